This design comes from an exercise in tuning for small area, a short achievable clock period and few clock cycles on the open sky130 flow, not from production work. Where RTL was checked, it was by simulation tests only, not by an equivalence proof against the original. The runs stand in the order in which they began. Some may have run side by side, so a run need not build on the results above it, and the first need not be the original design. Not every run is shown, and edits may drop behaviour that the tests do not exercise. The RTL of runs 4 to 14, 23, 24 and 36 was laid out without a check of its function. Power figures rest on the tool's default switching activity, not on a simulated workload.

==> design/flow/design.v <==
`timescale 1ns / 1ps
package sitda_pkg;
  localparam int unsigned VALUE_BITS_DEF = 32;
  localparam int unsigned DABBLE_BITS    = 4;
  localparam int unsigned DIG_IDX_W      = 5;
  localparam int unsigned CHAR_W         = 8;
  localparam logic [CHAR_W-1:0] CH_ZERO  = 8'd48;
  localparam logic [CHAR_W-1:0] CH_MINUS = 8'd45;
  localparam logic [63:0]       RADIX    = 64'd10;
  function automatic int unsigned num_digits(input int unsigned bits);
    logic [63:0] v;
    int unsigned n;
    v = 64'd1 << (bits - 1);
    n = 0;
    for (int i = 0; i < 64; i = i + 1) begin
      if (v != 64'd0) begin
        n = n + 1;
        v = v / RADIX;
      end
    end
    num_digits = n;
  endfunction
  typedef struct packed {
    logic                 neg;
    logic [DIG_IDX_W-1:0] top_idx;
  } num_info_t;
endpackage
`timescale 1ns / 1ps
module sitda_bcd_pipe #(
  parameter int unsigned VALUE_BITS = sitda_pkg::VALUE_BITS_DEF,
  localparam int unsigned NumDigits = sitda_pkg::num_digits(VALUE_BITS)
) (
  input  logic                        clk_i,
  input  logic                        rst_ni,
  input  logic                        in_valid_i,
  output logic                        in_ready_o,
  input  logic signed [VALUE_BITS-1:0] value_i,
  output logic                        out_valid_o,
  input  logic                        out_ready_i,
  output logic [NumDigits*4-1:0]      bcd_o,
  output sitda_pkg::num_info_t        info_o
);
  localparam int unsigned NumStages = (VALUE_BITS + sitda_pkg::DABBLE_BITS - 1) / sitda_pkg::DABBLE_BITS;
  localparam int unsigned PadW      = NumStages * sitda_pkg::DABBLE_BITS;
  localparam int unsigned BcdW      = NumDigits * 4;
  localparam int unsigned IdxW      = $clog2(NumDigits);
  localparam int unsigned LenStg    = NumStages + 1;
  function automatic logic [BcdW+PadW-1:0] dabble(input logic [BcdW+PadW-1:0] x);
    logic [BcdW+PadW-1:0] r;
    r = x;
    for (int b = 0; b < sitda_pkg::DABBLE_BITS; b++) begin
      for (int d = 0; d < NumDigits; d++) begin
        if (r[PadW+4*d +: 4] >= 4'd5) begin
          r[PadW+4*d +: 4] = r[PadW+4*d +: 4] + 4'd3;
        end
      end
      r = r << 1;
    end
    dabble = r;
  endfunction
  logic [LenStg:0]       vld_q;
  logic [LenStg+1:0]     ld;
  logic [PadW-1:0]       mag_q [NumStages];
  logic [BcdW-1:0]       bcd_q [1:LenStg];
  logic                  neg_q [LenStg+1];
  logic [IdxW-1:0]       top_q;
  logic [IdxW-1:0]       top_d;
  logic [VALUE_BITS-1:0] neg_mag;
  logic [PadW-1:0]       mag_d;
  assign ld[LenStg+1] = out_ready_i;
  for (genvar s = 0; s <= LenStg; s++) begin : g_ld
    assign ld[s] = !vld_q[s] || ld[s+1];
  end
  always_ff @(posedge clk_i or negedge rst_ni) begin
    if (!rst_ni) begin
      vld_q <= '0;
    end else begin
      if (ld[0]) begin
        vld_q[0] <= in_valid_i;
      end
      for (int s = 1; s <= LenStg; s++) begin
        if (ld[s]) begin
          vld_q[s] <= vld_q[s-1];
        end
      end
    end
  end
  assign neg_mag = ~value_i + 1'b1;
  assign mag_d   = value_i[VALUE_BITS-1] ? PadW'(neg_mag)
                                         : PadW'(unsigned'(value_i));
  always_ff @(posedge clk_i) begin
    if (ld[0]) begin
      mag_q[0] <= mag_d;
      neg_q[0] <= value_i[VALUE_BITS-1];
    end
  end
  for (genvar s = 1; s <= NumStages; s++) begin : g_stage
    logic [BcdW-1:0]      bcd_in;
    logic [BcdW+PadW-1:0] res;
    if (s == 1) begin : g_first
      assign bcd_in = '0;
    end else begin : g_rest
      assign bcd_in = bcd_q[s-1];
    end
    assign res = dabble({bcd_in, mag_q[s-1]});
    always_ff @(posedge clk_i) begin
      if (ld[s]) begin
        bcd_q[s] <= res[PadW +: BcdW];
        neg_q[s] <= neg_q[s-1];
      end
    end
    if (s < NumStages) begin : g_mag
      always_ff @(posedge clk_i) begin
        if (ld[s]) begin
          mag_q[s] <= res[PadW-1:0];
        end
      end
    end
  end
  always_comb begin
    top_d = '0;
    for (int d = 1; d < NumDigits; d++) begin
      if (bcd_q[NumStages][4*d +: 4] != 4'd0) begin
        top_d = IdxW'(d);
      end
    end
  end
  always_ff @(posedge clk_i) begin
    if (ld[LenStg]) begin
      bcd_q[LenStg] <= bcd_q[NumStages];
      neg_q[LenStg] <= neg_q[NumStages];
      top_q         <= top_d;
    end
  end
  assign in_ready_o     = ld[0];
  assign out_valid_o    = vld_q[LenStg];
  assign bcd_o          = bcd_q[LenStg];
  assign info_o.neg     = neg_q[LenStg];
  assign info_o.top_idx = sitda_pkg::DIG_IDX_W'(top_q);
endmodule
`timescale 1ns / 1ps
module sitda_emit #(
  parameter int unsigned VALUE_BITS = sitda_pkg::VALUE_BITS_DEF,
  localparam int unsigned NumDigits = sitda_pkg::num_digits(VALUE_BITS)
) (
  input  logic                          clk_i,
  input  logic                          rst_ni,
  input  logic                          in_valid_i,
  output logic                          in_ready_o,
  input  logic [NumDigits*4-1:0]        bcd_i,
  input  sitda_pkg::num_info_t          info_i,
  output logic                          out_valid_o,
  input  logic                          out_ready_i,
  output logic [sitda_pkg::CHAR_W-1:0]  char_code_o,
  output logic                          last_char_o
);
  localparam int unsigned BcdW = NumDigits * 4;
  localparam int unsigned IdxW = $clog2(NumDigits);
  logic              busy_q;
  logic              sign_q;
  logic [IdxW-1:0]   pos_q;
  logic [BcdW-1:0]   dig_q;
  logic              oval_q;
  logic [sitda_pkg::CHAR_W-1:0] char_q;
  logic              last_q;
  logic              out_take;
  logic              emit;
  logic              is_last;
  logic              finishing;
  logic              load;
  logic [sitda_pkg::CHAR_W-1:0] char_d;
  assign out_take  = !oval_q || out_ready_i;
  assign emit      = busy_q && out_take;
  assign is_last   = !sign_q && (pos_q == '0);
  assign finishing = emit && is_last;
  assign in_ready_o = !busy_q || finishing;
  assign load      = in_valid_i && in_ready_o;
  assign char_d    = sign_q ? sitda_pkg::CH_MINUS : (sitda_pkg::CH_ZERO + sitda_pkg::CHAR_W'(dig_q[4*pos_q +: 4]));
  always_ff @(posedge clk_i or negedge rst_ni) begin
    if (!rst_ni) begin
      busy_q <= 1'b0;
      sign_q <= 1'b0;
      pos_q  <= '0;
    end else if (load) begin
      busy_q <= 1'b1;
      sign_q <= info_i.neg;
      pos_q  <= info_i.top_idx[IdxW-1:0];
    end else if (emit) begin
      if (sign_q) begin
        sign_q <= 1'b0;
      end else if (pos_q == '0) begin
        busy_q <= 1'b0;
      end else begin
        pos_q <= pos_q - 1'b1;
      end
    end
  end
  always_ff @(posedge clk_i) begin
    if (load) begin
      dig_q <= bcd_i;
    end
  end
  always_ff @(posedge clk_i or negedge rst_ni) begin
    if (!rst_ni) begin
      oval_q <= 1'b0;
    end else if (out_take) begin
      oval_q <= busy_q;
    end
  end
  always_ff @(posedge clk_i) begin
    if (emit) begin
      char_q <= char_d;
      last_q <= is_last;
    end
  end
  assign out_valid_o = oval_q;
  assign char_code_o = char_q;
  assign last_char_o = last_q;
endmodule
`timescale 1ns / 1ps
module signed_int_to_decimal_ascii_top #(
  parameter int unsigned VALUE_BITS = sitda_pkg::VALUE_BITS_DEF
) (
  input  logic                         clk_i,
  input  logic                         rst_ni,
  input  logic                         in_valid_i,
  output logic                         in_ready_o,
  input  logic signed [VALUE_BITS-1:0] value_i,
  output logic                         out_valid_o,
  input  logic                         out_ready_i,
  output logic [sitda_pkg::CHAR_W-1:0] char_code_o,
  output logic                         last_char_o
);
  localparam int unsigned NumDigits = sitda_pkg::num_digits(VALUE_BITS);
  logic                  pipe_valid;
  logic                  pipe_ready;
  logic [NumDigits*4-1:0] pipe_bcd;
  sitda_pkg::num_info_t             pipe_info;
  sitda_bcd_pipe #(
    .VALUE_BITS(VALUE_BITS)
  ) u_pipe (
    .clk_i      (clk_i),
    .rst_ni     (rst_ni),
    .in_valid_i (in_valid_i),
    .in_ready_o (in_ready_o),
    .value_i    (value_i),
    .out_valid_o(pipe_valid),
    .out_ready_i(pipe_ready),
    .bcd_o      (pipe_bcd),
    .info_o     (pipe_info)
  );
  sitda_emit #(
    .VALUE_BITS(VALUE_BITS)
  ) u_emit (
    .clk_i      (clk_i),
    .rst_ni     (rst_ni),
    .in_valid_i (pipe_valid),
    .in_ready_o (pipe_ready),
    .bcd_i      (pipe_bcd),
    .info_i     (pipe_info),
    .out_valid_o(out_valid_o),
    .out_ready_i(out_ready_i),
    .char_code_o(char_code_o),
    .last_char_o(last_char_o)
  );
endmodule
==> design/flow/run.sh <==
#!/bin/bash
# synth_recipe.tcl (not shown) runs the flow's synth.tcl, then flattens the netlist and writes it again
# the make line also repeats each setting of config.mk as NAME=value (left out here)
make -C /OpenROAD-flow-scripts/flow DESIGN_CONFIG=/design/flow/config.mk WORK_HOME=/design/flow/orfs CLKGATE_MAP_FILE= SYNTH_SCRIPT=/design/flow/synth_recipe.tcl finish
==> design/flow/config.mk <==
export PLATFORM = sky130hd
export DESIGN_NAME = signed_int_to_decimal_ascii_top
export DESIGN_NICKNAME = signed_int_to_decimal_ascii_top
export VERILOG_FILES = /design/flow/design.v
export SDC_FILE = /design/flow/constraint.sdc
export NUM_CORES = 4
export LEC_CHECK = 0
export CAP_MARGIN = 20
export CORE_MARGIN = 2
export CORE_UTILIZATION = 40
export SLEW_MARGIN = 20
==> design/flow/constraint.sdc <==
create_clock -name core_clock -period 4.5 [get_ports {clk_i}]
set_input_delay 0.9000 -clock core_clock [delete_from_list [all_inputs] [get_ports {clk_i}]]
set_output_delay 0.9000 -clock core_clock [all_outputs]
set_load 0.01 [all_outputs]
==> results of run 1 <==
## critical path, delay by kind of cell, from the launching register on
kind            cells  cell delay [ns]
compound gates      6             1.21
simple gates        3             0.42
fa+ha+maj           2             0.47
mux                 2             0.94
flops               1             0.43
buf+inv             2             0.30
## per-stage QoR
step / cells / instance area [um2]
6_report: 4376 / 35000
5_1_grt: 4376 / 35000
4_1_cts: 4376 / 35000
3_5_place_dp: 4285 / 33300
3_3_place_gp: 4285 / 33300
2_1_floorplan: 3258 / 31700
## registers in the layout, indices dropped and copies added (netlist names)
register       cells
u_pipe.top_q       4
u_pipe.vld_q      10
u_emit.busy_q      1
u_emit.last_q      1
u_emit.sign_q      1
u_pipe.bcd_q     225
u_emit.char_q      5
u_pipe.neg_q      10
u_pipe.mag_q     144
u_emit.pos_q       4
u_emit.dig_q      40
u_emit.oval_q      1
## metal layers
metal  wire length [um]  vias to the layer above
met5                  0                        -
met4                939                        0
met3               1840                       62
met2              26200                      321
met1              26800                    10975
li1                   -                    12378
## placed cells by master, fill, tap and decap left out, types with 14 or more instances in the layout
cell and count:
a211oi_1 48, a21o_1 35, a21oi_1 305, a21oi_2 20, a22oi_1 25, a31o_2 18
a31oi_1 67, and2_1 15, buf_4 31, clkbuf_16 51, clkdlybuf4s50_1 42, dfrtp_1 17
edfxtp_1 429, ha_1 146, inv_1 203, mux2_2 67, mux2i_1 75, nand2_1 216
nand2b_1 91, nand3_1 47, nor2_1 217, nor2b_1 32, nor3_1 54, nor3b_1 54
nor4_1 18, o211ai_1 31, o21a_1 38, o21ai_0 260, o21ai_1 33, o21bai_1 22
o22ai_1 32, o31ai_1 34, xnor2_1 154, xnor2_2 14, xor2_1 29
## final cells by class
cell class / count / area [um2]
clock buffer: 57 / 1330
clock inverter: 34 / 377
fill: 7556 / 43600
inverter: 212 / 797
multi-input combinational: 2502 / 17200
sequential: 446 / 13300
tap: 1050 / 1310
timing repair buffer: 75 / 678
## where the power goes
part	switching [W]	internal [W]	total, W
logic	0.00407	0.00301	0.00708
clock network	0.00168	0.00248	0.00416
registers	0.000250	0.00536	0.00561
## logic make-up after synthesis
logic type / after synthesis / synth area share (%)
compound gates: 1157 / 23.6
xor+xnor: 199 / 5.92
fa+ha+maj: 151 / 5.93
buf+inv: 310 / 3.75
flops: 446 / 42.0
mux: 155 / 5.54
other cells: 2 / 0.0237
simple gates: 837 / 13.2
## path summary, 6_finish.rpt
kind | slack, ns | depth (start not counted) | from | to
max in group asynchronous | 3.84 | 1 | rst_ni | u_pipe.vld_q[0]$_DFFE_PN0P_
min reg2reg | 0.41 | 0 | u_pipe.bcd_q[9][34]$_DFFE_PP_ | u_emit.dig_q[34]$_DFFE_PP_
min | 0.29 | 1 | rst_ni | u_emit.oval_q$_DFFE_PN0P_
max | 0.47 | 15 | u_pipe.bcd_q[2][4]$_DFFE_PP_ | u_pipe.bcd_q[3][8]$_DFFE_PP_
min in group core_clock | 0.41 | 0 | u_pipe.bcd_q[9][34]$_DFFE_PP_ | u_emit.dig_q[34]$_DFFE_PP_
max reg2reg | 0.47 | 15 | u_pipe.bcd_q[2][4]$_DFFE_PP_ | u_pipe.bcd_q[3][8]$_DFFE_PP_
## cells in the mapped netlist, types with 33 or more instances
cell	instances	share of area [%]
o21ai_0	260	4.1
mux2i_1	75	2.4
mux2_2	67	2.4
a211oi_1	48	1.1
edfxtp_1	429	41
o21a_1	38	0.90
clkbuf_1	76	0.90
o21ai_1	33	0.52
ha_1	146	5.8
nand2_1	217	2.6
nor2_1	217	2.6
xnor2_1	154	4.3
nand2b_1	91	1.8
a21o_1	35	0.83
inv_1	203	2.4
nand3_1	51	0.81
a31oi_1	67	1.3
nor3_1	54	0.85
a21oi_1	305	4.8
o31ai_1	34	0.81
nor3b_1	54	1.3
==> flow_summary.yaml, run 1 <==
status:
  status: "complete, no violations"
sta:
  period_share_pct: 89.7
  fin_skew_ns: 0.0286
  period_needed_ns: 4.03
  hold_slack_ns: 0.290
  fmax_ghz: 0.248
  slew_headroom_pct: 31.8
  tightestPinTransition_ns: 1.02
  rsz0062_at_grt: "no"
  setup_ws_ns: 0.466
  setup_tns_ns: 0
  hold_viol: 0
  maxSlewViolCount: 0
  setup_violations: 0
clock_tree:
  cts-resized-gates: 0
  cts_buffers: 51
  cts.sinks: 446
  cts_setup_buffers: 0
  cts_tree: "done"
  clock_latency_ns: 0.60
  clockRootBuffer: "clkbuf_16"
  holdBufCountCts: 0
  htree_levels: 2
  clock_path_buffers: 3
  path_clk_slew_ns: 0.06
place:
  gp_congestion: 0.804
  pre_cts_slack_ns: 0.554
  port_buffers: 43
  hpwlAfterDp_mm: 40.4
synthesis:
  syn_inst: 3257
  ys_async_sr_fraction_pct: 3.81
  yosysWarnings: 5
  synth_edf_count: 429
  synth-seq-cells: 446
  synth-main-ff-cell: "edfxtp_1"
  ys_seq_area_share_pct: 42.0
  synth.distinct_cells: 104
  avgSynthCellArea_um2: 9.72
  synth_area_um2: 31700
power:
  p_total_w: 0.0169
  vdd_drop_max_mv: 0.307
  powerDensity_nw_per_um2: 482
  leakage_nw: 12.6
global_routing:
  grt-ovfl-total: 0
  grt_max_degree: 47
  grt_usage_pct: 13.5
  grtUsageMet2_pct: 23.6
  grt_most_used_layer: "met2"
  antenna_found_initial: 0
  met1_usage_pct: 17.7
  grt_pass1_wl_mm: 97.4
  grt_pass1_vias: 21671
  grtUsageMet3_pct: 1.85
die:
  die_width_um: 285
  die_h_um: 285
  io_pins: 47
  die-area_um2: 81400
  coreArea_um2: 78600
  start_util_pct: 40.3
  fp-row-count: 103
run:
  max_cap_violations: 0
layout:
  n_antenna_cell: 0
  drive_gt1_share_pct: 9.14
  area_delta_synth_final_pct: 10.5
  fin_util_pct: 44.5
  fin_nets: 3470
critical_path:
  critPathCaptureType: "flip-flop"
  cp.required_ns: 4.85
  crit_type: "flip-flop to flip-flop"
  worstPathMaxFanout: 11
  crit_path_cell_trace: "inv_1 > ha_1 > nand2b_1 > a21oi_2 > mux2_2 > o21a_1 > mux2i_1 > inv_1 > ha_1 > a22oi_1 > o22ai_1 > a21oi_1 > nand4_1 > o211ai_1 > and3b_1"
  crit_slowest_cell: "mux2i_1"
  critical_path.max_stage_delay_ns: 0.49
  cp.arrival_ns: 4.39
  worstSetupStartpointType: "flip-flop"
drt:
  totalWireLength_mm: 55.8
  avgRoutedWirePerCell_um: 12.7
  num_vias: 23736
  drc: 0
  firstDrtPassIters: 5
  vias_per_cell: 5.42
  drt_iter0_markers: 1237
  ant_nets: 0
hold_path:
  hp-class: "input port to asynchronous set/reset pin"
Testbench counts, summed over its fixed seeds: cycles 66,829.
==> inputs of run 2 (changes only) <==
==> design/flow/design.v (replaced) <==
`timescale 1ns / 1ps
package sitda_pkg;
  localparam int unsigned VALUE_BITS_DEF = 32;
  localparam int unsigned CHAR_W         = 8;
  localparam int unsigned BCD_W          = 38;
  function automatic logic [BCD_W-1:0] dabble4(input logic [BCD_W-1:0] b,
                                               input logic [3:0] n);
    logic [BCD_W+3:0] r;
    r = {b, n};
    for (int s = 0; s < 4; s++) begin
      for (int d = 0; d < 9; d++) begin
        if (r[4 + 4*d +: 4] >= 4'd5) begin
          r[4 + 4*d +: 4] = r[4 + 4*d +: 4] + 4'd3;
        end
      end
      r = r << 1;
    end
    dabble4 = r[BCD_W+3:4];
  endfunction
endpackage
`timescale 1ns / 1ps
module signed_int_to_decimal_ascii_top #(
  parameter int unsigned VALUE_BITS = sitda_pkg::VALUE_BITS_DEF
) (
  input  logic                         clk_i,
  input  logic                         rst_ni,
  input  logic                         in_valid_i,
  output logic                         in_ready_o,
  input  logic signed [VALUE_BITS-1:0] value_i,
  output logic                         out_valid_o,
  input  logic                         out_ready_i,
  output logic [sitda_pkg::CHAR_W-1:0] char_code_o,
  output logic                         last_char_o
);
  localparam int unsigned BcdW = sitda_pkg::BCD_W;
  logic        f_act_q;       
  logic [2:0]  fj_q;
  logic        f_acc_q;       
  logic        nib_v_q;
  logic [3:0]  nib_q;
  logic        nib_first_q;
  logic        nib_last_q;
  logic        nib_neg_q;
  logic            cact_q;    
  logic            cdone_q;   
  logic            cneg_q;
  logic [BcdW-1:0] bcd_q;
  logic            ebusy_q;
  logic            efirst_q;  
  logic            enegp_q;   
  logic [3:0]      pos_q;
  logic [BcdW-1:0] dig_q;
  logic            sd_q;      
  logic            oval_q;
  logic [4:0]      ochr_q;    
  logic            olast_q;
  logic        neg;
  logic [31:0] u;
  logic [7:0]  zlow;
  logic [3:0]  mag_nib [8];
  logic [7:0]  flag;
  logic [2:0]  jstart;
  logic [2:0]  fsel;
  logic [3:0]  fnib;
  assign neg = value_i[VALUE_BITS-1];
  assign u   = value_i ^ {32{neg}};
  always_comb begin
    zlow[0] = 1'b1;
    for (int j = 1; j < 8; j++) begin
      zlow[j] = zlow[j-1] && (value_i[4*j-4 +: 4] == 4'd0);
    end
    for (int j = 0; j < 8; j++) begin
      mag_nib[j] = u[4*j +: 4] + {3'd0, neg && zlow[j]};
    end
    flag[0] = 1'b1;
    for (int j = 1; j < 8; j++) begin
      flag[j] = (u[4*j +: 4] != 4'd0) || (neg && (u[4*j-4 +: 4] == 4'hF));
    end
    jstart = 3'd0;
    for (int j = 1; j < 8; j++) begin
      if (flag[j]) jstart = 3'(j);
    end
  end
  assign fsel = f_act_q ? fj_q : jstart;
  assign fnib = mag_nib[fsel];
  logic [3:0] top_dig;
  logic [3:0] epos;
  logic [3:0] edig;
  logic       take;
  logic       e_last;
  logic       e_free;
  logic       emit_now;
  always_comb begin
    top_dig = 4'd0;
    for (int d = 1; d < 10; d++) begin
      if (d == 9) begin
        if (dig_q[36 +: 2] != 2'd0) top_dig = 4'd9;
      end else if (dig_q[4*d +: 4] != 4'd0) begin
        top_dig = 4'(d);
      end
    end
  end
  assign epos = efirst_q ? top_dig : pos_q;
  always_comb begin
    edig = 4'd0;
    for (int d = 0; d < 10; d++) begin
      if (epos == 4'(d)) begin
        if (d == 9) edig = {2'd0, dig_q[36 +: 2]};
        else        edig = dig_q[4*d +: 4];
      end
    end
  end
  assign take     = !oval_q || out_ready_i;
  assign emit_now = ebusy_q && take;
  assign e_last   = !enegp_q && (epos == 4'd0);
  assign e_free   = !ebusy_q || (take && e_last);
  logic            step;
  logic            handoff;
  logic            direct;
  logic [BcdW-1:0] bcd_in;
  logic [BcdW-1:0] bcd_nx;
  logic            p_valid;
  logic            p_neg;
  logic            sign_early;
  assign step    = nib_v_q && (!cdone_q || e_free);
  assign handoff = e_free && (cdone_q || (step && nib_last_q));
  assign direct  = handoff && !cdone_q;
  assign bcd_in  = nib_first_q ? '0 : bcd_q;
  assign bcd_nx  = sitda_pkg::dabble4(bcd_in, nib_q);
  assign p_valid = cdone_q || cact_q || (nib_v_q && nib_first_q);
  assign p_neg   = (cdone_q || cact_q) ? cneg_q : nib_neg_q;
  assign sign_early = 1'b0;
  logic fetch_ok_reg;
  logic fetch;
  logic f_is_last;
  assign fetch_ok_reg = !nib_v_q || !cdone_q;
  assign in_ready_o   = f_acc_q || (f_act_q && (fj_q == 3'd0) && fetch_ok_reg);
  assign f_is_last    = f_act_q && (fj_q == 3'd0);
  assign fetch        = in_valid_i && !f_acc_q &&
                        (f_is_last ? fetch_ok_reg : (!nib_v_q || step));
  always_ff @(posedge clk_i or negedge rst_ni) begin
    if (!rst_ni) begin
      f_act_q <= 1'b0;
      f_acc_q <= 1'b0;
      nib_v_q <= 1'b0;
      cact_q  <= 1'b0;
      cdone_q <= 1'b0;
      ebusy_q <= 1'b0;
      sd_q    <= 1'b0;
      oval_q  <= 1'b0;
    end else begin
      if (f_acc_q && in_valid_i) begin
        f_acc_q <= 1'b0;
      end else if (fetch) begin
        if (!f_act_q) begin
          if (jstart == 3'd0) begin
            f_acc_q <= 1'b1;
          end else begin
            f_act_q <= 1'b1;
          end
        end else if (fj_q == 3'd0) begin
          f_act_q <= 1'b0;
        end
      end
      if (fetch) begin
        nib_v_q <= 1'b1;
      end else if (step) begin
        nib_v_q <= 1'b0;
      end
      if (step) begin
        cact_q <= !nib_last_q;
      end
      if (step && nib_last_q && !direct) begin
        cdone_q <= 1'b1;
      end else if (handoff && cdone_q) begin
        cdone_q <= 1'b0;
      end
      if (handoff) begin
        ebusy_q <= 1'b1;
      end else if (emit_now && e_last) begin
        ebusy_q <= 1'b0;
      end
      if (handoff) begin
        sd_q <= 1'b0;
      end else if (sign_early) begin
        sd_q <= 1'b1;
      end
      if (take) begin
        oval_q <= emit_now || sign_early;
      end
    end
  end
  always_ff @(posedge clk_i) begin
    if (fetch) begin
      nib_q       <= fnib;
      nib_first_q <= !f_act_q;
      nib_last_q  <= f_act_q ? (fj_q == 3'd0) : (jstart == 3'd0);
      nib_neg_q   <= neg;
      fj_q        <= fsel - 3'd1;
    end
    if (step) begin
      if (!(nib_last_q && direct)) begin
        bcd_q <= bcd_nx;
      end
      if (nib_first_q) begin
        cneg_q <= nib_neg_q;
      end
    end
    if (handoff) begin
      dig_q    <= cdone_q ? bcd_q : bcd_nx;
      efirst_q <= 1'b1;
      enegp_q  <= p_neg && !sd_q;
    end else if (emit_now) begin
      if (enegp_q) begin
        enegp_q <= 1'b0;
      end else begin
        efirst_q <= 1'b0;
        pos_q    <= epos - 4'd1;
      end
    end
    if (take) begin
      if (emit_now) begin
        ochr_q  <= enegp_q ? 5'h0D : {1'b1, edig};
        olast_q <= e_last;
      end else begin
        ochr_q  <= 5'h0D;
        olast_q <= 1'b0;
      end
    end
  end
  assign out_valid_o = oval_q;
  assign char_code_o = {3'b001, ochr_q};
  assign last_char_o = olast_q;
endmodule
==> flow_summary.yaml, run 2 <==
clock_tree:
  cts.sinks: 106
  clockRootBuffer: "clkbuf_16"
  clock_path_buffers: 2
  htree_levels: 3
  holdBufCountCts: 0
  cts_tree: "done"
  cts_buffers: 9
  clock_latency_ns: 0.36
  path_clk_slew_ns: 0.07
synthesis:
  synth_area_leaders: "edfxtp_1 28%, ha_1 12%, mux2_2 5.1%"
  netlist_top_cells_count: "98 x edfxtp_1, 98 x ha_1, 96 x nand2_1"
  avgSynthCellArea_um2: 9.28
  syn_inst: 1139
  synth-main-ff-cell: "edfxtp_1"
  yosysWarnings: 2
  synth_top_cell_area_share_pct: 27.8
  yosysTopAreaCell: "edfxtp_1"
  synth_edf_count: 98
  synth-seq-cells: 106
  synth_area_um2: 10600
  synth.distinct_cells: 93
  ys_async_sr_fraction_pct: 6.60
  ys_seq_area_share_pct: 29.7
sta:
  hold_viol: 0
  maxSlewViolCount: 0
  setup_violations: 57
  period_needed_ns: 5.05
  setup_ws_ns: -0.546
  tightestPinTransition_ns: 0.723
  period_share_pct: 112
  slew_headroom_pct: 51.8
  rsz0062_at_grt: "yes"
  fmax_ghz: 0.198
  fin_skew_ns: 0.00764
die:
  start_util_pct: 40.7
  coreArea_um2: 26000
  fp-row-count: 59
  die-area_um2: 27700
  die_width_um: 167
  die_h_um: 167
  io_pins: 47
global_routing:
  grt_usage_pct: 19.5
  antenna_found_initial: 0
  grt-ovfl-total: 0
  grt_pass1_vias: 9587
  grt_max_degree: 39
  grt_pass1_wl_mm: 45.3
critical_path:
  worstPathMaxFanout: 4
  crit_type: "flip-flop to flip-flop"
  critPathCaptureType: "flip-flop"
  worstSetupStartpointType: "flip-flop"
  cp.arrival_ns: 5.16
  cp.required_ns: 4.61
drt:
  num_vias: 9731
  totalWireLength_mm: 29.2
  vias_per_cell: 5.36
  firstDrtPassIters: 5
  avgRoutedWirePerCell_um: 16.1
  ant_nets: 0
  drc: 0
  drt_iter0_markers: 559
place:
  gp_congestion: 0.874
  hpwlAfterDp_mm: 19.7
  port_buffers: 43
  place_inst: 1696
layout:
  fin_nets: 1611
  final_cell_count_no_fill: 1817
  nFillCells: 2046
  fin_util_pct: 62.9
  drive_gt1_share_pct: 49.1
  n_antenna_cell: 0
  mostFrequentLayoutCells: "275 x buf_4, 98 x edfxtp_1, 78 x nand2_1"
  final_common_cell: "buf_4"
  top_regs: "bcd_q: 38 flops, dig_q: 38 flops, ochr_q: 5 flops"
  area_delta_synth_final_pct: 54.6
run:
  max_cap_violations: 0
hold_path:
  hp-class: "flip-flop to flip-flop"
status:
  violations: "setup timing"
  status: "complete, but fails checks"
==> run 2: cells by family after synthesis <==
| kind of cell | after synthesis | synth area share [%] |
|---|---|---|
| compound gates | 264 | 17.9 |
| xor+xnor | 72 | 6.04 |
| fa+ha+maj | 99 | 11.7 |
| buf+inv | 118 | 4.61 |
| flops | 106 | 29.7 |
| mux | 105 | 11.4 |
| other cells | 2 | 0.0711 |
| simple gates | 373 | 18.6 |
==> run 2: final timing paths <==
path	start	end	slack, ns	cells after the start
setup / recovery	nib_first_q$_DFFE_PP_	dig_q[18]$_DFFE_PP_	-0.55	27
hold / removal	nib_neg_q$_DFFE_PP_	cneg_q$_DFFE_PP_	0.47	0
setup reg to reg	nib_first_q$_DFFE_PP_	dig_q[18]$_DFFE_PP_	-0.55	27
hold reg to reg	nib_neg_q$_DFFE_PP_	cneg_q$_DFFE_PP_	0.47	0
max in group asynchronous	rst_ni	ebusy_q$_DFFE_PN0P_	3.47	1
min in group asynchronous	rst_ni	f_acc_q$_DFFE_PN0P_	0.80	1
==> run 2: timing repair <==
action / CTS / global route
setup endpoints to repair: 65 / 157
endpoints found under the hold margin: 0 / 0
pin swaps: 108 / 88
resized for setup: 233 / 169
setup buffers: 77 / 46
==> run 2: final cells by class <==
type                    instances  area (um2)  share of cell area (%)
repair buffers                361        3000                    18.4
flip-flops and latches        106        3140                    19.2
well taps                     335         419                    2.57
multi-input cells             916        9160                    56.0
clock buffers                  11         275                    1.68
inverters                      83         319                    1.95
clock inverters                 5        31.3                   0.191
==> run 2: worst max-delay path, stage by stage (launching register included) <==
cell      delay (ns)
edfxtp_1        0.51
buf_4           0.20
buf_6           0.11
nand2b_4        0.16
ha_4            0.18
nand2b_4        0.07
or3b_4          0.40
a21oi_4         0.16
inv_2           0.06
ha_4            0.16
inv_2           0.06
nor2_2          0.03
o41a_2          0.41
xnor2_2         0.17
inv_2           0.08
ha_4            0.16
nor2b_4         0.12
nand2b_4        0.13
or3_4           0.40
nand3_4         0.09
inv_2           0.05
ha_4            0.17
nand2_4         0.08
nand2_2         0.06
a32oi_2         0.21
o22ai_2         0.15
mux2i_1         0.16
mux2_4          0.27
==> run 2: layer usage <==
metal	up-vias	global-route usage (%)	wire length, um
met4	0	4.91	550
met1	4719	24.8	12900
met2	150	35.3	15100
met5	-	0	0
met3	45	1.95	636
li1	4817	-	-
==> run 2: through the flow <==
step | TNS (ns) | worst slack (ns) | hold WS (ns) | cell area [um2]
after CTS | -5.48 | -0.328 | 0.466 | 15200
after floorplan | -11.26 | -0.565 | 0.422 | 11000
after global placement | -9.69 | -0.449 | 0.444 | 13200
final | -11.72 | -0.546 | 0.473 | 16300
after detailed placement | -16.86 | -0.562 | 0.448 | 13200
after global routing | -23.20 | -0.708 | 0.480 | 16300
Testbench counts for the RTL of run 2, summed over its fixed seeds: cycles 74,798.
Power of run 2 is not shown: the default activity estimate is doubtful for this run.
==> inputs of run 3 (changes only) <==
==> design/flow/design.v (replaced) <==
`timescale 1ns / 1ps
package sitda_pkg;
  localparam int unsigned VALUE_BITS_DEF = 32;
  localparam int unsigned CHAR_W         = 8;
  localparam int unsigned BCD_W          = 38;
  function automatic logic [BCD_W-1:0] bcd_dbl(input logic [BCD_W-1:0] b, input logic c);
    logic [BCD_W-1:0] r;
    logic             k;
    logic [3:0]       d;
    k = c;
    for (int i = 0; i < 9; i++) begin
      d = b[4*i +: 4];
      r[4*i]   = k;
      r[4*i+3] = (d[3] & d[0]) | (d[2] & ~d[1] & ~d[0]);
      r[4*i+2] = (~d[2] & d[1]) | (d[2] & d[1] & d[0]) | (d[3] & ~d[0]);
      r[4*i+1] = (~d[3] & ~d[2] & d[0]) | (d[2] & d[1] & ~d[0]) | (d[3] & ~d[0]);
      k        = d[3] | (d[2] & (d[1] | d[0]));
    end
    r[36] = k;
    r[37] = b[36];
    bcd_dbl = r;
  endfunction
  function automatic logic [BCD_W-1:0] dabble4(input logic [BCD_W-1:0] b,
                                               input logic [3:0] n);
    logic [BCD_W-1:0] r;
    r = b;
    for (int s = 3; s >= 0; s--) begin
      r = bcd_dbl(r, n[s]);
    end
    dabble4 = r;
  endfunction
endpackage
`timescale 1ns / 1ps
module signed_int_to_decimal_ascii_top #(
  parameter int unsigned VALUE_BITS = sitda_pkg::VALUE_BITS_DEF
) (
  input  logic                         clk_i,
  input  logic                         rst_ni,
  input  logic                         in_valid_i,
  output logic                         in_ready_o,
  input  logic signed [VALUE_BITS-1:0] value_i,
  output logic                         out_valid_o,
  input  logic                         out_ready_i,
  output logic [sitda_pkg::CHAR_W-1:0] char_code_o,
  output logic                         last_char_o
);
  localparam int unsigned BcdW = sitda_pkg::BCD_W;
  typedef struct packed {
    logic [3:0] u;
    logic       c;
    logic       first;
    logic       last;
    logic       neg;
  } nib_t;
  logic        f_act_q;       
  logic [7:0]  fptr_q;        
  logic        h_v_q;         
  nib_t        h_q;
  logic        t_v_q;         
  nib_t        t_q;
  logic            cneg_q;
  logic [BcdW-1:0] bcd_q;
  logic            ebusy_q;
  logic            efirst_q;  
  logic            enegp_q;   
  logic [3:0]      pos_q;
  logic [BcdW-1:0] dig_q;
  logic            oval_q;
  logic [4:0]      ochr_q;    
  logic            olast_q;
  logic        neg;
  logic [31:0] u;
  logic [7:0]  zlow;          
  logic [7:0]  flag;          
  logic [7:0]  first1h;       
  logic [7:0]  sel;
  nib_t        fnib;
  assign neg = value_i[VALUE_BITS-1];
  assign u   = value_i ^ {32{neg}};
  always_comb begin
    zlow[0] = 1'b1;
    for (int j = 1; j < 8; j++) begin
      zlow[j] = zlow[j-1] && (value_i[4*j-4 +: 4] == 4'd0);
    end
    flag[0] = 1'b0;
    flag[1] = 1'b1;
    for (int j = 2; j < 8; j++) begin
      flag[j] = (u[4*j +: 4] != 4'd0) || (neg && (u[4*j-4 +: 4] == 4'hF));
    end
    for (int j = 0; j < 8; j++) begin
      first1h[j] = flag[j];
      for (int m = j + 1; m < 8; m++) begin
        if (flag[m]) first1h[j] = 1'b0;
      end
    end
  end
  assign sel = f_act_q ? fptr_q : first1h;
  always_comb begin
    fnib.u = 4'd0;
    fnib.c = 1'b0;
    for (int j = 0; j < 8; j++) begin
      fnib.u = fnib.u | (u[4*j +: 4] & {4{sel[j]}});
      fnib.c = fnib.c | (zlow[j] & sel[j]);
    end
    fnib.c     = fnib.c & neg;
    fnib.first = !f_act_q;
    fnib.last  = sel[0];
    fnib.neg   = neg;
  end
  logic [3:0] top_dig;
  logic [3:0] epos;
  logic [3:0] edig;
  logic       take;
  logic       e_last;
  logic       e_free;
  logic       emit_now;
  always_comb begin
    top_dig = 4'd0;
    for (int d = 1; d < 9; d++) begin
      if (dig_q[4*d +: 4] != 4'd0) top_dig = 4'(d);
    end
    if (dig_q[36 +: 2] != 2'd0) top_dig = 4'd9;
  end
  assign epos = efirst_q ? top_dig : pos_q;
  always_comb begin
    edig = 4'd0;
    for (int d = 0; d < 9; d++) begin
      if (epos == 4'(d)) edig = dig_q[4*d +: 4];
    end
    if (epos == 4'd9) edig = {2'd0, dig_q[36 +: 2]};
  end
  assign take     = !oval_q || out_ready_i;
  assign emit_now = ebusy_q && take;
  assign e_last   = !enegp_q && (epos == 4'd0);
  assign e_free   = !ebusy_q || (take && e_last);
  logic            inprog_q;
  logic            cons1;
  logic            cons2;
  logic            finish;
  logic            start_t;
  logic [3:0]      hnib;
  logic [3:0]      snib;
  logic [4:0]      sbcd;
  logic [BcdW-1:0] bcd_nx;
  assign finish  = h_v_q && h_q.last && e_free;
  assign start_t = finish && t_v_q && t_q.first;
  assign cons2   = start_t;
  assign cons1   = h_v_q && (!h_q.last || e_free) && !start_t;
  assign hnib    = h_q.u + {3'd0, h_q.c};
  assign snib    = start_t ? (t_q.u + {3'd0, t_q.c}) : hnib;
  assign sbcd    = (snib >= 4'd10) ? {1'b1, snib - 4'd10} : {1'b0, snib};
  assign bcd_nx  = sitda_pkg::dabble4(bcd_q, hnib);
  logic fetch;
  logic f_is_last;
  logic cons_any;
  assign cons_any   = cons1 || cons2;
  assign f_is_last  = f_act_q && fptr_q[0];
  assign in_ready_o = f_is_last && !t_v_q;
  assign fetch      = in_valid_i && (f_is_last ? !t_v_q : (!t_v_q || cons_any));
  always_ff @(posedge clk_i or negedge rst_ni) begin
    if (!rst_ni) begin
      f_act_q  <= 1'b0;
      h_v_q    <= 1'b0;
      t_v_q    <= 1'b0;
      inprog_q <= 1'b0;
      ebusy_q  <= 1'b0;
      oval_q   <= 1'b0;
    end else begin
      if (fetch) begin
        f_act_q <= !(f_act_q && fptr_q[0]);
      end
      if (cons2) begin
        h_v_q <= fetch;
        t_v_q <= 1'b0;
      end else if (cons1 || !h_v_q) begin
        h_v_q <= t_v_q || fetch;
        t_v_q <= t_v_q && fetch;
      end else begin
        t_v_q <= t_v_q || fetch;
      end
      if (cons1 || cons2) begin
        inprog_q <= start_t || !h_q.last;
      end
      if (finish) begin
        ebusy_q <= 1'b1;
      end else if (emit_now && e_last) begin
        ebusy_q <= 1'b0;
      end
      if (take) begin
        oval_q <= emit_now;
      end
    end
  end
  always_ff @(posedge clk_i) begin
    if (fetch) begin
      fptr_q <= sel >> 1;
    end
    if (cons2) begin
      h_q <= fnib;
    end else if (cons1 || !h_v_q) begin
      h_q <= t_v_q ? t_q : fnib;
      if (t_v_q) begin
        t_q <= fnib;
      end
    end else if (fetch) begin
      t_q <= fnib;
    end
    if (start_t || (cons1 && h_q.first)) begin
      bcd_q  <= {{(BcdW-5){1'b0}}, sbcd};
      cneg_q <= start_t ? t_q.neg : h_q.neg;
    end else if (cons1 && !h_q.last) begin
      bcd_q <= bcd_nx;
    end
    if (finish) begin
      dig_q    <= bcd_nx;
      efirst_q <= 1'b1;
      enegp_q  <= cneg_q;
    end else if (emit_now) begin
      if (enegp_q) begin
        enegp_q <= 1'b0;
      end else begin
        efirst_q <= 1'b0;
        pos_q    <= epos - 4'd1;
      end
    end
    if (emit_now) begin
      ochr_q  <= enegp_q ? 5'h0D : {1'b1, edig};
      olast_q <= e_last;
    end
  end
  assign out_valid_o = oval_q;
  assign char_code_o = {3'b001, ochr_q};
  assign last_char_o = olast_q;
endmodule
==> flow_summary.yaml, run 3 <==
status:
  status: "complete, no violations"
critical_path:
  crit_path_cell_trace: "or4_1 > o21ai_0 > a21boi_0 > o22ai_1 > ha_1 > or4bb_1 > o21a_1 > nor2_1 > mux2i_1 > ha_1 > a22o_1 > a21oi_1"
  cp.buffers_inverters: 0
  worstPathMaxFanout: 6
  crit_type: "flip-flop to flip-flop"
  critPathCaptureType: "flip-flop"
  crit_slowest_cell: "or4_1"
  crit_family: "simple AND/OR/NAND/NOR gates"
  cp.required_ns: 4.77
  cp_common_cell: "ha_1"
  critical_path.max_stage_delay_ns: 0.59
  cp.arrival_ns: 4.34
  timing.rr.start: "dig_q[20]$_DFFE_PP_"
  worstSetupStartpointType: "flip-flop"
  startpoint: "dig_q[20]$_DFFE_PP_"
die:
  io_pins: 47
  die_width_um: 162
  die-area_um2: 26400
  start_util_pct: 41.0
  fp-row-count: 57
  die_h_um: 162
  coreArea_um2: 24500
synthesis:
  synth_edf_count: 78
  syn_inst: 1245
  avgSynthCellArea_um2: 8.06
  synth.distinct_cells: 99
  yosysMostFrequentCell: "nand2_1"
  synth_area_leaders: "edfxtp_1 23%, dfxtp_1 6.4%, o21ai_0 5.1%"
  synth-main-ff-cell: "edfxtp_1"
  yosysWarnings: 1
  ys_async_sr_fraction_pct: 4.35
  netlist_top_cells_count: "104 x nand2_1, 102 x o21ai_0, 83 x nor2_1"
  yosysTopAreaCell: "edfxtp_1"
  ys_seq_area_share_pct: 31.0
  synth_area_um2: 10000
  synth-seq-cells: 115
  synth_top_cell_area_share_pct: 23.3
layout:
  n_antenna_cell: 0
  mostFrequentLayoutCells: "104 x nand2_1, 101 x o21ai_0, 83 x nor2_1"
  top_regs: "dig_q: 38 flops, bcd_q: 36 flops"
  largest_register: "dig_q"
  nFillCells: 2378
  area_delta_synth_final_pct: 11.9
  final_cell_count_no_fill: 1578
  drive_gt1_share_pct: 8.45
  fin_nets: 1287
  multiInputGateArea_um2: 6320
  largest_register_ffs: 38
  final_common_cell: "nand2_1"
  seqCellArea_um2: 3110
clock_tree:
  cts_tree: "done"
  clockRootBuffer: "clkbuf_16"
  holdBufCountCts: 0
  cts_buffers: 17
  clock_latency_ns: 0.42
  path_clk_slew_ns: 0.06
  clock_path_buffers: 2
  htree_levels: 4
  cts_setup_buffers: 0
  cts.sinks: 115
  cts-resized-gates: 0
sta:
  tightestPinTransition_ns: 1.01
  slew_headroom_pct: 32.2
  fmax_ghz: 0.246
  period_share_pct: 90.4
  setup_violations: 0
  maxSlewViolCount: 0
  rsz0062_at_grt: "no"
  period_needed_ns: 4.07
  hold_viol: 0
  setup_tns_ns: 0
  fin_skew_ns: 0.00806
run:
  max_cap_violations: 0
global_routing:
  grt_max_degree: 41
  grt_usage_pct: 21.2
  grt-ovfl-total: 0
  antenna_found_initial: 1
  grt_pass1_vias: 8941
  grt_pass1_wl_mm: 45.9
place:
  port_buffers: 43
  hpwlAfterDp_mm: 20.5
  gp_congestion: 0.938
  place_inst: 1546
drt:
  drc: 0
  vias_per_cell: 6.31
  avgRoutedWirePerCell_um: 17.8
  ant_nets: 0
  firstDrtPassIters: 6
  drt_iter0_markers: 1074
  num_vias: 9951
  totalWireLength_mm: 28.0
hold_path:
  hold_start: "t_q[1]$_DFFE_PP_"
  hp-class: "flip-flop to flip-flop"
-- run 3: final timing paths --
| path | end | slack, ns | cells past startpoint |
|---|---|---|---|
| setup / recovery | bcd_q[2]$_DFFE_PP_ | 0.43 | 12 |
| hold / removal | h_q[1]$_DFFE_PP_ | 0.52 | 2 |
| setup reg to reg | bcd_q[2]$_DFFE_PP_ | 0.43 | 12 |
| hold reg to reg | h_q[1]$_DFFE_PP_ | 0.52 | 2 |
| max in group asynchronous | ebusy_q$_DFFE_PN0P_ | 3.44 | 1 |
| min in group asynchronous | oval_q$_DFFE_PN0P_ | 0.77 | 1 |
-- run 3: worst min-delay path: cells and delay by family (launching register included) --
kind             cells  cell delay (ns)
flip-flops           1             0.32
AO/OA/AOI/OAI        1             0.06
AND/OR/NAND/NOR      1             0.04
-- run 3: through the flow --
| step | hold slack [ns] | setup WS, ns | instance area [um2] | util [%] |
|---|---|---|---|---|
| floorplan | 0.483 | 0.0541 | 10000 | - |
| finish | 0.524 | 0.434 | 11200 | 45.9 |
| detailed placement | 0.513 | 0.370 | 10700 | 43.6 |
| global route | 0.572 | 0.180 | 11200 | 45.9 |
| global placement | 0.507 | 0.361 | 10700 | 43.6 |
| CTS | 0.528 | 0.458 | 11200 | 45.9 |
-- run 3: logic make-up (layout without fill, tap and decap cells) --
group | count (synthesis) | after routing | synth area share [%]
AOI/OAI and AO/OA | 480 | 480 | 34.0
DFF | 115 | 115 | 31.0
buffers and inverters | 154 | 162 | 6.12
xor gates and xnor gates | 13 | 13 | 1.13
other | 2 | 3 | 0.0748
muxes | 25 | 25 | 2.73
and+or+nand+nor | 442 | 442 | 23.3
adders and majority gates | 14 | 14 | 1.65
-- run 3: final cells by class --
type                            count  area share (%)
Multi-Input combinational cell    977            56.3
Sequential cell                   115            27.7
Timing Repair Buffer               63            5.17
Clock buffer                       17            3.79
Tap cell                          324            3.61
Inverter                           67            2.24
Clock inverter                     15            1.19
-- run 3: routing by layer --
layer | wire length (um) | share of wire [%] | vias up | GRT usage (%)
met2 | 13100 | 47 | 345 | 34.5
met4 | 364 | 1.3 | 0 | 5.07
li1 | - | - | 4857 | -
met5 | 0 | 0 | - | 0
met1 | 13000 | 46 | 4713 | 29.6
met3 | 1590 | 5.7 | 36 | 3.62
Testbench counts for the RTL of run 3, summed over its fixed seeds: cycles 75,155.
Power of run 3 is not shown: the default activity estimate is doubtful for this run.
==> inputs of run 4 (changes only) <==
--- a/design/flow/design.v
+++ b/design/flow/design.v
@@ -4,20 +4,22 @@
   localparam int unsigned CHAR_W         = 8;
   localparam int unsigned BCD_W          = 38;
+  function automatic logic [3:0] dig_dbl(input logic [2:0] r, input logic c);
+    logic [3:0] o;
+    o[3] = ~((~r[2] & ~r[1]) | (~r[0] & ~c));
+    o[2] = (r[2] & c) | (r[1] & ~r[0] & ~c);
+    o[1] = (~r[2] & r[0] & c) | (~r[1] & r[0] & ~c);
+    o[0] = ~((~r[2] & ~r[1] & ~c) | (r[1] & c));
+    dig_dbl = o;
+  endfunction
   function automatic logic [BCD_W-1:0] bcd_dbl(input logic [BCD_W-1:0] b, input logic c);
-    logic [BCD_W-1:0] r;
-    logic             k;
-    logic [3:0]       d;
-    k = c;
-    for (int i = 0; i < 9; i++) begin
-      d = b[4*i +: 4];
-      r[4*i]   = k;
-      r[4*i+3] = (d[3] & d[0]) | (d[2] & ~d[1] & ~d[0]);
-      r[4*i+2] = (~d[2] & d[1]) | (d[2] & d[1] & d[0]) | (d[3] & ~d[0]);
-      r[4*i+1] = (~d[3] & ~d[2] & d[0]) | (d[2] & d[1] & ~d[0]) | (d[3] & ~d[0]);
-      k        = d[3] | (d[2] & (d[1] | d[0]));
-    end
-    r[36] = k;
-    r[37] = b[36];
-    bcd_dbl = r;
+    logic [BCD_W-1:0] o;
+    logic [3:0]       t;
+    o[3:0] = dig_dbl(b[2:0], c);
+    for (int i = 1; i < 9; i++) begin
+      o[4*i +: 4] = dig_dbl(b[4*i +: 3], b[4*i-1]);
+    end
+    t = dig_dbl({1'b0, b[37:36]}, b[35]);
+    o[37:36] = t[1:0];
+    bcd_dbl = o;
   endfunction
   function automatic logic [BCD_W-1:0] dabble4(input logic [BCD_W-1:0] b,
@@ -29,4 +31,31 @@
     end
     dabble4 = r;
+  endfunction
+  function automatic logic [7:0] nib_code(input logic [3:0] n);
+    logic [7:0] o;
+    case (n)
+      4'd0:  o = 8'h00;
+      4'd1:  o = 8'h01;
+      4'd2:  o = 8'h02;
+      4'd3:  o = 8'h03;
+      4'd4:  o = 8'h05;
+      4'd5:  o = 8'h08;
+      4'd6:  o = 8'h09;
+      4'd7:  o = 8'h0A;
+      4'd8:  o = 8'h0B;
+      4'd9:  o = 8'h0D;
+      4'd10: o = 8'h10;
+      4'd11: o = 8'h11;
+      4'd12: o = 8'h12;
+      4'd13: o = 8'h13;
+      4'd14: o = 8'h15;
+      default: o = 8'h18;
+    endcase
+    nib_code = o;
+  endfunction
+  function automatic logic [3:0] dig_bin(input logic [3:0] d);
+    logic [3:0] v;
+    v = {1'b0, d[2], d[1], d[0] & ~d[2]};
+    dig_bin = d[3] ? v + 4'd5 : v;
   endfunction
 endpackage
@@ -132,5 +161,5 @@
   assign take     = !oval_q || out_ready_i;
   assign emit_now = ebusy_q && take;
-  assign e_last   = !enegp_q && (epos == 4'd0);
+  assign e_last   = !enegp_q && (efirst_q ? (dig_q[BcdW-1:4] == '0) : (pos_q == 4'd0));
   assign e_free   = !ebusy_q || (take && e_last);
   logic            inprog_q;
@@ -141,5 +170,5 @@
   logic [3:0]      hnib;
   logic [3:0]      snib;
-  logic [4:0]      sbcd;
+  logic [7:0]      sbcd;
   logic [BcdW-1:0] bcd_nx;
   assign finish  = h_v_q && h_q.last && e_free;
@@ -149,5 +178,5 @@
   assign hnib    = h_q.u + {3'd0, h_q.c};
   assign snib    = start_t ? (t_q.u + {3'd0, t_q.c}) : hnib;
-  assign sbcd    = (snib >= 4'd10) ? {1'b1, snib - 4'd10} : {1'b0, snib};
+  assign sbcd    = sitda_pkg::nib_code(snib);
   assign bcd_nx  = sitda_pkg::dabble4(bcd_q, hnib);
   logic fetch;
@@ -207,5 +236,5 @@
     end
     if (start_t || (cons1 && h_q.first)) begin
-      bcd_q  <= {{(BcdW-5){1'b0}}, sbcd};
+      bcd_q  <= {{(BcdW-8){1'b0}}, sbcd};
       cneg_q <= start_t ? t_q.neg : h_q.neg;
     end else if (cons1 && !h_q.last) begin
@@ -225,5 +254,5 @@
     end
     if (emit_now) begin
-      ochr_q  <= enegp_q ? 5'h0D : {1'b1, edig};
+      ochr_q  <= enegp_q ? 5'h0D : {1'b1, sitda_pkg::dig_bin(edig)};
       olast_q <= e_last;
     end
--- a/design/flow/config.mk
+++ b/design/flow/config.mk
@@ -6,4 +6,5 @@
 export NUM_CORES = 4
 export LEC_CHECK = 0
+export ABC_AREA = 1
 export CAP_MARGIN = 20
 export CORE_MARGIN = 2
==> flow_summary.yaml, run 4 <==
status:
  status: "complete, no violations"
clock_tree:
  cts-resized-gates: 0
  clock_path_buffers: 2
  htree_levels: 4
  cts_buffers: 17
  cts.sinks: 117
  path_clk_slew_ns: 0.05
  holdBufCountCts: 0
  clockRootBuffer: "clkbuf_16"
  cts_setup_buffers: 0
  clock_latency_ns: 0.41
  cts_tree: "done"
die:
  die_h_um: 146
  die-area_um2: 21400
  start_util_pct: 40.4
  fp-row-count: 52
  coreArea_um2: 20000
  io_pins: 47
  die_width_um: 146
drt:
  drt_iter0_markers: 450
  totalWireLength_mm: 17.8
  topRoutingLayerUsed: "met4"
  num_vias: 7037
  firstDrtPassIters: 5
  met1_length_mm: 9.24
  wl_met3_um: 687
  ant_nets: 0
  dr_wl_met2_mm: 7.61
  vias_per_cell: 4.79
  avgRoutedWirePerCell_um: 12.1
  drc: 0
global_routing:
  grt_usage_pct: 17.2
  antenna_found_initial: 0
  grt_pass1_vias: 6301
  grt-ovfl-total: 0
  grt_max_degree: 44
  grt_pass1_wl_mm: 29.8
hold_path:
  hp-class: "flip-flop to flip-flop"
synthesis:
  avgSynthCellArea_um2: 7.11
  ys_seq_area_share_pct: 39.3
  ys_async_sr_fraction_pct: 4.27
  synth.distinct_cells: 59
  netlist_top_cells_count: "269 x nand2_1, 182 x inv_1, 139 x nor2_1"
  synth_edf_count: 81
  yosysTopAreaCell: "edfxtp_1"
  synth-seq-cells: 117
  syn_inst: 1138
  synth_area_um2: 8090
  synth-main-ff-cell: "edfxtp_1"
  synth_top_cell_area_share_pct: 30.1
  yosysMostFrequentCell: "nand2_1"
  yosysWarnings: 1
  synth_area_leaders: "edfxtp_1 30%, nand2_1 12%, inv_1 8.4%"
critical_path:
  worstSetupStartpointType: "flip-flop"
  cp.arrival_ns: 3.71
  cp.required_ns: 4.67
  critPathCaptureType: "flip-flop"
  crit_type: "flip-flop to flip-flop"
  worstPathMaxFanout: 5
  crit_slowest_cell: "edfxtp_1"
  critical_path.max_stage_delay_ns: 0.40
place:
  port_buffers: 43
  gp_congestion: 0.862
  hpwlAfterDp_mm: 13.8
layout:
  drive_gt1_share_pct: 7.59
  mostFrequentLayoutCells: "269 x nand2_1, 182 x inv_1, 138 x nor2_1"
  final_common_cell: "nand2_1"
  n_antenna_cell: 0
  fin_nets: 1236
  area_delta_synth_final_pct: 15.5
  top_regs: "bcd_q: 38 flops, dig_q: 38 flops"
sta:
  setup_tns_ns: 0
  fmax_ghz: 0.282
  period_needed_ns: 3.54
  maxSlewViolCount: 0
  rsz0062_at_grt: "no"
  hold_viol: 0
  period_share_pct: 78.7
  slew_headroom_pct: 34.2
  setup_violations: 0
  fin_skew_ns: 0.00740
  tightestPinTransition_ns: 0.987
run:
  max_cap_violations: 0
==> run 4: worst max-delay path: cells and delay by family (launching register included) <==
family / cells / cell delay, ns
adder cells (fa/ha/maj): 2 / 0.51
AND/OR/NAND/NOR: 19 / 1.67
flip-flops: 1 / 0.40
AO/OA/AOI/OAI: 3 / 0.45
buffers and inverters: 3 / 0.28
==> run 4: stage by stage <==
stage                     cells  hold slack (ns)  cell area, um2  worst slack, ns  utilization, %
after floorplan            1139            0.437            8090             1.37               -
after global placement     1437            0.453            8780            0.975            43.8
after detailed placement   1437            0.460            8780            0.904            43.8
after CTS                  1469            0.467            9340            0.940            46.6
after global routing       1469            0.483            9340            0.516            46.6
final                      1469            0.465            9340            0.960            46.6
==> run 4: worst paths after layout <==
| path | from | end | slack, ns | cells past startpoint |
|---|---|---|---|---|
| worst max register to register | dig_q[5]$_DFFE_PP_ | ochr_q[1]$_SDFFCE_PP0P_ | 0.96 | 27 |
| min in group asynchronous | rst_ni | f_act_q$_DFFE_PN0P_ | 0.77 | 1 |
| max in group asynchronous | rst_ni | ebusy_q$_DFFE_PN0P_ | 3.44 | 1 |
| worst min register to register | bcd_q[36]$_SDFFE_PN0P_ | bcd_q[36]$_SDFFE_PN0P_ | 0.47 | 2 |
| worst max-delay path | dig_q[5]$_DFFE_PP_ | ochr_q[1]$_SDFFCE_PP0P_ | 0.96 | 27 |
| worst min-delay path | bcd_q[36]$_SDFFE_PN0P_ | bcd_q[36]$_SDFFE_PN0P_ | 0.47 | 2 |
==> run 4: cells by family after synthesis <==
family	share of synthesized area (%)
and+or+nand+nor	27.7
AOI/OAI and AO/OA	16.5
buffers and inverters	10.6
DFF	39.3
xor gates and xnor gates	3.74
adders and majority gates	2.17
other	0.0928
==> run 4: cell type report <==
| type | count | area (um2) |
|---|---|---|
| Multi-Input combinational cell | 805 | 4060 |
| Timing Repair Buffer | 48 | 463 |
| Tap cell | 270 | 338 |
| Clock buffer | 27 | 514 |
| Inverter | 197 | 739 |
| Fill cell | 2037 | 10700 |
| Sequential cell | 117 | 3180 |
| Clock inverter | 5 | 48.8 |
==> run 4: metal layers <==
layer | GRT usage, % | vias up
li1 | - | 3813
met1 | 24.5 | 3079
met2 | 26.6 | 127
met3 | 3.38 | 18
met4 | 5.44 | 0
met5 | 0 | -
Power of run 4 is not shown: the default activity estimate is doubtful for this run.
==> inputs of run 5 (changes only) <==
--- a/design/flow/config.mk
+++ b/design/flow/config.mk
@@ -10,3 +10,4 @@
 export CORE_MARGIN = 2
 export CORE_UTILIZATION = 40
+export SETUP_SLACK_MARGIN = 2.0
 export SLEW_MARGIN = 20
==> flow_summary.yaml, run 5 <==
sta:
  setup_tns_ns: 0
  fin_skew_ns: 0.00806
  rsz0062_at_grt: "yes"
  fmax_ghz: 0.298
  period_share_pct: 74.5
  hold_viol: 0
  period_needed_ns: 3.35
  setup_violations: 0
  maxSlewViolCount: 0
drt:
  vias_per_cell: 4.89
  drc: 0
  firstDrtPassIters: 6
  avgRoutedWirePerCell_um: 13.1
  totalWireLength_mm: 19.9
  drt_iter0_markers: 454
  num_vias: 7427
  ant_nets: 0
synthesis:
  yosysTopAreaCell: "edfxtp_1"
  ys_async_sr_fraction_pct: 4.27
  synth_xor_area_share_pct: 3.74
  synth_compound_area_share_pct: 16.5
  synth-simple-area-share_pct: 27.7
  ys_seq_area_share_pct: 39.3
  yosysWarnings: 1
  syn_inst: 1138
  synth_top_cell_area_share_pct: 30.1
  yosysMostFrequentCell: "nand2_1"
  synth.distinct_cells: 59
  avgSynthCellArea_um2: 7.11
  synthAdderAreaFrac_pct: 2.17
  synth_edf_count: 81
  synthMuxAreaShare_pct: 0
  netlist_top_cells_count: "269 x nand2_1, 182 x inv_1, 139 x nor2_1"
  synth-main-ff-cell: "edfxtp_1"
  synth_area_leaders: "edfxtp_1 30%, nand2_1 12%, inv_1 8.4%"
  synth_area_um2: 8090
  synth_comb_area_leader: "simple AND/OR/NAND/NOR gates"
  synth-seq-cells: 117
global_routing:
  grt-ovfl-total: 0
  grt_max_degree: 44
  grt_pass1_vias: 6983
  grt_pass1_wl_mm: 32.9
  antenna_found_initial: 0
  grt_usage_pct: 18.8
critical_path:
  worstPathMaxFanout: 4
  r2r_setup_slack_ns: 1.15
  crit_slowest_cell: "edfxtp_1"
  critical_path.max_stage_delay_ns: 0.43
  cp_common_cell: "nand2_1"
  cp.arrival_ns: 3.53
  crit_type: "flip-flop to flip-flop"
  critPathCaptureType: "flip-flop"
  worstSetupStartpointType: "flip-flop"
  cp.required_ns: 4.67
clock_tree:
  cts_tree: "done"
  cts_buffers: 17
  clock_latency_ns: 0.42
  htree_levels: 4
  holdBufCountCts: 0
  path_clk_slew_ns: 0.06
  clockRootBuffer: "clkbuf_16"
  clock_path_buffers: 2
  cts.sinks: 117
layout:
  area_delta_synth_final_pct: 29.1
  mostFrequentLayoutCells: "248 x nand2_1, 168 x inv_1, 128 x nor2_1"
  drive_gt1_share_pct: 20.6
  final_common_cell: "nand2_1"
  n_antenna_cell: 0
  top_regs: "bcd_q: 38 flops, dig_q: 38 flops"
  fin_nets: 1285
place:
  gp_congestion: 0.826
  port_buffers: 43
  hpwlAfterDp_mm: 14.1
die:
  fp-row-count: 52
  coreArea_um2: 20000
  start_util_pct: 40.4
  die_h_um: 146
  die-area_um2: 21400
  io_pins: 47
  die_width_um: 146
run:
  max_cap_violations: 0
status:
  status: "complete, no violations"
hold_path:
  hp-class: "flip-flop to flip-flop"
run 5: cell counts after synthesis:
No cell type changed its count.
run 5: critical path, delay by kind of cell, from the launching register on:
| kind | cells | cell delay, ns |
|---|---|---|
| and+or+nand+nor | 20 | 1.61 |
| buffers and inverters | 2 | 0.15 |
| AOI/OAI and AO/OA | 4 | 0.56 |
| adders and majority gates | 2 | 0.33 |
| DFF | 1 | 0.43 |
run 5: per-stage QoR:
step / instances / cell area (um2) / setup WS [ns] / hold slack, ns / util (%)
final: 1518 / 10400 / 1.15 / 0.466 / 52.1
after global routing: 1518 / 10400 / 0.890 / 0.492 / 52.1
after CTS: 1502 / 10000 / 1.14 / 0.463 / 50.1
after detailed placement: 1438 / 8910 / 0.814 / 0.455 / 44.5
after global placement: 1438 / 8910 / 0.895 / 0.455 / 44.5
after floorplan: 1139 / 8240 / 1.54 / 0.437 / -
run 5: cell families after synthesis:
| family | Yosys count |
|---|---|
| AOI/OAI and AO/OA | 233 |
| adders and majority gates | 14 |
| and+or+nand+nor | 523 |
| DFF | 117 |
| xor gates and xnor gates | 32 |
| other | 2 |
| buffers and inverters | 217 |
run 5: cell type report:
cell class	instances	area [um2]
Clock buffer	24	515
Timing Repair Buffer	96	865
Sequential cell	117	3180
Multi-Input combinational cell	806	4710
Clock inverter	8	68.8
Fill cell	1940	9600
Inverter	197	763
Tap cell	270	338
run 5: repair_timing:
item | CTS | global route
setup endpoints to repair | 116 | 120
setup buffers | 30 | 15
pin swaps | 24 | 26
cloned | 2 | 1
resized for setup | 100 | 97
run 5: metal layers:
metal,vias to the layer above,GRT usage (%),wire (um)
met4,0,5.44,252
met1,3350,25.2,9660
met2,145,30.8,9250
met5,-,0,0
li1,3907,-,-
met3,25,4.00,719
run 5: path summary, 6_finish.rpt:
path / depth (start not counted) / end / startpoint
worst max-delay path: 28 / ochr_q[1]$_SDFFCE_PP0P_ / dig_q[6]$_DFFE_PP_
worst min-delay path: 2 / bcd_q[36]$_SDFFE_PN0P_ / bcd_q[36]$_SDFFE_PN0P_
worst max register to register: 28 / ochr_q[1]$_SDFFCE_PP0P_ / dig_q[6]$_DFFE_PP_
worst min register to register: 2 / bcd_q[36]$_SDFFE_PN0P_ / bcd_q[36]$_SDFFE_PN0P_
max in group asynchronous: 1 / f_act_q$_DFFE_PN0P_ / rst_ni
min in group asynchronous: 1 / oval_q$_DFFE_PN0P_ / rst_ni
Power of run 5 is not shown: the default activity estimate is doubtful for this run.
==> inputs of run 6 (changes only) <==
--- a/design/flow/design.v
+++ b/design/flow/design.v
@@ -82,20 +82,25 @@
     logic       neg;
   } nib_t;
-  logic        f_act_q;       
-  logic [7:0]  fptr_q;        
-  logic        h_v_q;         
-  nib_t        h_q;
-  logic        t_v_q;         
-  nib_t        t_q;
-  logic            cneg_q;
+  typedef struct packed {
+    logic [4:0] chr;
+    logic       last;
+  } och_t;
+  logic            f_act_q;   
+  logic [7:0]      fptr_q;    
+  logic            h_v_q;     
+  nib_t            h_q;
+  logic            t_v_q;     
+  nib_t            t_q;
+  logic            cneg_q;    
   logic [BcdW-1:0] bcd_q;
   logic            ebusy_q;
   logic            efirst_q;  
   logic            enegp_q;   
-  logic [3:0]      pos_q;
+  logic [9:0]      p1h_q;     
   logic [BcdW-1:0] dig_q;
-  logic            oval_q;
-  logic [4:0]      ochr_q;    
-  logic            olast_q;
+  logic            o0_v_q;    
+  och_t            o0_q;
+  logic            o1_v_q;    
+  och_t            o1_q;
   logic        neg;
   logic [31:0] u;
@@ -108,35 +113,33 @@
   assign u   = value_i ^ {32{neg}};
   always_comb begin
-    zlow[0] = 1'b1;
-    for (int j = 1; j < 8; j++) begin
-      zlow[j] = zlow[j-1] && (value_i[4*j-4 +: 4] == 4'd0);
+    for (int j = 0; j < 8; j++) begin
+      zlow[j] = (j == 0) ? 1'b1 : ~|(value_i & ((32'd1 << (4*j)) - 32'd1));
     end
     flag[0] = 1'b0;
     flag[1] = 1'b1;
     for (int j = 2; j < 8; j++) begin
-      flag[j] = (u[4*j +: 4] != 4'd0) || (neg && (u[4*j-4 +: 4] == 4'hF));
+      flag[j] = (|u[4*j +: 4]) || (neg && (&u[4*j-4 +: 4]));
     end
     for (int j = 0; j < 8; j++) begin
-      first1h[j] = flag[j];
-      for (int m = j + 1; m < 8; m++) begin
-        if (flag[m]) first1h[j] = 1'b0;
-      end
+      first1h[j] = flag[j] && !(|(flag & (8'hFF << (j+1))));
     end
   end
   assign sel = f_act_q ? fptr_q : first1h;
   always_comb begin
-    fnib.u = 4'd0;
-    fnib.c = 1'b0;
-    for (int j = 0; j < 8; j++) begin
-      fnib.u = fnib.u | (u[4*j +: 4] & {4{sel[j]}});
-      fnib.c = fnib.c | (zlow[j] & sel[j]);
-    end
-    fnib.c     = fnib.c & neg;
+    for (int b = 0; b < 4; b++) begin
+      logic [7:0] ub;
+      for (int j = 0; j < 8; j++) begin
+        ub[j] = u[4*j+b];
+      end
+      fnib.u[b] = |(ub & sel);
+    end
+    fnib.c     = neg && (|(zlow & sel));
     fnib.first = !f_act_q;
     fnib.last  = sel[0];
     fnib.neg   = neg;
   end
-  logic [3:0] top_dig;
-  logic [3:0] epos;
+  logic [9:0] nz;             
+  logic [9:0] top1h;          
+  logic [9:0] esel;
   logic [3:0] edig;
   logic       take;
@@ -144,58 +147,68 @@
   logic       e_free;
   logic       emit_now;
-  always_comb begin
-    top_dig = 4'd0;
-    for (int d = 1; d < 9; d++) begin
-      if (dig_q[4*d +: 4] != 4'd0) top_dig = 4'(d);
-    end
-    if (dig_q[36 +: 2] != 2'd0) top_dig = 4'd9;
-  end
-  assign epos = efirst_q ? top_dig : pos_q;
-  always_comb begin
-    edig = 4'd0;
+  och_t       ech;
+  always_comb begin
     for (int d = 0; d < 9; d++) begin
-      if (epos == 4'(d)) edig = dig_q[4*d +: 4];
-    end
-    if (epos == 4'd9) edig = {2'd0, dig_q[36 +: 2]};
-  end
-  assign take     = !oval_q || out_ready_i;
+      nz[d] = |dig_q[4*d +: 4];
+    end
+    nz[9] = |dig_q[36 +: 2];
+    for (int d = 1; d < 10; d++) begin
+      top1h[d] = nz[d] && !(|(nz & (10'h3FF << (d+1))));
+    end
+    top1h[0] = !(|nz[9:1]);
+  end
+  assign esel = efirst_q ? top1h : p1h_q;
+  always_comb begin
+    for (int b = 0; b < 4; b++) begin
+      logic [9:0] db;
+      for (int d = 0; d < 9; d++) begin
+        db[d] = dig_q[4*d+b];
+      end
+      db[9] = (b < 2) ? dig_q[36+b] : 1'b0;
+      edig[b] = |(db & esel);
+    end
+  end
+  assign take     = !o1_v_q;
   assign emit_now = ebusy_q && take;
-  assign e_last   = !enegp_q && (efirst_q ? (dig_q[BcdW-1:4] == '0) : (pos_q == 4'd0));
+  assign e_last   = !enegp_q && esel[0];
   assign e_free   = !ebusy_q || (take && e_last);
-  logic            inprog_q;
+  assign ech.chr  = enegp_q ? 5'h0D : {1'b1, sitda_pkg::dig_bin(edig)};
+  assign ech.last = e_last;
+  logic            finish;
+  logic            start_t;
   logic            cons1;
   logic            cons2;
-  logic            finish;
-  logic            start_t;
+  logic            cons_any;
   logic [3:0]      hnib;
-  logic [3:0]      snib;
-  logic [7:0]      sbcd;
   logic [BcdW-1:0] bcd_nx;
-  assign finish  = h_v_q && h_q.last && e_free;
-  assign start_t = finish && t_v_q && t_q.first;
-  assign cons2   = start_t;
-  assign cons1   = h_v_q && (!h_q.last || e_free) && !start_t;
-  assign hnib    = h_q.u + {3'd0, h_q.c};
-  assign snib    = start_t ? (t_q.u + {3'd0, t_q.c}) : hnib;
-  assign sbcd    = sitda_pkg::nib_code(snib);
-  assign bcd_nx  = sitda_pkg::dabble4(bcd_q, hnib);
+  logic [7:0]      hcode;
+  logic [7:0]      tcode;
+  assign finish   = h_v_q && h_q.last && e_free;
+  assign start_t  = finish && t_v_q && t_q.first;
+  assign cons2    = start_t;
+  assign cons1    = h_v_q && (!h_q.last || e_free) && !start_t;
+  assign cons_any = h_v_q && (!h_q.last || e_free);
+  assign hnib     = h_q.u + {3'd0, h_q.c};
+  assign hcode    = sitda_pkg::nib_code(hnib);
+  assign tcode    = sitda_pkg::nib_code(t_q.u + {3'd0, t_q.c});
+  assign bcd_nx   = sitda_pkg::dabble4(bcd_q, hnib);
   logic fetch;
   logic f_is_last;
-  logic cons_any;
-  assign cons_any   = cons1 || cons2;
   assign f_is_last  = f_act_q && fptr_q[0];
   assign in_ready_o = f_is_last && !t_v_q;
   assign fetch      = in_valid_i && (f_is_last ? !t_v_q : (!t_v_q || cons_any));
+  logic pop;
+  assign pop = o0_v_q && out_ready_i;
   always_ff @(posedge clk_i or negedge rst_ni) begin
     if (!rst_ni) begin
-      f_act_q  <= 1'b0;
-      h_v_q    <= 1'b0;
-      t_v_q    <= 1'b0;
-      inprog_q <= 1'b0;
-      ebusy_q  <= 1'b0;
-      oval_q   <= 1'b0;
+      f_act_q <= 1'b0;
+      h_v_q   <= 1'b0;
+      t_v_q   <= 1'b0;
+      ebusy_q <= 1'b0;
+      o0_v_q  <= 1'b0;
+      o1_v_q  <= 1'b0;
     end else begin
       if (fetch) begin
-        f_act_q <= !(f_act_q && fptr_q[0]);
+        f_act_q <= !f_is_last;
       end
       if (cons2) begin
@@ -208,7 +221,4 @@
         t_v_q <= t_v_q || fetch;
       end
-      if (cons1 || cons2) begin
-        inprog_q <= start_t || !h_q.last;
-      end
       if (finish) begin
         ebusy_q <= 1'b1;
@@ -216,6 +226,9 @@
         ebusy_q <= 1'b0;
       end
-      if (take) begin
-        oval_q <= emit_now;
+      if (!o0_v_q || pop) begin
+        o0_v_q <= o1_v_q || emit_now;
+        o1_v_q <= 1'b0;
+      end else if (emit_now) begin
+        o1_v_q <= 1'b1;
       end
     end
@@ -235,9 +248,17 @@
       t_q <= fnib;
     end
-    if (start_t || (cons1 && h_q.first)) begin
-      bcd_q  <= {{(BcdW-8){1'b0}}, sbcd};
-      cneg_q <= start_t ? t_q.neg : h_q.neg;
-    end else if (cons1 && !h_q.last) begin
-      bcd_q <= bcd_nx;
+    if (start_t || (h_v_q && !h_q.last)) begin
+      if (start_t) begin
+        bcd_q <= {{(BcdW-8){1'b0}}, tcode};
+      end else if (h_q.first) begin
+        bcd_q <= {{(BcdW-8){1'b0}}, hcode};
+      end else begin
+        bcd_q <= bcd_nx;
+      end
+    end
+    if (start_t) begin
+      cneg_q <= t_q.neg;
+    end else if (h_v_q && h_q.first) begin
+      cneg_q <= h_q.neg;
     end
     if (finish) begin
@@ -250,14 +271,16 @@
       end else begin
         efirst_q <= 1'b0;
-        pos_q    <= epos - 4'd1;
-      end
+        p1h_q    <= esel >> 1;
+      end
+    end
+    if (!o0_v_q || pop) begin
+      o0_q <= o1_v_q ? o1_q : ech;
     end
     if (emit_now) begin
-      ochr_q  <= enegp_q ? 5'h0D : {1'b1, sitda_pkg::dig_bin(edig)};
-      olast_q <= e_last;
-    end
-  end
-  assign out_valid_o = oval_q;
-  assign char_code_o = {3'b001, ochr_q};
-  assign last_char_o = olast_q;
+      o1_q <= ech;
+    end
+  end
+  assign out_valid_o = o0_v_q;
+  assign char_code_o = {3'b001, o0_q.chr};
+  assign last_char_o = o0_q.last;
 endmodule
--- a/design/flow/config.mk
+++ b/design/flow/config.mk
@@ -10,4 +10,3 @@
 export CORE_MARGIN = 2
 export CORE_UTILIZATION = 40
-export SETUP_SLACK_MARGIN = 2.0
 export SLEW_MARGIN = 20
==> flow_summary.yaml, run 6 <==
status:
  status: "complete, no violations"
clock_tree:
  cts_tree: "done"
  holdBufCountCts: 0
  cts_setup_buffers: 0
  clock_latency_ns: 0.42
  clockRootBuffer: "clkbuf_16"
  clock_path_buffers: 2
  htree_levels: 4
  cts-resized-gates: 0
  cts.sinks: 129
  path_clk_slew_ns: 0.06
  cts_buffers: 17
drt:
  vias_per_cell: 4.91
  firstDrtPassIters: 5
  num_vias: 7326
  drc: 0
  avgRoutedWirePerCell_um: 13.0
  drt_iter0_markers: 404
  ant_nets: 0
  totalWireLength_mm: 19.5
critical_path:
  crit_type: "flip-flop to flip-flop"
  crit_family: "compound AO/OA/AOI/OAI gates"
  worstPathMaxFanout: 21
  startpoint: "efirst_q$_SDFFE_PP1P_"
  critPathCaptureType: "flip-flop"
  cp.buffers_inverters: 3
  timing.rr.start: "efirst_q$_SDFFE_PP1P_"
  cp.arrival_ns: 3.19
  crit_slowest_cell: "a21oi_4"
  worstSetupStartpointType: "flip-flop"
  cp_common_cell: "nand2_4"
  cp.required_ns: 4.63
  crit_path_cell_trace: "inv_2 > nor2_2 > nand4_1 > o21ai_4 > nand2_4 > nand2_4 > nand2_4 > nor2_8 > inv_4 > a21oi_4 > buf_12"
  critical_path.max_stage_delay_ns: 0.63
sta:
  hold_viol: 0
  maxSlewViolCount: 0
  period_share_pct: 68.1
  tightestPinTransition_ns: 0.869
  fin_skew_ns: 0.0120
  slew_headroom_pct: 41.7
  setup_violations: 0
  fmax_ghz: 0.326
  rsz0062_at_grt: "no"
  period_needed_ns: 3.07
  setup_tns_ns: 0
hold_path:
  hp-class: "flip-flop to flip-flop"
  hold_start: "h_q[0]$_DFFE_PP_"
layout:
  n_antenna_cell: 0
  final_common_cell: "nand2_1"
  area_delta_synth_final_pct: 14.8
  mostFrequentLayoutCells: "309 x nand2_1, 153 x nor2_1, 148 x inv_1"
  fin_nets: 1253
  top_regs: "bcd_q: 38 flops, dig_q: 38 flops, p1h_q: 9 flops"
  drive_gt1_share_pct: 6.43
synthesis:
  netlist_top_cells_count: "309 x nand2_1, 153 x nor2_1, 148 x inv_1"
  yosysMostFrequentCell: "nand2_1"
  yosysTopAreaCell: "edfxtp_1"
  synth_area_um2: 8730
  synth.distinct_cells: 56
  avgSynthCellArea_um2: 7.59
  synth_edf_count: 122
  synth_top_cell_area_share_pct: 41.9
  synth-seq-cells: 129
  synth_area_leaders: "edfxtp_1 42%, nand2_1 13%, nor2_1 6.6%"
  ys_seq_area_share_pct: 43.9
  ys_async_sr_fraction_pct: 4.65
  yosysWarnings: 1
  synth-main-ff-cell: "edfxtp_1"
  syn_inst: 1151
die:
  start_util_pct: 40.4
  io_pins: 47
  die-area_um2: 23000
  fp-row-count: 54
  coreArea_um2: 21600
  die_h_um: 152
  die_width_um: 152
global_routing:
  grt_max_degree: 36
  antenna_found_initial: 0
  grt-ovfl-total: 0
  grt_usage_pct: 17.5
  grt_pass1_wl_mm: 31.7
  grt_pass1_vias: 6896
place:
  gp_congestion: 0.896
  hpwlAfterDp_mm: 15.0
  port_buffers: 43
run:
  max_cap_violations: 0
run 6: cell types whose count changed in the layout (fill, tap and decap cells not counted), moves of 25 or more:
cell,before,now
nand2_1,248,309
edfxtp_1,81,122
clkdlybuf4s50_1,11,42
buf_4,46,2
nand3_1,45,98
nor2_1,128,153
dfxtp_1,31,1
run 6: final timing paths:
path,end,cells after the start,slack (ns)
worst max-delay path,bcd_q[19]$_SDFFCE_PP0P_,11,1.43
max in group asynchronous,h_v_q$_DFFE_PN0P_,1,3.57
worst min register to register,cneg_q$_DFFE_PP_,2,0.52
min in group asynchronous,ebusy_q$_DFFE_PN0P_,1,0.72
worst max register to register,bcd_q[19]$_SDFFCE_PP0P_,11,1.43
worst min-delay path,cneg_q$_DFFE_PP_,2,0.52
run 6: through the flow:
| stage | setup slack (ns) | hold slack [ns] | cells | util, % | area [um2] |
|---|---|---|---|---|---|
| final | 1.43 | 0.520 | 1493 | 46.4 | 10000 |
| after CTS | 1.40 | 0.522 | 1493 | 46.4 | 10000 |
| after global placement | 1.36 | 0.493 | 1461 | 43.7 | 9440 |
| after floorplan | 0.640 | 0.487 | 1152 | - | 8740 |
| after global routing | 1.23 | 0.553 | 1493 | 46.4 | 10000 |
| after detailed placement | 1.32 | 0.507 | 1461 | 43.7 | 9440 |
run 6: layout make-up:
| class | count | area, um2 |
|---|---|---|
| multi-input cells | 853 | 4220 |
| clock inverters | 14 | 155 |
| inverters | 153 | 577 |
| repair buffers | 46 | 460 |
| clock buffers | 18 | 429 |
| fillers | 2121 | 11600 |
| flip-flops and latches | 129 | 3830 |
| well taps | 280 | 350 |
run 6: logic make-up (layout without fill, tap and decap cells):
group,after synthesis,count (layout),share of synthesized area (%)
and+or+nand+nor,634,634,31.5
xor gates and xnor gates,33,33,3.39
other,2,3,0.0860
DFF,129,129,43.9
AOI/OAI and AO/OA,166,166,10.7
buffers and inverters,170,231,7.99
adders and majority gates,17,17,2.44
run 6: worst reg2reg max path: stages (launching register included):
cell	delay, ns
dfxtp_1	0.49
inv_2	0.21
nor2_2	0.20
nand4_1	0.15
o21ai_4	0.28
nand2_4	0.10
nand2_4	0.09
nand2_4	0.08
nor2_8	0.17
inv_4	0.11
a21oi_4	0.63
buf_12	0.26
run 6: layer usage:
layer / share of wire [%] / GRT usage (%)
met1: 45 / 20.9
met2: 51 / 31.9
met5: 0 / 0
met3: 3.0 / 2.93
met4: 1.2 / 5.32
Power of run 6 is not shown: the default activity estimate is doubtful for this run.
==> inputs of run 7 (changes only) <==
--- a/design/flow/config.mk
+++ b/design/flow/config.mk
@@ -6,5 +6,4 @@
 export NUM_CORES = 4
 export LEC_CHECK = 0
-export ABC_AREA = 1
 export CAP_MARGIN = 20
 export CORE_MARGIN = 2
==> flow_summary.yaml, run 7 <==
synthesis:
  yosysMostFrequentCell: "nand2_1"
  ys_async_sr_fraction_pct: 4.65
  avgSynthCellArea_um2: 8.23
  yosysWarnings: 1
  synth_area_leaders: "edfxtp_1 30%, nand2_1 4.3%, o21ai_0 4.3%"
  synth_area_um2: 12100
  yosysTopAreaCell: "edfxtp_1"
  synth-seq-cells: 129
  synth_edf_count: 122
  synth-main-ff-cell: "edfxtp_1"
  netlist_top_cells_count: "139 x nand2_1, 124 x nor2_1, 122 x edfxtp_1"
  ys_seq_area_share_pct: 31.6
  synth.distinct_cells: 108
  syn_inst: 1474
  synth_top_cell_area_share_pct: 30.2
status:
  status: "complete, no violations"
global_routing:
  antenna_found_initial: 0
  grt_pass1_wl_mm: 52.8
  grt-ovfl-total: 0
  grt_usage_pct: 20.2
  grt_max_degree: 42
  grt_pass1_vias: 10462
place:
  port_buffers: 43
  gp_congestion: 0.932
  hpwlAfterDp_mm: 23.2
clock_tree:
  cts-resized-gates: 0
  clock_latency_ns: 0.42
  cts.sinks: 129
  cts_buffers: 17
  cts_setup_buffers: 0
  holdBufCountCts: 0
  htree_levels: 4
  path_clk_slew_ns: 0.06
  clockRootBuffer: "clkbuf_16"
  clock_path_buffers: 2
  cts_tree: "done"
run:
  max_cap_violations: 0
layout:
  nFillCells: 2850
  drive_gt1_share_pct: 8.82
  final_common_cell: "nand2_1"
  top_regs: "bcd_q: 38 flops, dig_q: 38 flops, p1h_q: 9 flops"
  n_antenna_cell: 0
  area_delta_synth_final_pct: 10.2
  multiInputGateArea_um2: 7680
  fin_nets: 1502
  mostFrequentLayoutCells: "139 x nand2_1, 122 x nor2_1, 122 x edfxtp_1"
  seqCellArea_um2: 3830
sta:
  hold_slack_ns: 0.530
  period_share_pct: 82.6
  maxSlewViolCount: 0
  setup_tns_ns: 0
  setup_violations: 0
  rsz0062_at_grt: "no"
  fin_skew_ns: 0.0105
  period_needed_ns: 3.72
  slew_headroom_pct: 37.0
  fmax_ghz: 0.269
  tightestPinTransition_ns: 0.944
  hold_viol: 0
drt:
  vias_per_cell: 6.25
  num_vias: 11584
  drt_iter0_markers: 870
  totalWireLength_mm: 32.3
  avgRoutedWirePerCell_um: 17.5
  ant_nets: 0
  firstDrtPassIters: 7
  drc: 0
critical_path:
  critPathCaptureType: "flip-flop"
  worstPathMaxFanout: 6
  worstSetupStartpointType: "input port"
  cp.arrival_ns: 3.88
  cp.required_ns: 4.66
  crit_type: "input port to flip-flop"
hold_path:
  hp-class: "flip-flop to flip-flop"
die:
  coreArea_um2: 29700
  start_util_pct: 40.8
  die_width_um: 178
  die_h_um: 178
  fp-row-count: 63
  die-area_um2: 31700
  io_pins: 47
[run 7: routing by layer]
metal	part of all wire, %	vias to the layer above	global-route usage (%)
met3	4.5	27	2.37
met4	0.99	0	4.75
met5	0	-	0
li1	-	5704	-
met2	48	339	33.8
met1	46	5514	27.9
[run 7: cell families (layout without fill, tap and decap cells)]
family | count (synthesis) | in the layout | share of synthesized area, %
mux | 32 | 32 | 2.82
simple gates | 533 | 533 | 22.4
buf+inv | 162 | 149 | 5.28
fa+ha+maj | 22 | 22 | 2.18
other cells | 2 | 3 | 0.0619
xor+xnor | 24 | 24 | 2.12
flops | 129 | 129 | 31.6
compound gates | 570 | 570 | 33.5
[run 7: critical path, cell delays in order]
cell and delay (ns):
clkdlybuf4s50_1 0.53, or4_4 0.58, a21oi_1 0.28, nand3b_1 0.28
or2b_1 0.21, a211oi_1 0.07, a2111oi_0 0.47, o2111ai_1 0.25
mux2_2 0.31
[run 7: area by class of cell]
type	instances	area share, %
Sequential cell	129	28.7
Tap cell	390	3.65
Timing Repair Buffer	65	4.55
Inverter	52	1.48
Clock inverter	14	0.983
Multi-Input combinational cell	1184	57.5
Clock buffer	18	3.21
[run 7: path summary, 6_finish.rpt]
| kind | startpoint | end | slack, ns | cells after the start |
|---|---|---|---|---|
| setup reg to reg | dig_q[29]$_DFFE_PP_ | bcd_q[22]$_SDFFCE_PP0P_ | 0.85 | 10 |
| setup / recovery | value_i[25] | h_q[4]$_DFFE_PP_ | 0.78 | 9 |
| hold / removal | t_q[1]$_DFFE_PP_ | h_q[1]$_DFFE_PP_ | 0.53 | 2 |
| min in group asynchronous | rst_ni | o0_v_q$_DFFE_PN0N_ | 0.72 | 1 |
| max in group asynchronous | rst_ni | h_v_q$_DFFE_PN0P_ | 3.56 | 1 |
| hold reg to reg | t_q[1]$_DFFE_PP_ | h_q[1]$_DFFE_PP_ | 0.53 | 2 |
[run 7: metrics by stage]
step                util [%]  instances  setup slack, ns  area, um2
finish                  45.0       1852            0.782      13400
global route            45.0       1852            0.540      13400
CTS                     45.0       1852            0.783      13400
detailed placement      43.1       1820            0.343      12800
global placement        43.1       1820            0.402      12800
floorplan                  -       1475           0.0369      12100
Power of run 7 is not shown: the default activity estimate is doubtful for this run.
==> inputs of run 8 (changes only) <==
--- a/design/flow/design.v
+++ b/design/flow/design.v
@@ -75,4 +75,5 @@
 );
   localparam int unsigned BcdW = sitda_pkg::BCD_W;
+  localparam int unsigned PartW = 33;
   typedef struct packed {
     logic [3:0] u;
@@ -93,5 +94,8 @@
   nib_t            t_q;
   logic            cneg_q;    
-  logic [BcdW-1:0] bcd_q;
+  logic            czero_q;   
+  logic            esingle_q;  
+  logic            elast_q;   
+  logic [PartW-1:0] bcd_q;
   logic            ebusy_q;
   logic            efirst_q;  
@@ -171,6 +175,6 @@
   assign take     = !o1_v_q;
   assign emit_now = ebusy_q && take;
-  assign e_last   = !enegp_q && esel[0];
-  assign e_free   = !ebusy_q || (take && e_last);
+  assign e_last   = elast_q;
+  assign e_free   = !ebusy_q || (take && elast_q);
   assign ech.chr  = enegp_q ? 5'h0D : {1'b1, sitda_pkg::dig_bin(edig)};
   assign ech.last = e_last;
@@ -181,4 +185,5 @@
   logic            cons_any;
   logic [3:0]      hnib;
+  logic [3:0]      tnib;
   logic [BcdW-1:0] bcd_nx;
   logic [7:0]      hcode;
@@ -191,6 +196,7 @@
   assign hnib     = h_q.u + {3'd0, h_q.c};
   assign hcode    = sitda_pkg::nib_code(hnib);
-  assign tcode    = sitda_pkg::nib_code(t_q.u + {3'd0, t_q.c});
-  assign bcd_nx   = sitda_pkg::dabble4(bcd_q, hnib);
+  assign tnib     = t_q.u + {3'd0, t_q.c};
+  assign tcode    = sitda_pkg::nib_code(tnib);
+  assign bcd_nx   = sitda_pkg::dabble4({{(BcdW-PartW){1'b0}}, bcd_q}, hnib);
   logic fetch;
   logic f_is_last;
@@ -250,26 +256,34 @@
     if (start_t || (h_v_q && !h_q.last)) begin
       if (start_t) begin
-        bcd_q <= {{(BcdW-8){1'b0}}, tcode};
+        bcd_q <= {{(PartW-8){1'b0}}, tcode};
       end else if (h_q.first) begin
-        bcd_q <= {{(BcdW-8){1'b0}}, hcode};
+        bcd_q <= {{(PartW-8){1'b0}}, hcode};
       end else begin
-        bcd_q <= bcd_nx;
+        bcd_q <= bcd_nx[PartW-1:0];
       end
     end
     if (start_t) begin
-      cneg_q <= t_q.neg;
+      cneg_q  <= t_q.neg;
+      czero_q <= tnib == 4'd0;
     end else if (h_v_q && h_q.first) begin
-      cneg_q <= h_q.neg;
+      cneg_q  <= h_q.neg;
+      czero_q <= hnib == 4'd0;
+    end else if (h_v_q && !h_q.last) begin
+      czero_q <= czero_q && (hnib == 4'd0);
     end
     if (finish) begin
-      dig_q    <= bcd_nx;
-      efirst_q <= 1'b1;
-      enegp_q  <= cneg_q;
+      dig_q     <= bcd_nx;
+      efirst_q  <= 1'b1;
+      enegp_q   <= cneg_q;
+      esingle_q <= czero_q && (hnib < 4'd10);
+      elast_q   <= !cneg_q && czero_q && (hnib < 4'd10);
     end else if (emit_now) begin
       if (enegp_q) begin
         enegp_q <= 1'b0;
+        elast_q <= esingle_q;
       end else begin
         efirst_q <= 1'b0;
         p1h_q    <= esel >> 1;
+        elast_q  <= esel[1];
       end
     end
--- a/design/flow/config.mk
+++ b/design/flow/config.mk
@@ -6,4 +6,5 @@
 export NUM_CORES = 4
 export LEC_CHECK = 0
+export ABC_AREA = 1
 export CAP_MARGIN = 20
 export CORE_MARGIN = 2
==> flow_summary.yaml, run 8 <==
status:
  status: "complete, no violations"
sta:
  rsz0062_at_grt: "no"
  setup_violations: 0
  period_needed_ns: 3.07
  maxSlewViolCount: 0
  hold_viol: 0
  setup_tns_ns: 0
  hold_slack_ns: 0.492
  fin_skew_ns: 0.00823
  period_share_pct: 68.2
  slew_headroom_pct: 30.0
  fmax_ghz: 0.326
  tightestPinTransition_ns: 1.05
critical_path:
  worstSetupStartpointType: "flip-flop"
  critPathCaptureType: "primary output"
  cp.required_ns: 3.60
  r2r_end: "bcd_q[27]$_SDFFCE_PP0P_"
  reg2reg_depth: 10
  timing.rr.start: "o1_v_q$_DFFE_PN0P_"
  crit_type: "flip-flop to primary output"
  worstPathMaxFanout: 12
  r2r_setup_slack_ns: 1.62
  cp.arrival_ns: 2.17
layout:
  seqCellArea_um2: 3770
  n_antenna_cell: 0
  drive_gt1_share_pct: 5.90
  final_common_cell: "nand2_1"
  largest_register: "dig_q"
  top_regs: "dig_q: 38 flops, bcd_q: 33 flops, p1h_q: 9 flops"
  multiInputGateArea_um2: 4040
  mostFrequentLayoutCells: "331 x nand2_1, 149 x inv_1, 137 x nor2_1"
  largest_register_ffs: 38
  fin_nets: 1244
  final_cell_count_no_fill: 1479
  nFillCells: 2124
  area_delta_synth_final_pct: 14.1
drt:
  drc: 0
  ant_nets: 0
  firstDrtPassIters: 5
  vias_per_cell: 4.97
  num_vias: 7350
  drt_iter0_markers: 333
  totalWireLength_mm: 19.4
  avgRoutedWirePerCell_um: 13.1
place:
  hpwlAfterDp_mm: 14.9
  port_buffers: 43
  gp_congestion: 0.895
  place_inst: 1447
die:
  die_h_um: 150
  fp-row-count: 53
  coreArea_um2: 21000
  start_util_pct: 40.7
  die_width_um: 150
  die-area_um2: 22500
  io_pins: 47
synthesis:
  synth_comb_area_leader: "simple AND/OR/NAND/NOR gates"
  synthMuxAreaShare_pct: 0.117
  avgSynthCellArea_um2: 7.47
  yosysTopAreaCell: "edfxtp_1"
  synth-seq-cells: 127
  synth_area_um2: 8540
  ys_async_sr_fraction_pct: 4.72
  netlist_top_cells_count: "331 x nand2_1, 149 x inv_1, 137 x nor2_1"
  synth_xor_area_share_pct: 3.08
  yosysWarnings: 1
  synth_edf_count: 120
  synth.distinct_cells: 45
  synth_area_leaders: "edfxtp_1 42%, nand2_1 15%, inv_1 6.6%"
  ys_seq_area_share_pct: 44.2
  synth_top_cell_area_share_pct: 42.2
  synth-main-ff-cell: "edfxtp_1"
  synth-simple-area-share_pct: 31.0
  syn_inst: 1143
  synthAdderAreaFrac_pct: 2.49
  synth_compound_area_share_pct: 10.5
  yosysMostFrequentCell: "nand2_1"
clock_tree:
  cts.sinks: 127
  htree_levels: 4
  cts_tree: "done"
  holdBufCountCts: 0
  cts_setup_buffers: 0
  cts_buffers: 17
  clockRootBuffer: "clkbuf_16"
  clock_latency_ns: 0.42
  clock_path_buffers: 2
  cts-resized-gates: 0
  path_clk_slew_ns: 0.06
run:
  max_cap_violations: 0
global_routing:
  grt_pass1_vias: 6854
  met1_usage_pct: 21.9
  grt_usage_pct: 18.0
  grt_max_degree: 43
  grt-ovfl-total: 0
  grt_pass1_wl_mm: 32.3
  grtUsageMet3_pct: 3.55
  grt_most_used_layer: "met2"
  grtUsageMet2_pct: 31.8
  antenna_found_initial: 0
hold_path:
  hold_start: "elast_q$_DFFE_PP_"
  whs_path_depth: 0
  hp-class: "flip-flop to flip-flop"
  min_to: "o1_q[0]$_DFFE_PP_"
## run 8: cells by family (layout without fill, tap and decap cells)
kind of cell | after synthesis | in the layout
AO/OA/AOI/OAI | 164 | 164
adder cells (fa/ha/maj) | 17 | 17
XOR/XNOR | 30 | 30
flip-flops | 127 | 127
multiplexers | 1 | 1
AND/OR/NAND/NOR | 628 | 628
buffers and inverters | 174 | 234
other | 2 | 3
## run 8: worst max path at each step
stage,start,end,slack (ns),depth (start not counted)
after floorplan,o1_v_q$_DFFE_PN0P_,bcd_q[0]$_DFFE_PP_,0.96,11
after global placement,value_i[31],t_q[6]$_DFFE_PP_,1.22,11
after detailed placement,value_i[31],t_q[6]$_DFFE_PP_,1.18,11
after CTS,f_act_q$_DFFE_PN0P_,in_ready_o,1.39,3
after global routing,efirst_q$_SDFFE_PP1P_,o0_q[2]$_DFFE_PN_,1.21,15
final,f_act_q$_DFFE_PN0P_,in_ready_o,1.43,3
## run 8: routing by layer
layer	share of wire [%]	vias to the layer above
met3	2.5	31
met1	45	3370
li1	-	3855
met5	0	-
met2	51	94
met4	1.8	0
## run 8: per-stage QoR
step                      utilization, %  instance area, um2  setup WS, ns
after floorplan                        -                8540         0.960
after global placement              43.9                9190          1.22
after detailed placement            43.9                9190          1.18
after CTS                           46.5                9740          1.39
after global routing                46.5                9740          1.21
final                               46.5                9740          1.43
## run 8: critical path, cell delays in order, from the launching register on
cell	delay (ns)
dfrtp_1	0.63
nand2_1	0.32
nor2_1	0.22
clkdlybuf4s50_1	0.57
## run 8: final cells by class
type	count	area share [%]
well taps	275	3.53
repair buffers	45	4.52
clock buffers	19	4.44
flip-flops and latches	127	38.7
inverters	157	6.05
multi-input cells	843	41.5
clock inverters	13	1.21
Power of run 8 is left out: the tool's default activity adds up to more than one toggle a clock period on the data nets, which glitch-free logic cannot reach.
==> inputs of run 9 (changes only) <==
--- a/design/flow/design.v
+++ b/design/flow/design.v
@@ -77,6 +77,5 @@
   localparam int unsigned PartW = 33;
   typedef struct packed {
-    logic [3:0] u;
-    logic       c;
+    logic [3:0] n;
     logic       first;
     logic       last;
@@ -84,5 +83,6 @@
   } nib_t;
   typedef struct packed {
-    logic [4:0] chr;
+    logic       minus;
+    logic [3:0] dig;
     logic       last;
   } och_t;
@@ -110,4 +110,5 @@
   logic [31:0] u;
   logic [7:0]  zlow;          
+  logic [3:0]  mag [8];       
   logic [7:0]  flag;          
   logic [7:0]  first1h;       
@@ -120,4 +121,7 @@
       zlow[j] = (j == 0) ? 1'b1 : ~|(value_i & ((32'd1 << (4*j)) - 32'd1));
     end
+    for (int j = 0; j < 8; j++) begin
+      mag[j] = u[4*j +: 4] + {3'd0, neg && zlow[j]};
+    end
     flag[0] = 1'b0;
     flag[1] = 1'b1;
@@ -132,11 +136,10 @@
   always_comb begin
     for (int b = 0; b < 4; b++) begin
-      logic [7:0] ub;
+      logic [7:0] mb;
       for (int j = 0; j < 8; j++) begin
-        ub[j] = u[4*j+b];
+        mb[j] = mag[j][b];
       end
-      fnib.u[b] = |(ub & sel);
+      fnib.n[b] = |(mb & sel);
     end
-    fnib.c     = neg && (|(zlow & sel));
     fnib.first = !f_act_q;
     fnib.last  = sel[0];
@@ -177,5 +180,6 @@
   assign e_last   = elast_q;
   assign e_free   = !ebusy_q || (take && elast_q);
-  assign ech.chr  = enegp_q ? 5'h0D : {1'b1, sitda_pkg::dig_bin(edig)};
+  assign ech.minus = enegp_q;
+  assign ech.dig   = edig;
   assign ech.last = e_last;
   logic            finish;
@@ -194,7 +198,7 @@
   assign cons1    = h_v_q && (!h_q.last || e_free) && !start_t;
   assign cons_any = h_v_q && (!h_q.last || e_free);
-  assign hnib     = h_q.u + {3'd0, h_q.c};
+  assign hnib     = h_q.n;
   assign hcode    = sitda_pkg::nib_code(hnib);
-  assign tnib     = t_q.u + {3'd0, t_q.c};
+  assign tnib     = t_q.n;
   assign tcode    = sitda_pkg::nib_code(tnib);
   assign bcd_nx   = sitda_pkg::dabble4({{(BcdW-PartW){1'b0}}, bcd_q}, hnib);
@@ -202,5 +206,13 @@
   logic f_is_last;
   assign f_is_last  = f_act_q && fptr_q[0];
-  assign in_ready_o = f_is_last && !t_v_q;
+  logic ir_q;
+  logic f_act_d;
+  logic fptr0_d;
+  logic t_v_d;
+  assign in_ready_o = ir_q;
+  assign f_act_d    = fetch ? !f_is_last : f_act_q;
+  assign fptr0_d    = fetch ? sel[1] : fptr_q[0];
+  assign t_v_d      = cons2 ? 1'b0 :
+                      (cons1 || !h_v_q) ? (t_v_q && fetch) : (t_v_q || fetch);
   assign fetch      = in_valid_i && (f_is_last ? !t_v_q : (!t_v_q || cons_any));
   logic pop;
@@ -209,4 +221,5 @@
     if (!rst_ni) begin
       f_act_q <= 1'b0;
+      ir_q    <= 1'b0;
       h_v_q   <= 1'b0;
       t_v_q   <= 1'b0;
@@ -215,15 +228,11 @@
       o1_v_q  <= 1'b0;
     end else begin
-      if (fetch) begin
-        f_act_q <= !f_is_last;
-      end
+      f_act_q <= f_act_d;
+      ir_q    <= f_act_d && fptr0_d && !t_v_d;
+      t_v_q   <= t_v_d;
       if (cons2) begin
         h_v_q <= fetch;
-        t_v_q <= 1'b0;
       end else if (cons1 || !h_v_q) begin
         h_v_q <= t_v_q || fetch;
-        t_v_q <= t_v_q && fetch;
-      end else begin
-        t_v_q <= t_v_q || fetch;
       end
       if (finish) begin
@@ -255,11 +264,6 @@
     end
     if (start_t || (h_v_q && !h_q.last)) begin
-      if (start_t) begin
-        bcd_q <= {{(PartW-8){1'b0}}, tcode};
-      end else if (h_q.first) begin
-        bcd_q <= {{(PartW-8){1'b0}}, hcode};
-      end else begin
-        bcd_q <= bcd_nx[PartW-1:0];
-      end
+      bcd_q <= (start_t || h_q.first) ? {{(PartW-8){1'b0}}, start_t ? tcode : hcode}
+                                      : bcd_nx[PartW-1:0];
     end
     if (start_t) begin
@@ -296,5 +300,5 @@
   end
   assign out_valid_o = o0_v_q;
-  assign char_code_o = {3'b001, o0_q.chr};
+  assign char_code_o = o0_q.minus ? 8'h2D : {4'h3, sitda_pkg::dig_bin(o0_q.dig)};
   assign last_char_o = o0_q.last;
 endmodule
==> flow_summary.yaml, run 9 <==
critical_path:
  crit_path_end: "hcode[1]$_DFF_P_"
  startpoint: "value_i[7]"
  timing.rr.start: "o1_v_q$_DFFE_PN0P_"
  worstPathMaxFanout: 4
  reg2reg_depth: 20
  cp.required_ns: 4.82
  r2r_setup_slack_ns: 1.10
  r2r_end: "tcode[2]$_DFF_P_"
  critPathCaptureType: "flip-flop"
  worstSetupStartpointType: "input port"
  crit_type: "input port to flip-flop"
  cp.arrival_ns: 4.22
global_routing:
  grt_max_degree: 44
  antenna_found_initial: 0
  grt-ovfl-total: 0
  grt_pass1_wl_mm: 33.8
  grt_pass1_vias: 7290
  grt_usage_pct: 17.5
clock_tree:
  cts_buffers: 17
  htree_levels: 4
  cts_setup_buffers: 0
  cts.sinks: 136
  clock_latency_ns: 0.43
  clock_path_buffers: 2
  cts-resized-gates: 0
  path_clk_slew_ns: 0.06
  clockRootBuffer: "clkbuf_16"
  cts_tree: "done"
  holdBufCountCts: 0
synthesis:
  synth_top_cell_area_share_pct: 39.2
  synth_edf_count: 118
  yosysMostFrequentCell: "nand2_1"
  ys_async_sr_fraction_pct: 5.15
  netlist_top_cells_count: "376 x nand2_1, 196 x inv_1, 124 x nor2_1"
  yosysTopAreaCell: "edfxtp_1"
  yosysWarnings: 2
  syn_inst: 1223
  ys_seq_area_share_pct: 43.6
  avgSynthCellArea_um2: 7.39
  synth_comb_area_leader: "simple AND/OR/NAND/NOR gates"
  synth-simple-area-share_pct: 28.8
  synth-main-ff-cell: "edfxtp_1"
  synth.distinct_cells: 49
  synth_area_leaders: "edfxtp_1 39%, nand2_1 16%, inv_1 8.1%"
  synth-seq-cells: 136
  synth_compound_area_share_pct: 10.8
  synth_area_um2: 9040
  synth_xor_area_share_pct: 2.71
  synthMuxAreaShare_pct: 0.111
  synthAdderAreaFrac_pct: 4.01
layout:
  final_common_cell: "nand2_1"
  drive_gt1_share_pct: 5.80
  largest_register: "dig_q"
  top_regs: "dig_q: 38 flops, bcd_q: 33 flops, p1h_q: 9 flops"
  nFillCells: 2209
  multiInputGateArea_um2: 4210
  area_delta_synth_final_pct: 14.8
  n_antenna_cell: 0
  fin_nets: 1346
  mostFrequentLayoutCells: "376 x nand2_1, 196 x inv_1, 124 x nor2_1"
  seqCellArea_um2: 3940
  largest_register_ffs: 38
die:
  fp-row-count: 55
  die-area_um2: 23800
  start_util_pct: 40.3
  die_h_um: 154
  coreArea_um2: 22400
  die_width_um: 154
  io_pins: 47
hold_path:
  hp-class: "flip-flop to flip-flop"
drt:
  drc: 0
  firstDrtPassIters: 6
  ant_nets: 0
  num_vias: 7582
  totalWireLength_mm: 19.5
  avgRoutedWirePerCell_um: 12.3
  vias_per_cell: 4.80
  drt_iter0_markers: 414
sta:
  hold_slack_ns: 0.486
  slew_headroom_pct: 45.5
  rsz0062_at_grt: "no"
  maxSlewViolCount: 0
  setup_violations: 0
  tightestPinTransition_ns: 0.812
  period_share_pct: 86.8
  setup_tns_ns: 0
  fmax_ghz: 0.256
  hold_viol: 0
  fin_skew_ns: 0.0118
  period_needed_ns: 3.91
run:
  max_cap_violations: 0
place:
  hpwlAfterDp_mm: 15.3
  port_buffers: 43
  gp_congestion: 0.835
status:
  status: "complete, no violations"
run 9: worst min path at each step:
stage / from / cells after the start / end
after floorplan: elast_q$_DFFE_PP_ / 0 / o1_q[0]$_DFFE_PP_
after global placement: elast_q$_DFFE_PP_ / 0 / o1_q[0]$_DFFE_PP_
after detailed placement: elast_q$_DFFE_PP_ / 0 / o1_q[0]$_DFFE_PP_
after CTS: elast_q$_DFFE_PP_ / 0 / o1_q[0]$_DFFE_PP_
after global routing: elast_q$_DFFE_PP_ / 0 / o1_q[0]$_DFFE_PP_
final: elast_q$_DFFE_PP_ / 0 / o1_q[0]$_DFFE_PP_
run 9: logic make-up after synthesis:
group | count (synthesis)
adders and majority gates | 29
other | 2
xor gates and xnor gates | 28
and+or+nand+nor | 627
buffers and inverters | 227
AOI/OAI and AO/OA | 173
muxes | 1
DFF | 136
run 9: layout make-up:
type,count,share of cell area (%)
clock buffers,18,4.13
clock inverters,13,1.18
inverters,208,7.57
multi-input cells,861,40.6
flip-flops and latches,136,37.9
well taps,285,3.44
repair buffers,57,5.16
run 9: worst max-delay path, stage by stage:
cell,delay [ns]
clkdlybuf4s50_1,0.43
nor3_1,0.21
nand2_1,0.11
nor3_1,0.26
nand2_1,0.12
nor2_1,0.14
and3_1,0.19
and3_1,0.15
ha_1,0.16
ha_1,0.22
nand2_1,0.06
nand2_1,0.04
a21oi_1,0.11
nand2_1,0.07
nor2_1,0.10
buf_4,0.13
nand3_1,0.07
nand3_1,0.11
nand2_1,0.15
ha_1,0.25
inv_1,0.05
nand2_1,0.05
nand3_1,0.09
nand2_1,0.05
run 9: metal layers:
metal	track usage, %	share of wire, %	vias to the layer above
met2	29.4	46	127
met1	23.0	49	3356
met4	5.82	1.6	0
met3	3.19	3.1	23
li1	-	-	4076
met5	0	0	-
run 9: per-stage QoR:
step	instances	utilization, %	cell area [um2]	setup WS, ns
final	1578	46.3	10400	0.595
after CTS	1578	46.3	10400	0.568
after detailed placement	1547	43.8	9830	0.115
after global routing	1578	46.3	10400	0.149
after floorplan	1224	-	9040	0.654
after global placement	1547	43.8	9830	0.168
Power of run 9 is not shown: the default activity estimate is doubtful for this run.
==> inputs of run 10 (changes only) <==
--- a/design/flow/design.v
+++ b/design/flow/design.v
@@ -33,24 +33,13 @@
   endfunction
   function automatic logic [7:0] nib_code(input logic [3:0] n);
-    logic [7:0] o;
-    case (n)
-      4'd0:  o = 8'h00;
-      4'd1:  o = 8'h01;
-      4'd2:  o = 8'h02;
-      4'd3:  o = 8'h03;
-      4'd4:  o = 8'h05;
-      4'd5:  o = 8'h08;
-      4'd6:  o = 8'h09;
-      4'd7:  o = 8'h0A;
-      4'd8:  o = 8'h0B;
-      4'd9:  o = 8'h0D;
-      4'd10: o = 8'h10;
-      4'd11: o = 8'h11;
-      4'd12: o = 8'h12;
-      4'd13: o = 8'h13;
-      4'd14: o = 8'h15;
-      default: o = 8'h18;
-    endcase
-    nib_code = o;
+    logic       hi;
+    logic [3:0] m;
+    logic       q;
+    logic [2:0] r;
+    hi = n >= 4'd10;
+    m  = hi ? n - 4'd10 : n;
+    q  = m >= 4'd5;
+    r  = q ? 3'(m - 4'd5) : m[2:0];
+    nib_code = {3'b000, hi, q, r == 3'd4, r[1] & ~r[2], (r[0] | r[2])};
   endfunction
   function automatic logic [3:0] dig_bin(input logic [3:0] d);
==> flow_summary.yaml, run 10 <==
status:
  status: "complete, no violations"
place:
  port_buffers: 43
  hpwlAfterDp_mm: 14.4
  gp_congestion: 0.886
  pre_cts_slack_ns: 0.458
sta:
  maxSlewViolCount: 0
  tightestPinTransition_ns: 0.733
  slew_headroom_pct: 51.1
  fin_skew_ns: 0.0122
  setup_violations: 0
  hold_viol: 0
  setup_ws_ns: 0.893
  rsz0062_at_grt: "no"
  period_needed_ns: 3.61
  setup_tns_ns: 0
  period_share_pct: 80.2
  fmax_ghz: 0.277
die:
  start_util_pct: 41.0
  io_pins: 47
  coreArea_um2: 21200
  die_h_um: 151
  fp-row-count: 53
  die-area_um2: 22900
  die_width_um: 151
layout:
  mostFrequentLayoutCells: "371 x nand2_1, 164 x inv_1, 122 x nor2_1"
  largest_register_ffs: 38
  drive_gt1_share_pct: 6.44
  largest_register: "dig_q"
  multiInputGateArea_um2: 4170
  area_delta_synth_final_pct: 14.6
  fin_nets: 1289
  seqCellArea_um2: 3740
  n_antenna_cell: 0
  nFillCells: 2081
  top_regs: "dig_q: 38 flops, bcd_q: 33 flops, p1h_q: 9 flops"
  final_common_cell: "nand2_1"
hold_path:
  hp-class: "flip-flop to flip-flop"
clock_tree:
  cts_tree: "done"
  holdBufCountCts: 0
  cts-resized-gates: 0
  cts_buffers: 17
  clock_latency_ns: 0.41
  clockRootBuffer: "clkbuf_16"
  htree_levels: 4
  clock_path_buffers: 2
  cts.sinks: 126
  path_clk_slew_ns: 0.05
  cts_setup_buffers: 0
synthesis:
  synth.distinct_cells: 47
  yosysMostFrequentCell: "nand2_1"
  yosysTopAreaCell: "edfxtp_1"
  avgSynthCellArea_um2: 7.36
  synth_area_leaders: "edfxtp_1 41%, nand2_1 16%, inv_1 7.1%"
  yosysWarnings: 2
  syn_inst: 1179
  netlist_top_cells_count: "371 x nand2_1, 164 x inv_1, 122 x nor2_1"
  synth_edf_count: 118
  synth_top_cell_area_share_pct: 40.8
  synth-main-ff-cell: "edfxtp_1"
  ys_seq_area_share_pct: 43.1
  ys_async_sr_fraction_pct: 5.56
  synth_area_um2: 8680
  synth-seq-cells: 126
global_routing:
  grt_pass1_vias: 6706
  grt-ovfl-total: 0
  grt_max_degree: 40
  antenna_found_initial: 0
  grt_pass1_wl_mm: 30.6
  grt_usage_pct: 16.7
drt:
  avgRoutedWirePerCell_um: 12.0
  ant_nets: 0
  totalWireLength_mm: 18.2
  drc: 0
  vias_per_cell: 4.83
  num_vias: 7333
  drt_iter0_markers: 432
  firstDrtPassIters: 7
run:
  max_cap_violations: 0
critical_path:
  worstPathMaxFanout: 3
  cp.required_ns: 4.67
  crit_type: "input port to flip-flop"
  critPathCaptureType: "flip-flop"
  worstSetupStartpointType: "input port"
  cp.arrival_ns: 3.78
-- run 10: changes by cell type after synthesis, sizes merged, moves of 7 or more --
cell   previous run  this run
dfxtp            11         1
inv             204       169
nand2           383       390
nand3            69        86
nand4             6        14
nor3             21         6
nor4             10         2
o21ai            85       103
or2               5        12
-- run 10: per-layer routing --
layer | track usage, % | part of all wire, % | vias to the layer above
li1 | - | - | 3935
met5 | 0 | 0 | -
met4 | 4.77 | 1.3 | 0
met1 | 22.2 | 49 | 3258
met2 | 28.2 | 47 | 122
met3 | 2.77 | 2.8 | 18
-- run 10: logic make-up (layout without fill, tap and decap cells) --
| kind of cell | Yosys count | in the layout | share of synthesized area [%] |
|---|---|---|---|
| AOI/OAI and AO/OA | 165 | 165 | 9.95 |
| xor gates and xnor gates | 28 | 28 | 3.08 |
| adders and majority gates | 23 | 23 | 3.32 |
| buffers and inverters | 186 | 249 | 8.95 |
| DFF | 126 | 126 | 43.1 |
| other | 2 | 3 | 0.0865 |
| and+or+nand+nor | 649 | 649 | 31.5 |
-- run 10: per-stage QoR --
stage          hold slack [ns]  utilization, %  instance area [um2]  cells
2_1_floorplan            0.427               -                 8680   1180
3_5_place_dp             0.436            44.2                 9350   1486
5_1_grt                  0.463            47.0                 9950   1518
3_3_place_gp             0.428            44.2                 9350   1486
6_report                 0.451            47.0                 9950   1518
4_1_cts                  0.454            47.0                 9950   1518
-- run 10: final timing paths --
path | startpoint | to | slack (ns) | depth (start not counted)
max | value_i[2] | h_q[4]$_DFFE_PP_ | 0.89 | 18
min | elast_q$_DFFE_PP_ | o1_q[0]$_DFFE_PP_ | 0.45 | 0
max reg2reg | o1_v_q$_DFFE_PN0P_ | bcd_q[1]$_DFFE_PP_ | 1.75 | 9
min reg2reg | elast_q$_DFFE_PP_ | o1_q[0]$_DFFE_PP_ | 0.45 | 0
max in group asynchronous | rst_ni | o1_v_q$_DFFE_PN0P_ | 3.46 | 1
min in group asynchronous | rst_ni | ebusy_q$_DFFE_PN0P_ | 0.77 | 1
-- run 10: cell type report --
cell class	instances	area share, %
timing repair buffer	48	4.65
sequential	126	37.6
tap	275	3.46
clock buffer	26	5.22
inverter	169	6.38
multi-input combinational	868	41.9
clock inverter	6	0.793
-- run 10: worst max-delay path, stage by stage --
cell,delay [ns]
clkdlybuf4s50_1,0.43
nor4_1,0.54
inv_1,0.18
nor3_2,0.18
nand2_1,0.10
nor2_1,0.14
and3_1,0.19
and3_1,0.15
ha_1,0.16
ha_1,0.23
nand2_1,0.07
nand2_1,0.05
a21oi_1,0.12
nand2_1,0.08
nor2_2,0.12
nand2_2,0.05
nand2_1,0.06
nand2_1,0.05
Power of run 10 is not shown: the default activity estimate is doubtful for this run.
==> inputs of run 11 (changes only) <==
--- a/design/flow/config.mk
+++ b/design/flow/config.mk
@@ -10,3 +10,4 @@
 export CORE_MARGIN = 2
 export CORE_UTILIZATION = 40
+export SETUP_SLACK_MARGIN = 2.0
 export SLEW_MARGIN = 20
==> flow_summary.yaml, run 11 <==
status:
  status: "complete, no violations"
global_routing:
  grtUsageMet2_pct: 28.1
  grt_usage_pct: 16.7
  grt-ovfl-total: 0
  antenna_found_initial: 0
  grt_pass1_vias: 6770
  grtUsageMet3_pct: 2.95
  grt_pass1_wl_mm: 30.6
  grt_most_used_layer: "met2"
  met1_usage_pct: 22.0
  grt_max_degree: 43
sta:
  tightestPinTransition_ns: 0.825
  fin_skew_ns: 0.00573
  period_share_pct: 65.2
  rsz0062_at_grt: "yes"
  maxSlewViolCount: 0
  fmax_ghz: 0.341
  hold_viol: 0
  setup_ws_ns: 1.57
  period_needed_ns: 2.93
  setup_tns_ns: 0
  slew_headroom_pct: 44.7
  setup_violations: 0
critical_path:
  r2r_setup_slack_ns: 1.83
  r2r_end: "bcd_q[4]$_DFFE_PP_"
  worstSetupStartpointType: "input port"
  reg2reg_depth: 9
  cp.arrival_ns: 3.11
  cp.required_ns: 4.68
  worstPathMaxFanout: 2
  critPathCaptureType: "flip-flop"
  timing.rr.start: "o1_v_q$_DFFE_PN0P_"
  crit_type: "input port to flip-flop"
drt:
  avgRoutedWirePerCell_um: 11.9
  num_vias: 7307
  totalWireLength_mm: 18.3
  drc: 0
  ant_nets: 0
  vias_per_cell: 4.77
  firstDrtPassIters: 4
  drt_iter0_markers: 424
synthesis:
  yosysWarnings: 2
  yosysTopAreaCell: "edfxtp_1"
  ys_async_sr_fraction_pct: 5.56
  synth_edf_count: 118
  synth_area_leaders: "edfxtp_1 41%, nand2_1 16%, inv_1 7.1%"
  netlist_top_cells_count: "371 x nand2_1, 164 x inv_1, 122 x nor2_1"
  synth-seq-cells: 126
  ys_seq_area_share_pct: 43.1
  synth_top_cell_area_share_pct: 40.8
  syn_inst: 1179
  synth.distinct_cells: 47
  synth_area_um2: 8680
  yosysMostFrequentCell: "nand2_1"
  synth-main-ff-cell: "edfxtp_1"
  avgSynthCellArea_um2: 7.36
clock_tree:
  clockRootBuffer: "clkbuf_16"
  cts_tree: "done"
  path_clk_slew_ns: 0.06
  cts.sinks: 126
  htree_levels: 4
  clock_path_buffers: 2
  cts_buffers: 17
  clock_latency_ns: 0.42
  holdBufCountCts: 0
layout:
  top_regs: "dig_q: 38 flops, bcd_q: 33 flops, p1h_q: 9 flops"
  final_common_cell: "nand2_1"
  largest_register: "dig_q"
  drive_gt1_share_pct: 10.4
  mostFrequentLayoutCells: "364 x nand2_1, 162 x inv_1, 118 x nor2_1, 118 x edfxtp_1, 81 x nand3_1"
  largest_register_ffs: 38
  nFillCells: 2086
  seqCellArea_um2: 3740
  fin_util_pct: 48.1
  area_delta_synth_final_pct: 17.2
  multiInputGateArea_um2: 4300
  fin_nets: 1302
  n_antenna_cell: 0
  final_area_um2: 10200
place:
  place_area_um2: 9360
  pre_cts_slack_ns: 0.564
  port_buffers: 43
  hpwlAfterDp_mm: 13.9
  gp_congestion: 0.830
run:
  max_cap_violations: 0
die:
  start_util_pct: 41.0
  die_h_um: 151
  die-area_um2: 22900
  io_pins: 47
  coreArea_um2: 21200
  die_width_um: 151
  fp-row-count: 53
hold_path:
  whs_path_depth: 0
  hp-class: "flip-flop to flip-flop"
  hold_start: "elast_q$_DFFE_PP_"
  min_to: "o1_q[0]$_DFFE_PP_"
==> run 11: critical path, stage by stage <==
cell	delay [ns]
buf_8	0.10
nor4_4	0.34
inv_2	0.10
nor3_4	0.22
nand2_2	0.11
nor2_4	0.11
and3_4	0.18
and3_4	0.18
ha_4	0.14
ha_4	0.19
nand2_2	0.06
nand2_2	0.06
a21oi_2	0.09
nand2_1	0.07
nor2_2	0.10
nand2_2	0.06
nand2_1	0.05
nand2_1	0.05
==> run 11: through the flow <==
| step | hold slack, ns | std cells |
|---|---|---|
| 2_1_floorplan | 0.427 | 1180 |
| 3_3_place_gp | 0.430 | 1485 |
| 3_5_place_dp | 0.432 | 1485 |
| 4_1_cts | 0.445 | 1528 |
| 5_1_grt | 0.450 | 1531 |
| 6_report | 0.440 | 1531 |
==> run 11: final cells by class <==
cell class	count	area share (%)
clock buffer	17	4.18
clock inverter	15	1.93
inverter	169	6.26
multi-input combinational	868	42.2
sequential	126	36.7
tap	275	3.38
timing repair buffer	61	5.30
==> run 11: logic make-up after synthesis <==
family          count (synthesis)  synth area share [%]
compound gates                165                  9.95
xor+xnor                       28                  3.08
fa+ha+maj                      23                  3.32
buf+inv                       186                  8.95
flops                         126                  43.1
other cells                     2                0.0865
simple gates                  649                  31.5
==> run 11: worst max path at each step <==
stage / from / to / depth (start not counted)
after floorplan: value_i[2] / h_q[4]$_DFFE_PP_ / 17
after global placement: value_i[2] / h_q[4]$_DFFE_PP_ / 18
after detailed placement: value_i[2] / h_q[4]$_DFFE_PP_ / 18
after CTS: value_i[3] / h_q[4]$_DFFE_PP_ / 18
after global routing: value_i[1] / h_q[5]$_DFFE_PP_ / 18
final: value_i[1] / h_q[4]$_DFFE_PP_ / 18
==> run 11: repair_timing <==
action	CTS	global route
setup buffers	11	3
pin swaps	26	9
hold endpoints to repair	0	0
gates resized for setup	67	19
endpoints found under the setup margin	43	86
==> run 11: layer usage <==
metal  part of all wire [%]  up-vias
met2                     47       98
li1                       -     3958
met3                    2.5       22
met1                     49     3229
met4                    1.7        0
met5                      0        -
Power of run 11 is not shown: the default activity estimate is doubtful for this run.
==> inputs of run 12 (changes only) <==
--- a/design/flow/config.mk
+++ b/design/flow/config.mk
@@ -12,2 +12,3 @@
 export SETUP_SLACK_MARGIN = 2.0
 export SLEW_MARGIN = 20
+export TNS_END_PERCENT = 100
==> flow_summary.yaml, run 12 <==
layout:
  mostFrequentLayoutCells: "364 x nand2_1, 162 x inv_1, 118 x nor2_1, 118 x edfxtp_1, 81 x nand3_1"
  fin_nets: 1302
  final_area_um2: 10200
  largest_register_ffs: 38
  largest_register: "dig_q"
  area_delta_synth_final_pct: 17.2
  fin_util_pct: 48.1
  top_regs: "dig_q: 38 flops, bcd_q: 33 flops, p1h_q: 9 flops"
  drive_gt1_share_pct: 10.4
  final_common_cell: "nand2_1"
  n_antenna_cell: 0
clock_tree:
  clock_latency_ns: 0.42
  clock_path_buffers: 2
  cts_buffers: 17
  cts_tree: "done"
  cts.sinks: 126
  htree_levels: 4
  path_clk_slew_ns: 0.06
  clockRootBuffer: "clkbuf_16"
critical_path:
  crit_type: "input port to flip-flop"
  critPathCaptureType: "flip-flop"
  worstSetupStartpointType: "input port"
  cp.arrival_ns: 3.11
  crit_slowest_cell: "nor4_4"
  r2r_setup_slack_ns: 1.83
  path_depth: 18
  startpoint: "value_i[1]"
  timing.rr.start: "o1_v_q$_DFFE_PN0P_"
  cp_common_cell: "nand2_2"
  reg2reg_depth: 9
  r2r_end: "bcd_q[4]$_DFFE_PP_"
  critical_path.max_stage_delay_ns: 0.34
  crit_path_end: "h_q[4]$_DFFE_PP_"
  worstPathMaxFanout: 2
  cp.required_ns: 4.68
  cp.buffers_inverters: 2
  crit_path_cell_trace: "buf_8 > nor4_4 > inv_2 > nor3_4 > nand2_2 > nor2_4 > and3_4 > and3_4 > ha_4 > ha_4 > nand2_2 > nand2_2 > a21oi_2 > nand2_1 > nor2_2 > nand2_2 > nand2_1 > nand2_1"
  crit_family: "simple AND/OR/NAND/NOR gates"
sta:
  rsz0062_at_grt: "yes"
  setup_violations: 0
  setup_tns_ns: 0
  period_share_pct: 65.2
  hold_viol: 0
  slew_headroom_pct: 44.7
  tightestPinTransition_ns: 0.825
  fin_skew_ns: 0.00573
  maxSlewViolCount: 0
  hold_slack_ns: 0.440
  period_needed_ns: 2.93
  fmax_ghz: 0.341
synthesis:
  yosysWarnings: 2
  synth_top_cell_area_share_pct: 40.8
  ys_seq_area_share_pct: 43.1
  synth_area_leaders: "edfxtp_1 41%, nand2_1 16%, inv_1 7.1%"
  synth_area_um2: 8680
  netlist_top_cells_count: "371 x nand2_1, 164 x inv_1, 122 x nor2_1"
  synth-main-ff-cell: "edfxtp_1"
  avgSynthCellArea_um2: 7.36
  synth_edf_count: 118
  synth-seq-cells: 126
  yosysTopAreaCell: "edfxtp_1"
  syn_inst: 1179
  ys_async_sr_fraction_pct: 5.56
  synth.distinct_cells: 47
  yosysMostFrequentCell: "nand2_1"
drt:
  ant_nets: 0
  firstDrtPassIters: 4
  vias_per_cell: 4.77
  avgRoutedWirePerCell_um: 11.9
  drt_iter0_markers: 424
  num_vias: 7307
  drc: 0
  totalWireLength_mm: 18.3
die:
  start_util_pct: 41.0
  die_h_um: 151
  die-area_um2: 22900
  die_width_um: 151
  fp-row-count: 53
  coreArea_um2: 21200
  io_pins: 47
global_routing:
  antenna_found_initial: 0
  grt_max_degree: 43
  grt_usage_pct: 16.7
  grt-ovfl-total: 0
  grt_pass1_wl_mm: 30.6
  grt_pass1_vias: 6770
place:
  place_area_um2: 9360
  gp_congestion: 0.830
  hpwlAfterDp_mm: 13.9
  port_buffers: 43
status:
  status: "complete, no violations"
hold_path:
  hp-class: "flip-flop to flip-flop"
run:
  max_cap_violations: 0
[run 12: cell counts after synthesis]
No cell type changed its count.
[run 12: final cells by class]
class,count,area (um2)
tap,275,344
fill,2086,11000
inverter,169,637
clock inverter,15,196
sequential,126,3740
multi-input combinational,868,4300
clock buffer,17,425
timing repair buffer,61,539
[run 12: through the flow]
step,cells,setup WS (ns)
floorplan,1180,1.46
global placement,1485,0.632
detailed placement,1485,0.564
CTS,1528,1.61
global route,1531,1.43
finish,1531,1.57
[run 12: routing by layer]
metal | wire [um] | track usage [%] | vias to the layer above
li1 | - | - | 3958
met2 | 8560 | 28.1 | 98
met1 | 8930 | 22.0 | 3229
met3 | 451 | 2.95 | 22
met5 | 0 | 0 | -
met4 | 312 | 5.09 | 0
[run 12: worst register-to-register path, delay by kind of cell (launching register included)]
kind            cells  cell delay, ns
buf+inv             3            0.68
flops               1            0.48
simple gates        5            1.12
compound gates      1            0.14
[run 12: cells by family after synthesis]
logic type	share of synthesized area (%)
compound gates	9.95
flops	43.1
xor+xnor	3.08
fa+ha+maj	3.32
buf+inv	8.95
other cells	0.0865
simple gates	31.5
[run 12: how the worst min path moves through the flow]
stage	from	end	depth (start not counted)
finish	elast_q$_DFFE_PP_	o1_q[0]$_DFFE_PP_	0
detailed placement	elast_q$_DFFE_PP_	o1_q[0]$_DFFE_PP_	0
global route	elast_q$_DFFE_PP_	o1_q[0]$_DFFE_PP_	0
global placement	elast_q$_DFFE_PP_	o1_q[0]$_DFFE_PP_	0
floorplan	elast_q$_DFFE_PP_	o1_q[0]$_DFFE_PP_	0
CTS	elast_q$_DFFE_PP_	o1_q[0]$_DFFE_PP_	0
[run 12: what timing repair did]
| item | in CTS | in global routing |
|---|---|---|
| gates resized for setup | 67 | 19 |
| setup buffers | 11 | 3 |
| hold buffers | 0 | 0 |
| setup endpoints to repair | 43 | 86 |
| pin swaps | 26 | 9 |
Power of run 12 is not shown: the default activity estimate is doubtful for this run.
==> inputs of run 13 (changes only) <==
--- a/design/flow/config.mk
+++ b/design/flow/config.mk
@@ -9,5 +9,5 @@
 export CAP_MARGIN = 20
 export CORE_MARGIN = 2
-export CORE_UTILIZATION = 40
+export CORE_UTILIZATION = 65
 export SETUP_SLACK_MARGIN = 2.0
 export SLEW_MARGIN = 20
==> flow_summary.yaml, run 13 <==
drt:
  ant_nets: 0
  vias_per_cell: 5.39
  drt_iter0_markers: 665
  drc: 0
  firstDrtPassIters: 5
  avgRoutedWirePerCell_um: 13.9
  num_vias: 7777
  totalWireLength_mm: 20.0
layout:
  top_regs: "dig_q: 38 flops, bcd_q: 33 flops, p1h_q: 9 flops"
  n_antenna_cell: 0
  final_common_cell: "nand2_1"
  fin_nets: 1314
  area_delta_synth_final_pct: 17.1
  largest_register: "dig_q"
  drive_gt1_share_pct: 11.5
  mostFrequentLayoutCells: "363 x nand2_1, 161 x inv_1, 119 x nor2_1"
  largest_register_ffs: 38
global_routing:
  antenna_found_initial: 0
  grt_pass1_wl_mm: 32.7
  grt-ovfl-total: 0
  grt_max_degree: 44
  grt_pass1_vias: 7145
  grt_usage_pct: 28.8
sta:
  tightestPinTransition_ns: 0.876
  period_needed_ns: 3.00
  period_share_pct: 66.6
  fmax_ghz: 0.334
  setup_tns_ns: 0
  rsz0062_at_grt: "yes"
  hold_viol: 0
  fin_skew_ns: 0.00809
  setup_violations: 0
  slew_headroom_pct: 41.4
  maxSlewViolCount: 0
clock_tree:
  clock_path_buffers: 2
  clock_latency_ns: 0.42
  cts_tree: "done"
  htree_levels: 4
  path_clk_slew_ns: 0.05
  cts_buffers: 17
  clockRootBuffer: "clkbuf_16"
  holdBufCountCts: 0
  cts.sinks: 126
critical_path:
  critical_path.max_stage_delay_ns: 0.32
  crit_type: "input port to flip-flop"
  worstPathMaxFanout: 2
  cp.arrival_ns: 3.17
  crit_slowest_cell: "nor4_4"
  timing.rr.start: "o1_v_q$_DFFE_PN0P_"
  crit_family: "simple AND/OR/NAND/NOR gates"
  crit_path_cell_trace: "buf_8 > nor4_4 > inv_2 > nor3_4 > nand2_2 > nor2_4 > and3_4 > and3_4 > ha_4 > ha_4 > nand2_2 > nand2_2 > a21oi_2 > nand2_1 > nor2_2 > nand2_2 > nand2_1 > nand2_1"
  reg2reg_depth: 7
  cp.buffers_inverters: 2
  cp.required_ns: 4.67
  r2r_end: "bcd_q[5]$_SDFFCE_PN0P_"
  critPathCaptureType: "flip-flop"
  cp_common_cell: "nand2_2"
  worstSetupStartpointType: "input port"
  r2r_setup_slack_ns: 1.89
die:
  die_h_um: 120
  die-area_um2: 14300
  io_pins: 47
  coreArea_um2: 13100
  start_util_pct: 66.1
  fp-row-count: 42
  die_width_um: 120
hold_path:
  min_to: "o1_q[0]$_DFFE_PP_"
  hold_start: "elast_q$_DFFE_PP_"
  hp-class: "flip-flop to flip-flop"
  whs_path_depth: 0
synthesis:
  synth.distinct_cells: 47
  synth-main-ff-cell: "edfxtp_1"
  yosysWarnings: 2
  synth_edf_count: 118
  synth_area_leaders: "edfxtp_1 41%, nand2_1 16%, inv_1 7.1%"
  synth-seq-cells: 126
  yosysTopAreaCell: "edfxtp_1"
  yosysMostFrequentCell: "nand2_1"
  synth_top_cell_area_share_pct: 40.8
  avgSynthCellArea_um2: 7.36
  netlist_top_cells_count: "371 x nand2_1, 164 x inv_1, 122 x nor2_1"
  ys_async_sr_fraction_pct: 5.56
  synth_area_um2: 8680
  syn_inst: 1179
  ys_seq_area_share_pct: 43.1
place:
  gp_congestion: 0.916
  hpwlAfterDp_mm: 13.7
  port_buffers: 43
status:
  status: "complete, no violations"
run:
  max_cap_violations: 0
-- run 13: cell count changes in the layout (fill, tap and decap cells not counted), moves of 2 or more --
| cell | delta |
|---|---|
| inv_2 | +2 |
| ha_1 | -4 |
| buf_4 | +14 |
| clkbuf_1 | +3 |
| buf_6 | -2 |
| ha_4 | +3 |
| clkinvlp_4 | -4 |
-- run 13: worst reg2reg max path: stages (launching register included) --
cell and delay, ns:
dfrtp_1 0.48, inv_2 0.16, nand2_1 0.09, nand2_1 0.12, nand3_2 0.18, nor2_2 0.27
inv_2 0.21, nand2_2 0.69
-- run 13: layout make-up --
class                           count  area (um2)
Clock buffer                       21         450
Clock inverter                     11         141
Fill cell                        1000        2980
Inverter                          169         634
Multi-Input combinational cell    868        4350
Sequential cell                   126        3740
Tap cell                          176         220
Timing Repair Buffer               73         623
-- run 13: worst max path at each step --
| stage | start | cells after the start | to | slack [ns] |
|---|---|---|---|---|
| 2_1_floorplan | value_i[2] | 17 | h_q[4]$_DFFE_PP_ | 1.46 |
| 3_3_place_gp | value_i[2] | 18 | h_q[4]$_DFFE_PP_ | 0.67 |
| 3_5_place_dp | value_i[2] | 18 | h_q[4]$_DFFE_PP_ | 0.62 |
| 4_1_cts | value_i[3] | 18 | h_q[4]$_DFFE_PP_ | 1.56 |
| 5_1_grt | value_i[8] | 20 | h_q[5]$_DFFE_PP_ | 1.42 |
| 6_report | value_i[1] | 18 | h_q[4]$_DFFE_PP_ | 1.50 |
-- run 13: cell families after synthesis --
logic type	count (synthesis)	share of synthesized area, %
AND/OR/NAND/NOR	649	31.5
buffers and inverters	186	8.95
AO/OA/AOI/OAI	165	9.95
flip-flops	126	43.1
XOR/XNOR	28	3.08
adder cells (fa/ha/maj)	23	3.32
other	2	0.0865
-- run 13: metal layers --
layer / wire [um] / part of all wire, % / GRT usage (%)
met1: 9160 / 46 / 39.2
met2: 9260 / 46 / 46.1
met3: 1160 / 5.8 / 6.46
met4: 427 / 2.1 / 9.63
met5: 0 / 0 / 0
-- run 13: through the flow --
step / area (um2) / std cells / utilization (%) / worst slack, ns / hold WS [ns]
floorplan: 8700 / 1180 / - / 1.46 / 0.427
finish: 10200 / 1444 / 77.3 / 1.50 / 0.468
detailed placement: 9240 / 1386 / 70.3 / 0.617 / 0.438
global placement: 9240 / 1386 / 70.3 / 0.665 / 0.431
global route: 10200 / 1444 / 77.3 / 1.42 / 0.485
CTS: 10000 / 1439 / 76.5 / 1.56 / 0.471
-- run 13: timing repair --
action,CTS,global route
setup endpoints to repair,85,96
resized for setup,74,20
pin swaps,28,13
setup buffers,21,5
Power of run 13 is not shown: the default activity estimate is doubtful for this run.
==> inputs of run 14 (changes only) <==
--- a/design/flow/design.v
+++ b/design/flow/design.v
@@ -74,4 +74,5 @@
     logic       minus;
     logic [3:0] dig;
+    logic       inc;
     logic       last;
   } och_t;
@@ -90,4 +91,5 @@
   logic            efirst_q;  
   logic            enegp_q;   
+  logic            einc_q;    
   logic [9:0]      p1h_q;     
   logic [BcdW-1:0] dig_q;
@@ -98,6 +100,4 @@
   logic        neg;
   logic [31:0] u;
-  logic [7:0]  zlow;          
-  logic [3:0]  mag [8];       
   logic [7:0]  flag;          
   logic [7:0]  first1h;       
@@ -107,14 +107,8 @@
   assign u   = value_i ^ {32{neg}};
   always_comb begin
-    for (int j = 0; j < 8; j++) begin
-      zlow[j] = (j == 0) ? 1'b1 : ~|(value_i & ((32'd1 << (4*j)) - 32'd1));
-    end
-    for (int j = 0; j < 8; j++) begin
-      mag[j] = u[4*j +: 4] + {3'd0, neg && zlow[j]};
-    end
     flag[0] = 1'b0;
     flag[1] = 1'b1;
     for (int j = 2; j < 8; j++) begin
-      flag[j] = (|u[4*j +: 4]) || (neg && (&u[4*j-4 +: 4]));
+      flag[j] = |u[4*j +: 4];
     end
     for (int j = 0; j < 8; j++) begin
@@ -127,5 +121,5 @@
       logic [7:0] mb;
       for (int j = 0; j < 8; j++) begin
-        mb[j] = mag[j][b];
+        mb[j] = u[4*j+b];
       end
       fnib.n[b] = |(mb & sel);
@@ -136,7 +130,11 @@
   end
   logic [9:0] nz;             
+  logic [9:0] nine;           
+  logic [9:0] cin;            
   logic [9:0] top1h;          
+  logic [9:0] etop1h;         
   logic [9:0] esel;
   logic [3:0] edig;
+  logic       ecin;
   logic       take;
   logic       e_last;
@@ -146,13 +144,24 @@
   always_comb begin
     for (int d = 0; d < 9; d++) begin
-      nz[d] = |dig_q[4*d +: 4];
+      nz[d]   = |dig_q[4*d +: 4];
+      nine[d] = dig_q[4*d +: 4] == 4'b1101;
     end
-    nz[9] = |dig_q[36 +: 2];
+    nz[9]   = |dig_q[36 +: 2];
+    nine[9] = 1'b0;
     for (int d = 1; d < 10; d++) begin
       top1h[d] = nz[d] && !(|(nz & (10'h3FF << (d+1))));
     end
     top1h[0] = !(|nz[9:1]);
+    cin[0] = einc_q;
+    for (int d = 1; d < 10; d++) begin
+      cin[d] = einc_q && (&(nine | (10'h3FF << d)));
+    end
+    etop1h[0] = top1h[0] && !cin[1];
+    for (int d = 1; d < 9; d++) begin
+      etop1h[d] = (top1h[d] && !cin[d+1]) || (top1h[d-1] && cin[d]);
+    end
+    etop1h[9] = top1h[9] || (top1h[8] && cin[9]);
   end
-  assign esel = efirst_q ? top1h : p1h_q;
+  assign esel = efirst_q ? etop1h : p1h_q;
   always_comb begin
     for (int b = 0; b < 4; b++) begin
@@ -164,4 +173,5 @@
       edig[b] = |(db & esel);
     end
+    ecin = |(cin & esel);
   end
   assign take     = !o1_v_q;
@@ -171,4 +181,5 @@
   assign ech.minus = enegp_q;
   assign ech.dig   = edig;
+  assign ech.inc   = ecin;
   assign ech.last = e_last;
   logic            finish;
@@ -269,5 +280,6 @@
       efirst_q  <= 1'b1;
       enegp_q   <= cneg_q;
-      esingle_q <= czero_q && (hnib < 4'd10);
+      einc_q    <= cneg_q;
+      esingle_q <= czero_q && (hnib < (cneg_q ? 4'd9 : 4'd10));
       elast_q   <= !cneg_q && czero_q && (hnib < 4'd10);
     end else if (emit_now) begin
@@ -289,5 +301,8 @@
   end
   assign out_valid_o = o0_v_q;
-  assign char_code_o = o0_q.minus ? 8'h2D : {4'h3, sitda_pkg::dig_bin(o0_q.dig)};
+  logic [3:0] obin;
+  assign obin        = sitda_pkg::dig_bin(o0_q.dig);
+  assign char_code_o = o0_q.minus ? 8'h2D :
+                       {4'h3, !o0_q.inc ? obin : (obin == 4'd9) ? 4'd0 : obin + 4'd1};
   assign last_char_o = o0_q.last;
 endmodule
--- a/design/flow/config.mk
+++ b/design/flow/config.mk
@@ -9,6 +9,5 @@
 export CAP_MARGIN = 20
 export CORE_MARGIN = 2
-export CORE_UTILIZATION = 65
+export CORE_UTILIZATION = 40
 export SETUP_SLACK_MARGIN = 2.0
 export SLEW_MARGIN = 20
-export TNS_END_PERCENT = 100
==> flow_summary.yaml, run 14 <==
die:
  fp-row-count: 54
  io_pins: 47
  coreArea_um2: 21800
  start_util_pct: 40.7
  die_width_um: 153
  die-area_um2: 23300
  die_h_um: 153
critical_path:
  cp.arrival_ns: 2.16
  crit_type: "flip-flop to primary output"
  crit_path_cell_trace: "inv_2 > nor2_4 > ha_4 > nand2_2 > o21ai_2 > inv_2 > ha_4 > nand4_1 > buf_4 > a21oi_2 > a211oi_2 > buf_2"
  cp.required_ns: 3.60
  startpoint: "o0_q[2]$_DFFE_PN_"
  critPathCaptureType: "primary output"
  worstPathMaxFanout: 3
  timing.rr.start: "o1_v_q$_DFFE_PN0P_"
  worstSetupStartpointType: "flip-flop"
  critical_path.max_stage_delay_ns: 0.41
  crit_slowest_cell: "edfxtp_1"
clock_tree:
  clock_path_buffers: 2
  holdBufCountCts: 0
  cts.sinks: 129
  path_clk_slew_ns: 0.06
  cts_tree: "done"
  clock_latency_ns: 0.42
  cts_buffers: 17
  clockRootBuffer: "clkbuf_16"
  htree_levels: 4
synthesis:
  yosysMostFrequentCell: "nand2_1"
  syn_inst: 1195
  synth_area_um2: 8850
  synth.distinct_cells: 55
  synth_edf_count: 121
  synth-seq-cells: 129
  avgSynthCellArea_um2: 7.40
  yosysTopAreaCell: "edfxtp_1"
  synth_top_cell_area_share_pct: 41.1
  netlist_top_cells_count: "329 x nand2_1, 173 x inv_1, 123 x nor2_1"
  synth-main-ff-cell: "edfxtp_1"
  synth_area_leaders: "edfxtp_1 41%, nand2_1 14%, inv_1 7.3%"
  ys_async_sr_fraction_pct: 5.43
  ys_seq_area_share_pct: 43.3
  yosysWarnings: 1
hold_path:
  hp-class: "flip-flop to flip-flop"
  hold_start: "o1_q[5]$_DFFE_PP_"
layout:
  fin_util_pct: 47.8
  n_antenna_cell: 0
  fin_nets: 1302
  largest_register: "dig_q"
  largest_register_ffs: 38
  final_common_cell: "nand2_1"
  area_delta_synth_final_pct: 17.4
  drive_gt1_share_pct: 11.0
  nFillCells: 2151
  mostFrequentLayoutCells: "328 x nand2_1, 167 x inv_1, 121 x edfxtp_1"
  top_regs: "dig_q: 38 flops, bcd_q: 33 flops, p1h_q: 9 flops"
global_routing:
  grt-ovfl-total: 0
  grt_pass1_vias: 7284
  antenna_found_initial: 0
  grt_usage_pct: 17.1
  grt_max_degree: 43
  grt_pass1_wl_mm: 33.1
drt:
  vias_per_cell: 4.89
  firstDrtPassIters: 5
  totalWireLength_mm: 19.5
  avgRoutedWirePerCell_um: 12.6
  drt_iter0_markers: 437
  num_vias: 7568
  drc: 0
  ant_nets: 0
sta:
  setup_tns_ns: 0
  maxSlewViolCount: 0
  setup_violations: 0
  setup_ws_ns: 1.44
  period_share_pct: 68.0
  slew_headroom_pct: 58.4
  period_needed_ns: 3.06
  hold_slack_ns: 0.523
  fin_skew_ns: 0.00936
  fmax_ghz: 0.327
  tightestPinTransition_ns: 0.623
  rsz0062_at_grt: "yes"
  hold_viol: 0
status:
  status: "complete, no violations"
place:
  gp_congestion: 0.880
  pre_cts_slack_ns: 1.34
  hpwlAfterDp_mm: 15.0
  port_buffers: 43
run:
  max_cap_violations: 0
run 14: cell families after synthesis:
family,after synthesis,synth area share (%)
muxes,1,0.113
adders and majority gates,10,1.41
AOI/OAI and AO/OA,168,10.1
other,2,0.0849
buffers and inverters,205,9.31
and+or+nand+nor,647,31.8
xor gates and xnor gates,33,3.86
DFF,129,43.3
run 14: per-layer routing:
layer  routed length (um)  share of wire, %  global-route usage [%]
met5                    0                 0                       0
met4                  359               1.8                    5.47
met3                  481               2.5                    3.53
met2                 9950                51                    30.7
met1                 8690                45                    20.5
run 14: final timing paths:
kind	to	slack, ns	depth (start not counted)
max	char_code_o[1]	1.44	12
min	o0_q[5]$_DFFE_PN_	0.52	2
max reg2reg	bcd_q[16]$_SDFFCE_PN0P_	2.17	10
min reg2reg	o0_q[5]$_DFFE_PN_	0.52	2
max in group asynchronous	o1_v_q$_DFFE_PN0P_	3.52	1
min in group asynchronous	t_v_q$_DFF_PN0_	0.73	1
run 14: repair_timing:
action	4_1_cts	5_1_grt
setup endpoints to repair	46	50
gates resized for setup	25	33
pin swaps	4	5
setup buffers	4	13
run 14: area by class of cell:
class	instances	area, um2	area share, %
inverter	183	694	6.68
multi-input combinational	862	4380	42.2
tap	280	350	3.37
clock inverter	14	140	1.35
sequential	129	3830	36.9
timing repair buffer	63	566	5.44
clock buffer	18	429	4.13
run 14: per-stage QoR:
| step | cell area (um2) | cells |
|---|---|---|
| CTS | 10200 | 1536 |
| detailed placement | 9560 | 1500 |
| floorplan | 8910 | 1196 |
| finish | 10400 | 1549 |
| global placement | 9560 | 1500 |
| global route | 10400 | 1549 |
run 14: critical path: cells and delay by family, from the launching register on:
| kind | cells | cell delay, ns |
|---|---|---|
| fa+ha+maj | 2 | 0.40 |
| compound gates | 3 | 0.25 |
| flops | 1 | 0.41 |
| buf+inv | 4 | 0.46 |
| simple gates | 3 | 0.23 |
Power of run 14 is not shown: the default activity estimate is doubtful for this run.
==> inputs of run 15 (changes only) <==
--- a/design/flow/design.v
+++ b/design/flow/design.v
@@ -264,6 +264,6 @@
     end
     if (start_t || (h_v_q && !h_q.last)) begin
-      bcd_q <= (start_t || h_q.first) ? {{(PartW-8){1'b0}}, start_t ? tcode : hcode}
-                                      : bcd_nx[PartW-1:0];
+      bcd_q <= h_q.first ? {{(PartW-8){1'b0}}, hcode} :
+               h_q.last  ? {{(PartW-8){1'b0}}, tcode} : bcd_nx[PartW-1:0];
     end
     if (start_t) begin
==> flow_summary.yaml, run 15 <==
die:
  die_width_um: 152
  coreArea_um2: 21700
  die-area_um2: 23200
  start_util_pct: 40.6
  io_pins: 47
  fp-row-count: 54
  die_h_um: 152
critical_path:
  timing.rr.start: "h_q[4]$_DFFE_PP_"
  critical_path.max_stage_delay_ns: 0.44
  critPathCaptureType: "primary output"
  crit_slowest_cell: "edfxtp_1"
  crit_path_end: "char_code_o[1]"
  cp.arrival_ns: 2.16
  crit_type: "flip-flop to primary output"
  worstPathMaxFanout: 3
  cp.required_ns: 3.60
  worstSetupStartpointType: "flip-flop"
  r2r_end: "bcd_q[0]$_DFFE_PP_"
  reg2reg_depth: 10
  startpoint: "o0_q[4]$_DFFE_PN_"
  crit_path_cell_trace: "nor2_4 > buf_4 > xor2_4 > inv_2 > ha_4 > nand4_1 > a21oi_2 > a211oi_2 > buf_2"
  r2r_setup_slack_ns: 2.19
synthesis:
  ys_async_sr_fraction_pct: 5.43
  synth-seq-cells: 129
  yosysMostFrequentCell: "nand2_1"
  netlist_top_cells_count: "320 x nand2_1, 174 x inv_1, 123 x nor2_1"
  synth_area_leaders: "edfxtp_1 41%, nand2_1 14%, inv_1 7.4%"
  synth_area_um2: 8800
  yosysTopAreaCell: "edfxtp_1"
  synth-main-ff-cell: "edfxtp_1"
  avgSynthCellArea_um2: 7.41
  yosysWarnings: 1
  ys_seq_area_share_pct: 43.5
  synth_top_cell_area_share_pct: 41.3
  synth.distinct_cells: 48
  synth_edf_count: 121
  syn_inst: 1187
drt:
  avgRoutedWirePerCell_um: 12.5
  drc: 0
  drt_iter0_markers: 404
  num_vias: 7578
  totalWireLength_mm: 19.2
  firstDrtPassIters: 5
  ant_nets: 0
  vias_per_cell: 4.93
layout:
  nFillCells: 2169
  n_antenna_cell: 0
  largest_register_ffs: 38
  final_common_cell: "nand2_1"
  fin_nets: 1291
  mostFrequentLayoutCells: "315 x nand2_1, 169 x inv_1, 121 x edfxtp_1"
  top_regs: "dig_q: 38 flops, bcd_q: 33 flops, p1h_q: 9 flops"
  drive_gt1_share_pct: 10.7
  area_delta_synth_final_pct: 16.9
  multiInputGateArea_um2: 4360
  seqCellArea_um2: 3830
  largest_register: "dig_q"
sta:
  setup_violations: 0
  hold_viol: 0
  hold_slack_ns: 0.522
  fin_skew_ns: 0.00863
  slew_headroom_pct: 31.7
  tightestPinTransition_ns: 1.02
  fmax_ghz: 0.327
  maxSlewViolCount: 0
  setup_ws_ns: 1.44
  setup_tns_ns: 0
  rsz0062_at_grt: "yes"
  period_share_pct: 68.0
  period_needed_ns: 3.06
global_routing:
  grt-ovfl-total: 0
  grt_max_degree: 38
  grt_pass1_vias: 6976
  grt_pass1_wl_mm: 32.1
  antenna_found_initial: 0
  grt_usage_pct: 16.8
status:
  status: "complete, no violations"
place:
  hpwlAfterDp_mm: 14.7
  port_buffers: 43
  gp_congestion: 0.845
  pre_cts_slack_ns: 1.38
clock_tree:
  clockRootBuffer: "clkbuf_16"
  cts_buffers: 17
  clock_path_buffers: 2
  clock_latency_ns: 0.42
  htree_levels: 4
  path_clk_slew_ns: 0.06
  cts.sinks: 129
  holdBufCountCts: 0
  cts_tree: "done"
hold_path:
  hp-class: "flip-flop to flip-flop"
run:
  max_cap_violations: 0
## run 15: worst min-delay path by stage
| stage | startpoint | end | slack, ns | cells after the start |
|---|---|---|---|---|
| floorplan | cneg_q$_DFFE_PP_ | einc_q$_DFFE_PP_ | 0.45 | 0 |
| finish | cneg_q$_DFFE_PP_ | einc_q$_DFFE_PP_ | 0.52 | 0 |
| CTS | cneg_q$_DFFE_PP_ | einc_q$_DFFE_PP_ | 0.52 | 0 |
| detailed placement | cneg_q$_DFFE_PP_ | einc_q$_DFFE_PP_ | 0.50 | 0 |
| global route | cneg_q$_DFFE_PP_ | einc_q$_DFFE_PP_ | 0.53 | 0 |
| global placement | cneg_q$_DFFE_PP_ | einc_q$_DFFE_PP_ | 0.50 | 0 |
## run 15: layout make-up
cell class              count  area share (%)
clock inverters            10           0.864
clock buffers              22            4.32
inverters                 182            6.69
flip-flops and latches    129            37.2
repair buffers             59            5.17
multi-input cells         856            42.3
well taps                 280            3.41
## run 15: cells by family after synthesis
| kind of cell | after synthesis | synth area share (%) |
|---|---|---|
| and+or+nand+nor | 640 | 31.9 |
| buffers and inverters | 203 | 9.28 |
| AOI/OAI and AO/OA | 169 | 10.3 |
| DFF | 129 | 43.5 |
| xor gates and xnor gates | 34 | 3.47 |
| adders and majority gates | 10 | 1.42 |
| other | 2 | 0.0853 |
## run 15: critical path, delay by kind of cell (launching register included)
kind	cells	cell delay, ns
simple gates	2	0.32
buf+inv	3	0.40
fa+ha+maj	1	0.16
compound gates	2	0.26
flops	1	0.44
xor+xnor	1	0.17
## run 15: per-layer routing
layer	global-route usage, %	routed length, um
met5	0	0
met4	5.12	322
met3	3.16	530
met2	29.5	9600
met1	20.9	8710
## run 15: timing repair
item | 4_1_cts | 5_1_grt
gates resized for setup | 22 | 36
setup buffers | 3 | 12
endpoints found under the setup margin | 63 | 28
pin swaps | 3 | 11
## run 15: through the flow
stage	area [um2]	utilization, %	cells
3_5_place_dp	9490	43.8	1491
5_1_grt	10300	47.4	1538
6_report	10300	47.4	1538
4_1_cts	10000	46.3	1526
2_1_floorplan	8830	-	1188
3_3_place_gp	9490	43.8	1491
Testbench counts for the RTL of run 15, summed over its fixed seeds: cycles 75,110.
Power of run 15 is not shown: the default activity estimate is doubtful for this run.
==> inputs of run 16 (changes only) <==
--- a/design/flow/design.v
+++ b/design/flow/design.v
@@ -43,4 +43,12 @@
     nib_code = {3'b000, hi, q, r == 3'd4, r[1] & ~r[2], (r[0] | r[2])};
   endfunction
+  function automatic logic [3:0] dig_inc(input logic [3:0] d);
+    logic [3:0] o;
+    o[3] = d[3] ^ d[2];
+    o[2] = ~d[2] & d[1] & d[0];
+    o[1] = ~d[2] & (d[1] ^ d[0]);
+    o[0] = ~d[2] & (~d[0] | d[1]);
+    dig_inc = o;
+  endfunction
   function automatic logic [3:0] dig_bin(input logic [3:0] d);
     logic [3:0] v;
@@ -74,5 +82,4 @@
     logic       minus;
     logic [3:0] dig;
-    logic       inc;
     logic       last;
   } och_t;
@@ -180,6 +187,5 @@
   assign e_free   = !ebusy_q || (take && elast_q);
   assign ech.minus = enegp_q;
-  assign ech.dig   = edig;
-  assign ech.inc   = ecin;
+  assign ech.dig   = ecin ? sitda_pkg::dig_inc(edig) : edig;
   assign ech.last = e_last;
   logic            finish;
@@ -301,8 +307,5 @@
   end
   assign out_valid_o = o0_v_q;
-  logic [3:0] obin;
-  assign obin        = sitda_pkg::dig_bin(o0_q.dig);
-  assign char_code_o = o0_q.minus ? 8'h2D :
-                       {4'h3, !o0_q.inc ? obin : (obin == 4'd9) ? 4'd0 : obin + 4'd1};
+  assign char_code_o = o0_q.minus ? 8'h2D : {4'h3, sitda_pkg::dig_bin(o0_q.dig)};
   assign last_char_o = o0_q.last;
 endmodule
==> flow_summary.yaml, run 16 <==
status:
  status: "complete, no violations"
sta:
  tightestPinTransition_ns: 1.01
  period_share_pct: 53.8
  rsz0062_at_grt: "yes"
  fin_skew_ns: 0.00881
  setup_tns_ns: 0
  period_needed_ns: 2.42
  fmax_ghz: 0.413
  hold_viol: 0
  maxSlewViolCount: 0
  setup_violations: 0
  slew_headroom_pct: 32.6
layout:
  final_area_um2: 10700
  mostFrequentLayoutCells: "278 x nand2_1, 190 x inv_1, 136 x nor2_1"
  final_common_cell: "nand2_1"
  top_regs: "dig_q: 38 flops, bcd_q: 33 flops, p1h_q: 9 flops"
  drive_gt1_share_pct: 16.5
  nFillCells: 2074
  n_antenna_cell: 0
  largest_register: "dig_q"
  largest_register_ffs: 38
  area_delta_synth_final_pct: 22.4
  fin_nets: 1301
global_routing:
  grt_usage_pct: 17.2
  grt_pass1_wl_mm: 32.5
  grt_max_degree: 38
  antenna_found_initial: 0
  grt_pass1_vias: 6963
  grt-ovfl-total: 0
die:
  coreArea_um2: 21700
  die_h_um: 152
  io_pins: 47
  die-area_um2: 23100
  die_width_um: 152
  start_util_pct: 40.4
  fp-row-count: 54
synthesis:
  avgSynthCellArea_um2: 7.41
  ys_seq_area_share_pct: 43.0
  yosysMostFrequentCell: "nand2_1"
  synth-seq-cells: 127
  synth-main-ff-cell: "edfxtp_1"
  synth_edf_count: 119
  syn_inst: 1183
  synth_area_um2: 8760
  yosysTopAreaCell: "edfxtp_1"
  yosysWarnings: 1
  synth_area_leaders: "edfxtp_1 41%, nand2_1 13%, inv_1 8.4%"
  ys_async_sr_fraction_pct: 5.51
  synth.distinct_cells: 52
  netlist_top_cells_count: "300 x nand2_1, 197 x inv_1, 149 x nor2_1"
  synth_top_cell_area_share_pct: 40.8
clock_tree:
  clockRootBuffer: "clkbuf_16"
  cts.sinks: 127
  cts_buffers: 17
  cts_tree: "done"
  clock_latency_ns: 0.42
  holdBufCountCts: 0
  htree_levels: 4
  path_clk_slew_ns: 0.06
  clock_path_buffers: 2
critical_path:
  critPathCaptureType: "flip-flop"
  worstSetupStartpointType: "input port"
  worstPathMaxFanout: 37
  cp.required_ns: 4.68
  cp.arrival_ns: 2.60
  crit_type: "input port to flip-flop"
place:
  gp_congestion: 0.840
  hpwlAfterDp_mm: 14.7
  place_area_um2: 9500
  port_buffers: 43
drt:
  avgRoutedWirePerCell_um: 12.8
  drc: 0
  firstDrtPassIters: 5
  drt_iter0_markers: 589
  ant_nets: 0
  num_vias: 7567
  vias_per_cell: 4.88
  totalWireLength_mm: 19.8
run:
  max_cap_violations: 0
hold_path:
  hp-class: "flip-flop to flip-flop"
==> run 16: changes by cell type in the layout (fill, tap and decap cells not counted), moves of 8 or more <==
cell	before	now
clkdlybuf4s50_1	38	26
nand3_2	12	21
nor2_4	2	10
a21oi_1	40	49
nand2_2	9	28
nand3_1	115	58
inv_1	169	190
nor2_1	115	136
dlymetal6s2s_1	0	12
nand2_1	315	278
==> run 16: per-stage QoR <==
| step | utilization, % | instances | worst slack [ns] | hold WS (ns) |
|---|---|---|---|---|
| 2_1_floorplan | - | 1184 | 1.57 | 0.454 |
| 3_3_place_gp | 43.8 | 1491 | 1.34 | 0.477 |
| 3_5_place_dp | 43.8 | 1491 | 1.32 | 0.483 |
| 4_1_cts | 46.8 | 1527 | 1.93 | 0.498 |
| 5_1_grt | 49.5 | 1550 | 1.95 | 0.527 |
| 6_report | 49.5 | 1550 | 2.08 | 0.500 |
==> run 16: cells by family (layout without fill, tap and decap cells) <==
| logic type | count (synthesis) | in the layout | share of synthesized area [%] |
|---|---|---|---|
| buf+inv | 222 | 308 | 10.1 |
| simple gates | 613 | 613 | 31.2 |
| compound gates | 180 | 180 | 11.3 |
| flops | 127 | 127 | 43.0 |
| fa+ha+maj | 8 | 8 | 1.14 |
| other cells | 2 | 3 | 0.0857 |
| xor+xnor | 30 | 30 | 3.00 |
| mux | 1 | 1 | 0.129 |
==> run 16: cell type report <==
cell class                 instances  area, um2  share of cell area, %
clock inverter                    15        150                   1.40
multi-input combinational        835       4530                   42.2
timing repair buffer              71        721                   6.72
tap                              280        350                   3.27
clock buffer                      17        425                   3.97
inverter                         205        777                   7.24
sequential                       127       3770                   35.2
==> run 16: routing by layer <==
layer | track usage, % | up-vias | wire length, um
li1 | - | 3990 | -
met1 | 21.2 | 3446 | 8870
met2 | 30.4 | 97 | 10000
met3 | 3.11 | 34 | 527
met4 | 5.74 | 0 | 420
met5 | 0 | - | 0
==> run 16: timing repair <==
action,CTS,global route
pin swaps,1,49
setup buffers,3,23
setup endpoints to repair,66,45
gates cloned,1,0
resized for setup,17,111
==> run 16: path summary, 6_finish.rpt <==
check	from	to	slack, ns	cells past startpoint
setup / recovery	value_i[31]	h_q[3]$_DFFE_PP_	2.08	12
hold / removal	cneg_q$_DFFE_PP_	einc_q$_DFFE_PP_	0.50	0
setup reg to reg	dig_q[1]$_DFFE_PP_	o0_q[4]$_DFFE_PN_	2.11	17
hold reg to reg	cneg_q$_DFFE_PP_	einc_q$_DFFE_PP_	0.50	0
max in group asynchronous	rst_ni	o1_v_q$_DFFE_PN0P_	3.50	1
min in group asynchronous	rst_ni	o0_v_q$_DFFE_PN0N_	0.74	1
==> run 16: worst max-delay path, stage by stage <==
cell and delay [ns]:
buf_8 0.29, xor2_1 0.22, nor2_1 0.08, nand3b_1 0.18
nor2_2 0.08, nand2_2 0.09, nor2_4 0.04, a22o_4 0.25
a21oi_2 0.14, nand4_1 0.15, nand2_1 0.10, nand2_1 0.05
Testbench counts for the RTL of run 16, summed over its fixed seeds: cycles 75,110.
Power of run 16 is not shown: the default activity estimate is doubtful for this run.
==> inputs of run 17 (changes only) <==
--- a/design/flow/config.mk
+++ b/design/flow/config.mk
@@ -10,4 +10,6 @@
 export CORE_MARGIN = 2
 export CORE_UTILIZATION = 40
-export SETUP_SLACK_MARGIN = 2.0
+export CTS_BUF_LIST = sky130_fd_sc_hd__clkbuf_4 sky130_fd_sc_hd__clkbuf_8
+export CTS_CLUSTER_SIZE = 20
+export SETUP_SLACK_MARGIN = 2.4
 export SLEW_MARGIN = 20
==> flow_summary.yaml, run 17 <==
synthesis:
  yosysMostFrequentCell: "nand2_1"
  synth_area_um2: 8760
  netlist_top_cells_count: "300 x nand2_1, 197 x inv_1, 149 x nor2_1"
  synth.distinct_cells: 52
  synth-seq-cells: 127
  synth_edf_count: 119
  synth-main-ff-cell: "edfxtp_1"
  synth_top_cell_area_share_pct: 40.8
  synth_area_leaders: "edfxtp_1 41%, nand2_1 13%, inv_1 8.4%"
  yosysWarnings: 1
  avgSynthCellArea_um2: 7.41
  ys_async_sr_fraction_pct: 5.51
  yosysTopAreaCell: "edfxtp_1"
  syn_inst: 1183
  ys_seq_area_share_pct: 43.0
layout:
  largest_register_ffs: 38
  fin_util_pct: 58.0
  fin_nets: 1417
  n_antenna_cell: 0
  largest_register: "dig_q"
  multiInputGateArea_um2: 5700
  drive_gt1_share_pct: 43.4
  top_regs: "dig_q: 38 flops, bcd_q: 33 flops, p1h_q: 9 flops"
  seqCellArea_um2: 3770
  nFillCells: 1791
  mostFrequentLayoutCells: "234 x nand2_1, 140 x inv_1, 121 x buf_4"
  area_delta_synth_final_pct: 43.7
  final_common_cell: "nand2_1"
global_routing:
  grt_pass1_vias: 7809
  grt_pass1_wl_mm: 35.3
  grt_usage_pct: 18.6
  grt-ovfl-total: 0
  grtUsageMet2_pct: 33.5
  grt_max_degree: 34
  grtUsageMet3_pct: 3.82
  antenna_found_initial: 0
  grt_most_used_layer: "met2"
  met1_usage_pct: 21.2
sta:
  fin_skew_ns: 0.0175
  setup_tns_ns: 0
  maxSlewViolCount: 0
  fmax_ghz: 0.408
  setup_ws_ns: 2.05
  period_share_pct: 54.5
  hold_viol: 0
  slew_headroom_pct: 10.9
  setup_violations: 0
  period_needed_ns: 2.45
  hold_slack_ns: 0.499
  tightestPinTransition_ns: 1.33
  rsz0062_at_grt: "yes"
clock_tree:
  clockRootBuffer: "clkbuf_8"
  clock_path_buffers: 2
  path_clk_slew_ns: 0.09
  htree_levels: 4
  clock_latency_ns: 0.46
  cts.sinks: 127
  cts_tree: "done"
  holdBufCountCts: 0
  cts_buffers: 17
critical_path:
  cp.required_ns: 4.78
  critPathCaptureType: "flip-flop"
  worstSetupStartpointType: "flip-flop"
  cp.arrival_ns: 2.73
  worstPathMaxFanout: 3
  crit_type: "flip-flop to flip-flop"
die:
  io_pins: 47
  coreArea_um2: 21700
  die-area_um2: 23100
  start_util_pct: 40.4
  die_h_um: 152
  die_width_um: 152
  fp-row-count: 54
drt:
  totalWireLength_mm: 24.4
  num_vias: 8409
  ant_nets: 0
  firstDrtPassIters: 5
  drt_iter0_markers: 434
  avgRoutedWirePerCell_um: 14.6
  drc: 0
  vias_per_cell: 5.05
place:
  port_buffers: 43
  hpwlAfterDp_mm: 14.8
  gp_congestion: 0.836
  pre_cts_slack_ns: 1.26
hold_path:
  hp-class: "flip-flop to flip-flop"
status:
  status: "complete, no violations"
run:
  max_cap_violations: 0
==> run 17: cell counts after synthesis <==
Identical to the previous run, type by type.
==> run 17: worst max-delay path, cell delays in order, from the launching register on <==
cell      delay [ns]
edfxtp_1        0.41
nor2_2          0.17
inv_2           0.07
nand2_4         0.08
xor2_4          0.20
inv_2           0.09
ha_4            0.18
inv_4           0.06
nor2_4          0.03
o21ai_2         0.23
xor2_1          0.22
nand2_1         0.13
nor3b_2         0.19
a21oi_1         0.06
o22ai_1         0.16
==> run 17: final cells by class <==
| class | instances | share of cell area [%] |
|---|---|---|
| sequential | 127 | 30.0 |
| inverter | 205 | 6.21 |
| clock buffer | 19 | 1.98 |
| tap | 280 | 2.78 |
| clock inverter | 13 | 0.746 |
| multi-input combinational | 835 | 45.2 |
| timing repair buffer | 187 | 13.1 |
==> run 17: final timing paths <==
path	from	endpoint	slack [ns]	cells past startpoint
min in group asynchronous	rst_ni	o0_v_q$_DFFE_PN0N_	0.69	1
max in group asynchronous	rst_ni	o1_v_q$_DFFE_PN0P_	3.56	1
worst min register to register	cneg_q$_DFFE_PP_	einc_q$_DFFE_PP_	0.50	0
worst min-delay path	cneg_q$_DFFE_PP_	einc_q$_DFFE_PP_	0.50	0
worst max register to register	t_q[5]$_DFFE_PP_	bcd_q[2]$_DFFE_PP_	2.05	14
worst max-delay path	t_q[5]$_DFFE_PP_	bcd_q[2]$_DFFE_PP_	2.05	14
==> run 17: per-layer routing <==
| layer | share of wire, % | vias to the layer above |
|---|---|---|
| met3 | 3.4 | 70 |
| met5 | 0 | - |
| met1 | 40 | 3950 |
| met2 | 53 | 175 |
| li1 | - | 4214 |
| met4 | 3.8 | 0 |
==> run 17: through the flow <==
step                      area (um2)  cells
final                          12600   1666
after global routing           12600   1666
after CTS                      10800   1587
after detailed placement        9560   1491
after global placement          9560   1491
after floorplan                 8910   1184
==> run 17: logic make-up after synthesis <==
| group | after synthesis | share of synthesized area, % |
|---|---|---|
| AND/OR/NAND/NOR | 613 | 31.2 |
| buffers and inverters | 222 | 10.1 |
| AO/OA/AOI/OAI | 180 | 11.3 |
| flip-flops | 127 | 43.0 |
| XOR/XNOR | 30 | 3.00 |
| adder cells (fa/ha/maj) | 8 | 1.14 |
| other | 2 | 0.0857 |
| multiplexers | 1 | 0.129 |
==> run 17: repair_timing <==
item                                    4_1_cts  5_1_grt
cloned                                        3        3
gates resized for setup                     170      391
pin swaps                                    83      159
setup buffers                                61       76
endpoints found under the setup margin      139      140
Power of run 17 is not shown: default switching activity piles up to over one toggle a cycle in this logic, so the estimate is an artifact.
==> inputs of run 18 (changes only) <==
--- a/design/flow/design.v
+++ b/design/flow/design.v
@@ -103,6 +103,4 @@
   logic            o0_v_q;    
   och_t            o0_q;
-  logic            o1_v_q;    
-  och_t            o1_q;
   logic        neg;
   logic [31:0] u;
@@ -182,5 +180,5 @@
     ecin = |(cin & esel);
   end
-  assign take     = !o1_v_q;
+  assign take     = !o0_v_q || out_ready_i;
   assign emit_now = ebusy_q && take;
   assign e_last   = elast_q;
@@ -222,6 +220,4 @@
                       (cons1 || !h_v_q) ? (t_v_q && fetch) : (t_v_q || fetch);
   assign fetch      = in_valid_i && (f_is_last ? !t_v_q : (!t_v_q || cons_any));
-  logic pop;
-  assign pop = o0_v_q && out_ready_i;
   always_ff @(posedge clk_i or negedge rst_ni) begin
     if (!rst_ni) begin
@@ -232,5 +228,4 @@
       ebusy_q <= 1'b0;
       o0_v_q  <= 1'b0;
-      o1_v_q  <= 1'b0;
     end else begin
       f_act_q <= f_act_d;
@@ -247,9 +242,6 @@
         ebusy_q <= 1'b0;
       end
-      if (!o0_v_q || pop) begin
-        o0_v_q <= o1_v_q || emit_now;
-        o1_v_q <= 1'b0;
-      end else if (emit_now) begin
-        o1_v_q <= 1'b1;
+      if (take) begin
+        o0_v_q <= emit_now;
       end
     end
@@ -299,9 +291,6 @@
       end
     end
-    if (!o0_v_q || pop) begin
-      o0_q <= o1_v_q ? o1_q : ech;
-    end
     if (emit_now) begin
-      o1_q <= ech;
+      o0_q <= ech;
     end
   end
--- a/design/flow/config.mk
+++ b/design/flow/config.mk
@@ -10,6 +10,4 @@
 export CORE_MARGIN = 2
 export CORE_UTILIZATION = 40
-export CTS_BUF_LIST = sky130_fd_sc_hd__clkbuf_4 sky130_fd_sc_hd__clkbuf_8
-export CTS_CLUSTER_SIZE = 20
-export SETUP_SLACK_MARGIN = 2.4
+export SETUP_SLACK_MARGIN = 1.8
 export SLEW_MARGIN = 20
==> flow_summary.yaml, run 18 <==
critical_path:
  critical_path.max_stage_delay_ns: 0.38
  worstPathMaxFanout: 3
  crit_path_cell_trace: "inv_1 > nand2_1 > inv_1 > ha_1 > nor2_1 > nor2_1 > dlygate4sd2_1"
  cp.arrival_ns: 1.66
  critPathCaptureType: "primary output"
  timing.rr.start: "dig_q[17]$_DFFE_PP_"
  worstSetupStartpointType: "flip-flop"
  crit_family: "buffers and inverters"
  crit_type: "flip-flop to primary output"
  startpoint: "o0_q[3]$_DFFE_PP_"
  cp.required_ns: 3.60
  crit_slowest_cell: "edfxtp_1"
  cp.buffers_inverters: 3
synthesis:
  synth_area_leaders: "edfxtp_1 40%, nand2_1 13%, inv_1 7.8%"
  synth_area_um2: 8390
  ys_async_sr_fraction_pct: 5.00
  yosysMostFrequentCell: "nand2_1"
  synth_top_cell_area_share_pct: 40.5
  ys_seq_area_share_pct: 42.5
  yosysTopAreaCell: "edfxtp_1"
  synth.distinct_cells: 52
  syn_inst: 1141
  yosysWarnings: 1
  synth-main-ff-cell: "edfxtp_1"
  netlist_top_cells_count: "286 x nand2_1, 174 x inv_1, 130 x nor2_1"
  synth_edf_count: 113
  synth-seq-cells: 120
  avgSynthCellArea_um2: 7.35
sta:
  hold_slack_ns: 0.495
  rsz0062_at_grt: "no"
  fin_skew_ns: 0.00648
  hold_viol: 0
  tightestPinTransition_ns: 0.840
  period_needed_ns: 2.56
  maxSlewViolCount: 0
  fmax_ghz: 0.391
  setup_tns_ns: 0
  setup_violations: 0
  setup_ws_ns: 1.94
  slew_headroom_pct: 43.9
  period_share_pct: 56.9
die:
  fp-row-count: 52
  die_h_um: 149
  io_pins: 47
  coreArea_um2: 20400
  die_width_um: 149
  die-area_um2: 22100
  start_util_pct: 41.1
clock_tree:
  cts_buffers: 17
  clock_latency_ns: 0.41
  clockRootBuffer: "clkbuf_16"
  cts.sinks: 120
  clock_path_buffers: 2
  cts_tree: "done"
  path_clk_slew_ns: 0.05
  htree_levels: 4
  holdBufCountCts: 0
place:
  hpwlAfterDp_mm: 14.8
  pre_cts_slack_ns: 1.21
  gp_congestion: 0.913
  port_buffers: 43
  place_area_um2: 9140
drt:
  num_vias: 7164
  avgRoutedWirePerCell_um: 12.8
  firstDrtPassIters: 5
  totalWireLength_mm: 18.7
  drt_iter0_markers: 368
  vias_per_cell: 4.88
  ant_nets: 0
  drc: 0
layout:
  top_regs: "dig_q: 38 flops, bcd_q: 33 flops, p1h_q: 9 flops"
  drive_gt1_share_pct: 8.59
  seqCellArea_um2: 3560
  largest_register_ffs: 38
  area_delta_synth_final_pct: 16.0
  n_antenna_cell: 0
  multiInputGateArea_um2: 4110
  nFillCells: 1998
  final_area_um2: 9730
  fin_nets: 1231
  final_common_cell: "nand2_1"
  mostFrequentLayoutCells: "284 x nand2_1, 172 x inv_1, 130 x nor2_1"
  largest_register: "dig_q"
hold_path:
  hp-class: "flip-flop to flip-flop"
  hold_start: "cneg_q$_DFFE_PP_"
status:
  status: "complete, no violations"
global_routing:
  grt_pass1_wl_mm: 31.3
  grt-ovfl-total: 0
  grt_pass1_vias: 6873
  grt_usage_pct: 17.8
  grt_max_degree: 44
  antenna_found_initial: 0
run:
  max_cap_violations: 0
## run 18: cell count changes after synthesis, sizes merged, moves of 5 or more
cell	change
nor2	-17
nand3	+19
o22ai	-5
nand2	-20
inv	-23
edfxtp	-6
or2	+9
## run 18: cell families (layout without fill, tap and decap cells)
kind of cell	after synthesis	count (layout)	synth area share, %
simple gates	604	604	32.2
flops	120	120	42.5
xor+xnor	29	29	3.03
buf+inv	203	260	9.71
compound gates	175	175	11.2
other cells	2	3	0.0895
fa+ha+maj	8	8	1.19
## run 18: layout make-up
type	instances	share of cell area, %
well taps	270	3.47
multi-input cells	819	42.2
repair buffers	46	4.58
inverters	183	7.27
flip-flops and latches	120	36.6
clock inverters	11	1.35
clock buffers	20	4.49
## run 18: per-stage QoR
stage                     util, %  std cells
final                        47.6       1469
after global routing         47.6       1469
after CTS                    47.6       1468
after detailed placement     44.8       1437
after global placement       44.8       1437
after floorplan                 -       1142
## run 18: worst paths after layout
path | to | slack (ns) | cells after the start
max reg2reg | o0_q[4]$_DFFE_PP_ | 2.07 | 16
max in group asynchronous | o0_v_q$_DFFE_PN0N_ | 3.58 | 1
min in group asynchronous | ir_q$_DFF_PN0_ | 0.72 | 1
min | einc_q$_DFFE_PP_ | 0.50 | 0
min reg2reg | einc_q$_DFFE_PP_ | 0.50 | 0
max | char_code_o[1] | 1.94 | 7
## run 18: timing repair
action | 4_1_cts | 5_1_grt
setup buffers | 0 | 1
endpoints found under the setup margin | 23 | 4
gates resized for setup | 5 | 4
## run 18: routing by layer
metal / track usage [%] / wire length [um]
met5: 0 / 0
met2: 32.7 / 9610
met1: 20.2 / 8180
met4: 6.81 / 420
met3: 3.88 / 524
Testbench counts for the RTL of run 18, summed over its fixed seeds: cycles 75,110.
Power of run 18 is not shown: the default activity estimate is doubtful for this run.
==> inputs of run 19 (changes only) <==
--- a/design/flow/config.mk
+++ b/design/flow/config.mk
@@ -10,4 +10,4 @@
 export CORE_MARGIN = 2
 export CORE_UTILIZATION = 40
-export SETUP_SLACK_MARGIN = 1.8
+export SETUP_SLACK_MARGIN = 2.0
 export SLEW_MARGIN = 20
==> flow_summary.yaml, run 19 <==
clock_tree:
  htree_levels: 4
  cts_tree: "done"
  holdBufCountCts: 0
  path_clk_slew_ns: 0.05
  clock_latency_ns: 0.42
  clock_path_buffers: 2
  cts.sinks: 120
  clockRootBuffer: "clkbuf_16"
  cts_buffers: 17
drt:
  wl_met3_um: 582
  num_vias: 7230
  firstDrtPassIters: 5
  met1_length_mm: 8.24
  drc: 0
  topRoutingLayerUsed: "met4"
  totalWireLength_mm: 18.8
  vias_per_cell: 4.88
  avgRoutedWirePerCell_um: 12.7
  drt_iter0_markers: 384
  ant_nets: 0
  dr_wl_met2_mm: 9.49
synthesis:
  synth-main-ff-cell: "edfxtp_1"
  yosysTopAreaCell: "edfxtp_1"
  synth.distinct_cells: 52
  synth_area_leaders: "edfxtp_1 40%, nand2_1 13%, inv_1 7.8%"
  yosysMostFrequentCell: "nand2_1"
  syn_inst: 1141
  ys_async_sr_fraction_pct: 5.00
  avgSynthCellArea_um2: 7.35
  synth-seq-cells: 120
  yosysWarnings: 1
  ys_seq_area_share_pct: 42.5
  netlist_top_cells_count: "286 x nand2_1, 174 x inv_1, 130 x nor2_1"
  synth_area_um2: 8390
  synth_edf_count: 113
  synth_top_cell_area_share_pct: 40.5
layout:
  drive_gt1_share_pct: 12.6
  mostFrequentLayoutCells: "277 x nand2_1, 171 x inv_1, 123 x nor2_1"
  n_antenna_cell: 0
  fin_nets: 1242
  area_delta_synth_final_pct: 20.0
  final_common_cell: "nand2_1"
  largest_register_ffs: 38
  top_regs: "dig_q: 38 flops, bcd_q: 33 flops, p1h_q: 9 flops"
  final_area_um2: 10100
  largest_register: "dig_q"
critical_path:
  crit_type: "flip-flop to primary output"
  cp.required_ns: 3.60
  crit_path_cell_trace: "inv_1 > clkdlybuf4s50_1"
  crit_slowest_cell: "clkdlybuf4s50_1"
  critical_path.max_stage_delay_ns: 0.57
  worstSetupStartpointType: "flip-flop"
  crit_family: "buffers and inverters"
  cp.arrival_ns: 1.52
  r2r_setup_slack_ns: 2.21
  worstPathMaxFanout: 4
  critPathCaptureType: "primary output"
  cp.buffers_inverters: 2
place:
  port_buffers: 43
  place_area_um2: 9140
  hpwlAfterDp_mm: 14.6
  gp_congestion: 0.909
die:
  io_pins: 47
  fp-row-count: 52
  die_width_um: 149
  die_h_um: 149
  coreArea_um2: 20400
  start_util_pct: 41.1
  die-area_um2: 22100
global_routing:
  grt_pass1_wl_mm: 30.9
  grt_max_degree: 44
  grt_pass1_vias: 6772
  grt_usage_pct: 17.7
  antenna_found_initial: 0
  grt-ovfl-total: 0
sta:
  hold_viol: 0
  maxSlewViolCount: 0
  tightestPinTransition_ns: 0.561
  period_needed_ns: 2.42
  setup_violations: 0
  rsz0062_at_grt: "yes"
  setup_tns_ns: 0
  period_share_pct: 53.8
  slew_headroom_pct: 62.6
  fmax_ghz: 0.413
  fin_skew_ns: 0.00687
status:
  status: "complete, no violations"
hold_path:
  hp-class: "flip-flop to flip-flop"
run:
  max_cap_violations: 0
==> run 19: changes by cell type in the layout (fill, tap and decap cells not counted), sizes merged <==
| cell | previous run | this run |
|---|---|---|
| buf | 4 | 17 |
| clkdlybuf4s50 | 38 | 32 |
| dlymetal6s2s | 1 | 5 |
| bufinv | 3 | 5 |
| clkbuf | 21 | 19 |
| clkinvlp | 3 | 1 |
| inv | 181 | 183 |
| clkinv | 7 | 8 |
==> run 19: routing by layer <==
| metal | up-vias | track usage (%) |
|---|---|---|
| li1 | 3833 | - |
| met1 | 3254 | 20.2 |
| met2 | 111 | 32.1 |
| met3 | 32 | 3.55 |
| met4 | 0 | 7.67 |
| met5 | - | 0 |
==> run 19: kinds of logic after synthesis <==
| logic type | count (synthesis) | synth area share [%] |
|---|---|---|
| AND/OR/NAND/NOR | 604 | 32.2 |
| buffers and inverters | 203 | 9.71 |
| AO/OA/AOI/OAI | 175 | 11.2 |
| flip-flops | 120 | 42.5 |
| XOR/XNOR | 29 | 3.03 |
| adder cells (fa/ha/maj) | 8 | 1.19 |
| other | 2 | 0.0895 |
==> run 19: path summary, 6_finish.rpt <==
check	startpoint	to	cells past startpoint
setup / recovery	o0_q[5]$_DFFE_PP_	char_code_o[4]	2
hold / removal	ebusy_q$_DFFE_PN0P_	o0_v_q$_DFFE_PN0N_	2
setup reg to reg	dig_q[9]$_DFFE_PP_	o0_q[1]$_DFFE_PP_	16
hold reg to reg	ebusy_q$_DFFE_PN0P_	o0_v_q$_DFFE_PN0N_	2
max in group asynchronous	rst_ni	h_v_q$_DFFE_PN0P_	1
min in group asynchronous	rst_ni	f_act_q$_DFF_PN0_	1
==> run 19: tightest hold or removal path, cell delays in order (launching register included) <==
cell and delay, ns:
dfrtp_1 0.33, inv_1 0.07, nand2_1 0.07
==> run 19: what timing repair did <==
item	CTS	global route
setup buffers	1	10
pin swaps	0	17
endpoints found under the hold margin	0	0
resized for setup	11	56
setup endpoints to repair	76	30
==> run 19: cell type report <==
type                    count  area (um2)
fillers                  1996       10400
multi-input cells         819        4280
flip-flops and latches    120        3560
inverters                 183         703
repair buffers             57         543
clock buffers              18         429
well taps                 270         338
clock inverters            14         204
==> run 19: stage by stage <==
step	setup WS (ns)	hold WS [ns]	instances	utilization (%)
2_1_floorplan	1.21	0.454	1142	-
4_1_cts	1.91	0.510	1470	47.9
6_report	2.08	0.507	1481	49.3
3_3_place_gp	1.24	0.484	1437	44.8
3_5_place_dp	1.20	0.493	1437	44.8
5_1_grt	1.98	0.526	1481	49.3
Power of run 19 is not shown: the default activity estimate is doubtful for this run.
==> inputs of run 20 (changes only) <==
==> design/flow/flow/run.sh (new file) <==
#!/bin/bash
# The standard layout, with buf_1 cells as the port buffers instead of the default choice.
# Each step's full output goes to a log file of its own in this folder.
set -euo pipefail
bash standard.sh synth > synth.log 2>&1
bash standard.sh "BUFFER_PORTS_ARGS=-buffer_cell sky130_fd_sc_hd__buf_1" finish > layout.log 2>&1
==> design/flow/standard.sh (new file) <==
#!/bin/bash
# synth_recipe.tcl (not shown) runs the flow's synth.tcl, then flattens the netlist and writes it again
# the make line also repeats each setting of config.mk as NAME=value (left out here)
make -C /OpenROAD-flow-scripts/flow DESIGN_CONFIG=/design/flow/config.mk WORK_HOME=/design/flow/orfs CLKGATE_MAP_FILE= SYNTH_SCRIPT=/design/flow/synth_recipe.tcl "${@:-finish}"
--- a/design/flow/config.mk
+++ b/design/flow/config.mk
@@ -10,4 +10,4 @@
 export CORE_MARGIN = 2
 export CORE_UTILIZATION = 40
-export SETUP_SLACK_MARGIN = 2.0
+export SETUP_SLACK_MARGIN = 2.2
 export SLEW_MARGIN = 20
removed: design/flow/run.sh
==> flow_summary.yaml, run 20 <==
clock_tree:
  path_clk_slew_ns: 0.05
  clock_path_buffers: 2
  htree_levels: 4
  cts_buffers: 17
  cts_tree: "done"
  cts.sinks: 120
  clock_latency_ns: 0.42
  clockRootBuffer: "clkbuf_16"
sta:
  setup_tns_ns: 0
  tightestPinTransition_ns: 1.03
  fin_skew_ns: 0.00642
  slew_headroom_pct: 31.2
  period_needed_ns: 2.37
  hold_viol: 0
  rsz0062_at_grt: "yes"
  maxSlewViolCount: 0
  period_share_pct: 52.8
  fmax_ghz: 0.421
  setup_violations: 0
layout:
  fin_util_pct: 51.3
  fin_nets: 1283
  mostFrequentLayoutCells: "259 x nand2_1, 167 x inv_1, 113 x edfxtp_1"
  largest_register_ffs: 38
  final_common_cell: "nand2_1"
  top_regs: "dig_q: 38 flops, bcd_q: 33 flops, p1h_q: 9 flops"
  largest_register: "dig_q"
  drive_gt1_share_pct: 21.2
  n_antenna_cell: 0
  area_delta_synth_final_pct: 25.0
die:
  coreArea_um2: 20400
  io_pins: 47
  fp-row-count: 52
  die_width_um: 149
  start_util_pct: 41.1
  die-area_um2: 22100
  die_h_um: 149
drt:
  avgRoutedWirePerCell_um: 13.2
  num_vias: 7560
  ant_nets: 0
  drt_iter0_markers: 395
  vias_per_cell: 4.97
  totalWireLength_mm: 20.1
  drc: 0
  firstDrtPassIters: 7
place:
  hpwlAfterDp_mm: 14.6
  port_buffers: 43
  gp_congestion: 0.890
synthesis:
  avgSynthCellArea_um2: 7.35
  ys_seq_area_share_pct: 42.5
  netlist_top_cells_count: "286 x nand2_1, 174 x inv_1, 130 x nor2_1"
  yosysWarnings: 1
  synth_area_um2: 8390
  synth_area_leaders: "edfxtp_1 40%, nand2_1 13%, inv_1 7.8%"
  yosysTopAreaCell: "edfxtp_1"
  syn_inst: 1141
  synth-seq-cells: 120
  yosysMostFrequentCell: "nand2_1"
  synth_top_cell_area_share_pct: 40.5
  ys_async_sr_fraction_pct: 5.00
  synth-main-ff-cell: "edfxtp_1"
  synth.distinct_cells: 52
  synth_edf_count: 113
global_routing:
  grt_max_degree: 44
  antenna_found_initial: 0
  grt_usage_pct: 18.0
  grt-ovfl-total: 0
  grt_pass1_vias: 6787
  grt_pass1_wl_mm: 31.7
hold_path:
  hp-class: "input port to asynchronous set/reset pin"
critical_path:
  worstSetupStartpointType: "flip-flop"
  cp.arrival_ns: 1.47
  worstPathMaxFanout: 3
  crit_type: "flip-flop to primary output"
  cp.required_ns: 3.60
  critPathCaptureType: "primary output"
status:
  status: "complete, no violations"
run:
  max_cap_violations: 0
run 20: changes by cell type in the layout (fill, tap and decap cells not counted), moves of 9 or more:
cell,delta
nand2_1,-18
nor2_1,-20
nand2_2,+11
nand3_1,-20
o21ai_0,-11
buf_4,+40
nor2_4,+13
buf_1,+38
o21ai_1,+9
nand3_2,+16
clkdlybuf4s50_1,-32
run 20: routing by layer:
layer	global-route usage, %	part of all wire (%)
met3	3.52	3.3
met2	32.5	52
met1	21.1	43
met4	7.10	2.4
met5	0	0
run 20: layout make-up:
type,instances,area (um2)
clock buffers,17,425
fillers,1932,9940
inverters,183,713
repair buffers,98,624
well taps,270,338
flip-flops and latches,120,3570
clock inverters,15,175
multi-input cells,819,4650
run 20: cell families (layout without fill, tap and decap cells):
family / Yosys count / count (layout) / share of synthesized area, %
adder cells (fa/ha/maj): 8 / 8 / 1.19
AND/OR/NAND/NOR: 604 / 604 / 32.2
buffers and inverters: 203 / 313 / 9.71
AO/OA/AOI/OAI: 175 / 175 / 11.2
other: 2 / 3 / 0.0895
flip-flops: 120 / 120 / 42.5
XOR/XNOR: 29 / 29 / 3.03
run 20: worst paths after layout:
kind / from / end / slack [ns] / cells after the start
max: o0_q[3]$_DFFE_PP_ / char_code_o[1] / 2.13 / 7
min: rst_ni / t_v_q$_DFF_PN0_ / 0.34 / 1
max reg2reg: dig_q[36]$_DFFE_PP_ / o0_q[2]$_DFFE_PP_ / 2.27 / 16
min reg2reg: cneg_q$_DFFE_PP_ / einc_q$_DFFE_PP_ / 0.50 / 0
max in group asynchronous: rst_ni / f_act_q$_DFF_PN0_ / 3.92 / 1
min in group core_clock: cneg_q$_DFFE_PP_ / einc_q$_DFFE_PP_ / 0.50 / 0
run 20: worst max-delay path: stages, from the launching register on:
cell	delay [ns]
edfxtp_1	0.40
inv_2	0.08
nand2_2	0.06
inv_2	0.06
ha_4	0.18
nor2_1	0.08
nor2_1	0.05
buf_2	0.14
run 20: what timing repair did:
item	CTS	global route
gates cloned	0	1
resized for setup	24	135
hold endpoints to repair	0	0
hold buffers	0	0
setup buffers	9	43
pin swaps	6	49
setup endpoints to repair	44	67
run 20: metrics by stage:
| step | setup slack, ns | cells | hold slack (ns) | area (um2) |
|---|---|---|---|---|
| after floorplan | 1.21 | 1142 | 0.454 | 8530 |
| after global placement | 1.33 | 1437 | 0.472 | 8900 |
| after detailed placement | 1.28 | 1437 | 0.485 | 8900 |
| after CTS | 2.10 | 1478 | 0.325 | 9650 |
| after global routing | 2.02 | 1522 | 0.346 | 10500 |
| final | 2.13 | 1522 | 0.337 | 10500 |
Power of run 20 is not shown: the default activity estimate is doubtful for this run.
==> inputs of run 21 (changes only) <==
--- a/design/flow/config.mk
+++ b/design/flow/config.mk
@@ -10,4 +10,4 @@
 export CORE_MARGIN = 2
 export CORE_UTILIZATION = 40
-export SETUP_SLACK_MARGIN = 2.2
+export SETUP_SLACK_MARGIN = 2.4
 export SLEW_MARGIN = 20
==> flow_summary.yaml, run 21 <==
status:
  status: "complete, no violations"
critical_path:
  reg2reg_depth: 17
  timing.rr.start: "dig_q[9]$_DFFE_PP_"
  cp.required_ns: 3.60
  r2r_setup_slack_ns: 2.26
  worstPathMaxFanout: 3
  worstSetupStartpointType: "flip-flop"
  r2r_end: "o0_q[1]$_DFFE_PP_"
  critPathCaptureType: "primary output"
  crit_path_end: "char_code_o[1]"
  crit_type: "flip-flop to primary output"
  cp.arrival_ns: 1.52
  startpoint: "o0_q[1]$_DFFE_PP_"
die:
  coreArea_um2: 20400
  die_width_um: 149
  io_pins: 47
  fp-row-count: 52
  start_util_pct: 41.1
  die_h_um: 149
  die-area_um2: 22100
synthesis:
  yosysMostFrequentCell: "nand2_1"
  synth-main-ff-cell: "edfxtp_1"
  synth_area_leaders: "edfxtp_1 40%, nand2_1 13%, inv_1 7.8%"
  synth_edf_count: 113
  synth-seq-cells: 120
  ys_seq_area_share_pct: 42.5
  netlist_top_cells_count: "286 x nand2_1, 174 x inv_1, 130 x nor2_1"
  synth.distinct_cells: 52
  yosysWarnings: 1
  avgSynthCellArea_um2: 7.35
  syn_inst: 1141
  yosysTopAreaCell: "edfxtp_1"
  synth_area_um2: 8390
  synth_top_cell_area_share_pct: 40.5
  ys_async_sr_fraction_pct: 5.00
sta:
  fin_skew_ns: 0.0137
  fmax_ghz: 0.413
  rsz0062_at_grt: "yes"
  maxSlewViolCount: 0
  setup_tns_ns: 0
  slew_headroom_pct: 61.0
  hold_viol: 0
  setup_violations: 0
  period_needed_ns: 2.42
  tightestPinTransition_ns: 0.585
  period_share_pct: 53.7
drt:
  firstDrtPassIters: 5
  drt_iter0_markers: 363
  totalWireLength_mm: 22.5
  num_vias: 8017
  vias_per_cell: 5.10
  ant_nets: 0
  drc: 0
  avgRoutedWirePerCell_um: 14.3
clock_tree:
  holdBufCountCts: 0
  path_clk_slew_ns: 0.06
  clockRootBuffer: "clkbuf_16"
  cts_tree: "done"
  cts.sinks: 120
  htree_levels: 4
  clock_latency_ns: 0.42
  cts_buffers: 17
  clock_path_buffers: 2
layout:
  largest_register: "dig_q"
  final_cell_count_no_fill: 1571
  nFillCells: 1766
  n_antenna_cell: 0
  fin_util_pct: 57.5
  final_common_cell: "nand2_1"
  fin_nets: 1332
  largest_register_ffs: 38
  area_delta_synth_final_pct: 40.0
  drive_gt1_share_pct: 38.0
  top_regs: "dig_q: 38 flops, bcd_q: 33 flops, p1h_q: 9 flops"
  mostFrequentLayoutCells: "227 x nand2_1, 147 x inv_1, 113 x edfxtp_1"
global_routing:
  antenna_found_initial: 0
  grt_usage_pct: 19.2
  grt_pass1_wl_mm: 33.5
  grt_max_degree: 44
  grt_pass1_vias: 7219
  grt-ovfl-total: 0
run:
  max_cap_violations: 0
place:
  gp_congestion: 0.893
  place_inst: 1437
  hpwlAfterDp_mm: 14.7
  port_buffers: 43
hold_path:
  hp-class: "input port to asynchronous set/reset pin"
[run 21: area by class of cell]
type	count	area, um2	area share [%]
repair buffers	147	1100	9.38
well taps	270	338	2.88
clock inverters	5	32.5	0.277
multi-input cells	819	5430	46.3
clock buffers	27	557	4.74
inverters	183	712	6.06
flip-flops and latches	120	3570	30.4
[run 21: worst min-delay path by stage]
stage / cells after the start / slack (ns) / end
floorplan: 0 / 0.45 / einc_q$_DFFE_PP_
global placement: 0 / 0.47 / einc_q$_DFFE_PP_
detailed placement: 0 / 0.49 / einc_q$_DFFE_PP_
CTS: 1 / 0.33 / o0_v_q$_DFFE_PN0N_
global route: 1 / 0.36 / t_v_q$_DFF_PN0_
finish: 1 / 0.35 / t_v_q$_DFF_PN0_
[run 21: layer usage]
layer	wire, um	vias up	track usage, %
met5	0	-	0
met4	512	0	8.24
met3	683	34	4.10
met2	12100	147	34.2
met1	9200	3809	22.2
li1	-	4027	-
[run 21: logic make-up after synthesis]
logic type / Yosys count / synth area share, %
xor gates and xnor gates: 29 / 3.03
AOI/OAI and AO/OA: 175 / 11.2
buffers and inverters: 203 / 9.71
DFF: 120 / 42.5
adders and majority gates: 8 / 1.19
and+or+nand+nor: 604 / 32.2
other: 2 / 0.0895
[run 21: repair_timing]
item,CTS,global route
gates resized for setup,148,281
setup buffers,53,44
setup endpoints to repair,131,126
gates cloned,2,2
pin swaps,61,116
[run 21: per-stage QoR]
stage | setup slack, ns | hold slack (ns) | area [um2]
2_1_floorplan | 1.21 | 0.454 | 8530
3_3_place_gp | 1.32 | 0.473 | 8900
3_5_place_dp | 1.26 | 0.491 | 8900
4_1_cts | 2.12 | 0.334 | 10500
5_1_grt | 2.01 | 0.364 | 11700
6_report | 2.08 | 0.346 | 11700
[run 21: worst max-delay path, stage by stage (launching register included)]
cell	delay, ns
edfxtp_1	0.42
nand2_4	0.11
inv_2	0.04
ha_4	0.25
nor2_2	0.03
nor2_1	0.09
buf_2	0.15
Power of run 21 is not shown: the default activity estimate is doubtful for this run.
==> inputs of run 22 (changes only) <==
--- a/design/flow/config.mk
+++ b/design/flow/config.mk
@@ -10,4 +10,4 @@
 export CORE_MARGIN = 2
 export CORE_UTILIZATION = 40
-export SETUP_SLACK_MARGIN = 2.4
+export SETUP_SLACK_MARGIN = 2.0
 export SLEW_MARGIN = 20
==> flow_summary.yaml, run 22 <==
layout:
  n_antenna_cell: 0
  multiInputGateArea_um2: 4190
  fin_nets: 1235
  largest_register: "dig_q"
  fin_util_pct: 47.2
  nFillCells: 2004
  final_common_cell: "nand2_1"
  area_delta_synth_final_pct: 15.0
  seqCellArea_um2: 3560
  mostFrequentLayoutCells: "279 x nand2_1, 169 x inv_1, 122 x nor2_1"
  final_cell_count_no_fill: 1474
  drive_gt1_share_pct: 11.2
  largest_register_ffs: 38
  top_regs: "dig_q: 38 flops, bcd_q: 33 flops, p1h_q: 9 flops"
drt:
  num_vias: 7226
  drt_iter0_markers: 400
  drc: 0
  avgRoutedWirePerCell_um: 12.8
  totalWireLength_mm: 18.9
  firstDrtPassIters: 5
  ant_nets: 0
  vias_per_cell: 4.90
critical_path:
  cp.buffers_inverters: 2
  crit_slowest_cell: "edfxtp_1"
  critical_path.max_stage_delay_ns: 0.42
  cp.required_ns: 3.60
  worstPathMaxFanout: 3
  path_depth: 6
  crit_path_cell_trace: "nand2_4 > inv_4 > ha_4 > nor2_2 > nor2_1 > buf_2"
  crit_type: "flip-flop to primary output"
  crit_family: "flip-flops"
  cp.arrival_ns: 1.50
  reg2reg_depth: 10
  critPathCaptureType: "primary output"
  worstSetupStartpointType: "flip-flop"
status:
  status: "complete, no violations"
synthesis:
  synth_top_cell_area_share_pct: 40.5
  yosysMostFrequentCell: "nand2_1"
  netlist_top_cells_count: "286 x nand2_1, 174 x inv_1, 130 x nor2_1"
  yosysTopAreaCell: "edfxtp_1"
  synth-main-ff-cell: "edfxtp_1"
  synth.distinct_cells: 52
  ys_seq_area_share_pct: 42.5
  synth_area_um2: 8390
  ys_async_sr_fraction_pct: 5.00
  synth-seq-cells: 120
  synth_edf_count: 113
  yosysWarnings: 1
  synth_area_leaders: "edfxtp_1 40%, nand2_1 13%, inv_1 7.8%"
  avgSynthCellArea_um2: 7.35
  syn_inst: 1141
clock_tree:
  htree_levels: 4
  cts.sinks: 120
  clock_path_buffers: 2
  cts_tree: "done"
  holdBufCountCts: 0
  clockRootBuffer: "clkbuf_16"
  path_clk_slew_ns: 0.06
  clock_latency_ns: 0.42
  cts_buffers: 17
sta:
  hold_slack_ns: 0.346
  period_share_pct: 53.3
  setup_tns_ns: 0
  fin_skew_ns: 0.00714
  setup_violations: 0
  slew_headroom_pct: 59.2
  fmax_ghz: 0.417
  period_needed_ns: 2.40
  maxSlewViolCount: 0
  hold_viol: 0
  tightestPinTransition_ns: 0.610
  rsz0062_at_grt: "yes"
die:
  die_width_um: 149
  coreArea_um2: 20400
  fp-row-count: 52
  start_util_pct: 41.1
  io_pins: 47
  die-area_um2: 22100
  die_h_um: 149
place:
  port_buffers: 43
  gp_congestion: 0.903
  hpwlAfterDp_mm: 14.6
  place_inst: 1437
global_routing:
  grt_usage_pct: 17.9
  grt_max_degree: 44
  grt_pass1_wl_mm: 31.4
  grt_pass1_vias: 6836
  grt-ovfl-total: 0
  antenna_found_initial: 0
hold_path:
  hp-class: "input port to asynchronous set/reset pin"
run:
  max_cap_violations: 0
[run 22: cell counts after synthesis]
Identical to the previous run, type by type.
[run 22: cells by family after synthesis]
group	synth area share (%)
and+or+nand+nor	32.2
buffers and inverters	9.71
AOI/OAI and AO/OA	11.2
DFF	42.5
xor gates and xnor gates	3.03
adders and majority gates	1.19
other	0.0895
[run 22: final cells by class]
class                      instances  share of cell area [%]
multi-input combinational        819                    43.5
sequential                       120                    37.0
inverter                         183                    7.36
clock buffer                      21                    4.78
tap                              270                    3.50
timing repair buffer              50                    2.37
clock inverter                    11                    1.53
[run 22: path summary, 6_finish.rpt]
check / from / slack [ns] / end
max: o0_q[1]$_DFFE_PP_ / 2.10 / char_code_o[1]
min: rst_ni / 0.35 / f_act_q$_DFF_PN0_
max reg2reg: h_q[6]$_DFFE_PP_ / 2.20 / bcd_q[2]$_DFFE_PP_
min reg2reg: cneg_q$_DFFE_PP_ / 0.51 / einc_q$_DFFE_PP_
max in group asynchronous: rst_ni / 3.91 / ebusy_q$_DFFE_PN0P_
min in group core_clock: cneg_q$_DFFE_PP_ / 0.51 / einc_q$_DFFE_PP_
[run 22: per-stage QoR]
| step | setup slack [ns] | instance area, um2 |
|---|---|---|
| detailed placement | 1.29 | 8880 |
| global route | 1.99 | 9640 |
| global placement | 1.33 | 8880 |
| finish | 2.10 | 9640 |
| CTS | 2.00 | 9490 |
| floorplan | 1.21 | 8500 |
[run 22: timing repair]
item | in CTS | in global routing
pin swaps | 0 | 5
resized for setup | 3 | 38
setup endpoints to repair | 19 | 27
setup buffers | 0 | 5
[run 22: layer usage]
| metal | wire, um | global-route usage [%] | vias to the layer above |
|---|---|---|---|
| li1 | - | - | 3832 |
| met1 | 8230 | 20.5 | 3234 |
| met2 | 9600 | 32.7 | 128 |
| met3 | 597 | 3.94 | 32 |
| met4 | 427 | 6.62 | 0 |
| met5 | 0 | 0 | - |
Power of run 22 is not shown: the default activity estimate is doubtful for this run.
==> inputs of run 23 (changes only) <==
--- a/design/flow/design.v
+++ b/design/flow/design.v
@@ -33,13 +33,14 @@
   endfunction
   function automatic logic [7:0] nib_code(input logic [3:0] n);
-    logic       hi;
-    logic [3:0] m;
-    logic       q;
-    logic [2:0] r;
-    hi = n >= 4'd10;
-    m  = hi ? n - 4'd10 : n;
-    q  = m >= 4'd5;
-    r  = q ? 3'(m - 4'd5) : m[2:0];
-    nib_code = {3'b000, hi, q, r == 3'd4, r[1] & ~r[2], (r[0] | r[2])};
+    logic hi, q, r2, r1, r0;
+    hi = n[3] & (n[2] | n[1]);
+    q  = (~n[3] & n[2] & n[1]) | (~n[3] & n[2] & n[0]) | (n[3] & ~n[2] & ~n[1]) |
+         (n[2] & n[1] & n[0]);
+    r2 = (~n[3] & n[2] & ~n[1] & ~n[0]) | (n[3] & ~n[2] & ~n[1] & n[0]) |
+         (n[3] & n[2] & n[1] & ~n[0]);
+    r1 = ~((~n[3] & n[2] & ~n[0]) | (~n[3] & ~n[1]) | (n[3] & ~n[2] & n[0]) | (n[3] & n[1]));
+    r0 = (~n[3] & n[2] & ~n[0]) | (n[3] & ~n[2] & ~n[1]) | (n[3] & ~n[1] & n[0]) |
+         (~n[2] & n[0]) | (n[2] & n[1] & ~n[0]);
+    nib_code = {3'b000, hi, q, r2, r1, r0};
   endfunction
   function automatic logic [3:0] dig_inc(input logic [3:0] d);
==> flow_summary.yaml, run 23 <==
status:
  status: "complete, no violations"
clock_tree:
  clock_path_buffers: 2
  path_clk_slew_ns: 0.05
  clock_latency_ns: 0.42
  cts_tree: "done"
  cts_buffers: 17
  holdBufCountCts: 0
  clockRootBuffer: "clkbuf_16"
  cts.sinks: 120
  htree_levels: 4
layout:
  top_regs: "dig_q: 38 flops, bcd_q: 33 flops, p1h_q: 9 flops"
  drive_gt1_share_pct: 12.7
  largest_register_ffs: 38
  area_delta_synth_final_pct: 19.9
  fin_util_pct: 49.0
  largest_register: "dig_q"
  final_common_cell: "nand2_1"
  mostFrequentLayoutCells: "302 x nand2_1, 178 x inv_1, 136 x nor2_1"
  final_cell_count_no_fill: 1522
  fin_nets: 1278
  n_antenna_cell: 0
synthesis:
  synth.distinct_cells: 48
  synth-seq-cells: 120
  yosysMostFrequentCell: "nand2_1"
  yosysWarnings: 1
  netlist_top_cells_count: "315 x nand2_1, 182 x inv_1, 154 x nor2_1"
  ys_async_sr_fraction_pct: 5.00
  ys_seq_area_share_pct: 43.0
  synth_area_leaders: "edfxtp_1 41%, nand2_1 14%, inv_1 8.2%"
  synth-main-ff-cell: "edfxtp_1"
  synth_edf_count: 113
  yosysTopAreaCell: "edfxtp_1"
  synth_top_cell_area_share_pct: 40.9
  synth_area_um2: 8290
  syn_inst: 1169
  avgSynthCellArea_um2: 7.09
sta:
  fin_skew_ns: 0.00698
  maxSlewViolCount: 0
  rsz0062_at_grt: "yes"
  slew_headroom_pct: 40.8
  period_needed_ns: 2.48
  period_share_pct: 55.2
  setup_tns_ns: 0
  setup_violations: 0
  tightestPinTransition_ns: 0.886
  fmax_ghz: 0.402
  hold_viol: 0
critical_path:
  critPathCaptureType: "flip-flop"
  r2r_setup_slack_ns: 2.02
  crit_type: "flip-flop to flip-flop"
  r2r_end: "o0_q[2]$_DFFE_PP_"
  worstPathMaxFanout: 6
  cp.required_ns: 4.67
  reg2reg_depth: 14
  timing.rr.start: "dig_q[9]$_DFFE_PP_"
  cp.arrival_ns: 2.65
  worstSetupStartpointType: "flip-flop"
die:
  die_width_um: 148
  coreArea_um2: 20300
  die_h_um: 148
  fp-row-count: 52
  start_util_pct: 40.8
  die-area_um2: 21900
  io_pins: 47
hold_path:
  hp-class: "input port to asynchronous set/reset pin"
global_routing:
  grtUsageMet2_pct: 26.4
  grtUsageMet3_pct: 2.99
  grt_max_degree: 44
  grt_usage_pct: 18.1
  grt-ovfl-total: 0
  met1_usage_pct: 27.2
  grt_most_used_layer: "met1"
  antenna_found_initial: 0
  grt_pass1_vias: 6807
  grt_pass1_wl_mm: 32.0
place:
  port_buffers: 43
  hpwlAfterDp_mm: 14.2
  gp_congestion: 0.814
  place_inst: 1464
drt:
  vias_per_cell: 4.91
  num_vias: 7466
  ant_nets: 0
  drt_iter0_markers: 477
  avgRoutedWirePerCell_um: 12.5
  drc: 0
  firstDrtPassIters: 5
  totalWireLength_mm: 19.1
run:
  max_cap_violations: 0
-- run 23: logic make-up after synthesis --
kind of cell | synth area share, %
other cells | 0.0906
compound gates | 10.5
fa+ha+maj | 0.453
flops | 43.0
xor+xnor | 2.85
buf+inv | 10.2
simple gates | 32.9
-- run 23: critical path, stage by stage (launching register included) --
cell	delay, ns
edfxtp_1	0.40
inv_1	0.09
nand2_1	0.06
nor2_2	0.14
nand2_1	0.12
nor2_4	0.19
nand2_1	0.07
nand2_1	0.08
nand3_2	0.13
nand3_1	0.14
nand2_1	0.08
nor2_1	0.17
nand3_1	0.17
ha_1	0.32
o21ai_1	0.07
-- run 23: worst max-delay path by stage --
stage | from | endpoint
2_1_floorplan | out_ready_i | bcd_q[0]$_DFFE_PP_
3_3_place_gp | value_i[31] | h_q[4]$_DFFE_PP_
3_5_place_dp | value_i[31] | h_q[4]$_DFFE_PP_
4_1_cts | value_i[31] | h_q[4]$_DFFE_PP_
5_1_grt | dig_q[9]$_DFFE_PP_ | o0_q[2]$_DFFE_PP_
6_report | dig_q[9]$_DFFE_PP_ | o0_q[2]$_DFFE_PP_
-- run 23: layout make-up --
cell class	instances	area [um2]
Inverter	186	718
Clock buffer	25	505
Sequential cell	120	3560
Fill cell	2041	10400
Multi-Input combinational cell	841	4250
Clock inverter	7	115
Tap cell	270	338
Timing Repair Buffer	73	450
-- run 23: stage by stage --
step	hold slack, ns	cell area (um2)	setup slack [ns]
after floorplan	0.469	8440	1.47
after CTS	0.349	9550	1.97
final	0.348	9940	2.02
after global routing	0.376	9940	1.84
after global placement	0.495	8800	1.32
after detailed placement	0.497	8800	1.29
-- run 23: repair_timing --
item | in CTS | in global routing
endpoints found under the setup margin | 20 | 44
cloned | 1 | 1
pin swaps | 2 | 14
gates resized for setup | 20 | 68
setup buffers | 3 | 21
-- run 23: metal layers --
layer / share of wire, % / vias to the layer above
li1: - / 3931
met1: 52 / 3389
met2: 42 / 122
met3: 3.5 / 24
met4: 1.9 / 0
met5: 0 / -
Power of run 23 is not shown: the default activity estimate is doubtful for this run.
==> inputs of run 24 (changes only) <==
--- a/design/flow/config.mk
+++ b/design/flow/config.mk
@@ -10,4 +10,5 @@
 export CORE_MARGIN = 2
 export CORE_UTILIZATION = 40
+export CTS_BUF_LIST = sky130_fd_sc_hd__clkbuf_4 sky130_fd_sc_hd__clkbuf_8
 export SETUP_SLACK_MARGIN = 2.0
 export SLEW_MARGIN = 20
==> flow_summary.yaml, run 24 <==
layout:
  final_common_cell: "nand2_1"
  top_regs: "dig_q: 38 flops, bcd_q: 33 flops, p1h_q: 9 flops"
  area_delta_synth_final_pct: 16.9
  largest_register_ffs: 38
  fin_util_pct: 47.8
  fin_nets: 1269
  n_antenna_cell: 0
  drive_gt1_share_pct: 12.2
  mostFrequentLayoutCells: "303 x nand2_1, 177 x inv_1, 138 x nor2_1"
  largest_register: "dig_q"
synthesis:
  synth_area_um2: 8290
  synth_area_leaders: "edfxtp_1 41%, nand2_1 14%, inv_1 8.2%"
  yosysMostFrequentCell: "nand2_1"
  avgSynthCellArea_um2: 7.09
  ys_seq_area_share_pct: 43.0
  synth_top_cell_area_share_pct: 40.9
  yosysTopAreaCell: "edfxtp_1"
  synth.distinct_cells: 48
  synth-seq-cells: 120
  synth_edf_count: 113
  yosysWarnings: 1
  synth-main-ff-cell: "edfxtp_1"
  ys_async_sr_fraction_pct: 5.00
  syn_inst: 1169
  netlist_top_cells_count: "315 x nand2_1, 182 x inv_1, 154 x nor2_1"
critical_path:
  reg2reg_depth: 14
  crit_type: "flip-flop to primary output"
  startpoint: "o0_q[3]$_DFFE_PP_"
  r2r_setup_slack_ns: 2.09
  worstPathMaxFanout: 2
  cp.arrival_ns: 1.56
  cp.required_ns: 3.60
  timing.rr.start: "dig_q[9]$_DFFE_PP_"
  critPathCaptureType: "primary output"
  critical_path.max_stage_delay_ns: 0.40
  r2r_end: "o0_q[2]$_DFFE_PP_"
  crit_path_cell_trace: "inv_2 > nand2_2 > inv_2 > ha_2 > nor2_1 > nor2_1 > buf_2"
  crit_path_end: "char_code_o[1]"
  crit_slowest_cell: "edfxtp_1"
  worstSetupStartpointType: "flip-flop"
clock_tree:
  htree_levels: 4
  cts.sinks: 120
  cts_buffers: 17
  clock_path_buffers: 2
  cts_tree: "done"
  path_clk_slew_ns: 0.07
  clock_latency_ns: 0.45
  holdBufCountCts: 0
  clockRootBuffer: "clkbuf_8"
sta:
  tightestPinTransition_ns: 0.923
  hold_viol: 0
  period_needed_ns: 2.46
  setup_tns_ns: 0
  rsz0062_at_grt: "yes"
  fin_skew_ns: 0.0140
  maxSlewViolCount: 0
  setup_violations: 0
  fmax_ghz: 0.406
  slew_headroom_pct: 38.4
  period_share_pct: 54.7
  hold_slack_ns: 0.318
drt:
  ant_nets: 0
  totalWireLength_mm: 18.9
  drc: 0
  drt_iter0_markers: 474
  firstDrtPassIters: 5
  vias_per_cell: 4.88
  num_vias: 7386
  avgRoutedWirePerCell_um: 12.5
hold_path:
  hp-class: "input port to asynchronous set/reset pin"
die:
  die_width_um: 148
  die_h_um: 148
  io_pins: 47
  fp-row-count: 52
  start_util_pct: 40.8
  die-area_um2: 21900
  coreArea_um2: 20300
status:
  status: "complete, no violations"
global_routing:
  antenna_found_initial: 0
  grt_max_degree: 44
  grt-ovfl-total: 0
  grt_pass1_wl_mm: 31.9
  grt_pass1_vias: 6787
  grt_usage_pct: 18.0
run:
  max_cap_violations: 0
place:
  hpwlAfterDp_mm: 14.2
  port_buffers: 43
  gp_congestion: 0.814
## run 24: cells by family after synthesis
logic type	synth area share, %
flops	43.0
compound gates	10.5
other cells	0.0906
xor+xnor	2.85
fa+ha+maj	0.453
buf+inv	10.2
simple gates	32.9
## run 24: worst min-delay path by stage
stage | start | end | cells past startpoint
global placement | enegp_q$_SDFFCE_PN0P_ | o0_q[5]$_DFFE_PP_ | 0
finish | rst_ni | t_v_q$_DFF_PN0_ | 1
floorplan | enegp_q$_SDFFCE_PN0P_ | o0_q[5]$_DFFE_PP_ | 0
detailed placement | enegp_q$_SDFFCE_PN0P_ | o0_q[5]$_DFFE_PP_ | 0
global route | rst_ni | t_v_q$_DFF_PN0_ | 1
CTS | rst_ni | t_v_q$_DFF_PN0_ | 1
## run 24: final cells by class
type	count	area [um2]
inverters	186	718
repair buffers	64	382
well taps	270	338
clock buffers	25	325
clock inverters	7	115
multi-input cells	841	4260
flip-flops and latches	120	3560
fillers	2064	10600
## run 24: critical path, delay by kind of cell, from the launching register on
family,cells,cell delay (ns)
and+or+nand+nor,3,0.20
buffers and inverters,3,0.26
DFF,1,0.40
adders and majority gates,1,0.25
## run 24: timing repair
item | in CTS | in global routing
setup buffers | 3 | 12
pin swaps | 2 | 9
setup endpoints to repair | 20 | 44
gates resized for setup | 19 | 67
gates cloned | 1 | 1
## run 24: per-layer routing
| metal | vias to the layer above | share of wire, % | global-route usage (%) |
|---|---|---|---|
| met1 | 3346 | 52 | 27.1 |
| met2 | 108 | 43 | 26.4 |
| met5 | - | 0 | 0 |
| met4 | 0 | 1.7 | 4.81 |
| met3 | 22 | 3.4 | 3.73 |
| li1 | 3910 | - | - |
## run 24: stage by stage
stage                     std cells  setup slack [ns]  area [um2]
after floorplan                1170              1.47        8440
after global placement         1464              1.32        8800
after detailed placement       1464              1.29        8800
after CTS                      1500              2.00        9360
after global routing           1513              1.87        9700
final                          1513              2.04        9700
Power of run 24 is not shown: the default activity estimate is doubtful for this run.
==> inputs of run 25 (changes only) <==
--- a/design/flow/design.v
+++ b/design/flow/design.v
@@ -33,14 +33,13 @@
   endfunction
   function automatic logic [7:0] nib_code(input logic [3:0] n);
-    logic hi, q, r2, r1, r0;
-    hi = n[3] & (n[2] | n[1]);
-    q  = (~n[3] & n[2] & n[1]) | (~n[3] & n[2] & n[0]) | (n[3] & ~n[2] & ~n[1]) |
-         (n[2] & n[1] & n[0]);
-    r2 = (~n[3] & n[2] & ~n[1] & ~n[0]) | (n[3] & ~n[2] & ~n[1] & n[0]) |
-         (n[3] & n[2] & n[1] & ~n[0]);
-    r1 = ~((~n[3] & n[2] & ~n[0]) | (~n[3] & ~n[1]) | (n[3] & ~n[2] & n[0]) | (n[3] & n[1]));
-    r0 = (~n[3] & n[2] & ~n[0]) | (n[3] & ~n[2] & ~n[1]) | (n[3] & ~n[1] & n[0]) |
-         (~n[2] & n[0]) | (n[2] & n[1] & ~n[0]);
-    nib_code = {3'b000, hi, q, r2, r1, r0};
+    logic       hi;
+    logic [3:0] m;
+    logic       q;
+    logic [2:0] r;
+    hi = n >= 4'd10;
+    m  = hi ? n - 4'd10 : n;
+    q  = m >= 4'd5;
+    r  = q ? 3'(m - 4'd5) : m[2:0];
+    nib_code = {3'b000, hi, q, r == 3'd4, r[1] & ~r[2], (r[0] | r[2])};
   endfunction
   function automatic logic [3:0] dig_inc(input logic [3:0] d);
==> design/flow/flow/run.sh (replaced) <==
#!/bin/bash
# Layout flow: the standard flow, with two changes.
#  - Synthesis runs the standard synthesis script with one change: ABC maps the
#    combinational logic with its default script and a 2.5 ns delay target (flow/synth.tcl).
#    Registers are mapped before ABC runs, so they are the standard synthesis's registers.
#  - Port buffers are buf_1 cells instead of the default choice.
# Each step's full output goes to a log file of its own in this folder.
set -euo pipefail
make -C "$FLOW_HOME" DESIGN_CONFIG="$PWD/config.mk" WORK_HOME="$PWD/orfs" CLKGATE_MAP_FILE= \
  SYNTH_SCRIPT="$PWD/flow/synth.tcl" synth > synth.log 2>&1
bash standard.sh "BUFFER_PORTS_ARGS=-buffer_cell sky130_fd_sc_hd__buf_1" finish > layout.log 2>&1
==> design/flow/flow/synth.tcl (new file) <==
proc synth {args} { yosys synth -nofsm -noshare {*}$args }
# Technology mapping of the combinational logic with ABC's default script and a delay target
# in picoseconds; everything else is the standard synthesis.
proc abc {args} {
  set keep {}
  set skip 0
  foreach a $args {
    if {$skip} { set skip 0; continue }
    if {$a eq "-script" || $a eq "-D"} { set skip 1; continue }
    lappend keep $a
  }
  yosys abc {*}$keep -D 2500
}
source $::env(SCRIPTS_DIR)/synth.tcl
# left out here: clear keep_hierarchy, flatten, clean up, hide names made inside functions, write 1_2_yosys.v
--- a/design/flow/config.mk
+++ b/design/flow/config.mk
@@ -10,5 +10,4 @@
 export CORE_MARGIN = 2
 export CORE_UTILIZATION = 40
-export CTS_BUF_LIST = sky130_fd_sc_hd__clkbuf_4 sky130_fd_sc_hd__clkbuf_8
 export SETUP_SLACK_MARGIN = 2.0
 export SLEW_MARGIN = 20
==> flow_summary.yaml, run 25 <==
global_routing:
  grt_usage_pct: 18.9
  antenna_found_initial: 0
  grt_pass1_vias: 6023
  grt-ovfl-total: 0
  grt_max_degree: 44
  grt_pass1_wl_mm: 30.0
sta:
  maxSlewViolCount: 0
  rsz0062_at_grt: "yes"
  hold_viol: 0
  slew_headroom_pct: 55.1
  tightestPinTransition_ns: 0.666
  fin_skew_ns: 0.00843
  fmax_ghz: 0.314
  period_needed_ns: 3.18
  setup_tns_ns: 0
  period_share_pct: 70.8
  setup_violations: 0
die:
  coreArea_um2: 18700
  die_h_um: 142
  die_width_um: 142
  die-area_um2: 20200
  io_pins: 47
  fp-row-count: 50
  start_util_pct: 40.8
synthesis:
  synth_compound_area_share_pct: 20.0
  netlist_top_cells_count: "113 x edfxtp_1, 74 x nor2_1, 62 x a21oi_1"
  synth_edf_count: 113
  syn_inst: 789
  synthAdderAreaFrac_pct: 1.31
  yosysWarnings: 1
  ys_seq_area_share_pct: 46.7
  yosysTopAreaCell: "edfxtp_1"
  yosysMostFrequentCell: "edfxtp_1"
  synth_xor_area_share_pct: 3.78
  synth.distinct_cells: 77
  synth-seq-cells: 120
  synth_comb_area_leader: "simple AND/OR/NAND/NOR gates"
  ys_async_sr_fraction_pct: 5.00
  synth_area_um2: 7640
  synth_top_cell_area_share_pct: 44.4
  synth-main-ff-cell: "edfxtp_1"
  avgSynthCellArea_um2: 9.68
  synth-simple-area-share_pct: 22.2
  synthMuxAreaShare_pct: 3.28
  synth_area_leaders: "edfxtp_1 44%, a21oi_1 4.1%, nor2_1 3.6%"
drt:
  drc: 0
  vias_per_cell: 5.64
  ant_nets: 0
  num_vias: 6509
  avgRoutedWirePerCell_um: 16.9
  firstDrtPassIters: 6
  totalWireLength_mm: 19.5
  drt_iter0_markers: 452
critical_path:
  r2r_setup_slack_ns: 1.32
  critical_path.max_stage_delay_ns: 0.56
  crit_slowest_cell: "or4b_4"
  cp.required_ns: 4.63
  crit_type: "flip-flop to flip-flop"
  worstSetupStartpointType: "flip-flop"
  cp.arrival_ns: 3.32
  critPathCaptureType: "flip-flop"
  worstPathMaxFanout: 4
  crit_path_cell_trace: "and4b_1 > and3_4 > nand3_4 > or3_4 > a221oi_4 > o31ai_2 > a221o_1 > or4b_4 > o31ai_4 > nand2b_1 > a31oi_1"
  reg2reg_depth: 11
clock_tree:
  clock_path_buffers: 2
  clock_latency_ns: 0.42
  cts_buffers: 17
  clockRootBuffer: "clkbuf_16"
  cts.sinks: 120
  cts_tree: "done"
  htree_levels: 4
  path_clk_slew_ns: 0.06
  holdBufCountCts: 0
layout:
  area_delta_synth_final_pct: 35.0
  top_regs: "dig_q: 38 flops, bcd_q: 33 flops, p1h_q: 9 flops"
  largest_register_ffs: 38
  n_antenna_cell: 0
  drive_gt1_share_pct: 30.8
  multiInputGateArea_um2: 4910
  largest_register: "dig_q"
  nFillCells: 1581
  final_area_um2: 10300
  fin_nets: 951
  final_common_cell: "edfxtp_1"
  seqCellArea_um2: 3560
  mostFrequentLayoutCells: "113 x edfxtp_1, 66 x nor2_1, 64 x buf_4"
place:
  hpwlAfterDp_mm: 12.9
  place_area_um2: 8260
  port_buffers: 43
  gp_congestion: 0.870
run:
  max_cap_violations: 0
hold_path:
  hp-class: "input port to asynchronous set/reset pin"
status:
  status: "complete, no violations"
run 25: cell count changes after synthesis, sizes merged, moves of 15 or more:
cell and delta:
nand2b +15, and2 +15, xnor2 +16, nand2 -261, o21ai -50, nor2 -81
nand3 -87, a21oi +15, a21o +31, nor2b +39, mux2 +16, inv -153
run 25: what timing repair did:
| action | 4_1_cts | 5_1_grt |
|---|---|---|
| gates resized for setup | 83 | 82 |
| endpoints found under the setup margin | 41 | 53 |
| gates cloned | 3 | 0 |
| setup buffers | 26 | 41 |
| pin swaps | 36 | 34 |
run 25: final timing paths:
kind / startpoint / to
setup / recovery: dig_q[5]$_DFFE_PP_ / o0_q[3]$_DFFE_PP_
hold / removal: rst_ni / ir_q$_DFF_PN0_
hold reg to reg: elast_q$_DFFE_PP_ / o0_q[0]$_DFFE_PP_
min in group core_clock: elast_q$_DFFE_PP_ / o0_q[0]$_DFFE_PP_
setup reg to reg: dig_q[5]$_DFFE_PP_ / o0_q[3]$_DFFE_PP_
max in group asynchronous: rst_ni / f_act_q$_DFF_PN0_
run 25: area by class of cell:
class / instances / area share (%)
multi-input combinational: 621 / 47.6
sequential: 120 / 34.6
timing repair buffer: 116 / 8.05
clock buffer: 17 / 4.13
tap: 234 / 2.84
clock inverter: 15 / 1.64
inverter: 31 / 1.17
run 25: layer usage:
layer / vias up / track usage [%] / routed length [um]
met5: - / 0 / 0
met4: 0 / 7.11 / 395
met3: 33 / 3.36 / 819
met2: 170 / 30.1 / 9480
met1: 3069 / 25.7 / 8840
li1: 3237 / - / -
run 25: critical path: cells and delay by family (launching register included):
family | cells | cell delay, ns
AND/OR/NAND/NOR | 6 | 1.63
AO/OA/AOI/OAI | 5 | 0.88
flip-flops | 1 | 0.41
run 25: logic make-up (layout without fill, tap and decap cells):
| kind of cell | after synthesis | after routing |
|---|---|---|
| AO/OA/AOI/OAI | 234 | 234 |
| XOR/XNOR | 33 | 33 |
| adder cells (fa/ha/maj) | 8 | 8 |
| buffers and inverters | 49 | 179 |
| flip-flops | 120 | 120 |
| multiplexers | 23 | 23 |
| other | 2 | 3 |
| AND/OR/NAND/NOR | 320 | 320 |
run 25: stage by stage:
| stage | setup WS [ns] | util (%) | cells | hold slack, ns |
|---|---|---|---|---|
| after floorplan | 1.29 | - | 790 | 0.448 |
| after global placement | 0.801 | 44.1 | 1052 | 0.489 |
| after detailed placement | 0.752 | 44.1 | 1052 | 0.491 |
| after CTS | 1.35 | 51.2 | 1113 | 0.365 |
| after global routing | 1.20 | 55.1 | 1154 | 0.376 |
| final | 1.32 | 55.1 | 1154 | 0.367 |
Testbench counts for the RTL of run 25, summed over its fixed seeds: cycles 75,110.
Power of run 25 is not shown: the default activity estimate is doubtful for this run.
==> inputs of run 26 (changes only) <==
==> design/flow/flow/run.sh (replaced) <==
#!/bin/bash
# The standard layout, with buf_1 cells as the port buffers instead of the default choice.
# Each step's full output goes to a log file of its own in this folder.
set -euo pipefail
bash standard.sh synth > synth.log 2>&1
bash standard.sh "BUFFER_PORTS_ARGS=-buffer_cell sky130_fd_sc_hd__buf_1" finish > layout.log 2>&1
--- a/design/flow/config.mk
+++ b/design/flow/config.mk
@@ -10,4 +10,5 @@
 export CORE_MARGIN = 2
 export CORE_UTILIZATION = 40
+export PLACE_DENSITY = 0.7
 export SETUP_SLACK_MARGIN = 2.0
 export SLEW_MARGIN = 20
removed: design/flow/flow/synth.tcl
==> flow_summary.yaml, run 26 <==
status:
  status: "complete, no violations"
drt:
  firstDrtPassIters: 6
  vias_per_cell: 5.03
  num_vias: 7443
  totalWireLength_mm: 19.0
  drc: 0
  avgRoutedWirePerCell_um: 12.9
  drt_iter0_markers: 391
  ant_nets: 0
place:
  port_buffers: 43
  place_area_um2: 8880
  hpwlAfterDp_mm: 14.5
  gp_congestion: 0.917
die:
  fp-row-count: 52
  die-area_um2: 22100
  coreArea_um2: 20400
  die_h_um: 149
  start_util_pct: 41.1
  io_pins: 47
  die_width_um: 149
synthesis:
  netlist_top_cells_count: "286 x nand2_1, 174 x inv_1, 130 x nor2_1"
  yosysTopAreaCell: "edfxtp_1"
  ys_async_sr_fraction_pct: 5.00
  synth-main-ff-cell: "edfxtp_1"
  avgSynthCellArea_um2: 7.35
  syn_inst: 1141
  synth_top_cell_area_share_pct: 40.5
  synth-seq-cells: 120
  synth.distinct_cells: 52
  synth_edf_count: 113
  ys_seq_area_share_pct: 42.5
  yosysMostFrequentCell: "nand2_1"
  yosysWarnings: 1
  synth_area_leaders: "edfxtp_1 40%, nand2_1 13%, inv_1 7.8%"
  synth_area_um2: 8390
sta:
  rsz0062_at_grt: "yes"
  setup_tns_ns: 0
  period_needed_ns: 2.43
  period_share_pct: 54.0
  setup_violations: 0
  slew_headroom_pct: 29.6
  maxSlewViolCount: 0
  tightestPinTransition_ns: 1.05
  hold_viol: 0
  fmax_ghz: 0.411
  fin_skew_ns: 0.00802
critical_path:
  cp.required_ns: 3.60
  worstSetupStartpointType: "flip-flop"
  cp.arrival_ns: 1.53
  startpoint: "o0_q[3]$_DFFE_PP_"
  r2r_setup_slack_ns: 2.14
  r2r_end: "o0_q[1]$_DFFE_PP_"
  reg2reg_depth: 16
  worstPathMaxFanout: 3
  crit_path_end: "char_code_o[1]"
  critPathCaptureType: "primary output"
  crit_type: "flip-flop to primary output"
  timing.rr.start: "dig_q[13]$_DFFE_PP_"
layout:
  largest_register: "dig_q"
  final_area_um2: 9670
  mostFrequentLayoutCells: "280 x nand2_1, 171 x inv_1, 124 x nor2_1"
  drive_gt1_share_pct: 11.5
  nFillCells: 1955
  fin_nets: 1241
  top_regs: "dig_q: 38 flops, bcd_q: 33 flops, p1h_q: 9 flops"
  fin_util_pct: 47.3
  final_common_cell: "nand2_1"
  area_delta_synth_final_pct: 15.3
  n_antenna_cell: 0
  largest_register_ffs: 38
clock_tree:
  path_clk_slew_ns: 0.06
  cts_buffers: 17
  clock_latency_ns: 0.42
  holdBufCountCts: 0
  clockRootBuffer: "clkbuf_16"
  cts_tree: "done"
  htree_levels: 4
  clock_path_buffers: 2
  cts.sinks: 120
global_routing:
  grt_pass1_vias: 6980
  antenna_found_initial: 0
  grt-ovfl-total: 0
  grt_usage_pct: 17.7
  grt_max_degree: 44
  grt_pass1_wl_mm: 31.5
hold_path:
  hp-class: "input port to asynchronous set/reset pin"
run:
  max_cap_violations: 0
run 26: cell count changes after synthesis, sizes merged, moves of 39 or more:
cell | previous run | this run
nor2b | 39 | 0
nand3 | 23 | 104
nand2 | 57 | 293
o21ai | 47 | 106
nor2 | 75 | 144
inv | 31 | 182
run 26: critical path, stage by stage (launching register included):
cell and delay [ns]:
edfxtp_1 0.43, inv_2 0.09, nand2_2 0.06, inv_2 0.06, ha_4 0.19, nor2_1 0.09
nor2_1 0.05, buf_2 0.14
run 26: how the worst min path moves through the flow:
stage                               start                   to  slack, ns  cells after the start
CTS                                rst_ni      t_v_q$_DFF_PN0_       0.34                      1
detailed placement  enegp_q$_SDFFCE_PN0P_    o0_q[5]$_DFFE_PP_       0.49                      0
global route                       rst_ni  ebusy_q$_DFFE_PN0P_       0.36                      1
global placement         cneg_q$_DFFE_PP_     einc_q$_DFFE_PP_       0.48                      0
floorplan                cneg_q$_DFFE_PP_     einc_q$_DFFE_PP_       0.45                      0
finish                             rst_ni      t_v_q$_DFF_PN0_       0.35                      1
run 26: through the flow:
step | instances | setup slack, ns | hold slack, ns
2_1_floorplan | 1142 | 1.21 | 0.454
4_1_cts | 1469 | 2.01 | 0.343
5_1_grt | 1480 | 1.96 | 0.360
3_5_place_dp | 1437 | 1.29 | 0.492
6_report | 1480 | 2.07 | 0.352
3_3_place_gp | 1437 | 1.38 | 0.476
run 26: logic make-up (layout without fill, tap and decap cells):
group	Yosys count	after routing	share of synthesized area, %
other cells	2	3	0.0895
fa+ha+maj	8	8	1.19
xor+xnor	29	29	3.03
flops	120	120	42.5
simple gates	604	604	32.2
compound gates	175	175	11.2
buf+inv	203	271	9.71
run 26: layer usage:
| layer | track usage (%) | up-vias | routed length (um) |
|---|---|---|---|
| li1 | - | 3838 | - |
| met1 | 20.9 | 3381 | 8110 |
| met2 | 31.6 | 181 | 9620 |
| met3 | 3.30 | 43 | 770 |
| met4 | 7.33 | 0 | 546 |
| met5 | 0 | - | 0 |
run 26: area by class of cell:
class	instances	area (um2)	share of cell area, %
inverter	183	703	7.27
clock inverter	15	191	1.98
multi-input combinational	819	4170	43.1
timing repair buffer	56	279	2.89
sequential	120	3560	36.9
clock buffer	17	425	4.40
tap	270	338	3.49
run 26: repair_timing:
action,in CTS,in global routing
setup endpoints to repair,18,27
endpoints found under the hold margin,0,0
resized for setup,6,26
pin swaps,0,5
setup buffers,0,11
Power of run 26 is not shown: the default activity estimate is doubtful for this run.
==> inputs of run 27 (changes only) <==
--- a/design/flow/config.mk
+++ b/design/flow/config.mk
@@ -10,5 +10,6 @@
 export CORE_MARGIN = 2
 export CORE_UTILIZATION = 40
-export PLACE_DENSITY = 0.7
+export CTS_BUF_LIST = sky130_fd_sc_hd__clkbuf_4
+export CTS_CLUSTER_SIZE = 25
 export SETUP_SLACK_MARGIN = 2.0
 export SLEW_MARGIN = 20
==> flow_summary.yaml, run 27 <==
clock_tree:
  cts_buffers: 17
  cts.sinks: 120
  holdBufCountCts: 0
  clock_path_buffers: 2
  htree_levels: 4
  cts_tree: "done"
  clockRootBuffer: "clkbuf_4"
  path_clk_slew_ns: 0.12
  clock_latency_ns: 0.53
place:
  hpwlAfterDp_mm: 14.6
  pre_cts_slack_ns: 1.29
  gp_congestion: 0.903
  port_buffers: 43
  place_area_um2: 8880
layout:
  area_delta_synth_final_pct: 11.4
  drive_gt1_share_pct: 11.4
  final_area_um2: 9340
  mostFrequentLayoutCells: "279 x nand2_1, 170 x inv_1, 122 x nor2_1"
  final_common_cell: "nand2_1"
  largest_register_ffs: 38
  fin_nets: 1237
  nFillCells: 2045
  top_regs: "dig_q: 38 flops, bcd_q: 33 flops, p1h_q: 9 flops"
  largest_register: "dig_q"
die:
  start_util_pct: 41.1
  coreArea_um2: 20400
  fp-row-count: 52
  die_h_um: 149
  die_width_um: 149
  die-area_um2: 22100
  io_pins: 47
sta:
  setup_violations: 0
  tightestPinTransition_ns: 0.572
  setup_ws_ns: 1.97
  hold_viol: 0
  rsz0062_at_grt: "yes"
  period_needed_ns: 2.53
  fmax_ghz: 0.396
  setup_tns_ns: 0
  fin_skew_ns: 0.0173
  period_share_pct: 56.2
  slew_headroom_pct: 61.6
  maxSlewViolCount: 0
global_routing:
  grt_pass1_wl_mm: 31.0
  grt_usage_pct: 17.6
  antenna_found_initial: 1
  grt_pass1_vias: 6766
  grt_max_degree: 44
  grt-ovfl-total: 0
synthesis:
  synthMuxAreaShare_pct: 0
  yosysMostFrequentCell: "nand2_1"
  avgSynthCellArea_um2: 7.35
  synth_compound_area_share_pct: 11.2
  ys_async_sr_fraction_pct: 5.00
  yosysWarnings: 1
  synth-seq-cells: 120
  yosysTopAreaCell: "edfxtp_1"
  synth_xor_area_share_pct: 3.03
  synth_area_leaders: "edfxtp_1 40%, nand2_1 13%, inv_1 7.8%"
  synth_area_um2: 8390
  ys_seq_area_share_pct: 42.5
  synth_edf_count: 113
  synth_comb_area_leader: "simple AND/OR/NAND/NOR gates"
  netlist_top_cells_count: "286 x nand2_1, 174 x inv_1, 130 x nor2_1"
  synth-main-ff-cell: "edfxtp_1"
  synthAdderAreaFrac_pct: 1.19
  synth-simple-area-share_pct: 32.2
  synth_top_cell_area_share_pct: 40.5
  syn_inst: 1141
  synth.distinct_cells: 52
critical_path:
  cp.arrival_ns: 1.63
  cp.required_ns: 3.60
  crit_type: "flip-flop to primary output"
  timing.rr.start: "h_q[6]$_DFFE_PP_"
  worstSetupStartpointType: "flip-flop"
  startpoint: "o0_q[1]$_DFFE_PP_"
  worstPathMaxFanout: 3
  critPathCaptureType: "primary output"
drt:
  num_vias: 7247
  ant_nets: 0
  firstDrtPassIters: 5
  avgRoutedWirePerCell_um: 12.7
  drt_iter0_markers: 420
  drc: 0
  vias_per_cell: 4.90
  totalWireLength_mm: 18.7
status:
  status: "complete, no violations"
hold_path:
  hp-class: "input port to asynchronous set/reset pin"
run:
  max_cap_violations: 0
==> run 27: kinds of logic (layout without fill, tap and decap cells) <==
kind of cell,after synthesis,count (layout)
other,2,5
adders and majority gates,8,8
DFF,120,120
buffers and inverters,203,267
AOI/OAI and AO/OA,175,175
and+or+nand+nor,604,604
xor gates and xnor gates,29,29
==> run 27: stage by stage <==
step / hold slack, ns / std cells / utilization [%]
final: 0.215 / 1478 / 45.7
after global routing: 0.192 / 1478 / 45.7
after CTS: 0.192 / 1470 / 45.1
after detailed placement: 0.503 / 1437 / 43.5
after global placement: 0.491 / 1437 / 43.5
after floorplan: 0.454 / 1142 / -
==> run 27: final timing paths <==
path | cells past startpoint | endpoint | slack (ns)
max | 6 | char_code_o[1] | 1.97
min reg2reg | 2 | o0_v_q$_DFFE_PN0N_ | 0.53
min in group core_clock | 2 | o0_v_q$_DFFE_PN0N_ | 0.53
min | 1 | f_act_q$_DFF_PN0_ | 0.21
max in group asynchronous | 1 | ebusy_q$_DFFE_PN0P_ | 4.04
max reg2reg | 10 | bcd_q[2]$_DFFE_PP_ | 2.15
==> run 27: per-layer routing <==
metal  part of all wire, %  vias to the layer above  GRT usage [%]
li1                      -                     3841              -
met1                    44                     3256           20.5
met2                    51                      124           32.2
met3                   2.9                       26           3.36
met4                   2.2                        0           6.71
met5                     0                        -              0
==> run 27: timing repair <==
item,4_1_cts,5_1_grt
setup buffers,1,5
resized for setup,9,28
pin swaps,3,5
endpoints found under the setup margin,10,16
==> run 27: cell type report <==
type / count / area (um2) / share of cell area (%)
multi-input cells: 819 / 4180 / 44.8
flip-flops and latches: 120 / 3560 / 38.2
inverters: 183 / 706 / 7.56
well taps: 270 / 338 / 3.62
repair buffers: 52 / 249 / 2.67
clock inverters: 13 / 155 / 1.66
clock buffers: 19 / 143 / 1.53
diodes: 2 / 5.00 / 0.0536
==> run 27: worst max-delay path, stage by stage, from the launching register on <==
cell and delay, ns:
edfxtp_1 0.44, nand2_4 0.11, inv_4 0.04, ha_4 0.25
nor2_2 0.03, nor2_1 0.09, buf_2 0.14
Power of run 27 is not shown: the default activity estimate is doubtful for this run.
==> inputs of run 28 (changes only) <==
--- a/design/flow/config.mk
+++ b/design/flow/config.mk
@@ -10,6 +10,6 @@
 export CORE_MARGIN = 2
 export CORE_UTILIZATION = 40
-export CTS_BUF_LIST = sky130_fd_sc_hd__clkbuf_4
-export CTS_CLUSTER_SIZE = 25
+export CTS_BUF_LIST = sky130_fd_sc_hd__clkbuf_4 sky130_fd_sc_hd__clkbuf_8
+export CTS_CLUSTER_SIZE = 40
 export SETUP_SLACK_MARGIN = 2.0
 export SLEW_MARGIN = 20
==> flow_summary.yaml, run 28 <==
die:
  start_util_pct: 41.1
  coreArea_um2: 20400
  fp-row-count: 52
  io_pins: 47
  die_width_um: 149
  die-area_um2: 22100
  die_h_um: 149
critical_path:
  cp.buffers_inverters: 2
  crit_family: "flip-flops"
  crit_slowest_cell: "edfxtp_1"
  cp.arrival_ns: 1.53
  cp.required_ns: 3.60
  timing.rr.start: "h_q[6]$_DFFE_PP_"
  crit_type: "flip-flop to primary output"
  crit_path_cell_trace: "nand2_4 > inv_4 > ha_4 > nor2_2 > nor2_1 > buf_2"
  critPathCaptureType: "primary output"
  worstSetupStartpointType: "flip-flop"
  startpoint: "o0_q[1]$_DFFE_PP_"
  worstPathMaxFanout: 3
  critical_path.max_stage_delay_ns: 0.43
drt:
  vias_per_cell: 4.88
  drc: 0
  drt_iter0_markers: 406
  ant_nets: 0
  totalWireLength_mm: 18.7
  num_vias: 7205
  avgRoutedWirePerCell_um: 12.7
  firstDrtPassIters: 5
layout:
  drive_gt1_share_pct: 11.4
  mostFrequentLayoutCells: "279 x nand2_1, 170 x inv_1, 122 x nor2_1"
  multiInputGateArea_um2: 4200
  final_common_cell: "nand2_1"
  largest_register: "dig_q"
  top_regs: "dig_q: 38 flops, bcd_q: 33 flops, p1h_q: 9 flops"
  seqCellArea_um2: 3560
  largest_register_ffs: 38
  fin_nets: 1237
  nFillCells: 2016
  n_antenna_cell: 0
  area_delta_synth_final_pct: 13.0
clock_tree:
  clock_path_buffers: 2
  htree_levels: 4
  cts_tree: "done"
  clockRootBuffer: "clkbuf_8"
  cts_buffers: 17
  path_clk_slew_ns: 0.08
  holdBufCountCts: 0
  cts.sinks: 120
  clock_latency_ns: 0.45
synthesis:
  synth_area_um2: 8390
  yosysWarnings: 1
  ys_async_sr_fraction_pct: 5.00
  ys_seq_area_share_pct: 42.5
  yosysTopAreaCell: "edfxtp_1"
  netlist_top_cells_count: "286 x nand2_1, 174 x inv_1, 130 x nor2_1"
  synth-seq-cells: 120
  synth_area_leaders: "edfxtp_1 40%, nand2_1 13%, inv_1 7.8%"
  yosysMostFrequentCell: "nand2_1"
  synth_top_cell_area_share_pct: 40.5
  synth-main-ff-cell: "edfxtp_1"
  synth.distinct_cells: 52
  avgSynthCellArea_um2: 7.35
  syn_inst: 1141
  synth_edf_count: 113
global_routing:
  antenna_found_initial: 0
  grt_usage_pct: 17.7
  grt_pass1_wl_mm: 31.1
  grt_pass1_vias: 6770
  grt-ovfl-total: 0
  grt_max_degree: 44
place:
  port_buffers: 43
  pre_cts_slack_ns: 1.29
  hpwlAfterDp_mm: 14.6
  gp_congestion: 0.903
sta:
  tightestPinTransition_ns: 0.537
  maxSlewViolCount: 0
  rsz0062_at_grt: "yes"
  period_share_pct: 54.0
  fmax_ghz: 0.412
  slew_headroom_pct: 64.2
  fin_skew_ns: 0.0113
  setup_ws_ns: 2.07
  hold_viol: 0
  setup_violations: 0
  period_needed_ns: 2.43
  setup_tns_ns: 0
hold_path:
  hp-class: "input port to asynchronous set/reset pin"
run:
  max_cap_violations: 0
status:
  status: "complete, no violations"
-- run 28: cell counts after synthesis --
Identical to the previous run, type by type.
-- run 28: repair_timing --
action	4_1_cts	5_1_grt
setup buffers	0	6
pin swaps	1	4
endpoints found under the setup margin	11	33
resized for setup	5	33
-- run 28: worst register-to-register path: stages, from the launching register on --
cell,delay (ns)
edfxtp_1,0.54
nand2_1,0.11
inv_1,0.04
o21ai_0,0.29
ha_1,0.22
nor2_1,0.04
o21ai_1,0.32
nand2_1,0.10
o21ai_0,0.09
inv_1,0.08
o311ai_1,0.29
-- run 28: layer usage --
metal | track usage (%) | up-vias | wire length [um]
li1 | - | 3837 | -
met1 | 20.5 | 3237 | 8300
met2 | 32.5 | 103 | 9410
met3 | 3.12 | 28 | 531
met4 | 6.90 | 0 | 454
met5 | 0 | - | 0
-- run 28: path summary, 6_finish.rpt --
check / endpoint / slack [ns] / cells after the start
max reg2reg: bcd_q[2]$_DFFE_PP_ / 2.19 / 10
min reg2reg: einc_q$_DFFE_PP_ / 0.51 / 0
max in group asynchronous: ebusy_q$_DFFE_PN0P_ / 3.94 / 1
min in group core_clock: einc_q$_DFFE_PP_ / 0.51 / 0
min: f_act_q$_DFF_PN0_ / 0.31 / 1
max: char_code_o[1] / 2.07 / 6
-- run 28: through the flow --
stage	hold slack (ns)	area, um2	std cells	utilization (%)
final	0.315	9480	1476	46.4
after detailed placement	0.503	8880	1437	43.5
after global routing	0.318	9480	1476	46.4
after global placement	0.491	8880	1437	43.5
after floorplan	0.454	8500	1142	-
after CTS	0.299	9310	1469	45.6
-- run 28: final cells by class --
type                    count  area share [%]
inverters                 183            7.45
flip-flops and latches    120            37.6
well taps                 270            3.56
clock inverters            11            1.56
repair buffers             52            2.60
multi-input cells         819            44.3
clock buffers              21            2.92
-- run 28: cell families after synthesis --
| group | count (synthesis) | share of synthesized area (%) |
|---|---|---|
| fa+ha+maj | 8 | 1.19 |
| compound gates | 175 | 11.2 |
| flops | 120 | 42.5 |
| other cells | 2 | 0.0895 |
| simple gates | 604 | 32.2 |
| xor+xnor | 29 | 3.03 |
| buf+inv | 203 | 9.71 |
Power of run 28 is not shown: the default activity estimate is doubtful for this run.
==> inputs of run 29 (changes only) <==
--- a/design/flow/config.mk
+++ b/design/flow/config.mk
@@ -11,5 +11,4 @@
 export CORE_UTILIZATION = 40
 export CTS_BUF_LIST = sky130_fd_sc_hd__clkbuf_4 sky130_fd_sc_hd__clkbuf_8
-export CTS_CLUSTER_SIZE = 40
 export SETUP_SLACK_MARGIN = 2.0
 export SLEW_MARGIN = 20
==> flow_summary.yaml, run 29 <==
global_routing:
  grt_pass1_vias: 6770
  grt_usage_pct: 17.7
  grtUsageMet2_pct: 32.5
  antenna_found_initial: 0
  grtUsageMet3_pct: 3.12
  met1_usage_pct: 20.5
  grt_pass1_wl_mm: 31.1
  grt-ovfl-total: 0
  grt_most_used_layer: "met2"
  grt_max_degree: 44
drt:
  ant_nets: 0
  firstDrtPassIters: 5
  drc: 0
  totalWireLength_mm: 18.7
  avgRoutedWirePerCell_um: 12.7
  drt_iter0_markers: 406
  vias_per_cell: 4.88
  num_vias: 7205
sta:
  tightestPinTransition_ns: 0.537
  fin_skew_ns: 0.0113
  setup_tns_ns: 0
  period_needed_ns: 2.43
  fmax_ghz: 0.412
  rsz0062_at_grt: "yes"
  slew_headroom_pct: 64.2
  hold_viol: 0
  hold_slack_ns: 0.315
  maxSlewViolCount: 0
  setup_violations: 0
  period_share_pct: 54.0
synthesis:
  synth_top_cell_area_share_pct: 40.5
  ys_async_sr_fraction_pct: 5.00
  netlist_top_cells_count: "286 x nand2_1, 174 x inv_1, 130 x nor2_1"
  synth_area_um2: 8390
  synth_edf_count: 113
  yosysTopAreaCell: "edfxtp_1"
  avgSynthCellArea_um2: 7.35
  synth.distinct_cells: 52
  yosysWarnings: 1
  synth-seq-cells: 120
  syn_inst: 1141
  synth_area_leaders: "edfxtp_1 40%, nand2_1 13%, inv_1 7.8%"
  synth-main-ff-cell: "edfxtp_1"
  yosysMostFrequentCell: "nand2_1"
  ys_seq_area_share_pct: 42.5
layout:
  drive_gt1_share_pct: 11.4
  largest_register: "dig_q"
  seqCellArea_um2: 3560
  final_common_cell: "nand2_1"
  mostFrequentLayoutCells: "279 x nand2_1, 170 x inv_1, 122 x nor2_1"
  top_regs: "dig_q: 38 flops, bcd_q: 33 flops, p1h_q: 9 flops"
  nFillCells: 2016
  multiInputGateArea_um2: 4200
  area_delta_synth_final_pct: 13.0
  fin_nets: 1237
  largest_register_ffs: 38
  fin_util_pct: 46.4
  n_antenna_cell: 0
critical_path:
  crit_family: "flip-flops"
  cp.arrival_ns: 1.53
  worstPathMaxFanout: 3
  worstSetupStartpointType: "flip-flop"
  crit_path_cell_trace: "nand2_4 > inv_4 > ha_4 > nor2_2 > nor2_1 > buf_2"
  crit_type: "flip-flop to primary output"
  critPathCaptureType: "primary output"
  cp.buffers_inverters: 2
  critical_path.max_stage_delay_ns: 0.43
  crit_slowest_cell: "edfxtp_1"
  cp.required_ns: 3.60
status:
  status: "complete, no violations"
die:
  die-area_um2: 22100
  die_h_um: 149
  start_util_pct: 41.1
  io_pins: 47
  fp-row-count: 52
  die_width_um: 149
  coreArea_um2: 20400
clock_tree:
  cts_tree: "done"
  cts_buffers: 17
  clock_latency_ns: 0.45
  clock_path_buffers: 2
  clockRootBuffer: "clkbuf_8"
  cts.sinks: 120
  htree_levels: 4
  holdBufCountCts: 0
  path_clk_slew_ns: 0.08
place:
  hpwlAfterDp_mm: 14.6
  port_buffers: 43
  gp_congestion: 0.903
hold_path:
  hp-class: "input port to asynchronous set/reset pin"
run:
  max_cap_violations: 0
-- run 29: cell counts after synthesis --
Identical to the previous run, type by type.
-- run 29: timing repair --
action,CTS,global route
gates resized for setup,5,33
pin swaps,1,4
gates cloned,0,0
setup buffers,0,6
setup endpoints to repair,11,33
-- run 29: layer usage --
metal  part of all wire (%)  routed length, um  up-vias
li1                       -                  -     3837
met1                     44               8300     3237
met2                     50               9410      103
met3                    2.8                531       28
met4                    2.4                454        0
met5                      0                  0        -
-- run 29: through the flow --
| stage | instances | instance area (um2) | setup WS, ns |
|---|---|---|---|
| floorplan | 1142 | 8500 | 1.21 |
| global placement | 1437 | 8880 | 1.33 |
| detailed placement | 1437 | 8880 | 1.29 |
| CTS | 1469 | 9310 | 2.00 |
| global route | 1476 | 9480 | 1.96 |
| finish | 1476 | 9480 | 2.07 |
-- run 29: cell families after synthesis --
kind of cell	Yosys count	synth area share, %
compound gates	175	11.2
xor+xnor	29	3.03
fa+ha+maj	8	1.19
buf+inv	203	9.71
flops	120	42.5
other cells	2	0.0895
simple gates	604	32.2
-- run 29: path summary, 6_finish.rpt --
| path | start | to | slack (ns) | cells after the start |
|---|---|---|---|---|
| setup / recovery | o0_q[1]$_DFFE_PP_ | char_code_o[1] | 2.07 | 6 |
| hold / removal | rst_ni | f_act_q$_DFF_PN0_ | 0.31 | 1 |
| setup reg to reg | h_q[6]$_DFFE_PP_ | bcd_q[2]$_DFFE_PP_ | 2.19 | 10 |
| hold reg to reg | cneg_q$_DFFE_PP_ | einc_q$_DFFE_PP_ | 0.51 | 0 |
| max in group asynchronous | rst_ni | ebusy_q$_DFFE_PN0P_ | 3.94 | 1 |
| min in group core_clock | cneg_q$_DFFE_PP_ | einc_q$_DFFE_PP_ | 0.51 | 0 |
-- run 29: worst register-to-register path, cell delays in order (launching register included) --
cell and delay (ns):
edfxtp_1 0.54, nand2_1 0.11, inv_1 0.04, o21ai_0 0.29, ha_1 0.22, nor2_1 0.04
o21ai_1 0.32, nand2_1 0.10, o21ai_0 0.09, inv_1 0.08, o311ai_1 0.29
-- run 29: cell type report --
type	instances	area share (%)
Clock inverter	11	1.56
Inverter	183	7.45
Clock buffer	21	2.92
Tap cell	270	3.56
Multi-Input combinational cell	819	44.3
Sequential cell	120	37.6
Timing Repair Buffer	52	2.60
Power of run 29 is not shown: the default activity estimate is doubtful for this run.
==> inputs of run 30 (changes only) <==
--- a/design/flow/config.mk
+++ b/design/flow/config.mk
@@ -9,5 +9,5 @@
 export CAP_MARGIN = 20
 export CORE_MARGIN = 2
-export CORE_UTILIZATION = 40
+export CORE_UTILIZATION = 55
 export CTS_BUF_LIST = sky130_fd_sc_hd__clkbuf_4 sky130_fd_sc_hd__clkbuf_8
 export SETUP_SLACK_MARGIN = 2.0
==> flow_summary.yaml, run 30 <==
status:
  status: "complete, no violations"
synthesis:
  ys_seq_area_share_pct: 42.5
  yosysTopAreaCell: "edfxtp_1"
  yosysWarnings: 1
  yosysMostFrequentCell: "nand2_1"
  synth.distinct_cells: 52
  avgSynthCellArea_um2: 7.35
  synth-main-ff-cell: "edfxtp_1"
  synth_edf_count: 113
  synth-seq-cells: 120
  synth_area_leaders: "edfxtp_1 40%, nand2_1 13%, inv_1 7.8%"
  ys_async_sr_fraction_pct: 5.00
  synth_area_um2: 8390
  syn_inst: 1141
  synth_top_cell_area_share_pct: 40.5
  netlist_top_cells_count: "286 x nand2_1, 174 x inv_1, 130 x nor2_1"
clock_tree:
  holdBufCountCts: 0
  clock_latency_ns: 0.45
  clock_path_buffers: 2
  cts_buffers: 17
  path_clk_slew_ns: 0.07
  cts.sinks: 120
  htree_levels: 4
  clockRootBuffer: "clkbuf_8"
  cts_tree: "done"
sta:
  hold_viol: 0
  tightestPinTransition_ns: 0.975
  slew_headroom_pct: 34.9
  rsz0062_at_grt: "yes"
  setup_violations: 0
  maxSlewViolCount: 0
  hold_slack_ns: 0.314
  setup_tns_ns: 0
  fin_skew_ns: 0.0150
  fmax_ghz: 0.412
  period_needed_ns: 2.43
  period_share_pct: 54.0
layout:
  mostFrequentLayoutCells: "273 x nand2_1, 170 x inv_1, 122 x nor2_1"
  largest_register_ffs: 38
  n_antenna_cell: 0
  multiInputGateArea_um2: 4260
  fin_nets: 1241
  final_common_cell: "nand2_1"
  nFillCells: 1351
  top_regs: "dig_q: 38 flops, bcd_q: 33 flops, p1h_q: 9 flops"
  drive_gt1_share_pct: 12.7
  seqCellArea_um2: 3560
  largest_register: "dig_q"
  area_delta_synth_final_pct: 12.7
critical_path:
  critPathCaptureType: "primary output"
  critical_path.max_stage_delay_ns: 0.42
  crit_type: "flip-flop to primary output"
  cp.arrival_ns: 1.53
  crit_path_cell_trace: "inv_2 > nand2_2 > inv_2 > ha_4 > nor2_1 > nor2_1 > buf_2"
  crit_slowest_cell: "edfxtp_1"
  cp.required_ns: 3.60
  worstPathMaxFanout: 3
  worstSetupStartpointType: "flip-flop"
die:
  die_width_um: 127
  die-area_um2: 16300
  die_h_um: 127
  coreArea_um2: 15000
  io_pins: 47
  start_util_pct: 55.8
  fp-row-count: 45
drt:
  vias_per_cell: 5.26
  ant_nets: 0
  totalWireLength_mm: 19.2
  firstDrtPassIters: 5
  drc: 0
  avgRoutedWirePerCell_um: 13.7
  drt_iter0_markers: 502
  num_vias: 7351
global_routing:
  grt_pass1_wl_mm: 31.5
  antenna_found_initial: 0
  grt-ovfl-total: 0
  grt_pass1_vias: 6713
  grt_max_degree: 44
  grt_usage_pct: 24.4
hold_path:
  hp-class: "input port to asynchronous set/reset pin"
place:
  gp_congestion: 0.939
  port_buffers: 43
  hpwlAfterDp_mm: 14.7
run:
  max_cap_violations: 0
==> run 30: cell counts after synthesis <==
Identical to the previous run, type by type.
==> run 30: path summary, 6_finish.rpt <==
kind	slack (ns)	cells past startpoint	endpoint	startpoint
worst max register to register	2.13	15	o0_q[4]$_DFFE_PP_	dig_q[13]$_DFFE_PP_
min in group core_clock	0.51	2	o0_v_q$_DFFE_PN0N_	ebusy_q$_DFFE_PN0P_
max in group asynchronous	3.94	1	o0_v_q$_DFFE_PN0N_	rst_ni
worst min-delay path	0.31	1	h_v_q$_DFFE_PN0P_	rst_ni
worst min register to register	0.51	2	o0_v_q$_DFFE_PN0N_	ebusy_q$_DFFE_PN0P_
worst max-delay path	2.07	7	char_code_o[1]	o0_q[3]$_DFFE_PP_
==> run 30: layer usage <==
layer	part of all wire, %	global-route usage [%]	vias to the layer above
met3	4.3	4.94	28
met5	0	0	-
met4	1.6	8.08	0
met2	45	38.8	142
met1	49	33.7	3341
li1	-	-	3840
==> run 30: logic make-up (layout without fill, tap and decap cells) <==
group                      Yosys count  count (layout)  share of synthesized area, %
AOI/OAI and AO/OA                  175             175                          11.2
buffers and inverters              203             271                          9.71
and+or+nand+nor                    604             604                          32.2
DFF                                120             120                          42.5
other                                2               3                        0.0895
adders and majority gates            8               8                          1.19
xor gates and xnor gates            29              29                          3.03
==> run 30: worst max-delay path: cells and delay by family, from the launching register on <==
family	cells	cell delay [ns]
flip-flops	1	0.42
adder cells (fa/ha/maj)	1	0.18
AND/OR/NAND/NOR	3	0.20
buffers and inverters	3	0.29
==> run 30: area by class of cell <==
type | count | area share (%)
Multi-Input combinational cell | 819 | 45.0
Sequential cell | 120 | 37.7
Inverter | 183 | 7.48
Clock buffer | 23 | 3.08
Timing Repair Buffer | 56 | 2.90
Tap cell | 188 | 2.49
Clock inverter | 9 | 1.30
==> run 30: repair_timing <==
action	in CTS	in global routing
resized for setup	3	54
endpoints found under the hold margin	0	0
pin swaps	0	13
setup buffers	2	9
endpoints found under the setup margin	19	31
==> run 30: through the flow <==
stage / utilization [%] / setup slack (ns) / std cells / area (um2)
floorplan: - / 1.21 / 1142 / 8500
global placement: 58.4 / 1.36 / 1355 / 8780
detailed placement: 58.4 / 1.30 / 1355 / 8780
CTS: 61.3 / 2.00 / 1389 / 9210
global route: 62.9 / 1.92 / 1398 / 9450
finish: 62.9 / 2.07 / 1398 / 9450
Power of run 30 is not shown: the default activity estimate is doubtful for this run.
==> inputs of run 31 (changes only) <==
--- a/design/flow/config.mk
+++ b/design/flow/config.mk
@@ -7,8 +7,8 @@
 export LEC_CHECK = 0
 export ABC_AREA = 1
-export CAP_MARGIN = 20
+export CAP_MARGIN = 10
 export CORE_MARGIN = 2
-export CORE_UTILIZATION = 55
+export CORE_UTILIZATION = 40
 export CTS_BUF_LIST = sky130_fd_sc_hd__clkbuf_4 sky130_fd_sc_hd__clkbuf_8
 export SETUP_SLACK_MARGIN = 2.0
-export SLEW_MARGIN = 20
+export SLEW_MARGIN = 10
==> flow_summary.yaml, run 31 <==
sta:
  fin_skew_ns: 0.0103
  rsz0062_at_grt: "yes"
  period_needed_ns: 2.43
  fmax_ghz: 0.412
  tightestPinTransition_ns: 1.11
  maxSlewViolCount: 0
  hold_viol: 0
  setup_tns_ns: 0
  period_share_pct: 53.9
  slew_headroom_pct: 25.9
  setup_violations: 0
layout:
  final_area_um2: 9460
  largest_register: "dig_q"
  multiInputGateArea_um2: 4200
  nFillCells: 2014
  drive_gt1_share_pct: 11.4
  mostFrequentLayoutCells: "279 x nand2_1, 170 x inv_1, 122 x nor2_1"
  seqCellArea_um2: 3560
  final_common_cell: "nand2_1"
  n_antenna_cell: 0
  fin_nets: 1236
  top_regs: "dig_q: 38 flops, bcd_q: 33 flops, p1h_q: 9 flops"
  final_cell_count_no_fill: 1475
  area_delta_synth_final_pct: 12.8
  largest_register_ffs: 38
synthesis:
  syn_inst: 1141
  yosysTopAreaCell: "edfxtp_1"
  synth_area_leaders: "edfxtp_1 40%, nand2_1 13%, inv_1 7.8%"
  synth.distinct_cells: 52
  yosysWarnings: 1
  synth-seq-cells: 120
  synth_area_um2: 8390
  ys_seq_area_share_pct: 42.5
  synth_edf_count: 113
  avgSynthCellArea_um2: 7.35
  yosysMostFrequentCell: "nand2_1"
  synth_top_cell_area_share_pct: 40.5
  synth-main-ff-cell: "edfxtp_1"
  ys_async_sr_fraction_pct: 5.00
  netlist_top_cells_count: "286 x nand2_1, 174 x inv_1, 130 x nor2_1"
drt:
  drt_iter0_markers: 418
  vias_per_cell: 4.89
  num_vias: 7218
  drc: 0
  ant_nets: 0
  firstDrtPassIters: 5
  totalWireLength_mm: 18.7
  avgRoutedWirePerCell_um: 12.7
global_routing:
  grt_pass1_vias: 6770
  antenna_found_initial: 0
  grt_max_degree: 44
  grt-ovfl-total: 0
  grt_usage_pct: 17.7
  grt_pass1_wl_mm: 31.1
place:
  hpwlAfterDp_mm: 14.6
  place_area_um2: 8880
  port_buffers: 43
  place_inst: 1437
  gp_congestion: 0.903
critical_path:
  critPathCaptureType: "primary output"
  crit_slowest_cell: "edfxtp_1"
  worstPathMaxFanout: 3
  worstSetupStartpointType: "flip-flop"
  crit_family: "flip-flops"
  startpoint: "o0_q[1]$_DFFE_PP_"
  cp.arrival_ns: 1.53
  critical_path.max_stage_delay_ns: 0.43
  timing.rr.start: "h_q[6]$_DFFE_PP_"
  cp.required_ns: 3.60
  crit_path_cell_trace: "nand2_4 > inv_4 > ha_4 > nor2_2 > nor2_1 > buf_2"
  crit_type: "flip-flop to primary output"
  cp.buffers_inverters: 2
status:
  status: "complete, no violations"
die:
  fp-row-count: 52
  io_pins: 47
  die_h_um: 149
  die_width_um: 149
  start_util_pct: 41.1
  coreArea_um2: 20400
  die-area_um2: 22100
clock_tree:
  path_clk_slew_ns: 0.08
  clock_latency_ns: 0.45
  clock_path_buffers: 2
  cts_buffers: 17
  htree_levels: 4
  cts.sinks: 120
  clockRootBuffer: "clkbuf_8"
  cts_tree: "done"
run:
  max_cap_violations: 0
hold_path:
  hp-class: "input port to asynchronous set/reset pin"
-- run 31: logic make-up after synthesis --
group / after synthesis / synth area share (%)
AND/OR/NAND/NOR: 604 / 32.2
buffers and inverters: 203 / 9.71
AO/OA/AOI/OAI: 175 / 11.2
flip-flops: 120 / 42.5
XOR/XNOR: 29 / 3.03
adder cells (fa/ha/maj): 8 / 1.19
other: 2 / 0.0895
-- run 31: cell type report --
type,count,share of cell area [%]
Clock buffer,21,2.92
Tap cell,270,3.57
Clock inverter,11,1.56
Multi-Input combinational cell,819,44.4
Sequential cell,120,37.7
Timing Repair Buffer,51,2.45
Inverter,183,7.46
-- run 31: path summary, 6_finish.rpt --
| check | to | slack [ns] | cells past startpoint |
|---|---|---|---|
| max | char_code_o[1] | 2.07 | 6 |
| min | f_act_q$_DFF_PN0_ | 0.32 | 1 |
| max reg2reg | bcd_q[1]$_DFFE_PP_ | 2.19 | 11 |
| min reg2reg | einc_q$_DFFE_PP_ | 0.52 | 0 |
| max in group asynchronous | ebusy_q$_DFFE_PN0P_ | 3.94 | 1 |
| min in group core_clock | einc_q$_DFFE_PP_ | 0.52 | 0 |
-- run 31: per-stage QoR --
step	hold WS, ns	util (%)	setup slack, ns
floorplan	0.454	-	1.21
global placement	0.491	43.5	1.33
detailed placement	0.503	43.5	1.29
CTS	0.299	45.6	2.00
global route	0.318	46.3	1.96
finish	0.317	46.3	2.07
-- run 31: routing by layer --
metal / global-route usage, % / vias to the layer above / part of all wire [%] / routed length, um
li1: - / 3832 / - / -
met2: 32.5 / 95 / 51 / 9460
met4: 6.90 / 0 / 2.4 / 452
met5: 0 / - / 0 / 0
met1: 20.5 / 3260 / 45 / 8330
met3: 3.12 / 31 / 2.5 / 465
-- run 31: timing repair --
action                     CTS  global route
setup buffers                0             6
gates resized for setup      5            33
setup endpoints to repair   11            33
hold buffers                 0             0
pin swaps                    1             4
Power of run 31 is not shown: the default activity estimate is doubtful for this run.
==> inputs of run 32 (changes only) <==
--- a/design/flow/config.mk
+++ b/design/flow/config.mk
@@ -7,8 +7,8 @@
 export LEC_CHECK = 0
 export ABC_AREA = 1
-export CAP_MARGIN = 10
+export CAP_MARGIN = 20
 export CORE_MARGIN = 2
 export CORE_UTILIZATION = 40
-export CTS_BUF_LIST = sky130_fd_sc_hd__clkbuf_4 sky130_fd_sc_hd__clkbuf_8
+export CTS_BUF_LIST = sky130_fd_sc_hd__clkbuf_8
 export SETUP_SLACK_MARGIN = 2.0
-export SLEW_MARGIN = 10
+export SLEW_MARGIN = 20
==> flow_summary.yaml, run 32 <==
critical_path:
  crit_slowest_cell: "edfxtp_1"
  crit_path_cell_trace: "inv_2 > nand2_4 > inv_4 > ha_4 > nor2_2 > nor2_1 > buf_2"
  crit_family: "flip-flops"
  worstSetupStartpointType: "flip-flop"
  timing.rr.start: "h_q[6]$_DFFE_PP_"
  worstPathMaxFanout: 3
  cp.buffers_inverters: 3
  crit_type: "flip-flop to primary output"
  cp.required_ns: 3.60
  critical_path.max_stage_delay_ns: 0.42
  r2r_end: "bcd_q[2]$_DFFE_PP_"
  critPathCaptureType: "primary output"
  cp.arrival_ns: 1.53
  r2r_setup_slack_ns: 2.19
  reg2reg_depth: 10
global_routing:
  grtUsageMet2_pct: 32.5
  met1_usage_pct: 20.5
  grt_pass1_wl_mm: 31.1
  antenna_found_initial: 0
  grt_max_degree: 44
  grt-ovfl-total: 0
  grt_most_used_layer: "met2"
  grtUsageMet3_pct: 3.12
  grt_pass1_vias: 6770
  grt_usage_pct: 17.7
layout:
  mostFrequentLayoutCells: "279 x nand2_1, 172 x inv_1, 122 x nor2_1"
  drive_gt1_share_pct: 11.3
  fin_nets: 1237
  n_antenna_cell: 0
  final_common_cell: "nand2_1"
  largest_register: "dig_q"
  top_regs: "dig_q: 38 flops, bcd_q: 33 flops, p1h_q: 9 flops"
  largest_register_ffs: 38
  nFillCells: 2019
  area_delta_synth_final_pct: 12.9
sta:
  setup_tns_ns: 0
  period_needed_ns: 2.43
  hold_viol: 0
  tightestPinTransition_ns: 0.538
  fin_skew_ns: 0.0109
  fmax_ghz: 0.411
  maxSlewViolCount: 0
  rsz0062_at_grt: "yes"
  slew_headroom_pct: 64.1
  setup_violations: 0
  period_share_pct: 54.1
synthesis:
  yosysMostFrequentCell: "nand2_1"
  yosysTopAreaCell: "edfxtp_1"
  synth-main-ff-cell: "edfxtp_1"
  yosysWarnings: 1
  avgSynthCellArea_um2: 7.35
  ys_seq_area_share_pct: 42.5
  synth.distinct_cells: 52
  netlist_top_cells_count: "286 x nand2_1, 174 x inv_1, 130 x nor2_1"
  synth-seq-cells: 120
  syn_inst: 1141
  synth_area_um2: 8390
  synth_area_leaders: "edfxtp_1 40%, nand2_1 13%, inv_1 7.8%"
  synth_top_cell_area_share_pct: 40.5
  ys_async_sr_fraction_pct: 5.00
  synth_edf_count: 113
clock_tree:
  clock_latency_ns: 0.45
  clockRootBuffer: "clkbuf_8"
  cts_buffers: 17
  cts.sinks: 120
  htree_levels: 4
  path_clk_slew_ns: 0.08
  clock_path_buffers: 2
  cts_tree: "done"
place:
  hpwlAfterDp_mm: 14.6
  gp_congestion: 0.903
  port_buffers: 43
die:
  coreArea_um2: 20400
  start_util_pct: 41.1
  io_pins: 47
  fp-row-count: 52
  die-area_um2: 22100
  die_h_um: 149
  die_width_um: 149
drt:
  totalWireLength_mm: 18.7
  firstDrtPassIters: 5
  vias_per_cell: 4.89
  avgRoutedWirePerCell_um: 12.7
  drt_iter0_markers: 410
  drc: 0
  ant_nets: 0
  num_vias: 7215
status:
  status: "complete, no violations"
run:
  max_cap_violations: 0
hold_path:
  hp-class: "input port to asynchronous set/reset pin"
-- run 32: cell counts after synthesis --
Identical to the previous run, type by type.
-- run 32: logic make-up (layout without fill, tap and decap cells) --
group | Yosys count | after routing | share of synthesized area, %
AND/OR/NAND/NOR | 604 | 604 | 32.2
other | 2 | 3 | 0.0895
buffers and inverters | 203 | 267 | 9.71
adder cells (fa/ha/maj) | 8 | 8 | 1.19
XOR/XNOR | 29 | 29 | 3.03
AO/OA/AOI/OAI | 175 | 175 | 11.2
flip-flops | 120 | 120 | 42.5
-- run 32: timing repair --
action | CTS | global route
pin swaps | 1 | 5
resized for setup | 5 | 33
hold buffers | 0 | 0
setup endpoints to repair | 11 | 33
setup buffers | 0 | 6
-- run 32: area by class of cell --
class | count | area, um2 | share of cell area, %
multi-input cells | 819 | 4200 | 44.3
repair buffers | 52 | 246 | 2.60
well taps | 270 | 338 | 3.57
clock inverters | 13 | 155 | 1.64
inverters | 183 | 706 | 7.45
flip-flops and latches | 120 | 3560 | 37.6
clock buffers | 19 | 262 | 2.76
-- run 32: metrics by stage --
stage               hold slack [ns]  util, %  std cells  worst slack, ns  cell area [um2]
finish                        0.315     46.3       1476             2.07             9470
global route                  0.318     46.3       1476             1.94             9470
CTS                           0.299     45.5       1469             2.00             9310
detailed placement            0.503     43.5       1437             1.29             8880
global placement              0.491     43.5       1437             1.33             8880
floorplan                     0.454        -       1142             1.21             8500
-- run 32: worst max path at each step --
stage          slack, ns         startpoint  depth (start not counted)                to
2_1_floorplan       1.21        out_ready_i                          8  t_q[0]$_DFFE_PP_
3_3_place_gp        1.33        value_i[31]                         10  h_q[6]$_DFFE_PP_
3_5_place_dp        1.29        value_i[31]                         11  h_q[3]$_DFFE_PP_
4_1_cts             2.00  o0_q[3]$_DFFE_PP_                          7    char_code_o[1]
5_1_grt             1.94  o0_q[3]$_DFFE_PP_                          7    char_code_o[1]
6_report            2.07  o0_q[3]$_DFFE_PP_                          7    char_code_o[1]
-- run 32: layer usage --
metal  vias up  wire length [um]
met5         -                 0
met3        28               520
met4         0               454
met2       103              9420
met1      3246              8300
li1       3838                 -
Power of run 32 is not shown: the default activity estimate is doubtful for this run.
==> inputs of run 33 (changes only) <==
--- a/design/flow/config.mk
+++ b/design/flow/config.mk
@@ -10,5 +10,7 @@
 export CORE_MARGIN = 2
 export CORE_UTILIZATION = 40
-export CTS_BUF_LIST = sky130_fd_sc_hd__clkbuf_8
+export CTS_BUF_LIST = sky130_fd_sc_hd__clkbuf_4 sky130_fd_sc_hd__clkbuf_8
+export CTS_CLUSTER_DIAMETER = 250
+export CTS_CLUSTER_SIZE = 30
 export SETUP_SLACK_MARGIN = 2.0
 export SLEW_MARGIN = 20
==> flow_summary.yaml, run 33 <==
status:
  status: "complete, no violations"
clock_tree:
  htree_levels: 4
  path_clk_slew_ns: 0.08
  clock_path_buffers: 2
  cts_buffers: 17
  cts_tree: "done"
  clock_latency_ns: 0.45
  cts.sinks: 120
  clockRootBuffer: "clkbuf_8"
  holdBufCountCts: 0
synthesis:
  yosysWarnings: 1
  yosysTopAreaCell: "edfxtp_1"
  synthMuxAreaShare_pct: 0
  synth_xor_area_share_pct: 3.03
  synth_compound_area_share_pct: 11.2
  synthAdderAreaFrac_pct: 1.19
  yosysMostFrequentCell: "nand2_1"
  synth_top_cell_area_share_pct: 40.5
  synth_area_um2: 8390
  syn_inst: 1141
  avgSynthCellArea_um2: 7.35
  synth_comb_area_leader: "simple AND/OR/NAND/NOR gates"
  synth.distinct_cells: 52
  synth-simple-area-share_pct: 32.2
  ys_seq_area_share_pct: 42.5
  synth_area_leaders: "edfxtp_1 40%, nand2_1 13%, inv_1 7.8%"
  netlist_top_cells_count: "286 x nand2_1, 174 x inv_1, 130 x nor2_1"
  synth-main-ff-cell: "edfxtp_1"
  synth_edf_count: 113
  synth-seq-cells: 120
  ys_async_sr_fraction_pct: 5.00
drt:
  drt_iter0_markers: 406
  ant_nets: 0
  num_vias: 7205
  firstDrtPassIters: 5
  drc: 0
  avgRoutedWirePerCell_um: 12.7
  totalWireLength_mm: 18.7
  vias_per_cell: 4.88
global_routing:
  grt_pass1_vias: 6770
  antenna_found_initial: 0
  grt_max_degree: 44
  grt_usage_pct: 17.7
  grt-ovfl-total: 0
  grt_pass1_wl_mm: 31.1
place:
  place_area_um2: 8880
  gp_congestion: 0.903
  place_inst: 1437
  hpwlAfterDp_mm: 14.6
  port_buffers: 43
sta:
  period_share_pct: 54.0
  hold_viol: 0
  rsz0062_at_grt: "yes"
  slew_headroom_pct: 64.2
  maxSlewViolCount: 0
  setup_violations: 0
  fin_skew_ns: 0.0113
  fmax_ghz: 0.412
  tightestPinTransition_ns: 0.537
  setup_tns_ns: 0
  period_needed_ns: 2.43
layout:
  nFillCells: 2016
  final_common_cell: "nand2_1"
  top_regs: "dig_q: 38 flops, bcd_q: 33 flops, p1h_q: 9 flops"
  mostFrequentLayoutCells: "279 x nand2_1, 170 x inv_1, 122 x nor2_1"
  largest_register_ffs: 38
  drive_gt1_share_pct: 11.4
  final_cell_count_no_fill: 1476
  fin_nets: 1237
  largest_register: "dig_q"
  n_antenna_cell: 0
  final_area_um2: 9480
  area_delta_synth_final_pct: 13.0
die:
  io_pins: 47
  die_h_um: 149
  coreArea_um2: 20400
  die-area_um2: 22100
  fp-row-count: 52
  die_width_um: 149
  start_util_pct: 41.1
critical_path:
  worstPathMaxFanout: 3
  crit_type: "flip-flop to primary output"
  cp.required_ns: 3.60
  critPathCaptureType: "primary output"
  r2r_setup_slack_ns: 2.19
  worstSetupStartpointType: "flip-flop"
  cp.arrival_ns: 1.53
hold_path:
  hp-class: "input port to asynchronous set/reset pin"
run:
  max_cap_violations: 0
==> run 33: cell counts after synthesis <==
Identical to the previous run, type by type.
==> run 33: timing repair <==
item	4_1_cts	5_1_grt
cloned	0	0
pin swaps	1	4
resized for setup	5	33
setup buffers	0	6
endpoints found under the setup margin	11	33
==> run 33: final cells by class <==
type / instances / area, um2 / share of cell area (%)
Inverter: 183 / 706 / 7.45
Sequential cell: 120 / 3560 / 37.6
Tap cell: 270 / 338 / 3.56
Timing Repair Buffer: 52 / 246 / 2.60
Clock inverter: 11 / 148 / 1.56
Multi-Input combinational cell: 819 / 4200 / 44.3
Clock buffer: 21 / 277 / 2.92
==> run 33: routing by layer <==
metal  global-route usage [%]  routed length [um]
met5                        0                   0
met4                     6.90                 454
met3                     3.12                 531
met2                     32.5                9410
met1                     20.5                8300
==> run 33: kinds of logic after synthesis <==
family          count (synthesis)
simple gates                  604
buf+inv                       203
compound gates                175
flops                         120
xor+xnor                       29
fa+ha+maj                       8
other cells                     2
==> run 33: worst paths after layout <==
path,start,endpoint,cells after the start
min in group core_clock,cneg_q$_DFFE_PP_,einc_q$_DFFE_PP_,0
worst max register to register,h_q[6]$_DFFE_PP_,bcd_q[2]$_DFFE_PP_,10
worst min register to register,cneg_q$_DFFE_PP_,einc_q$_DFFE_PP_,0
worst max-delay path,o0_q[1]$_DFFE_PP_,char_code_o[1],6
max in group asynchronous,rst_ni,ebusy_q$_DFFE_PN0P_,1
worst min-delay path,rst_ni,f_act_q$_DFF_PN0_,1
==> run 33: stage by stage <==
| stage | util [%] | setup WS, ns | hold WS (ns) |
|---|---|---|---|
| finish | 46.4 | 2.07 | 0.315 |
| global route | 46.4 | 1.96 | 0.318 |
| CTS | 45.6 | 2.00 | 0.299 |
| detailed placement | 43.5 | 1.29 | 0.503 |
| global placement | 43.5 | 1.33 | 0.491 |
| floorplan | - | 1.21 | 0.454 |
==> run 33: worst max-delay path: stages (launching register included) <==
cell      delay [ns]
edfxtp_1        0.43
nand2_4         0.11
inv_4           0.04
ha_4            0.25
nor2_2          0.03
nor2_1          0.09
buf_2           0.14
Power of run 33 is not shown: the default activity estimate is doubtful for this run.
==> inputs of run 34 (changes only) <==
--- a/design/flow/config.mk
+++ b/design/flow/config.mk
@@ -11,6 +11,4 @@
 export CORE_UTILIZATION = 40
 export CTS_BUF_LIST = sky130_fd_sc_hd__clkbuf_4 sky130_fd_sc_hd__clkbuf_8
-export CTS_CLUSTER_DIAMETER = 250
-export CTS_CLUSTER_SIZE = 30
-export SETUP_SLACK_MARGIN = 2.0
+export SETUP_SLACK_MARGIN = 2.1
 export SLEW_MARGIN = 20
==> flow_summary.yaml, run 34 <==
sta:
  slew_headroom_pct: 24.1
  period_needed_ns: 2.41
  tightestPinTransition_ns: 1.14
  setup_tns_ns: 0
  setup_violations: 0
  fin_skew_ns: 0.0167
  period_share_pct: 53.4
  rsz0062_at_grt: "yes"
  fmax_ghz: 0.416
  maxSlewViolCount: 0
  hold_viol: 0
layout:
  drive_gt1_share_pct: 16.7
  n_antenna_cell: 0
  final_common_cell: "nand2_1"
  fin_nets: 1251
  largest_register_ffs: 38
  top_regs: "dig_q: 38 flops, bcd_q: 33 flops, p1h_q: 9 flops"
  largest_register: "dig_q"
  area_delta_synth_final_pct: 17.0
  mostFrequentLayoutCells: "266 x nand2_1, 167 x inv_1, 113 x edfxtp_1"
synthesis:
  ys_seq_area_share_pct: 42.5
  synth_top_cell_area_share_pct: 40.5
  yosysMostFrequentCell: "nand2_1"
  netlist_top_cells_count: "286 x nand2_1, 174 x inv_1, 130 x nor2_1"
  syn_inst: 1141
  synth_area_leaders: "edfxtp_1 40%, nand2_1 13%, inv_1 7.8%"
  synth-seq-cells: 120
  avgSynthCellArea_um2: 7.35
  synth_area_um2: 8390
  synth_edf_count: 113
  yosysTopAreaCell: "edfxtp_1"
  synth.distinct_cells: 52
  synth-main-ff-cell: "edfxtp_1"
  yosysWarnings: 1
  ys_async_sr_fraction_pct: 5.00
clock_tree:
  holdBufCountCts: 0
  cts_tree: "done"
  clockRootBuffer: "clkbuf_8"
  htree_levels: 4
  clock_latency_ns: 0.45
  path_clk_slew_ns: 0.08
  cts.sinks: 120
  cts_buffers: 17
  clock_path_buffers: 2
critical_path:
  critPathCaptureType: "primary output"
  worstPathMaxFanout: 2
  worstSetupStartpointType: "flip-flop"
  crit_type: "flip-flop to primary output"
  cp.arrival_ns: 1.51
  cp.required_ns: 3.60
drt:
  drc: 0
  vias_per_cell: 4.95
  drt_iter0_markers: 386
  num_vias: 7376
  firstDrtPassIters: 5
  totalWireLength_mm: 19.6
  ant_nets: 0
  avgRoutedWirePerCell_um: 13.2
global_routing:
  grt_pass1_wl_mm: 31.7
  grt-ovfl-total: 0
  grt_usage_pct: 18.1
  grt_max_degree: 44
  grt_pass1_vias: 7031
  antenna_found_initial: 0
die:
  die_width_um: 149
  start_util_pct: 41.1
  coreArea_um2: 20400
  die_h_um: 149
  io_pins: 47
  die-area_um2: 22100
  fp-row-count: 52
status:
  status: "complete, no violations"
place:
  port_buffers: 43
  hpwlAfterDp_mm: 14.8
  gp_congestion: 0.920
hold_path:
  hp-class: "input port to asynchronous set/reset pin"
run:
  max_cap_violations: 0
==> run 34: cell counts after synthesis <==
No cell type changed its count.
==> run 34: what timing repair did <==
action	CTS	global route
endpoints found under the setup margin	27	37
hold endpoints to repair	0	0
cloned	0	0
setup buffers	6	15
resized for setup	13	99
pin swaps	6	22
==> run 34: cell type report <==
cell class | count | area (um2)
clock buffers | 18 | 241
clock inverters | 14 | 148
fillers | 2004 | 10600
inverters | 183 | 707
multi-input cells | 819 | 4450
flip-flops and latches | 120 | 3570
well taps | 270 | 338
repair buffers | 66 | 363
==> run 34: per-stage QoR <==
step,hold WS [ns],area (um2),setup slack (ns),utilization [%],std cells
2_1_floorplan,0.454,8530,1.21,-,1142
3_3_place_gp,0.488,8900,1.30,43.6,1437
3_5_place_dp,0.489,8900,1.26,43.6,1437
4_1_cts,0.315,9360,2.03,45.8,1475
5_1_grt,0.319,9810,2.00,48.0,1490
6_report,0.319,9810,2.09,48.0,1490
==> run 34: critical path: stages (launching register included) <==
cell and delay, ns:
edfxtp_1 0.41, inv_2 0.08, nand2_2 0.06, inv_2 0.06, ha_4 0.18, nor2_1 0.08, nor2_1 0.04, buf_2 0.14
==> run 34: worst paths after layout <==
| check | end | from | slack (ns) | cells past startpoint |
|---|---|---|---|---|
| setup / recovery | char_code_o[1] | o0_q[3]$_DFFE_PP_ | 2.09 | 7 |
| hold / removal | ir_q$_DFF_PN0_ | rst_ni | 0.32 | 1 |
| setup reg to reg | o0_q[4]$_DFFE_PP_ | dig_q[5]$_DFFE_PP_ | 2.19 | 16 |
| hold reg to reg | o0_q[5]$_DFFE_PP_ | enegp_q$_SDFFCE_PN0P_ | 0.50 | 0 |
| max in group asynchronous | f_act_q$_DFF_PN0_ | rst_ni | 3.91 | 1 |
| min in group core_clock | o0_q[5]$_DFFE_PP_ | enegp_q$_SDFFCE_PN0P_ | 0.50 | 0 |
==> run 34: logic make-up after synthesis <==
family / after synthesis / share of synthesized area [%]
compound gates: 175 / 11.2
xor+xnor: 29 / 3.03
fa+ha+maj: 8 / 1.19
buf+inv: 203 / 9.71
flops: 120 / 42.5
other cells: 2 / 0.0895
simple gates: 604 / 32.2
==> run 34: routing by layer <==
| layer | part of all wire, % | GRT usage [%] |
|---|---|---|
| met4 | 2.8 | 7.43 |
| met3 | 3.0 | 3.33 |
| met2 | 52 | 33.2 |
| met1 | 43 | 20.8 |
| met5 | 0 | 0 |
Power of run 34 is not shown: the default activity estimate is doubtful for this run.
==> inputs of run 35 (changes only) <==
--- a/design/flow/config.mk
+++ b/design/flow/config.mk
@@ -11,4 +11,4 @@
 export CORE_UTILIZATION = 40
 export CTS_BUF_LIST = sky130_fd_sc_hd__clkbuf_4 sky130_fd_sc_hd__clkbuf_8
-export SETUP_SLACK_MARGIN = 2.1
+export SETUP_SLACK_MARGIN = 1.9
 export SLEW_MARGIN = 20
==> flow_summary.yaml, run 35 <==
status:
  status: "complete, no violations"
critical_path:
  crit_type: "flip-flop to primary output"
  cp.required_ns: 3.60
  cp.arrival_ns: 1.56
  worstPathMaxFanout: 3
  worstSetupStartpointType: "flip-flop"
  critPathCaptureType: "primary output"
layout:
  n_antenna_cell: 0
  top_regs: "dig_q: 38 flops, bcd_q: 33 flops, p1h_q: 9 flops"
  largest_register_ffs: 38
  nFillCells: 2043
  largest_register: "dig_q"
  drive_gt1_share_pct: 9.73
  fin_nets: 1233
  final_area_um2: 9390
  mostFrequentLayoutCells: "283 x nand2_1, 173 x inv_1, 127 x nor2_1"
  multiInputGateArea_um2: 4120
  final_common_cell: "nand2_1"
  seqCellArea_um2: 3560
  area_delta_synth_final_pct: 11.9
drt:
  num_vias: 7176
  avgRoutedWirePerCell_um: 12.7
  drt_iter0_markers: 346
  drc: 0
  totalWireLength_mm: 18.7
  firstDrtPassIters: 5
  vias_per_cell: 4.88
  ant_nets: 0
global_routing:
  grt_usage_pct: 17.5
  grt_pass1_vias: 6723
  grt-ovfl-total: 0
  antenna_found_initial: 0
  grt_pass1_wl_mm: 30.7
  grt_max_degree: 44
sta:
  setup_ws_ns: 2.04
  tightestPinTransition_ns: 1.03
  period_needed_ns: 2.46
  maxSlewViolCount: 0
  period_share_pct: 54.7
  hold_slack_ns: 0.309
  hold_viol: 0
  rsz0062_at_grt: "yes"
  slew_headroom_pct: 31.0
  fmax_ghz: 0.407
  fin_skew_ns: 0.0118
  setup_tns_ns: 0
  setup_violations: 0
synthesis:
  synth-main-ff-cell: "edfxtp_1"
  synth_edf_count: 113
  yosysMostFrequentCell: "nand2_1"
  avgSynthCellArea_um2: 7.35
  synth_top_cell_area_share_pct: 40.5
  synth_area_um2: 8390
  synth-seq-cells: 120
  syn_inst: 1141
  yosysWarnings: 1
  synth.distinct_cells: 52
  ys_seq_area_share_pct: 42.5
  yosysTopAreaCell: "edfxtp_1"
  ys_async_sr_fraction_pct: 5.00
  netlist_top_cells_count: "286 x nand2_1, 174 x inv_1, 130 x nor2_1"
  synth_area_leaders: "edfxtp_1 40%, nand2_1 13%, inv_1 7.8%"
clock_tree:
  clock_latency_ns: 0.44
  htree_levels: 4
  cts_buffers: 17
  cts.sinks: 120
  cts_tree: "done"
  holdBufCountCts: 0
  clock_path_buffers: 2
  path_clk_slew_ns: 0.08
  clockRootBuffer: "clkbuf_8"
place:
  place_area_um2: 8880
  gp_congestion: 0.876
  hpwlAfterDp_mm: 14.6
  pre_cts_slack_ns: 1.32
  port_buffers: 43
hold_path:
  hp-class: "input port to asynchronous set/reset pin"
die:
  coreArea_um2: 20400
  io_pins: 47
  fp-row-count: 52
  die_width_um: 149
  die-area_um2: 22100
  start_util_pct: 41.1
  die_h_um: 149
run:
  max_cap_violations: 0
-- run 35: changes by cell type in the layout (fill, tap and decap cells not counted), moves of 7 or more --
cell,delta
nand2_2,-14
nor2_1,+17
nand3_1,+10
o21ai_0,+12
nand2_1,+17
buf_4,-16
nor2_4,-10
nor2_2,-7
-- run 35: worst max-delay path, cell delays in order (launching register included) --
cell,delay [ns]
edfxtp_1,0.41
inv_1,0.10
nand2_2,0.06
inv_1,0.05
ha_1,0.21
nor2_1,0.11
nor2_1,0.05
clkbuf_2,0.13
-- run 35: metal layers --
metal,part of all wire (%),vias up,global-route usage (%),wire [um]
li1,-,3835,-,-
met1,45,3211,20.3,8440
met2,50,98,31.9,9350
met3,2.4,32,3.52,443
met4,2.5,0,6.62,469
met5,0,-,0,0
-- run 35: final cells by class --
cell class                 count  area share [%]
clock buffer                  19            2.79
sequential                   120            38.0
timing repair buffer          48            2.19
clock inverter                13            2.07
inverter                     183            7.49
tap                          270            3.60
multi-input combinational    819            43.9
-- run 35: cell families after synthesis --
family / after synthesis / synth area share (%)
flops: 120 / 42.5
other cells: 2 / 0.0895
fa+ha+maj: 8 / 1.19
xor+xnor: 29 / 3.03
simple gates: 604 / 32.2
compound gates: 175 / 11.2
buf+inv: 203 / 9.71
-- run 35: path summary, 6_finish.rpt --
| check | cells after the start | slack (ns) | endpoint | startpoint |
|---|---|---|---|---|
| min | 1 | 0.31 | t_v_q$_DFF_PN0_ | rst_ni |
| min reg2reg | 2 | 0.51 | o0_v_q$_DFFE_PN0N_ | ebusy_q$_DFFE_PN0P_ |
| max | 7 | 2.04 | char_code_o[1] | o0_q[3]$_DFFE_PP_ |
| max reg2reg | 16 | 2.15 | o0_q[4]$_DFFE_PP_ | dig_q[17]$_DFFE_PP_ |
| min in group core_clock | 2 | 0.51 | o0_v_q$_DFFE_PN0N_ | ebusy_q$_DFFE_PN0P_ |
| max in group asynchronous | 1 | 3.96 | o0_v_q$_DFFE_PN0N_ | rst_ni |
-- run 35: per-stage QoR --
step / utilization [%] / cells
floorplan: - / 1142
global placement: 43.5 / 1437
detailed placement: 43.5 / 1437
CTS: 45.7 / 1469
global route: 45.9 / 1472
finish: 45.9 / 1472
-- run 35: timing repair --
item	CTS	global route
pin swaps	0	2
setup buffers	0	3
endpoints found under the hold margin	0	0
gates resized for setup	1	11
endpoints found under the setup margin	7	13
Power of run 35 is not shown: the default activity estimate is doubtful for this run.
==> inputs of run 36 (changes only) <==
--- a/design/flow/design.v
+++ b/design/flow/design.v
@@ -33,13 +33,14 @@
   endfunction
   function automatic logic [7:0] nib_code(input logic [3:0] n);
-    logic       hi;
-    logic [3:0] m;
-    logic       q;
-    logic [2:0] r;
-    hi = n >= 4'd10;
-    m  = hi ? n - 4'd10 : n;
-    q  = m >= 4'd5;
-    r  = q ? 3'(m - 4'd5) : m[2:0];
-    nib_code = {3'b000, hi, q, r == 3'd4, r[1] & ~r[2], (r[0] | r[2])};
+    logic hi, q, r2, r1, r0;
+    hi = n[3] & (n[2] | n[1]);
+    q  = (~n[3] & n[2] & n[1]) | (~n[3] & n[2] & n[0]) | (n[3] & ~n[2] & ~n[1]) |
+         (n[2] & n[1] & n[0]);
+    r2 = (~n[3] & n[2] & ~n[1] & ~n[0]) | (n[3] & ~n[2] & ~n[1] & n[0]) |
+         (n[3] & n[2] & n[1] & ~n[0]);
+    r1 = ~((~n[3] & n[2] & ~n[0]) | (~n[3] & ~n[1]) | (n[3] & ~n[2] & n[0]) | (n[3] & n[1]));
+    r0 = (~n[3] & n[2] & ~n[0]) | (n[3] & ~n[2] & ~n[1]) | (n[3] & ~n[1] & n[0]) |
+         (~n[2] & n[0]) | (n[2] & n[1] & ~n[0]);
+    nib_code = {3'b000, hi, q, r2, r1, r0};
   endfunction
   function automatic logic [3:0] dig_inc(input logic [3:0] d);
@@ -75,7 +76,5 @@
   typedef struct packed {
     logic [3:0] n;
-    logic       first;
     logic       last;
-    logic       neg;
   } nib_t;
   typedef struct packed {
@@ -90,4 +89,6 @@
   logic            t_v_q;     
   nib_t            t_q;
+  logic            hfirst_q;  
+  logic            qneg_q;    
   logic            cneg_q;    
   logic            czero_q;   
@@ -130,7 +131,5 @@
       fnib.n[b] = |(mb & sel);
     end
-    fnib.first = !f_act_q;
     fnib.last  = sel[0];
-    fnib.neg   = neg;
   end
   logic [9:0] nz;             
@@ -198,5 +197,5 @@
   logic [7:0]      tcode;
   assign finish   = h_v_q && h_q.last && e_free;
-  assign start_t  = finish && t_v_q && t_q.first;
+  assign start_t  = finish && t_v_q;
   assign cons2    = start_t;
   assign cons1    = h_v_q && (!h_q.last || e_free) && !start_t;
@@ -222,6 +221,7 @@
   always_ff @(posedge clk_i or negedge rst_ni) begin
     if (!rst_ni) begin
-      f_act_q <= 1'b0;
-      ir_q    <= 1'b0;
+      f_act_q  <= 1'b0;
+      ir_q     <= 1'b0;
+      hfirst_q <= 1'b1;
       h_v_q   <= 1'b0;
       t_v_q   <= 1'b0;
@@ -233,4 +233,9 @@
       t_v_q   <= t_v_d;
       if (cons2) begin
+        hfirst_q <= 1'b0;
+      end else if (cons1) begin
+        hfirst_q <= h_q.last;
+      end
+      if (cons2) begin
         h_v_q <= fetch;
       end else if (cons1 || !h_v_q) begin
@@ -251,4 +256,7 @@
       fptr_q <= sel >> 1;
     end
+    if (fetch && !f_act_q) begin
+      qneg_q <= neg;
+    end
     if (cons2) begin
       h_q <= fnib;
@@ -262,12 +270,12 @@
     end
     if (start_t || (h_v_q && !h_q.last)) begin
-      bcd_q <= h_q.first ? {{(PartW-8){1'b0}}, hcode} :
+      bcd_q <= hfirst_q  ? {{(PartW-8){1'b0}}, hcode} :
                h_q.last  ? {{(PartW-8){1'b0}}, tcode} : bcd_nx[PartW-1:0];
     end
     if (start_t) begin
-      cneg_q  <= t_q.neg;
+      cneg_q  <= qneg_q;
       czero_q <= tnib == 4'd0;
-    end else if (h_v_q && h_q.first) begin
-      cneg_q  <= h_q.neg;
+    end else if (h_v_q && hfirst_q) begin
+      cneg_q  <= qneg_q;
       czero_q <= hnib == 4'd0;
     end else if (h_v_q && !h_q.last) begin
--- a/design/flow/config.mk
+++ b/design/flow/config.mk
@@ -11,4 +11,4 @@
 export CORE_UTILIZATION = 40
 export CTS_BUF_LIST = sky130_fd_sc_hd__clkbuf_4 sky130_fd_sc_hd__clkbuf_8
-export SETUP_SLACK_MARGIN = 1.9
+export SETUP_SLACK_MARGIN = 2.0
 export SLEW_MARGIN = 20
==> flow_summary.yaml, run 36 <==
status:
  status: "complete, no violations"
sta:
  slew_headroom_pct: 35.9
  setup_tns_ns: 0
  fmax_ghz: 0.402
  tightestPinTransition_ns: 0.960
  hold_viol: 0
  maxSlewViolCount: 0
  period_share_pct: 55.3
  rsz0062_at_grt: "yes"
  setup_ws_ns: 2.01
  hold_slack_ns: 0.336
  fin_skew_ns: 0.0122
  period_needed_ns: 2.49
  setup_violations: 0
critical_path:
  worstSetupStartpointType: "flip-flop"
  critical_path.max_stage_delay_ns: 0.40
  r2r_setup_slack_ns: 2.01
  cp_common_cell: "nand2_1"
  cp.arrival_ns: 2.69
  worstPathMaxFanout: 7
  r2r_end: "o0_q[2]$_DFFE_PP_"
  crit_slowest_cell: "edfxtp_1"
  reg2reg_depth: 14
  cp.required_ns: 4.70
  timing.rr.start: "dig_q[1]$_DFFE_PP_"
  crit_type: "flip-flop to flip-flop"
  critPathCaptureType: "flip-flop"
  crit_path_cell_trace: "inv_1 > nand2_1 > nor2_4 > nand2_2 > nor2_4 > nand2_1 > nand2_1 > nand3_2 > nand3_1 > nand2_1 > nor2_2 > nand3_2 > ha_1 > o21ai_1"
drt:
  vias_per_cell: 4.86
  firstDrtPassIters: 8
  ant_nets: 0
  totalWireLength_mm: 18.5
  avgRoutedWirePerCell_um: 12.4
  num_vias: 7284
  drc: 0
  drt_iter0_markers: 446
synthesis:
  avgSynthCellArea_um2: 7.11
  synth-main-ff-cell: "edfxtp_1"
  synth_edf_count: 110
  synth.distinct_cells: 52
  yosysWarnings: 1
  synth_area_um2: 8310
  synth_area_leaders: "edfxtp_1 40%, nand2_1 13%, inv_1 8.5%"
  synth_comb_area_leader: "simple AND/OR/NAND/NOR gates"
  synth-simple-area-share_pct: 32.4
  ys_seq_area_share_pct: 42.1
  synth_xor_area_share_pct: 3.03
  synthAdderAreaFrac_pct: 0.452
  yosysMostFrequentCell: "nand2_1"
  yosysTopAreaCell: "edfxtp_1"
  netlist_top_cells_count: "293 x nand2_1, 189 x inv_1, 160 x nor2_1"
  synth_top_cell_area_share_pct: 39.8
  synthMuxAreaShare_pct: 0
  ys_async_sr_fraction_pct: 5.93
  syn_inst: 1169
  synth_compound_area_share_pct: 11.5
  synth-seq-cells: 118
die:
  fp-row-count: 52
  io_pins: 47
  die_h_um: 148
  die-area_um2: 21900
  start_util_pct: 40.9
  coreArea_um2: 20300
  die_width_um: 148
clock_tree:
  clock_path_buffers: 2
  cts.sinks: 118
  clock_latency_ns: 0.45
  cts_tree: "done"
  clockRootBuffer: "clkbuf_8"
  htree_levels: 4
  cts_buffers: 17
  path_clk_slew_ns: 0.07
place:
  port_buffers: 43
  gp_congestion: 0.823
  place_area_um2: 8790
  pre_cts_slack_ns: 1.44
  hpwlAfterDp_mm: 14.4
global_routing:
  grt-ovfl-total: 0
  grt_pass1_vias: 6584
  grt_usage_pct: 17.3
  grt_max_degree: 34
  grt_pass1_wl_mm: 30.6
  antenna_found_initial: 0
layout:
  largest_register: "dig_q"
  n_antenna_cell: 0
  nFillCells: 2033
  largest_register_ffs: 38
  area_delta_synth_final_pct: 12.6
  final_area_um2: 9350
  mostFrequentLayoutCells: "286 x nand2_1, 186 x inv_1, 153 x nor2_1"
  drive_gt1_share_pct: 10.1
  final_common_cell: "nand2_1"
  fin_nets: 1256
  top_regs: "dig_q: 38 flops, bcd_q: 33 flops, p1h_q: 9 flops"
run:
  max_cap_violations: 0
hold_path:
  hp-class: "input port to asynchronous set/reset pin"
[run 36: how the worst max path moves through the flow]
stage / start / to / slack, ns / cells past startpoint
finish: dig_q[1]$_DFFE_PP_ / o0_q[2]$_DFFE_PP_ / 2.01 / 14
global route: dig_q[1]$_DFFE_PP_ / o0_q[2]$_DFFE_PP_ / 1.84 / 14
CTS: dig_q[36]$_DFFE_PP_ / o0_q[2]$_DFFE_PP_ / 1.96 / 14
detailed placement: out_ready_i / t_q[1]$_DFFE_PP_ / 1.44 / 11
global placement: out_ready_i / t_q[1]$_DFFE_PP_ / 1.46 / 11
floorplan: out_ready_i / t_q[0]$_DFFE_PP_ / 1.18 / 9
[run 36: per-stage QoR]
| stage | cells | util, % |
|---|---|---|
| floorplan | 1170 | - |
| global placement | 1465 | 43.3 |
| detailed placement | 1465 | 43.3 |
| CTS | 1498 | 45.2 |
| global route | 1500 | 46.1 |
| finish | 1500 | 46.1 |
[run 36: kinds of logic (layout without fill, tap and decap cells)]
group | after synthesis | after routing
and+or+nand+nor | 627 | 627
buffers and inverters | 216 | 276
AOI/OAI and AO/OA | 176 | 176
DFF | 118 | 118
xor gates and xnor gates | 27 | 27
adders and majority gates | 3 | 3
other | 2 | 3
[run 36: layer usage]
metal	vias up	global-route usage, %	part of all wire, %
met1	3248	24.3	50
li1	3891	-	-
met2	129	27.3	45
met3	16	3.65	3.6
met4	0	4.81	1.0
met5	-	0	0
[run 36: final cells by class]
class	count	area, um2	share of cell area [%]
clock buffers	23	292	3.12
clock inverters	9	77.6	0.829
inverters	194	744	7.96
multi-input cells	836	4170	44.6
flip-flops and latches	118	3500	37.4
well taps	270	338	3.61
repair buffers	50	233	2.49
[run 36: critical path, delay by kind of cell (launching register included)]
| family | cells | cell delay (ns) |
|---|---|---|
| compound gates | 1 | 0.06 |
| fa+ha+maj | 1 | 0.30 |
| buf+inv | 1 | 0.08 |
| flops | 1 | 0.40 |
| simple gates | 11 | 1.39 |
[run 36: what timing repair did]
action	in CTS	in global routing
pin swaps	0	4
setup buffers	1	2
endpoints found under the setup margin	8	20
resized for setup	4	41
hold buffers	0	0
Power of run 36 is not shown: the default activity estimate is doubtful for this run.
==> inputs of run 37 (changes only) <==
==> design/flow/design.v: back to that of run 18 <==
--- a/design/flow/config.mk
+++ b/design/flow/config.mk
@@ -11,4 +11,5 @@
 export CORE_UTILIZATION = 40
 export CTS_BUF_LIST = sky130_fd_sc_hd__clkbuf_4 sky130_fd_sc_hd__clkbuf_8
+export PLACE_DENSITY = 0.5
 export SETUP_SLACK_MARGIN = 2.0
 export SLEW_MARGIN = 20
==> flow_summary.yaml, run 37 <==
status:
  status: "complete, no violations"
critical_path:
  cp_common_cell: "inv_1"
  crit_type: "flip-flop to flip-flop"
  worstSetupStartpointType: "flip-flop"
  crit_path_cell_trace: "inv_1 > ha_1 > inv_1 > o21ai_0 > o21ai_1 > xor2_1 > nand2_1 > o311ai_2"
  worstPathMaxFanout: 7
  crit_slowest_cell: "edfxtp_1"
  cp.arrival_ns: 2.62
  timing.rr.start: "h_q[4]$_DFFE_PP_"
  cp.required_ns: 4.72
  critical_path.max_stage_delay_ns: 0.52
  reg2reg_depth: 8
  r2r_setup_slack_ns: 2.10
  critPathCaptureType: "flip-flop"
  r2r_end: "bcd_q[2]$_DFFE_PP_"
synthesis:
  yosysTopAreaCell: "edfxtp_1"
  synth_area_leaders: "edfxtp_1 40%, nand2_1 13%, inv_1 7.8%"
  synth_edf_count: 113
  synth-simple-area-share_pct: 32.2
  synthMuxAreaShare_pct: 0
  synth_top_cell_area_share_pct: 40.5
  synth-seq-cells: 120
  synth_xor_area_share_pct: 3.03
  synth_compound_area_share_pct: 11.2
  synth_comb_area_leader: "simple AND/OR/NAND/NOR gates"
  ys_seq_area_share_pct: 42.5
  synth_area_um2: 8390
  synthAdderAreaFrac_pct: 1.19
  synth-main-ff-cell: "edfxtp_1"
  yosysMostFrequentCell: "nand2_1"
  avgSynthCellArea_um2: 7.35
  synth.distinct_cells: 52
  syn_inst: 1141
  yosysWarnings: 1
  netlist_top_cells_count: "286 x nand2_1, 174 x inv_1, 130 x nor2_1"
  ys_async_sr_fraction_pct: 5.00
die:
  coreArea_um2: 20400
  die-area_um2: 22100
  die_h_um: 149
  start_util_pct: 41.1
  io_pins: 47
  die_width_um: 149
  fp-row-count: 52
sta:
  fin_skew_ns: 0.0179
  tightestPinTransition_ns: 0.581
  slew_headroom_pct: 61.2
  period_needed_ns: 2.40
  setup_tns_ns: 0
  hold_viol: 0
  setup_violations: 0
  maxSlewViolCount: 0
  setup_ws_ns: 2.10
  rsz0062_at_grt: "yes"
  fmax_ghz: 0.417
  period_share_pct: 53.3
clock_tree:
  path_clk_slew_ns: 0.08
  clock_path_buffers: 2
  clockRootBuffer: "clkbuf_8"
  cts_buffers: 17
  cts_tree: "done"
  cts.sinks: 120
  htree_levels: 4
  holdBufCountCts: 0
  clock_latency_ns: 0.45
drt:
  avgRoutedWirePerCell_um: 13.8
  totalWireLength_mm: 20.3
  vias_per_cell: 4.84
  firstDrtPassIters: 5
  met1_length_mm: 11.3
  drc: 0
  ant_nets: 0
  num_vias: 7160
  wl_met3_um: 690
  topRoutingLayerUsed: "met4"
  drt_iter0_markers: 468
  dr_wl_met2_mm: 8.20
layout:
  final_common_cell: "nand2_1"
  n_antenna_cell: 0
  fin_util_pct: 46.4
  largest_register_ffs: 38
  fin_nets: 1240
  top_regs: "dig_q: 38 flops, bcd_q: 33 flops, p1h_q: 9 flops"
  mostFrequentLayoutCells: "278 x nand2_1, 170 x inv_1, 123 x nor2_1"
  drive_gt1_share_pct: 12.4
  area_delta_synth_final_pct: 13.1
  largest_register: "dig_q"
place:
  pre_cts_slack_ns: 1.28
  port_buffers: 43
  gp_congestion: 0.864
  hpwlAfterDp_mm: 15.6
global_routing:
  antenna_found_initial: 0
  grt-ovfl-total: 0
  grt_usage_pct: 19.3
  grt_pass1_wl_mm: 33.4
  grt_max_degree: 44
  grt_pass1_vias: 6595
run:
  max_cap_violations: 0
hold_path:
  hp-class: "input port to asynchronous set/reset pin"
==> run 37: layout make-up <==
class	instances	area, um2
clock inverter	13	129
clock buffer	19	262
fill	2095	10900
tap	270	338
timing repair buffer	55	267
inverter	183	711
sequential	120	3570
multi-input combinational	819	4220
==> run 37: routing by layer <==
layer	track usage [%]	vias to the layer above
met4	3.76	0
met2	27.1	108
met1	30.8	3198
met5	0	-
met3	3.52	13
li1	-	3841
==> run 37: how the worst max path moves through the flow <==
stage | startpoint | endpoint | slack (ns) | cells after the start
6_report | h_q[4]$_DFFE_PP_ | bcd_q[2]$_DFFE_PP_ | 2.10 | 8
5_1_grt | h_q[6]$_DFFE_PP_ | bcd_q[2]$_DFFE_PP_ | 1.92 | 10
4_1_cts | o0_q[1]$_DFFE_PP_ | char_code_o[1] | 2.00 | 6
3_3_place_gp | value_i[31] | h_q[6]$_DFFE_PP_ | 1.27 | 10
2_1_floorplan | out_ready_i | t_q[0]$_DFFE_PP_ | 1.21 | 8
3_5_place_dp | value_i[31] | h_q[6]$_DFFE_PP_ | 1.28 | 10
==> run 37: per-stage QoR <==
stage / std cells / hold WS [ns] / area, um2
6_report: 1479 / 0.341 / 9490
5_1_grt: 1479 / 0.351 / 9490
4_1_cts: 1472 / 0.333 / 9300
3_5_place_dp: 1437 / 0.501 / 8880
3_3_place_gp: 1437 / 0.492 / 8880
2_1_floorplan: 1142 / 0.454 / 8500
==> run 37: what timing repair did <==
item | 4_1_cts | 5_1_grt
setup endpoints to repair | 20 | 41
setup buffers | 3 | 7
resized for setup | 4 | 48
pin swaps | 0 | 9
==> run 37: kinds of logic (layout without fill, tap and decap cells) <==
family,count (synthesis),after routing
compound gates,175,175
xor+xnor,29,29
fa+ha+maj,8,8
buf+inv,203,270
flops,120,120
other cells,2,3
simple gates,604,604
==> run 37: worst max-delay path: cells and delay by family, from the launching register on <==
kind | cells | cell delay [ns]
adder cells (fa/ha/maj) | 1 | 0.27
AND/OR/NAND/NOR | 1 | 0.09
AO/OA/AOI/OAI | 3 | 0.77
XOR/XNOR | 1 | 0.23
flip-flops | 1 | 0.52
buffers and inverters | 2 | 0.30
Testbench counts for the RTL of run 37, summed over its fixed seeds: cycles 75,110.
Power of run 37 is not shown: the default activity estimate is doubtful for this run.

-- static timing again, ports no longer ideal --
The results above use ideal ports. As a check the final layouts listed here were re-extracted and re-timed, cells and wires unchanged. Step 1: set_driving_cell puts a clkbuf_16 on clk_i and a buf_2 on each other input, an assumption about the parent block. Step 2 moves the port delays by t, midway between the first and last clock arrival at a register: inputs arrive t later, outputs are due t later. That takes back most of the time a late clock gives input paths. Three values: ideal ports, drivers, drivers and shift; two values: the first two.
| run | shift t [ns] | slack for setup (ns) | worst setup path after step 2 | worst slew at a driven data input, ns | pins driven straight from the clock port |
|---|---|---|---|---|---|
| run 1 | 0.643 | 0.466 / 0.407 / 0.466 | register to register | 0.04 | 1 |
| run 2 | 0.397 | -0.546 / -0.546 / -0.546 | register to register | 0.04 | 1 |
| run 3 | 0.459 | 0.434 / 0.434 / 0.263 | input to register | 0.04 | 1 |
| run 4 | 0.452 | 0.960 / 0.960 / 0.887 | input to register | 0.03 | 1 |
| run 5 | 0.461 | 1.146 / 1.146 / 1.146 | register to register | 0.15 | 1 |
| run 6 | 0.461 | 1.434 / 1.434 / 1.296 | input to register | 0.05 | 1 |
| run 7 | 0.460 | 0.782 / 0.807 / 0.347 | input to register | 0.04 | 1 |
| run 8 | 0.463 | 1.430 / 1.384 / 1.178 | input to register | 0.05 | 1 |
| run 9 | 0.467 | 0.595 / 0.618 / 0.151 | input to register | 0.04 | 1 |
| run 10 | 0.449 | 0.893 / 0.911 / 0.462 | input to register | 0.03 | 1 |
| run 11 | 0.452 | 1.567 / 1.560 / 1.108 | input to register | 0.06 | 1 |
| run 12 | 0.452 | 1.567 / 1.560 / 1.108 | input to register | 0.06 | 1 |
| run 13 | 0.464 | 1.502 / 1.511 / 1.047 | input to register | 0.05 | 1 |
| run 14 | 0.459 | 1.438 / 1.392 / 1.728 | input to register | 0.04 | 1 |
| run 15 | 0.464 | 1.440 / 1.393 / 1.710 | input to register | 0.04 | 1 |
| run 16 | 0.462 | 2.078 / 2.043 / 1.609 | input to register | 0.05 | 1 |
| run 17 | 0.497 | 2.046 / 2.039 / 1.641 | input to register | 0.25 | 1 |
| run 18 | 0.455 | 1.941 / 1.895 / 1.594 | input to register | 0.05 | 1 |
| run 19 | 0.460 | 2.080 / 2.034 / 1.665 | input to register | 0.05 | 1 |
| run 20 | 0.466 | 2.126 / 2.078 / 1.765 | input to register | 0.13 | 1 |
| run 21 | 0.461 | 2.081 / 2.034 / 1.723 | input to register | 0.22 | 1 |
| run 22 | 0.465 | 2.103 / 2.054 / 1.676 | input to register | 0.05 | 1 |
| run 23 | 0.462 | 2.015 / 2.015 / 1.656 | input to register | 0.04 | 1 |
| run 24 | 0.483 | 2.037 / 1.996 / 1.616 | input to register | 0.04 | 1 |
| run 25 | 0.459 | 1.316 / 1.316 / 0.997 | input to register | 0.20 | 1 |
| run 26 | 0.451 | 2.069 / 2.030 / 1.650 | input to register | 0.05 | 1 |
| run 27 | 0.565 | 1.973 / 1.935 / 1.537 | input to register | 0.04 | 1 |
| run 28 | 0.480 | 2.072 / 2.033 / 1.655 | input to register | 0.04 | 1 |
| run 29 | 0.480 | 2.072 / 2.033 / 1.655 | input to register | 0.04 | 1 |
| run 30 | 0.481 | 2.072 / 2.033 / 1.766 | input to register | 0.05 | 1 |
| run 31 | 0.479 | 2.073 / 2.034 / 1.656 | input to register | 0.04 | 1 |
| run 32 | 0.480 | 2.067 / 2.028 / 1.656 | input to register | 0.04 | 1 |
| run 33 | 0.480 | 2.072 / 2.033 / 1.655 | input to register | 0.04 | 1 |
| run 34 | 0.490 | 2.095 / 2.048 / 1.757 | input to register | 0.05 | 1 |
| run 35 | 0.474 | 2.040 / 1.997 / 1.629 | input to register | 0.04 | 1 |
| run 36 | 0.480 | 2.011 / 2.011 / 1.669 | input to register | 0.04 | 1 |
| run 37 | 0.484 | 2.100 / 2.059 / 1.648 | input to register | 0.05 | 1 |
For run 16, which loses most, drivers alone change the setup slack by -0.035 ns; drivers and shift together by -0.469 ns.
